Source: an optimization exercise on an open RTL-to-GDS flow (aim: small area, a short achievable clock period and few clock cycles per item). Production flows keep margins and buffers that such runs may drop.
At most, simulation tests tie the RTL to the original design; equivalence was not proved.
Order is by start time. A run may have started before the one above it ended, and the first run may already hold edits.
Some runs may be left out. An edit can pass the tests and still lose a function that they never use.
The RTL of runs 2 to 5, 8 to 11 and 15 to 19 was laid out without a check of its function.

[design.v]
module float_mul_pipe #(
  parameter int E_BIT = 8,
  parameter int F_BIT = 23,
  parameter int TAG_W = 4
) (
  input  logic                 clk,
  input  logic                 rst,
  input  logic                 in_valid,
  output logic                 in_ready,
  input  logic [E_BIT+F_BIT:0] in_a,
  input  logic [E_BIT+F_BIT:0] in_b,
  input  logic [TAG_W-1:0]     in_tag,
  output logic                 out_valid,
  input  logic                 out_ready,
  output logic [E_BIT+F_BIT:0] out_p,
  output logic [TAG_W-1:0]     out_tag,
  output logic [3:0]           out_flags
);
  localparam int W  = 1 + E_BIT + F_BIT;
  localparam int PW = 2*F_BIT + 2;
  localparam int XW = E_BIT + 2;
  localparam logic [XW-1:0]    BIAS    = XW'((1 << (E_BIT-1)) - 1);
  localparam logic [XW-1:0]    EXP_OVF = XW'((1 << E_BIT) - 1);
  localparam logic [E_BIT-1:0] EMAX    = '1;
  localparam logic [1:0] C_NUM = 2'd0, C_ZERO = 2'd1, C_INF = 2'd2, C_NAN = 2'd3;
  typedef struct packed {
    logic             sign;
    logic [1:0]       cls;
    logic [PW-1:0]    prod;
    logic [XW-1:0]    ex;
    logic [TAG_W-1:0] tag;
  } s1_t;
  typedef struct packed {
    logic             sign;
    logic [1:0]       cls;
    logic [F_BIT-1:0] frac;
    logic             carry;
    logic [XW-1:0]    ex;
    logic             inexact;
    logic [TAG_W-1:0] tag;
  } s2_t;
  logic [3:0]       r_vld_pipe;
  logic [W-1:0]     r_a, r_b;
  logic [TAG_W-1:0] r_tag0;
  s1_t              r_s1, w_s1;
  s2_t              r_s2, w_s2;
  logic [W-1:0]     r_p, w_p;
  logic [TAG_W-1:0] r_tag;
  logic [3:0]       r_flags, w_flags;
  logic             w_adv;
  assign w_adv     = out_ready | ~r_vld_pipe[3];
  assign in_ready  = w_adv;
  assign out_valid = r_vld_pipe[3];
  assign out_p     = r_p;
  assign out_tag   = r_tag;
  assign out_flags = r_flags;
  logic [E_BIT-1:0] w_ea, w_eb;
  logic [F_BIT-1:0] w_fa, w_fb;
  logic w_za, w_zb, w_ia, w_ib, w_na, w_nb;
  assign w_ea = r_a[W-2:F_BIT];
  assign w_eb = r_b[W-2:F_BIT];
  assign w_fa = r_a[F_BIT-1:0];
  assign w_fb = r_b[F_BIT-1:0];
  assign w_za = (w_ea == '0);
  assign w_zb = (w_eb == '0);
  assign w_ia = (w_ea == EMAX) && (w_fa == '0);
  assign w_ib = (w_eb == EMAX) && (w_fb == '0);
  assign w_na = (w_ea == EMAX) && (w_fa != '0);
  assign w_nb = (w_eb == EMAX) && (w_fb != '0);
  always_comb begin
    w_s1      = '0;
    w_s1.sign = r_a[W-1] ^ r_b[W-1];
    w_s1.tag  = r_tag0;
    w_s1.prod = {{(F_BIT+1){1'b0}}, 1'b1, w_fa} * {{(F_BIT+1){1'b0}}, 1'b1, w_fb};
    w_s1.ex   = XW'(w_ea) + XW'(w_eb) - BIAS;
    if (w_na | w_nb | (w_ia & w_zb) | (w_za & w_ib)) w_s1.cls = C_NAN;
    else if (w_ia | w_ib)                            w_s1.cls = C_INF;
    else if (w_za | w_zb)                            w_s1.cls = C_ZERO;
    else                                             w_s1.cls = C_NUM;
  end
  logic             w_msb, w_guard, w_sticky, w_up;
  logic [F_BIT-1:0] w_frac;
  assign w_msb    = r_s1.prod[PW-1];
  assign w_frac   = w_msb ? r_s1.prod[PW-2 -: F_BIT] : r_s1.prod[PW-3 -: F_BIT];
  assign w_guard  = w_msb ? r_s1.prod[F_BIT]         : r_s1.prod[F_BIT-1];
  assign w_sticky = w_msb ? |r_s1.prod[F_BIT-1:0]    : |r_s1.prod[F_BIT-2:0];
  assign w_up = w_guard & (w_sticky | w_frac[0]);
  always_comb begin
    w_s2         = '0;
    w_s2.sign    = r_s1.sign;
    w_s2.cls     = r_s1.cls;
    w_s2.tag     = r_s1.tag;
    w_s2.inexact = w_guard | w_sticky;
    w_s2.ex      = r_s1.ex + {{(XW-1){1'b0}}, w_msb};
    {w_s2.carry, w_s2.frac} = {1'b0, w_frac} + {{F_BIT{1'b0}}, w_up};
  end
  logic signed [XW-1:0] w_exp3;
  assign w_exp3 = $signed(r_s2.ex + {{(XW-1){1'b0}}, r_s2.carry});
  always_comb begin
    w_p     = '0;
    w_flags = '0;
    case (r_s2.cls)
      C_NAN: begin
        w_p     = {1'b0, EMAX, 1'b1, {(F_BIT-1){1'b0}}};
        w_flags = 4'b1000;
      end
      C_INF:  w_p = {r_s2.sign, EMAX, {F_BIT{1'b0}}};
      C_ZERO: w_p = {r_s2.sign, {(W-1){1'b0}}};
      default: begin
        if (w_exp3 <= 0) begin
          w_p     = {r_s2.sign, {(W-1){1'b0}}};
          w_flags = 4'b0011;
        end else if (w_exp3 >= $signed(EXP_OVF)) begin
          w_p     = {r_s2.sign, EMAX, {F_BIT{1'b0}}};
          w_flags = 4'b0101;
        end else begin
          w_p     = {r_s2.sign, w_exp3[E_BIT-1:0], r_s2.frac};
          w_flags = {3'b000, r_s2.inexact};
        end
      end
    endcase
  end
  always_ff @(posedge clk or posedge rst) begin
    if (rst) begin
      r_vld_pipe <= '0;
      r_a        <= '0;
      r_b        <= '0;
      r_tag0     <= '0;
      r_s1       <= '0;
      r_s2       <= '0;
      r_p        <= '0;
      r_tag      <= '0;
      r_flags    <= '0;
    end else if (w_adv) begin
      r_vld_pipe <= {r_vld_pipe[2:0], in_valid};
      r_a        <= in_a;
      r_b        <= in_b;
      r_tag0     <= in_tag;
      r_s1       <= w_s1;
      r_s2       <= w_s2;
      r_p        <= w_p;
      r_tag      <= r_s2.tag;
      r_flags    <= w_flags;
    end
  end
endmodule
[run.sh]
#!/bin/bash
# synth_recipe.tcl (not shown) runs the flow's synth.tcl, then flattens the netlist and writes it again
# the make line also repeats each setting of config.mk as NAME=value (left out here)
make -C /OpenROAD-flow-scripts/flow DESIGN_CONFIG=/design/flow/config.mk WORK_HOME=/design/flow/orfs CLKGATE_MAP_FILE= SYNTH_SCRIPT=/design/flow/synth_recipe.tcl finish
[config.mk]
export PLATFORM = sky130hd
export DESIGN_NAME = float_mul_pipe
export DESIGN_NICKNAME = float_mul_pipe
export VERILOG_FILES = /design/flow/design.v
export SDC_FILE = /design/flow/constraint.sdc
export NUM_CORES = 4
export LEC_CHECK = 0
export CAP_MARGIN = 20
export CORE_MARGIN = 2
export CORE_UTILIZATION = 40
export SLEW_MARGIN = 20
[constraint.sdc]
create_clock -name core_clock -period 8.0 [get_ports {clk}]
set_input_delay 1.6000 -clock core_clock [delete_from_list [all_inputs] [get_ports {clk}]]
set_output_delay 1.6000 -clock core_clock [all_outputs]
set_load 0.01 [all_outputs]
==> results of run 1 <==
area by class of cell:
cell class | count | area, µm² | share of cell area
diodes | 1 | 2.50 | 0.0000781
well taps | 950 | 1190 | 0.0371
clock buffers | 28 | 668 | 0.0209
repair buffers | 192 | 1740 | 0.0542
flip-flops and latches | 219 | 5480 | 0.171
clock inverters | 20 | 282 | 0.00879
inverters | 589 | 2220 | 0.0694
multi-input cells | 2258 | 20500 | 0.638
flip-flops by register name, summed over array words and instances (netlist names), 32 cells and up:
signal / count
r_a: 32
r_s2: 42
r_p: 32
r_s1: 65
r_b: 32
how the worst max path moves through the flow:
stage	start	endpoint	slack, ps	depth (start not counted)
after floorplan	rst	r_a[0]	410	1
after global placement	r_b[19]	r_s1[58]	500	20
after detailed placement	r_b[5]	r_s1[58]	580	24
after CTS	r_b[19]	r_s1[58]	530	20
after global routing	r_b[16]	r_s1[58]	90	21
final	r_b[16]	r_s1[58]	450	21
per-stage QoR:
step / utilization / instance area (µm²) / hold WS (ps) / setup WS, ps
after floorplan: - / 28800 / 430 / 407
after global placement: 0.435 / 31100 / 447 / 498
after detailed placement: 0.435 / 31100 / 456 / 577
after CTS: 0.448 / 32000 / 470 / 526
after global routing: 0.448 / 32000 / 483 / 85.9
final: 0.448 / 32000 / 462 / 448
routing by layer:
| layer | up-vias | global-route usage | routed length, µm |
|---|---|---|---|
| met5 | - | 0 | 18 |
| met4 | 2 | 0.0693 | 2870 |
| met3 | 152 | 0.0526 | 5970 |
| met2 | 604 | 0.363 | 37700 |
| met1 | 10825 | 0.299 | 34400 |
| li1 | 9965 | - | - |
placed cells by master (no fill, tap or decap), types with 23 or more instances in the layout:
cell	instances
a21o_1	23
a21oi_1	91
a22o_1	23
and2_1	250
buf_4	78
clkbuf_16	26
clkdlybuf4s50_1	113
dfrtp_1	217
fa_1	483
ha_1	193
inv_1	583
nand2_1	618
nand3_1	29
nand4_1	24
nor2_1	121
o21ai_0	93
xnor2_1	57
xor2_1	43
kinds of logic (layout without fill, tap and decap cells):
kind of cell	Yosys count	count (layout)
other	0	1
and+or+nand+nor	1131	1131
AOI/OAI and AO/OA	333	333
DFF	219	219
muxes	18	18
adders and majority gates	676	676
buffers and inverters	760	829
xor gates and xnor gates	100	100
==> flow_summary.json, run 1 <==
{
  "die_y_um": 272,
  "critPathKind": "register to register",
  "grt_start_max_net_pins": 159,
  "cts.path.max_buffers": 3,
  "worstPathCellList": "buf_4 -> nand2_1 -> fa_1 -> inv_1 -> fa_1 -> fa_1 -> fa_1 -> fa_1 -> fa_1 -> inv_1 -> fa_1 -> inv_1 -> ha_1 -> nand3_1 -> nor3b_1 -> o21ai_0 -> a311oi_1 -> o21ai_1 -> a31oi_1 -> mux2i_1 -> o21ai_1",
  "hold_viol": 0,
  "hold_end": "r_vld_pipe[3]",
  "skew_ps": 32.9,
  "cp_slowest_cell": "dfrtp_1",
  "r2r_slack_ps": 450,
  "outcome": "complete, no violations",
  "worstPathArrival_ps": 8000,
  "path_clk_slew_ps": 60,
  "layout-drive-gt1-share": 0.0445,
  "hold_depth": 1,
  "finalSetupTns_ps": 0,
  "viasPerCell": 5.06,
  "cts_sinks": 219,
  "htree_levels": 1,
  "ys_ff_latch": 219,
  "synth_compound_area_frac": 0.0721,
  "dieWidth_um": 272,
  "cpMostUsedCell": "fa_1",
  "slew_headroom": 0.262,
  "area_growth_pct": 11.1,
  "ant_nets": 0,
  "io_pins": 114,
  "period_minus_slack_ps": 7550,
  "cts_buffers": 26,
  "syn_area_per_cell_um2": 8.91,
  "grtUsageTotal": 0.225,
  "cp_max_fo": 18,
  "cp.required_ps": 8450,
  "post-synth-top-area-fraction": 0.335,
  "grt_pass1_vias": 22547,
  "yosysWarnings": 1,
  "grt_pass1_wl_um": 128000,
  "dp.cells": 4208,
  "synth.distinct_cells": 72,
  "synthSimpleGateAreaFrac": 0.181,
  "crit_family": "adder cells",
  "async_flop_share": 1.00,
  "cts_tree": "built",
  "initial_core_util": 0.403,
  "drt-initial-drc-count": 1324,
  "r2r-start": "r_b[16]",
  "netlist_instances": 3237,
  "row_count": 98,
  "start_kind": "register",
  "dpl.hpwl_um": 64200,
  "drv_cap": 0,
  "synth.cell_area_mm2": 0.0288,
  "die_area_mm2": 0.0742,
  "hp-start": "r_vld_pipe[2]",
  "synth-seq-area-share": 0.190,
  "antenna_found_initial": 2,
  "timing.final.setup_violations": 0,
  "final_cells": 4257,
  "first_pass_iters": 5,
  "slew_violations": 0,
  "cp_num_buf_inv": 4,
  "yosys.cell_count.top_type": "nand2_1",
  "synthMuxAreaShare": 0.00629,
  "wl_um": 81000,
  "fp.coreArea_mm2": 0.0715,
  "r2r.worst_path.cells": 21,
  "cts_setup_buffers": 0,
  "drc_errors": 0,
  "crit_path_max_incr_delay_ps": 1070,
  "grt_setup_unrepaired": "false",
  "gp_congestion": 0.916,
  "hold_buffers": 0,
  "nNetsFinal": 4034,
  "io_buffers": 113,
  "synth_comb_area_leader": "adder cells",
  "cts_resized": 0,
  "synth-xor-area-share": 0.0304,
  "synth_top_area_cell": "fa_1",
  "fillers": 7044,
  "overflow": 0,
  "synth_ff_type": "dfrtp_1",
  "clkLatencyLatePin_ps": 590,
  "synth_common_cells": "nand2_1 (618), inv_1 (585), fa_1 (483), and2_1 (250), dfrtp_1 (219)",
  "num_vias": 21548,
  "finalCritPeriodShare": 0.944,
  "worst-slew-pin-transition_ps": 1110,
  "synth_fa_ha_area_frac": 0.419,
  "reg2reg_to": "r_s1[58]",
  "root_buffer": "clkbuf_16",
  "synth_area_leaders": "fa_1 (34%), dfrtp_1 (19%), ha_1 (8.4%)",
  "synth-edff-count": 0,
  "endpoint_kind": "register",
  "timing.fmax_ghz": 0.132,
  "wl_per_cell_um": 19.0,
  "worstHoldPathType": "register to register"
}
Testbench counts, summed over its fixed seeds: cycles 160,032, items 160,000.
Power of run 1 is left out: the tool's default activity adds up to more than one toggle a clock period on the data nets, which glitch-free logic cannot reach.
==> inputs of run 2 (changes only) <==
==> design.v (replaced) <==
module float_mul_pipe #(
  parameter int E_BIT = 8,
  parameter int F_BIT = 23,
  parameter int TAG_W = 4
) (
  input  logic                 clk,
  input  logic                 rst,
  input  logic                 in_valid,
  output logic                 in_ready,
  input  logic [E_BIT+F_BIT:0] in_a,
  input  logic [E_BIT+F_BIT:0] in_b,
  input  logic [TAG_W-1:0]     in_tag,
  output logic                 out_valid,
  input  logic                 out_ready,
  output logic [E_BIT+F_BIT:0] out_p,
  output logic [TAG_W-1:0]     out_tag,
  output logic [3:0]           out_flags
);
  localparam logic [1:0] C_NUM = 2'd0, C_ZERO = 2'd1, C_INF = 2'd2, C_NAN = 2'd3;
  logic r_v0, r_v1, r_ov, r_sv, r_rdy;
  logic w_adv;
  assign w_adv     = ~r_sv;
  assign in_ready  = r_rdy;
  assign out_valid = r_ov;
  logic [7:0]  w_ea, w_eb;
  logic [22:0] w_fa, w_fb;
  logic        w_za, w_zb, w_ia, w_ib, w_na, w_nb;
  logic [1:0]  w_cls0;
  logic [23:0] w_mb;
  logic [11:0] w_neg, w_one, w_two;
  assign w_ea = in_a[30:23];
  assign w_eb = in_b[30:23];
  assign w_fa = in_a[22:0];
  assign w_fb = in_b[22:0];
  assign w_za = (w_ea == 8'd0);
  assign w_zb = (w_eb == 8'd0);
  assign w_ia = (w_ea == 8'hFF) && (w_fa == 23'd0);
  assign w_ib = (w_eb == 8'hFF) && (w_fb == 23'd0);
  assign w_na = (w_ea == 8'hFF) && (w_fa != 23'd0);
  assign w_nb = (w_eb == 8'hFF) && (w_fb != 23'd0);
  always_comb begin
    if (w_na | w_nb | (w_ia & w_zb) | (w_za & w_ib)) w_cls0 = C_NAN;
    else if (w_ia | w_ib)                            w_cls0 = C_INF;
    else if (w_za | w_zb)                            w_cls0 = C_ZERO;
    else                                             w_cls0 = C_NUM;
  end
  assign w_mb = {1'b1, w_fb};
  always_comb begin
    for (int i = 0; i < 12; i++) begin
      logic bh, bm, bl;
      bh = w_mb[2*i+1];
      bm = w_mb[2*i];
      bl = (i == 0) ? 1'b0 : w_mb[2*i-1];
      w_one[i] = bm ^ bl;
      w_two[i] = (bh & ~bm & ~bl) | (~bh & bm & bl);
      w_neg[i] = bh & ~(bm & bl);
    end
  end
  logic [22:0] r0_fa;
  logic [11:0] r0_neg, r0_one, r0_two;
  logic [9:0]  r0_ex;
  logic [1:0]  r0_cls;
  logic        r0_sign;
  logic [3:0]  r0_tag;
  always_ff @(posedge clk) begin
    if (w_adv) begin
      r0_fa   <= w_fa;
      r0_neg  <= w_neg;
      r0_one  <= w_one;
      r0_two  <= w_two;
      r0_ex   <= {2'b00, w_ea} + {2'b00, w_eb} - 10'd127;
      r0_cls  <= w_cls0;
      r0_sign <= in_a[31] ^ in_b[31];
      r0_tag  <= in_tag;
    end
  end
  logic [23:0] w_ma;
  assign w_ma = {1'b1, r0_fa};
  logic [24:0] pp0, pp1, pp2, pp3, pp4, pp5, pp6, pp7, pp8, pp9, pp10, pp11;
  logic [24:0] w_pp [12];
  always_comb begin
    for (int i = 0; i < 12; i++) begin
      for (int j = 0; j < 25; j++) begin
        logic m1, m2;
        m1 = (j < 24) ? w_ma[j] : 1'b0;
        m2 = (j > 0) ? w_ma[j-1] : 1'b0;
        w_pp[i][j] = ((r0_one[i] & m1) | (r0_two[i] & m2)) ^ r0_neg[i];
      end
    end
  end
  assign pp0 = w_pp[0];  assign pp1 = w_pp[1];  assign pp2  = w_pp[2];  assign pp3  = w_pp[3];
  assign pp4 = w_pp[4];  assign pp5 = w_pp[5];  assign pp6  = w_pp[6];  assign pp7  = w_pp[7];
  assign pp8 = w_pp[8];  assign pp9 = w_pp[9];  assign pp10 = w_pp[10]; assign pp11 = w_pp[11];
  wire t0s, t0c;
  assign {t0c, t0s} = {1'b0, r0_neg[8]} + {1'b0, pp0[16]};
  wire t1s, t1c;
  assign {t1c, t1s} = {1'b0, pp0[17]} + {1'b0, pp1[15]};
  wire t2s, t2c;
  assign {t2c, t2s} = {1'b0, r0_neg[9]} + {1'b0, pp0[18]} + {1'b0, pp1[16]};
  wire t3s, t3c;
  assign {t3c, t3s} = {1'b0, pp2[14]} + {1'b0, pp3[12]};
  wire t4s, t4c;
  assign {t4c, t4s} = {1'b0, pp0[19]} + {1'b0, pp1[17]} + {1'b0, pp2[15]};
  wire t5s, t5c;
  assign {t5c, t5s} = {1'b0, pp3[13]} + {1'b0, pp4[11]};
  wire t6s, t6c;
  assign {t6c, t6s} = {1'b0, r0_neg[10]} + {1'b0, pp0[20]} + {1'b0, pp1[18]};
  wire t7s, t7c;
  assign {t7c, t7s} = {1'b0, pp2[16]} + {1'b0, pp3[14]} + {1'b0, pp4[12]};
  wire t8s, t8c;
  assign {t8c, t8s} = {1'b0, pp5[10]} + {1'b0, pp6[8]};
  wire t9s, t9c;
  assign {t9c, t9s} = {1'b0, pp0[21]} + {1'b0, pp1[19]} + {1'b0, pp2[17]};
  wire t10s, t10c;
  assign {t10c, t10s} = {1'b0, pp3[15]} + {1'b0, pp4[13]} + {1'b0, pp5[11]};
  wire t11s, t11c;
  assign {t11c, t11s} = {1'b0, pp6[9]} + {1'b0, pp7[7]};
  wire t12s, t12c;
  assign {t12c, t12s} = {1'b0, r0_neg[11]} + {1'b0, pp0[22]} + {1'b0, pp1[20]};
  wire t13s, t13c;
  assign {t13c, t13s} = {1'b0, pp2[18]} + {1'b0, pp3[16]} + {1'b0, pp4[14]};
  wire t14s, t14c;
  assign {t14c, t14s} = {1'b0, pp5[12]} + {1'b0, pp6[10]} + {1'b0, pp7[8]};
  wire t15s, t15c;
  assign {t15c, t15s} = {1'b0, pp8[6]} + {1'b0, pp9[4]};
  wire t16s, t16c;
  assign {t16c, t16s} = {1'b0, pp0[23]} + {1'b0, pp1[21]} + {1'b0, pp2[19]};
  wire t17s, t17c;
  assign {t17c, t17s} = {1'b0, pp3[17]} + {1'b0, pp4[15]} + {1'b0, pp5[13]};
  wire t18s, t18c;
  assign {t18c, t18s} = {1'b0, pp6[11]} + {1'b0, pp7[9]} + {1'b0, pp8[7]};
  wire t19s, t19c;
  assign {t19c, t19s} = {1'b0, pp9[5]} + {1'b0, pp10[3]};
  wire t20s, t20c;
  assign {t20c, t20s} = {1'b0, r0_fa[0]} + {1'b0, pp0[24]} + {1'b0, pp1[22]};
  wire t21s, t21c;
  assign {t21c, t21s} = {1'b0, pp2[20]} + {1'b0, pp3[18]} + {1'b0, pp4[16]};
  wire t22s, t22c;
  assign {t22c, t22s} = {1'b0, pp5[14]} + {1'b0, pp6[12]} + {1'b0, pp7[10]};
  wire t23s, t23c;
  assign {t23c, t23s} = {1'b0, pp8[8]} + {1'b0, pp9[6]} + {1'b0, pp10[4]};
  wire t24s, t24c;
  assign {t24c, t24s} = {1'b0, r0_neg[0]} + {1'b0, r0_fa[1]} + {1'b0, pp1[23]};
  wire t25s, t25c;
  assign {t25c, t25s} = {1'b0, pp2[21]} + {1'b0, pp3[19]} + {1'b0, pp4[17]};
  wire t26s, t26c;
  assign {t26c, t26s} = {1'b0, pp5[15]} + {1'b0, pp6[13]} + {1'b0, pp7[11]};
  wire t27s, t27c;
  assign {t27c, t27s} = {1'b0, pp8[9]} + {1'b0, pp9[7]} + {1'b0, pp10[5]};
  wire t28s, t28c;
  assign {t28c, t28s} = {1'b0, r0_neg[0]} + {1'b0, r0_fa[2]} + {1'b0, pp1[24]};
  wire t29s, t29c;
  assign {t29c, t29s} = {1'b0, pp2[22]} + {1'b0, pp3[20]} + {1'b0, pp4[18]};
  wire t30s, t30c;
  assign {t30c, t30s} = {1'b0, pp5[16]} + {1'b0, pp6[14]} + {1'b0, pp7[12]};
  wire t31s, t31c;
  assign {t31c, t31s} = {1'b0, pp8[10]} + {1'b0, pp9[8]} + {1'b0, pp10[6]};
  wire t32s, t32c;
  assign {t32c, t32s} = {1'b0, ~r0_neg[0]} + {1'b0, ~r0_neg[1]} + {1'b0, r0_fa[3]};
  wire t33s, t33c;
  assign {t33c, t33s} = {1'b0, pp2[23]} + {1'b0, pp3[21]} + {1'b0, pp4[19]};
  wire t34s, t34c;
  assign {t34c, t34s} = {1'b0, pp5[17]} + {1'b0, pp6[15]} + {1'b0, pp7[13]};
  wire t35s, t35c;
  assign {t35c, t35s} = {1'b0, pp8[11]} + {1'b0, pp9[9]} + {1'b0, pp10[7]};
  wire t36s, t36c;
  assign {t36c, t36s} = {1'b0, 1'b1} + {1'b0, r0_fa[4]} + {1'b0, pp2[24]};
  wire t37s, t37c;
  assign {t37c, t37s} = {1'b0, pp3[22]} + {1'b0, pp4[20]} + {1'b0, pp5[18]};
  wire t38s, t38c;
  assign {t38c, t38s} = {1'b0, pp6[16]} + {1'b0, pp7[14]} + {1'b0, pp8[12]};
  wire t39s, t39c;
  assign {t39c, t39s} = {1'b0, pp9[10]} + {1'b0, pp10[8]};
  wire t40s, t40c;
  assign {t40c, t40s} = {1'b0, ~r0_neg[2]} + {1'b0, r0_fa[5]} + {1'b0, pp3[23]};
  wire t41s, t41c;
  assign {t41c, t41s} = {1'b0, pp4[21]} + {1'b0, pp5[19]} + {1'b0, pp6[17]};
  wire t42s, t42c;
  assign {t42c, t42s} = {1'b0, pp7[15]} + {1'b0, pp8[13]} + {1'b0, pp9[11]};
  wire t43s, t43c;
  assign {t43c, t43s} = {1'b0, 1'b1} + {1'b0, r0_fa[6]} + {1'b0, pp3[24]};
  wire t44s, t44c;
  assign {t44c, t44s} = {1'b0, pp4[22]} + {1'b0, pp5[20]} + {1'b0, pp6[18]};
  wire t45s, t45c;
  assign {t45c, t45s} = {1'b0, pp7[16]} + {1'b0, pp8[14]};
  wire t46s, t46c;
  assign {t46c, t46s} = {1'b0, ~r0_neg[3]} + {1'b0, r0_fa[7]} + {1'b0, pp4[23]};
  wire t47s, t47c;
  assign {t47c, t47s} = {1'b0, pp5[21]} + {1'b0, pp6[19]} + {1'b0, pp7[17]};
  wire t48s, t48c;
  assign {t48c, t48s} = {1'b0, 1'b1} + {1'b0, r0_fa[8]} + {1'b0, pp4[24]};
  wire t49s, t49c;
  assign {t49c, t49s} = {1'b0, pp5[22]} + {1'b0, pp6[20]};
  wire t50s, t50c;
  assign {t50c, t50s} = {1'b0, ~r0_neg[4]} + {1'b0, r0_fa[9]} + {1'b0, pp5[23]};
  wire t51s, t51c;
  assign {t51c, t51s} = {1'b0, 1'b1} + {1'b0, r0_fa[10]};
  wire t52s, t52c;
  assign {t52c, t52s} = {1'b0, r0_neg[5]} + {1'b0, pp0[10]};
  wire t53s, t53c;
  assign {t53c, t53s} = {1'b0, pp0[11]} + {1'b0, pp1[9]};
  wire t54s, t54c;
  assign {t54c, t54s} = {1'b0, r0_neg[6]} + {1'b0, pp0[12]} + {1'b0, pp1[10]};
  wire t55s, t55c;
  assign {t55c, t55s} = {1'b0, pp2[8]} + {1'b0, pp3[6]};
  wire t56s, t56c;
  assign {t56c, t56s} = {1'b0, pp0[13]} + {1'b0, pp1[11]} + {1'b0, pp2[9]};
  wire t57s, t57c;
  assign {t57c, t57s} = {1'b0, pp3[7]} + {1'b0, pp4[5]};
  wire t58s, t58c;
  assign {t58c, t58s} = {1'b0, r0_neg[7]} + {1'b0, pp0[14]} + {1'b0, pp1[12]};
  wire t59s, t59c;
  assign {t59c, t59s} = {1'b0, pp2[10]} + {1'b0, pp3[8]} + {1'b0, pp4[6]};
  wire t60s, t60c;
  assign {t60c, t60s} = {1'b0, pp5[4]} + {1'b0, pp6[2]};
  wire t61s, t61c;
  assign {t61c, t61s} = {1'b0, pp0[15]} + {1'b0, pp1[13]} + {1'b0, pp2[11]};
  wire t62s, t62c;
  assign {t62c, t62s} = {1'b0, pp3[9]} + {1'b0, pp4[7]} + {1'b0, pp5[5]};
  wire t63s, t63c;
  assign {t63c, t63s} = {1'b0, pp6[3]} + {1'b0, pp7[1]};
  wire t64s, t64c;
  assign {t64c, t64s} = {1'b0, pp1[14]} + {1'b0, pp2[12]} + {1'b0, pp3[10]};
  wire t65s, t65c;
  assign {t65c, t65s} = {1'b0, pp4[8]} + {1'b0, pp5[6]} + {1'b0, pp6[4]};
  wire t66s, t66c;
  assign {t66c, t66s} = {1'b0, pp7[2]} + {1'b0, pp8[0]} + {1'b0, t0s};
  wire t67s, t67c;
  assign {t67c, t67s} = {1'b0, pp2[13]} + {1'b0, pp3[11]} + {1'b0, pp4[9]};
  wire t68s, t68c;
  assign {t68c, t68s} = {1'b0, pp5[7]} + {1'b0, pp6[5]} + {1'b0, pp7[3]};
  wire t69s, t69c;
  assign {t69c, t69s} = {1'b0, pp8[1]} + {1'b0, t0c} + {1'b0, t1s};
  wire t70s, t70c;
  assign {t70c, t70s} = {1'b0, pp4[10]} + {1'b0, pp5[8]} + {1'b0, pp6[6]};
  wire t71s, t71c;
  assign {t71c, t71s} = {1'b0, pp7[4]} + {1'b0, pp8[2]} + {1'b0, pp9[0]};
  wire t72s, t72c;
  assign {t72c, t72s} = {1'b0, t1c} + {1'b0, t3s} + {1'b0, t2s};
  wire t73s, t73c;
  assign {t73c, t73s} = {1'b0, pp5[9]} + {1'b0, pp6[7]} + {1'b0, pp7[5]};
  wire t74s, t74c;
  assign {t74c, t74s} = {1'b0, pp8[3]} + {1'b0, pp9[1]} + {1'b0, t3c};
  wire t75s, t75c;
  assign {t75c, t75s} = {1'b0, t5s} + {1'b0, t2c} + {1'b0, t4s};
  wire t76s, t76c;
  assign {t76c, t76s} = {1'b0, pp7[6]} + {1'b0, pp8[4]} + {1'b0, pp9[2]};
  wire t77s, t77c;
  assign {t77c, t77s} = {1'b0, pp10[0]} + {1'b0, t5c} + {1'b0, t8s};
  wire t78s, t78c;
  assign {t78c, t78s} = {1'b0, t4c} + {1'b0, t6s} + {1'b0, t7s};
  wire t79s, t79c;
  assign {t79c, t79s} = {1'b0, pp8[5]} + {1'b0, pp9[3]} + {1'b0, pp10[1]};
  wire t80s, t80c;
  assign {t80c, t80s} = {1'b0, t8c} + {1'b0, t11s} + {1'b0, t6c};
  wire t81s, t81c;
  assign {t81c, t81s} = {1'b0, t7c} + {1'b0, t9s} + {1'b0, t10s};
  wire t82s, t82c;
  assign {t82c, t82s} = {1'b0, pp10[2]} + {1'b0, pp11[0]} + {1'b0, t11c};
  wire t83s, t83c;
  assign {t83c, t83s} = {1'b0, t15s} + {1'b0, t9c} + {1'b0, t10c};
  wire t84s, t84c;
  assign {t84c, t84s} = {1'b0, t12s} + {1'b0, t13s} + {1'b0, t14s};
  wire t85s, t85c;
  assign {t85c, t85s} = {1'b0, pp11[1]} + {1'b0, t15c} + {1'b0, t19s};
  wire t86s, t86c;
  assign {t86c, t86s} = {1'b0, t12c} + {1'b0, t13c} + {1'b0, t14c};
  wire t87s, t87c;
  assign {t87c, t87s} = {1'b0, t16s} + {1'b0, t17s} + {1'b0, t18s};
  wire t88s, t88c;
  assign {t88c, t88s} = {1'b0, pp11[2]} + {1'b0, t19c} + {1'b0, t16c};
  wire t89s, t89c;
  assign {t89c, t89s} = {1'b0, t17c} + {1'b0, t18c} + {1'b0, t20s};
  wire t90s, t90c;
  assign {t90c, t90s} = {1'b0, t21s} + {1'b0, t22s} + {1'b0, t23s};
  wire t91s, t91c;
  assign {t91c, t91s} = {1'b0, pp11[3]} + {1'b0, t20c} + {1'b0, t21c};
  wire t92s, t92c;
  assign {t92c, t92s} = {1'b0, t22c} + {1'b0, t23c} + {1'b0, t24s};
  wire t93s, t93c;
  assign {t93c, t93s} = {1'b0, t25s} + {1'b0, t26s} + {1'b0, t27s};
  wire t94s, t94c;
  assign {t94c, t94s} = {1'b0, pp11[4]} + {1'b0, t24c} + {1'b0, t25c};
  wire t95s, t95c;
  assign {t95c, t95s} = {1'b0, t26c} + {1'b0, t27c} + {1'b0, t28s};
  wire t96s, t96c;
  assign {t96c, t96s} = {1'b0, t29s} + {1'b0, t30s} + {1'b0, t31s};
  wire t97s, t97c;
  assign {t97c, t97s} = {1'b0, t32s} + {1'b0, pp11[5]} + {1'b0, t28c};
  wire t98s, t98c;
  assign {t98c, t98s} = {1'b0, t29c} + {1'b0, t30c} + {1'b0, t31c};
  wire t99s, t99c;
  assign {t99c, t99s} = {1'b0, t33s} + {1'b0, t34s} + {1'b0, t35s};
  wire t100s, t100c;
  assign {t100c, t100s} = {1'b0, t32c} + {1'b0, pp11[6]} + {1'b0, t39s};
  wire t101s, t101c;
  assign {t101c, t101s} = {1'b0, t33c} + {1'b0, t34c} + {1'b0, t35c};
  wire t102s, t102c;
  assign {t102c, t102s} = {1'b0, t36s} + {1'b0, t37s} + {1'b0, t38s};
  wire t103s, t103c;
  assign {t103c, t103s} = {1'b0, pp10[9]} + {1'b0, pp11[7]} + {1'b0, t39c};
  wire t104s, t104c;
  assign {t104c, t104s} = {1'b0, t36c} + {1'b0, t37c} + {1'b0, t38c};
  wire t105s, t105c;
  assign {t105c, t105s} = {1'b0, t40s} + {1'b0, t41s} + {1'b0, t42s};
  wire t106s, t106c;
  assign {t106c, t106s} = {1'b0, pp9[12]} + {1'b0, pp10[10]} + {1'b0, pp11[8]};
  wire t107s, t107c;
  assign {t107c, t107s} = {1'b0, t45s} + {1'b0, t40c} + {1'b0, t41c};
  wire t108s, t108c;
  assign {t108c, t108s} = {1'b0, t42c} + {1'b0, t43s} + {1'b0, t44s};
  wire t109s, t109c;
  assign {t109c, t109s} = {1'b0, pp8[15]} + {1'b0, pp9[13]} + {1'b0, pp10[11]};
  wire t110s, t110c;
  assign {t110c, t110s} = {1'b0, pp11[9]} + {1'b0, t45c} + {1'b0, t43c};
  wire t111s, t111c;
  assign {t111c, t111s} = {1'b0, t44c} + {1'b0, t46s} + {1'b0, t47s};
  wire t112s, t112c;
  assign {t112c, t112s} = {1'b0, pp7[18]} + {1'b0, pp8[16]} + {1'b0, pp9[14]};
  wire t113s, t113c;
  assign {t113c, t113s} = {1'b0, pp10[12]} + {1'b0, pp11[10]} + {1'b0, t49s};
  wire t114s, t114c;
  assign {t114c, t114s} = {1'b0, t46c} + {1'b0, t47c} + {1'b0, t48s};
  wire t115s, t115c;
  assign {t115c, t115s} = {1'b0, pp6[21]} + {1'b0, pp7[19]} + {1'b0, pp8[17]};
  wire t116s, t116c;
  assign {t116c, t116s} = {1'b0, pp9[15]} + {1'b0, pp10[13]} + {1'b0, pp11[11]};
  wire t117s, t117c;
  assign {t117c, t117s} = {1'b0, t49c} + {1'b0, t48c} + {1'b0, t50s};
  wire t118s, t118c;
  assign {t118c, t118s} = {1'b0, t51s} + {1'b0, pp5[24]} + {1'b0, pp6[22]};
  wire t119s, t119c;
  assign {t119c, t119s} = {1'b0, pp7[20]} + {1'b0, pp8[18]} + {1'b0, pp9[16]};
  wire t120s, t120c;
  assign {t120c, t120s} = {1'b0, pp10[14]} + {1'b0, pp11[12]} + {1'b0, t50c};
  wire t121s, t121c;
  assign {t121c, t121s} = {1'b0, ~r0_neg[5]} + {1'b0, r0_fa[11]} + {1'b0, t51c};
  wire t122s, t122c;
  assign {t122c, t122s} = {1'b0, pp6[23]} + {1'b0, pp7[21]} + {1'b0, pp8[19]};
  wire t123s, t123c;
  assign {t123c, t123s} = {1'b0, pp9[17]} + {1'b0, pp10[15]} + {1'b0, pp11[13]};
  wire t124s, t124c;
  assign {t124c, t124s} = {1'b0, 1'b1} + {1'b0, r0_fa[12]} + {1'b0, pp6[24]};
  wire t125s, t125c;
  assign {t125c, t125s} = {1'b0, pp7[22]} + {1'b0, pp8[20]} + {1'b0, pp9[18]};
  wire t126s, t126c;
  assign {t126c, t126s} = {1'b0, pp10[16]} + {1'b0, pp11[14]};
  wire t127s, t127c;
  assign {t127c, t127s} = {1'b0, ~r0_neg[6]} + {1'b0, r0_fa[13]} + {1'b0, pp7[23]};
  wire t128s, t128c;
  assign {t128c, t128s} = {1'b0, pp8[21]} + {1'b0, pp9[19]} + {1'b0, pp10[17]};
  wire t129s, t129c;
  assign {t129c, t129s} = {1'b0, 1'b1} + {1'b0, r0_fa[14]} + {1'b0, pp7[24]};
  wire t130s, t130c;
  assign {t130c, t130s} = {1'b0, pp8[22]} + {1'b0, pp9[20]};
  wire t131s, t131c;
  assign {t131c, t131s} = {1'b0, ~r0_neg[7]} + {1'b0, r0_fa[15]} + {1'b0, pp8[23]};
  wire t132s, t132c;
  assign {t132c, t132s} = {1'b0, 1'b1} + {1'b0, r0_fa[16]};
  wire t133s, t133c;
  assign {t133c, t133s} = {1'b0, r0_neg[3]} + {1'b0, pp0[6]};
  wire t134s, t134c;
  assign {t134c, t134s} = {1'b0, pp0[7]} + {1'b0, pp1[5]};
  wire t135s, t135c;
  assign {t135c, t135s} = {1'b0, r0_neg[4]} + {1'b0, pp0[8]} + {1'b0, pp1[6]};
  wire t136s, t136c;
  assign {t136c, t136s} = {1'b0, pp2[4]} + {1'b0, pp3[2]};
  wire t137s, t137c;
  assign {t137c, t137s} = {1'b0, pp0[9]} + {1'b0, pp1[7]} + {1'b0, pp2[5]};
  wire t138s, t138c;
  assign {t138c, t138s} = {1'b0, pp3[3]} + {1'b0, pp4[1]};
  wire t139s, t139c;
  assign {t139c, t139s} = {1'b0, pp1[8]} + {1'b0, pp2[6]} + {1'b0, pp3[4]};
  wire t140s, t140c;
  assign {t140c, t140s} = {1'b0, pp4[2]} + {1'b0, pp5[0]} + {1'b0, t52s};
  wire t141s, t141c;
  assign {t141c, t141s} = {1'b0, pp2[7]} + {1'b0, pp3[5]} + {1'b0, pp4[3]};
  wire t142s, t142c;
  assign {t142c, t142s} = {1'b0, pp5[1]} + {1'b0, t52c} + {1'b0, t53s};
  wire t143s, t143c;
  assign {t143c, t143s} = {1'b0, pp4[4]} + {1'b0, pp5[2]} + {1'b0, pp6[0]};
  wire t144s, t144c;
  assign {t144c, t144s} = {1'b0, t53c} + {1'b0, t55s} + {1'b0, t54s};
  wire t145s, t145c;
  assign {t145c, t145s} = {1'b0, pp5[3]} + {1'b0, pp6[1]} + {1'b0, t55c};
  wire t146s, t146c;
  assign {t146c, t146s} = {1'b0, t57s} + {1'b0, t54c} + {1'b0, t56s};
  wire t147s, t147c;
  assign {t147c, t147s} = {1'b0, pp7[0]} + {1'b0, t57c} + {1'b0, t60s};
  wire t148s, t148c;
  assign {t148c, t148s} = {1'b0, t56c} + {1'b0, t58s} + {1'b0, t59s};
  wire t149s, t149c;
  assign {t149c, t149s} = {1'b0, t60c} + {1'b0, t63s} + {1'b0, t58c};
  wire t150s, t150c;
  assign {t150c, t150s} = {1'b0, t59c} + {1'b0, t61s} + {1'b0, t62s};
  wire t151s, t151c;
  assign {t151c, t151s} = {1'b0, t63c} + {1'b0, t61c} + {1'b0, t62c};
  wire t152s, t152c;
  assign {t152c, t152s} = {1'b0, t64s} + {1'b0, t65s} + {1'b0, t66s};
  wire t153s, t153c;
  assign {t153c, t153s} = {1'b0, t64c} + {1'b0, t65c} + {1'b0, t67s};
  wire t154s, t154c;
  assign {t154c, t154s} = {1'b0, t68s} + {1'b0, t66c} + {1'b0, t69s};
  wire t155s, t155c;
  assign {t155c, t155s} = {1'b0, t67c} + {1'b0, t68c} + {1'b0, t70s};
  wire t156s, t156c;
  assign {t156c, t156s} = {1'b0, t71s} + {1'b0, t69c} + {1'b0, t72s};
  wire t157s, t157c;
  assign {t157c, t157s} = {1'b0, t70c} + {1'b0, t71c} + {1'b0, t73s};
  wire t158s, t158c;
  assign {t158c, t158s} = {1'b0, t74s} + {1'b0, t72c} + {1'b0, t75s};
  wire t159s, t159c;
  assign {t159c, t159s} = {1'b0, t73c} + {1'b0, t76s} + {1'b0, t74c};
  wire t160s, t160c;
  assign {t160c, t160s} = {1'b0, t77s} + {1'b0, t75c} + {1'b0, t78s};
  wire t161s, t161c;
  assign {t161c, t161s} = {1'b0, t76c} + {1'b0, t79s} + {1'b0, t77c};
  wire t162s, t162c;
  assign {t162c, t162s} = {1'b0, t80s} + {1'b0, t78c} + {1'b0, t81s};
  wire t163s, t163c;
  assign {t163c, t163s} = {1'b0, t79c} + {1'b0, t82s} + {1'b0, t80c};
  wire t164s, t164c;
  assign {t164c, t164s} = {1'b0, t83s} + {1'b0, t81c} + {1'b0, t84s};
  wire t165s, t165c;
  assign {t165c, t165s} = {1'b0, t82c} + {1'b0, t85s} + {1'b0, t83c};
  wire t166s, t166c;
  assign {t166c, t166s} = {1'b0, t86s} + {1'b0, t84c} + {1'b0, t87s};
  wire t167s, t167c;
  assign {t167c, t167s} = {1'b0, t85c} + {1'b0, t86c} + {1'b0, t88s};
  wire t168s, t168c;
  assign {t168c, t168s} = {1'b0, t87c} + {1'b0, t89s} + {1'b0, t90s};
  wire t169s, t169c;
  assign {t169c, t169s} = {1'b0, t88c} + {1'b0, t91s} + {1'b0, t89c};
  wire t170s, t170c;
  assign {t170c, t170s} = {1'b0, t90c} + {1'b0, t92s} + {1'b0, t93s};
  wire t171s, t171c;
  assign {t171c, t171s} = {1'b0, t91c} + {1'b0, t94s} + {1'b0, t92c};
  wire t172s, t172c;
  assign {t172c, t172s} = {1'b0, t93c} + {1'b0, t95s} + {1'b0, t96s};
  wire t173s, t173c;
  assign {t173c, t173s} = {1'b0, t94c} + {1'b0, t97s} + {1'b0, t98s};
  wire t174s, t174c;
  assign {t174c, t174s} = {1'b0, t95c} + {1'b0, t96c} + {1'b0, t99s};
  wire t175s, t175c;
  assign {t175c, t175s} = {1'b0, t100s} + {1'b0, t97c} + {1'b0, t98c};
  wire t176s, t176c;
  assign {t176c, t176s} = {1'b0, t101s} + {1'b0, t99c} + {1'b0, t102s};
  wire t177s, t177c;
  assign {t177c, t177s} = {1'b0, t103s} + {1'b0, t100c} + {1'b0, t101c};
  wire t178s, t178c;
  assign {t178c, t178s} = {1'b0, t104s} + {1'b0, t102c} + {1'b0, t105s};
  wire t179s, t179c;
  assign {t179c, t179s} = {1'b0, t106s} + {1'b0, t103c} + {1'b0, t104c};
  wire t180s, t180c;
  assign {t180c, t180s} = {1'b0, t107s} + {1'b0, t105c} + {1'b0, t108s};
  wire t181s, t181c;
  assign {t181c, t181s} = {1'b0, t106c} + {1'b0, t109s} + {1'b0, t107c};
  wire t182s, t182c;
  assign {t182c, t182s} = {1'b0, t110s} + {1'b0, t108c} + {1'b0, t111s};
  wire t183s, t183c;
  assign {t183c, t183s} = {1'b0, t109c} + {1'b0, t112s} + {1'b0, t113s};
  wire t184s, t184c;
  assign {t184c, t184s} = {1'b0, t110c} + {1'b0, t111c} + {1'b0, t114s};
  wire t185s, t185c;
  assign {t185c, t185s} = {1'b0, t112c} + {1'b0, t115s} + {1'b0, t116s};
  wire t186s, t186c;
  assign {t186c, t186s} = {1'b0, t113c} + {1'b0, t114c} + {1'b0, t117s};
  wire t187s, t187c;
  assign {t187c, t187s} = {1'b0, t115c} + {1'b0, t116c} + {1'b0, t118s};
  wire t188s, t188c;
  assign {t188c, t188s} = {1'b0, t119s} + {1'b0, t120s} + {1'b0, t117c};
  wire t189s, t189c;
  assign {t189c, t189s} = {1'b0, t121s} + {1'b0, t118c} + {1'b0, t119c};
  wire t190s, t190c;
  assign {t190c, t190s} = {1'b0, t122s} + {1'b0, t123s} + {1'b0, t120c};
  wire t191s, t191c;
  assign {t191c, t191s} = {1'b0, t121c} + {1'b0, t126s} + {1'b0, t122c};
  wire t192s, t192c;
  assign {t192c, t192s} = {1'b0, t123c} + {1'b0, t124s} + {1'b0, t125s};
  wire t193s, t193c;
  assign {t193c, t193s} = {1'b0, pp11[15]} + {1'b0, t126c} + {1'b0, t124c};
  wire t194s, t194c;
  assign {t194c, t194s} = {1'b0, t125c} + {1'b0, t127s} + {1'b0, t128s};
  wire t195s, t195c;
  assign {t195c, t195s} = {1'b0, pp10[18]} + {1'b0, pp11[16]} + {1'b0, t130s};
  wire t196s, t196c;
  assign {t196c, t196s} = {1'b0, t127c} + {1'b0, t128c} + {1'b0, t129s};
  wire t197s, t197c;
  assign {t197c, t197s} = {1'b0, pp9[21]} + {1'b0, pp10[19]} + {1'b0, pp11[17]};
  wire t198s, t198c;
  assign {t198c, t198s} = {1'b0, t130c} + {1'b0, t129c} + {1'b0, t131s};
  wire t199s, t199c;
  assign {t199c, t199s} = {1'b0, t132s} + {1'b0, pp8[24]} + {1'b0, pp9[22]};
  wire t200s, t200c;
  assign {t200c, t200s} = {1'b0, pp10[20]} + {1'b0, pp11[18]} + {1'b0, t131c};
  wire t201s, t201c;
  assign {t201c, t201s} = {1'b0, ~r0_neg[8]} + {1'b0, r0_fa[17]} + {1'b0, t132c};
  wire t202s, t202c;
  assign {t202c, t202s} = {1'b0, pp9[23]} + {1'b0, pp10[21]} + {1'b0, pp11[19]};
  wire t203s, t203c;
  assign {t203c, t203s} = {1'b0, 1'b1} + {1'b0, r0_fa[18]} + {1'b0, pp9[24]};
  wire t204s, t204c;
  assign {t204c, t204s} = {1'b0, pp10[22]} + {1'b0, pp11[20]};
  wire t205s, t205c;
  assign {t205c, t205s} = {1'b0, ~r0_neg[9]} + {1'b0, r0_fa[19]} + {1'b0, pp10[23]};
  wire t206s, t206c;
  assign {t206c, t206s} = {1'b0, 1'b1} + {1'b0, r0_fa[20]};
  wire t207s, t207c;
  assign {t207c, t207s} = {1'b0, r0_neg[2]} + {1'b0, pp0[4]};
  wire t208s, t208c;
  assign {t208c, t208s} = {1'b0, pp0[5]} + {1'b0, pp1[3]};
  wire t209s, t209c;
  assign {t209c, t209s} = {1'b0, pp1[4]} + {1'b0, pp2[2]} + {1'b0, pp3[0]};
  wire t210s, t210c;
  assign {t210c, t210s} = {1'b0, pp2[3]} + {1'b0, pp3[1]} + {1'b0, t133c};
  wire t211s, t211c;
  assign {t211c, t211s} = {1'b0, pp4[0]} + {1'b0, t134c} + {1'b0, t136s};
  wire t212s, t212c;
  assign {t212c, t212s} = {1'b0, t136c} + {1'b0, t138s} + {1'b0, t135c};
  wire t213s, t213c;
  assign {t213c, t213s} = {1'b0, t138c} + {1'b0, t137c} + {1'b0, t139s};
  wire t214s, t214c;
  assign {t214c, t214s} = {1'b0, t139c} + {1'b0, t141s} + {1'b0, t140c};
  wire t215s, t215c;
  assign {t215c, t215s} = {1'b0, t141c} + {1'b0, t143s} + {1'b0, t142c};
  wire t216s, t216c;
  assign {t216c, t216s} = {1'b0, t143c} + {1'b0, t145s} + {1'b0, t144c};
  wire t217s, t217c;
  assign {t217c, t217s} = {1'b0, t145c} + {1'b0, t147s} + {1'b0, t146c};
  wire t218s, t218c;
  assign {t218c, t218s} = {1'b0, t147c} + {1'b0, t149s} + {1'b0, t148c};
  wire t219s, t219c;
  assign {t219c, t219s} = {1'b0, t149c} + {1'b0, t151s} + {1'b0, t150c};
  wire t220s, t220c;
  assign {t220c, t220s} = {1'b0, t151c} + {1'b0, t153s} + {1'b0, t152c};
  wire t221s, t221c;
  assign {t221c, t221s} = {1'b0, t153c} + {1'b0, t155s} + {1'b0, t154c};
  wire t222s, t222c;
  assign {t222c, t222s} = {1'b0, t155c} + {1'b0, t157s} + {1'b0, t156c};
  wire t223s, t223c;
  assign {t223c, t223s} = {1'b0, t157c} + {1'b0, t159s} + {1'b0, t158c};
  wire t224s, t224c;
  assign {t224c, t224s} = {1'b0, t159c} + {1'b0, t161s} + {1'b0, t160c};
  wire t225s, t225c;
  assign {t225c, t225s} = {1'b0, t161c} + {1'b0, t163s} + {1'b0, t162c};
  wire t226s, t226c;
  assign {t226c, t226s} = {1'b0, t163c} + {1'b0, t165s} + {1'b0, t164c};
  wire t227s, t227c;
  assign {t227c, t227s} = {1'b0, t165c} + {1'b0, t167s} + {1'b0, t166c};
  wire t228s, t228c;
  assign {t228c, t228s} = {1'b0, t167c} + {1'b0, t169s} + {1'b0, t168c};
  wire t229s, t229c;
  assign {t229c, t229s} = {1'b0, t169c} + {1'b0, t171s} + {1'b0, t170c};
  wire t230s, t230c;
  assign {t230c, t230s} = {1'b0, t171c} + {1'b0, t173s} + {1'b0, t172c};
  wire t231s, t231c;
  assign {t231c, t231s} = {1'b0, t173c} + {1'b0, t175s} + {1'b0, t174c};
  wire t232s, t232c;
  assign {t232c, t232s} = {1'b0, t175c} + {1'b0, t177s} + {1'b0, t176c};
  wire t233s, t233c;
  assign {t233c, t233s} = {1'b0, t177c} + {1'b0, t179s} + {1'b0, t178c};
  wire t234s, t234c;
  assign {t234c, t234s} = {1'b0, t179c} + {1'b0, t181s} + {1'b0, t180c};
  wire t235s, t235c;
  assign {t235c, t235s} = {1'b0, t181c} + {1'b0, t183s} + {1'b0, t182c};
  wire t236s, t236c;
  assign {t236c, t236s} = {1'b0, t185s} + {1'b0, t183c} + {1'b0, t184c};
  wire t237s, t237c;
  assign {t237c, t237s} = {1'b0, t185c} + {1'b0, t187s} + {1'b0, t188s};
  wire t238s, t238c;
  assign {t238c, t238s} = {1'b0, t189s} + {1'b0, t187c} + {1'b0, t188c};
  wire t239s, t239c;
  assign {t239c, t239s} = {1'b0, t189c} + {1'b0, t191s} + {1'b0, t192s};
  wire t240s, t240c;
  assign {t240c, t240s} = {1'b0, t191c} + {1'b0, t193s} + {1'b0, t192c};
  wire t241s, t241c;
  assign {t241c, t241s} = {1'b0, t195s} + {1'b0, t193c} + {1'b0, t194c};
  wire t242s, t242c;
  assign {t242c, t242s} = {1'b0, t197s} + {1'b0, t195c} + {1'b0, t196c};
  wire t243s, t243c;
  assign {t243c, t243s} = {1'b0, t197c} + {1'b0, t199s} + {1'b0, t200s};
  wire t244s, t244c;
  assign {t244c, t244s} = {1'b0, t201s} + {1'b0, t199c} + {1'b0, t202s};
  wire t245s, t245c;
  assign {t245c, t245s} = {1'b0, t201c} + {1'b0, t204s} + {1'b0, t202c};
  wire t246s, t246c;
  assign {t246c, t246s} = {1'b0, pp11[21]} + {1'b0, t204c} + {1'b0, t203c};
  wire t247s, t247c;
  assign {t247c, t247s} = {1'b0, t206s} + {1'b0, pp10[24]} + {1'b0, pp11[22]};
  wire t248s, t248c;
  assign {t248c, t248s} = {1'b0, ~r0_neg[10]} + {1'b0, r0_fa[21]} + {1'b0, t206c};
  wire t249s, t249c;
  assign {t249c, t249s} = {1'b0, 1'b1} + {1'b0, r0_fa[22]};
  wire t250s, t250c;
  assign {t250c, t250s} = {1'b0, r0_neg[1]} + {1'b0, pp0[2]};
  wire t251s, t251c;
  assign {t251c, t251s} = {1'b0, pp0[3]} + {1'b0, pp1[1]};
  wire t252s, t252c;
  assign {t252c, t252s} = {1'b0, pp1[2]} + {1'b0, pp2[0]} + {1'b0, t207s};
  wire t253s, t253c;
  assign {t253c, t253s} = {1'b0, pp2[1]} + {1'b0, t207c} + {1'b0, t208s};
  wire t254s, t254c;
  assign {t254c, t254s} = {1'b0, t208c} + {1'b0, t133s} + {1'b0, t209s};
  wire t255s, t255c;
  assign {t255c, t255s} = {1'b0, t134s} + {1'b0, t209c} + {1'b0, t210s};
  wire t256s, t256c;
  assign {t256c, t256s} = {1'b0, t135s} + {1'b0, t210c} + {1'b0, t211s};
  wire t257s, t257c;
  assign {t257c, t257s} = {1'b0, t137s} + {1'b0, t211c} + {1'b0, t212s};
  wire t258s, t258c;
  assign {t258c, t258s} = {1'b0, t140s} + {1'b0, t212c} + {1'b0, t213s};
  wire t259s, t259c;
  assign {t259c, t259s} = {1'b0, t142s} + {1'b0, t213c} + {1'b0, t214s};
  wire t260s, t260c;
  assign {t260c, t260s} = {1'b0, t144s} + {1'b0, t214c} + {1'b0, t215s};
  wire t261s, t261c;
  assign {t261c, t261s} = {1'b0, t146s} + {1'b0, t215c} + {1'b0, t216s};
  wire t262s, t262c;
  assign {t262c, t262s} = {1'b0, t148s} + {1'b0, t216c} + {1'b0, t217s};
  wire t263s, t263c;
  assign {t263c, t263s} = {1'b0, t150s} + {1'b0, t217c} + {1'b0, t218s};
  wire t264s, t264c;
  assign {t264c, t264s} = {1'b0, t218c} + {1'b0, t152s} + {1'b0, t219s};
  wire t265s, t265c;
  assign {t265c, t265s} = {1'b0, t219c} + {1'b0, t154s} + {1'b0, t220s};
  wire t266s, t266c;
  assign {t266c, t266s} = {1'b0, t156s} + {1'b0, t220c} + {1'b0, t221s};
  wire t267s, t267c;
  assign {t267c, t267s} = {1'b0, t158s} + {1'b0, t221c} + {1'b0, t222s};
  wire t268s, t268c;
  assign {t268c, t268s} = {1'b0, t160s} + {1'b0, t222c} + {1'b0, t223s};
  wire t269s, t269c;
  assign {t269c, t269s} = {1'b0, t162s} + {1'b0, t223c} + {1'b0, t224s};
  wire t270s, t270c;
  assign {t270c, t270s} = {1'b0, t164s} + {1'b0, t224c} + {1'b0, t225s};
  wire t271s, t271c;
  assign {t271c, t271s} = {1'b0, t166s} + {1'b0, t225c} + {1'b0, t226s};
  wire t272s, t272c;
  assign {t272c, t272s} = {1'b0, t168s} + {1'b0, t226c} + {1'b0, t227s};
  wire t273s, t273c;
  assign {t273c, t273s} = {1'b0, t170s} + {1'b0, t227c} + {1'b0, t228s};
  wire t274s, t274c;
  assign {t274c, t274s} = {1'b0, t172s} + {1'b0, t228c} + {1'b0, t229s};
  wire t275s, t275c;
  assign {t275c, t275s} = {1'b0, t174s} + {1'b0, t229c} + {1'b0, t230s};
  wire t276s, t276c;
  assign {t276c, t276s} = {1'b0, t176s} + {1'b0, t230c} + {1'b0, t231s};
  wire t277s, t277c;
  assign {t277c, t277s} = {1'b0, t178s} + {1'b0, t231c} + {1'b0, t232s};
  wire t278s, t278c;
  assign {t278c, t278s} = {1'b0, t180s} + {1'b0, t232c} + {1'b0, t233s};
  wire t279s, t279c;
  assign {t279c, t279s} = {1'b0, t182s} + {1'b0, t233c} + {1'b0, t234s};
  wire t280s, t280c;
  assign {t280c, t280s} = {1'b0, t184s} + {1'b0, t234c} + {1'b0, t235s};
  wire t281s, t281c;
  assign {t281c, t281s} = {1'b0, t186s} + {1'b0, t235c} + {1'b0, t236s};
  wire t282s, t282c;
  assign {t282c, t282s} = {1'b0, t186c} + {1'b0, t236c} + {1'b0, t237s};
  wire t283s, t283c;
  assign {t283c, t283s} = {1'b0, t190s} + {1'b0, t238s} + {1'b0, t237c};
  wire t284s, t284c;
  assign {t284c, t284s} = {1'b0, t190c} + {1'b0, t239s} + {1'b0, t238c};
  wire t285s, t285c;
  assign {t285c, t285s} = {1'b0, t194s} + {1'b0, t240s} + {1'b0, t239c};
  wire t286s, t286c;
  assign {t286c, t286s} = {1'b0, t196s} + {1'b0, t240c} + {1'b0, t241s};
  wire t287s, t287c;
  assign {t287c, t287s} = {1'b0, t198s} + {1'b0, t241c} + {1'b0, t242s};
  wire t288s, t288c;
  assign {t288c, t288s} = {1'b0, t198c} + {1'b0, t242c} + {1'b0, t243s};
  wire t289s, t289c;
  assign {t289c, t289s} = {1'b0, t200c} + {1'b0, t244s} + {1'b0, t243c};
  wire t290s, t290c;
  assign {t290c, t290s} = {1'b0, t203s} + {1'b0, t245s} + {1'b0, t244c};
  wire t291s, t291c;
  assign {t291c, t291s} = {1'b0, t205s} + {1'b0, t245c} + {1'b0, t246s};
  wire t292s, t292c;
  assign {t292c, t292s} = {1'b0, t205c} + {1'b0, t247s} + {1'b0, t246c};
  wire t293s, t293c;
  assign {t293c, t293s} = {1'b0, pp11[23]} + {1'b0, t248s} + {1'b0, t247c};
  wire t294s, t294c;
  assign {t294c, t294s} = {1'b0, t249s} + {1'b0, pp11[24]} + {1'b0, t248c};
  wire t295s, t295c;
  assign {t295c, t295s} = {1'b0, 1'b1} + {1'b0, ~r0_neg[11]} + {1'b0, t249c};
  logic [47:0] r1_s, r1_c;
  logic [9:0]  r1_ex;
  logic [1:0]  r1_cls;
  logic        r1_sign;
  logic [3:0]  r1_tag;
  always_ff @(posedge clk) begin
    if (w_adv) begin
      r1_s[0] <= r0_neg[0];
      r1_s[1] <= pp0[1];
      r1_s[2] <= t250s;
      r1_s[3] <= t251s;
      r1_s[4] <= t252s;
      r1_s[5] <= t253s;
      r1_s[6] <= t254s;
      r1_s[7] <= t255s;
      r1_s[8] <= t256s;
      r1_s[9] <= t257s;
      r1_s[10] <= t258s;
      r1_s[11] <= t259s;
      r1_s[12] <= t260s;
      r1_s[13] <= t261s;
      r1_s[14] <= t262s;
      r1_s[15] <= t263s;
      r1_s[16] <= t264s;
      r1_s[17] <= t265s;
      r1_s[18] <= t266s;
      r1_s[19] <= t267s;
      r1_s[20] <= t268s;
      r1_s[21] <= t269s;
      r1_s[22] <= t270s;
      r1_s[23] <= t271s;
      r1_s[24] <= t272s;
      r1_s[25] <= t273s;
      r1_s[26] <= t274s;
      r1_s[27] <= t275s;
      r1_s[28] <= t276s;
      r1_s[29] <= t277s;
      r1_s[30] <= t278s;
      r1_s[31] <= t279s;
      r1_s[32] <= t280s;
      r1_s[33] <= t281s;
      r1_s[34] <= t282s;
      r1_s[35] <= t283s;
      r1_s[36] <= t284s;
      r1_s[37] <= t285s;
      r1_s[38] <= t286s;
      r1_s[39] <= t287s;
      r1_s[40] <= t288s;
      r1_s[41] <= t289s;
      r1_s[42] <= t290s;
      r1_s[43] <= t291s;
      r1_s[44] <= t292s;
      r1_s[45] <= t293s;
      r1_s[46] <= t294s;
      r1_s[47] <= t295s;
      r1_c[0] <= pp0[0];
      r1_c[2] <= pp1[0];
      r1_c[3] <= t250c;
      r1_c[4] <= t251c;
      r1_c[5] <= t252c;
      r1_c[6] <= t253c;
      r1_c[7] <= t254c;
      r1_c[8] <= t255c;
      r1_c[9] <= t256c;
      r1_c[10] <= t257c;
      r1_c[11] <= t258c;
      r1_c[12] <= t259c;
      r1_c[13] <= t260c;
      r1_c[14] <= t261c;
      r1_c[15] <= t262c;
      r1_c[16] <= t263c;
      r1_c[17] <= t264c;
      r1_c[18] <= t265c;
      r1_c[19] <= t266c;
      r1_c[20] <= t267c;
      r1_c[21] <= t268c;
      r1_c[22] <= t269c;
      r1_c[23] <= t270c;
      r1_c[24] <= t271c;
      r1_c[25] <= t272c;
      r1_c[26] <= t273c;
      r1_c[27] <= t274c;
      r1_c[28] <= t275c;
      r1_c[29] <= t276c;
      r1_c[30] <= t277c;
      r1_c[31] <= t278c;
      r1_c[32] <= t279c;
      r1_c[33] <= t280c;
      r1_c[34] <= t281c;
      r1_c[35] <= t282c;
      r1_c[36] <= t283c;
      r1_c[37] <= t284c;
      r1_c[38] <= t285c;
      r1_c[39] <= t286c;
      r1_c[40] <= t287c;
      r1_c[41] <= t288c;
      r1_c[42] <= t289c;
      r1_c[43] <= t290c;
      r1_c[44] <= t291c;
      r1_c[45] <= t292c;
      r1_c[46] <= t293c;
      r1_c[47] <= t294c;
      r1_ex   <= r0_ex;
      r1_cls  <= r0_cls;
      r1_sign <= r0_sign;
      r1_tag  <= r0_tag;
    end
  end
  logic [47:0] w_s, w_c, w_prod;
  assign w_s[0] = r1_s[0];
  assign w_c[0] = r1_c[0];
  assign w_s[1] = r1_s[1];
  assign w_c[1] = 1'b0;
  assign w_s[2] = r1_s[2];
  assign w_c[2] = r1_c[2];
  assign w_s[3] = r1_s[3];
  assign w_c[3] = r1_c[3];
  assign w_s[4] = r1_s[4];
  assign w_c[4] = r1_c[4];
  assign w_s[5] = r1_s[5];
  assign w_c[5] = r1_c[5];
  assign w_s[6] = r1_s[6];
  assign w_c[6] = r1_c[6];
  assign w_s[7] = r1_s[7];
  assign w_c[7] = r1_c[7];
  assign w_s[8] = r1_s[8];
  assign w_c[8] = r1_c[8];
  assign w_s[9] = r1_s[9];
  assign w_c[9] = r1_c[9];
  assign w_s[10] = r1_s[10];
  assign w_c[10] = r1_c[10];
  assign w_s[11] = r1_s[11];
  assign w_c[11] = r1_c[11];
  assign w_s[12] = r1_s[12];
  assign w_c[12] = r1_c[12];
  assign w_s[13] = r1_s[13];
  assign w_c[13] = r1_c[13];
  assign w_s[14] = r1_s[14];
  assign w_c[14] = r1_c[14];
  assign w_s[15] = r1_s[15];
  assign w_c[15] = r1_c[15];
  assign w_s[16] = r1_s[16];
  assign w_c[16] = r1_c[16];
  assign w_s[17] = r1_s[17];
  assign w_c[17] = r1_c[17];
  assign w_s[18] = r1_s[18];
  assign w_c[18] = r1_c[18];
  assign w_s[19] = r1_s[19];
  assign w_c[19] = r1_c[19];
  assign w_s[20] = r1_s[20];
  assign w_c[20] = r1_c[20];
  assign w_s[21] = r1_s[21];
  assign w_c[21] = r1_c[21];
  assign w_s[22] = r1_s[22];
  assign w_c[22] = r1_c[22];
  assign w_s[23] = r1_s[23];
  assign w_c[23] = r1_c[23];
  assign w_s[24] = r1_s[24];
  assign w_c[24] = r1_c[24];
  assign w_s[25] = r1_s[25];
  assign w_c[25] = r1_c[25];
  assign w_s[26] = r1_s[26];
  assign w_c[26] = r1_c[26];
  assign w_s[27] = r1_s[27];
  assign w_c[27] = r1_c[27];
  assign w_s[28] = r1_s[28];
  assign w_c[28] = r1_c[28];
  assign w_s[29] = r1_s[29];
  assign w_c[29] = r1_c[29];
  assign w_s[30] = r1_s[30];
  assign w_c[30] = r1_c[30];
  assign w_s[31] = r1_s[31];
  assign w_c[31] = r1_c[31];
  assign w_s[32] = r1_s[32];
  assign w_c[32] = r1_c[32];
  assign w_s[33] = r1_s[33];
  assign w_c[33] = r1_c[33];
  assign w_s[34] = r1_s[34];
  assign w_c[34] = r1_c[34];
  assign w_s[35] = r1_s[35];
  assign w_c[35] = r1_c[35];
  assign w_s[36] = r1_s[36];
  assign w_c[36] = r1_c[36];
  assign w_s[37] = r1_s[37];
  assign w_c[37] = r1_c[37];
  assign w_s[38] = r1_s[38];
  assign w_c[38] = r1_c[38];
  assign w_s[39] = r1_s[39];
  assign w_c[39] = r1_c[39];
  assign w_s[40] = r1_s[40];
  assign w_c[40] = r1_c[40];
  assign w_s[41] = r1_s[41];
  assign w_c[41] = r1_c[41];
  assign w_s[42] = r1_s[42];
  assign w_c[42] = r1_c[42];
  assign w_s[43] = r1_s[43];
  assign w_c[43] = r1_c[43];
  assign w_s[44] = r1_s[44];
  assign w_c[44] = r1_c[44];
  assign w_s[45] = r1_s[45];
  assign w_c[45] = r1_c[45];
  assign w_s[46] = r1_s[46];
  assign w_c[46] = r1_c[46];
  assign w_s[47] = r1_s[47];
  assign w_c[47] = r1_c[47];
  logic [47:0] w_g, w_pr;
  assign w_g  = w_s & w_c;
  assign w_pr = w_s ^ w_c;
  wire sk0_g1 = w_g[1] | (w_pr[1] & w_g[0]);
  wire sk0_p1 = w_pr[1] & w_pr[0];
  wire sk0_g3 = w_g[3] | (w_pr[3] & w_g[2]);
  wire sk0_p3 = w_pr[3] & w_pr[2];
  wire sk0_g5 = w_g[5] | (w_pr[5] & w_g[4]);
  wire sk0_p5 = w_pr[5] & w_pr[4];
  wire sk0_g7 = w_g[7] | (w_pr[7] & w_g[6]);
  wire sk0_p7 = w_pr[7] & w_pr[6];
  wire sk0_g9 = w_g[9] | (w_pr[9] & w_g[8]);
  wire sk0_p9 = w_pr[9] & w_pr[8];
  wire sk0_g11 = w_g[11] | (w_pr[11] & w_g[10]);
  wire sk0_p11 = w_pr[11] & w_pr[10];
  wire sk0_g13 = w_g[13] | (w_pr[13] & w_g[12]);
  wire sk0_p13 = w_pr[13] & w_pr[12];
  wire sk0_g15 = w_g[15] | (w_pr[15] & w_g[14]);
  wire sk0_p15 = w_pr[15] & w_pr[14];
  wire sk0_g17 = w_g[17] | (w_pr[17] & w_g[16]);
  wire sk0_p17 = w_pr[17] & w_pr[16];
  wire sk0_g19 = w_g[19] | (w_pr[19] & w_g[18]);
  wire sk0_p19 = w_pr[19] & w_pr[18];
  wire sk0_g21 = w_g[21] | (w_pr[21] & w_g[20]);
  wire sk0_p21 = w_pr[21] & w_pr[20];
  wire sk0_g23 = w_g[23] | (w_pr[23] & w_g[22]);
  wire sk0_p23 = w_pr[23] & w_pr[22];
  wire sk0_g25 = w_g[25] | (w_pr[25] & w_g[24]);
  wire sk0_p25 = w_pr[25] & w_pr[24];
  wire sk0_g27 = w_g[27] | (w_pr[27] & w_g[26]);
  wire sk0_p27 = w_pr[27] & w_pr[26];
  wire sk0_g29 = w_g[29] | (w_pr[29] & w_g[28]);
  wire sk0_p29 = w_pr[29] & w_pr[28];
  wire sk0_g31 = w_g[31] | (w_pr[31] & w_g[30]);
  wire sk0_p31 = w_pr[31] & w_pr[30];
  wire sk0_g33 = w_g[33] | (w_pr[33] & w_g[32]);
  wire sk0_p33 = w_pr[33] & w_pr[32];
  wire sk0_g35 = w_g[35] | (w_pr[35] & w_g[34]);
  wire sk0_p35 = w_pr[35] & w_pr[34];
  wire sk0_g37 = w_g[37] | (w_pr[37] & w_g[36]);
  wire sk0_p37 = w_pr[37] & w_pr[36];
  wire sk0_g39 = w_g[39] | (w_pr[39] & w_g[38]);
  wire sk0_p39 = w_pr[39] & w_pr[38];
  wire sk0_g41 = w_g[41] | (w_pr[41] & w_g[40]);
  wire sk0_p41 = w_pr[41] & w_pr[40];
  wire sk0_g43 = w_g[43] | (w_pr[43] & w_g[42]);
  wire sk0_p43 = w_pr[43] & w_pr[42];
  wire sk0_g45 = w_g[45] | (w_pr[45] & w_g[44]);
  wire sk0_p45 = w_pr[45] & w_pr[44];
  wire sk0_g47 = w_g[47] | (w_pr[47] & w_g[46]);
  wire sk0_p47 = w_pr[47] & w_pr[46];
  wire sk1_g2 = w_g[2] | (w_pr[2] & sk0_g1);
  wire sk1_p2 = w_pr[2] & sk0_p1;
  wire sk1_g3 = sk0_g3 | (sk0_p3 & sk0_g1);
  wire sk1_p3 = sk0_p3 & sk0_p1;
  wire sk1_g6 = w_g[6] | (w_pr[6] & sk0_g5);
  wire sk1_p6 = w_pr[6] & sk0_p5;
  wire sk1_g7 = sk0_g7 | (sk0_p7 & sk0_g5);
  wire sk1_p7 = sk0_p7 & sk0_p5;
  wire sk1_g10 = w_g[10] | (w_pr[10] & sk0_g9);
  wire sk1_p10 = w_pr[10] & sk0_p9;
  wire sk1_g11 = sk0_g11 | (sk0_p11 & sk0_g9);
  wire sk1_p11 = sk0_p11 & sk0_p9;
  wire sk1_g14 = w_g[14] | (w_pr[14] & sk0_g13);
  wire sk1_p14 = w_pr[14] & sk0_p13;
  wire sk1_g15 = sk0_g15 | (sk0_p15 & sk0_g13);
  wire sk1_p15 = sk0_p15 & sk0_p13;
  wire sk1_g18 = w_g[18] | (w_pr[18] & sk0_g17);
  wire sk1_p18 = w_pr[18] & sk0_p17;
  wire sk1_g19 = sk0_g19 | (sk0_p19 & sk0_g17);
  wire sk1_p19 = sk0_p19 & sk0_p17;
  wire sk1_g22 = w_g[22] | (w_pr[22] & sk0_g21);
  wire sk1_p22 = w_pr[22] & sk0_p21;
  wire sk1_g23 = sk0_g23 | (sk0_p23 & sk0_g21);
  wire sk1_p23 = sk0_p23 & sk0_p21;
  wire sk1_g26 = w_g[26] | (w_pr[26] & sk0_g25);
  wire sk1_p26 = w_pr[26] & sk0_p25;
  wire sk1_g27 = sk0_g27 | (sk0_p27 & sk0_g25);
  wire sk1_p27 = sk0_p27 & sk0_p25;
  wire sk1_g30 = w_g[30] | (w_pr[30] & sk0_g29);
  wire sk1_p30 = w_pr[30] & sk0_p29;
  wire sk1_g31 = sk0_g31 | (sk0_p31 & sk0_g29);
  wire sk1_p31 = sk0_p31 & sk0_p29;
  wire sk1_g34 = w_g[34] | (w_pr[34] & sk0_g33);
  wire sk1_p34 = w_pr[34] & sk0_p33;
  wire sk1_g35 = sk0_g35 | (sk0_p35 & sk0_g33);
  wire sk1_p35 = sk0_p35 & sk0_p33;
  wire sk1_g38 = w_g[38] | (w_pr[38] & sk0_g37);
  wire sk1_p38 = w_pr[38] & sk0_p37;
  wire sk1_g39 = sk0_g39 | (sk0_p39 & sk0_g37);
  wire sk1_p39 = sk0_p39 & sk0_p37;
  wire sk1_g42 = w_g[42] | (w_pr[42] & sk0_g41);
  wire sk1_p42 = w_pr[42] & sk0_p41;
  wire sk1_g43 = sk0_g43 | (sk0_p43 & sk0_g41);
  wire sk1_p43 = sk0_p43 & sk0_p41;
  wire sk1_g46 = w_g[46] | (w_pr[46] & sk0_g45);
  wire sk1_p46 = w_pr[46] & sk0_p45;
  wire sk1_g47 = sk0_g47 | (sk0_p47 & sk0_g45);
  wire sk1_p47 = sk0_p47 & sk0_p45;
  wire sk2_g4 = w_g[4] | (w_pr[4] & sk1_g3);
  wire sk2_p4 = w_pr[4] & sk1_p3;
  wire sk2_g5 = sk0_g5 | (sk0_p5 & sk1_g3);
  wire sk2_p5 = sk0_p5 & sk1_p3;
  wire sk2_g6 = sk1_g6 | (sk1_p6 & sk1_g3);
  wire sk2_p6 = sk1_p6 & sk1_p3;
  wire sk2_g7 = sk1_g7 | (sk1_p7 & sk1_g3);
  wire sk2_p7 = sk1_p7 & sk1_p3;
  wire sk2_g12 = w_g[12] | (w_pr[12] & sk1_g11);
  wire sk2_p12 = w_pr[12] & sk1_p11;
  wire sk2_g13 = sk0_g13 | (sk0_p13 & sk1_g11);
  wire sk2_p13 = sk0_p13 & sk1_p11;
  wire sk2_g14 = sk1_g14 | (sk1_p14 & sk1_g11);
  wire sk2_p14 = sk1_p14 & sk1_p11;
  wire sk2_g15 = sk1_g15 | (sk1_p15 & sk1_g11);
  wire sk2_p15 = sk1_p15 & sk1_p11;
  wire sk2_g20 = w_g[20] | (w_pr[20] & sk1_g19);
  wire sk2_p20 = w_pr[20] & sk1_p19;
  wire sk2_g21 = sk0_g21 | (sk0_p21 & sk1_g19);
  wire sk2_p21 = sk0_p21 & sk1_p19;
  wire sk2_g22 = sk1_g22 | (sk1_p22 & sk1_g19);
  wire sk2_p22 = sk1_p22 & sk1_p19;
  wire sk2_g23 = sk1_g23 | (sk1_p23 & sk1_g19);
  wire sk2_p23 = sk1_p23 & sk1_p19;
  wire sk2_g28 = w_g[28] | (w_pr[28] & sk1_g27);
  wire sk2_p28 = w_pr[28] & sk1_p27;
  wire sk2_g29 = sk0_g29 | (sk0_p29 & sk1_g27);
  wire sk2_p29 = sk0_p29 & sk1_p27;
  wire sk2_g30 = sk1_g30 | (sk1_p30 & sk1_g27);
  wire sk2_p30 = sk1_p30 & sk1_p27;
  wire sk2_g31 = sk1_g31 | (sk1_p31 & sk1_g27);
  wire sk2_p31 = sk1_p31 & sk1_p27;
  wire sk2_g36 = w_g[36] | (w_pr[36] & sk1_g35);
  wire sk2_p36 = w_pr[36] & sk1_p35;
  wire sk2_g37 = sk0_g37 | (sk0_p37 & sk1_g35);
  wire sk2_p37 = sk0_p37 & sk1_p35;
  wire sk2_g38 = sk1_g38 | (sk1_p38 & sk1_g35);
  wire sk2_p38 = sk1_p38 & sk1_p35;
  wire sk2_g39 = sk1_g39 | (sk1_p39 & sk1_g35);
  wire sk2_p39 = sk1_p39 & sk1_p35;
  wire sk2_g44 = w_g[44] | (w_pr[44] & sk1_g43);
  wire sk2_p44 = w_pr[44] & sk1_p43;
  wire sk2_g45 = sk0_g45 | (sk0_p45 & sk1_g43);
  wire sk2_p45 = sk0_p45 & sk1_p43;
  wire sk2_g46 = sk1_g46 | (sk1_p46 & sk1_g43);
  wire sk2_p46 = sk1_p46 & sk1_p43;
  wire sk2_g47 = sk1_g47 | (sk1_p47 & sk1_g43);
  wire sk2_p47 = sk1_p47 & sk1_p43;
  wire sk3_g8 = w_g[8] | (w_pr[8] & sk2_g7);
  wire sk3_p8 = w_pr[8] & sk2_p7;
  wire sk3_g9 = sk0_g9 | (sk0_p9 & sk2_g7);
  wire sk3_p9 = sk0_p9 & sk2_p7;
  wire sk3_g10 = sk1_g10 | (sk1_p10 & sk2_g7);
  wire sk3_p10 = sk1_p10 & sk2_p7;
  wire sk3_g11 = sk1_g11 | (sk1_p11 & sk2_g7);
  wire sk3_p11 = sk1_p11 & sk2_p7;
  wire sk3_g12 = sk2_g12 | (sk2_p12 & sk2_g7);
  wire sk3_p12 = sk2_p12 & sk2_p7;
  wire sk3_g13 = sk2_g13 | (sk2_p13 & sk2_g7);
  wire sk3_p13 = sk2_p13 & sk2_p7;
  wire sk3_g14 = sk2_g14 | (sk2_p14 & sk2_g7);
  wire sk3_p14 = sk2_p14 & sk2_p7;
  wire sk3_g15 = sk2_g15 | (sk2_p15 & sk2_g7);
  wire sk3_p15 = sk2_p15 & sk2_p7;
  wire sk3_g24 = w_g[24] | (w_pr[24] & sk2_g23);
  wire sk3_p24 = w_pr[24] & sk2_p23;
  wire sk3_g25 = sk0_g25 | (sk0_p25 & sk2_g23);
  wire sk3_p25 = sk0_p25 & sk2_p23;
  wire sk3_g26 = sk1_g26 | (sk1_p26 & sk2_g23);
  wire sk3_p26 = sk1_p26 & sk2_p23;
  wire sk3_g27 = sk1_g27 | (sk1_p27 & sk2_g23);
  wire sk3_p27 = sk1_p27 & sk2_p23;
  wire sk3_g28 = sk2_g28 | (sk2_p28 & sk2_g23);
  wire sk3_p28 = sk2_p28 & sk2_p23;
  wire sk3_g29 = sk2_g29 | (sk2_p29 & sk2_g23);
  wire sk3_p29 = sk2_p29 & sk2_p23;
  wire sk3_g30 = sk2_g30 | (sk2_p30 & sk2_g23);
  wire sk3_p30 = sk2_p30 & sk2_p23;
  wire sk3_g31 = sk2_g31 | (sk2_p31 & sk2_g23);
  wire sk3_p31 = sk2_p31 & sk2_p23;
  wire sk3_g40 = w_g[40] | (w_pr[40] & sk2_g39);
  wire sk3_p40 = w_pr[40] & sk2_p39;
  wire sk3_g41 = sk0_g41 | (sk0_p41 & sk2_g39);
  wire sk3_p41 = sk0_p41 & sk2_p39;
  wire sk3_g42 = sk1_g42 | (sk1_p42 & sk2_g39);
  wire sk3_p42 = sk1_p42 & sk2_p39;
  wire sk3_g43 = sk1_g43 | (sk1_p43 & sk2_g39);
  wire sk3_p43 = sk1_p43 & sk2_p39;
  wire sk3_g44 = sk2_g44 | (sk2_p44 & sk2_g39);
  wire sk3_p44 = sk2_p44 & sk2_p39;
  wire sk3_g45 = sk2_g45 | (sk2_p45 & sk2_g39);
  wire sk3_p45 = sk2_p45 & sk2_p39;
  wire sk3_g46 = sk2_g46 | (sk2_p46 & sk2_g39);
  wire sk3_p46 = sk2_p46 & sk2_p39;
  wire sk3_g47 = sk2_g47 | (sk2_p47 & sk2_g39);
  wire sk3_p47 = sk2_p47 & sk2_p39;
  wire sk4_g16 = w_g[16] | (w_pr[16] & sk3_g15);
  wire sk4_p16 = w_pr[16] & sk3_p15;
  wire sk4_g17 = sk0_g17 | (sk0_p17 & sk3_g15);
  wire sk4_p17 = sk0_p17 & sk3_p15;
  wire sk4_g18 = sk1_g18 | (sk1_p18 & sk3_g15);
  wire sk4_p18 = sk1_p18 & sk3_p15;
  wire sk4_g19 = sk1_g19 | (sk1_p19 & sk3_g15);
  wire sk4_p19 = sk1_p19 & sk3_p15;
  wire sk4_g20 = sk2_g20 | (sk2_p20 & sk3_g15);
  wire sk4_p20 = sk2_p20 & sk3_p15;
  wire sk4_g21 = sk2_g21 | (sk2_p21 & sk3_g15);
  wire sk4_p21 = sk2_p21 & sk3_p15;
  wire sk4_g22 = sk2_g22 | (sk2_p22 & sk3_g15);
  wire sk4_p22 = sk2_p22 & sk3_p15;
  wire sk4_g23 = sk2_g23 | (sk2_p23 & sk3_g15);
  wire sk4_p23 = sk2_p23 & sk3_p15;
  wire sk4_g24 = sk3_g24 | (sk3_p24 & sk3_g15);
  wire sk4_p24 = sk3_p24 & sk3_p15;
  wire sk4_g25 = sk3_g25 | (sk3_p25 & sk3_g15);
  wire sk4_p25 = sk3_p25 & sk3_p15;
  wire sk4_g26 = sk3_g26 | (sk3_p26 & sk3_g15);
  wire sk4_p26 = sk3_p26 & sk3_p15;
  wire sk4_g27 = sk3_g27 | (sk3_p27 & sk3_g15);
  wire sk4_p27 = sk3_p27 & sk3_p15;
  wire sk4_g28 = sk3_g28 | (sk3_p28 & sk3_g15);
  wire sk4_p28 = sk3_p28 & sk3_p15;
  wire sk4_g29 = sk3_g29 | (sk3_p29 & sk3_g15);
  wire sk4_p29 = sk3_p29 & sk3_p15;
  wire sk4_g30 = sk3_g30 | (sk3_p30 & sk3_g15);
  wire sk4_p30 = sk3_p30 & sk3_p15;
  wire sk4_g31 = sk3_g31 | (sk3_p31 & sk3_g15);
  wire sk4_p31 = sk3_p31 & sk3_p15;
  wire sk5_g32 = w_g[32] | (w_pr[32] & sk4_g31);
  wire sk5_p32 = w_pr[32] & sk4_p31;
  wire sk5_g33 = sk0_g33 | (sk0_p33 & sk4_g31);
  wire sk5_p33 = sk0_p33 & sk4_p31;
  wire sk5_g34 = sk1_g34 | (sk1_p34 & sk4_g31);
  wire sk5_p34 = sk1_p34 & sk4_p31;
  wire sk5_g35 = sk1_g35 | (sk1_p35 & sk4_g31);
  wire sk5_p35 = sk1_p35 & sk4_p31;
  wire sk5_g36 = sk2_g36 | (sk2_p36 & sk4_g31);
  wire sk5_p36 = sk2_p36 & sk4_p31;
  wire sk5_g37 = sk2_g37 | (sk2_p37 & sk4_g31);
  wire sk5_p37 = sk2_p37 & sk4_p31;
  wire sk5_g38 = sk2_g38 | (sk2_p38 & sk4_g31);
  wire sk5_p38 = sk2_p38 & sk4_p31;
  wire sk5_g39 = sk2_g39 | (sk2_p39 & sk4_g31);
  wire sk5_p39 = sk2_p39 & sk4_p31;
  wire sk5_g40 = sk3_g40 | (sk3_p40 & sk4_g31);
  wire sk5_p40 = sk3_p40 & sk4_p31;
  wire sk5_g41 = sk3_g41 | (sk3_p41 & sk4_g31);
  wire sk5_p41 = sk3_p41 & sk4_p31;
  wire sk5_g42 = sk3_g42 | (sk3_p42 & sk4_g31);
  wire sk5_p42 = sk3_p42 & sk4_p31;
  wire sk5_g43 = sk3_g43 | (sk3_p43 & sk4_g31);
  wire sk5_p43 = sk3_p43 & sk4_p31;
  wire sk5_g44 = sk3_g44 | (sk3_p44 & sk4_g31);
  wire sk5_p44 = sk3_p44 & sk4_p31;
  wire sk5_g45 = sk3_g45 | (sk3_p45 & sk4_g31);
  wire sk5_p45 = sk3_p45 & sk4_p31;
  wire sk5_g46 = sk3_g46 | (sk3_p46 & sk4_g31);
  wire sk5_p46 = sk3_p46 & sk4_p31;
  wire sk5_g47 = sk3_g47 | (sk3_p47 & sk4_g31);
  wire sk5_p47 = sk3_p47 & sk4_p31;
  logic [47:0] w_cy;
  assign w_cy[0] = 1'b0;
  assign w_cy[1] = w_g[0];
  assign w_cy[2] = sk0_g1;
  assign w_cy[3] = sk1_g2;
  assign w_cy[4] = sk1_g3;
  assign w_cy[5] = sk2_g4;
  assign w_cy[6] = sk2_g5;
  assign w_cy[7] = sk2_g6;
  assign w_cy[8] = sk2_g7;
  assign w_cy[9] = sk3_g8;
  assign w_cy[10] = sk3_g9;
  assign w_cy[11] = sk3_g10;
  assign w_cy[12] = sk3_g11;
  assign w_cy[13] = sk3_g12;
  assign w_cy[14] = sk3_g13;
  assign w_cy[15] = sk3_g14;
  assign w_cy[16] = sk3_g15;
  assign w_cy[17] = sk4_g16;
  assign w_cy[18] = sk4_g17;
  assign w_cy[19] = sk4_g18;
  assign w_cy[20] = sk4_g19;
  assign w_cy[21] = sk4_g20;
  assign w_cy[22] = sk4_g21;
  assign w_cy[23] = sk4_g22;
  assign w_cy[24] = sk4_g23;
  assign w_cy[25] = sk4_g24;
  assign w_cy[26] = sk4_g25;
  assign w_cy[27] = sk4_g26;
  assign w_cy[28] = sk4_g27;
  assign w_cy[29] = sk4_g28;
  assign w_cy[30] = sk4_g29;
  assign w_cy[31] = sk4_g30;
  assign w_cy[32] = sk4_g31;
  assign w_cy[33] = sk5_g32;
  assign w_cy[34] = sk5_g33;
  assign w_cy[35] = sk5_g34;
  assign w_cy[36] = sk5_g35;
  assign w_cy[37] = sk5_g36;
  assign w_cy[38] = sk5_g37;
  assign w_cy[39] = sk5_g38;
  assign w_cy[40] = sk5_g39;
  assign w_cy[41] = sk5_g40;
  assign w_cy[42] = sk5_g41;
  assign w_cy[43] = sk5_g42;
  assign w_cy[44] = sk5_g43;
  assign w_cy[45] = sk5_g44;
  assign w_cy[46] = sk5_g45;
  assign w_cy[47] = sk5_g46;
  assign w_prod = w_pr ^ w_cy;
  logic        w_msb;
  logic        w_g1, w_g0, w_st1, w_st0, w_up1, w_up0, w_inexact;
  logic [22:0] w_q, w_pa;       
  logic [22:0] w_z1, w_z0, w_i1, w_i0, w_frac;
  logic        w_all1, w_all0, w_carry;
  assign w_msb = w_prod[47];
  assign w_g1  = w_prod[23];
  assign w_st1 = |w_prod[22:0];
  assign w_g0  = w_prod[22];
  assign w_st0 = |w_prod[21:0];
  assign w_q   = w_prod[46:24];
  wire ap0_1 = w_q[1] & w_q[0];
  wire ap0_3 = w_q[3] & w_q[2];
  wire ap0_5 = w_q[5] & w_q[4];
  wire ap0_7 = w_q[7] & w_q[6];
  wire ap0_9 = w_q[9] & w_q[8];
  wire ap0_11 = w_q[11] & w_q[10];
  wire ap0_13 = w_q[13] & w_q[12];
  wire ap0_15 = w_q[15] & w_q[14];
  wire ap0_17 = w_q[17] & w_q[16];
  wire ap0_19 = w_q[19] & w_q[18];
  wire ap0_21 = w_q[21] & w_q[20];
  wire ap1_2 = w_q[2] & ap0_1;
  wire ap1_3 = ap0_3 & ap0_1;
  wire ap1_6 = w_q[6] & ap0_5;
  wire ap1_7 = ap0_7 & ap0_5;
  wire ap1_10 = w_q[10] & ap0_9;
  wire ap1_11 = ap0_11 & ap0_9;
  wire ap1_14 = w_q[14] & ap0_13;
  wire ap1_15 = ap0_15 & ap0_13;
  wire ap1_18 = w_q[18] & ap0_17;
  wire ap1_19 = ap0_19 & ap0_17;
  wire ap1_22 = w_q[22] & ap0_21;
  wire ap2_4 = w_q[4] & ap1_3;
  wire ap2_5 = ap0_5 & ap1_3;
  wire ap2_6 = ap1_6 & ap1_3;
  wire ap2_7 = ap1_7 & ap1_3;
  wire ap2_12 = w_q[12] & ap1_11;
  wire ap2_13 = ap0_13 & ap1_11;
  wire ap2_14 = ap1_14 & ap1_11;
  wire ap2_15 = ap1_15 & ap1_11;
  wire ap2_20 = w_q[20] & ap1_19;
  wire ap2_21 = ap0_21 & ap1_19;
  wire ap2_22 = ap1_22 & ap1_19;
  wire ap3_8 = w_q[8] & ap2_7;
  wire ap3_9 = ap0_9 & ap2_7;
  wire ap3_10 = ap1_10 & ap2_7;
  wire ap3_11 = ap1_11 & ap2_7;
  wire ap3_12 = ap2_12 & ap2_7;
  wire ap3_13 = ap2_13 & ap2_7;
  wire ap3_14 = ap2_14 & ap2_7;
  wire ap3_15 = ap2_15 & ap2_7;
  wire ap4_16 = w_q[16] & ap3_15;
  wire ap4_17 = ap0_17 & ap3_15;
  wire ap4_18 = ap1_18 & ap3_15;
  wire ap4_19 = ap1_19 & ap3_15;
  wire ap4_20 = ap2_20 & ap3_15;
  wire ap4_21 = ap2_21 & ap3_15;
  wire ap4_22 = ap2_22 & ap3_15;
  assign w_pa[0] = w_q[0];
  assign w_pa[1] = ap0_1;
  assign w_pa[2] = ap1_2;
  assign w_pa[3] = ap1_3;
  assign w_pa[4] = ap2_4;
  assign w_pa[5] = ap2_5;
  assign w_pa[6] = ap2_6;
  assign w_pa[7] = ap2_7;
  assign w_pa[8] = ap3_8;
  assign w_pa[9] = ap3_9;
  assign w_pa[10] = ap3_10;
  assign w_pa[11] = ap3_11;
  assign w_pa[12] = ap3_12;
  assign w_pa[13] = ap3_13;
  assign w_pa[14] = ap3_14;
  assign w_pa[15] = ap3_15;
  assign w_pa[16] = ap4_16;
  assign w_pa[17] = ap4_17;
  assign w_pa[18] = ap4_18;
  assign w_pa[19] = ap4_19;
  assign w_pa[20] = ap4_20;
  assign w_pa[21] = ap4_21;
  assign w_pa[22] = ap4_22;
  assign w_z1 = w_prod[46:24];
  assign w_z0 = w_prod[45:23];
  assign w_i1 = w_z1 ^ {w_pa[21:0], 1'b1};
  assign w_i0 = w_z0 ^ {w_pa[20:0] & {21{w_prod[23]}}, w_prod[23], 1'b1};
  assign w_all1 = w_pa[22];
  assign w_all0 = w_pa[21] & w_prod[23];
  assign w_up1 = w_g1 & (w_st1 | w_z1[0]);
  assign w_up0 = w_g0 & (w_st0 | w_z0[0]);
  always_comb begin
    if (w_msb) begin
      w_frac  = w_up1 ? w_i1 : w_z1;
      w_carry = w_up1 & w_all1;
    end else begin
      w_frac  = w_up0 ? w_i0 : w_z0;
      w_carry = w_up0 & w_all0;
    end
  end
  assign w_inexact = w_msb ? (w_g1 | w_st1) : (w_g0 | w_st0);
  logic [9:0] w_e0, w_e1, w_e2;
  logic       w_uf0, w_uf1, w_uf2, w_of0, w_of1, w_of2;
  assign w_e0 = r1_ex;
  assign w_e1 = r1_ex + 10'd1;
  assign w_e2 = r1_ex + 10'd2;
  assign w_uf0 = $signed(w_e0) <= 0;
  assign w_uf1 = $signed(w_e1) <= 0;
  assign w_uf2 = $signed(w_e2) <= 0;
  assign w_of0 = $signed(w_e0) >= 10'sd255;
  assign w_of1 = $signed(w_e1) >= 10'sd255;
  assign w_of2 = $signed(w_e2) >= 10'sd255;
  logic [7:0] w_ef;
  logic       w_uf, w_of;
  always_comb begin
    case ({w_msb, w_carry})
      2'b00:   begin w_ef = w_e0[7:0]; w_uf = w_uf0; w_of = w_of0; end
      2'b11:   begin w_ef = w_e2[7:0]; w_uf = w_uf2; w_of = w_of2; end
      default: begin w_ef = w_e1[7:0]; w_uf = w_uf1; w_of = w_of1; end
    endcase
  end
  logic [31:0] w_p;
  logic [3:0]  w_flags;
  always_comb begin
    w_p     = '0;
    w_flags = '0;
    case (r1_cls)
      C_NAN: begin
        w_p     = 32'h7FC00000;
        w_flags = 4'b1000;
      end
      C_INF:  w_p = {r1_sign, 8'hFF, 23'd0};
      C_ZERO: w_p = {r1_sign, 31'd0};
      default: begin
        if (w_uf) begin
          w_p     = {r1_sign, 31'd0};
          w_flags = 4'b0011;
        end else if (w_of) begin
          w_p     = {r1_sign, 8'hFF, 23'd0};
          w_flags = 4'b0101;
        end else begin
          w_p     = {r1_sign, w_ef, w_frac};
          w_flags = {3'b000, w_inexact};
        end
      end
    endcase
  end
  logic [31:0] r_p, r_sp;
  logic [3:0]  r_flags, r_sflags, r_tag, r_stag;
  assign out_p     = r_p;
  assign out_tag   = r_tag;
  assign out_flags = r_flags;
  always_ff @(posedge clk) begin
    if (r_sv) begin
      if (out_ready) begin
        r_p     <= r_sp;
        r_flags <= r_sflags;
        r_tag   <= r_stag;
      end
    end else if (~r_ov | out_ready) begin
      r_p     <= w_p;
      r_flags <= w_flags;
      r_tag   <= r1_tag;
    end else begin
      r_sp     <= w_p;
      r_sflags <= w_flags;
      r_stag   <= r1_tag;
    end
  end
  always_ff @(posedge clk or posedge rst) begin
    if (rst) begin
      r_v0  <= 1'b0;
      r_v1  <= 1'b0;
      r_ov  <= 1'b0;
      r_sv  <= 1'b0;
      r_rdy <= 1'b1;
    end else begin
      if (w_adv) begin
        r_v0 <= in_valid;
        r_v1 <= r_v0;
      end
      if (r_sv) begin
        if (out_ready) begin
          r_sv  <= 1'b0;
          r_rdy <= 1'b1;
        end
      end else if (~r_ov | out_ready) begin
        r_ov <= r_v1;
      end else if (r_v1) begin
        r_sv  <= 1'b1;
        r_rdy <= 1'b0;
      end
    end
  end
endmodule
--- a/config.mk
+++ b/config.mk
@@ -8,4 +8,5 @@
 export CAP_MARGIN = 20
 export CORE_MARGIN = 2
-export CORE_UTILIZATION = 40
+export CORE_UTILIZATION = 60
+export SETUP_SLACK_MARGIN = 4.5
 export SLEW_MARGIN = 20
==> flow_summary.json, run 2 <==
{
  "yosysWarnings": 2,
  "crit_path_max_incr_delay_ps": 450,
  "finalSetupTns_ps": 0,
  "skew_ps": 22.8,
  "cts_buffers": 30,
  "layout_common_cells": "edfxtp_1 (268), xnor2_1 (243), inv_1 (220)",
  "diodes": 0,
  "r2r-start": "r1_c[15]",
  "drv_cap": 0,
  "post-synth-top-area-fraction": 0.304,
  "async_flop_share": 0.0183,
  "reg_top3": "r1_s: 48 flops, r1_c: 47 flops",
  "final_common_cell": "edfxtp_1",
  "io_pins": 114,
  "cp.required_ps": 8430,
  "register_area_mm2": 0.00817,
  "num_vias": 20852,
  "die_area_mm2": 0.0458,
  "setup_ws_ps": 1440,
  "synth_ff_type": "edfxtp_1",
  "timing.fmax_ghz": 0.153,
  "synth.distinct_cells": 99,
  "endpoint_kind": "register",
  "cp_max_fo": 8,
  "drt-initial-drc-count": 2145,
  "largest-register": "r1_s",
  "synth-seq-area-share": 0.309,
  "outcome": "complete, no violations",
  "slew_headroom": 0.354,
  "period_minus_slack_ps": 6560,
  "hold_depth": 0,
  "grt_pass1_vias": 21147,
  "row_count": 76,
  "grtUsageTotal": 0.332,
  "multi_input_area_mm2": 0.0185,
  "grt_start_max_net_pins": 97,
  "post-place-ws_ps": 307,
  "drc_errors": 0,
  "final_cells": 3232,
  "viasPerCell": 6.45,
  "io_buffers": 113,
  "netlist_instances": 2459,
  "r2r.worst_path.cells": 29,
  "overflow": 0,
  "hold_viol": 0,
  "worstPathArrival_ps": 6980,
  "critPathKind": "register to register",
  "r2r_slack_ps": 1440,
  "cts_sinks": 273,
  "slew_violations": 0,
  "worst-slew-pin-transition_ps": 969,
  "synth_top_area_cell": "edfxtp_1",
  "gp_congestion": 0.922,
  "path_clk_slew_ps": 60,
  "fp.coreArea_mm2": 0.0433,
  "start_kind": "register",
  "hold_end": "r1_ex[6]",
  "dp.cells": 3042,
  "cts.path.max_buffers": 3,
  "synth_area_leaders": "edfxtp_1 (30%), fa_1 (20%), xnor2_1 (8.6%)",
  "cp_slowest_cell": "or4_4",
  "grt_setup_unrepaired": "true",
  "reg2reg_to": "r_p[15]",
  "hold_buffers": 0,
  "dpl.hpwl_um": 49200,
  "yosys.cell_count.top_type": "a22oi_1",
  "cts_tree": "built",
  "grt_pass1_wl_um": 120000,
  "fillers": 2765,
  "syn_area_per_cell_um2": 10.8,
  "crit_family": "simple AND/OR/NAND/NOR gates",
  "root_buffer": "clkbuf_16",
  "largest_reg_flops": 48,
  "dieWidth_um": 214,
  "antenna_found_initial": 1,
  "die_y_um": 214,
  "timing.final.setup_violations": 0,
  "synth_common_cells": "a22oi_1 (269), edfxtp_1 (268), fa_1 (263), xnor2_1 (260), inv_1 (240)",
  "synth-edff-count": 268,
  "hp-start": "r0_ex[6]",
  "first_pass_iters": 6,
  "ys_ff_latch": 273,
  "synth.cell_area_mm2": 0.0264,
  "cp_num_buf_inv": 4,
  "area_growth_pct": 24.6,
  "ant_nets": 0,
  "wl_um": 79500,
  "initial_core_util": 0.611,
  "wl_per_cell_um": 24.6,
  "layout-drive-gt1-share": 0.257,
  "clkLatencyLatePin_ps": 600,
  "finalCritPeriodShare": 0.819,
  "nNetsFinal": 3082,
  "worstHoldPathType": "register to register",
  "htree_levels": 1
}
run 2: cell types whose count changed after synthesis, moves of 69 or more:
cell / before / now
dfrtp_1: 219 / 4
xnor2_1: 57 / 260
fa_1: 483 / 263
ha_1: 193 / 124
edfxtp_1: 0 / 268
a22oi_1: 3 / 269
and2_1: 250 / 12
inv_1: 585 / 240
nand2_1: 618 / 107
run 2: how the worst max path moves through the flow:
stage                        start      end  slack, ps  cells after the start
after detailed placement  r1_c[13]  r_p[14]        310                     25
after global placement    r1_s[13]  r_p[14]        540                     25
after CTS                  r1_s[0]   r_p[4]       1520                     28
after global routing      r1_s[15]  r_p[19]       1220                     29
after floorplan           r1_c[15]   r_p[7]       1470                     29
final                     r1_c[15]  r_p[15]       1440                     29
run 2: logic make-up (layout without fill, tap and decap cells):
family,after synthesis,count (layout),synth area share
compound gates,555,555,0.152
buf+inv,425,611,0.0608
simple gates,414,416,0.0833
fa+ha+maj,387,387,0.258
xor+xnor,367,367,0.122
flops,273,273,0.309
mux,38,38,0.0156
run 2: layout make-up:
class	instances	share of cell area
clock inverters	20	0.00729
flip-flops and latches	273	0.248
inverters	244	0.0284
clock buffers	36	0.0235
multi-input cells	1763	0.560
repair buffers	311	0.110
well taps	585	0.0222
run 2: routing by layer:
metal | up-vias | GRT usage | wire length [µm]
li1 | 9005 | - | -
met1 | 10129 | 0.428 | 29900
met2 | 1356 | 0.534 | 35600
met3 | 362 | 0.0826 | 8830
met4 | 0 | 0.146 | 5240
met5 | - | 0 | 0
run 2: metrics by stage:
step | utilization | hold slack (ps) | instance area [µm²]
5_1_grt | 0.762 | 421 | 33000
6_report | 0.762 | 412 | 33000
3_3_place_gp | 0.664 | 401 | 28700
2_1_floorplan | - | 400 | 27600
4_1_cts | 0.728 | 414 | 31500
3_5_place_dp | 0.664 | 405 | 28700
run 2: repair_timing:
action / CTS / global route
setup buffers: 65 / 45
gates resized for setup: 223 / 192
gates cloned: 10 / 14
pin swaps: 73 / 114
endpoints found under the setup margin: 118 / 114
Power of run 2 is left out for the same reason.
==> inputs of run 3 (changes only) <==
--- a/config.mk
+++ b/config.mk
@@ -9,4 +9,3 @@
 export CORE_MARGIN = 2
 export CORE_UTILIZATION = 60
-export SETUP_SLACK_MARGIN = 4.5
 export SLEW_MARGIN = 20
==> flow_summary.json, run 3 <==
{
  "synth-xor-area-share": 0.122,
  "start_kind": "register",
  "r2r_slack_ps": 410,
  "grtUsageTotal": 0.310,
  "viasPerCell": 6.36,
  "worstPathArrival_ps": 8000,
  "crit_path_max_incr_delay_ps": 610,
  "largest-register": "r1_s",
  "synth.distinct_cells": 99,
  "area_growth_pct": 10.8,
  "fp.coreArea_mm2": 0.0433,
  "synth-edff-count": 268,
  "worstHoldPathType": "register to register",
  "largest_reg_flops": 48,
  "first_pass_iters": 6,
  "cts.path.max_buffers": 3,
  "reg2reg_to": "r_p[18]",
  "final_cells": 3096,
  "gp_congestion": 0.915,
  "async_flop_share": 0.0183,
  "ant_nets": 0,
  "timing.fmax_ghz": 0.132,
  "grt_pass1_wl_um": 112000,
  "clkLatencyLatePin_ps": 600,
  "overflow": 0,
  "io_pins": 114,
  "reg_top3": "r1_s: 48 flops, r1_c: 47 flops",
  "diodes": 0,
  "dieWidth_um": 214,
  "root_buffer": "clkbuf_16",
  "r2r-start": "r1_s[11]",
  "whs_ps": 422,
  "endpoint_kind": "register",
  "synth_compound_area_frac": 0.152,
  "crit_start": "r1_s[11]",
  "nNetsFinal": 2949,
  "layout-drive-gt1-share": 0.0753,
  "hold_viol": 0,
  "period_minus_slack_ps": 7590,
  "cp.required_ps": 8410,
  "synth-seq-area-share": 0.309,
  "grt_start_max_net_pins": 94,
  "syn_area_per_cell_um2": 10.8,
  "endpoint": "r_p[18]",
  "io_buffers": 113,
  "cp_slowest_cell": "or4_4",
  "drv_cap": 0,
  "synth_ff_type": "edfxtp_1",
  "netlist_instances": 2459,
  "dpl.hpwl_um": 49100,
  "path_clk_slew_ps": 60,
  "synth_area_leaders": "edfxtp_1 (30%), fa_1 (20%), xnor2_1 (8.6%)",
  "outcome": "complete, no violations",
  "layout_common_cells": "a22oi_1 (269), edfxtp_1 (268), fa_1 (263)",
  "ys_ff_latch": 273,
  "yosysWarnings": 2,
  "synth_common_cells": "a22oi_1 (269), edfxtp_1 (268), fa_1 (263), xnor2_1 (260), inv_1 (240)",
  "row_count": 76,
  "synth.cell_area_mm2": 0.0264,
  "synth_top_area_cell": "edfxtp_1",
  "synth_fa_ha_area_frac": 0.258,
  "grt_pass1_vias": 20136,
  "wl_per_cell_um": 23.1,
  "critPathKind": "register to register",
  "skew_ps": 19.2,
  "wl_um": 71400,
  "finalCritPeriodShare": 0.948,
  "cts_buffers": 29,
  "slew_headroom": 0.172,
  "worst-slew-pin-transition_ps": 1240,
  "drc_errors": 0,
  "cts_sinks": 273,
  "synthMuxAreaShare": 0.0156,
  "dp.cells": 3039,
  "drt-initial-drc-count": 1905,
  "antenna_found_initial": 0,
  "timing.final.setup_violations": 0,
  "cp_max_fo": 10,
  "num_vias": 19684,
  "synthSimpleGateAreaFrac": 0.0833,
  "synth_comb_area_leader": "adder cells",
  "slew_violations": 0,
  "die_area_mm2": 0.0458,
  "yosys.cell_count.top_type": "a22oi_1",
  "die_y_um": 214,
  "initial_core_util": 0.611,
  "cts_tree": "built",
  "final_common_cell": "a22oi_1",
  "post-synth-top-area-fraction": 0.304,
  "r2r.worst_path.cells": 26,
  "htree_levels": 1
}
[run 3: cell counts after synthesis]
No cell type changed its count.
[run 3: kinds of logic after synthesis]
| logic type | count (synthesis) |
|---|---|
| adder cells (fa/ha/maj) | 387 |
| flip-flops | 273 |
| AO/OA/AOI/OAI | 555 |
| AND/OR/NAND/NOR | 414 |
| multiplexers | 38 |
| buffers and inverters | 425 |
| XOR/XNOR | 367 |
[run 3: worst max-delay path, delay by kind of cell, from the launching register on]
kind | cells | cell delay (ps)
xor gates and xnor gates | 1 | 180
adders and majority gates | 3 | 930
buffers and inverters | 1 | 170
DFF | 1 | 390
AOI/OAI and AO/OA | 10 | 2420
and+or+nand+nor | 11 | 3290
[run 3: per-stage QoR]
| stage | util | TNS [ps] | setup slack [ps] | instance area, µm² |
|---|---|---|---|---|
| 2_1_floorplan | - | 0 | 157 | 26400 |
| 3_3_place_gp | 0.650 | 0 | 573 | 28100 |
| 3_5_place_dp | 0.650 | 0 | 400 | 28100 |
| 4_1_cts | 0.675 | 0 | 360 | 29200 |
| 5_1_grt | 0.677 | -179 | -39.9 | 29300 |
| 6_report | 0.677 | 0 | 412 | 29300 |
[run 3: timing repair]
action                                  in CTS  in global routing
hold buffers                                 0                  0
gates resized for setup                      0                  7
setup buffers                                0                  1
endpoints found under the setup margin       0                 34
[run 3: layout make-up]
cell class	instances	area [µm²]
Multi-Input combinational cell	1761	16700
Inverter	244	923
Clock buffer	43	838
Clock inverter	9	213
Timing Repair Buffer	181	1710
Sequential cell	273	8170
Tap cell	585	732
Fill cell	3338	14000
[run 3: per-layer routing]
layer,wire (µm),part of all wire,global-route usage,vias to the layer above
met5,0,0,0,-
met4,3430,0.048,0.125,0
met3,7420,0.10,0.0719,253
met2,31700,0.44,0.494,1155
met1,28800,0.40,0.411,9546
li1,-,-,-,8730
[run 3: worst min path at each step]
stage,from,cells past startpoint,to,slack [ps]
2_1_floorplan,r0_cls[0],0,r1_cls[0],400
3_5_place_dp,r0_ex[6],0,r1_ex[6],410
4_1_cts,r0_ex[6],0,r1_ex[6],420
3_3_place_gp,r0_tag[0],0,r1_tag[0],400
6_report,r0_ex[6],0,r1_ex[6],420
5_1_grt,r0_ex[6],0,r1_ex[6],430
Power of run 3 is left out for the same reason.
==> inputs of run 4 (changes only) <==
--- a/design.v
+++ b/design.v
@@ -57,5 +57,12 @@
     end
   end
+  function automatic logic [4:0] tz23(input logic [22:0] f);
+    tz23 = 5'd23;
+    for (int k = 22; k >= 0; k--) if (f[k]) tz23 = 5'(k);
+  endfunction
+  logic [5:0] w_tz;
+  assign w_tz = {1'b0, tz23(w_fa)} + {1'b0, tz23(w_fb)};
   logic [22:0] r0_fa;
+  logic        r0_st0, r0_st1;
   logic [11:0] r0_neg, r0_one, r0_two;
   logic [9:0]  r0_ex;
@@ -73,4 +80,6 @@
       r0_sign <= in_a[31] ^ in_b[31];
       r0_tag  <= in_tag;
+      r0_st0  <= w_tz < 6'd22;
+      r0_st1  <= w_tz < 6'd23;
     end
   end
@@ -689,4 +698,5 @@
   logic        r1_sign;
   logic [3:0]  r1_tag;
+  logic        r1_st0, r1_st1;
   always_ff @(posedge clk) begin
     if (w_adv) begin
@@ -790,4 +800,6 @@
       r1_sign <= r0_sign;
       r1_tag  <= r0_tag;
+      r1_st0  <= r0_st0;
+      r1_st1  <= r0_st1;
     end
   end
@@ -892,283 +904,203 @@
   assign w_g  = w_s & w_c;
   assign w_pr = w_s ^ w_c;
-  wire sk0_g1 = w_g[1] | (w_pr[1] & w_g[0]);
-  wire sk0_p1 = w_pr[1] & w_pr[0];
-  wire sk0_g3 = w_g[3] | (w_pr[3] & w_g[2]);
-  wire sk0_p3 = w_pr[3] & w_pr[2];
-  wire sk0_g5 = w_g[5] | (w_pr[5] & w_g[4]);
-  wire sk0_p5 = w_pr[5] & w_pr[4];
-  wire sk0_g7 = w_g[7] | (w_pr[7] & w_g[6]);
-  wire sk0_p7 = w_pr[7] & w_pr[6];
-  wire sk0_g9 = w_g[9] | (w_pr[9] & w_g[8]);
-  wire sk0_p9 = w_pr[9] & w_pr[8];
-  wire sk0_g11 = w_g[11] | (w_pr[11] & w_g[10]);
-  wire sk0_p11 = w_pr[11] & w_pr[10];
-  wire sk0_g13 = w_g[13] | (w_pr[13] & w_g[12]);
-  wire sk0_p13 = w_pr[13] & w_pr[12];
-  wire sk0_g15 = w_g[15] | (w_pr[15] & w_g[14]);
-  wire sk0_p15 = w_pr[15] & w_pr[14];
-  wire sk0_g17 = w_g[17] | (w_pr[17] & w_g[16]);
-  wire sk0_p17 = w_pr[17] & w_pr[16];
-  wire sk0_g19 = w_g[19] | (w_pr[19] & w_g[18]);
-  wire sk0_p19 = w_pr[19] & w_pr[18];
-  wire sk0_g21 = w_g[21] | (w_pr[21] & w_g[20]);
-  wire sk0_p21 = w_pr[21] & w_pr[20];
-  wire sk0_g23 = w_g[23] | (w_pr[23] & w_g[22]);
-  wire sk0_p23 = w_pr[23] & w_pr[22];
-  wire sk0_g25 = w_g[25] | (w_pr[25] & w_g[24]);
-  wire sk0_p25 = w_pr[25] & w_pr[24];
-  wire sk0_g27 = w_g[27] | (w_pr[27] & w_g[26]);
-  wire sk0_p27 = w_pr[27] & w_pr[26];
-  wire sk0_g29 = w_g[29] | (w_pr[29] & w_g[28]);
-  wire sk0_p29 = w_pr[29] & w_pr[28];
-  wire sk0_g31 = w_g[31] | (w_pr[31] & w_g[30]);
-  wire sk0_p31 = w_pr[31] & w_pr[30];
-  wire sk0_g33 = w_g[33] | (w_pr[33] & w_g[32]);
-  wire sk0_p33 = w_pr[33] & w_pr[32];
-  wire sk0_g35 = w_g[35] | (w_pr[35] & w_g[34]);
-  wire sk0_p35 = w_pr[35] & w_pr[34];
-  wire sk0_g37 = w_g[37] | (w_pr[37] & w_g[36]);
-  wire sk0_p37 = w_pr[37] & w_pr[36];
-  wire sk0_g39 = w_g[39] | (w_pr[39] & w_g[38]);
-  wire sk0_p39 = w_pr[39] & w_pr[38];
-  wire sk0_g41 = w_g[41] | (w_pr[41] & w_g[40]);
-  wire sk0_p41 = w_pr[41] & w_pr[40];
-  wire sk0_g43 = w_g[43] | (w_pr[43] & w_g[42]);
-  wire sk0_p43 = w_pr[43] & w_pr[42];
-  wire sk0_g45 = w_g[45] | (w_pr[45] & w_g[44]);
-  wire sk0_p45 = w_pr[45] & w_pr[44];
-  wire sk0_g47 = w_g[47] | (w_pr[47] & w_g[46]);
-  wire sk0_p47 = w_pr[47] & w_pr[46];
-  wire sk1_g2 = w_g[2] | (w_pr[2] & sk0_g1);
-  wire sk1_p2 = w_pr[2] & sk0_p1;
-  wire sk1_g3 = sk0_g3 | (sk0_p3 & sk0_g1);
-  wire sk1_p3 = sk0_p3 & sk0_p1;
-  wire sk1_g6 = w_g[6] | (w_pr[6] & sk0_g5);
-  wire sk1_p6 = w_pr[6] & sk0_p5;
-  wire sk1_g7 = sk0_g7 | (sk0_p7 & sk0_g5);
-  wire sk1_p7 = sk0_p7 & sk0_p5;
-  wire sk1_g10 = w_g[10] | (w_pr[10] & sk0_g9);
-  wire sk1_p10 = w_pr[10] & sk0_p9;
-  wire sk1_g11 = sk0_g11 | (sk0_p11 & sk0_g9);
-  wire sk1_p11 = sk0_p11 & sk0_p9;
-  wire sk1_g14 = w_g[14] | (w_pr[14] & sk0_g13);
-  wire sk1_p14 = w_pr[14] & sk0_p13;
-  wire sk1_g15 = sk0_g15 | (sk0_p15 & sk0_g13);
-  wire sk1_p15 = sk0_p15 & sk0_p13;
-  wire sk1_g18 = w_g[18] | (w_pr[18] & sk0_g17);
-  wire sk1_p18 = w_pr[18] & sk0_p17;
-  wire sk1_g19 = sk0_g19 | (sk0_p19 & sk0_g17);
-  wire sk1_p19 = sk0_p19 & sk0_p17;
-  wire sk1_g22 = w_g[22] | (w_pr[22] & sk0_g21);
-  wire sk1_p22 = w_pr[22] & sk0_p21;
-  wire sk1_g23 = sk0_g23 | (sk0_p23 & sk0_g21);
-  wire sk1_p23 = sk0_p23 & sk0_p21;
-  wire sk1_g26 = w_g[26] | (w_pr[26] & sk0_g25);
-  wire sk1_p26 = w_pr[26] & sk0_p25;
-  wire sk1_g27 = sk0_g27 | (sk0_p27 & sk0_g25);
-  wire sk1_p27 = sk0_p27 & sk0_p25;
-  wire sk1_g30 = w_g[30] | (w_pr[30] & sk0_g29);
-  wire sk1_p30 = w_pr[30] & sk0_p29;
-  wire sk1_g31 = sk0_g31 | (sk0_p31 & sk0_g29);
-  wire sk1_p31 = sk0_p31 & sk0_p29;
-  wire sk1_g34 = w_g[34] | (w_pr[34] & sk0_g33);
-  wire sk1_p34 = w_pr[34] & sk0_p33;
-  wire sk1_g35 = sk0_g35 | (sk0_p35 & sk0_g33);
-  wire sk1_p35 = sk0_p35 & sk0_p33;
-  wire sk1_g38 = w_g[38] | (w_pr[38] & sk0_g37);
-  wire sk1_p38 = w_pr[38] & sk0_p37;
-  wire sk1_g39 = sk0_g39 | (sk0_p39 & sk0_g37);
-  wire sk1_p39 = sk0_p39 & sk0_p37;
-  wire sk1_g42 = w_g[42] | (w_pr[42] & sk0_g41);
-  wire sk1_p42 = w_pr[42] & sk0_p41;
-  wire sk1_g43 = sk0_g43 | (sk0_p43 & sk0_g41);
-  wire sk1_p43 = sk0_p43 & sk0_p41;
-  wire sk1_g46 = w_g[46] | (w_pr[46] & sk0_g45);
-  wire sk1_p46 = w_pr[46] & sk0_p45;
-  wire sk1_g47 = sk0_g47 | (sk0_p47 & sk0_g45);
-  wire sk1_p47 = sk0_p47 & sk0_p45;
-  wire sk2_g4 = w_g[4] | (w_pr[4] & sk1_g3);
-  wire sk2_p4 = w_pr[4] & sk1_p3;
-  wire sk2_g5 = sk0_g5 | (sk0_p5 & sk1_g3);
-  wire sk2_p5 = sk0_p5 & sk1_p3;
-  wire sk2_g6 = sk1_g6 | (sk1_p6 & sk1_g3);
-  wire sk2_p6 = sk1_p6 & sk1_p3;
-  wire sk2_g7 = sk1_g7 | (sk1_p7 & sk1_g3);
-  wire sk2_p7 = sk1_p7 & sk1_p3;
-  wire sk2_g12 = w_g[12] | (w_pr[12] & sk1_g11);
-  wire sk2_p12 = w_pr[12] & sk1_p11;
-  wire sk2_g13 = sk0_g13 | (sk0_p13 & sk1_g11);
-  wire sk2_p13 = sk0_p13 & sk1_p11;
-  wire sk2_g14 = sk1_g14 | (sk1_p14 & sk1_g11);
-  wire sk2_p14 = sk1_p14 & sk1_p11;
-  wire sk2_g15 = sk1_g15 | (sk1_p15 & sk1_g11);
-  wire sk2_p15 = sk1_p15 & sk1_p11;
-  wire sk2_g20 = w_g[20] | (w_pr[20] & sk1_g19);
-  wire sk2_p20 = w_pr[20] & sk1_p19;
-  wire sk2_g21 = sk0_g21 | (sk0_p21 & sk1_g19);
-  wire sk2_p21 = sk0_p21 & sk1_p19;
-  wire sk2_g22 = sk1_g22 | (sk1_p22 & sk1_g19);
-  wire sk2_p22 = sk1_p22 & sk1_p19;
-  wire sk2_g23 = sk1_g23 | (sk1_p23 & sk1_g19);
-  wire sk2_p23 = sk1_p23 & sk1_p19;
-  wire sk2_g28 = w_g[28] | (w_pr[28] & sk1_g27);
-  wire sk2_p28 = w_pr[28] & sk1_p27;
-  wire sk2_g29 = sk0_g29 | (sk0_p29 & sk1_g27);
-  wire sk2_p29 = sk0_p29 & sk1_p27;
-  wire sk2_g30 = sk1_g30 | (sk1_p30 & sk1_g27);
-  wire sk2_p30 = sk1_p30 & sk1_p27;
-  wire sk2_g31 = sk1_g31 | (sk1_p31 & sk1_g27);
-  wire sk2_p31 = sk1_p31 & sk1_p27;
-  wire sk2_g36 = w_g[36] | (w_pr[36] & sk1_g35);
-  wire sk2_p36 = w_pr[36] & sk1_p35;
-  wire sk2_g37 = sk0_g37 | (sk0_p37 & sk1_g35);
-  wire sk2_p37 = sk0_p37 & sk1_p35;
-  wire sk2_g38 = sk1_g38 | (sk1_p38 & sk1_g35);
-  wire sk2_p38 = sk1_p38 & sk1_p35;
-  wire sk2_g39 = sk1_g39 | (sk1_p39 & sk1_g35);
-  wire sk2_p39 = sk1_p39 & sk1_p35;
-  wire sk2_g44 = w_g[44] | (w_pr[44] & sk1_g43);
-  wire sk2_p44 = w_pr[44] & sk1_p43;
-  wire sk2_g45 = sk0_g45 | (sk0_p45 & sk1_g43);
-  wire sk2_p45 = sk0_p45 & sk1_p43;
-  wire sk2_g46 = sk1_g46 | (sk1_p46 & sk1_g43);
-  wire sk2_p46 = sk1_p46 & sk1_p43;
-  wire sk2_g47 = sk1_g47 | (sk1_p47 & sk1_g43);
-  wire sk2_p47 = sk1_p47 & sk1_p43;
-  wire sk3_g8 = w_g[8] | (w_pr[8] & sk2_g7);
-  wire sk3_p8 = w_pr[8] & sk2_p7;
-  wire sk3_g9 = sk0_g9 | (sk0_p9 & sk2_g7);
-  wire sk3_p9 = sk0_p9 & sk2_p7;
-  wire sk3_g10 = sk1_g10 | (sk1_p10 & sk2_g7);
-  wire sk3_p10 = sk1_p10 & sk2_p7;
-  wire sk3_g11 = sk1_g11 | (sk1_p11 & sk2_g7);
-  wire sk3_p11 = sk1_p11 & sk2_p7;
-  wire sk3_g12 = sk2_g12 | (sk2_p12 & sk2_g7);
-  wire sk3_p12 = sk2_p12 & sk2_p7;
-  wire sk3_g13 = sk2_g13 | (sk2_p13 & sk2_g7);
-  wire sk3_p13 = sk2_p13 & sk2_p7;
-  wire sk3_g14 = sk2_g14 | (sk2_p14 & sk2_g7);
-  wire sk3_p14 = sk2_p14 & sk2_p7;
-  wire sk3_g15 = sk2_g15 | (sk2_p15 & sk2_g7);
-  wire sk3_p15 = sk2_p15 & sk2_p7;
-  wire sk3_g24 = w_g[24] | (w_pr[24] & sk2_g23);
-  wire sk3_p24 = w_pr[24] & sk2_p23;
-  wire sk3_g25 = sk0_g25 | (sk0_p25 & sk2_g23);
-  wire sk3_p25 = sk0_p25 & sk2_p23;
-  wire sk3_g26 = sk1_g26 | (sk1_p26 & sk2_g23);
-  wire sk3_p26 = sk1_p26 & sk2_p23;
-  wire sk3_g27 = sk1_g27 | (sk1_p27 & sk2_g23);
-  wire sk3_p27 = sk1_p27 & sk2_p23;
-  wire sk3_g28 = sk2_g28 | (sk2_p28 & sk2_g23);
-  wire sk3_p28 = sk2_p28 & sk2_p23;
-  wire sk3_g29 = sk2_g29 | (sk2_p29 & sk2_g23);
-  wire sk3_p29 = sk2_p29 & sk2_p23;
-  wire sk3_g30 = sk2_g30 | (sk2_p30 & sk2_g23);
-  wire sk3_p30 = sk2_p30 & sk2_p23;
-  wire sk3_g31 = sk2_g31 | (sk2_p31 & sk2_g23);
-  wire sk3_p31 = sk2_p31 & sk2_p23;
-  wire sk3_g40 = w_g[40] | (w_pr[40] & sk2_g39);
-  wire sk3_p40 = w_pr[40] & sk2_p39;
-  wire sk3_g41 = sk0_g41 | (sk0_p41 & sk2_g39);
-  wire sk3_p41 = sk0_p41 & sk2_p39;
-  wire sk3_g42 = sk1_g42 | (sk1_p42 & sk2_g39);
-  wire sk3_p42 = sk1_p42 & sk2_p39;
-  wire sk3_g43 = sk1_g43 | (sk1_p43 & sk2_g39);
-  wire sk3_p43 = sk1_p43 & sk2_p39;
-  wire sk3_g44 = sk2_g44 | (sk2_p44 & sk2_g39);
-  wire sk3_p44 = sk2_p44 & sk2_p39;
-  wire sk3_g45 = sk2_g45 | (sk2_p45 & sk2_g39);
-  wire sk3_p45 = sk2_p45 & sk2_p39;
-  wire sk3_g46 = sk2_g46 | (sk2_p46 & sk2_g39);
-  wire sk3_p46 = sk2_p46 & sk2_p39;
-  wire sk3_g47 = sk2_g47 | (sk2_p47 & sk2_g39);
-  wire sk3_p47 = sk2_p47 & sk2_p39;
-  wire sk4_g16 = w_g[16] | (w_pr[16] & sk3_g15);
-  wire sk4_p16 = w_pr[16] & sk3_p15;
-  wire sk4_g17 = sk0_g17 | (sk0_p17 & sk3_g15);
-  wire sk4_p17 = sk0_p17 & sk3_p15;
-  wire sk4_g18 = sk1_g18 | (sk1_p18 & sk3_g15);
-  wire sk4_p18 = sk1_p18 & sk3_p15;
-  wire sk4_g19 = sk1_g19 | (sk1_p19 & sk3_g15);
-  wire sk4_p19 = sk1_p19 & sk3_p15;
-  wire sk4_g20 = sk2_g20 | (sk2_p20 & sk3_g15);
-  wire sk4_p20 = sk2_p20 & sk3_p15;
-  wire sk4_g21 = sk2_g21 | (sk2_p21 & sk3_g15);
-  wire sk4_p21 = sk2_p21 & sk3_p15;
-  wire sk4_g22 = sk2_g22 | (sk2_p22 & sk3_g15);
-  wire sk4_p22 = sk2_p22 & sk3_p15;
-  wire sk4_g23 = sk2_g23 | (sk2_p23 & sk3_g15);
-  wire sk4_p23 = sk2_p23 & sk3_p15;
-  wire sk4_g24 = sk3_g24 | (sk3_p24 & sk3_g15);
-  wire sk4_p24 = sk3_p24 & sk3_p15;
-  wire sk4_g25 = sk3_g25 | (sk3_p25 & sk3_g15);
-  wire sk4_p25 = sk3_p25 & sk3_p15;
-  wire sk4_g26 = sk3_g26 | (sk3_p26 & sk3_g15);
-  wire sk4_p26 = sk3_p26 & sk3_p15;
-  wire sk4_g27 = sk3_g27 | (sk3_p27 & sk3_g15);
-  wire sk4_p27 = sk3_p27 & sk3_p15;
-  wire sk4_g28 = sk3_g28 | (sk3_p28 & sk3_g15);
-  wire sk4_p28 = sk3_p28 & sk3_p15;
-  wire sk4_g29 = sk3_g29 | (sk3_p29 & sk3_g15);
-  wire sk4_p29 = sk3_p29 & sk3_p15;
-  wire sk4_g30 = sk3_g30 | (sk3_p30 & sk3_g15);
-  wire sk4_p30 = sk3_p30 & sk3_p15;
-  wire sk4_g31 = sk3_g31 | (sk3_p31 & sk3_g15);
-  wire sk4_p31 = sk3_p31 & sk3_p15;
-  wire sk5_g32 = w_g[32] | (w_pr[32] & sk4_g31);
-  wire sk5_p32 = w_pr[32] & sk4_p31;
-  wire sk5_g33 = sk0_g33 | (sk0_p33 & sk4_g31);
-  wire sk5_p33 = sk0_p33 & sk4_p31;
-  wire sk5_g34 = sk1_g34 | (sk1_p34 & sk4_g31);
-  wire sk5_p34 = sk1_p34 & sk4_p31;
-  wire sk5_g35 = sk1_g35 | (sk1_p35 & sk4_g31);
-  wire sk5_p35 = sk1_p35 & sk4_p31;
-  wire sk5_g36 = sk2_g36 | (sk2_p36 & sk4_g31);
-  wire sk5_p36 = sk2_p36 & sk4_p31;
-  wire sk5_g37 = sk2_g37 | (sk2_p37 & sk4_g31);
-  wire sk5_p37 = sk2_p37 & sk4_p31;
-  wire sk5_g38 = sk2_g38 | (sk2_p38 & sk4_g31);
-  wire sk5_p38 = sk2_p38 & sk4_p31;
-  wire sk5_g39 = sk2_g39 | (sk2_p39 & sk4_g31);
-  wire sk5_p39 = sk2_p39 & sk4_p31;
-  wire sk5_g40 = sk3_g40 | (sk3_p40 & sk4_g31);
-  wire sk5_p40 = sk3_p40 & sk4_p31;
-  wire sk5_g41 = sk3_g41 | (sk3_p41 & sk4_g31);
-  wire sk5_p41 = sk3_p41 & sk4_p31;
-  wire sk5_g42 = sk3_g42 | (sk3_p42 & sk4_g31);
-  wire sk5_p42 = sk3_p42 & sk4_p31;
-  wire sk5_g43 = sk3_g43 | (sk3_p43 & sk4_g31);
-  wire sk5_p43 = sk3_p43 & sk4_p31;
-  wire sk5_g44 = sk3_g44 | (sk3_p44 & sk4_g31);
-  wire sk5_p44 = sk3_p44 & sk4_p31;
-  wire sk5_g45 = sk3_g45 | (sk3_p45 & sk4_g31);
-  wire sk5_p45 = sk3_p45 & sk4_p31;
-  wire sk5_g46 = sk3_g46 | (sk3_p46 & sk4_g31);
-  wire sk5_p46 = sk3_p46 & sk4_p31;
-  wire sk5_g47 = sk3_g47 | (sk3_p47 & sk4_g31);
-  wire sk5_p47 = sk3_p47 & sk4_p31;
-  logic [47:0] w_cy;
-  assign w_cy[0] = 1'b0;
-  assign w_cy[1] = w_g[0];
-  assign w_cy[2] = sk0_g1;
-  assign w_cy[3] = sk1_g2;
-  assign w_cy[4] = sk1_g3;
-  assign w_cy[5] = sk2_g4;
-  assign w_cy[6] = sk2_g5;
-  assign w_cy[7] = sk2_g6;
-  assign w_cy[8] = sk2_g7;
-  assign w_cy[9] = sk3_g8;
-  assign w_cy[10] = sk3_g9;
-  assign w_cy[11] = sk3_g10;
-  assign w_cy[12] = sk3_g11;
-  assign w_cy[13] = sk3_g12;
-  assign w_cy[14] = sk3_g13;
-  assign w_cy[15] = sk3_g14;
-  assign w_cy[16] = sk3_g15;
-  assign w_cy[17] = sk4_g16;
-  assign w_cy[18] = sk4_g17;
-  assign w_cy[19] = sk4_g18;
-  assign w_cy[20] = sk4_g19;
-  assign w_cy[21] = sk4_g20;
+  wire sk0_g1;
+  fmul_pfx_g u_sk0_g1 (.gh(w_g[1]), .ph(w_pr[1]), .gl(w_g[0]), .g(sk0_g1));
+  wire sk0_g3, sk0_p3;
+  fmul_pfx_gp u_sk0_g3 (.gh(w_g[3]), .ph(w_pr[3]), .gl(w_g[2]), .pl(w_pr[2]), .g(sk0_g3), .p(sk0_p3));
+  wire sk0_g5, sk0_p5;
+  fmul_pfx_gp u_sk0_g5 (.gh(w_g[5]), .ph(w_pr[5]), .gl(w_g[4]), .pl(w_pr[4]), .g(sk0_g5), .p(sk0_p5));
+  wire sk0_g7, sk0_p7;
+  fmul_pfx_gp u_sk0_g7 (.gh(w_g[7]), .ph(w_pr[7]), .gl(w_g[6]), .pl(w_pr[6]), .g(sk0_g7), .p(sk0_p7));
+  wire sk0_g9, sk0_p9;
+  fmul_pfx_gp u_sk0_g9 (.gh(w_g[9]), .ph(w_pr[9]), .gl(w_g[8]), .pl(w_pr[8]), .g(sk0_g9), .p(sk0_p9));
+  wire sk0_g11, sk0_p11;
+  fmul_pfx_gp u_sk0_g11 (.gh(w_g[11]), .ph(w_pr[11]), .gl(w_g[10]), .pl(w_pr[10]), .g(sk0_g11), .p(sk0_p11));
+  wire sk0_g13, sk0_p13;
+  fmul_pfx_gp u_sk0_g13 (.gh(w_g[13]), .ph(w_pr[13]), .gl(w_g[12]), .pl(w_pr[12]), .g(sk0_g13), .p(sk0_p13));
+  wire sk0_g15, sk0_p15;
+  fmul_pfx_gp u_sk0_g15 (.gh(w_g[15]), .ph(w_pr[15]), .gl(w_g[14]), .pl(w_pr[14]), .g(sk0_g15), .p(sk0_p15));
+  wire sk0_g17, sk0_p17;
+  fmul_pfx_gp u_sk0_g17 (.gh(w_g[17]), .ph(w_pr[17]), .gl(w_g[16]), .pl(w_pr[16]), .g(sk0_g17), .p(sk0_p17));
+  wire sk0_g19, sk0_p19;
+  fmul_pfx_gp u_sk0_g19 (.gh(w_g[19]), .ph(w_pr[19]), .gl(w_g[18]), .pl(w_pr[18]), .g(sk0_g19), .p(sk0_p19));
+  wire sk0_g21, sk0_p21;
+  fmul_pfx_gp u_sk0_g21 (.gh(w_g[21]), .ph(w_pr[21]), .gl(w_g[20]), .pl(w_pr[20]), .g(sk0_g21), .p(sk0_p21));
+  wire sk0_g23, sk0_p23;
+  fmul_pfx_gp u_sk0_g23 (.gh(w_g[23]), .ph(w_pr[23]), .gl(w_g[22]), .pl(w_pr[22]), .g(sk0_g23), .p(sk0_p23));
+  wire sk0_g25, sk0_p25;
+  fmul_pfx_gp u_sk0_g25 (.gh(w_g[25]), .ph(w_pr[25]), .gl(w_g[24]), .pl(w_pr[24]), .g(sk0_g25), .p(sk0_p25));
+  wire sk0_g27, sk0_p27;
+  fmul_pfx_gp u_sk0_g27 (.gh(w_g[27]), .ph(w_pr[27]), .gl(w_g[26]), .pl(w_pr[26]), .g(sk0_g27), .p(sk0_p27));
+  wire sk0_g29, sk0_p29;
+  fmul_pfx_gp u_sk0_g29 (.gh(w_g[29]), .ph(w_pr[29]), .gl(w_g[28]), .pl(w_pr[28]), .g(sk0_g29), .p(sk0_p29));
+  wire sk0_g31, sk0_p31;
+  fmul_pfx_gp u_sk0_g31 (.gh(w_g[31]), .ph(w_pr[31]), .gl(w_g[30]), .pl(w_pr[30]), .g(sk0_g31), .p(sk0_p31));
+  wire sk0_g33, sk0_p33;
+  fmul_pfx_gp u_sk0_g33 (.gh(w_g[33]), .ph(w_pr[33]), .gl(w_g[32]), .pl(w_pr[32]), .g(sk0_g33), .p(sk0_p33));
+  wire sk0_g35, sk0_p35;
+  fmul_pfx_gp u_sk0_g35 (.gh(w_g[35]), .ph(w_pr[35]), .gl(w_g[34]), .pl(w_pr[34]), .g(sk0_g35), .p(sk0_p35));
+  wire sk0_g37, sk0_p37;
+  fmul_pfx_gp u_sk0_g37 (.gh(w_g[37]), .ph(w_pr[37]), .gl(w_g[36]), .pl(w_pr[36]), .g(sk0_g37), .p(sk0_p37));
+  wire sk0_g39, sk0_p39;
+  fmul_pfx_gp u_sk0_g39 (.gh(w_g[39]), .ph(w_pr[39]), .gl(w_g[38]), .pl(w_pr[38]), .g(sk0_g39), .p(sk0_p39));
+  wire sk0_g41, sk0_p41;
+  fmul_pfx_gp u_sk0_g41 (.gh(w_g[41]), .ph(w_pr[41]), .gl(w_g[40]), .pl(w_pr[40]), .g(sk0_g41), .p(sk0_p41));
+  wire sk0_g43, sk0_p43;
+  fmul_pfx_gp u_sk0_g43 (.gh(w_g[43]), .ph(w_pr[43]), .gl(w_g[42]), .pl(w_pr[42]), .g(sk0_g43), .p(sk0_p43));
+  wire sk0_g45, sk0_p45;
+  fmul_pfx_gp u_sk0_g45 (.gh(w_g[45]), .ph(w_pr[45]), .gl(w_g[44]), .pl(w_pr[44]), .g(sk0_g45), .p(sk0_p45));
+  wire sk1_g3;
+  fmul_pfx_g u_sk1_g3 (.gh(sk0_g3), .ph(sk0_p3), .gl(sk0_g1), .g(sk1_g3));
+  wire sk1_g7, sk1_p7;
+  fmul_pfx_gp u_sk1_g7 (.gh(sk0_g7), .ph(sk0_p7), .gl(sk0_g5), .pl(sk0_p5), .g(sk1_g7), .p(sk1_p7));
+  wire sk1_g11, sk1_p11;
+  fmul_pfx_gp u_sk1_g11 (.gh(sk0_g11), .ph(sk0_p11), .gl(sk0_g9), .pl(sk0_p9), .g(sk1_g11), .p(sk1_p11));
+  wire sk1_g15, sk1_p15;
+  fmul_pfx_gp u_sk1_g15 (.gh(sk0_g15), .ph(sk0_p15), .gl(sk0_g13), .pl(sk0_p13), .g(sk1_g15), .p(sk1_p15));
+  wire sk1_g19, sk1_p19;
+  fmul_pfx_gp u_sk1_g19 (.gh(sk0_g19), .ph(sk0_p19), .gl(sk0_g17), .pl(sk0_p17), .g(sk1_g19), .p(sk1_p19));
+  wire sk1_g22, sk1_p22;
+  fmul_pfx_gp u_sk1_g22 (.gh(w_g[22]), .ph(w_pr[22]), .gl(sk0_g21), .pl(sk0_p21), .g(sk1_g22), .p(sk1_p22));
+  wire sk1_g23, sk1_p23;
+  fmul_pfx_gp u_sk1_g23 (.gh(sk0_g23), .ph(sk0_p23), .gl(sk0_g21), .pl(sk0_p21), .g(sk1_g23), .p(sk1_p23));
+  wire sk1_g26, sk1_p26;
+  fmul_pfx_gp u_sk1_g26 (.gh(w_g[26]), .ph(w_pr[26]), .gl(sk0_g25), .pl(sk0_p25), .g(sk1_g26), .p(sk1_p26));
+  wire sk1_g27, sk1_p27;
+  fmul_pfx_gp u_sk1_g27 (.gh(sk0_g27), .ph(sk0_p27), .gl(sk0_g25), .pl(sk0_p25), .g(sk1_g27), .p(sk1_p27));
+  wire sk1_g30, sk1_p30;
+  fmul_pfx_gp u_sk1_g30 (.gh(w_g[30]), .ph(w_pr[30]), .gl(sk0_g29), .pl(sk0_p29), .g(sk1_g30), .p(sk1_p30));
+  wire sk1_g31, sk1_p31;
+  fmul_pfx_gp u_sk1_g31 (.gh(sk0_g31), .ph(sk0_p31), .gl(sk0_g29), .pl(sk0_p29), .g(sk1_g31), .p(sk1_p31));
+  wire sk1_g34, sk1_p34;
+  fmul_pfx_gp u_sk1_g34 (.gh(w_g[34]), .ph(w_pr[34]), .gl(sk0_g33), .pl(sk0_p33), .g(sk1_g34), .p(sk1_p34));
+  wire sk1_g35, sk1_p35;
+  fmul_pfx_gp u_sk1_g35 (.gh(sk0_g35), .ph(sk0_p35), .gl(sk0_g33), .pl(sk0_p33), .g(sk1_g35), .p(sk1_p35));
+  wire sk1_g38, sk1_p38;
+  fmul_pfx_gp u_sk1_g38 (.gh(w_g[38]), .ph(w_pr[38]), .gl(sk0_g37), .pl(sk0_p37), .g(sk1_g38), .p(sk1_p38));
+  wire sk1_g39, sk1_p39;
+  fmul_pfx_gp u_sk1_g39 (.gh(sk0_g39), .ph(sk0_p39), .gl(sk0_g37), .pl(sk0_p37), .g(sk1_g39), .p(sk1_p39));
+  wire sk1_g42, sk1_p42;
+  fmul_pfx_gp u_sk1_g42 (.gh(w_g[42]), .ph(w_pr[42]), .gl(sk0_g41), .pl(sk0_p41), .g(sk1_g42), .p(sk1_p42));
+  wire sk1_g43, sk1_p43;
+  fmul_pfx_gp u_sk1_g43 (.gh(sk0_g43), .ph(sk0_p43), .gl(sk0_g41), .pl(sk0_p41), .g(sk1_g43), .p(sk1_p43));
+  wire sk1_g46, sk1_p46;
+  fmul_pfx_gp u_sk1_g46 (.gh(w_g[46]), .ph(w_pr[46]), .gl(sk0_g45), .pl(sk0_p45), .g(sk1_g46), .p(sk1_p46));
+  wire sk2_g7;
+  fmul_pfx_g u_sk2_g7 (.gh(sk1_g7), .ph(sk1_p7), .gl(sk1_g3), .g(sk2_g7));
+  wire sk2_g15, sk2_p15;
+  fmul_pfx_gp u_sk2_g15 (.gh(sk1_g15), .ph(sk1_p15), .gl(sk1_g11), .pl(sk1_p11), .g(sk2_g15), .p(sk2_p15));
+  wire sk2_g21, sk2_p21;
+  fmul_pfx_gp u_sk2_g21 (.gh(sk0_g21), .ph(sk0_p21), .gl(sk1_g19), .pl(sk1_p19), .g(sk2_g21), .p(sk2_p21));
+  wire sk2_g22, sk2_p22;
+  fmul_pfx_gp u_sk2_g22 (.gh(sk1_g22), .ph(sk1_p22), .gl(sk1_g19), .pl(sk1_p19), .g(sk2_g22), .p(sk2_p22));
+  wire sk2_g23, sk2_p23;
+  fmul_pfx_gp u_sk2_g23 (.gh(sk1_g23), .ph(sk1_p23), .gl(sk1_g19), .pl(sk1_p19), .g(sk2_g23), .p(sk2_p23));
+  wire sk2_g28, sk2_p28;
+  fmul_pfx_gp u_sk2_g28 (.gh(w_g[28]), .ph(w_pr[28]), .gl(sk1_g27), .pl(sk1_p27), .g(sk2_g28), .p(sk2_p28));
+  wire sk2_g29, sk2_p29;
+  fmul_pfx_gp u_sk2_g29 (.gh(sk0_g29), .ph(sk0_p29), .gl(sk1_g27), .pl(sk1_p27), .g(sk2_g29), .p(sk2_p29));
+  wire sk2_g30, sk2_p30;
+  fmul_pfx_gp u_sk2_g30 (.gh(sk1_g30), .ph(sk1_p30), .gl(sk1_g27), .pl(sk1_p27), .g(sk2_g30), .p(sk2_p30));
+  wire sk2_g31, sk2_p31;
+  fmul_pfx_gp u_sk2_g31 (.gh(sk1_g31), .ph(sk1_p31), .gl(sk1_g27), .pl(sk1_p27), .g(sk2_g31), .p(sk2_p31));
+  wire sk2_g36, sk2_p36;
+  fmul_pfx_gp u_sk2_g36 (.gh(w_g[36]), .ph(w_pr[36]), .gl(sk1_g35), .pl(sk1_p35), .g(sk2_g36), .p(sk2_p36));
+  wire sk2_g37, sk2_p37;
+  fmul_pfx_gp u_sk2_g37 (.gh(sk0_g37), .ph(sk0_p37), .gl(sk1_g35), .pl(sk1_p35), .g(sk2_g37), .p(sk2_p37));
+  wire sk2_g38, sk2_p38;
+  fmul_pfx_gp u_sk2_g38 (.gh(sk1_g38), .ph(sk1_p38), .gl(sk1_g35), .pl(sk1_p35), .g(sk2_g38), .p(sk2_p38));
+  wire sk2_g39, sk2_p39;
+  fmul_pfx_gp u_sk2_g39 (.gh(sk1_g39), .ph(sk1_p39), .gl(sk1_g35), .pl(sk1_p35), .g(sk2_g39), .p(sk2_p39));
+  wire sk2_g44, sk2_p44;
+  fmul_pfx_gp u_sk2_g44 (.gh(w_g[44]), .ph(w_pr[44]), .gl(sk1_g43), .pl(sk1_p43), .g(sk2_g44), .p(sk2_p44));
+  wire sk2_g45, sk2_p45;
+  fmul_pfx_gp u_sk2_g45 (.gh(sk0_g45), .ph(sk0_p45), .gl(sk1_g43), .pl(sk1_p43), .g(sk2_g45), .p(sk2_p45));
+  wire sk2_g46, sk2_p46;
+  fmul_pfx_gp u_sk2_g46 (.gh(sk1_g46), .ph(sk1_p46), .gl(sk1_g43), .pl(sk1_p43), .g(sk2_g46), .p(sk2_p46));
+  wire sk3_g15;
+  fmul_pfx_g u_sk3_g15 (.gh(sk2_g15), .ph(sk2_p15), .gl(sk2_g7), .g(sk3_g15));
+  wire sk3_g24, sk3_p24;
+  fmul_pfx_gp u_sk3_g24 (.gh(w_g[24]), .ph(w_pr[24]), .gl(sk2_g23), .pl(sk2_p23), .g(sk3_g24), .p(sk3_p24));
+  wire sk3_g25, sk3_p25;
+  fmul_pfx_gp u_sk3_g25 (.gh(sk0_g25), .ph(sk0_p25), .gl(sk2_g23), .pl(sk2_p23), .g(sk3_g25), .p(sk3_p25));
+  wire sk3_g26, sk3_p26;
+  fmul_pfx_gp u_sk3_g26 (.gh(sk1_g26), .ph(sk1_p26), .gl(sk2_g23), .pl(sk2_p23), .g(sk3_g26), .p(sk3_p26));
+  wire sk3_g27, sk3_p27;
+  fmul_pfx_gp u_sk3_g27 (.gh(sk1_g27), .ph(sk1_p27), .gl(sk2_g23), .pl(sk2_p23), .g(sk3_g27), .p(sk3_p27));
+  wire sk3_g28, sk3_p28;
+  fmul_pfx_gp u_sk3_g28 (.gh(sk2_g28), .ph(sk2_p28), .gl(sk2_g23), .pl(sk2_p23), .g(sk3_g28), .p(sk3_p28));
+  wire sk3_g29, sk3_p29;
+  fmul_pfx_gp u_sk3_g29 (.gh(sk2_g29), .ph(sk2_p29), .gl(sk2_g23), .pl(sk2_p23), .g(sk3_g29), .p(sk3_p29));
+  wire sk3_g30, sk3_p30;
+  fmul_pfx_gp u_sk3_g30 (.gh(sk2_g30), .ph(sk2_p30), .gl(sk2_g23), .pl(sk2_p23), .g(sk3_g30), .p(sk3_p30));
+  wire sk3_g31, sk3_p31;
+  fmul_pfx_gp u_sk3_g31 (.gh(sk2_g31), .ph(sk2_p31), .gl(sk2_g23), .pl(sk2_p23), .g(sk3_g31), .p(sk3_p31));
+  wire sk3_g40, sk3_p40;
+  fmul_pfx_gp u_sk3_g40 (.gh(w_g[40]), .ph(w_pr[40]), .gl(sk2_g39), .pl(sk2_p39), .g(sk3_g40), .p(sk3_p40));
+  wire sk3_g41, sk3_p41;
+  fmul_pfx_gp u_sk3_g41 (.gh(sk0_g41), .ph(sk0_p41), .gl(sk2_g39), .pl(sk2_p39), .g(sk3_g41), .p(sk3_p41));
+  wire sk3_g42, sk3_p42;
+  fmul_pfx_gp u_sk3_g42 (.gh(sk1_g42), .ph(sk1_p42), .gl(sk2_g39), .pl(sk2_p39), .g(sk3_g42), .p(sk3_p42));
+  wire sk3_g43, sk3_p43;
+  fmul_pfx_gp u_sk3_g43 (.gh(sk1_g43), .ph(sk1_p43), .gl(sk2_g39), .pl(sk2_p39), .g(sk3_g43), .p(sk3_p43));
+  wire sk3_g44, sk3_p44;
+  fmul_pfx_gp u_sk3_g44 (.gh(sk2_g44), .ph(sk2_p44), .gl(sk2_g39), .pl(sk2_p39), .g(sk3_g44), .p(sk3_p44));
+  wire sk3_g45, sk3_p45;
+  fmul_pfx_gp u_sk3_g45 (.gh(sk2_g45), .ph(sk2_p45), .gl(sk2_g39), .pl(sk2_p39), .g(sk3_g45), .p(sk3_p45));
+  wire sk3_g46, sk3_p46;
+  fmul_pfx_gp u_sk3_g46 (.gh(sk2_g46), .ph(sk2_p46), .gl(sk2_g39), .pl(sk2_p39), .g(sk3_g46), .p(sk3_p46));
+  wire sk4_g21;
+  fmul_pfx_g u_sk4_g21 (.gh(sk2_g21), .ph(sk2_p21), .gl(sk3_g15), .g(sk4_g21));
+  wire sk4_g22;
+  fmul_pfx_g u_sk4_g22 (.gh(sk2_g22), .ph(sk2_p22), .gl(sk3_g15), .g(sk4_g22));
+  wire sk4_g23;
+  fmul_pfx_g u_sk4_g23 (.gh(sk2_g23), .ph(sk2_p23), .gl(sk3_g15), .g(sk4_g23));
+  wire sk4_g24;
+  fmul_pfx_g u_sk4_g24 (.gh(sk3_g24), .ph(sk3_p24), .gl(sk3_g15), .g(sk4_g24));
+  wire sk4_g25;
+  fmul_pfx_g u_sk4_g25 (.gh(sk3_g25), .ph(sk3_p25), .gl(sk3_g15), .g(sk4_g25));
+  wire sk4_g26;
+  fmul_pfx_g u_sk4_g26 (.gh(sk3_g26), .ph(sk3_p26), .gl(sk3_g15), .g(sk4_g26));
+  wire sk4_g27;
+  fmul_pfx_g u_sk4_g27 (.gh(sk3_g27), .ph(sk3_p27), .gl(sk3_g15), .g(sk4_g27));
+  wire sk4_g28;
+  fmul_pfx_g u_sk4_g28 (.gh(sk3_g28), .ph(sk3_p28), .gl(sk3_g15), .g(sk4_g28));
+  wire sk4_g29;
+  fmul_pfx_g u_sk4_g29 (.gh(sk3_g29), .ph(sk3_p29), .gl(sk3_g15), .g(sk4_g29));
+  wire sk4_g30;
+  fmul_pfx_g u_sk4_g30 (.gh(sk3_g30), .ph(sk3_p30), .gl(sk3_g15), .g(sk4_g30));
+  wire sk4_g31;
+  fmul_pfx_g u_sk4_g31 (.gh(sk3_g31), .ph(sk3_p31), .gl(sk3_g15), .g(sk4_g31));
+  wire sk5_g32;
+  fmul_pfx_g u_sk5_g32 (.gh(w_g[32]), .ph(w_pr[32]), .gl(sk4_g31), .g(sk5_g32));
+  wire sk5_g33;
+  fmul_pfx_g u_sk5_g33 (.gh(sk0_g33), .ph(sk0_p33), .gl(sk4_g31), .g(sk5_g33));
+  wire sk5_g34;
+  fmul_pfx_g u_sk5_g34 (.gh(sk1_g34), .ph(sk1_p34), .gl(sk4_g31), .g(sk5_g34));
+  wire sk5_g35;
+  fmul_pfx_g u_sk5_g35 (.gh(sk1_g35), .ph(sk1_p35), .gl(sk4_g31), .g(sk5_g35));
+  wire sk5_g36;
+  fmul_pfx_g u_sk5_g36 (.gh(sk2_g36), .ph(sk2_p36), .gl(sk4_g31), .g(sk5_g36));
+  wire sk5_g37;
+  fmul_pfx_g u_sk5_g37 (.gh(sk2_g37), .ph(sk2_p37), .gl(sk4_g31), .g(sk5_g37));
+  wire sk5_g38;
+  fmul_pfx_g u_sk5_g38 (.gh(sk2_g38), .ph(sk2_p38), .gl(sk4_g31), .g(sk5_g38));
+  wire sk5_g39;
+  fmul_pfx_g u_sk5_g39 (.gh(sk2_g39), .ph(sk2_p39), .gl(sk4_g31), .g(sk5_g39));
+  wire sk5_g40;
+  fmul_pfx_g u_sk5_g40 (.gh(sk3_g40), .ph(sk3_p40), .gl(sk4_g31), .g(sk5_g40));
+  wire sk5_g41;
+  fmul_pfx_g u_sk5_g41 (.gh(sk3_g41), .ph(sk3_p41), .gl(sk4_g31), .g(sk5_g41));
+  wire sk5_g42;
+  fmul_pfx_g u_sk5_g42 (.gh(sk3_g42), .ph(sk3_p42), .gl(sk4_g31), .g(sk5_g42));
+  wire sk5_g43;
+  fmul_pfx_g u_sk5_g43 (.gh(sk3_g43), .ph(sk3_p43), .gl(sk4_g31), .g(sk5_g43));
+  wire sk5_g44;
+  fmul_pfx_g u_sk5_g44 (.gh(sk3_g44), .ph(sk3_p44), .gl(sk4_g31), .g(sk5_g44));
+  wire sk5_g45;
+  fmul_pfx_g u_sk5_g45 (.gh(sk3_g45), .ph(sk3_p45), .gl(sk4_g31), .g(sk5_g45));
+  wire sk5_g46;
+  fmul_pfx_g u_sk5_g46 (.gh(sk3_g46), .ph(sk3_p46), .gl(sk4_g31), .g(sk5_g46));
+  logic [47:22] w_cy;
   assign w_cy[22] = sk4_g21;
   assign w_cy[23] = sk4_g22;
@@ -1197,5 +1129,6 @@
   assign w_cy[46] = sk5_g45;
   assign w_cy[47] = sk5_g46;
-  assign w_prod = w_pr ^ w_cy;
+  assign w_prod[47:22] = w_pr[47:22] ^ w_cy;
+  assign w_prod[21:0] = 22'd0;   
   logic        w_msb;
   logic        w_g1, w_g0, w_st1, w_st0, w_up1, w_up0, w_inexact;
@@ -1205,56 +1138,104 @@
   assign w_msb = w_prod[47];
   assign w_g1  = w_prod[23];
-  assign w_st1 = |w_prod[22:0];
+  assign w_st1 = r1_st1;
   assign w_g0  = w_prod[22];
-  assign w_st0 = |w_prod[21:0];
+  assign w_st0 = r1_st0;
   assign w_q   = w_prod[46:24];
-  wire ap0_1 = w_q[1] & w_q[0];
-  wire ap0_3 = w_q[3] & w_q[2];
-  wire ap0_5 = w_q[5] & w_q[4];
-  wire ap0_7 = w_q[7] & w_q[6];
-  wire ap0_9 = w_q[9] & w_q[8];
-  wire ap0_11 = w_q[11] & w_q[10];
-  wire ap0_13 = w_q[13] & w_q[12];
-  wire ap0_15 = w_q[15] & w_q[14];
-  wire ap0_17 = w_q[17] & w_q[16];
-  wire ap0_19 = w_q[19] & w_q[18];
-  wire ap0_21 = w_q[21] & w_q[20];
-  wire ap1_2 = w_q[2] & ap0_1;
-  wire ap1_3 = ap0_3 & ap0_1;
-  wire ap1_6 = w_q[6] & ap0_5;
-  wire ap1_7 = ap0_7 & ap0_5;
-  wire ap1_10 = w_q[10] & ap0_9;
-  wire ap1_11 = ap0_11 & ap0_9;
-  wire ap1_14 = w_q[14] & ap0_13;
-  wire ap1_15 = ap0_15 & ap0_13;
-  wire ap1_18 = w_q[18] & ap0_17;
-  wire ap1_19 = ap0_19 & ap0_17;
-  wire ap1_22 = w_q[22] & ap0_21;
-  wire ap2_4 = w_q[4] & ap1_3;
-  wire ap2_5 = ap0_5 & ap1_3;
-  wire ap2_6 = ap1_6 & ap1_3;
-  wire ap2_7 = ap1_7 & ap1_3;
-  wire ap2_12 = w_q[12] & ap1_11;
-  wire ap2_13 = ap0_13 & ap1_11;
-  wire ap2_14 = ap1_14 & ap1_11;
-  wire ap2_15 = ap1_15 & ap1_11;
-  wire ap2_20 = w_q[20] & ap1_19;
-  wire ap2_21 = ap0_21 & ap1_19;
-  wire ap2_22 = ap1_22 & ap1_19;
-  wire ap3_8 = w_q[8] & ap2_7;
-  wire ap3_9 = ap0_9 & ap2_7;
-  wire ap3_10 = ap1_10 & ap2_7;
-  wire ap3_11 = ap1_11 & ap2_7;
-  wire ap3_12 = ap2_12 & ap2_7;
-  wire ap3_13 = ap2_13 & ap2_7;
-  wire ap3_14 = ap2_14 & ap2_7;
-  wire ap3_15 = ap2_15 & ap2_7;
-  wire ap4_16 = w_q[16] & ap3_15;
-  wire ap4_17 = ap0_17 & ap3_15;
-  wire ap4_18 = ap1_18 & ap3_15;
-  wire ap4_19 = ap1_19 & ap3_15;
-  wire ap4_20 = ap2_20 & ap3_15;
-  wire ap4_21 = ap2_21 & ap3_15;
-  wire ap4_22 = ap2_22 & ap3_15;
+  wire ap0_1;
+  fmul_and2 u_ap0_1 (.a(w_q[1]), .b(w_q[0]), .y(ap0_1));
+  wire ap0_3;
+  fmul_and2 u_ap0_3 (.a(w_q[3]), .b(w_q[2]), .y(ap0_3));
+  wire ap0_5;
+  fmul_and2 u_ap0_5 (.a(w_q[5]), .b(w_q[4]), .y(ap0_5));
+  wire ap0_7;
+  fmul_and2 u_ap0_7 (.a(w_q[7]), .b(w_q[6]), .y(ap0_7));
+  wire ap0_9;
+  fmul_and2 u_ap0_9 (.a(w_q[9]), .b(w_q[8]), .y(ap0_9));
+  wire ap0_11;
+  fmul_and2 u_ap0_11 (.a(w_q[11]), .b(w_q[10]), .y(ap0_11));
+  wire ap0_13;
+  fmul_and2 u_ap0_13 (.a(w_q[13]), .b(w_q[12]), .y(ap0_13));
+  wire ap0_15;
+  fmul_and2 u_ap0_15 (.a(w_q[15]), .b(w_q[14]), .y(ap0_15));
+  wire ap0_17;
+  fmul_and2 u_ap0_17 (.a(w_q[17]), .b(w_q[16]), .y(ap0_17));
+  wire ap0_19;
+  fmul_and2 u_ap0_19 (.a(w_q[19]), .b(w_q[18]), .y(ap0_19));
+  wire ap0_21;
+  fmul_and2 u_ap0_21 (.a(w_q[21]), .b(w_q[20]), .y(ap0_21));
+  wire ap1_2;
+  fmul_and2 u_ap1_2 (.a(w_q[2]), .b(ap0_1), .y(ap1_2));
+  wire ap1_3;
+  fmul_and2 u_ap1_3 (.a(ap0_3), .b(ap0_1), .y(ap1_3));
+  wire ap1_6;
+  fmul_and2 u_ap1_6 (.a(w_q[6]), .b(ap0_5), .y(ap1_6));
+  wire ap1_7;
+  fmul_and2 u_ap1_7 (.a(ap0_7), .b(ap0_5), .y(ap1_7));
+  wire ap1_10;
+  fmul_and2 u_ap1_10 (.a(w_q[10]), .b(ap0_9), .y(ap1_10));
+  wire ap1_11;
+  fmul_and2 u_ap1_11 (.a(ap0_11), .b(ap0_9), .y(ap1_11));
+  wire ap1_14;
+  fmul_and2 u_ap1_14 (.a(w_q[14]), .b(ap0_13), .y(ap1_14));
+  wire ap1_15;
+  fmul_and2 u_ap1_15 (.a(ap0_15), .b(ap0_13), .y(ap1_15));
+  wire ap1_18;
+  fmul_and2 u_ap1_18 (.a(w_q[18]), .b(ap0_17), .y(ap1_18));
+  wire ap1_19;
+  fmul_and2 u_ap1_19 (.a(ap0_19), .b(ap0_17), .y(ap1_19));
+  wire ap1_22;
+  fmul_and2 u_ap1_22 (.a(w_q[22]), .b(ap0_21), .y(ap1_22));
+  wire ap2_4;
+  fmul_and2 u_ap2_4 (.a(w_q[4]), .b(ap1_3), .y(ap2_4));
+  wire ap2_5;
+  fmul_and2 u_ap2_5 (.a(ap0_5), .b(ap1_3), .y(ap2_5));
+  wire ap2_6;
+  fmul_and2 u_ap2_6 (.a(ap1_6), .b(ap1_3), .y(ap2_6));
+  wire ap2_7;
+  fmul_and2 u_ap2_7 (.a(ap1_7), .b(ap1_3), .y(ap2_7));
+  wire ap2_12;
+  fmul_and2 u_ap2_12 (.a(w_q[12]), .b(ap1_11), .y(ap2_12));
+  wire ap2_13;
+  fmul_and2 u_ap2_13 (.a(ap0_13), .b(ap1_11), .y(ap2_13));
+  wire ap2_14;
+  fmul_and2 u_ap2_14 (.a(ap1_14), .b(ap1_11), .y(ap2_14));
+  wire ap2_15;
+  fmul_and2 u_ap2_15 (.a(ap1_15), .b(ap1_11), .y(ap2_15));
+  wire ap2_20;
+  fmul_and2 u_ap2_20 (.a(w_q[20]), .b(ap1_19), .y(ap2_20));
+  wire ap2_21;
+  fmul_and2 u_ap2_21 (.a(ap0_21), .b(ap1_19), .y(ap2_21));
+  wire ap2_22;
+  fmul_and2 u_ap2_22 (.a(ap1_22), .b(ap1_19), .y(ap2_22));
+  wire ap3_8;
+  fmul_and2 u_ap3_8 (.a(w_q[8]), .b(ap2_7), .y(ap3_8));
+  wire ap3_9;
+  fmul_and2 u_ap3_9 (.a(ap0_9), .b(ap2_7), .y(ap3_9));
+  wire ap3_10;
+  fmul_and2 u_ap3_10 (.a(ap1_10), .b(ap2_7), .y(ap3_10));
+  wire ap3_11;
+  fmul_and2 u_ap3_11 (.a(ap1_11), .b(ap2_7), .y(ap3_11));
+  wire ap3_12;
+  fmul_and2 u_ap3_12 (.a(ap2_12), .b(ap2_7), .y(ap3_12));
+  wire ap3_13;
+  fmul_and2 u_ap3_13 (.a(ap2_13), .b(ap2_7), .y(ap3_13));
+  wire ap3_14;
+  fmul_and2 u_ap3_14 (.a(ap2_14), .b(ap2_7), .y(ap3_14));
+  wire ap3_15;
+  fmul_and2 u_ap3_15 (.a(ap2_15), .b(ap2_7), .y(ap3_15));
+  wire ap4_16;
+  fmul_and2 u_ap4_16 (.a(w_q[16]), .b(ap3_15), .y(ap4_16));
+  wire ap4_17;
+  fmul_and2 u_ap4_17 (.a(ap0_17), .b(ap3_15), .y(ap4_17));
+  wire ap4_18;
+  fmul_and2 u_ap4_18 (.a(ap1_18), .b(ap3_15), .y(ap4_18));
+  wire ap4_19;
+  fmul_and2 u_ap4_19 (.a(ap1_19), .b(ap3_15), .y(ap4_19));
+  wire ap4_20;
+  fmul_and2 u_ap4_20 (.a(ap2_20), .b(ap3_15), .y(ap4_20));
+  wire ap4_21;
+  fmul_and2 u_ap4_21 (.a(ap2_21), .b(ap3_15), .y(ap4_21));
+  wire ap4_22;
+  fmul_and2 u_ap4_22 (.a(ap2_22), .b(ap3_15), .y(ap4_22));
   assign w_pa[0] = w_q[0];
   assign w_pa[1] = ap0_1;
@@ -1392,2 +1373,21 @@
   end
 endmodule
+module fmul_pfx_gp (
+  input  logic gh, ph, gl, pl,
+  output logic g, p
+);
+  assign g = gh | (ph & gl);
+  assign p = ph & pl;
+endmodule
+module fmul_pfx_g (
+  input  logic gh, ph, gl,
+  output logic g
+);
+  assign g = gh | (ph & gl);
+endmodule
+module fmul_and2 (
+  input  logic a, b,
+  output logic y
+);
+  assign y = a & b;
+endmodule
--- a/config.mk
+++ b/config.mk
@@ -9,3 +9,6 @@
 export CORE_MARGIN = 2
 export CORE_UTILIZATION = 60
+export SETUP_SLACK_MARGIN = 3.5
 export SLEW_MARGIN = 20
+export SYNTH_HIERARCHICAL = 1
+export SYNTH_MINIMUM_KEEP_SIZE = 0
==> flow_summary.json, run 4 <==
{
  "outcome": "complete, no violations",
  "register_area_mm2": 0.00830,
  "drc_errors": 0,
  "syn_area_per_cell_um2": 10.7,
  "wl_um": 73900,
  "worst-slew-pin-transition_ps": 1230,
  "nNetsFinal": 3025,
  "root_buffer": "clkbuf_16",
  "grt_start_max_net_pins": 118,
  "hold_depth": 0,
  "overflow": 0,
  "antenna_found_initial": 1,
  "synth-edff-count": 272,
  "gp_congestion": 0.904,
  "critPathKind": "register to register",
  "num_vias": 19825,
  "io_buffers": 113,
  "layout_common_cells": "edfxtp_1 (272), a22oi_1 (264), fa_1 (259)",
  "synth_common_cells": "edfxtp_1 (272), a22oi_1 (264), fa_1 (259), xnor2_1 (255), inv_1 (237)",
  "cp_max_fo": 8,
  "final_common_cell": "edfxtp_1",
  "slew_headroom": 0.182,
  "row_count": 76,
  "slew_violations": 0,
  "yosys.cell_count.top_type": "edfxtp_1",
  "finalCritPeriodShare": 0.629,
  "grtUsageTotal": 0.318,
  "dieWidth_um": 214,
  "period_minus_slack_ps": 5030,
  "cts_buffers": 30,
  "die_y_um": 214,
  "cts_tree": "built",
  "async_flop_share": 0.0181,
  "synth.cell_area_mm2": 0.0265,
  "reg_top3": "r1_s: 48 flops, r1_c: 47 flops",
  "multi_input_area_mm2": 0.0173,
  "ys_ff_latch": 277,
  "grt_pass1_vias": 20567,
  "worstPathArrival_ps": 5450,
  "hold_viol": 0,
  "finalSetupTns_ps": 0,
  "grt_pass1_wl_um": 115000,
  "synth_ff_type": "edfxtp_1",
  "path_clk_slew_ps": 60,
  "r2r_slack_ps": 2970,
  "die_area_mm2": 0.0458,
  "initial_core_util": 0.611,
  "ant_nets": 0,
  "synth_area_leaders": "edfxtp_1 (31%), fa_1 (20%), xnor2_1 (8.4%)",
  "first_pass_iters": 9,
  "synth_top_area_cell": "edfxtp_1",
  "cts.path.max_buffers": 3,
  "dpl.hpwl_um": 47700,
  "clkLatencyLatePin_ps": 590,
  "drt-initial-drc-count": 2046,
  "final_area_mm2": 0.0304,
  "fillers": 3225,
  "fp.coreArea_mm2": 0.0433,
  "yosysWarnings": 8,
  "timing.final.setup_violations": 0,
  "skew_ps": 21.1,
  "synth.distinct_cells": 66,
  "post-synth-top-area-fraction": 0.309,
  "area_growth_pct": 15.0,
  "timing.fmax_ghz": 0.199,
  "htree_levels": 1,
  "grt_setup_unrepaired": "true",
  "placed_cell_area_mm2": 0.0282,
  "largest-register": "r1_s",
  "drv_cap": 0,
  "viasPerCell": 6.23,
  "wl_per_cell_um": 23.2,
  "layout-drive-gt1-share": 0.119,
  "r2r.worst_path.cells": 24,
  "largest_reg_flops": 48,
  "diodes": 0,
  "hold_buffers": 0,
  "synth-seq-area-share": 0.314,
  "start_kind": "register",
  "worstHoldPathType": "register to register",
  "endpoint_kind": "register",
  "cp.required_ps": 8410,
  "io_pins": 114,
  "cts_sinks": 277,
  "netlist_instances": 2477
}
-- run 4: cell count changes in the layout (fill, tap and decap cells not counted), moves of 14 or more --
| cell | change |
|---|---|
| nand2_1 | -21 |
| a21o_1 | +89 |
| mux2_2 | -18 |
| buf_4 | +48 |
| nor2_1 | -18 |
| and2_1 | +95 |
| xor2_2 | +16 |
| ha_1 | -14 |
| nand3_1 | -18 |
-- run 4: area by class of cell --
type | count | area share
multi-input cells | 1777 | 0.567
clock inverters | 15 | 0.00387
clock buffers | 41 | 0.0260
inverters | 241 | 0.0301
repair buffers | 245 | 0.0762
flip-flops and latches | 277 | 0.273
well taps | 585 | 0.0241
-- run 4: worst max-delay path, stage by stage, from the launching register on --
cell       delay (ps)
edfxtp_1          420
ha_4              280
and2_1            180
a21o_1            210
a21o_4            220
a21o_4            240
a21o_4            230
a21o_1            210
xor2_2            150
and2_4            160
and2_4            140
and2_4            130
and2_4            150
and2_4            140
nand2_4            50
o21ai_4           240
ha_4              260
buf_4             160
nand3b_1          160
a21o_1            180
nand3_4            90
nand3b_1          210
buf_6             170
bufbuf_16         280
o31ai_2           190
-- run 4: timing repair --
item | in CTS | in global routing
setup buffers | 42 | 27
resized for setup | 74 | 51
pin swaps | 29 | 18
cloned | 6 | 1
endpoints found under the setup margin | 76 | 77
hold endpoints to repair | 0 | 0
-- run 4: cells by family after synthesis --
| logic type | after synthesis | share of synthesized area |
|---|---|---|
| adder cells (fa/ha/maj) | 381 | 0.254 |
| other | 1 | 0.000142 |
| flip-flops | 277 | 0.314 |
| XOR/XNOR | 366 | 0.121 |
| AND/OR/NAND/NOR | 420 | 0.0836 |
| AO/OA/AOI/OAI | 594 | 0.160 |
| multiplexers | 13 | 0.00582 |
| buffers and inverters | 425 | 0.0620 |
-- run 4: stage by stage --
stage	util	hold WS (ps)	std cells	setup WS, ps
6_report	0.703	418	3181	2970
2_1_floorplan	-	400	2477	3400
4_1_cts	0.692	418	3153	3080
5_1_grt	0.703	424	3181	2790
3_3_place_gp	0.651	400	3049	2180
3_5_place_dp	0.651	405	3049	2020
-- run 4: final timing paths --
kind | start | end
max | r1_c[22] | r_p[11]
min | r0_ex[9] | r1_ex[9]
max reg2reg | r1_c[22] | r_p[11]
min reg2reg | r0_ex[9] | r1_ex[9]
max in group asynchronous | rst | r_rdy
min in group asynchronous | rst | r_v0
-- run 4: per-module statistics from Yosys, one instance, submodules excluded --
module / copies in the design / cells inside / cell area [µm²]
float_mul_pipe: 1 / 2261 / 25000
fmul_pfx_gp: 69 / 2 / 13.8
fmul_pfx_g: 30 / 1 / 7.51
fmul_and2: 48 / 1 / 6.26
-- run 4: routing by layer --
metal	up-vias	global-route usage	wire length, µm	part of all wire
li1	8742	-	-	-
met1	9650	0.425	28900	0.39
met2	1199	0.498	33400	0.45
met3	234	0.0936	9020	0.12
met4	0	0.110	2600	0.035
met5	-	0	0	0
Power of run 4 is left out for the same reason.
==> inputs of run 5 (changes only) <==
--- a/config.mk
+++ b/config.mk
@@ -9,5 +9,4 @@
 export CORE_MARGIN = 2
 export CORE_UTILIZATION = 60
-export SETUP_SLACK_MARGIN = 3.5
 export SLEW_MARGIN = 20
 export SYNTH_HIERARCHICAL = 1
==> flow_summary.json, run 5 <==
{
  "netlist_instances": 2477,
  "met1_usage": 0.423,
  "finalSetupTns_ps": 0,
  "overflow": 0,
  "die_area_mm2": 0.0458,
  "endpoint_kind": "register",
  "hold_viol": 0,
  "worstHoldPathType": "register to register",
  "htree_levels": 1,
  "initial_core_util": 0.611,
  "layout-drive-gt1-share": 0.0595,
  "cts.path.max_buffers": 3,
  "synth_ff_type": "edfxtp_1",
  "grt_pass1_vias": 20048,
  "outcome": "complete, no violations",
  "drc_errors": 0,
  "dpl.hpwl_um": 48000,
  "yosysWarnings": 8,
  "slew_violations": 0,
  "reg2reg_to": "r_p[13]",
  "synth_top_area_cell": "edfxtp_1",
  "path_clk_slew_ps": 60,
  "grt_pass1_wl_um": 110000,
  "timing.final.setup_violations": 0,
  "grt_start_max_net_pins": 114,
  "viasPerCell": 6.25,
  "ant_nets": 0,
  "hold_end": "r1_ex[1]",
  "cts_setup_buffers": 0,
  "gr-max-usage-layer": "met2",
  "placed_cell_area_mm2": 0.0280,
  "synth-edff-count": 272,
  "synth_area_leaders": "edfxtp_1 (31%), fa_1 (20%), xnor2_1 (8.4%)",
  "final_area_mm2": 0.0291,
  "layout_common_cells": "edfxtp_1 (272), a22oi_1 (264), fa_1 (259)",
  "critPathKind": "register to register",
  "slew_headroom": 0.183,
  "dp.cells": 3050,
  "drv_cap": 0,
  "nNetsFinal": 2952,
  "num_vias": 19420,
  "first_pass_iters": 6,
  "async_flop_share": 0.0181,
  "r2r-start": "r1_c[15]",
  "synth-seq-area-share": 0.314,
  "synth_common_cells": "edfxtp_1 (272), a22oi_1 (264), fa_1 (259), xnor2_1 (255), inv_1 (237)",
  "wl_per_cell_um": 22.5,
  "cp.required_ps": 8420,
  "skew_ps": 23.2,
  "r2r.worst_path.cells": 24,
  "fp.coreArea_mm2": 0.0433,
  "drt-initial-drc-count": 2292,
  "synth.distinct_cells": 66,
  "die_y_um": 214,
  "ys_ff_latch": 277,
  "yosys.cell_count.top_type": "edfxtp_1",
  "worst-slew-pin-transition_ps": 1230,
  "io_buffers": 113,
  "final_common_cell": "edfxtp_1",
  "syn_area_per_cell_um2": 10.7,
  "r2r_slack_ps": 1360,
  "grt_setup_unrepaired": "false",
  "reg_top3": "r1_s: 48 flops, r1_c: 47 flops",
  "row_count": 76,
  "final_cells": 3108,
  "largest_reg_flops": 48,
  "largest-register": "r1_s",
  "cts_resized": 0,
  "antenna_found_initial": 1,
  "root_buffer": "clkbuf_16",
  "hold_depth": 0,
  "cts_tree": "built",
  "synth.cell_area_mm2": 0.0265,
  "wl_um": 70100,
  "worstPathArrival_ps": 7050,
  "cts_sinks": 277,
  "grtUsageTotal": 0.306,
  "use_met2": 0.471,
  "hp-start": "r0_ex[1]",
  "gp_congestion": 0.905,
  "cp_max_fo": 46,
  "use_met3": 0.0781,
  "post-synth-top-area-fraction": 0.309,
  "dieWidth_um": 214,
  "timing.fmax_ghz": 0.151,
  "hold_buffers": 0,
  "area_growth_pct": 10.1,
  "clkLatencyLatePin_ps": 600,
  "cts_buffers": 30,
  "io_pins": 114,
  "finalCritPeriodShare": 0.830,
  "start_kind": "register",
  "period_minus_slack_ps": 6640
}
## run 5: cell counts after synthesis
No cell type changed its count.
## run 5: worst max-delay path by stage
stage / slack (ps) / startpoint / endpoint / cells after the start
global placement: 1630 / r1_s[7] / r_p[12] / 24
CTS: 1420 / r1_s[11] / r_p[13] / 24
finish: 1360 / r1_c[15] / r_p[13] / 24
floorplan: 2970 / r1_s[17] / r_p[21] / 27
global route: 870 / r1_s[15] / r_p[10] / 24
detailed placement: 1410 / r1_s[11] / r_p[12] / 24
## run 5: logic make-up after synthesis
group | share of synthesized area
AO/OA/AOI/OAI | 0.160
XOR/XNOR | 0.121
adder cells (fa/ha/maj) | 0.254
buffers and inverters | 0.0620
flip-flops | 0.314
multiplexers | 0.00582
other | 0.000142
AND/OR/NAND/NOR | 0.0836
## run 5: cell type report
type / instances / area [µm²]
Sequential cell: 277 / 8300
Inverter: 241 / 912
Fill cell: 3342 / 14200
Multi-Input combinational cell: 1775 / 16500
Clock buffer: 34 / 766
Timing Repair Buffer: 174 / 1620
Clock inverter: 21 / 250
Tap cell: 585 / 732
Antenna cell: 1 / 2.50
## run 5: routing by layer
metal  vias to the layer above  wire length (µm)
met4                         2              2320
met2                      1064             30800
met5                         -                12
met3                       224              8370
met1                      9519             28500
li1                       8611                 -
## run 5: stage by stage
step | setup WS (ps) | utilization | hold slack (ps)
floorplan | 2970 | - | 400
global placement | 1630 | 0.648 | 401
detailed placement | 1410 | 0.648 | 406
CTS | 1420 | 0.672 | 419
global route | 867 | 0.673 | 433
finish | 1360 | 0.673 | 420
## run 5: per-module statistics from Yosys (local to each module, per instance)
module / area (µm²) / flip-flops and latches / times used
fmul_pfx_gp: 13.8 / 0 / 69
fmul_and2: 6.26 / 0 / 48
fmul_pfx_g: 7.51 / 0 / 30
float_mul_pipe: 25000 / 277 / 1
## run 5: worst max-delay path, cell delays in order, from the launching register on
cell and delay, ps:
edfxtp_1 370, ha_1 300, and2_1 140, and2_1 140, and2_1 140, a21o_1 360, a21o_1 550, a21o_1 200
xor2_1 320, and2_1 180, and2_1 180, and2_1 130, and2_1 280, and2_1 170, nand2_1 50, o21ai_0 530
ha_1 590, nand2b_1 230, nor2_1 50, o21a_1 110, a41oi_1 240, nand3_2 300, nand3b_1 280, buf_4 300
o31ai_1 300
Power of run 5 is left out for the same reason.
==> inputs of run 6 (changes only) <==
--- a/design.v
+++ b/design.v
@@ -1133,7 +1133,9 @@
   logic        w_msb;
   logic        w_g1, w_g0, w_st1, w_st0, w_up1, w_up0, w_inexact;
-  logic [22:0] w_q, w_pa;       
-  logic [22:0] w_z1, w_z0, w_i1, w_i0, w_frac;
-  logic        w_all1, w_all0, w_carry;
+  logic [46:24] w_t;
+  logic [21:0]  w_tq, w_qa;     
+  logic [22:0]  w_o1, w_o0;     
+  logic [22:0]  w_z1, w_z0, w_i1, w_i0, w_frac;
+  logic         w_all1, w_all0, w_carry;
   assign w_msb = w_prod[47];
   assign w_g1  = w_prod[23];
@@ -1141,51 +1143,50 @@
   assign w_g0  = w_prod[22];
   assign w_st0 = r1_st0;
-  assign w_q   = w_prod[46:24];
+  assign w_t  = w_pr[46:24] ^ w_g[45:23];
+  assign w_tq = w_t[46:25];
   wire ap0_1;
-  fmul_and2 u_ap0_1 (.a(w_q[1]), .b(w_q[0]), .y(ap0_1));
+  fmul_and2 u_ap0_1 (.a(w_tq[1]), .b(w_tq[0]), .y(ap0_1));
   wire ap0_3;
-  fmul_and2 u_ap0_3 (.a(w_q[3]), .b(w_q[2]), .y(ap0_3));
+  fmul_and2 u_ap0_3 (.a(w_tq[3]), .b(w_tq[2]), .y(ap0_3));
   wire ap0_5;
-  fmul_and2 u_ap0_5 (.a(w_q[5]), .b(w_q[4]), .y(ap0_5));
+  fmul_and2 u_ap0_5 (.a(w_tq[5]), .b(w_tq[4]), .y(ap0_5));
   wire ap0_7;
-  fmul_and2 u_ap0_7 (.a(w_q[7]), .b(w_q[6]), .y(ap0_7));
+  fmul_and2 u_ap0_7 (.a(w_tq[7]), .b(w_tq[6]), .y(ap0_7));
   wire ap0_9;
-  fmul_and2 u_ap0_9 (.a(w_q[9]), .b(w_q[8]), .y(ap0_9));
+  fmul_and2 u_ap0_9 (.a(w_tq[9]), .b(w_tq[8]), .y(ap0_9));
   wire ap0_11;
-  fmul_and2 u_ap0_11 (.a(w_q[11]), .b(w_q[10]), .y(ap0_11));
+  fmul_and2 u_ap0_11 (.a(w_tq[11]), .b(w_tq[10]), .y(ap0_11));
   wire ap0_13;
-  fmul_and2 u_ap0_13 (.a(w_q[13]), .b(w_q[12]), .y(ap0_13));
+  fmul_and2 u_ap0_13 (.a(w_tq[13]), .b(w_tq[12]), .y(ap0_13));
   wire ap0_15;
-  fmul_and2 u_ap0_15 (.a(w_q[15]), .b(w_q[14]), .y(ap0_15));
+  fmul_and2 u_ap0_15 (.a(w_tq[15]), .b(w_tq[14]), .y(ap0_15));
   wire ap0_17;
-  fmul_and2 u_ap0_17 (.a(w_q[17]), .b(w_q[16]), .y(ap0_17));
+  fmul_and2 u_ap0_17 (.a(w_tq[17]), .b(w_tq[16]), .y(ap0_17));
   wire ap0_19;
-  fmul_and2 u_ap0_19 (.a(w_q[19]), .b(w_q[18]), .y(ap0_19));
+  fmul_and2 u_ap0_19 (.a(w_tq[19]), .b(w_tq[18]), .y(ap0_19));
   wire ap0_21;
-  fmul_and2 u_ap0_21 (.a(w_q[21]), .b(w_q[20]), .y(ap0_21));
+  fmul_and2 u_ap0_21 (.a(w_tq[21]), .b(w_tq[20]), .y(ap0_21));
   wire ap1_2;
-  fmul_and2 u_ap1_2 (.a(w_q[2]), .b(ap0_1), .y(ap1_2));
+  fmul_and2 u_ap1_2 (.a(w_tq[2]), .b(ap0_1), .y(ap1_2));
   wire ap1_3;
   fmul_and2 u_ap1_3 (.a(ap0_3), .b(ap0_1), .y(ap1_3));
   wire ap1_6;
-  fmul_and2 u_ap1_6 (.a(w_q[6]), .b(ap0_5), .y(ap1_6));
+  fmul_and2 u_ap1_6 (.a(w_tq[6]), .b(ap0_5), .y(ap1_6));
   wire ap1_7;
   fmul_and2 u_ap1_7 (.a(ap0_7), .b(ap0_5), .y(ap1_7));
   wire ap1_10;
-  fmul_and2 u_ap1_10 (.a(w_q[10]), .b(ap0_9), .y(ap1_10));
+  fmul_and2 u_ap1_10 (.a(w_tq[10]), .b(ap0_9), .y(ap1_10));
   wire ap1_11;
   fmul_and2 u_ap1_11 (.a(ap0_11), .b(ap0_9), .y(ap1_11));
   wire ap1_14;
-  fmul_and2 u_ap1_14 (.a(w_q[14]), .b(ap0_13), .y(ap1_14));
+  fmul_and2 u_ap1_14 (.a(w_tq[14]), .b(ap0_13), .y(ap1_14));
   wire ap1_15;
   fmul_and2 u_ap1_15 (.a(ap0_15), .b(ap0_13), .y(ap1_15));
   wire ap1_18;
-  fmul_and2 u_ap1_18 (.a(w_q[18]), .b(ap0_17), .y(ap1_18));
+  fmul_and2 u_ap1_18 (.a(w_tq[18]), .b(ap0_17), .y(ap1_18));
   wire ap1_19;
   fmul_and2 u_ap1_19 (.a(ap0_19), .b(ap0_17), .y(ap1_19));
-  wire ap1_22;
-  fmul_and2 u_ap1_22 (.a(w_q[22]), .b(ap0_21), .y(ap1_22));
   wire ap2_4;
-  fmul_and2 u_ap2_4 (.a(w_q[4]), .b(ap1_3), .y(ap2_4));
+  fmul_and2 u_ap2_4 (.a(w_tq[4]), .b(ap1_3), .y(ap2_4));
   wire ap2_5;
   fmul_and2 u_ap2_5 (.a(ap0_5), .b(ap1_3), .y(ap2_5));
@@ -1195,5 +1196,5 @@
   fmul_and2 u_ap2_7 (.a(ap1_7), .b(ap1_3), .y(ap2_7));
   wire ap2_12;
-  fmul_and2 u_ap2_12 (.a(w_q[12]), .b(ap1_11), .y(ap2_12));
+  fmul_and2 u_ap2_12 (.a(w_tq[12]), .b(ap1_11), .y(ap2_12));
   wire ap2_13;
   fmul_and2 u_ap2_13 (.a(ap0_13), .b(ap1_11), .y(ap2_13));
@@ -1203,11 +1204,9 @@
   fmul_and2 u_ap2_15 (.a(ap1_15), .b(ap1_11), .y(ap2_15));
   wire ap2_20;
-  fmul_and2 u_ap2_20 (.a(w_q[20]), .b(ap1_19), .y(ap2_20));
+  fmul_and2 u_ap2_20 (.a(w_tq[20]), .b(ap1_19), .y(ap2_20));
   wire ap2_21;
   fmul_and2 u_ap2_21 (.a(ap0_21), .b(ap1_19), .y(ap2_21));
-  wire ap2_22;
-  fmul_and2 u_ap2_22 (.a(ap1_22), .b(ap1_19), .y(ap2_22));
   wire ap3_8;
-  fmul_and2 u_ap3_8 (.a(w_q[8]), .b(ap2_7), .y(ap3_8));
+  fmul_and2 u_ap3_8 (.a(w_tq[8]), .b(ap2_7), .y(ap3_8));
   wire ap3_9;
   fmul_and2 u_ap3_9 (.a(ap0_9), .b(ap2_7), .y(ap3_9));
@@ -1225,5 +1224,5 @@
   fmul_and2 u_ap3_15 (.a(ap2_15), .b(ap2_7), .y(ap3_15));
   wire ap4_16;
-  fmul_and2 u_ap4_16 (.a(w_q[16]), .b(ap3_15), .y(ap4_16));
+  fmul_and2 u_ap4_16 (.a(w_tq[16]), .b(ap3_15), .y(ap4_16));
   wire ap4_17;
   fmul_and2 u_ap4_17 (.a(ap0_17), .b(ap3_15), .y(ap4_17));
@@ -1236,35 +1235,34 @@
   wire ap4_21;
   fmul_and2 u_ap4_21 (.a(ap2_21), .b(ap3_15), .y(ap4_21));
-  wire ap4_22;
-  fmul_and2 u_ap4_22 (.a(ap2_22), .b(ap3_15), .y(ap4_22));
-  assign w_pa[0] = w_q[0];
-  assign w_pa[1] = ap0_1;
-  assign w_pa[2] = ap1_2;
-  assign w_pa[3] = ap1_3;
-  assign w_pa[4] = ap2_4;
-  assign w_pa[5] = ap2_5;
-  assign w_pa[6] = ap2_6;
-  assign w_pa[7] = ap2_7;
-  assign w_pa[8] = ap3_8;
-  assign w_pa[9] = ap3_9;
-  assign w_pa[10] = ap3_10;
-  assign w_pa[11] = ap3_11;
-  assign w_pa[12] = ap3_12;
-  assign w_pa[13] = ap3_13;
-  assign w_pa[14] = ap3_14;
-  assign w_pa[15] = ap3_15;
-  assign w_pa[16] = ap4_16;
-  assign w_pa[17] = ap4_17;
-  assign w_pa[18] = ap4_18;
-  assign w_pa[19] = ap4_19;
-  assign w_pa[20] = ap4_20;
-  assign w_pa[21] = ap4_21;
-  assign w_pa[22] = ap4_22;
+  assign w_qa[0] = w_tq[0];
+  assign w_qa[1] = ap0_1;
+  assign w_qa[2] = ap1_2;
+  assign w_qa[3] = ap1_3;
+  assign w_qa[4] = ap2_4;
+  assign w_qa[5] = ap2_5;
+  assign w_qa[6] = ap2_6;
+  assign w_qa[7] = ap2_7;
+  assign w_qa[8] = ap3_8;
+  assign w_qa[9] = ap3_9;
+  assign w_qa[10] = ap3_10;
+  assign w_qa[11] = ap3_11;
+  assign w_qa[12] = ap3_12;
+  assign w_qa[13] = ap3_13;
+  assign w_qa[14] = ap3_14;
+  assign w_qa[15] = ap3_15;
+  assign w_qa[16] = ap4_16;
+  assign w_qa[17] = ap4_17;
+  assign w_qa[18] = ap4_18;
+  assign w_qa[19] = ap4_19;
+  assign w_qa[20] = ap4_20;
+  assign w_qa[21] = ap4_21;
+  assign w_o1 = {w_qa[20:0] & {21{w_prod[24]}}, w_prod[24], 1'b1};
+  assign w_o0 = {w_qa[19:0] & {20{w_prod[23] & w_t[24]}}, w_prod[23] & w_t[24], w_prod[23], 1'b1};
   assign w_z1 = w_prod[46:24];
   assign w_z0 = w_prod[45:23];
-  assign w_i1 = w_z1 ^ {w_pa[21:0], 1'b1};
-  assign w_i0 = w_z0 ^ {w_pa[20:0] & {21{w_prod[23]}}, w_prod[23], 1'b1};
-  assign w_all1 = w_pa[22];
-  assign w_all0 = w_pa[21] & w_prod[23];
+  assign w_i1 = w_z1 ^ w_o1;
+  assign w_i0 = w_z0 ^ w_o0;
+  assign w_all1 = w_prod[24] & w_qa[21];
+  assign w_all0 = w_prod[23] & w_t[24] & w_qa[20];
   assign w_up1 = w_g1 & (w_st1 | w_z1[0]);
   assign w_up0 = w_g0 & (w_st0 | w_z0[0]);
--- a/config.mk
+++ b/config.mk
@@ -9,4 +9,5 @@
 export CORE_MARGIN = 2
 export CORE_UTILIZATION = 60
+export SETUP_SLACK_MARGIN = 4.2
 export SLEW_MARGIN = 20
 export SYNTH_HIERARCHICAL = 1
==> flow_summary.json, run 6 <==
{
  "drv_cap": 0,
  "critPathKind": "register to register",
  "reg_top3": "r1_s: 48 flops, r1_c: 47 flops",
  "root_buffer": "clkbuf_16",
  "use_met3": 0.0980,
  "io_buffers": 113,
  "cp.required_ps": 8280,
  "met1_usage": 0.449,
  "nNetsFinal": 3052,
  "synth_ff_type": "edfxtp_1",
  "gr-max-usage-layer": "met2",
  "use_met2": 0.518,
  "cts_tree": "built",
  "wl_per_cell_um": 24.1,
  "grt_start_max_net_pins": 128,
  "viasPerCell": 6.22,
  "cp_max_fo": 6,
  "endpoint_kind": "register",
  "layout_common_cells": "edfxtp_1 (272), xnor2_1 (259), inv_1 (219)",
  "crit_path_max_incr_delay_ps": 620,
  "grtUsageTotal": 0.332,
  "grt_setup_unrepaired": "true",
  "overflow": 0,
  "synth.cell_area_mm2": 0.0264,
  "gp_congestion": 0.947,
  "cts.path.max_buffers": 3,
  "cp_slowest_cell": "fa_2",
  "cpMostUsedCell": "fa_2",
  "synth.distinct_cells": 62,
  "timing.fmax_ghz": 0.251,
  "htree_levels": 2,
  "largest_reg_flops": 48,
  "synth-edff-count": 272,
  "synth_area_leaders": "edfxtp_1 (31%), fa_1 (20%), xnor2_1 (9.0%)",
  "largest-register": "r1_s",
  "cts_buffers": 34,
  "first_pass_iters": 6,
  "yosys.cell_count.top_type": "edfxtp_1",
  "hold_buffers": 0,
  "fp.coreArea_mm2": 0.0433,
  "reg2reg_to": "r1_s[22]",
  "num_vias": 19988,
  "register_area_mm2": 0.00830,
  "drt-initial-drc-count": 2198,
  "final_area_mm2": 0.0324,
  "r2r-start": "r0_fa[15]",
  "hold_depth": 0,
  "clkLatencyLatePin_ps": 550,
  "row_count": 76,
  "placed_cell_area_mm2": 0.0281,
  "outcome": "complete, no violations",
  "finalCritPeriodShare": 0.498,
  "multi_input_area_mm2": 0.0182,
  "diodes": 0,
  "netlist_instances": 2446,
  "worstPathArrival_ps": 4270,
  "path_clk_slew_ps": 60,
  "hold_viol": 0,
  "async_flop_share": 0.0181,
  "antenna_found_initial": 0,
  "start_kind": "register",
  "post-synth-top-area-fraction": 0.309,
  "ys_ff_latch": 277,
  "synth_top_area_cell": "edfxtp_1",
  "slew_headroom": 0.283,
  "r2r.worst_path.cells": 10,
  "hp-start": "r0_ex[3]",
  "area_growth_pct": 22.8,
  "dpl.hpwl_um": 46900,
  "die_area_mm2": 0.0457,
  "skew_ps": 29.7,
  "io_pins": 114,
  "finalSetupTns_ps": 0,
  "synth_common_cells": "edfxtp_1 (272), xnor2_1 (271), a22oi_1 (266), fa_1 (259), inv_1 (227)",
  "fillers": 2933,
  "timing.final.setup_violations": 0,
  "cts_sinks": 277,
  "drc_errors": 0,
  "hold_end": "r1_ex[3]",
  "die_y_um": 214,
  "dieWidth_um": 214,
  "layout-drive-gt1-share": 0.211,
  "initial_core_util": 0.611,
  "worstHoldPathType": "register to register",
  "grt_pass1_wl_um": 114000,
  "grt_pass1_vias": 20113,
  "synth-seq-area-share": 0.314,
  "slew_violations": 0,
  "period_minus_slack_ps": 3980,
  "wl_um": 77500,
  "ant_nets": 0,
  "worst-slew-pin-transition_ps": 1080,
  "syn_area_per_cell_um2": 10.8,
  "yosysWarnings": 8,
  "worstPathCellList": "buf_6 -> clkbuf_16 -> a22oi_2 -> xnor2_2 -> fa_2 -> fa_1 -> fa_2 -> fa_2 -> fa_2 -> inv_1",
  "final_common_cell": "edfxtp_1",
  "r2r_slack_ps": 4020
}
-- run 6: worst max path at each step --
stage / startpoint / slack [ps] / to / depth (start not counted)
2_1_floorplan: in_b[21] / 4020 / r0_st1 / 16
3_3_place_gp: in_b[21] / 3070 / r0_st1 / 17
3_5_place_dp: in_b[21] / 3020 / r0_st1 / 17
4_1_cts: r1_c[3] / 3890 / r_flags[1] / 15
5_1_grt: r1_s[22] / 3910 / r_p[7] / 16
6_report: r0_fa[15] / 4020 / r1_s[22] / 10
-- run 6: repair_timing --
| action | 4_1_cts | 5_1_grt |
|---|---|---|
| gates cloned | 9 | 8 |
| setup buffers | 85 | 27 |
| gates resized for setup | 206 | 273 |
| pin swaps | 104 | 153 |
| setup endpoints to repair | 119 | 89 |
-- run 6: area by class of cell --
| type | instances | share of cell area |
|---|---|---|
| Clock inverter | 25 | 0.00841 |
| Inverter | 230 | 0.0278 |
| Multi-Input combinational cell | 1770 | 0.560 |
| Tap cell | 585 | 0.0226 |
| Sequential cell | 277 | 0.256 |
| Clock buffer | 35 | 0.0270 |
| Timing Repair Buffer | 289 | 0.0979 |
-- run 6: cell families (layout without fill, tap and decap cells) --
logic type      count (synthesis)  after routing  synth area share
compound gates                542            543             0.149
xor+xnor                      412            412             0.137
fa+ha+maj                     378            378             0.253
buf+inv                       407            579            0.0593
flops                         277            277             0.314
mux                            11             11           0.00469
other cells                     1              1          0.000142
simple gates                  418            425            0.0826
-- run 6: per-stage QoR --
step	hold slack (ps)	utilization	worst slack [ps]	std cells
final	412	0.750	4020	3211
after global routing	412	0.750	3910	3211
after CTS	413	0.713	3890	3176
after detailed placement	405	0.649	3020	3022
after global placement	400	0.649	3070	3022
after floorplan	400	-	4020	2446
-- run 6: layer usage --
layer	vias up	share of wire
met1	9716	0.39
met4	0	0.042
met5	-	0
met3	266	0.13
li1	8747	-
met2	1259	0.44
-- run 6: per-module statistics from Yosys, one instance, submodules excluded --
module,copies in the design,cell area (µm²)
fmul_pfx_g,30,7.51
fmul_pfx_gp,69,13.8
float_mul_pipe,1,25000
fmul_and2,45,6.26
-- run 6: worst max-delay path: cells and delay by family (launching register included) --
family                   cells  cell delay, ps
AO/OA/AOI/OAI                1             250
adder cells (fa/ha/maj)      5            2510
XOR/XNOR                     1             120
buffers and inverters        3             400
flip-flops                   1             460
Testbench counts for the RTL of run 6, summed over its fixed seeds: cycles 160,024, items 160,000.
Power of run 6 is left out for the same reason.
==> inputs of run 7 (changes only) <==
--- a/config.mk
+++ b/config.mk
@@ -9,5 +9,5 @@
 export CORE_MARGIN = 2
 export CORE_UTILIZATION = 60
-export SETUP_SLACK_MARGIN = 4.2
+export SETUP_SLACK_MARGIN = 3.5
 export SLEW_MARGIN = 20
 export SYNTH_HIERARCHICAL = 1
==> flow_summary.json, run 7 <==
{
  "outcome": "complete, no violations",
  "overflow": 0,
  "layout_common_cells": "edfxtp_1 (272), xnor2_1 (271), a22oi_1 (266)",
  "layout-drive-gt1-share": 0.0729,
  "netlist_instances": 2446,
  "syn_area_per_cell_um2": 10.8,
  "reg_top3": "r1_s: 48 flops, r1_c: 47 flops",
  "skew_ps": 24.9,
  "drt-initial-drc-count": 1910,
  "io_pins": 114,
  "diodes": 0,
  "fillers": 3343,
  "dieWidth_um": 214,
  "grt_pass1_wl_um": 108000,
  "row_count": 76,
  "synth_area_leaders": "edfxtp_1 (31%), fa_1 (20%), xnor2_1 (9.0%)",
  "first_pass_iters": 6,
  "endpoint_kind": "register",
  "initial_core_util": 0.611,
  "largest-register": "r1_s",
  "viasPerCell": 6.16,
  "synth.cell_area_mm2": 0.0264,
  "largest_reg_flops": 48,
  "synth_top_area_cell": "edfxtp_1",
  "root_buffer": "clkbuf_16",
  "io_buffers": 113,
  "final_cells": 3095,
  "worstHoldPathType": "register to register",
  "grtUsageTotal": 0.312,
  "cts_buffers": 30,
  "grt_start_max_net_pins": 124,
  "grt_pass1_vias": 19561,
  "htree_levels": 1,
  "period_minus_slack_ps": 4420,
  "fp.coreArea_mm2": 0.0433,
  "timing.fmax_ghz": 0.226,
  "synth_ff_type": "edfxtp_1",
  "cts_tree": "built",
  "drc_errors": 0,
  "start_kind": "register",
  "die_y_um": 214,
  "async_flop_share": 0.0181,
  "cp.required_ps": 8340,
  "final_util": 0.675,
  "dp.cells": 3023,
  "yosys.cell_count.top_type": "edfxtp_1",
  "grt_setup_unrepaired": "false",
  "cts_sinks": 277,
  "hold_viol": 0,
  "synth.distinct_cells": 62,
  "clkLatencyLatePin_ps": 590,
  "critPathKind": "register to register",
  "worst-slew-pin-transition_ps": 1180,
  "drv_cap": 0,
  "placed_cell_area_mm2": 0.0280,
  "synth_common_cells": "edfxtp_1 (272), xnor2_1 (271), a22oi_1 (266), fa_1 (259), inv_1 (227)",
  "cts.path.max_buffers": 3,
  "post-synth-top-area-fraction": 0.309,
  "path_clk_slew_ps": 60,
  "yosysWarnings": 8,
  "slew_violations": 0,
  "timing.final.setup_violations": 0,
  "cp_max_fo": 24,
  "die_area_mm2": 0.0457,
  "ant_nets": 0,
  "finalCritPeriodShare": 0.553,
  "gp_congestion": 0.922,
  "slew_headroom": 0.212,
  "finalSetupTns_ps": 0,
  "ys_ff_latch": 277,
  "worstPathArrival_ps": 4760,
  "final_area_mm2": 0.0292,
  "area_growth_pct": 10.6,
  "synth-seq-area-share": 0.314,
  "wl_um": 70600,
  "final_common_cell": "edfxtp_1",
  "wl_per_cell_um": 22.8,
  "synth-edff-count": 272,
  "nNetsFinal": 2938,
  "dpl.hpwl_um": 47800,
  "num_vias": 19074,
  "antenna_found_initial": 1
}
run 7: cell types whose count changed in the layout (fill, tap and decap cells not counted), sizes merged, moves of 3 or more:
cell	change
buf	-101
clkdlybuf4s50	+28
clkbuf	-12
dlygate4sd2	-10
nand2	-6
dlymetal6s2s	-5
clkinvlp	-4
bufinv	-3
run 7: critical path, cell delays in order (launching register included):
cell      delay [ps]
edfxtp_1        1080
a22oi_1          190
xnor2_1          220
fa_1             580
fa_1             470
fa_1             430
fa_1             520
fa_1             630
inv_1             60
run 7: final timing paths:
path	startpoint	end	slack (ps)	depth (start not counted)
min	r0_ex[3]	r1_ex[3]	410	0
min in group asynchronous	rst	r_v0	1210	2
min reg2reg	r0_ex[3]	r1_ex[3]	410	0
max reg2reg	r0_one[2]	r1_s[23]	3580	8
max	r0_one[2]	r1_s[23]	3580	8
max in group asynchronous	rst	r_rdy	6540	2
run 7: metrics by stage:
stage | setup WS, ps | hold slack [ps]
floorplan | 3760 | 400
global placement | 3110 | 400
detailed placement | 3010 | 405
CTS | 3510 | 409
global route | 3500 | 419
finish | 3580 | 413
run 7: repair_timing:
action / in CTS / in global routing
endpoints found under the setup margin: 66 / 78
pin swaps: 1 / 1
hold buffers: 0 / 0
resized for setup: 8 / 13
gates cloned: 0 / 1
setup buffers: 3 / 13
run 7: Yosys stat by module, one instance, submodules excluded:
| module | flops+latches | copies in the design | cells | cell area (µm²) |
|---|---|---|---|---|
| fmul_pfx_g | 0 | 30 | 1 | 7.51 |
| fmul_pfx_gp | 0 | 69 | 2 | 13.8 |
| float_mul_pipe | 277 | 1 | 2233 | 25000 |
| fmul_and2 | 0 | 45 | 1 | 6.26 |
run 7: cell families after synthesis:
kind of cell,count (synthesis),share of synthesized area
other,1,0.000142
DFF,277,0.314
AOI/OAI and AO/OA,542,0.149
buffers and inverters,407,0.0593
muxes,11,0.00469
xor gates and xnor gates,412,0.137
and+or+nand+nor,418,0.0826
adders and majority gates,378,0.253
run 7: final cells by class:
type / instances / area (µm²) / area share
multi-input combinational: 1763 / 16600 / 0.569
sequential: 277 / 8300 / 0.284
timing repair buffer: 186 / 1730 / 0.0592
inverter: 230 / 875 / 0.0299
clock buffer: 34 / 766 / 0.0262
tap: 585 / 732 / 0.0250
clock inverter: 20 / 185 / 0.00634
run 7: layer usage:
metal | global-route usage | wire [µm] | share of wire | vias to the layer above
met5 | 0 | 18 | 0.00026 | -
met4 | 0.107 | 2800 | 0.040 | 2
met3 | 0.0933 | 8280 | 0.12 | 240
met2 | 0.480 | 31000 | 0.44 | 1093
met1 | 0.424 | 28400 | 0.40 | 9235
li1 | - | - | - | 8504
Power of run 7 is left out for the same reason.
==> inputs of run 8 (changes only) <==
--- a/design.v
+++ b/design.v
@@ -18,8 +18,8 @@
 );
   localparam logic [1:0] C_NUM = 2'd0, C_ZERO = 2'd1, C_INF = 2'd2, C_NAN = 2'd3;
-  logic r_v0, r_v1, r_ov, r_sv, r_rdy;
+  logic r_v0, r_v1, r_ov;
   logic w_adv;
-  assign w_adv     = ~r_sv;
-  assign in_ready  = r_rdy;
+  assign w_adv     = out_ready | ~r_ov;
+  assign in_ready  = w_adv;
   assign out_valid = r_ov;
   logic [7:0]  w_ea, w_eb;
@@ -1323,49 +1323,25 @@
     endcase
   end
-  logic [31:0] r_p, r_sp;
-  logic [3:0]  r_flags, r_sflags, r_tag, r_stag;
+  logic [31:0] r_p;
+  logic [3:0]  r_flags, r_tag;
   assign out_p     = r_p;
   assign out_tag   = r_tag;
   assign out_flags = r_flags;
   always_ff @(posedge clk) begin
-    if (r_sv) begin
-      if (out_ready) begin
-        r_p     <= r_sp;
-        r_flags <= r_sflags;
-        r_tag   <= r_stag;
-      end
-    end else if (~r_ov | out_ready) begin
+    if (w_adv) begin
       r_p     <= w_p;
       r_flags <= w_flags;
       r_tag   <= r1_tag;
-    end else begin
-      r_sp     <= w_p;
-      r_sflags <= w_flags;
-      r_stag   <= r1_tag;
     end
   end
   always_ff @(posedge clk or posedge rst) begin
     if (rst) begin
-      r_v0  <= 1'b0;
-      r_v1  <= 1'b0;
-      r_ov  <= 1'b0;
-      r_sv  <= 1'b0;
-      r_rdy <= 1'b1;
-    end else begin
-      if (w_adv) begin
-        r_v0 <= in_valid;
-        r_v1 <= r_v0;
-      end
-      if (r_sv) begin
-        if (out_ready) begin
-          r_sv  <= 1'b0;
-          r_rdy <= 1'b1;
-        end
-      end else if (~r_ov | out_ready) begin
-        r_ov <= r_v1;
-      end else if (r_v1) begin
-        r_sv  <= 1'b1;
-        r_rdy <= 1'b0;
-      end
+      r_v0 <= 1'b0;
+      r_v1 <= 1'b0;
+      r_ov <= 1'b0;
+    end else if (w_adv) begin
+      r_v0 <= in_valid;
+      r_v1 <= r_v0;
+      r_ov <= r_v1;
     end
   end
==> flow_summary.json, run 8 <==
{
  "outcome": "complete, no violations",
  "overflow": 0,
  "root_buffer": "clkbuf_16",
  "cts_sinks": 235,
  "netlist_instances": 2342,
  "grt_start_max_net_pins": 81,
  "layout_common_cells": "xnor2_1 (267), a22oi_1 (265), fa_1 (259)",
  "grt_setup_unrepaired": "true",
  "worst-slew-pin-transition_ps": 1230,
  "r2r-start": "r1_c[7]",
  "synth_common_cells": "xnor2_1 (270), a22oi_1 (265), fa_1 (259), edfxtp_1 (232), inv_1 (227)",
  "hp-start": "r0_ex[2]",
  "dp.cells": 2872,
  "synth-seq-area-share": 0.285,
  "layout-drive-gt1-share": 0.0860,
  "hold_depth": 0,
  "async_flop_share": 0.0128,
  "finalCritPeriodShare": 0.572,
  "hold_end": "r1_ex[2]",
  "ys_ff_latch": 235,
  "cp.required_ps": 8400,
  "synth.distinct_cells": 63,
  "use_met2": 0.527,
  "clkLatencyLatePin_ps": 580,
  "r2r_slack_ps": 3430,
  "wl_um": 69000,
  "drc_errors": 0,
  "reg_top3": "r1_s: 48 flops, r1_c: 47 flops, r_p: 32 flops",
  "io_pins": 114,
  "critPathKind": "register to register",
  "gr-max-usage-layer": "met2",
  "io_buffers": 113,
  "post-place-ws_ps": 2200,
  "grtUsageTotal": 0.325,
  "path_clk_slew_ps": 70,
  "use_met3": 0.0686,
  "r2r.worst_path.cells": 21,
  "row_count": 74,
  "htree_levels": 1,
  "initial_core_util": 0.606,
  "grt_pass1_vias": 19182,
  "period_minus_slack_ps": 4570,
  "worstHoldPathType": "register to register",
  "antenna_found_initial": 0,
  "area_growth_pct": 13.0,
  "ant_nets": 0,
  "cts_buffers": 27,
  "syn_area_per_cell_um2": 10.5,
  "drv_cap": 0,
  "gp_congestion": 0.929,
  "post-synth-top-area-fraction": 0.282,
  "first_pass_iters": 6,
  "cts_tree": "built",
  "yosys.cell_count.top_type": "xnor2_1",
  "largest_reg_flops": 48,
  "wl_per_cell_um": 23.3,
  "synth_ff_type": "edfxtp_1",
  "dieWidth_um": 207,
  "final_common_cell": "xnor2_1",
  "crit_start": "r1_c[7]",
  "worstPathArrival_ps": 4970,
  "fp.coreArea_mm2": 0.0407,
  "largest-register": "r1_s",
  "final_cells": 2963,
  "synth.cell_area_mm2": 0.0247,
  "start_kind": "register",
  "cp_max_fo": 6,
  "hold_viol": 0,
  "slew_headroom": 0.181,
  "setup_ws_ps": 3430,
  "synth-edff-count": 232,
  "timing.fmax_ghz": 0.219,
  "met1_usage": 0.435,
  "grt_pass1_wl_um": 107000,
  "synth_top_area_cell": "edfxtp_1",
  "num_vias": 18347,
  "viasPerCell": 6.19,
  "die_y_um": 207,
  "slew_violations": 0,
  "skew_ps": 16.6,
  "endpoint_kind": "register",
  "nNetsFinal": 2863,
  "whs_ps": 408,
  "finalSetupTns_ps": 0,
  "die_area_mm2": 0.0428,
  "dpl.hpwl_um": 44900,
  "timing.final.setup_violations": 0,
  "fillers": 3180,
  "yosysWarnings": 8,
  "synth_area_leaders": "edfxtp_1 (28%), fa_1 (21%), xnor2_1 (9.6%)",
  "reg2reg_to": "r_p[2]",
  "drt-initial-drc-count": 1925,
  "cts.path.max_buffers": 3
}
[run 8: cell count changes after synthesis, moves of 8 or more]
cell      change
edfxtp_1     -40
o31ai_2      -17
nand2_1       -9
nor2_1        -8
[run 8: area by class of cell]
cell class	count	area (µm²)	share of cell area
multi-input combinational	1708	16400	0.589
sequential	235	7040	0.252
timing repair buffer	208	2010	0.0721
inverter	231	867	0.0311
clock buffer	35	746	0.0267
tap	532	666	0.0239
clock inverter	13	133	0.00475
antenna	1	2.50	0.0000897
[run 8: cell families (layout without fill, tap and decap cells)]
logic type,count (synthesis),count (layout),synth area share
other,1,2,0.000152
xor gates and xnor gates,404,404,0.143
adders and majority gates,380,380,0.271
muxes,6,6,0.00314
and+or+nand+nor,392,397,0.0844
AOI/OAI and AO/OA,520,520,0.149
DFF,235,235,0.285
buffers and inverters,404,487,0.0634
[run 8: per-stage QoR]
stage	area (µm²)	util
floorplan	24700	-
global placement	26300	0.644
detailed placement	26300	0.644
CTS	27500	0.676
global route	27900	0.685
finish	27900	0.685
[run 8: timing repair]
action | in CTS | in global routing
pin swaps | 4 | 31
setup buffers | 15 | 18
gates resized for setup | 39 | 43
endpoints found under the setup margin | 35 | 47
hold buffers | 0 | 0
gates cloned | 7 | 2
[run 8: worst max path at each step]
stage,endpoint
floorplan,in_ready
finish,r_p[2]
detailed placement,r_p[2]
global placement,r_p[2]
CTS,r_p[2]
global route,r_p[2]
[run 8: modules after synthesis, one instance, submodules excluded]
module / cells inside / times used
fmul_and2: 1 / 45
fmul_pfx_g: 1 / 30
fmul_pfx_gp: 2 / 69
float_mul_pipe: 2129 / 1
[run 8: layer usage]
metal / wire length, µm / vias up / share of wire
li1: - / 8154 / -
met1: 27200 / 8916 / 0.39
met2: 32000 / 1073 / 0.46
met3: 7360 / 204 / 0.11
met4: 2390 / 0 / 0.035
met5: 0 / - / 0
[run 8: worst max-delay path, cell delays in order, from the launching register on]
cell	delay [ps]
edfxtp_1	370
ha_1	310
and2_1	170
and2_1	150
a21o_1	210
a21o_4	280
a21o_4	240
a21o_1	180
xnor2_2	150
xnor2_2	280
nand3_2	150
o21ai_4	110
inv_2	70
ha_4	160
and4b_1	190
o21ai_1	120
o221ai_1	140
a31oi_1	200
o32a_1	240
buf_6	160
nand3_4	170
a211oi_2	320
Power of run 8 is left out for the same reason.
==> inputs of run 9 (changes only) <==
==> design.v (replaced) <==
module float_mul_pipe #(
  parameter int E_BIT = 8,
  parameter int F_BIT = 23,
  parameter int TAG_W = 4
) (
  input  logic                 clk,
  input  logic                 rst,
  input  logic                 in_valid,
  output logic                 in_ready,
  input  logic [E_BIT+F_BIT:0] in_a,
  input  logic [E_BIT+F_BIT:0] in_b,
  input  logic [TAG_W-1:0]     in_tag,
  output logic                 out_valid,
  input  logic                 out_ready,
  output logic [E_BIT+F_BIT:0] out_p,
  output logic [TAG_W-1:0]     out_tag,
  output logic [3:0]           out_flags
);
  localparam logic [1:0] C_NUM = 2'd0, C_ZERO = 2'd1, C_INF = 2'd2, C_NAN = 2'd3;
  logic r_v0, r_v1, r_ov;
  logic w_adv;
  assign w_adv     = out_ready | ~r_ov;
  assign in_ready  = w_adv;
  assign out_valid = r_ov;
  logic [7:0]  w_ea, w_eb;
  logic [22:0] w_fa, w_fb;
  logic        w_za, w_zb, w_ia, w_ib, w_na, w_nb;
  logic [1:0]  w_cls0;
  logic [23:0] w_mb;
  logic [11:0] w_neg, w_one, w_two;
  assign w_ea = in_a[30:23];
  assign w_eb = in_b[30:23];
  assign w_fa = in_a[22:0];
  assign w_fb = in_b[22:0];
  assign w_za = (w_ea == 8'd0);
  assign w_zb = (w_eb == 8'd0);
  assign w_ia = (w_ea == 8'hFF) && (w_fa == 23'd0);
  assign w_ib = (w_eb == 8'hFF) && (w_fb == 23'd0);
  assign w_na = (w_ea == 8'hFF) && (w_fa != 23'd0);
  assign w_nb = (w_eb == 8'hFF) && (w_fb != 23'd0);
  always_comb begin
    if (w_na | w_nb | (w_ia & w_zb) | (w_za & w_ib)) w_cls0 = C_NAN;
    else if (w_ia | w_ib)                            w_cls0 = C_INF;
    else if (w_za | w_zb)                            w_cls0 = C_ZERO;
    else                                             w_cls0 = C_NUM;
  end
  assign w_mb = {1'b1, w_fb};
  always_comb begin
    for (int i = 0; i < 12; i++) begin
      logic bh, bm, bl;
      bh = w_mb[2*i+1];
      bm = w_mb[2*i];
      bl = (i == 0) ? 1'b0 : w_mb[2*i-1];
      w_one[i] = bm ^ bl;
      w_two[i] = (bh & ~bm & ~bl) | (~bh & bm & bl);
      w_neg[i] = bh & ~(bm & bl);
    end
  end
  function automatic logic [4:0] tz23(input logic [22:0] f);
    tz23 = 5'd23;
    for (int k = 22; k >= 0; k--) if (f[k]) tz23 = 5'(k);
  endfunction
  logic [5:0] w_tz;
  assign w_tz = {1'b0, tz23(w_fa)} + {1'b0, tz23(w_fb)};
  logic [22:0] r0_fa;
  logic        r0_st0, r0_st1;
  logic [11:0] r0_neg, r0_one, r0_two;
  logic [9:0]  r0_ex;
  logic [1:0]  r0_cls;
  logic        r0_sign;
  logic [3:0]  r0_tag;
  always_ff @(posedge clk) begin
    if (w_adv) begin
      r0_fa   <= w_fa;
      r0_neg  <= w_neg;
      r0_one  <= w_one;
      r0_two  <= w_two;
      r0_ex   <= {2'b00, w_ea} + {2'b00, w_eb} - 10'd127;
      r0_cls  <= w_cls0;
      r0_sign <= in_a[31] ^ in_b[31];
      r0_tag  <= in_tag;
      r0_st0  <= w_tz < 6'd22;
      r0_st1  <= w_tz < 6'd23;
    end
  end
  logic [23:0] w_ma;
  assign w_ma = {1'b1, r0_fa};
  logic [24:0] pp0, pp1, pp2, pp3, pp4, pp5, pp6, pp7, pp8, pp9, pp10, pp11;
  logic [24:0] w_pp [12];
  always_comb begin
    for (int i = 0; i < 12; i++) begin
      for (int j = 0; j < 25; j++) begin
        logic m1, m2;
        m1 = (j < 24) ? w_ma[j] : 1'b0;
        m2 = (j > 0) ? w_ma[j-1] : 1'b0;
        w_pp[i][j] = ((r0_one[i] & m1) | (r0_two[i] & m2)) ^ r0_neg[i];
      end
    end
  end
  assign pp0 = w_pp[0];  assign pp1 = w_pp[1];  assign pp2  = w_pp[2];  assign pp3  = w_pp[3];
  assign pp4 = w_pp[4];  assign pp5 = w_pp[5];  assign pp6  = w_pp[6];  assign pp7  = w_pp[7];
  assign pp8 = w_pp[8];  assign pp9 = w_pp[9];  assign pp10 = w_pp[10]; assign pp11 = w_pp[11];
  wire t0s, t0c;
  fmul_ha u_t0 (.a(r0_neg[1]), .b(pp0[2]), .s(t0s), .co(t0c));
  wire t1s, t1c;
  fmul_ha u_t1 (.a(pp0[3]), .b(pp1[1]), .s(t1s), .co(t1c));
  wire t2s, t2c;
  fmul_fa u_t2 (.a(r0_neg[2]), .b(pp0[4]), .c(pp1[2]), .s(t2s), .co(t2c));
  wire t3s, t3c;
  fmul_fa u_t3 (.a(pp0[5]), .b(pp1[3]), .c(pp2[1]), .s(t3s), .co(t3c));
  wire t4s, t4c;
  fmul_fa u_t4 (.a(r0_neg[3]), .b(pp0[6]), .c(pp1[4]), .s(t4s), .co(t4c));
  wire t5s, t5c;
  fmul_ha u_t5 (.a(pp2[2]), .b(pp3[0]), .s(t5s), .co(t5c));
  wire t6s, t6c;
  fmul_fa u_t6 (.a(pp0[7]), .b(pp1[5]), .c(pp2[3]), .s(t6s), .co(t6c));
  wire t7s, t7c;
  fmul_fa u_t7 (.a(r0_neg[4]), .b(pp0[8]), .c(pp1[6]), .s(t7s), .co(t7c));
  wire t8s, t8c;
  fmul_fa u_t8 (.a(pp2[4]), .b(pp3[2]), .c(pp4[0]), .s(t8s), .co(t8c));
  wire t9s, t9c;
  fmul_fa u_t9 (.a(pp0[9]), .b(pp1[7]), .c(pp2[5]), .s(t9s), .co(t9c));
  wire t10s, t10c;
  fmul_ha u_t10 (.a(pp3[3]), .b(pp4[1]), .s(t10s), .co(t10c));
  wire t11s, t11c;
  fmul_ha u_t11 (.a(r0_neg[8]), .b(pp0[16]), .s(t11s), .co(t11c));
  wire t12s, t12c;
  fmul_ha u_t12 (.a(pp0[17]), .b(pp1[15]), .s(t12s), .co(t12c));
  wire t13s, t13c;
  fmul_fa u_t13 (.a(r0_neg[9]), .b(pp0[18]), .c(pp1[16]), .s(t13s), .co(t13c));
  wire t14s, t14c;
  fmul_ha u_t14 (.a(pp2[14]), .b(pp3[12]), .s(t14s), .co(t14c));
  wire t15s, t15c;
  fmul_fa u_t15 (.a(pp0[19]), .b(pp1[17]), .c(pp2[15]), .s(t15s), .co(t15c));
  wire t16s, t16c;
  fmul_ha u_t16 (.a(pp3[13]), .b(pp4[11]), .s(t16s), .co(t16c));
  wire t17s, t17c;
  fmul_fa u_t17 (.a(r0_neg[10]), .b(pp0[20]), .c(pp1[18]), .s(t17s), .co(t17c));
  wire t18s, t18c;
  fmul_fa u_t18 (.a(pp2[16]), .b(pp3[14]), .c(pp4[12]), .s(t18s), .co(t18c));
  wire t19s, t19c;
  fmul_ha u_t19 (.a(pp5[10]), .b(pp6[8]), .s(t19s), .co(t19c));
  wire t20s, t20c;
  fmul_fa u_t20 (.a(pp0[21]), .b(pp1[19]), .c(pp2[17]), .s(t20s), .co(t20c));
  wire t21s, t21c;
  fmul_fa u_t21 (.a(pp3[15]), .b(pp4[13]), .c(pp5[11]), .s(t21s), .co(t21c));
  wire t22s, t22c;
  fmul_ha u_t22 (.a(pp6[9]), .b(pp7[7]), .s(t22s), .co(t22c));
  wire t23s, t23c;
  fmul_fa u_t23 (.a(r0_neg[11]), .b(pp0[22]), .c(pp1[20]), .s(t23s), .co(t23c));
  wire t24s, t24c;
  fmul_fa u_t24 (.a(pp2[18]), .b(pp3[16]), .c(pp4[14]), .s(t24s), .co(t24c));
  wire t25s, t25c;
  fmul_fa u_t25 (.a(pp5[12]), .b(pp6[10]), .c(pp7[8]), .s(t25s), .co(t25c));
  wire t26s, t26c;
  fmul_ha u_t26 (.a(pp8[6]), .b(pp9[4]), .s(t26s), .co(t26c));
  wire t27s, t27c;
  fmul_fa u_t27 (.a(pp0[23]), .b(pp1[21]), .c(pp2[19]), .s(t27s), .co(t27c));
  wire t28s, t28c;
  fmul_fa u_t28 (.a(pp3[17]), .b(pp4[15]), .c(pp5[13]), .s(t28s), .co(t28c));
  wire t29s, t29c;
  fmul_fa u_t29 (.a(pp6[11]), .b(pp7[9]), .c(pp8[7]), .s(t29s), .co(t29c));
  wire t30s, t30c;
  fmul_ha u_t30 (.a(pp9[5]), .b(pp10[3]), .s(t30s), .co(t30c));
  wire t31s, t31c;
  fmul_fa u_t31 (.a(r0_fa[0]), .b(pp0[24]), .c(pp1[22]), .s(t31s), .co(t31c));
  wire t32s, t32c;
  fmul_fa u_t32 (.a(pp2[20]), .b(pp3[18]), .c(pp4[16]), .s(t32s), .co(t32c));
  wire t33s, t33c;
  fmul_fa u_t33 (.a(pp5[14]), .b(pp6[12]), .c(pp7[10]), .s(t33s), .co(t33c));
  wire t34s, t34c;
  fmul_fa u_t34 (.a(pp8[8]), .b(pp9[6]), .c(pp10[4]), .s(t34s), .co(t34c));
  wire t35s, t35c;
  fmul_fa u_t35 (.a(r0_neg[0]), .b(r0_fa[1]), .c(pp1[23]), .s(t35s), .co(t35c));
  wire t36s, t36c;
  fmul_fa u_t36 (.a(pp2[21]), .b(pp3[19]), .c(pp4[17]), .s(t36s), .co(t36c));
  wire t37s, t37c;
  fmul_fa u_t37 (.a(pp5[15]), .b(pp6[13]), .c(pp7[11]), .s(t37s), .co(t37c));
  wire t38s, t38c;
  fmul_fa u_t38 (.a(pp8[9]), .b(pp9[7]), .c(pp10[5]), .s(t38s), .co(t38c));
  wire t39s, t39c;
  fmul_fa u_t39 (.a(r0_neg[0]), .b(r0_fa[2]), .c(pp1[24]), .s(t39s), .co(t39c));
  wire t40s, t40c;
  fmul_fa u_t40 (.a(pp2[22]), .b(pp3[20]), .c(pp4[18]), .s(t40s), .co(t40c));
  wire t41s, t41c;
  fmul_fa u_t41 (.a(pp5[16]), .b(pp6[14]), .c(pp7[12]), .s(t41s), .co(t41c));
  wire t42s, t42c;
  fmul_fa u_t42 (.a(pp8[10]), .b(pp9[8]), .c(pp10[6]), .s(t42s), .co(t42c));
  wire t43s, t43c;
  fmul_fa u_t43 (.a(~r0_neg[0]), .b(~r0_neg[1]), .c(r0_fa[3]), .s(t43s), .co(t43c));
  wire t44s, t44c;
  fmul_fa u_t44 (.a(pp2[23]), .b(pp3[21]), .c(pp4[19]), .s(t44s), .co(t44c));
  wire t45s, t45c;
  fmul_fa u_t45 (.a(pp5[17]), .b(pp6[15]), .c(pp7[13]), .s(t45s), .co(t45c));
  wire t46s, t46c;
  fmul_fa u_t46 (.a(pp8[11]), .b(pp9[9]), .c(pp10[7]), .s(t46s), .co(t46c));
  wire t47s, t47c;
  fmul_fa u_t47 (.a(1'b1), .b(r0_fa[4]), .c(pp2[24]), .s(t47s), .co(t47c));
  wire t48s, t48c;
  fmul_fa u_t48 (.a(pp3[22]), .b(pp4[20]), .c(pp5[18]), .s(t48s), .co(t48c));
  wire t49s, t49c;
  fmul_fa u_t49 (.a(pp6[16]), .b(pp7[14]), .c(pp8[12]), .s(t49s), .co(t49c));
  wire t50s, t50c;
  fmul_ha u_t50 (.a(pp9[10]), .b(pp10[8]), .s(t50s), .co(t50c));
  wire t51s, t51c;
  fmul_fa u_t51 (.a(~r0_neg[2]), .b(r0_fa[5]), .c(pp3[23]), .s(t51s), .co(t51c));
  wire t52s, t52c;
  fmul_fa u_t52 (.a(pp4[21]), .b(pp5[19]), .c(pp6[17]), .s(t52s), .co(t52c));
  wire t53s, t53c;
  fmul_fa u_t53 (.a(pp7[15]), .b(pp8[13]), .c(pp9[11]), .s(t53s), .co(t53c));
  wire t54s, t54c;
  fmul_fa u_t54 (.a(1'b1), .b(r0_fa[6]), .c(pp3[24]), .s(t54s), .co(t54c));
  wire t55s, t55c;
  fmul_fa u_t55 (.a(pp4[22]), .b(pp5[20]), .c(pp6[18]), .s(t55s), .co(t55c));
  wire t56s, t56c;
  fmul_ha u_t56 (.a(pp7[16]), .b(pp8[14]), .s(t56s), .co(t56c));
  wire t57s, t57c;
  fmul_fa u_t57 (.a(~r0_neg[3]), .b(r0_fa[7]), .c(pp4[23]), .s(t57s), .co(t57c));
  wire t58s, t58c;
  fmul_fa u_t58 (.a(pp5[21]), .b(pp6[19]), .c(pp7[17]), .s(t58s), .co(t58c));
  wire t59s, t59c;
  fmul_fa u_t59 (.a(1'b1), .b(r0_fa[8]), .c(pp4[24]), .s(t59s), .co(t59c));
  wire t60s, t60c;
  fmul_ha u_t60 (.a(pp5[22]), .b(pp6[20]), .s(t60s), .co(t60c));
  wire t61s, t61c;
  fmul_fa u_t61 (.a(~r0_neg[4]), .b(r0_fa[9]), .c(pp5[23]), .s(t61s), .co(t61c));
  wire t62s, t62c;
  fmul_ha u_t62 (.a(1'b1), .b(r0_fa[10]), .s(t62s), .co(t62c));
  wire t63s, t63c;
  fmul_ha u_t63 (.a(pp2[0]), .b(t1c), .s(t63s), .co(t63c));
  wire t64s, t64c;
  fmul_ha u_t64 (.a(t2c), .b(t3s), .s(t64s), .co(t64c));
  wire t65s, t65c;
  fmul_fa u_t65 (.a(t5s), .b(t3c), .c(t4s), .s(t65s), .co(t65c));
  wire t66s, t66c;
  fmul_fa u_t66 (.a(pp3[1]), .b(t5c), .c(t4c), .s(t66s), .co(t66c));
  wire t67s, t67c;
  fmul_fa u_t67 (.a(t6c), .b(t7s), .c(t8s), .s(t67s), .co(t67c));
  wire t68s, t68c;
  fmul_fa u_t68 (.a(t10s), .b(t7c), .c(t8c), .s(t68s), .co(t68c));
  wire t69s, t69c;
  fmul_fa u_t69 (.a(r0_neg[5]), .b(pp0[10]), .c(pp1[8]), .s(t69s), .co(t69c));
  wire t70s, t70c;
  fmul_fa u_t70 (.a(pp2[6]), .b(pp3[4]), .c(pp4[2]), .s(t70s), .co(t70c));
  wire t71s, t71c;
  fmul_fa u_t71 (.a(pp0[11]), .b(pp1[9]), .c(pp2[7]), .s(t71s), .co(t71c));
  wire t72s, t72c;
  fmul_fa u_t72 (.a(r0_neg[6]), .b(pp0[12]), .c(pp1[10]), .s(t72s), .co(t72c));
  wire t73s, t73c;
  fmul_ha u_t73 (.a(pp2[8]), .b(pp3[6]), .s(t73s), .co(t73c));
  wire t74s, t74c;
  fmul_fa u_t74 (.a(pp0[13]), .b(pp1[11]), .c(pp2[9]), .s(t74s), .co(t74c));
  wire t75s, t75c;
  fmul_ha u_t75 (.a(pp3[7]), .b(pp4[5]), .s(t75s), .co(t75c));
  wire t76s, t76c;
  fmul_fa u_t76 (.a(r0_neg[7]), .b(pp0[14]), .c(pp1[12]), .s(t76s), .co(t76c));
  wire t77s, t77c;
  fmul_fa u_t77 (.a(pp2[10]), .b(pp3[8]), .c(pp4[6]), .s(t77s), .co(t77c));
  wire t78s, t78c;
  fmul_ha u_t78 (.a(pp5[4]), .b(pp6[2]), .s(t78s), .co(t78c));
  wire t79s, t79c;
  fmul_fa u_t79 (.a(pp0[15]), .b(pp1[13]), .c(pp2[11]), .s(t79s), .co(t79c));
  wire t80s, t80c;
  fmul_fa u_t80 (.a(pp3[9]), .b(pp4[7]), .c(pp5[5]), .s(t80s), .co(t80c));
  wire t81s, t81c;
  fmul_ha u_t81 (.a(pp6[3]), .b(pp7[1]), .s(t81s), .co(t81c));
  wire t82s, t82c;
  fmul_fa u_t82 (.a(pp1[14]), .b(pp2[12]), .c(pp3[10]), .s(t82s), .co(t82c));
  wire t83s, t83c;
  fmul_fa u_t83 (.a(pp4[8]), .b(pp5[6]), .c(pp6[4]), .s(t83s), .co(t83c));
  wire t84s, t84c;
  fmul_fa u_t84 (.a(pp7[2]), .b(pp8[0]), .c(t11s), .s(t84s), .co(t84c));
  wire t85s, t85c;
  fmul_fa u_t85 (.a(pp2[13]), .b(pp3[11]), .c(pp4[9]), .s(t85s), .co(t85c));
  wire t86s, t86c;
  fmul_fa u_t86 (.a(pp5[7]), .b(pp6[5]), .c(pp7[3]), .s(t86s), .co(t86c));
  wire t87s, t87c;
  fmul_fa u_t87 (.a(pp8[1]), .b(t11c), .c(t12s), .s(t87s), .co(t87c));
  wire t88s, t88c;
  fmul_fa u_t88 (.a(pp4[10]), .b(pp5[8]), .c(pp6[6]), .s(t88s), .co(t88c));
  wire t89s, t89c;
  fmul_fa u_t89 (.a(pp7[4]), .b(pp8[2]), .c(pp9[0]), .s(t89s), .co(t89c));
  wire t90s, t90c;
  fmul_fa u_t90 (.a(t12c), .b(t14s), .c(t13s), .s(t90s), .co(t90c));
  wire t91s, t91c;
  fmul_fa u_t91 (.a(pp5[9]), .b(pp6[7]), .c(pp7[5]), .s(t91s), .co(t91c));
  wire t92s, t92c;
  fmul_fa u_t92 (.a(pp8[3]), .b(pp9[1]), .c(t14c), .s(t92s), .co(t92c));
  wire t93s, t93c;
  fmul_fa u_t93 (.a(t16s), .b(t13c), .c(t15s), .s(t93s), .co(t93c));
  wire t94s, t94c;
  fmul_fa u_t94 (.a(pp7[6]), .b(pp8[4]), .c(pp9[2]), .s(t94s), .co(t94c));
  wire t95s, t95c;
  fmul_fa u_t95 (.a(pp10[0]), .b(t16c), .c(t19s), .s(t95s), .co(t95c));
  wire t96s, t96c;
  fmul_fa u_t96 (.a(t15c), .b(t17s), .c(t18s), .s(t96s), .co(t96c));
  wire t97s, t97c;
  fmul_fa u_t97 (.a(pp8[5]), .b(pp9[3]), .c(pp10[1]), .s(t97s), .co(t97c));
  wire t98s, t98c;
  fmul_fa u_t98 (.a(t19c), .b(t22s), .c(t17c), .s(t98s), .co(t98c));
  wire t99s, t99c;
  fmul_fa u_t99 (.a(t18c), .b(t20s), .c(t21s), .s(t99s), .co(t99c));
  wire t100s, t100c;
  fmul_fa u_t100 (.a(pp10[2]), .b(pp11[0]), .c(t22c), .s(t100s), .co(t100c));
  wire t101s, t101c;
  fmul_fa u_t101 (.a(t26s), .b(t20c), .c(t21c), .s(t101s), .co(t101c));
  wire t102s, t102c;
  fmul_fa u_t102 (.a(t23s), .b(t24s), .c(t25s), .s(t102s), .co(t102c));
  wire t103s, t103c;
  fmul_fa u_t103 (.a(pp11[1]), .b(t26c), .c(t30s), .s(t103s), .co(t103c));
  wire t104s, t104c;
  fmul_fa u_t104 (.a(t23c), .b(t24c), .c(t25c), .s(t104s), .co(t104c));
  wire t105s, t105c;
  fmul_fa u_t105 (.a(t27s), .b(t28s), .c(t29s), .s(t105s), .co(t105c));
  wire t106s, t106c;
  fmul_fa u_t106 (.a(pp11[2]), .b(t30c), .c(t27c), .s(t106s), .co(t106c));
  wire t107s, t107c;
  fmul_fa u_t107 (.a(t28c), .b(t29c), .c(t31s), .s(t107s), .co(t107c));
  wire t108s, t108c;
  fmul_fa u_t108 (.a(t32s), .b(t33s), .c(t34s), .s(t108s), .co(t108c));
  wire t109s, t109c;
  fmul_fa u_t109 (.a(pp11[3]), .b(t31c), .c(t32c), .s(t109s), .co(t109c));
  wire t110s, t110c;
  fmul_fa u_t110 (.a(t33c), .b(t34c), .c(t35s), .s(t110s), .co(t110c));
  wire t111s, t111c;
  fmul_fa u_t111 (.a(t36s), .b(t37s), .c(t38s), .s(t111s), .co(t111c));
  wire t112s, t112c;
  fmul_fa u_t112 (.a(pp11[4]), .b(t35c), .c(t36c), .s(t112s), .co(t112c));
  wire t113s, t113c;
  fmul_fa u_t113 (.a(t37c), .b(t38c), .c(t39s), .s(t113s), .co(t113c));
  wire t114s, t114c;
  fmul_fa u_t114 (.a(t40s), .b(t41s), .c(t42s), .s(t114s), .co(t114c));
  wire t115s, t115c;
  fmul_fa u_t115 (.a(t43s), .b(pp11[5]), .c(t39c), .s(t115s), .co(t115c));
  wire t116s, t116c;
  fmul_fa u_t116 (.a(t40c), .b(t41c), .c(t42c), .s(t116s), .co(t116c));
  wire t117s, t117c;
  fmul_fa u_t117 (.a(t44s), .b(t45s), .c(t46s), .s(t117s), .co(t117c));
  wire t118s, t118c;
  fmul_fa u_t118 (.a(t43c), .b(pp11[6]), .c(t50s), .s(t118s), .co(t118c));
  wire t119s, t119c;
  fmul_fa u_t119 (.a(t44c), .b(t45c), .c(t46c), .s(t119s), .co(t119c));
  wire t120s, t120c;
  fmul_fa u_t120 (.a(t47s), .b(t48s), .c(t49s), .s(t120s), .co(t120c));
  wire t121s, t121c;
  fmul_fa u_t121 (.a(pp10[9]), .b(pp11[7]), .c(t50c), .s(t121s), .co(t121c));
  wire t122s, t122c;
  fmul_fa u_t122 (.a(t47c), .b(t48c), .c(t49c), .s(t122s), .co(t122c));
  wire t123s, t123c;
  fmul_fa u_t123 (.a(t51s), .b(t52s), .c(t53s), .s(t123s), .co(t123c));
  wire t124s, t124c;
  fmul_fa u_t124 (.a(pp9[12]), .b(pp10[10]), .c(pp11[8]), .s(t124s), .co(t124c));
  wire t125s, t125c;
  fmul_fa u_t125 (.a(t56s), .b(t51c), .c(t52c), .s(t125s), .co(t125c));
  wire t126s, t126c;
  fmul_fa u_t126 (.a(t53c), .b(t54s), .c(t55s), .s(t126s), .co(t126c));
  wire t127s, t127c;
  fmul_fa u_t127 (.a(pp8[15]), .b(pp9[13]), .c(pp10[11]), .s(t127s), .co(t127c));
  wire t128s, t128c;
  fmul_fa u_t128 (.a(pp11[9]), .b(t56c), .c(t54c), .s(t128s), .co(t128c));
  wire t129s, t129c;
  fmul_fa u_t129 (.a(t55c), .b(t57s), .c(t58s), .s(t129s), .co(t129c));
  wire t130s, t130c;
  fmul_fa u_t130 (.a(pp7[18]), .b(pp8[16]), .c(pp9[14]), .s(t130s), .co(t130c));
  wire t131s, t131c;
  fmul_fa u_t131 (.a(pp10[12]), .b(pp11[10]), .c(t60s), .s(t131s), .co(t131c));
  wire t132s, t132c;
  fmul_fa u_t132 (.a(t57c), .b(t58c), .c(t59s), .s(t132s), .co(t132c));
  wire t133s, t133c;
  fmul_fa u_t133 (.a(pp6[21]), .b(pp7[19]), .c(pp8[17]), .s(t133s), .co(t133c));
  wire t134s, t134c;
  fmul_fa u_t134 (.a(pp9[15]), .b(pp10[13]), .c(pp11[11]), .s(t134s), .co(t134c));
  wire t135s, t135c;
  fmul_fa u_t135 (.a(t60c), .b(t59c), .c(t61s), .s(t135s), .co(t135c));
  wire t136s, t136c;
  fmul_fa u_t136 (.a(t62s), .b(pp5[24]), .c(pp6[22]), .s(t136s), .co(t136c));
  wire t137s, t137c;
  fmul_fa u_t137 (.a(pp7[20]), .b(pp8[18]), .c(pp9[16]), .s(t137s), .co(t137c));
  wire t138s, t138c;
  fmul_fa u_t138 (.a(pp10[14]), .b(pp11[12]), .c(t61c), .s(t138s), .co(t138c));
  wire t139s, t139c;
  fmul_fa u_t139 (.a(~r0_neg[5]), .b(r0_fa[11]), .c(t62c), .s(t139s), .co(t139c));
  wire t140s, t140c;
  fmul_fa u_t140 (.a(pp6[23]), .b(pp7[21]), .c(pp8[19]), .s(t140s), .co(t140c));
  wire t141s, t141c;
  fmul_fa u_t141 (.a(pp9[17]), .b(pp10[15]), .c(pp11[13]), .s(t141s), .co(t141c));
  wire t142s, t142c;
  fmul_fa u_t142 (.a(1'b1), .b(r0_fa[12]), .c(pp6[24]), .s(t142s), .co(t142c));
  wire t143s, t143c;
  fmul_fa u_t143 (.a(pp7[22]), .b(pp8[20]), .c(pp9[18]), .s(t143s), .co(t143c));
  wire t144s, t144c;
  fmul_ha u_t144 (.a(pp10[16]), .b(pp11[14]), .s(t144s), .co(t144c));
  wire t145s, t145c;
  fmul_fa u_t145 (.a(~r0_neg[6]), .b(r0_fa[13]), .c(pp7[23]), .s(t145s), .co(t145c));
  wire t146s, t146c;
  fmul_fa u_t146 (.a(pp8[21]), .b(pp9[19]), .c(pp10[17]), .s(t146s), .co(t146c));
  wire t147s, t147c;
  fmul_fa u_t147 (.a(1'b1), .b(r0_fa[14]), .c(pp7[24]), .s(t147s), .co(t147c));
  wire t148s, t148c;
  fmul_ha u_t148 (.a(pp8[22]), .b(pp9[20]), .s(t148s), .co(t148c));
  wire t149s, t149c;
  fmul_fa u_t149 (.a(~r0_neg[7]), .b(r0_fa[15]), .c(pp8[23]), .s(t149s), .co(t149c));
  wire t150s, t150c;
  fmul_ha u_t150 (.a(1'b1), .b(r0_fa[16]), .s(t150s), .co(t150c));
  wire t151s, t151c;
  fmul_ha u_t151 (.a(t6s), .b(t66s), .s(t151s), .co(t151c));
  wire t152s, t152c;
  fmul_ha u_t152 (.a(t66c), .b(t67s), .s(t152s), .co(t152c));
  wire t153s, t153c;
  fmul_fa u_t153 (.a(t9s), .b(t68s), .c(t67c), .s(t153s), .co(t153c));
  wire t154s, t154c;
  fmul_fa u_t154 (.a(pp5[0]), .b(t10c), .c(t9c), .s(t154s), .co(t154c));
  wire t155s, t155c;
  fmul_ha u_t155 (.a(t69s), .b(t70s), .s(t155s), .co(t155c));
  wire t156s, t156c;
  fmul_fa u_t156 (.a(pp3[5]), .b(pp4[3]), .c(pp5[1]), .s(t156s), .co(t156c));
  wire t157s, t157c;
  fmul_fa u_t157 (.a(t69c), .b(t70c), .c(t71s), .s(t157s), .co(t157c));
  wire t158s, t158c;
  fmul_fa u_t158 (.a(pp4[4]), .b(pp5[2]), .c(pp6[0]), .s(t158s), .co(t158c));
  wire t159s, t159c;
  fmul_fa u_t159 (.a(t73s), .b(t71c), .c(t72s), .s(t159s), .co(t159c));
  wire t160s, t160c;
  fmul_fa u_t160 (.a(pp5[3]), .b(pp6[1]), .c(t73c), .s(t160s), .co(t160c));
  wire t161s, t161c;
  fmul_fa u_t161 (.a(t75s), .b(t72c), .c(t74s), .s(t161s), .co(t161c));
  wire t162s, t162c;
  fmul_fa u_t162 (.a(pp7[0]), .b(t75c), .c(t78s), .s(t162s), .co(t162c));
  wire t163s, t163c;
  fmul_fa u_t163 (.a(t74c), .b(t76s), .c(t77s), .s(t163s), .co(t163c));
  wire t164s, t164c;
  fmul_fa u_t164 (.a(t78c), .b(t81s), .c(t76c), .s(t164s), .co(t164c));
  wire t165s, t165c;
  fmul_fa u_t165 (.a(t77c), .b(t79s), .c(t80s), .s(t165s), .co(t165c));
  wire t166s, t166c;
  fmul_fa u_t166 (.a(t81c), .b(t79c), .c(t80c), .s(t166s), .co(t166c));
  wire t167s, t167c;
  fmul_fa u_t167 (.a(t82s), .b(t83s), .c(t84s), .s(t167s), .co(t167c));
  wire t168s, t168c;
  fmul_fa u_t168 (.a(t82c), .b(t83c), .c(t85s), .s(t168s), .co(t168c));
  wire t169s, t169c;
  fmul_fa u_t169 (.a(t86s), .b(t84c), .c(t87s), .s(t169s), .co(t169c));
  wire t170s, t170c;
  fmul_fa u_t170 (.a(t85c), .b(t86c), .c(t88s), .s(t170s), .co(t170c));
  wire t171s, t171c;
  fmul_fa u_t171 (.a(t89s), .b(t87c), .c(t90s), .s(t171s), .co(t171c));
  wire t172s, t172c;
  fmul_fa u_t172 (.a(t88c), .b(t89c), .c(t91s), .s(t172s), .co(t172c));
  wire t173s, t173c;
  fmul_fa u_t173 (.a(t92s), .b(t90c), .c(t93s), .s(t173s), .co(t173c));
  wire t174s, t174c;
  fmul_fa u_t174 (.a(t91c), .b(t94s), .c(t92c), .s(t174s), .co(t174c));
  wire t175s, t175c;
  fmul_fa u_t175 (.a(t95s), .b(t93c), .c(t96s), .s(t175s), .co(t175c));
  wire t176s, t176c;
  fmul_fa u_t176 (.a(t94c), .b(t97s), .c(t95c), .s(t176s), .co(t176c));
  wire t177s, t177c;
  fmul_fa u_t177 (.a(t98s), .b(t96c), .c(t99s), .s(t177s), .co(t177c));
  wire t178s, t178c;
  fmul_fa u_t178 (.a(t97c), .b(t100s), .c(t98c), .s(t178s), .co(t178c));
  wire t179s, t179c;
  fmul_fa u_t179 (.a(t101s), .b(t99c), .c(t102s), .s(t179s), .co(t179c));
  wire t180s, t180c;
  fmul_fa u_t180 (.a(t100c), .b(t103s), .c(t101c), .s(t180s), .co(t180c));
  wire t181s, t181c;
  fmul_fa u_t181 (.a(t104s), .b(t102c), .c(t105s), .s(t181s), .co(t181c));
  wire t182s, t182c;
  fmul_fa u_t182 (.a(t103c), .b(t104c), .c(t106s), .s(t182s), .co(t182c));
  wire t183s, t183c;
  fmul_fa u_t183 (.a(t105c), .b(t107s), .c(t108s), .s(t183s), .co(t183c));
  wire t184s, t184c;
  fmul_fa u_t184 (.a(t106c), .b(t109s), .c(t107c), .s(t184s), .co(t184c));
  wire t185s, t185c;
  fmul_fa u_t185 (.a(t108c), .b(t110s), .c(t111s), .s(t185s), .co(t185c));
  wire t186s, t186c;
  fmul_fa u_t186 (.a(t109c), .b(t112s), .c(t110c), .s(t186s), .co(t186c));
  wire t187s, t187c;
  fmul_fa u_t187 (.a(t111c), .b(t113s), .c(t114s), .s(t187s), .co(t187c));
  wire t188s, t188c;
  fmul_fa u_t188 (.a(t112c), .b(t115s), .c(t116s), .s(t188s), .co(t188c));
  wire t189s, t189c;
  fmul_fa u_t189 (.a(t113c), .b(t114c), .c(t117s), .s(t189s), .co(t189c));
  wire t190s, t190c;
  fmul_fa u_t190 (.a(t118s), .b(t115c), .c(t116c), .s(t190s), .co(t190c));
  wire t191s, t191c;
  fmul_fa u_t191 (.a(t119s), .b(t117c), .c(t120s), .s(t191s), .co(t191c));
  wire t192s, t192c;
  fmul_fa u_t192 (.a(t121s), .b(t118c), .c(t119c), .s(t192s), .co(t192c));
  wire t193s, t193c;
  fmul_fa u_t193 (.a(t122s), .b(t120c), .c(t123s), .s(t193s), .co(t193c));
  wire t194s, t194c;
  fmul_fa u_t194 (.a(t124s), .b(t121c), .c(t122c), .s(t194s), .co(t194c));
  wire t195s, t195c;
  fmul_fa u_t195 (.a(t125s), .b(t123c), .c(t126s), .s(t195s), .co(t195c));
  wire t196s, t196c;
  fmul_fa u_t196 (.a(t124c), .b(t127s), .c(t125c), .s(t196s), .co(t196c));
  wire t197s, t197c;
  fmul_fa u_t197 (.a(t128s), .b(t126c), .c(t129s), .s(t197s), .co(t197c));
  wire t198s, t198c;
  fmul_fa u_t198 (.a(t127c), .b(t130s), .c(t131s), .s(t198s), .co(t198c));
  wire t199s, t199c;
  fmul_fa u_t199 (.a(t128c), .b(t129c), .c(t132s), .s(t199s), .co(t199c));
  wire t200s, t200c;
  fmul_fa u_t200 (.a(t130c), .b(t133s), .c(t134s), .s(t200s), .co(t200c));
  wire t201s, t201c;
  fmul_fa u_t201 (.a(t131c), .b(t132c), .c(t135s), .s(t201s), .co(t201c));
  wire t202s, t202c;
  fmul_fa u_t202 (.a(t133c), .b(t134c), .c(t136s), .s(t202s), .co(t202c));
  wire t203s, t203c;
  fmul_fa u_t203 (.a(t137s), .b(t138s), .c(t135c), .s(t203s), .co(t203c));
  wire t204s, t204c;
  fmul_fa u_t204 (.a(t139s), .b(t136c), .c(t137c), .s(t204s), .co(t204c));
  wire t205s, t205c;
  fmul_fa u_t205 (.a(t140s), .b(t141s), .c(t138c), .s(t205s), .co(t205c));
  wire t206s, t206c;
  fmul_fa u_t206 (.a(t139c), .b(t144s), .c(t140c), .s(t206s), .co(t206c));
  wire t207s, t207c;
  fmul_fa u_t207 (.a(t141c), .b(t142s), .c(t143s), .s(t207s), .co(t207c));
  wire t208s, t208c;
  fmul_fa u_t208 (.a(pp11[15]), .b(t144c), .c(t142c), .s(t208s), .co(t208c));
  wire t209s, t209c;
  fmul_fa u_t209 (.a(t143c), .b(t145s), .c(t146s), .s(t209s), .co(t209c));
  wire t210s, t210c;
  fmul_fa u_t210 (.a(pp10[18]), .b(pp11[16]), .c(t148s), .s(t210s), .co(t210c));
  wire t211s, t211c;
  fmul_fa u_t211 (.a(t145c), .b(t146c), .c(t147s), .s(t211s), .co(t211c));
  wire t212s, t212c;
  fmul_fa u_t212 (.a(pp9[21]), .b(pp10[19]), .c(pp11[17]), .s(t212s), .co(t212c));
  wire t213s, t213c;
  fmul_fa u_t213 (.a(t148c), .b(t147c), .c(t149s), .s(t213s), .co(t213c));
  wire t214s, t214c;
  fmul_fa u_t214 (.a(t150s), .b(pp8[24]), .c(pp9[22]), .s(t214s), .co(t214c));
  wire t215s, t215c;
  fmul_fa u_t215 (.a(pp10[20]), .b(pp11[18]), .c(t149c), .s(t215s), .co(t215c));
  wire t216s, t216c;
  fmul_fa u_t216 (.a(~r0_neg[8]), .b(r0_fa[17]), .c(t150c), .s(t216s), .co(t216c));
  wire t217s, t217c;
  fmul_fa u_t217 (.a(pp9[23]), .b(pp10[21]), .c(pp11[19]), .s(t217s), .co(t217c));
  wire t218s, t218c;
  fmul_fa u_t218 (.a(1'b1), .b(r0_fa[18]), .c(pp9[24]), .s(t218s), .co(t218c));
  wire t219s, t219c;
  fmul_ha u_t219 (.a(pp10[22]), .b(pp11[20]), .s(t219s), .co(t219c));
  wire t220s, t220c;
  fmul_fa u_t220 (.a(~r0_neg[9]), .b(r0_fa[19]), .c(pp10[23]), .s(t220s), .co(t220c));
  wire t221s, t221c;
  fmul_ha u_t221 (.a(1'b1), .b(r0_fa[20]), .s(t221s), .co(t221c));
  wire t222s, t222c;
  fmul_ha u_t222 (.a(t155s), .b(t68c), .s(t222s), .co(t222c));
  wire t223s, t223c;
  fmul_fa u_t223 (.a(t156s), .b(t155c), .c(t154c), .s(t223s), .co(t223c));
  wire t224s, t224c;
  fmul_fa u_t224 (.a(t156c), .b(t158s), .c(t157c), .s(t224s), .co(t224c));
  wire t225s, t225c;
  fmul_fa u_t225 (.a(t158c), .b(t160s), .c(t159c), .s(t225s), .co(t225c));
  wire t226s, t226c;
  fmul_fa u_t226 (.a(t160c), .b(t162s), .c(t161c), .s(t226s), .co(t226c));
  wire t227s, t227c;
  fmul_fa u_t227 (.a(t162c), .b(t164s), .c(t163c), .s(t227s), .co(t227c));
  wire t228s, t228c;
  fmul_fa u_t228 (.a(t164c), .b(t166s), .c(t165c), .s(t228s), .co(t228c));
  wire t229s, t229c;
  fmul_fa u_t229 (.a(t166c), .b(t168s), .c(t167c), .s(t229s), .co(t229c));
  wire t230s, t230c;
  fmul_fa u_t230 (.a(t168c), .b(t170s), .c(t169c), .s(t230s), .co(t230c));
  wire t231s, t231c;
  fmul_fa u_t231 (.a(t170c), .b(t172s), .c(t171c), .s(t231s), .co(t231c));
  wire t232s, t232c;
  fmul_fa u_t232 (.a(t172c), .b(t174s), .c(t173c), .s(t232s), .co(t232c));
  wire t233s, t233c;
  fmul_fa u_t233 (.a(t174c), .b(t176s), .c(t175c), .s(t233s), .co(t233c));
  wire t234s, t234c;
  fmul_fa u_t234 (.a(t176c), .b(t178s), .c(t177c), .s(t234s), .co(t234c));
  wire t235s, t235c;
  fmul_fa u_t235 (.a(t178c), .b(t180s), .c(t179c), .s(t235s), .co(t235c));
  wire t236s, t236c;
  fmul_fa u_t236 (.a(t180c), .b(t182s), .c(t181c), .s(t236s), .co(t236c));
  wire t237s, t237c;
  fmul_fa u_t237 (.a(t182c), .b(t184s), .c(t183c), .s(t237s), .co(t237c));
  wire t238s, t238c;
  fmul_fa u_t238 (.a(t184c), .b(t186s), .c(t185c), .s(t238s), .co(t238c));
  wire t239s, t239c;
  fmul_fa u_t239 (.a(t186c), .b(t188s), .c(t187c), .s(t239s), .co(t239c));
  wire t240s, t240c;
  fmul_fa u_t240 (.a(t188c), .b(t190s), .c(t189c), .s(t240s), .co(t240c));
  wire t241s, t241c;
  fmul_fa u_t241 (.a(t190c), .b(t192s), .c(t191c), .s(t241s), .co(t241c));
  wire t242s, t242c;
  fmul_fa u_t242 (.a(t192c), .b(t194s), .c(t193c), .s(t242s), .co(t242c));
  wire t243s, t243c;
  fmul_fa u_t243 (.a(t194c), .b(t196s), .c(t195c), .s(t243s), .co(t243c));
  wire t244s, t244c;
  fmul_fa u_t244 (.a(t196c), .b(t198s), .c(t197c), .s(t244s), .co(t244c));
  wire t245s, t245c;
  fmul_fa u_t245 (.a(t200s), .b(t198c), .c(t199c), .s(t245s), .co(t245c));
  wire t246s, t246c;
  fmul_fa u_t246 (.a(t200c), .b(t202s), .c(t203s), .s(t246s), .co(t246c));
  wire t247s, t247c;
  fmul_fa u_t247 (.a(t204s), .b(t202c), .c(t203c), .s(t247s), .co(t247c));
  wire t248s, t248c;
  fmul_fa u_t248 (.a(t204c), .b(t206s), .c(t207s), .s(t248s), .co(t248c));
  wire t249s, t249c;
  fmul_fa u_t249 (.a(t206c), .b(t208s), .c(t207c), .s(t249s), .co(t249c));
  wire t250s, t250c;
  fmul_fa u_t250 (.a(t210s), .b(t208c), .c(t209c), .s(t250s), .co(t250c));
  wire t251s, t251c;
  fmul_fa u_t251 (.a(t212s), .b(t210c), .c(t211c), .s(t251s), .co(t251c));
  wire t252s, t252c;
  fmul_fa u_t252 (.a(t212c), .b(t214s), .c(t215s), .s(t252s), .co(t252c));
  wire t253s, t253c;
  fmul_fa u_t253 (.a(t216s), .b(t214c), .c(t217s), .s(t253s), .co(t253c));
  wire t254s, t254c;
  fmul_fa u_t254 (.a(t216c), .b(t219s), .c(t217c), .s(t254s), .co(t254c));
  wire t255s, t255c;
  fmul_fa u_t255 (.a(pp11[21]), .b(t219c), .c(t218c), .s(t255s), .co(t255c));
  wire t256s, t256c;
  fmul_fa u_t256 (.a(t221s), .b(pp10[24]), .c(pp11[22]), .s(t256s), .co(t256c));
  wire t257s, t257c;
  fmul_fa u_t257 (.a(~r0_neg[10]), .b(r0_fa[21]), .c(t221c), .s(t257s), .co(t257c));
  wire t258s, t258c;
  fmul_ha u_t258 (.a(1'b1), .b(r0_fa[22]), .s(t258s), .co(t258c));
  wire t259s, t259c;
  fmul_ha u_t259 (.a(t154s), .b(t222s), .s(t259s), .co(t259c));
  wire t260s, t260c;
  fmul_fa u_t260 (.a(t157s), .b(t222c), .c(t223s), .s(t260s), .co(t260c));
  wire t261s, t261c;
  fmul_fa u_t261 (.a(t159s), .b(t223c), .c(t224s), .s(t261s), .co(t261c));
  wire t262s, t262c;
  fmul_fa u_t262 (.a(t161s), .b(t224c), .c(t225s), .s(t262s), .co(t262c));
  wire t263s, t263c;
  fmul_fa u_t263 (.a(t163s), .b(t225c), .c(t226s), .s(t263s), .co(t263c));
  wire t264s, t264c;
  fmul_fa u_t264 (.a(t165s), .b(t226c), .c(t227s), .s(t264s), .co(t264c));
  wire t265s, t265c;
  fmul_fa u_t265 (.a(t227c), .b(t167s), .c(t228s), .s(t265s), .co(t265c));
  wire t266s, t266c;
  fmul_fa u_t266 (.a(t228c), .b(t169s), .c(t229s), .s(t266s), .co(t266c));
  wire t267s, t267c;
  fmul_fa u_t267 (.a(t171s), .b(t229c), .c(t230s), .s(t267s), .co(t267c));
  wire t268s, t268c;
  fmul_fa u_t268 (.a(t173s), .b(t230c), .c(t231s), .s(t268s), .co(t268c));
  wire t269s, t269c;
  fmul_fa u_t269 (.a(t175s), .b(t231c), .c(t232s), .s(t269s), .co(t269c));
  wire t270s, t270c;
  fmul_fa u_t270 (.a(t177s), .b(t232c), .c(t233s), .s(t270s), .co(t270c));
  wire t271s, t271c;
  fmul_fa u_t271 (.a(t179s), .b(t233c), .c(t234s), .s(t271s), .co(t271c));
  wire t272s, t272c;
  fmul_fa u_t272 (.a(t181s), .b(t234c), .c(t235s), .s(t272s), .co(t272c));
  wire t273s, t273c;
  fmul_fa u_t273 (.a(t183s), .b(t235c), .c(t236s), .s(t273s), .co(t273c));
  wire t274s, t274c;
  fmul_fa u_t274 (.a(t185s), .b(t236c), .c(t237s), .s(t274s), .co(t274c));
  wire t275s, t275c;
  fmul_fa u_t275 (.a(t187s), .b(t237c), .c(t238s), .s(t275s), .co(t275c));
  wire t276s, t276c;
  fmul_fa u_t276 (.a(t189s), .b(t238c), .c(t239s), .s(t276s), .co(t276c));
  wire t277s, t277c;
  fmul_fa u_t277 (.a(t191s), .b(t239c), .c(t240s), .s(t277s), .co(t277c));
  wire t278s, t278c;
  fmul_fa u_t278 (.a(t193s), .b(t240c), .c(t241s), .s(t278s), .co(t278c));
  wire t279s, t279c;
  fmul_fa u_t279 (.a(t195s), .b(t241c), .c(t242s), .s(t279s), .co(t279c));
  wire t280s, t280c;
  fmul_fa u_t280 (.a(t197s), .b(t242c), .c(t243s), .s(t280s), .co(t280c));
  wire t281s, t281c;
  fmul_fa u_t281 (.a(t199s), .b(t243c), .c(t244s), .s(t281s), .co(t281c));
  wire t282s, t282c;
  fmul_fa u_t282 (.a(t201s), .b(t244c), .c(t245s), .s(t282s), .co(t282c));
  wire t283s, t283c;
  fmul_fa u_t283 (.a(t201c), .b(t245c), .c(t246s), .s(t283s), .co(t283c));
  wire t284s, t284c;
  fmul_fa u_t284 (.a(t205s), .b(t247s), .c(t246c), .s(t284s), .co(t284c));
  wire t285s, t285c;
  fmul_fa u_t285 (.a(t205c), .b(t248s), .c(t247c), .s(t285s), .co(t285c));
  wire t286s, t286c;
  fmul_fa u_t286 (.a(t209s), .b(t249s), .c(t248c), .s(t286s), .co(t286c));
  wire t287s, t287c;
  fmul_fa u_t287 (.a(t211s), .b(t249c), .c(t250s), .s(t287s), .co(t287c));
  wire t288s, t288c;
  fmul_fa u_t288 (.a(t213s), .b(t250c), .c(t251s), .s(t288s), .co(t288c));
  wire t289s, t289c;
  fmul_fa u_t289 (.a(t213c), .b(t251c), .c(t252s), .s(t289s), .co(t289c));
  wire t290s, t290c;
  fmul_fa u_t290 (.a(t215c), .b(t253s), .c(t252c), .s(t290s), .co(t290c));
  wire t291s, t291c;
  fmul_fa u_t291 (.a(t218s), .b(t254s), .c(t253c), .s(t291s), .co(t291c));
  wire t292s, t292c;
  fmul_fa u_t292 (.a(t220s), .b(t254c), .c(t255s), .s(t292s), .co(t292c));
  wire t293s, t293c;
  fmul_fa u_t293 (.a(t220c), .b(t256s), .c(t255c), .s(t293s), .co(t293c));
  wire t294s, t294c;
  fmul_fa u_t294 (.a(pp11[23]), .b(t257s), .c(t256c), .s(t294s), .co(t294c));
  wire t295s, t295c;
  fmul_fa u_t295 (.a(t258s), .b(pp11[24]), .c(t257c), .s(t295s), .co(t295c));
  wire t296s, t296c;
  fmul_fa u_t296 (.a(1'b1), .b(~r0_neg[11]), .c(t258c), .s(t296s), .co(t296c));
  logic [9:0] w_lg, w_lp;
  assign w_lg[0] = r0_neg[0] & pp0[0];
  assign w_lp[0] = r0_neg[0] ^ pp0[0];
  assign w_lg[1] = 1'b0;
  assign w_lp[1] = pp0[1];
  assign w_lg[2] = pp1[0] & t0s;
  assign w_lp[2] = pp1[0] ^ t0s;
  assign w_lg[3] = t0c & t1s;
  assign w_lp[3] = t0c ^ t1s;
  assign w_lg[4] = t63s & t2s;
  assign w_lp[4] = t63s ^ t2s;
  assign w_lg[5] = t63c & t64s;
  assign w_lp[5] = t63c ^ t64s;
  assign w_lg[6] = t64c & t65s;
  assign w_lp[6] = t64c ^ t65s;
  assign w_lg[7] = t65c & t151s;
  assign w_lp[7] = t65c ^ t151s;
  assign w_lg[8] = t151c & t152s;
  assign w_lp[8] = t151c ^ t152s;
  assign w_lg[9] = t152c & t153s;
  assign w_lp[9] = t152c ^ t153s;
  wire lk0_g1;
  fmul_pfx_g u_lk0_g1 (.gh(w_lg[1]), .ph(w_lp[1]), .gl(w_lg[0]), .g(lk0_g1));
  wire lk0_g3, lk0_p3;
  fmul_pfx_gp u_lk0_g3 (.gh(w_lg[3]), .ph(w_lp[3]), .gl(w_lg[2]), .pl(w_lp[2]), .g(lk0_g3), .p(lk0_p3));
  wire lk0_g5, lk0_p5;
  fmul_pfx_gp u_lk0_g5 (.gh(w_lg[5]), .ph(w_lp[5]), .gl(w_lg[4]), .pl(w_lp[4]), .g(lk0_g5), .p(lk0_p5));
  wire lk0_g7, lk0_p7;
  fmul_pfx_gp u_lk0_g7 (.gh(w_lg[7]), .ph(w_lp[7]), .gl(w_lg[6]), .pl(w_lp[6]), .g(lk0_g7), .p(lk0_p7));
  wire lk0_g9, lk0_p9;
  fmul_pfx_gp u_lk0_g9 (.gh(w_lg[9]), .ph(w_lp[9]), .gl(w_lg[8]), .pl(w_lp[8]), .g(lk0_g9), .p(lk0_p9));
  wire lk1_g3;
  fmul_pfx_g u_lk1_g3 (.gh(lk0_g3), .ph(lk0_p3), .gl(lk0_g1), .g(lk1_g3));
  wire lk1_g7, lk1_p7;
  fmul_pfx_gp u_lk1_g7 (.gh(lk0_g7), .ph(lk0_p7), .gl(lk0_g5), .pl(lk0_p5), .g(lk1_g7), .p(lk1_p7));
  wire lk2_g7;
  fmul_pfx_g u_lk2_g7 (.gh(lk1_g7), .ph(lk1_p7), .gl(lk1_g3), .g(lk2_g7));
  wire lk3_g9;
  fmul_pfx_g u_lk3_g9 (.gh(lk0_g9), .ph(lk0_p9), .gl(lk2_g7), .g(lk3_g9));
  wire w_lowc = lk3_g9;
  logic [47:0] r1_s, r1_c;
  logic [9:0]  r1_ex;
  logic [1:0]  r1_cls;
  logic        r1_sign;
  logic [3:0]  r1_tag;
  logic        r1_st0, r1_st1;
  logic        r1_lowc;       
  always_ff @(posedge clk) begin
    if (w_adv) begin
      r1_s[10] <= t259s;
      r1_s[11] <= t260s;
      r1_s[12] <= t261s;
      r1_s[13] <= t262s;
      r1_s[14] <= t263s;
      r1_s[15] <= t264s;
      r1_s[16] <= t265s;
      r1_s[17] <= t266s;
      r1_s[18] <= t267s;
      r1_s[19] <= t268s;
      r1_s[20] <= t269s;
      r1_s[21] <= t270s;
      r1_s[22] <= t271s;
      r1_s[23] <= t272s;
      r1_s[24] <= t273s;
      r1_s[25] <= t274s;
      r1_s[26] <= t275s;
      r1_s[27] <= t276s;
      r1_s[28] <= t277s;
      r1_s[29] <= t278s;
      r1_s[30] <= t279s;
      r1_s[31] <= t280s;
      r1_s[32] <= t281s;
      r1_s[33] <= t282s;
      r1_s[34] <= t283s;
      r1_s[35] <= t284s;
      r1_s[36] <= t285s;
      r1_s[37] <= t286s;
      r1_s[38] <= t287s;
      r1_s[39] <= t288s;
      r1_s[40] <= t289s;
      r1_s[41] <= t290s;
      r1_s[42] <= t291s;
      r1_s[43] <= t292s;
      r1_s[44] <= t293s;
      r1_s[45] <= t294s;
      r1_s[46] <= t295s;
      r1_s[47] <= t296s;
      r1_c[10] <= t153c;
      r1_c[11] <= t259c;
      r1_c[12] <= t260c;
      r1_c[13] <= t261c;
      r1_c[14] <= t262c;
      r1_c[15] <= t263c;
      r1_c[16] <= t264c;
      r1_c[17] <= t265c;
      r1_c[18] <= t266c;
      r1_c[19] <= t267c;
      r1_c[20] <= t268c;
      r1_c[21] <= t269c;
      r1_c[22] <= t270c;
      r1_c[23] <= t271c;
      r1_c[24] <= t272c;
      r1_c[25] <= t273c;
      r1_c[26] <= t274c;
      r1_c[27] <= t275c;
      r1_c[28] <= t276c;
      r1_c[29] <= t277c;
      r1_c[30] <= t278c;
      r1_c[31] <= t279c;
      r1_c[32] <= t280c;
      r1_c[33] <= t281c;
      r1_c[34] <= t282c;
      r1_c[35] <= t283c;
      r1_c[36] <= t284c;
      r1_c[37] <= t285c;
      r1_c[38] <= t286c;
      r1_c[39] <= t287c;
      r1_c[40] <= t288c;
      r1_c[41] <= t289c;
      r1_c[42] <= t290c;
      r1_c[43] <= t291c;
      r1_c[44] <= t292c;
      r1_c[45] <= t293c;
      r1_c[46] <= t294c;
      r1_c[47] <= t295c;
      r1_lowc <= w_lowc;
      r1_ex   <= r0_ex;
      r1_cls  <= r0_cls;
      r1_sign <= r0_sign;
      r1_tag  <= r0_tag;
      r1_st0  <= r0_st0;
      r1_st1  <= r0_st1;
    end
  end
  logic [47:0] w_s, w_c, w_prod;
  assign w_s[0] = 1'b0;
  assign w_c[0] = 1'b0;
  assign w_s[1] = 1'b0;
  assign w_c[1] = 1'b0;
  assign w_s[2] = 1'b0;
  assign w_c[2] = 1'b0;
  assign w_s[3] = 1'b0;
  assign w_c[3] = 1'b0;
  assign w_s[4] = 1'b0;
  assign w_c[4] = 1'b0;
  assign w_s[5] = 1'b0;
  assign w_c[5] = 1'b0;
  assign w_s[6] = 1'b0;
  assign w_c[6] = 1'b0;
  assign w_s[7] = 1'b0;
  assign w_c[7] = 1'b0;
  assign w_s[8] = 1'b0;
  assign w_c[8] = 1'b0;
  assign w_s[9] = 1'b0;
  assign w_c[9] = 1'b0;
  assign w_s[10] = r1_s[10];
  assign w_c[10] = r1_c[10];
  assign w_s[11] = r1_s[11];
  assign w_c[11] = r1_c[11];
  assign w_s[12] = r1_s[12];
  assign w_c[12] = r1_c[12];
  assign w_s[13] = r1_s[13];
  assign w_c[13] = r1_c[13];
  assign w_s[14] = r1_s[14];
  assign w_c[14] = r1_c[14];
  assign w_s[15] = r1_s[15];
  assign w_c[15] = r1_c[15];
  assign w_s[16] = r1_s[16];
  assign w_c[16] = r1_c[16];
  assign w_s[17] = r1_s[17];
  assign w_c[17] = r1_c[17];
  assign w_s[18] = r1_s[18];
  assign w_c[18] = r1_c[18];
  assign w_s[19] = r1_s[19];
  assign w_c[19] = r1_c[19];
  assign w_s[20] = r1_s[20];
  assign w_c[20] = r1_c[20];
  assign w_s[21] = r1_s[21];
  assign w_c[21] = r1_c[21];
  assign w_s[22] = r1_s[22];
  assign w_c[22] = r1_c[22];
  assign w_s[23] = r1_s[23];
  assign w_c[23] = r1_c[23];
  assign w_s[24] = r1_s[24];
  assign w_c[24] = r1_c[24];
  assign w_s[25] = r1_s[25];
  assign w_c[25] = r1_c[25];
  assign w_s[26] = r1_s[26];
  assign w_c[26] = r1_c[26];
  assign w_s[27] = r1_s[27];
  assign w_c[27] = r1_c[27];
  assign w_s[28] = r1_s[28];
  assign w_c[28] = r1_c[28];
  assign w_s[29] = r1_s[29];
  assign w_c[29] = r1_c[29];
  assign w_s[30] = r1_s[30];
  assign w_c[30] = r1_c[30];
  assign w_s[31] = r1_s[31];
  assign w_c[31] = r1_c[31];
  assign w_s[32] = r1_s[32];
  assign w_c[32] = r1_c[32];
  assign w_s[33] = r1_s[33];
  assign w_c[33] = r1_c[33];
  assign w_s[34] = r1_s[34];
  assign w_c[34] = r1_c[34];
  assign w_s[35] = r1_s[35];
  assign w_c[35] = r1_c[35];
  assign w_s[36] = r1_s[36];
  assign w_c[36] = r1_c[36];
  assign w_s[37] = r1_s[37];
  assign w_c[37] = r1_c[37];
  assign w_s[38] = r1_s[38];
  assign w_c[38] = r1_c[38];
  assign w_s[39] = r1_s[39];
  assign w_c[39] = r1_c[39];
  assign w_s[40] = r1_s[40];
  assign w_c[40] = r1_c[40];
  assign w_s[41] = r1_s[41];
  assign w_c[41] = r1_c[41];
  assign w_s[42] = r1_s[42];
  assign w_c[42] = r1_c[42];
  assign w_s[43] = r1_s[43];
  assign w_c[43] = r1_c[43];
  assign w_s[44] = r1_s[44];
  assign w_c[44] = r1_c[44];
  assign w_s[45] = r1_s[45];
  assign w_c[45] = r1_c[45];
  assign w_s[46] = r1_s[46];
  assign w_c[46] = r1_c[46];
  assign w_s[47] = r1_s[47];
  assign w_c[47] = r1_c[47];
  logic [47:0] w_g, w_pr;
  assign w_g  = w_s & w_c;
  assign w_pr = w_s ^ w_c;
  wire sk0_g1;
  fmul_pfx_g u_sk0_g1 (.gh(w_g[10]), .ph(w_pr[10]), .gl(r1_lowc), .g(sk0_g1));
  wire sk0_g3, sk0_p3;
  fmul_pfx_gp u_sk0_g3 (.gh(w_g[12]), .ph(w_pr[12]), .gl(w_g[11]), .pl(w_pr[11]), .g(sk0_g3), .p(sk0_p3));
  wire sk0_g5, sk0_p5;
  fmul_pfx_gp u_sk0_g5 (.gh(w_g[14]), .ph(w_pr[14]), .gl(w_g[13]), .pl(w_pr[13]), .g(sk0_g5), .p(sk0_p5));
  wire sk0_g7, sk0_p7;
  fmul_pfx_gp u_sk0_g7 (.gh(w_g[16]), .ph(w_pr[16]), .gl(w_g[15]), .pl(w_pr[15]), .g(sk0_g7), .p(sk0_p7));
  wire sk0_g9, sk0_p9;
  fmul_pfx_gp u_sk0_g9 (.gh(w_g[18]), .ph(w_pr[18]), .gl(w_g[17]), .pl(w_pr[17]), .g(sk0_g9), .p(sk0_p9));
  wire sk0_g11, sk0_p11;
  fmul_pfx_gp u_sk0_g11 (.gh(w_g[20]), .ph(w_pr[20]), .gl(w_g[19]), .pl(w_pr[19]), .g(sk0_g11), .p(sk0_p11));
  wire sk0_g13, sk0_p13;
  fmul_pfx_gp u_sk0_g13 (.gh(w_g[22]), .ph(w_pr[22]), .gl(w_g[21]), .pl(w_pr[21]), .g(sk0_g13), .p(sk0_p13));
  wire sk0_g15, sk0_p15;
  fmul_pfx_gp u_sk0_g15 (.gh(w_g[24]), .ph(w_pr[24]), .gl(w_g[23]), .pl(w_pr[23]), .g(sk0_g15), .p(sk0_p15));
  wire sk0_g17, sk0_p17;
  fmul_pfx_gp u_sk0_g17 (.gh(w_g[26]), .ph(w_pr[26]), .gl(w_g[25]), .pl(w_pr[25]), .g(sk0_g17), .p(sk0_p17));
  wire sk0_g19, sk0_p19;
  fmul_pfx_gp u_sk0_g19 (.gh(w_g[28]), .ph(w_pr[28]), .gl(w_g[27]), .pl(w_pr[27]), .g(sk0_g19), .p(sk0_p19));
  wire sk0_g21, sk0_p21;
  fmul_pfx_gp u_sk0_g21 (.gh(w_g[30]), .ph(w_pr[30]), .gl(w_g[29]), .pl(w_pr[29]), .g(sk0_g21), .p(sk0_p21));
  wire sk0_g23, sk0_p23;
  fmul_pfx_gp u_sk0_g23 (.gh(w_g[32]), .ph(w_pr[32]), .gl(w_g[31]), .pl(w_pr[31]), .g(sk0_g23), .p(sk0_p23));
  wire sk0_g25, sk0_p25;
  fmul_pfx_gp u_sk0_g25 (.gh(w_g[34]), .ph(w_pr[34]), .gl(w_g[33]), .pl(w_pr[33]), .g(sk0_g25), .p(sk0_p25));
  wire sk0_g27, sk0_p27;
  fmul_pfx_gp u_sk0_g27 (.gh(w_g[36]), .ph(w_pr[36]), .gl(w_g[35]), .pl(w_pr[35]), .g(sk0_g27), .p(sk0_p27));
  wire sk0_g29, sk0_p29;
  fmul_pfx_gp u_sk0_g29 (.gh(w_g[38]), .ph(w_pr[38]), .gl(w_g[37]), .pl(w_pr[37]), .g(sk0_g29), .p(sk0_p29));
  wire sk0_g31, sk0_p31;
  fmul_pfx_gp u_sk0_g31 (.gh(w_g[40]), .ph(w_pr[40]), .gl(w_g[39]), .pl(w_pr[39]), .g(sk0_g31), .p(sk0_p31));
  wire sk0_g33, sk0_p33;
  fmul_pfx_gp u_sk0_g33 (.gh(w_g[42]), .ph(w_pr[42]), .gl(w_g[41]), .pl(w_pr[41]), .g(sk0_g33), .p(sk0_p33));
  wire sk0_g35, sk0_p35;
  fmul_pfx_gp u_sk0_g35 (.gh(w_g[44]), .ph(w_pr[44]), .gl(w_g[43]), .pl(w_pr[43]), .g(sk0_g35), .p(sk0_p35));
  wire sk0_g37, sk0_p37;
  fmul_pfx_gp u_sk0_g37 (.gh(w_g[46]), .ph(w_pr[46]), .gl(w_g[45]), .pl(w_pr[45]), .g(sk0_g37), .p(sk0_p37));
  wire sk1_g3;
  fmul_pfx_g u_sk1_g3 (.gh(sk0_g3), .ph(sk0_p3), .gl(sk0_g1), .g(sk1_g3));
  wire sk1_g7, sk1_p7;
  fmul_pfx_gp u_sk1_g7 (.gh(sk0_g7), .ph(sk0_p7), .gl(sk0_g5), .pl(sk0_p5), .g(sk1_g7), .p(sk1_p7));
  wire sk1_g11, sk1_p11;
  fmul_pfx_gp u_sk1_g11 (.gh(sk0_g11), .ph(sk0_p11), .gl(sk0_g9), .pl(sk0_p9), .g(sk1_g11), .p(sk1_p11));
  wire sk1_g14, sk1_p14;
  fmul_pfx_gp u_sk1_g14 (.gh(w_g[23]), .ph(w_pr[23]), .gl(sk0_g13), .pl(sk0_p13), .g(sk1_g14), .p(sk1_p14));
  wire sk1_g15, sk1_p15;
  fmul_pfx_gp u_sk1_g15 (.gh(sk0_g15), .ph(sk0_p15), .gl(sk0_g13), .pl(sk0_p13), .g(sk1_g15), .p(sk1_p15));
  wire sk1_g18, sk1_p18;
  fmul_pfx_gp u_sk1_g18 (.gh(w_g[27]), .ph(w_pr[27]), .gl(sk0_g17), .pl(sk0_p17), .g(sk1_g18), .p(sk1_p18));
  wire sk1_g19, sk1_p19;
  fmul_pfx_gp u_sk1_g19 (.gh(sk0_g19), .ph(sk0_p19), .gl(sk0_g17), .pl(sk0_p17), .g(sk1_g19), .p(sk1_p19));
  wire sk1_g22, sk1_p22;
  fmul_pfx_gp u_sk1_g22 (.gh(w_g[31]), .ph(w_pr[31]), .gl(sk0_g21), .pl(sk0_p21), .g(sk1_g22), .p(sk1_p22));
  wire sk1_g23, sk1_p23;
  fmul_pfx_gp u_sk1_g23 (.gh(sk0_g23), .ph(sk0_p23), .gl(sk0_g21), .pl(sk0_p21), .g(sk1_g23), .p(sk1_p23));
  wire sk1_g26, sk1_p26;
  fmul_pfx_gp u_sk1_g26 (.gh(w_g[35]), .ph(w_pr[35]), .gl(sk0_g25), .pl(sk0_p25), .g(sk1_g26), .p(sk1_p26));
  wire sk1_g27, sk1_p27;
  fmul_pfx_gp u_sk1_g27 (.gh(sk0_g27), .ph(sk0_p27), .gl(sk0_g25), .pl(sk0_p25), .g(sk1_g27), .p(sk1_p27));
  wire sk1_g30, sk1_p30;
  fmul_pfx_gp u_sk1_g30 (.gh(w_g[39]), .ph(w_pr[39]), .gl(sk0_g29), .pl(sk0_p29), .g(sk1_g30), .p(sk1_p30));
  wire sk1_g31, sk1_p31;
  fmul_pfx_gp u_sk1_g31 (.gh(sk0_g31), .ph(sk0_p31), .gl(sk0_g29), .pl(sk0_p29), .g(sk1_g31), .p(sk1_p31));
  wire sk1_g34, sk1_p34;
  fmul_pfx_gp u_sk1_g34 (.gh(w_g[43]), .ph(w_pr[43]), .gl(sk0_g33), .pl(sk0_p33), .g(sk1_g34), .p(sk1_p34));
  wire sk1_g35, sk1_p35;
  fmul_pfx_gp u_sk1_g35 (.gh(sk0_g35), .ph(sk0_p35), .gl(sk0_g33), .pl(sk0_p33), .g(sk1_g35), .p(sk1_p35));
  wire sk2_g7;
  fmul_pfx_g u_sk2_g7 (.gh(sk1_g7), .ph(sk1_p7), .gl(sk1_g3), .g(sk2_g7));
  wire sk2_g12, sk2_p12;
  fmul_pfx_gp u_sk2_g12 (.gh(w_g[21]), .ph(w_pr[21]), .gl(sk1_g11), .pl(sk1_p11), .g(sk2_g12), .p(sk2_p12));
  wire sk2_g13, sk2_p13;
  fmul_pfx_gp u_sk2_g13 (.gh(sk0_g13), .ph(sk0_p13), .gl(sk1_g11), .pl(sk1_p11), .g(sk2_g13), .p(sk2_p13));
  wire sk2_g14, sk2_p14;
  fmul_pfx_gp u_sk2_g14 (.gh(sk1_g14), .ph(sk1_p14), .gl(sk1_g11), .pl(sk1_p11), .g(sk2_g14), .p(sk2_p14));
  wire sk2_g15, sk2_p15;
  fmul_pfx_gp u_sk2_g15 (.gh(sk1_g15), .ph(sk1_p15), .gl(sk1_g11), .pl(sk1_p11), .g(sk2_g15), .p(sk2_p15));
  wire sk2_g20, sk2_p20;
  fmul_pfx_gp u_sk2_g20 (.gh(w_g[29]), .ph(w_pr[29]), .gl(sk1_g19), .pl(sk1_p19), .g(sk2_g20), .p(sk2_p20));
  wire sk2_g21, sk2_p21;
  fmul_pfx_gp u_sk2_g21 (.gh(sk0_g21), .ph(sk0_p21), .gl(sk1_g19), .pl(sk1_p19), .g(sk2_g21), .p(sk2_p21));
  wire sk2_g22, sk2_p22;
  fmul_pfx_gp u_sk2_g22 (.gh(sk1_g22), .ph(sk1_p22), .gl(sk1_g19), .pl(sk1_p19), .g(sk2_g22), .p(sk2_p22));
  wire sk2_g23, sk2_p23;
  fmul_pfx_gp u_sk2_g23 (.gh(sk1_g23), .ph(sk1_p23), .gl(sk1_g19), .pl(sk1_p19), .g(sk2_g23), .p(sk2_p23));
  wire sk2_g28, sk2_p28;
  fmul_pfx_gp u_sk2_g28 (.gh(w_g[37]), .ph(w_pr[37]), .gl(sk1_g27), .pl(sk1_p27), .g(sk2_g28), .p(sk2_p28));
  wire sk2_g29, sk2_p29;
  fmul_pfx_gp u_sk2_g29 (.gh(sk0_g29), .ph(sk0_p29), .gl(sk1_g27), .pl(sk1_p27), .g(sk2_g29), .p(sk2_p29));
  wire sk2_g30, sk2_p30;
  fmul_pfx_gp u_sk2_g30 (.gh(sk1_g30), .ph(sk1_p30), .gl(sk1_g27), .pl(sk1_p27), .g(sk2_g30), .p(sk2_p30));
  wire sk2_g31, sk2_p31;
  fmul_pfx_gp u_sk2_g31 (.gh(sk1_g31), .ph(sk1_p31), .gl(sk1_g27), .pl(sk1_p27), .g(sk2_g31), .p(sk2_p31));
  wire sk2_g36, sk2_p36;
  fmul_pfx_gp u_sk2_g36 (.gh(w_g[45]), .ph(w_pr[45]), .gl(sk1_g35), .pl(sk1_p35), .g(sk2_g36), .p(sk2_p36));
  wire sk2_g37, sk2_p37;
  fmul_pfx_gp u_sk2_g37 (.gh(sk0_g37), .ph(sk0_p37), .gl(sk1_g35), .pl(sk1_p35), .g(sk2_g37), .p(sk2_p37));
  wire sk3_g12;
  fmul_pfx_g u_sk3_g12 (.gh(sk2_g12), .ph(sk2_p12), .gl(sk2_g7), .g(sk3_g12));
  wire sk3_g13;
  fmul_pfx_g u_sk3_g13 (.gh(sk2_g13), .ph(sk2_p13), .gl(sk2_g7), .g(sk3_g13));
  wire sk3_g14;
  fmul_pfx_g u_sk3_g14 (.gh(sk2_g14), .ph(sk2_p14), .gl(sk2_g7), .g(sk3_g14));
  wire sk3_g15;
  fmul_pfx_g u_sk3_g15 (.gh(sk2_g15), .ph(sk2_p15), .gl(sk2_g7), .g(sk3_g15));
  wire sk3_g24, sk3_p24;
  fmul_pfx_gp u_sk3_g24 (.gh(w_g[33]), .ph(w_pr[33]), .gl(sk2_g23), .pl(sk2_p23), .g(sk3_g24), .p(sk3_p24));
  wire sk3_g25, sk3_p25;
  fmul_pfx_gp u_sk3_g25 (.gh(sk0_g25), .ph(sk0_p25), .gl(sk2_g23), .pl(sk2_p23), .g(sk3_g25), .p(sk3_p25));
  wire sk3_g26, sk3_p26;
  fmul_pfx_gp u_sk3_g26 (.gh(sk1_g26), .ph(sk1_p26), .gl(sk2_g23), .pl(sk2_p23), .g(sk3_g26), .p(sk3_p26));
  wire sk3_g27, sk3_p27;
  fmul_pfx_gp u_sk3_g27 (.gh(sk1_g27), .ph(sk1_p27), .gl(sk2_g23), .pl(sk2_p23), .g(sk3_g27), .p(sk3_p27));
  wire sk3_g28, sk3_p28;
  fmul_pfx_gp u_sk3_g28 (.gh(sk2_g28), .ph(sk2_p28), .gl(sk2_g23), .pl(sk2_p23), .g(sk3_g28), .p(sk3_p28));
  wire sk3_g29, sk3_p29;
  fmul_pfx_gp u_sk3_g29 (.gh(sk2_g29), .ph(sk2_p29), .gl(sk2_g23), .pl(sk2_p23), .g(sk3_g29), .p(sk3_p29));
  wire sk3_g30, sk3_p30;
  fmul_pfx_gp u_sk3_g30 (.gh(sk2_g30), .ph(sk2_p30), .gl(sk2_g23), .pl(sk2_p23), .g(sk3_g30), .p(sk3_p30));
  wire sk3_g31, sk3_p31;
  fmul_pfx_gp u_sk3_g31 (.gh(sk2_g31), .ph(sk2_p31), .gl(sk2_g23), .pl(sk2_p23), .g(sk3_g31), .p(sk3_p31));
  wire sk4_g16;
  fmul_pfx_g u_sk4_g16 (.gh(w_g[25]), .ph(w_pr[25]), .gl(sk3_g15), .g(sk4_g16));
  wire sk4_g17;
  fmul_pfx_g u_sk4_g17 (.gh(sk0_g17), .ph(sk0_p17), .gl(sk3_g15), .g(sk4_g17));
  wire sk4_g18;
  fmul_pfx_g u_sk4_g18 (.gh(sk1_g18), .ph(sk1_p18), .gl(sk3_g15), .g(sk4_g18));
  wire sk4_g19;
  fmul_pfx_g u_sk4_g19 (.gh(sk1_g19), .ph(sk1_p19), .gl(sk3_g15), .g(sk4_g19));
  wire sk4_g20;
  fmul_pfx_g u_sk4_g20 (.gh(sk2_g20), .ph(sk2_p20), .gl(sk3_g15), .g(sk4_g20));
  wire sk4_g21;
  fmul_pfx_g u_sk4_g21 (.gh(sk2_g21), .ph(sk2_p21), .gl(sk3_g15), .g(sk4_g21));
  wire sk4_g22;
  fmul_pfx_g u_sk4_g22 (.gh(sk2_g22), .ph(sk2_p22), .gl(sk3_g15), .g(sk4_g22));
  wire sk4_g23;
  fmul_pfx_g u_sk4_g23 (.gh(sk2_g23), .ph(sk2_p23), .gl(sk3_g15), .g(sk4_g23));
  wire sk4_g24;
  fmul_pfx_g u_sk4_g24 (.gh(sk3_g24), .ph(sk3_p24), .gl(sk3_g15), .g(sk4_g24));
  wire sk4_g25;
  fmul_pfx_g u_sk4_g25 (.gh(sk3_g25), .ph(sk3_p25), .gl(sk3_g15), .g(sk4_g25));
  wire sk4_g26;
  fmul_pfx_g u_sk4_g26 (.gh(sk3_g26), .ph(sk3_p26), .gl(sk3_g15), .g(sk4_g26));
  wire sk4_g27;
  fmul_pfx_g u_sk4_g27 (.gh(sk3_g27), .ph(sk3_p27), .gl(sk3_g15), .g(sk4_g27));
  wire sk4_g28;
  fmul_pfx_g u_sk4_g28 (.gh(sk3_g28), .ph(sk3_p28), .gl(sk3_g15), .g(sk4_g28));
  wire sk4_g29;
  fmul_pfx_g u_sk4_g29 (.gh(sk3_g29), .ph(sk3_p29), .gl(sk3_g15), .g(sk4_g29));
  wire sk4_g30;
  fmul_pfx_g u_sk4_g30 (.gh(sk3_g30), .ph(sk3_p30), .gl(sk3_g15), .g(sk4_g30));
  wire sk4_g31;
  fmul_pfx_g u_sk4_g31 (.gh(sk3_g31), .ph(sk3_p31), .gl(sk3_g15), .g(sk4_g31));
  wire sk5_g32;
  fmul_pfx_g u_sk5_g32 (.gh(w_g[41]), .ph(w_pr[41]), .gl(sk4_g31), .g(sk5_g32));
  wire sk5_g33;
  fmul_pfx_g u_sk5_g33 (.gh(sk0_g33), .ph(sk0_p33), .gl(sk4_g31), .g(sk5_g33));
  wire sk5_g34;
  fmul_pfx_g u_sk5_g34 (.gh(sk1_g34), .ph(sk1_p34), .gl(sk4_g31), .g(sk5_g34));
  wire sk5_g35;
  fmul_pfx_g u_sk5_g35 (.gh(sk1_g35), .ph(sk1_p35), .gl(sk4_g31), .g(sk5_g35));
  wire sk5_g36;
  fmul_pfx_g u_sk5_g36 (.gh(sk2_g36), .ph(sk2_p36), .gl(sk4_g31), .g(sk5_g36));
  wire sk5_g37;
  fmul_pfx_g u_sk5_g37 (.gh(sk2_g37), .ph(sk2_p37), .gl(sk4_g31), .g(sk5_g37));
  logic [47:22] w_cy;
  assign w_cy[22] = sk3_g12;
  assign w_cy[23] = sk3_g13;
  assign w_cy[24] = sk3_g14;
  assign w_cy[25] = sk3_g15;
  assign w_cy[26] = sk4_g16;
  assign w_cy[27] = sk4_g17;
  assign w_cy[28] = sk4_g18;
  assign w_cy[29] = sk4_g19;
  assign w_cy[30] = sk4_g20;
  assign w_cy[31] = sk4_g21;
  assign w_cy[32] = sk4_g22;
  assign w_cy[33] = sk4_g23;
  assign w_cy[34] = sk4_g24;
  assign w_cy[35] = sk4_g25;
  assign w_cy[36] = sk4_g26;
  assign w_cy[37] = sk4_g27;
  assign w_cy[38] = sk4_g28;
  assign w_cy[39] = sk4_g29;
  assign w_cy[40] = sk4_g30;
  assign w_cy[41] = sk4_g31;
  assign w_cy[42] = sk5_g32;
  assign w_cy[43] = sk5_g33;
  assign w_cy[44] = sk5_g34;
  assign w_cy[45] = sk5_g35;
  assign w_cy[46] = sk5_g36;
  assign w_cy[47] = sk5_g37;
  assign w_prod[47:22] = w_pr[47:22] ^ w_cy;
  assign w_prod[21:0] = 22'd0;   
  logic        w_msb;
  logic        w_g1, w_g0, w_st1, w_st0, w_up1, w_up0, w_inexact;
  logic [46:24] w_t;
  logic [21:0]  w_tq, w_qa;     
  logic [22:0]  w_o1, w_o0;     
  logic [22:0]  w_z1, w_z0, w_i1, w_i0, w_frac;
  logic         w_all1, w_all0, w_carry;
  assign w_msb = w_prod[47];
  assign w_g1  = w_prod[23];
  assign w_st1 = r1_st1;
  assign w_g0  = w_prod[22];
  assign w_st0 = r1_st0;
  assign w_t  = w_pr[46:24] ^ w_g[45:23];
  assign w_tq = w_t[46:25];
  wire ap0_1;
  fmul_and2 u_ap0_1 (.a(w_tq[1]), .b(w_tq[0]), .y(ap0_1));
  wire ap0_3;
  fmul_and2 u_ap0_3 (.a(w_tq[3]), .b(w_tq[2]), .y(ap0_3));
  wire ap0_5;
  fmul_and2 u_ap0_5 (.a(w_tq[5]), .b(w_tq[4]), .y(ap0_5));
  wire ap0_7;
  fmul_and2 u_ap0_7 (.a(w_tq[7]), .b(w_tq[6]), .y(ap0_7));
  wire ap0_9;
  fmul_and2 u_ap0_9 (.a(w_tq[9]), .b(w_tq[8]), .y(ap0_9));
  wire ap0_11;
  fmul_and2 u_ap0_11 (.a(w_tq[11]), .b(w_tq[10]), .y(ap0_11));
  wire ap0_13;
  fmul_and2 u_ap0_13 (.a(w_tq[13]), .b(w_tq[12]), .y(ap0_13));
  wire ap0_15;
  fmul_and2 u_ap0_15 (.a(w_tq[15]), .b(w_tq[14]), .y(ap0_15));
  wire ap0_17;
  fmul_and2 u_ap0_17 (.a(w_tq[17]), .b(w_tq[16]), .y(ap0_17));
  wire ap0_19;
  fmul_and2 u_ap0_19 (.a(w_tq[19]), .b(w_tq[18]), .y(ap0_19));
  wire ap0_21;
  fmul_and2 u_ap0_21 (.a(w_tq[21]), .b(w_tq[20]), .y(ap0_21));
  wire ap1_2;
  fmul_and2 u_ap1_2 (.a(w_tq[2]), .b(ap0_1), .y(ap1_2));
  wire ap1_3;
  fmul_and2 u_ap1_3 (.a(ap0_3), .b(ap0_1), .y(ap1_3));
  wire ap1_6;
  fmul_and2 u_ap1_6 (.a(w_tq[6]), .b(ap0_5), .y(ap1_6));
  wire ap1_7;
  fmul_and2 u_ap1_7 (.a(ap0_7), .b(ap0_5), .y(ap1_7));
  wire ap1_10;
  fmul_and2 u_ap1_10 (.a(w_tq[10]), .b(ap0_9), .y(ap1_10));
  wire ap1_11;
  fmul_and2 u_ap1_11 (.a(ap0_11), .b(ap0_9), .y(ap1_11));
  wire ap1_14;
  fmul_and2 u_ap1_14 (.a(w_tq[14]), .b(ap0_13), .y(ap1_14));
  wire ap1_15;
  fmul_and2 u_ap1_15 (.a(ap0_15), .b(ap0_13), .y(ap1_15));
  wire ap1_18;
  fmul_and2 u_ap1_18 (.a(w_tq[18]), .b(ap0_17), .y(ap1_18));
  wire ap1_19;
  fmul_and2 u_ap1_19 (.a(ap0_19), .b(ap0_17), .y(ap1_19));
  wire ap2_4;
  fmul_and2 u_ap2_4 (.a(w_tq[4]), .b(ap1_3), .y(ap2_4));
  wire ap2_5;
  fmul_and2 u_ap2_5 (.a(ap0_5), .b(ap1_3), .y(ap2_5));
  wire ap2_6;
  fmul_and2 u_ap2_6 (.a(ap1_6), .b(ap1_3), .y(ap2_6));
  wire ap2_7;
  fmul_and2 u_ap2_7 (.a(ap1_7), .b(ap1_3), .y(ap2_7));
  wire ap2_12;
  fmul_and2 u_ap2_12 (.a(w_tq[12]), .b(ap1_11), .y(ap2_12));
  wire ap2_13;
  fmul_and2 u_ap2_13 (.a(ap0_13), .b(ap1_11), .y(ap2_13));
  wire ap2_14;
  fmul_and2 u_ap2_14 (.a(ap1_14), .b(ap1_11), .y(ap2_14));
  wire ap2_15;
  fmul_and2 u_ap2_15 (.a(ap1_15), .b(ap1_11), .y(ap2_15));
  wire ap2_20;
  fmul_and2 u_ap2_20 (.a(w_tq[20]), .b(ap1_19), .y(ap2_20));
  wire ap2_21;
  fmul_and2 u_ap2_21 (.a(ap0_21), .b(ap1_19), .y(ap2_21));
  wire ap3_8;
  fmul_and2 u_ap3_8 (.a(w_tq[8]), .b(ap2_7), .y(ap3_8));
  wire ap3_9;
  fmul_and2 u_ap3_9 (.a(ap0_9), .b(ap2_7), .y(ap3_9));
  wire ap3_10;
  fmul_and2 u_ap3_10 (.a(ap1_10), .b(ap2_7), .y(ap3_10));
  wire ap3_11;
  fmul_and2 u_ap3_11 (.a(ap1_11), .b(ap2_7), .y(ap3_11));
  wire ap3_12;
  fmul_and2 u_ap3_12 (.a(ap2_12), .b(ap2_7), .y(ap3_12));
  wire ap3_13;
  fmul_and2 u_ap3_13 (.a(ap2_13), .b(ap2_7), .y(ap3_13));
  wire ap3_14;
  fmul_and2 u_ap3_14 (.a(ap2_14), .b(ap2_7), .y(ap3_14));
  wire ap3_15;
  fmul_and2 u_ap3_15 (.a(ap2_15), .b(ap2_7), .y(ap3_15));
  wire ap4_16;
  fmul_and2 u_ap4_16 (.a(w_tq[16]), .b(ap3_15), .y(ap4_16));
  wire ap4_17;
  fmul_and2 u_ap4_17 (.a(ap0_17), .b(ap3_15), .y(ap4_17));
  wire ap4_18;
  fmul_and2 u_ap4_18 (.a(ap1_18), .b(ap3_15), .y(ap4_18));
  wire ap4_19;
  fmul_and2 u_ap4_19 (.a(ap1_19), .b(ap3_15), .y(ap4_19));
  wire ap4_20;
  fmul_and2 u_ap4_20 (.a(ap2_20), .b(ap3_15), .y(ap4_20));
  wire ap4_21;
  fmul_and2 u_ap4_21 (.a(ap2_21), .b(ap3_15), .y(ap4_21));
  assign w_qa[0] = w_tq[0];
  assign w_qa[1] = ap0_1;
  assign w_qa[2] = ap1_2;
  assign w_qa[3] = ap1_3;
  assign w_qa[4] = ap2_4;
  assign w_qa[5] = ap2_5;
  assign w_qa[6] = ap2_6;
  assign w_qa[7] = ap2_7;
  assign w_qa[8] = ap3_8;
  assign w_qa[9] = ap3_9;
  assign w_qa[10] = ap3_10;
  assign w_qa[11] = ap3_11;
  assign w_qa[12] = ap3_12;
  assign w_qa[13] = ap3_13;
  assign w_qa[14] = ap3_14;
  assign w_qa[15] = ap3_15;
  assign w_qa[16] = ap4_16;
  assign w_qa[17] = ap4_17;
  assign w_qa[18] = ap4_18;
  assign w_qa[19] = ap4_19;
  assign w_qa[20] = ap4_20;
  assign w_qa[21] = ap4_21;
  assign w_o1 = {w_qa[20:0] & {21{w_prod[24]}}, w_prod[24], 1'b1};
  assign w_o0 = {w_qa[19:0] & {20{w_prod[23] & w_t[24]}}, w_prod[23] & w_t[24], w_prod[23], 1'b1};
  assign w_z1 = w_prod[46:24];
  assign w_z0 = w_prod[45:23];
  assign w_i1 = w_z1 ^ w_o1;
  assign w_i0 = w_z0 ^ w_o0;
  assign w_all1 = w_prod[24] & w_qa[21];
  assign w_all0 = w_prod[23] & w_t[24] & w_qa[20];
  assign w_up1 = w_g1 & (w_st1 | w_z1[0]);
  assign w_up0 = w_g0 & (w_st0 | w_z0[0]);
  always_comb begin
    if (w_msb) begin
      w_frac  = w_up1 ? w_i1 : w_z1;
      w_carry = w_up1 & w_all1;
    end else begin
      w_frac  = w_up0 ? w_i0 : w_z0;
      w_carry = w_up0 & w_all0;
    end
  end
  assign w_inexact = w_msb ? (w_g1 | w_st1) : (w_g0 | w_st0);
  logic [9:0] w_e0, w_e1, w_e2;
  logic       w_uf0, w_uf1, w_uf2, w_of0, w_of1, w_of2;
  assign w_e0 = r1_ex;
  assign w_e1 = r1_ex + 10'd1;
  assign w_e2 = r1_ex + 10'd2;
  assign w_uf0 = $signed(w_e0) <= 0;
  assign w_uf1 = $signed(w_e1) <= 0;
  assign w_uf2 = $signed(w_e2) <= 0;
  assign w_of0 = $signed(w_e0) >= 10'sd255;
  assign w_of1 = $signed(w_e1) >= 10'sd255;
  assign w_of2 = $signed(w_e2) >= 10'sd255;
  logic [7:0] w_ef;
  logic       w_uf, w_of;
  always_comb begin
    case ({w_msb, w_carry})
      2'b00:   begin w_ef = w_e0[7:0]; w_uf = w_uf0; w_of = w_of0; end
      2'b11:   begin w_ef = w_e2[7:0]; w_uf = w_uf2; w_of = w_of2; end
      default: begin w_ef = w_e1[7:0]; w_uf = w_uf1; w_of = w_of1; end
    endcase
  end
  logic [31:0] w_p;
  logic [3:0]  w_flags;
  always_comb begin
    w_p     = '0;
    w_flags = '0;
    case (r1_cls)
      C_NAN: begin
        w_p     = 32'h7FC00000;
        w_flags = 4'b1000;
      end
      C_INF:  w_p = {r1_sign, 8'hFF, 23'd0};
      C_ZERO: w_p = {r1_sign, 31'd0};
      default: begin
        if (w_uf) begin
          w_p     = {r1_sign, 31'd0};
          w_flags = 4'b0011;
        end else if (w_of) begin
          w_p     = {r1_sign, 8'hFF, 23'd0};
          w_flags = 4'b0101;
        end else begin
          w_p     = {r1_sign, w_ef, w_frac};
          w_flags = {3'b000, w_inexact};
        end
      end
    endcase
  end
  logic [31:0] r_p;
  logic [3:0]  r_flags, r_tag;
  assign out_p     = r_p;
  assign out_tag   = r_tag;
  assign out_flags = r_flags;
  always_ff @(posedge clk) begin
    if (w_adv) begin
      r_p     <= w_p;
      r_flags <= w_flags;
      r_tag   <= r1_tag;
    end
  end
  always_ff @(posedge clk or posedge rst) begin
    if (rst) begin
      r_v0 <= 1'b0;
      r_v1 <= 1'b0;
      r_ov <= 1'b0;
    end else if (w_adv) begin
      r_v0 <= in_valid;
      r_v1 <= r_v0;
      r_ov <= r_v1;
    end
  end
endmodule
module fmul_pfx_gp (
  input  logic gh, ph, gl, pl,
  output logic g, p
);
  assign g = gh | (ph & gl);
  assign p = ph & pl;
endmodule
module fmul_pfx_g (
  input  logic gh, ph, gl,
  output logic g
);
  assign g = gh | (ph & gl);
endmodule
module fmul_fa (
  input  logic a, b, c,
  output logic s, co
);
  assign {co, s} = {1'b0, a} + {1'b0, b} + {1'b0, c};
endmodule
module fmul_ha (
  input  logic a, b,
  output logic s, co
);
  assign {co, s} = {1'b0, a} + {1'b0, b};
endmodule
module fmul_and2 (
  input  logic a, b,
  output logic y
);
  assign y = a & b;
endmodule
--- a/config.mk
+++ b/config.mk
@@ -8,6 +8,6 @@
 export CAP_MARGIN = 20
 export CORE_MARGIN = 2
-export CORE_UTILIZATION = 60
-export SETUP_SLACK_MARGIN = 3.5
+export CORE_UTILIZATION = 70
+export SETUP_SLACK_MARGIN = 4.0
 export SLEW_MARGIN = 20
 export SYNTH_HIERARCHICAL = 1
==> flow_summary.json, run 9 <==
{
  "layout_common_cells": "xnor2_1 (344), fa_1 (265), a22oi_1 (264)",
  "slew_headroom": 0.292,
  "first_pass_iters": 10,
  "grtUsageTotal": 0.384,
  "outcome": "complete, no violations",
  "hold_end": "r1_ex[5]",
  "yosys.cell_count.top_type": "xnor2_1",
  "cts_tree": "built",
  "layout-drive-gt1-share": 0.117,
  "finalCritPeriodShare": 0.512,
  "area_growth_pct": 15.5,
  "async_flop_share": 0.0138,
  "io_buffers": 113,
  "clkLatencyLatePin_ps": 560,
  "slew_violations": 0,
  "grt_pass1_vias": 18705,
  "skew_ps": 28.9,
  "worstHoldPathType": "register to register",
  "initial_core_util": 0.713,
  "path_clk_slew_ps": 80,
  "worst-slew-pin-transition_ps": 1060,
  "worstPathArrival_ps": 4440,
  "reg_top3": "r1_c: 38 flops, r1_s: 38 flops, r_p: 32 flops",
  "nNetsFinal": 2672,
  "fp.coreArea_mm2": 0.0327,
  "drv_cap": 0,
  "ys_ff_latch": 217,
  "dpl.hpwl_um": 42200,
  "syn_area_per_cell_um2": 11.2,
  "num_vias": 18424,
  "cts_buffers": 24,
  "r2r-start": "r1_s[10]",
  "grt_pass1_wl_um": 103000,
  "root_buffer": "clkbuf_16",
  "hp-start": "r0_ex[5]",
  "synth.cell_area_mm2": 0.0233,
  "row_count": 66,
  "viasPerCell": 6.88,
  "dieWidth_um": 187,
  "die_y_um": 187,
  "synth_area_leaders": "edfxtp_1 (28%), fa_1 (23%), xnor2_1 (13%)",
  "cts.path.max_buffers": 3,
  "drt-initial-drc-count": 2125,
  "grt_start_max_net_pins": 76,
  "gp_congestion": 0.914,
  "io_pins": 114,
  "netlist_instances": 2083,
  "overflow": 0,
  "synth_ff_type": "edfxtp_1",
  "r2r_slack_ps": 3910,
  "cts_sinks": 217,
  "synth_common_cells": "xnor2_1 (344), fa_1 (266), a22oi_1 (264), edfxtp_1 (214)",
  "yosysWarnings": 8,
  "hold_viol": 0,
  "cp_max_fo": 7,
  "timing.fmax_ghz": 0.244,
  "endpoint_kind": "register",
  "start_kind": "register",
  "antenna_found_initial": 7,
  "reg2reg_to": "r_p[2]",
  "finalSetupTns_ps": 0,
  "synth.distinct_cells": 69,
  "synth_top_area_cell": "edfxtp_1",
  "die_area_mm2": 0.0348,
  "htree_levels": 1,
  "final_common_cell": "xnor2_1",
  "hold_depth": 0,
  "wl_um": 69700,
  "cp.required_ps": 8350,
  "period_minus_slack_ps": 4090,
  "post-synth-top-area-fraction": 0.275,
  "ant_nets": 0,
  "drc_errors": 0,
  "synth-seq-area-share": 0.279,
  "grt_setup_unrepaired": "true",
  "critPathKind": "register to register",
  "r2r.worst_path.cells": 15,
  "wl_per_cell_um": 26.0,
  "synth-edff-count": 214,
  "timing.final.setup_violations": 0
}
run 9: cell count changes after synthesis, sizes merged, moves of 12 or more:
cell    previous run  this run
xor2             134        65
buf               23        35
xnor2            270       344
inv              230        41
edfxtp           232       214
nor3              26        14
clkbuf           150       120
a21o             109        96
run 9: cell type report:
class                           instances  area [µm²]
Fill cell                            1877        5760
Sequential cell                       217        6500
Antenna cell                            1        2.50
Tap cell                              442         553
Clock buffer                           26         629
Inverter                               41         154
Multi-Input combinational cell       1687       16600
Timing Repair Buffer                  245        2310
Clock inverter                         18         246
run 9: cell families (layout without fill, tap and decap cells):
group,count (synthesis),after routing,synth area share
xor gates and xnor gates,410,412,0.155
AOI/OAI and AO/OA,500,500,0.154
adders and majority gates,384,384,0.292
buffers and inverters,196,330,0.0337
muxes,6,6,0.00274
DFF,217,217,0.279
other,2,13,0.000322
and+or+nand+nor,368,373,0.0841
run 9: worst max-delay path by stage:
stage              start        to  slack [ps]  cells after the start
4_1_cts         r1_s[11]    r_p[2]        3990                     15
3_3_place_gp    in_b[20]    r0_st1        3150                     14
3_5_place_dp    r1_s[26]    r_p[2]        2900                     14
5_1_grt         r1_s[23]    r_p[1]        3790                     16
6_report        r1_s[10]    r_p[2]        3910                     15
2_1_floorplan  out_ready  in_ready        3250                      1
run 9: metrics by stage:
stage / instances / cell area, µm² / worst slack [ps] / hold slack, ps / util
floorplan: 2093 / 23400 / 3250 / 400 / -
detailed placement: 2537 / 24800 / 2900 / 405 / 0.757
finish: 2677 / 26900 / 3910 / 418 / 0.824
CTS: 2625 / 26200 / 3990 / 418 / 0.802
global placement: 2537 / 24800 / 3150 / 401 / 0.757
global route: 2677 / 26900 / 3790 / 421 / 0.824
run 9: Yosys stat by module (local to each module, per instance):
| module | cell area (µm²) | cells | copies in the design |
|---|---|---|---|
| fmul_ha | 12.5 | 1 | 33 |
| float_mul_pipe | 16300 | 1590 | 1 |
| fmul_fa | 20.0 | 1 | 264 |
| fmul_pfx_g | 7.51 | 1 | 33 |
| fmul_pfx_gp | 13.8 | 2 | 59 |
| fmul_and2 | 6.26 | 1 | 45 |
run 9: per-layer routing:
layer / GRT usage / up-vias / wire, µm
li1: - / 7640 / -
met1: 0.499 / 8993 / 25200
met5: 0 / - / 56
met3: 0.134 / 334 / 9750
met4: 0.157 / 8 / 3270
met2: 0.593 / 1449 / 31400
run 9: worst max-delay path, cell delays in order (launching register included):
cell,delay [ps]
edfxtp_1,370
ha_1,320
a21o_1,190
a21o_1,170
a21o_1,190
a21o_1,180
buf_8,140
a21o_4,220
a21o_4,220
xor3_4,490
a41o_4,300
and2_4,180
o211ai_4,90
o311a_4,290
nand4b_4,230
a211oi_2,310
run 9: what timing repair did:
item,CTS,global route
endpoints found under the setup margin,141,124
setup buffers,38,48
pin swaps,19,44
hold buffers,0,0
gates resized for setup,58,71
gates cloned,6,1
Power of run 9 is left out for the same reason.
==> inputs of run 10 (changes only) <==
--- a/config.mk
+++ b/config.mk
@@ -9,4 +9,5 @@
 export CORE_MARGIN = 2
 export CORE_UTILIZATION = 70
+export CTS_BUF_LIST = sky130_fd_sc_hd__clkbuf_4 sky130_fd_sc_hd__clkbuf_8
 export SETUP_SLACK_MARGIN = 4.0
 export SLEW_MARGIN = 20
==> flow_summary.json, run 10 <==
{
  "outcome": "complete, no violations",
  "synth.cell_area_mm2": 0.0233,
  "overflow": 0,
  "hold_buffers": 0,
  "ys_ff_latch": 217,
  "start_kind": "register",
  "grt_setup_unrepaired": "true",
  "synth.distinct_cells": 69,
  "synth_ff_type": "edfxtp_1",
  "fp.coreArea_mm2": 0.0327,
  "timing.final.setup_violations": 0,
  "hp-start": "r0_ex[2]",
  "clkLatencyLatePin_ps": 640,
  "synth_area_leaders": "edfxtp_1 (28%), fa_1 (23%), xnor2_1 (13%)",
  "crit_family": "adder cells",
  "skew_ps": 60.9,
  "placed_cell_area_mm2": 0.0248,
  "final_cells": 2697,
  "grt_pass1_wl_um": 104000,
  "wl_um": 69400,
  "worstPathCellList": "a22oi_1 -> xnor2_1 -> fa_1 -> fa_1 -> fa_1 -> fa_1 -> fa_1",
  "worstHoldPathType": "register to register",
  "syn_area_per_cell_um2": 11.2,
  "cp_slowest_cell": "edfxtp_1",
  "io_pins": 114,
  "gp_congestion": 0.914,
  "slew_headroom": 0.370,
  "cpMostUsedCell": "fa_1",
  "antenna_found_initial": 6,
  "worstPathArrival_ps": 4350,
  "reg_top3": "r1_c: 38 flops, r1_s: 38 flops, r_p: 32 flops",
  "dieWidth_um": 187,
  "cts_tree": "built",
  "die_area_mm2": 0.0348,
  "crit_start": "r0_fa[3]",
  "post-synth-top-area-fraction": 0.275,
  "netlist_instances": 2083,
  "area_growth_pct": 14.5,
  "finalCritPeriodShare": 0.503,
  "yosys.cell_count.top_type": "xnor2_1",
  "period_minus_slack_ps": 4030,
  "drv_cap": 0,
  "cts_sinks": 217,
  "dpl.hpwl_um": 42200,
  "worst-slew-pin-transition_ps": 945,
  "synth_common_cells": "xnor2_1 (344), fa_1 (266), a22oi_1 (264), edfxtp_1 (214)",
  "final_common_cell": "xnor2_1",
  "dp.cells": 2537,
  "yosysWarnings": 8,
  "grt_start_max_net_pins": 76,
  "num_vias": 18364,
  "layout-drive-gt1-share": 0.114,
  "row_count": 66,
  "crit_path_max_incr_delay_ps": 850,
  "async_flop_share": 0.0138,
  "drc_errors": 0,
  "cts_buffers": 38,
  "timing.fmax_ghz": 0.248,
  "wl_per_cell_um": 25.7,
  "first_pass_iters": 10,
  "synth_top_area_cell": "edfxtp_1",
  "critPathKind": "register to register",
  "hold_viol": 0,
  "finalSetupTns_ps": 0,
  "synth-seq-area-share": 0.279,
  "nNetsFinal": 2681,
  "die_y_um": 187,
  "cts.path.max_buffers": 3,
  "initial_core_util": 0.713,
  "htree_levels": 2,
  "endpoint_kind": "register",
  "ant_nets": 0,
  "root_buffer": "clkbuf_8",
  "drt-initial-drc-count": 2201,
  "path_clk_slew_ps": 90,
  "grtUsageTotal": 0.390,
  "io_buffers": 113,
  "grt_pass1_vias": 18893,
  "cp_max_fo": 14,
  "cp_num_buf_inv": 0,
  "synth-edff-count": 214,
  "layout_common_cells": "xnor2_1 (344), fa_1 (265), a22oi_1 (264)",
  "cp.required_ps": 8320,
  "final_util": 0.816,
  "viasPerCell": 6.81,
  "r2r-start": "r0_fa[3]",
  "final_area_mm2": 0.0267,
  "slew_violations": 0
}
## run 10: cell counts after synthesis
Identical to the previous run, type by type.
## run 10: cell type report
cell class | instances | area, µm²
Antenna cell | 3 | 7.51
Clock inverter | 20 | 171
Inverter | 41 | 154
Timing Repair Buffer | 240 | 2280
Fill cell | 1938 | 6000
Sequential cell | 217 | 6500
Tap cell | 442 | 553
Clock buffer | 47 | 591
Multi-Input combinational cell | 1687 | 16400
## run 10: cell families (layout without fill, tap and decap cells)
family,count (synthesis),after routing,synth area share
AOI/OAI and AO/OA,500,500,0.154
xor gates and xnor gates,410,412,0.155
adders and majority gates,384,384,0.292
and+or+nand+nor,368,373,0.0841
DFF,217,217,0.279
buffers and inverters,196,348,0.0337
muxes,6,6,0.00274
other,2,15,0.000322
## run 10: routing by layer
metal | global-route usage | part of all wire
met4 | 0.185 | 0.053
met2 | 0.592 | 0.44
met3 | 0.143 | 0.14
met1 | 0.501 | 0.36
met5 | 0 | 0.00046
## run 10: path summary, 6_finish.rpt
| check | to | slack (ps) | cells past startpoint |
|---|---|---|---|
| worst min register to register | r1_ex[2] | 390 | 0 |
| max in group asynchronous | r_ov | 6680 | 2 |
| worst max-delay path | r1_s[25] | 3970 | 7 |
| worst min-delay path | r1_ex[2] | 390 | 0 |
| min in group asynchronous | r_v0 | 1180 | 2 |
| worst max register to register | r1_s[25] | 3970 | 7 |
## run 10: per-stage QoR
step / setup slack (ps) / hold slack (ps)
final: 3970 / 393
after detailed placement: 2900 / 405
after CTS: 3940 / 381
after floorplan: 3250 / 400
after global placement: 3150 / 401
after global routing: 3950 / 408
## run 10: per-module statistics from Yosys (local to each module, per instance)
module | flip-flops and latches | times used | cells | cell area, µm²
fmul_pfx_g | 0 | 33 | 1 | 7.51
fmul_pfx_gp | 0 | 59 | 2 | 13.8
float_mul_pipe | 217 | 1 | 1590 | 16300
fmul_fa | 0 | 264 | 1 | 20.0
fmul_ha | 0 | 33 | 1 | 12.5
fmul_and2 | 0 | 45 | 1 | 6.26
## run 10: worst register-to-register path: cells and delay by family (launching register included)
kind | cells | cell delay [ps]
DFF | 1 | 850
AOI/OAI and AO/OA | 1 | 180
xor gates and xnor gates | 1 | 240
adders and majority gates | 5 | 2470
## run 10: repair_timing
item / 4_1_cts / 5_1_grt
endpoints found under the setup margin: 142 / 55
cloned: 7 / 0
pin swaps: 14 / 16
setup buffers: 36 / 46
resized for setup: 48 / 45
Power of run 10 is left out for the same reason.
==> inputs of run 11 (changes only) <==
==> flow/run.sh (new file) <==
#!/bin/bash
# The standard layout, with plain buf_1 cells (instead of the delay cells that
# buffer_ports picks by default) as the buffers on the input and output ports.
set -euo pipefail
bash standard.sh "BUFFER_PORTS_ARGS=-buffer_cell sky130_fd_sc_hd__buf_1" finish > flow_make.log 2>&1
==> standard.sh (new file) <==
#!/bin/bash
# synth_recipe.tcl (not shown) runs the flow's synth.tcl, then flattens the netlist and writes it again
# the make line also repeats each setting of config.mk as NAME=value (left out here)
make -C /OpenROAD-flow-scripts/flow DESIGN_CONFIG=/design/flow/config.mk WORK_HOME=/design/flow/orfs CLKGATE_MAP_FILE= SYNTH_SCRIPT=/design/flow/synth_recipe.tcl "${@:-finish}"
removed: run.sh
==> flow_summary.json, run 11 <==
{
  "outcome": "complete, no violations",
  "synth_common_cells": "xnor2_1 (344), fa_1 (266), a22oi_1 (264), edfxtp_1 (214)",
  "grt_pass1_vias": 18569,
  "grt_setup_unrepaired": "false",
  "hold_viol": 0,
  "cp_max_fo": 13,
  "reg_top3": "r1_c: 38 flops, r1_s: 38 flops, r_p: 32 flops",
  "die_area_mm2": 0.0348,
  "grt_pass1_wl_um": 102000,
  "die_y_um": 187,
  "layout-drive-gt1-share": 0.116,
  "synth_area_leaders": "edfxtp_1 (28%), fa_1 (23%), xnor2_1 (13%)",
  "crit_family": "adder cells",
  "io_pins": 114,
  "hold_buffers": 0,
  "antenna_found_initial": 3,
  "timing.fmax_ghz": 0.247,
  "cts_sinks": 217,
  "worst-slew-pin-transition_ps": 921,
  "yosysWarnings": 8,
  "slew_headroom": 0.384,
  "synth_top_area_cell": "edfxtp_1",
  "drc_errors": 0,
  "cp.required_ps": 8340,
  "register_area_mm2": 0.00650,
  "fp.coreArea_mm2": 0.0327,
  "post-synth-top-area-fraction": 0.275,
  "dpl.hpwl_um": 41200,
  "grtUsageTotal": 0.379,
  "viasPerCell": 6.82,
  "row_count": 66,
  "cts.path.max_buffers": 3,
  "first_pass_iters": 7,
  "htree_levels": 2,
  "period_minus_slack_ps": 4040,
  "r2r.worst_path.cells": 7,
  "cpMostUsedCell": "fa_1",
  "slew_violations": 0,
  "synth-seq-area-share": 0.279,
  "synth.cell_area_mm2": 0.0233,
  "cts_tree": "built",
  "synth-edff-count": 214,
  "wl_um": 67900,
  "worstHoldPathType": "register to register",
  "clkLatencyLatePin_ps": 620,
  "endpoint_kind": "register",
  "io_buffers": 113,
  "fillers": 2100,
  "gp_congestion": 0.967,
  "cp_num_buf_inv": 0,
  "skew_ps": 47.0,
  "ys_ff_latch": 217,
  "grt_start_max_net_pins": 69,
  "worstPathCellList": "a22oi_1 -> xnor2_1 -> fa_1 -> fa_1 -> fa_1 -> fa_1 -> fa_1",
  "overflow": 0,
  "critPathKind": "register to register",
  "final_common_cell": "xnor2_1",
  "nNetsFinal": 2687,
  "finalCritPeriodShare": 0.505,
  "timing.final.setup_violations": 0,
  "cp_slowest_cell": "edfxtp_1",
  "drv_cap": 0,
  "area_growth_pct": 11.9,
  "async_flop_share": 0.0138,
  "initial_core_util": 0.713,
  "layout_common_cells": "xnor2_1 (344), fa_1 (265), a22oi_1 (264)",
  "synth_ff_type": "edfxtp_1",
  "cts_buffers": 38,
  "ant_nets": 0,
  "multi_input_area_mm2": 0.0165,
  "hold_depth": 0,
  "worstSetupPathDepth": 7,
  "drt-initial-drc-count": 2101,
  "path_clk_slew_ps": 60,
  "syn_area_per_cell_um2": 11.2,
  "synth.distinct_cells": 69,
  "worstPathArrival_ps": 4380,
  "crit_path_max_incr_delay_ps": 810,
  "dieWidth_um": 187,
  "num_vias": 18425,
  "yosys.cell_count.top_type": "xnor2_1",
  "wl_per_cell_um": 25.1,
  "root_buffer": "clkbuf_8",
  "start_kind": "register",
  "finalSetupTns_ps": 0,
  "netlist_instances": 2083
}
run 11: cell counts after synthesis:
No cell type changed its count.
run 11: repair_timing:
action,CTS,global route
setup buffers,20,70
setup endpoints to repair,65,58
hold endpoints to repair,0,0
gates cloned,4,2
gates resized for setup,22,34
pin swaps,3,17
run 11: modules after synthesis, one instance, submodules excluded:
module	cells inside	copies in the design
fmul_fa	1	264
float_mul_pipe	1590	1
fmul_pfx_g	1	33
fmul_ha	1	33
fmul_pfx_gp	2	59
fmul_and2	1	45
run 11: per-layer routing:
layer	vias to the layer above	GRT usage	share of wire
li1	7685	-	-
met1	9017	0.497	0.37
met2	1408	0.574	0.44
met3	309	0.138	0.13
met4	6	0.164	0.046
met5	-	0	0.0012
run 11: worst paths after layout:
kind                       startpoint  slack, ps       end
min reg2reg                  r0_ex[6]        390  r1_ex[6]
min                          r0_ex[6]        390  r1_ex[6]
max in group asynchronous         rst       7020      r_v1
min in group asynchronous         rst        860      r_v0
max                         r0_two[6]       3960  r1_s[28]
max reg2reg                 r0_two[6]       3960  r1_s[28]
run 11: cells by family (layout without fill, tap and decap cells):
kind of cell | after synthesis | after routing | share of synthesized area
other cells | 2 | 14 | 0.000322
mux | 6 | 6 | 0.00274
flops | 217 | 217 | 0.279
xor+xnor | 410 | 412 | 0.155
compound gates | 500 | 502 | 0.154
buf+inv | 196 | 356 | 0.0337
fa+ha+maj | 384 | 384 | 0.292
simple gates | 368 | 370 | 0.0841
run 11: area by class of cell:
class                           instances  area share
Antenna cell                            2    0.000192
Clock buffer                           50      0.0244
Clock inverter                         18     0.00589
Inverter                               41     0.00589
Multi-Input combinational cell       1686       0.631
Sequential cell                       217       0.249
Tap cell                              442      0.0212
Timing Repair Buffer                  247      0.0620
run 11: worst register-to-register path, stage by stage (launching register included):
cell and delay (ps):
edfxtp_1 810, a22oi_1 200, xnor2_1 260, fa_1 470, fa_1 560, fa_1 410
fa_1 610, fa_1 500
run 11: stage by stage:
stage          setup slack (ps)  hold slack (ps)  std cells  cell area [µm²]   util
6_report                   3960              389       2703            26100  0.798
5_1_grt                    3920              408       2701            26100  0.798
4_1_cts                    4000              403       2629            25300  0.772
3_5_place_dp               3050              405       2537            24100  0.736
3_3_place_gp               3240              400       2537            24100  0.736
2_1_floorplan              3250              400       2093            23400      -
Power of run 11 is left out for the same reason.
==> inputs of run 12 (changes only) <==
--- a/design.v
+++ b/design.v
@@ -930,196 +930,270 @@
   assign w_pr = w_s ^ w_c;
   wire sk0_g1;
-  fmul_pfx_g u_sk0_g1 (.gh(w_g[10]), .ph(w_pr[10]), .gl(r1_lowc), .g(sk0_g1));
+  fmul_pfx_g_n u_sk0_g1 (.gh(w_g[10]), .ph(w_pr[10]), .gl(r1_lowc), .g(sk0_g1));
   wire sk0_g3, sk0_p3;
-  fmul_pfx_gp u_sk0_g3 (.gh(w_g[12]), .ph(w_pr[12]), .gl(w_g[11]), .pl(w_pr[11]), .g(sk0_g3), .p(sk0_p3));
+  fmul_pfx_gp_n u_sk0_g3 (.gh(w_g[12]), .ph(w_pr[12]), .gl(w_g[11]), .pl(w_pr[11]), .g(sk0_g3), .p(sk0_p3));
   wire sk0_g5, sk0_p5;
-  fmul_pfx_gp u_sk0_g5 (.gh(w_g[14]), .ph(w_pr[14]), .gl(w_g[13]), .pl(w_pr[13]), .g(sk0_g5), .p(sk0_p5));
+  fmul_pfx_gp_n u_sk0_g5 (.gh(w_g[14]), .ph(w_pr[14]), .gl(w_g[13]), .pl(w_pr[13]), .g(sk0_g5), .p(sk0_p5));
   wire sk0_g7, sk0_p7;
-  fmul_pfx_gp u_sk0_g7 (.gh(w_g[16]), .ph(w_pr[16]), .gl(w_g[15]), .pl(w_pr[15]), .g(sk0_g7), .p(sk0_p7));
+  fmul_pfx_gp_n u_sk0_g7 (.gh(w_g[16]), .ph(w_pr[16]), .gl(w_g[15]), .pl(w_pr[15]), .g(sk0_g7), .p(sk0_p7));
   wire sk0_g9, sk0_p9;
-  fmul_pfx_gp u_sk0_g9 (.gh(w_g[18]), .ph(w_pr[18]), .gl(w_g[17]), .pl(w_pr[17]), .g(sk0_g9), .p(sk0_p9));
+  fmul_pfx_gp_n u_sk0_g9 (.gh(w_g[18]), .ph(w_pr[18]), .gl(w_g[17]), .pl(w_pr[17]), .g(sk0_g9), .p(sk0_p9));
   wire sk0_g11, sk0_p11;
-  fmul_pfx_gp u_sk0_g11 (.gh(w_g[20]), .ph(w_pr[20]), .gl(w_g[19]), .pl(w_pr[19]), .g(sk0_g11), .p(sk0_p11));
+  fmul_pfx_gp_n u_sk0_g11 (.gh(w_g[20]), .ph(w_pr[20]), .gl(w_g[19]), .pl(w_pr[19]), .g(sk0_g11), .p(sk0_p11));
   wire sk0_g13, sk0_p13;
-  fmul_pfx_gp u_sk0_g13 (.gh(w_g[22]), .ph(w_pr[22]), .gl(w_g[21]), .pl(w_pr[21]), .g(sk0_g13), .p(sk0_p13));
+  fmul_pfx_gp_n u_sk0_g13 (.gh(w_g[22]), .ph(w_pr[22]), .gl(w_g[21]), .pl(w_pr[21]), .g(sk0_g13), .p(sk0_p13));
   wire sk0_g15, sk0_p15;
-  fmul_pfx_gp u_sk0_g15 (.gh(w_g[24]), .ph(w_pr[24]), .gl(w_g[23]), .pl(w_pr[23]), .g(sk0_g15), .p(sk0_p15));
+  fmul_pfx_gp_n u_sk0_g15 (.gh(w_g[24]), .ph(w_pr[24]), .gl(w_g[23]), .pl(w_pr[23]), .g(sk0_g15), .p(sk0_p15));
   wire sk0_g17, sk0_p17;
-  fmul_pfx_gp u_sk0_g17 (.gh(w_g[26]), .ph(w_pr[26]), .gl(w_g[25]), .pl(w_pr[25]), .g(sk0_g17), .p(sk0_p17));
+  fmul_pfx_gp_n u_sk0_g17 (.gh(w_g[26]), .ph(w_pr[26]), .gl(w_g[25]), .pl(w_pr[25]), .g(sk0_g17), .p(sk0_p17));
   wire sk0_g19, sk0_p19;
-  fmul_pfx_gp u_sk0_g19 (.gh(w_g[28]), .ph(w_pr[28]), .gl(w_g[27]), .pl(w_pr[27]), .g(sk0_g19), .p(sk0_p19));
+  fmul_pfx_gp_n u_sk0_g19 (.gh(w_g[28]), .ph(w_pr[28]), .gl(w_g[27]), .pl(w_pr[27]), .g(sk0_g19), .p(sk0_p19));
   wire sk0_g21, sk0_p21;
-  fmul_pfx_gp u_sk0_g21 (.gh(w_g[30]), .ph(w_pr[30]), .gl(w_g[29]), .pl(w_pr[29]), .g(sk0_g21), .p(sk0_p21));
+  fmul_pfx_gp_n u_sk0_g21 (.gh(w_g[30]), .ph(w_pr[30]), .gl(w_g[29]), .pl(w_pr[29]), .g(sk0_g21), .p(sk0_p21));
   wire sk0_g23, sk0_p23;
-  fmul_pfx_gp u_sk0_g23 (.gh(w_g[32]), .ph(w_pr[32]), .gl(w_g[31]), .pl(w_pr[31]), .g(sk0_g23), .p(sk0_p23));
+  fmul_pfx_gp_n u_sk0_g23 (.gh(w_g[32]), .ph(w_pr[32]), .gl(w_g[31]), .pl(w_pr[31]), .g(sk0_g23), .p(sk0_p23));
   wire sk0_g25, sk0_p25;
-  fmul_pfx_gp u_sk0_g25 (.gh(w_g[34]), .ph(w_pr[34]), .gl(w_g[33]), .pl(w_pr[33]), .g(sk0_g25), .p(sk0_p25));
+  fmul_pfx_gp_n u_sk0_g25 (.gh(w_g[34]), .ph(w_pr[34]), .gl(w_g[33]), .pl(w_pr[33]), .g(sk0_g25), .p(sk0_p25));
   wire sk0_g27, sk0_p27;
-  fmul_pfx_gp u_sk0_g27 (.gh(w_g[36]), .ph(w_pr[36]), .gl(w_g[35]), .pl(w_pr[35]), .g(sk0_g27), .p(sk0_p27));
+  fmul_pfx_gp_n u_sk0_g27 (.gh(w_g[36]), .ph(w_pr[36]), .gl(w_g[35]), .pl(w_pr[35]), .g(sk0_g27), .p(sk0_p27));
   wire sk0_g29, sk0_p29;
-  fmul_pfx_gp u_sk0_g29 (.gh(w_g[38]), .ph(w_pr[38]), .gl(w_g[37]), .pl(w_pr[37]), .g(sk0_g29), .p(sk0_p29));
+  fmul_pfx_gp_n u_sk0_g29 (.gh(w_g[38]), .ph(w_pr[38]), .gl(w_g[37]), .pl(w_pr[37]), .g(sk0_g29), .p(sk0_p29));
   wire sk0_g31, sk0_p31;
-  fmul_pfx_gp u_sk0_g31 (.gh(w_g[40]), .ph(w_pr[40]), .gl(w_g[39]), .pl(w_pr[39]), .g(sk0_g31), .p(sk0_p31));
+  fmul_pfx_gp_n u_sk0_g31 (.gh(w_g[40]), .ph(w_pr[40]), .gl(w_g[39]), .pl(w_pr[39]), .g(sk0_g31), .p(sk0_p31));
   wire sk0_g33, sk0_p33;
-  fmul_pfx_gp u_sk0_g33 (.gh(w_g[42]), .ph(w_pr[42]), .gl(w_g[41]), .pl(w_pr[41]), .g(sk0_g33), .p(sk0_p33));
+  fmul_pfx_gp_n u_sk0_g33 (.gh(w_g[42]), .ph(w_pr[42]), .gl(w_g[41]), .pl(w_pr[41]), .g(sk0_g33), .p(sk0_p33));
   wire sk0_g35, sk0_p35;
-  fmul_pfx_gp u_sk0_g35 (.gh(w_g[44]), .ph(w_pr[44]), .gl(w_g[43]), .pl(w_pr[43]), .g(sk0_g35), .p(sk0_p35));
+  fmul_pfx_gp_n u_sk0_g35 (.gh(w_g[44]), .ph(w_pr[44]), .gl(w_g[43]), .pl(w_pr[43]), .g(sk0_g35), .p(sk0_p35));
   wire sk0_g37, sk0_p37;
-  fmul_pfx_gp u_sk0_g37 (.gh(w_g[46]), .ph(w_pr[46]), .gl(w_g[45]), .pl(w_pr[45]), .g(sk0_g37), .p(sk0_p37));
+  fmul_pfx_gp_n u_sk0_g37 (.gh(w_g[46]), .ph(w_pr[46]), .gl(w_g[45]), .pl(w_pr[45]), .g(sk0_g37), .p(sk0_p37));
   wire sk1_g3;
-  fmul_pfx_g u_sk1_g3 (.gh(sk0_g3), .ph(sk0_p3), .gl(sk0_g1), .g(sk1_g3));
+  fmul_pfx_g_i u_sk1_g3 (.gh(sk0_g3), .ph(sk0_p3), .gl(sk0_g1), .g(sk1_g3));
   wire sk1_g7, sk1_p7;
-  fmul_pfx_gp u_sk1_g7 (.gh(sk0_g7), .ph(sk0_p7), .gl(sk0_g5), .pl(sk0_p5), .g(sk1_g7), .p(sk1_p7));
+  fmul_pfx_gp_i u_sk1_g7 (.gh(sk0_g7), .ph(sk0_p7), .gl(sk0_g5), .pl(sk0_p5), .g(sk1_g7), .p(sk1_p7));
   wire sk1_g11, sk1_p11;
-  fmul_pfx_gp u_sk1_g11 (.gh(sk0_g11), .ph(sk0_p11), .gl(sk0_g9), .pl(sk0_p9), .g(sk1_g11), .p(sk1_p11));
+  fmul_pfx_gp_i u_sk1_g11 (.gh(sk0_g11), .ph(sk0_p11), .gl(sk0_g9), .pl(sk0_p9), .g(sk1_g11), .p(sk1_p11));
+  wire skinv0;
+  fmul_inv u_skinv0 (.a(sk0_g13), .y(skinv0));
+  wire skinv1;
+  fmul_inv u_skinv1 (.a(sk0_p13), .y(skinv1));
   wire sk1_g14, sk1_p14;
-  fmul_pfx_gp u_sk1_g14 (.gh(w_g[23]), .ph(w_pr[23]), .gl(sk0_g13), .pl(sk0_p13), .g(sk1_g14), .p(sk1_p14));
+  fmul_pfx_gp_n u_sk1_g14 (.gh(w_g[23]), .ph(w_pr[23]), .gl(skinv0), .pl(skinv1), .g(sk1_g14), .p(sk1_p14));
   wire sk1_g15, sk1_p15;
-  fmul_pfx_gp u_sk1_g15 (.gh(sk0_g15), .ph(sk0_p15), .gl(sk0_g13), .pl(sk0_p13), .g(sk1_g15), .p(sk1_p15));
+  fmul_pfx_gp_i u_sk1_g15 (.gh(sk0_g15), .ph(sk0_p15), .gl(sk0_g13), .pl(sk0_p13), .g(sk1_g15), .p(sk1_p15));
+  wire skinv2;
+  fmul_inv u_skinv2 (.a(sk0_g17), .y(skinv2));
+  wire skinv3;
+  fmul_inv u_skinv3 (.a(sk0_p17), .y(skinv3));
   wire sk1_g18, sk1_p18;
-  fmul_pfx_gp u_sk1_g18 (.gh(w_g[27]), .ph(w_pr[27]), .gl(sk0_g17), .pl(sk0_p17), .g(sk1_g18), .p(sk1_p18));
+  fmul_pfx_gp_n u_sk1_g18 (.gh(w_g[27]), .ph(w_pr[27]), .gl(skinv2), .pl(skinv3), .g(sk1_g18), .p(sk1_p18));
   wire sk1_g19, sk1_p19;
-  fmul_pfx_gp u_sk1_g19 (.gh(sk0_g19), .ph(sk0_p19), .gl(sk0_g17), .pl(sk0_p17), .g(sk1_g19), .p(sk1_p19));
+  fmul_pfx_gp_i u_sk1_g19 (.gh(sk0_g19), .ph(sk0_p19), .gl(sk0_g17), .pl(sk0_p17), .g(sk1_g19), .p(sk1_p19));
+  wire skinv4;
+  fmul_inv u_skinv4 (.a(sk0_g21), .y(skinv4));
+  wire skinv5;
+  fmul_inv u_skinv5 (.a(sk0_p21), .y(skinv5));
   wire sk1_g22, sk1_p22;
-  fmul_pfx_gp u_sk1_g22 (.gh(w_g[31]), .ph(w_pr[31]), .gl(sk0_g21), .pl(sk0_p21), .g(sk1_g22), .p(sk1_p22));
+  fmul_pfx_gp_n u_sk1_g22 (.gh(w_g[31]), .ph(w_pr[31]), .gl(skinv4), .pl(skinv5), .g(sk1_g22), .p(sk1_p22));
   wire sk1_g23, sk1_p23;
-  fmul_pfx_gp u_sk1_g23 (.gh(sk0_g23), .ph(sk0_p23), .gl(sk0_g21), .pl(sk0_p21), .g(sk1_g23), .p(sk1_p23));
+  fmul_pfx_gp_i u_sk1_g23 (.gh(sk0_g23), .ph(sk0_p23), .gl(sk0_g21), .pl(sk0_p21), .g(sk1_g23), .p(sk1_p23));
+  wire skinv6;
+  fmul_inv u_skinv6 (.a(sk0_g25), .y(skinv6));
+  wire skinv7;
+  fmul_inv u_skinv7 (.a(sk0_p25), .y(skinv7));
   wire sk1_g26, sk1_p26;
-  fmul_pfx_gp u_sk1_g26 (.gh(w_g[35]), .ph(w_pr[35]), .gl(sk0_g25), .pl(sk0_p25), .g(sk1_g26), .p(sk1_p26));
+  fmul_pfx_gp_n u_sk1_g26 (.gh(w_g[35]), .ph(w_pr[35]), .gl(skinv6), .pl(skinv7), .g(sk1_g26), .p(sk1_p26));
   wire sk1_g27, sk1_p27;
-  fmul_pfx_gp u_sk1_g27 (.gh(sk0_g27), .ph(sk0_p27), .gl(sk0_g25), .pl(sk0_p25), .g(sk1_g27), .p(sk1_p27));
+  fmul_pfx_gp_i u_sk1_g27 (.gh(sk0_g27), .ph(sk0_p27), .gl(sk0_g25), .pl(sk0_p25), .g(sk1_g27), .p(sk1_p27));
+  wire skinv8;
+  fmul_inv u_skinv8 (.a(sk0_g29), .y(skinv8));
+  wire skinv9;
+  fmul_inv u_skinv9 (.a(sk0_p29), .y(skinv9));
   wire sk1_g30, sk1_p30;
-  fmul_pfx_gp u_sk1_g30 (.gh(w_g[39]), .ph(w_pr[39]), .gl(sk0_g29), .pl(sk0_p29), .g(sk1_g30), .p(sk1_p30));
+  fmul_pfx_gp_n u_sk1_g30 (.gh(w_g[39]), .ph(w_pr[39]), .gl(skinv8), .pl(skinv9), .g(sk1_g30), .p(sk1_p30));
   wire sk1_g31, sk1_p31;
-  fmul_pfx_gp u_sk1_g31 (.gh(sk0_g31), .ph(sk0_p31), .gl(sk0_g29), .pl(sk0_p29), .g(sk1_g31), .p(sk1_p31));
+  fmul_pfx_gp_i u_sk1_g31 (.gh(sk0_g31), .ph(sk0_p31), .gl(sk0_g29), .pl(sk0_p29), .g(sk1_g31), .p(sk1_p31));
+  wire skinv10;
+  fmul_inv u_skinv10 (.a(sk0_g33), .y(skinv10));
+  wire skinv11;
+  fmul_inv u_skinv11 (.a(sk0_p33), .y(skinv11));
   wire sk1_g34, sk1_p34;
-  fmul_pfx_gp u_sk1_g34 (.gh(w_g[43]), .ph(w_pr[43]), .gl(sk0_g33), .pl(sk0_p33), .g(sk1_g34), .p(sk1_p34));
+  fmul_pfx_gp_n u_sk1_g34 (.gh(w_g[43]), .ph(w_pr[43]), .gl(skinv10), .pl(skinv11), .g(sk1_g34), .p(sk1_p34));
   wire sk1_g35, sk1_p35;
-  fmul_pfx_gp u_sk1_g35 (.gh(sk0_g35), .ph(sk0_p35), .gl(sk0_g33), .pl(sk0_p33), .g(sk1_g35), .p(sk1_p35));
+  fmul_pfx_gp_i u_sk1_g35 (.gh(sk0_g35), .ph(sk0_p35), .gl(sk0_g33), .pl(sk0_p33), .g(sk1_g35), .p(sk1_p35));
   wire sk2_g7;
-  fmul_pfx_g u_sk2_g7 (.gh(sk1_g7), .ph(sk1_p7), .gl(sk1_g3), .g(sk2_g7));
+  fmul_pfx_g_n u_sk2_g7 (.gh(sk1_g7), .ph(sk1_p7), .gl(sk1_g3), .g(sk2_g7));
   wire sk2_g12, sk2_p12;
-  fmul_pfx_gp u_sk2_g12 (.gh(w_g[21]), .ph(w_pr[21]), .gl(sk1_g11), .pl(sk1_p11), .g(sk2_g12), .p(sk2_p12));
+  fmul_pfx_gp_n u_sk2_g12 (.gh(w_g[21]), .ph(w_pr[21]), .gl(sk1_g11), .pl(sk1_p11), .g(sk2_g12), .p(sk2_p12));
+  wire skinv12;
+  fmul_inv u_skinv12 (.a(sk1_g11), .y(skinv12));
+  wire skinv13;
+  fmul_inv u_skinv13 (.a(sk1_p11), .y(skinv13));
   wire sk2_g13, sk2_p13;
-  fmul_pfx_gp u_sk2_g13 (.gh(sk0_g13), .ph(sk0_p13), .gl(sk1_g11), .pl(sk1_p11), .g(sk2_g13), .p(sk2_p13));
+  fmul_pfx_gp_i u_sk2_g13 (.gh(sk0_g13), .ph(sk0_p13), .gl(skinv12), .pl(skinv13), .g(sk2_g13), .p(sk2_p13));
   wire sk2_g14, sk2_p14;
-  fmul_pfx_gp u_sk2_g14 (.gh(sk1_g14), .ph(sk1_p14), .gl(sk1_g11), .pl(sk1_p11), .g(sk2_g14), .p(sk2_p14));
+  fmul_pfx_gp_i u_sk2_g14 (.gh(sk1_g14), .ph(sk1_p14), .gl(skinv12), .pl(skinv13), .g(sk2_g14), .p(sk2_p14));
   wire sk2_g15, sk2_p15;
-  fmul_pfx_gp u_sk2_g15 (.gh(sk1_g15), .ph(sk1_p15), .gl(sk1_g11), .pl(sk1_p11), .g(sk2_g15), .p(sk2_p15));
+  fmul_pfx_gp_n u_sk2_g15 (.gh(sk1_g15), .ph(sk1_p15), .gl(sk1_g11), .pl(sk1_p11), .g(sk2_g15), .p(sk2_p15));
   wire sk2_g20, sk2_p20;
-  fmul_pfx_gp u_sk2_g20 (.gh(w_g[29]), .ph(w_pr[29]), .gl(sk1_g19), .pl(sk1_p19), .g(sk2_g20), .p(sk2_p20));
+  fmul_pfx_gp_n u_sk2_g20 (.gh(w_g[29]), .ph(w_pr[29]), .gl(sk1_g19), .pl(sk1_p19), .g(sk2_g20), .p(sk2_p20));
+  wire skinv14;
+  fmul_inv u_skinv14 (.a(sk1_g19), .y(skinv14));
+  wire skinv15;
+  fmul_inv u_skinv15 (.a(sk1_p19), .y(skinv15));
   wire sk2_g21, sk2_p21;
-  fmul_pfx_gp u_sk2_g21 (.gh(sk0_g21), .ph(sk0_p21), .gl(sk1_g19), .pl(sk1_p19), .g(sk2_g21), .p(sk2_p21));
+  fmul_pfx_gp_i u_sk2_g21 (.gh(sk0_g21), .ph(sk0_p21), .gl(skinv14), .pl(skinv15), .g(sk2_g21), .p(sk2_p21));
   wire sk2_g22, sk2_p22;
-  fmul_pfx_gp u_sk2_g22 (.gh(sk1_g22), .ph(sk1_p22), .gl(sk1_g19), .pl(sk1_p19), .g(sk2_g22), .p(sk2_p22));
+  fmul_pfx_gp_i u_sk2_g22 (.gh(sk1_g22), .ph(sk1_p22), .gl(skinv14), .pl(skinv15), .g(sk2_g22), .p(sk2_p22));
   wire sk2_g23, sk2_p23;
-  fmul_pfx_gp u_sk2_g23 (.gh(sk1_g23), .ph(sk1_p23), .gl(sk1_g19), .pl(sk1_p19), .g(sk2_g23), .p(sk2_p23));
+  fmul_pfx_gp_n u_sk2_g23 (.gh(sk1_g23), .ph(sk1_p23), .gl(sk1_g19), .pl(sk1_p19), .g(sk2_g23), .p(sk2_p23));
   wire sk2_g28, sk2_p28;
-  fmul_pfx_gp u_sk2_g28 (.gh(w_g[37]), .ph(w_pr[37]), .gl(sk1_g27), .pl(sk1_p27), .g(sk2_g28), .p(sk2_p28));
+  fmul_pfx_gp_n u_sk2_g28 (.gh(w_g[37]), .ph(w_pr[37]), .gl(sk1_g27), .pl(sk1_p27), .g(sk2_g28), .p(sk2_p28));
+  wire skinv16;
+  fmul_inv u_skinv16 (.a(sk1_g27), .y(skinv16));
+  wire skinv17;
+  fmul_inv u_skinv17 (.a(sk1_p27), .y(skinv17));
   wire sk2_g29, sk2_p29;
-  fmul_pfx_gp u_sk2_g29 (.gh(sk0_g29), .ph(sk0_p29), .gl(sk1_g27), .pl(sk1_p27), .g(sk2_g29), .p(sk2_p29));
+  fmul_pfx_gp_i u_sk2_g29 (.gh(sk0_g29), .ph(sk0_p29), .gl(skinv16), .pl(skinv17), .g(sk2_g29), .p(sk2_p29));
   wire sk2_g30, sk2_p30;
-  fmul_pfx_gp u_sk2_g30 (.gh(sk1_g30), .ph(sk1_p30), .gl(sk1_g27), .pl(sk1_p27), .g(sk2_g30), .p(sk2_p30));
+  fmul_pfx_gp_i u_sk2_g30 (.gh(sk1_g30), .ph(sk1_p30), .gl(skinv16), .pl(skinv17), .g(sk2_g30), .p(sk2_p30));
   wire sk2_g31, sk2_p31;
-  fmul_pfx_gp u_sk2_g31 (.gh(sk1_g31), .ph(sk1_p31), .gl(sk1_g27), .pl(sk1_p27), .g(sk2_g31), .p(sk2_p31));
+  fmul_pfx_gp_n u_sk2_g31 (.gh(sk1_g31), .ph(sk1_p31), .gl(sk1_g27), .pl(sk1_p27), .g(sk2_g31), .p(sk2_p31));
   wire sk2_g36, sk2_p36;
-  fmul_pfx_gp u_sk2_g36 (.gh(w_g[45]), .ph(w_pr[45]), .gl(sk1_g35), .pl(sk1_p35), .g(sk2_g36), .p(sk2_p36));
+  fmul_pfx_gp_n u_sk2_g36 (.gh(w_g[45]), .ph(w_pr[45]), .gl(sk1_g35), .pl(sk1_p35), .g(sk2_g36), .p(sk2_p36));
+  wire skinv18;
+  fmul_inv u_skinv18 (.a(sk1_g35), .y(skinv18));
+  wire skinv19;
+  fmul_inv u_skinv19 (.a(sk1_p35), .y(skinv19));
   wire sk2_g37, sk2_p37;
-  fmul_pfx_gp u_sk2_g37 (.gh(sk0_g37), .ph(sk0_p37), .gl(sk1_g35), .pl(sk1_p35), .g(sk2_g37), .p(sk2_p37));
+  fmul_pfx_gp_i u_sk2_g37 (.gh(sk0_g37), .ph(sk0_p37), .gl(skinv18), .pl(skinv19), .g(sk2_g37), .p(sk2_p37));
   wire sk3_g12;
-  fmul_pfx_g u_sk3_g12 (.gh(sk2_g12), .ph(sk2_p12), .gl(sk2_g7), .g(sk3_g12));
+  fmul_pfx_g_i u_sk3_g12 (.gh(sk2_g12), .ph(sk2_p12), .gl(sk2_g7), .g(sk3_g12));
+  wire skinv20;
+  fmul_inv u_skinv20 (.a(sk2_g7), .y(skinv20));
   wire sk3_g13;
-  fmul_pfx_g u_sk3_g13 (.gh(sk2_g13), .ph(sk2_p13), .gl(sk2_g7), .g(sk3_g13));
+  fmul_pfx_g_n u_sk3_g13 (.gh(sk2_g13), .ph(sk2_p13), .gl(skinv20), .g(sk3_g13));
   wire sk3_g14;
-  fmul_pfx_g u_sk3_g14 (.gh(sk2_g14), .ph(sk2_p14), .gl(sk2_g7), .g(sk3_g14));
+  fmul_pfx_g_n u_sk3_g14 (.gh(sk2_g14), .ph(sk2_p14), .gl(skinv20), .g(sk3_g14));
   wire sk3_g15;
-  fmul_pfx_g u_sk3_g15 (.gh(sk2_g15), .ph(sk2_p15), .gl(sk2_g7), .g(sk3_g15));
+  fmul_pfx_g_i u_sk3_g15 (.gh(sk2_g15), .ph(sk2_p15), .gl(sk2_g7), .g(sk3_g15));
+  wire skinv21;
+  fmul_inv u_skinv21 (.a(sk2_g23), .y(skinv21));
+  wire skinv22;
+  fmul_inv u_skinv22 (.a(sk2_p23), .y(skinv22));
   wire sk3_g24, sk3_p24;
-  fmul_pfx_gp u_sk3_g24 (.gh(w_g[33]), .ph(w_pr[33]), .gl(sk2_g23), .pl(sk2_p23), .g(sk3_g24), .p(sk3_p24));
+  fmul_pfx_gp_n u_sk3_g24 (.gh(w_g[33]), .ph(w_pr[33]), .gl(skinv21), .pl(skinv22), .g(sk3_g24), .p(sk3_p24));
   wire sk3_g25, sk3_p25;
-  fmul_pfx_gp u_sk3_g25 (.gh(sk0_g25), .ph(sk0_p25), .gl(sk2_g23), .pl(sk2_p23), .g(sk3_g25), .p(sk3_p25));
+  fmul_pfx_gp_i u_sk3_g25 (.gh(sk0_g25), .ph(sk0_p25), .gl(sk2_g23), .pl(sk2_p23), .g(sk3_g25), .p(sk3_p25));
   wire sk3_g26, sk3_p26;
-  fmul_pfx_gp u_sk3_g26 (.gh(sk1_g26), .ph(sk1_p26), .gl(sk2_g23), .pl(sk2_p23), .g(sk3_g26), .p(sk3_p26));
+  fmul_pfx_gp_i u_sk3_g26 (.gh(sk1_g26), .ph(sk1_p26), .gl(sk2_g23), .pl(sk2_p23), .g(sk3_g26), .p(sk3_p26));
   wire sk3_g27, sk3_p27;
-  fmul_pfx_gp u_sk3_g27 (.gh(sk1_g27), .ph(sk1_p27), .gl(sk2_g23), .pl(sk2_p23), .g(sk3_g27), .p(sk3_p27));
+  fmul_pfx_gp_n u_sk3_g27 (.gh(sk1_g27), .ph(sk1_p27), .gl(skinv21), .pl(skinv22), .g(sk3_g27), .p(sk3_p27));
   wire sk3_g28, sk3_p28;
-  fmul_pfx_gp u_sk3_g28 (.gh(sk2_g28), .ph(sk2_p28), .gl(sk2_g23), .pl(sk2_p23), .g(sk3_g28), .p(sk3_p28));
+  fmul_pfx_gp_i u_sk3_g28 (.gh(sk2_g28), .ph(sk2_p28), .gl(sk2_g23), .pl(sk2_p23), .g(sk3_g28), .p(sk3_p28));
   wire sk3_g29, sk3_p29;
-  fmul_pfx_gp u_sk3_g29 (.gh(sk2_g29), .ph(sk2_p29), .gl(sk2_g23), .pl(sk2_p23), .g(sk3_g29), .p(sk3_p29));
+  fmul_pfx_gp_n u_sk3_g29 (.gh(sk2_g29), .ph(sk2_p29), .gl(skinv21), .pl(skinv22), .g(sk3_g29), .p(sk3_p29));
   wire sk3_g30, sk3_p30;
-  fmul_pfx_gp u_sk3_g30 (.gh(sk2_g30), .ph(sk2_p30), .gl(sk2_g23), .pl(sk2_p23), .g(sk3_g30), .p(sk3_p30));
+  fmul_pfx_gp_n u_sk3_g30 (.gh(sk2_g30), .ph(sk2_p30), .gl(skinv21), .pl(skinv22), .g(sk3_g30), .p(sk3_p30));
   wire sk3_g31, sk3_p31;
-  fmul_pfx_gp u_sk3_g31 (.gh(sk2_g31), .ph(sk2_p31), .gl(sk2_g23), .pl(sk2_p23), .g(sk3_g31), .p(sk3_p31));
+  fmul_pfx_gp_i u_sk3_g31 (.gh(sk2_g31), .ph(sk2_p31), .gl(sk2_g23), .pl(sk2_p23), .g(sk3_g31), .p(sk3_p31));
   wire sk4_g16;
-  fmul_pfx_g u_sk4_g16 (.gh(w_g[25]), .ph(w_pr[25]), .gl(sk3_g15), .g(sk4_g16));
+  fmul_pfx_g_n u_sk4_g16 (.gh(w_g[25]), .ph(w_pr[25]), .gl(sk3_g15), .g(sk4_g16));
+  wire skinv23;
+  fmul_inv u_skinv23 (.a(sk3_g15), .y(skinv23));
   wire sk4_g17;
-  fmul_pfx_g u_sk4_g17 (.gh(sk0_g17), .ph(sk0_p17), .gl(sk3_g15), .g(sk4_g17));
+  fmul_pfx_g_i u_sk4_g17 (.gh(sk0_g17), .ph(sk0_p17), .gl(skinv23), .g(sk4_g17));
   wire sk4_g18;
-  fmul_pfx_g u_sk4_g18 (.gh(sk1_g18), .ph(sk1_p18), .gl(sk3_g15), .g(sk4_g18));
+  fmul_pfx_g_i u_sk4_g18 (.gh(sk1_g18), .ph(sk1_p18), .gl(skinv23), .g(sk4_g18));
   wire sk4_g19;
-  fmul_pfx_g u_sk4_g19 (.gh(sk1_g19), .ph(sk1_p19), .gl(sk3_g15), .g(sk4_g19));
+  fmul_pfx_g_n u_sk4_g19 (.gh(sk1_g19), .ph(sk1_p19), .gl(sk3_g15), .g(sk4_g19));
   wire sk4_g20;
-  fmul_pfx_g u_sk4_g20 (.gh(sk2_g20), .ph(sk2_p20), .gl(sk3_g15), .g(sk4_g20));
+  fmul_pfx_g_i u_sk4_g20 (.gh(sk2_g20), .ph(sk2_p20), .gl(skinv23), .g(sk4_g20));
   wire sk4_g21;
-  fmul_pfx_g u_sk4_g21 (.gh(sk2_g21), .ph(sk2_p21), .gl(sk3_g15), .g(sk4_g21));
+  fmul_pfx_g_n u_sk4_g21 (.gh(sk2_g21), .ph(sk2_p21), .gl(sk3_g15), .g(sk4_g21));
   wire sk4_g22;
-  fmul_pfx_g u_sk4_g22 (.gh(sk2_g22), .ph(sk2_p22), .gl(sk3_g15), .g(sk4_g22));
+  fmul_pfx_g_n u_sk4_g22 (.gh(sk2_g22), .ph(sk2_p22), .gl(sk3_g15), .g(sk4_g22));
   wire sk4_g23;
-  fmul_pfx_g u_sk4_g23 (.gh(sk2_g23), .ph(sk2_p23), .gl(sk3_g15), .g(sk4_g23));
+  fmul_pfx_g_i u_sk4_g23 (.gh(sk2_g23), .ph(sk2_p23), .gl(skinv23), .g(sk4_g23));
   wire sk4_g24;
-  fmul_pfx_g u_sk4_g24 (.gh(sk3_g24), .ph(sk3_p24), .gl(sk3_g15), .g(sk4_g24));
+  fmul_pfx_g_i u_sk4_g24 (.gh(sk3_g24), .ph(sk3_p24), .gl(skinv23), .g(sk4_g24));
   wire sk4_g25;
-  fmul_pfx_g u_sk4_g25 (.gh(sk3_g25), .ph(sk3_p25), .gl(sk3_g15), .g(sk4_g25));
+  fmul_pfx_g_n u_sk4_g25 (.gh(sk3_g25), .ph(sk3_p25), .gl(sk3_g15), .g(sk4_g25));
   wire sk4_g26;
-  fmul_pfx_g u_sk4_g26 (.gh(sk3_g26), .ph(sk3_p26), .gl(sk3_g15), .g(sk4_g26));
+  fmul_pfx_g_n u_sk4_g26 (.gh(sk3_g26), .ph(sk3_p26), .gl(sk3_g15), .g(sk4_g26));
   wire sk4_g27;
-  fmul_pfx_g u_sk4_g27 (.gh(sk3_g27), .ph(sk3_p27), .gl(sk3_g15), .g(sk4_g27));
+  fmul_pfx_g_i u_sk4_g27 (.gh(sk3_g27), .ph(sk3_p27), .gl(skinv23), .g(sk4_g27));
   wire sk4_g28;
-  fmul_pfx_g u_sk4_g28 (.gh(sk3_g28), .ph(sk3_p28), .gl(sk3_g15), .g(sk4_g28));
+  fmul_pfx_g_n u_sk4_g28 (.gh(sk3_g28), .ph(sk3_p28), .gl(sk3_g15), .g(sk4_g28));
   wire sk4_g29;
-  fmul_pfx_g u_sk4_g29 (.gh(sk3_g29), .ph(sk3_p29), .gl(sk3_g15), .g(sk4_g29));
+  fmul_pfx_g_i u_sk4_g29 (.gh(sk3_g29), .ph(sk3_p29), .gl(skinv23), .g(sk4_g29));
   wire sk4_g30;
-  fmul_pfx_g u_sk4_g30 (.gh(sk3_g30), .ph(sk3_p30), .gl(sk3_g15), .g(sk4_g30));
+  fmul_pfx_g_i u_sk4_g30 (.gh(sk3_g30), .ph(sk3_p30), .gl(skinv23), .g(sk4_g30));
   wire sk4_g31;
-  fmul_pfx_g u_sk4_g31 (.gh(sk3_g31), .ph(sk3_p31), .gl(sk3_g15), .g(sk4_g31));
+  fmul_pfx_g_n u_sk4_g31 (.gh(sk3_g31), .ph(sk3_p31), .gl(sk3_g15), .g(sk4_g31));
+  wire skinv24;
+  fmul_inv u_skinv24 (.a(sk4_g31), .y(skinv24));
   wire sk5_g32;
-  fmul_pfx_g u_sk5_g32 (.gh(w_g[41]), .ph(w_pr[41]), .gl(sk4_g31), .g(sk5_g32));
+  fmul_pfx_g_n u_sk5_g32 (.gh(w_g[41]), .ph(w_pr[41]), .gl(skinv24), .g(sk5_g32));
   wire sk5_g33;
-  fmul_pfx_g u_sk5_g33 (.gh(sk0_g33), .ph(sk0_p33), .gl(sk4_g31), .g(sk5_g33));
+  fmul_pfx_g_i u_sk5_g33 (.gh(sk0_g33), .ph(sk0_p33), .gl(sk4_g31), .g(sk5_g33));
   wire sk5_g34;
-  fmul_pfx_g u_sk5_g34 (.gh(sk1_g34), .ph(sk1_p34), .gl(sk4_g31), .g(sk5_g34));
+  fmul_pfx_g_i u_sk5_g34 (.gh(sk1_g34), .ph(sk1_p34), .gl(sk4_g31), .g(sk5_g34));
   wire sk5_g35;
-  fmul_pfx_g u_sk5_g35 (.gh(sk1_g35), .ph(sk1_p35), .gl(sk4_g31), .g(sk5_g35));
+  fmul_pfx_g_n u_sk5_g35 (.gh(sk1_g35), .ph(sk1_p35), .gl(skinv24), .g(sk5_g35));
   wire sk5_g36;
-  fmul_pfx_g u_sk5_g36 (.gh(sk2_g36), .ph(sk2_p36), .gl(sk4_g31), .g(sk5_g36));
+  fmul_pfx_g_i u_sk5_g36 (.gh(sk2_g36), .ph(sk2_p36), .gl(sk4_g31), .g(sk5_g36));
   wire sk5_g37;
-  fmul_pfx_g u_sk5_g37 (.gh(sk2_g37), .ph(sk2_p37), .gl(sk4_g31), .g(sk5_g37));
+  fmul_pfx_g_n u_sk5_g37 (.gh(sk2_g37), .ph(sk2_p37), .gl(skinv24), .g(sk5_g37));
+  wire skinv25;
+  fmul_inv u_skinv25 (.a(sk3_g13), .y(skinv25));
+  wire skinv26;
+  fmul_inv u_skinv26 (.a(sk3_g14), .y(skinv26));
+  wire skinv27;
+  fmul_inv u_skinv27 (.a(sk4_g16), .y(skinv27));
+  wire skinv28;
+  fmul_inv u_skinv28 (.a(sk4_g19), .y(skinv28));
+  wire skinv29;
+  fmul_inv u_skinv29 (.a(sk4_g21), .y(skinv29));
+  wire skinv30;
+  fmul_inv u_skinv30 (.a(sk4_g22), .y(skinv30));
+  wire skinv31;
+  fmul_inv u_skinv31 (.a(sk4_g25), .y(skinv31));
+  wire skinv32;
+  fmul_inv u_skinv32 (.a(sk4_g26), .y(skinv32));
+  wire skinv33;
+  fmul_inv u_skinv33 (.a(sk4_g28), .y(skinv33));
+  wire skinv34;
+  fmul_inv u_skinv34 (.a(sk5_g32), .y(skinv34));
+  wire skinv35;
+  fmul_inv u_skinv35 (.a(sk5_g35), .y(skinv35));
+  wire skinv36;
+  fmul_inv u_skinv36 (.a(sk5_g37), .y(skinv36));
   logic [47:22] w_cy;
   assign w_cy[22] = sk3_g12;
-  assign w_cy[23] = sk3_g13;
-  assign w_cy[24] = sk3_g14;
+  assign w_cy[23] = skinv25;
+  assign w_cy[24] = skinv26;
   assign w_cy[25] = sk3_g15;
-  assign w_cy[26] = sk4_g16;
+  assign w_cy[26] = skinv27;
   assign w_cy[27] = sk4_g17;
   assign w_cy[28] = sk4_g18;
-  assign w_cy[29] = sk4_g19;
+  assign w_cy[29] = skinv28;
   assign w_cy[30] = sk4_g20;
-  assign w_cy[31] = sk4_g21;
-  assign w_cy[32] = sk4_g22;
+  assign w_cy[31] = skinv29;
+  assign w_cy[32] = skinv30;
   assign w_cy[33] = sk4_g23;
   assign w_cy[34] = sk4_g24;
-  assign w_cy[35] = sk4_g25;
-  assign w_cy[36] = sk4_g26;
+  assign w_cy[35] = skinv31;
+  assign w_cy[36] = skinv32;
   assign w_cy[37] = sk4_g27;
-  assign w_cy[38] = sk4_g28;
+  assign w_cy[38] = skinv33;
   assign w_cy[39] = sk4_g29;
   assign w_cy[40] = sk4_g30;
-  assign w_cy[41] = sk4_g31;
-  assign w_cy[42] = sk5_g32;
+  assign w_cy[41] = skinv24;
+  assign w_cy[42] = skinv34;
   assign w_cy[43] = sk5_g33;
   assign w_cy[44] = sk5_g34;
-  assign w_cy[45] = sk5_g35;
+  assign w_cy[45] = skinv35;
   assign w_cy[46] = sk5_g36;
-  assign w_cy[47] = sk5_g37;
+  assign w_cy[47] = skinv36;
   assign w_prod[47:22] = w_pr[47:22] ^ w_cy;
   assign w_prod[21:0] = 22'd0;   
@@ -1365,4 +1439,36 @@
   assign {co, s} = {1'b0, a} + {1'b0, b};
 endmodule
+module fmul_pfx_gp_n (
+  input  logic gh, ph, gl, pl,
+  output logic g, p
+);
+  assign g = ~(gh | (ph & gl));
+  assign p = ~(ph & pl);
+endmodule
+module fmul_pfx_g_n (
+  input  logic gh, ph, gl,
+  output logic g
+);
+  assign g = ~(gh | (ph & gl));
+endmodule
+module fmul_pfx_gp_i (
+  input  logic gh, ph, gl, pl,
+  output logic g, p
+);
+  assign g = ~(gh & (ph | gl));
+  assign p = ~(ph | pl);
+endmodule
+module fmul_pfx_g_i (
+  input  logic gh, ph, gl,
+  output logic g
+);
+  assign g = ~(gh & (ph | gl));
+endmodule
+module fmul_inv (
+  input  logic a,
+  output logic y
+);
+  assign y = ~a;
+endmodule
 module fmul_and2 (
   input  logic a, b,
==> run.sh (new file) <==
#!/bin/bash
# synth_recipe.tcl (not shown) runs the flow's synth.tcl, then flattens the netlist and writes it again
# the make line also repeats each setting of config.mk as NAME=value (left out here)
make -C /OpenROAD-flow-scripts/flow DESIGN_CONFIG=/design/flow/config.mk WORK_HOME=/design/flow/orfs CLKGATE_MAP_FILE= SYNTH_SCRIPT=/design/flow/synth_recipe.tcl finish
removed: flow/run.sh
removed: standard.sh
==> flow_summary.json, run 12 <==
{
  "synth-xor-area-share": 0.157,
  "clkLatencyLatePin_ps": 610,
  "final_area_mm2": 0.0267,
  "finalCritPeriodShare": 0.501,
  "cp_max_fo": 2,
  "synth-edff-count": 214,
  "viasPerCell": 6.74,
  "io_pins": 114,
  "grtUsageTotal": 0.377,
  "path_clk_slew_ps": 60,
  "hold_viol": 0,
  "reg2reg_to": "r1_s[23]",
  "post-place-ws_ps": 2620,
  "synth_top_area_cell": "edfxtp_1",
  "synth_common_cells": "xnor2_1 (347), fa_1 (266), a22oi_1 (264), edfxtp_1 (214)",
  "overflow": 0,
  "setup_ws_ps": 3990,
  "cts_sinks": 217,
  "reg_top3": "r1_c: 38 flops, r1_s: 38 flops, r_p: 32 flops",
  "placed_cell_area_mm2": 0.0248,
  "layout-drive-gt1-share": 0.144,
  "period_minus_slack_ps": 4010,
  "slew_headroom": 0.332,
  "outcome": "complete, no violations",
  "cp_slowest_cell": "or3_1",
  "io_buffers": 113,
  "synth_compound_area_frac": 0.156,
  "r2r_slack_ps": 4020,
  "crit_path_max_incr_delay_ps": 380,
  "dieWidth_um": 186,
  "drc_errors": 0,
  "netlist_instances": 2112,
  "start_kind": "primary input",
  "yosys.cell_count.top_type": "xnor2_1",
  "timing.final.setup_violations": 0,
  "grt_pass1_wl_um": 101000,
  "dpl.hpwl_um": 41100,
  "cts.path.max_buffers": 3,
  "critPathKind": "primary input to register",
  "wl_per_cell_um": 24.5,
  "wl_um": 66800,
  "slew_violations": 0,
  "synth_ff_type": "edfxtp_1",
  "ant_nets": 0,
  "antenna_found_initial": 1,
  "root_buffer": "clkbuf_8",
  "htree_levels": 2,
  "initial_core_util": 0.714,
  "drv_cap": 0,
  "post-synth-top-area-fraction": 0.276,
  "synth_area_leaders": "edfxtp_1 (28%), fa_1 (23%), xnor2_1 (13%)",
  "timing.fmax_ghz": 0.250,
  "cp.required_ps": 8350,
  "r2r-start": "r0_one[1]",
  "die_area_mm2": 0.0348,
  "skew_ps": 23.0,
  "drt-initial-drc-count": 2074,
  "hp-start": "r0_cls[1]",
  "grt_setup_unrepaired": "true",
  "hold_end": "r1_cls[1]",
  "worstHoldPathType": "register to register",
  "num_vias": 18326,
  "ys_ff_latch": 217,
  "worstPathArrival_ps": 4360,
  "synth_comb_area_leader": "adder cells",
  "final_common_cell": "xnor2_1",
  "worstPathCellList": "buf_12 -> inv_16 -> ha_4 -> o21bai_1 -> a21oi_1 -> nor2_1 -> o21ai_1 -> a311oi_1 -> or3_1 -> a211o_1 -> ha_2 -> fa_2 -> a21o_1 -> a21oi_2 -> xnor2_1 -> and4_1 -> a21oi_1",
  "synth.distinct_cells": 64,
  "synth.cell_area_mm2": 0.0233,
  "first_pass_iters": 9,
  "syn_area_per_cell_um2": 11.0,
  "synth_fa_ha_area_frac": 0.292,
  "grt_start_max_net_pins": 165,
  "area_growth_pct": 14.8,
  "worst-slew-pin-transition_ps": 999,
  "gp_congestion": 0.912,
  "r2r.worst_path.cells": 7,
  "layout_common_cells": "xnor2_1 (347), fa_1 (265), a22oi_1 (264)",
  "cts_tree": "built",
  "grt_pass1_vias": 18505,
  "yosysWarnings": 8,
  "endpoint_kind": "register",
  "hold_depth": 0,
  "fp.coreArea_mm2": 0.0326,
  "row_count": 66,
  "finalSetupTns_ps": 0,
  "nNetsFinal": 2705,
  "synthMuxAreaShare": 0.00188,
  "die_y_um": 186,
  "cpMostUsedCell": "a21oi_1",
  "async_flop_share": 0.0138,
  "synthSimpleGateAreaFrac": 0.0736,
  "synth-seq-area-share": 0.279,
  "cp_num_buf_inv": 2,
  "cts_buffers": 39,
  "crit_family": "compound AO/OA/AOI/OAI gates"
}
[run 12: area by class of cell]
| class | count | area [µm²] |
|---|---|---|
| Multi-Input combinational cell | 1676 | 16300 |
| Sequential cell | 217 | 6500 |
| Fill cell | 1903 | 5880 |
| Timing Repair Buffer | 234 | 2250 |
| Clock buffer | 47 | 597 |
| Tap cell | 442 | 553 |
| Inverter | 81 | 320 |
| Clock inverter | 23 | 259 |
| Antenna cell | 1 | 2.50 |
[run 12: cells by family (layout without fill, tap and decap cells)]
family / count (synthesis) / in the layout
compound gates: 498 / 498
xor+xnor: 415 / 417
fa+ha+maj: 384 / 384
buf+inv: 235 / 385
flops: 217 / 217
mux: 4 / 4
other cells: 2 / 13
simple gates: 357 / 361
[run 12: worst reg2reg max path, delay by kind of cell (launching register included)]
kind	cells	cell delay, ps
AO/OA/AOI/OAI	1	240
adder cells (fa/ha/maj)	5	2420
flip-flops	1	790
XOR/XNOR	1	270
[run 12: metal layers]
metal	GRT usage	up-vias	wire (µm)
met3	0.129	309	9340
met1	0.483	8904	24400
met5	0	-	11
met4	0.171	2	3290
li1	-	7687	-
met2	0.581	1424	29700
[run 12: stage by stage]
stage / std cells / utilization / hold WS [ps]
finish: 2721 / 0.820 / 417
global route: 2720 / 0.820 / 421
CTS: 2683 / 0.804 / 418
detailed placement: 2568 / 0.760 / 405
global placement: 2568 / 0.760 / 400
floorplan: 2122 / - / 400
[run 12: Yosys stat by module (local to each module, per instance)]
module / times used / flip-flops and latches / cells inside
fmul_pfx_gp_i: 19 / 0 / 2
fmul_pfx_gp_n: 35 / 0 / 2
float_mul_pipe: 1 / 217 / 1582
fmul_ha: 33 / 0 / 1
fmul_pfx_g_i: 14 / 0 / 1
fmul_pfx_g_n: 15 / 0 / 1
fmul_inv: 37 / 0 / 1
fmul_pfx_gp: 5 / 0 / 2
fmul_fa: 264 / 0 / 1
fmul_and2: 45 / 0 / 1
fmul_pfx_g: 4 / 0 / 1
[run 12: worst max path at each step]
stage | to | slack (ps) | startpoint | cells after the start
2_1_floorplan | in_ready | 3250 | out_ready | 1
4_1_cts | r0_st1 | 3990 | in_b[21] | 17
3_3_place_gp | r_p[2] | 2730 | r1_s[10] | 17
6_report | r0_st1 | 3990 | in_b[21] | 17
5_1_grt | r0_st1 | 3870 | in_b[21] | 17
3_5_place_dp | r_p[28] | 2620 | r1_s[10] | 17
[run 12: repair_timing]
action,4_1_cts,5_1_grt
hold buffers,0,0
setup endpoints to repair,65,49
resized for setup,77,31
setup buffers,39,36
endpoints found under the hold margin,0,0
gates cloned,6,0
pin swaps,33,30
Testbench counts for the RTL of run 12, summed over its fixed seeds: cycles 160,024, items 160,000.
Power of run 12 is left out for the same reason.
==> inputs of run 13 (changes only) <==
==> flow/run.sh (new file) <==
#!/bin/bash
# The standard layout, with plain buf_1 cells (instead of the delay cells that
# buffer_ports picks by default) as the buffers on the input and output ports.
set -euo pipefail
bash standard.sh "BUFFER_PORTS_ARGS=-buffer_cell sky130_fd_sc_hd__buf_1" finish > flow_make.log 2>&1
==> standard.sh (new file) <==
#!/bin/bash
# synth_recipe.tcl (not shown) runs the flow's synth.tcl, then flattens the netlist and writes it again
# the make line also repeats each setting of config.mk as NAME=value (left out here)
make -C /OpenROAD-flow-scripts/flow DESIGN_CONFIG=/design/flow/config.mk WORK_HOME=/design/flow/orfs CLKGATE_MAP_FILE= SYNTH_SCRIPT=/design/flow/synth_recipe.tcl "${@:-finish}"
removed: run.sh
==> flow_summary.json, run 13 <==
{
  "syn_area_per_cell_um2": 11.0,
  "synth_top_area_cell": "edfxtp_1",
  "final_common_cell": "xnor2_1",
  "grt_start_max_net_pins": 82,
  "layout_common_cells": "xnor2_1 (347), fa_1 (265), a22oi_1 (263)",
  "wl_um": 67900,
  "die_y_um": 186,
  "whs_ps": 418,
  "slew_headroom": 0.196,
  "synth_area_leaders": "edfxtp_1 (28%), fa_1 (23%), xnor2_1 (13%)",
  "drt-initial-drc-count": 2465,
  "crit_path_max_incr_delay_ps": 870,
  "hold_viol": 0,
  "cts.path.max_buffers": 3,
  "skew_ps": 29.0,
  "cts_buffers": 39,
  "outcome": "complete, no violations",
  "worstPathArrival_ps": 4400,
  "synth_common_cells": "xnor2_1 (347), fa_1 (266), a22oi_1 (264), edfxtp_1 (214)",
  "area_growth_pct": 12.9,
  "r2r.worst_path.cells": 7,
  "grt_pass1_wl_um": 103000,
  "layout-drive-gt1-share": 0.151,
  "io_buffers": 113,
  "viasPerCell": 6.71,
  "async_flop_share": 0.0138,
  "initial_core_util": 0.714,
  "cp.required_ps": 8310,
  "dieWidth_um": 186,
  "ys_ff_latch": 217,
  "io_pins": 114,
  "finalSetupTns_ps": 0,
  "cp_slowest_cell": "edfxtp_1",
  "synth-edff-count": 214,
  "first_pass_iters": 7,
  "worstPathCellList": "a22oi_1 -> xnor2_1 -> fa_1 -> fa_1 -> fa_1 -> fa_1 -> fa_1",
  "path_clk_slew_ps": 60,
  "ant_nets": 0,
  "overflow": 0,
  "critPathKind": "register to register",
  "root_buffer": "clkbuf_8",
  "grt_pass1_vias": 18653,
  "gp_congestion": 0.936,
  "cts_sinks": 217,
  "synth.distinct_cells": 64,
  "cts_tree": "built",
  "clkLatencyLatePin_ps": 620,
  "dpl.hpwl_um": 41300,
  "wl_per_cell_um": 24.8,
  "finalCritPeriodShare": 0.511,
  "die_area_mm2": 0.0348,
  "synth-seq-area-share": 0.279,
  "worst-slew-pin-transition_ps": 1200,
  "period_minus_slack_ps": 4080,
  "synth_ff_type": "edfxtp_1",
  "start_kind": "register",
  "antenna_found_initial": 3,
  "num_vias": 18400,
  "hold_depth": 0,
  "drc_errors": 0,
  "htree_levels": 2,
  "grt_setup_unrepaired": "true",
  "cpMostUsedCell": "fa_1",
  "reg_top3": "r1_c: 38 flops, r1_s: 38 flops, r_p: 32 flops",
  "slew_violations": 0,
  "fp.coreArea_mm2": 0.0326,
  "timing.final.setup_violations": 0,
  "hold_buffers": 0,
  "yosysWarnings": 8,
  "endpoint_kind": "register",
  "worstHoldPathType": "register to register",
  "fillers": 1990,
  "timing.fmax_ghz": 0.245,
  "yosys.cell_count.top_type": "xnor2_1",
  "nNetsFinal": 2724,
  "post-synth-top-area-fraction": 0.276,
  "grtUsageTotal": 0.382,
  "drv_cap": 0,
  "netlist_instances": 2112,
  "synth.cell_area_mm2": 0.0233,
  "row_count": 66,
  "cp_max_fo": 14
}
[run 13: final timing paths]
kind                            from        end  slack [ps]
setup / recovery            r0_fa[3]   r1_s[26]        3920
hold / removal             r0_tag[1]  r1_tag[1]         420
setup reg to reg            r0_fa[3]   r1_s[26]        3920
hold reg to reg            r0_tag[1]  r1_tag[1]         420
max in group asynchronous        rst       r_v1        7040
min in group asynchronous        rst       r_v0         830
[run 13: through the flow]
stage / util / instances / worst slack (ps) / cell area [µm²]
after floorplan: - / 2122 / 3250 / 23400
after global placement: 0.736 / 2561 / 2750 / 24000
after detailed placement: 0.736 / 2561 / 2530 / 24000
after CTS: 0.779 / 2676 / 3980 / 25400
after global routing: 0.806 / 2740 / 3850 / 26300
final: 0.806 / 2741 / 3920 / 26300
[run 13: final cells by class]
type	instances	area (µm²)	share of cell area
repair buffers	252	1830	0.0694
clock inverters	22	190	0.00723
clock buffers	49	612	0.0233
multi-input cells	1677	16300	0.619
flip-flops and latches	217	6500	0.247
inverters	81	320	0.0122
diodes	1	2.50	0.0000952
well taps	442	553	0.0210
[run 13: cell families after synthesis]
family / count (synthesis) / synth area share
buffers and inverters: 235 / 0.0400
xor gates and xnor gates: 415 / 0.157
adders and majority gates: 384 / 0.292
muxes: 4 / 0.00188
and+or+nand+nor: 357 / 0.0736
AOI/OAI and AO/OA: 498 / 0.156
other: 2 / 0.000322
DFF: 217 / 0.279
[run 13: Yosys stat by module (local to each module, per instance), a selection]
module / times used / flops+latches / cells inside / cell area (µm²)
fmul_and2: 45 / 0 / 1 / 6.26
fmul_ha: 33 / 0 / 1 / 12.5
fmul_inv: 37 / 0 / 1 / 3.75
fmul_pfx_g: 4 / 0 / 1 / 7.51
fmul_pfx_g_i: 14 / 0 / 1 / 5.00
fmul_pfx_gp_i: 19 / 0 / 2 / 12.5
fmul_pfx_gp_n: 35 / 0 / 2 / 12.5
[run 13: repair_timing]
action	CTS	global route
hold endpoints to repair	0	0
setup buffers	39	60
cloned	5	2
resized for setup	32	45
endpoints found under the setup margin	72	55
pin swaps	21	36
[run 13: per-layer routing]
layer,GRT usage,up-vias,part of all wire
met5,0,-,0.0010
met4,0.166,4,0.046
met3,0.135,322,0.14
met2,0.575,1467,0.44
met1,0.505,8883,0.37
li1,-,7724,-
[run 13: critical path, delay by kind of cell (launching register included)]
family | cells | cell delay, ps
AO/OA/AOI/OAI | 1 | 230
adder cells (fa/ha/maj) | 5 | 2430
XOR/XNOR | 1 | 240
flip-flops | 1 | 870
Power of run 13 is left out for the same reason.
==> inputs of run 14 (changes only) <==
--- a/config.mk
+++ b/config.mk
@@ -8,7 +8,7 @@
 export CAP_MARGIN = 20
 export CORE_MARGIN = 2
-export CORE_UTILIZATION = 70
+export CORE_UTILIZATION = 80
 export CTS_BUF_LIST = sky130_fd_sc_hd__clkbuf_4 sky130_fd_sc_hd__clkbuf_8
-export SETUP_SLACK_MARGIN = 4.0
+export SETUP_SLACK_MARGIN = 4.4
 export SLEW_MARGIN = 20
 export SYNTH_HIERARCHICAL = 1
==> flow_summary.json, run 14 <==
{
  "worst_path_end_type": "register data pin",
  "grt_start_max_net_pins": 158,
  "cts_sinks": 217,
  "synth_ff_type": "edfxtp_1",
  "io_buffers": 113,
  "gp_congestion": 0.973,
  "synth_common_cells": "xnor2_1 (347), fa_1 (266), a22oi_1 (264), edfxtp_1 (214)",
  "synth_area_leaders": "edfxtp_1 (28%), fa_1 (23%), xnor2_1 (13%)",
  "die_y_um": 175,
  "cts.path.max_buffers": 3,
  "initial_core_util": 0.812,
  "async_flop_share": 0.0138,
  "netlist_instances": 2112,
  "synth.cell_area_mm2": 0.0233,
  "postGrtWorstEndpoint": "r0_st1$_DFFE_PP_/D",
  "htree_levels": 2,
  "root_buffer": "clkbuf_8",
  "lastStage": "global routing",
  "ys_ff_latch": 217,
  "syn_area_per_cell_um2": 11.0,
  "dieWidth_um": 175,
  "dpl.hpwl_um": 41500,
  "outcome": "did not finish",
  "synth-edff-count": 214,
  "stop_error": "[ERROR DPL-0038] Utilization greater than 100%, impossible to legalize",
  "hold_buffers": 0,
  "synth-seq-area-share": 0.279,
  "io_pins": 114,
  "yosysWarnings": 8,
  "synth_top_area_cell": "edfxtp_1",
  "synth.distinct_cells": 64,
  "row_count": 62,
  "cts_buffers": 37,
  "post-synth-top-area-fraction": 0.276,
  "yosys.cell_count.top_type": "xnor2_1"
}
==> run 14: cell counts after synthesis <==
Identical to the previous run, type by type.
==> run 14: logic make-up after synthesis <==
logic type | synth area share
other | 0.000322
AOI/OAI and AO/OA | 0.156
buffers and inverters | 0.0400
DFF | 0.279
xor gates and xnor gates | 0.157
muxes | 0.00188
adders and majority gates | 0.292
and+or+nand+nor | 0.0736
==> run 14: timing repair <==
item,4_1_cts
pin swaps,87
endpoints found under the setup margin,94
resized for setup,198
setup buffers,138
gates cloned,17
==> run 14: worst min path at each step <==
stage                          from        end  slack, ps  cells after the start
after floorplan           r0_cls[0]  r1_cls[0]        400                      0
after global placement      r0_sign    r1_sign        400                      0
after detailed placement  r0_tag[2]  r1_tag[2]        410                      0
after CTS                  r0_ex[0]   r1_ex[0]        420                      0
==> run 14: per-module statistics from Yosys (local to each module, per instance) <==
| module | cells | times used | flops+latches | area (µm²) |
|---|---|---|---|---|
| fmul_pfx_gp_i | 2 | 19 | 0 | 12.5 |
| fmul_pfx_g | 1 | 4 | 0 | 7.51 |
| fmul_pfx_g_n | 1 | 15 | 0 | 8.76 |
| fmul_pfx_gp | 2 | 5 | 0 | 13.8 |
| fmul_fa | 1 | 264 | 0 | 20.0 |
| fmul_pfx_g_i | 1 | 14 | 0 | 5.00 |
| fmul_pfx_gp_n | 2 | 35 | 0 | 12.5 |
| float_mul_pipe | 1582 | 1 | 217 | 16200 |
| fmul_and2 | 1 | 45 | 0 | 6.26 |
| fmul_inv | 1 | 37 | 0 | 3.75 |
| fmul_ha | 1 | 33 | 0 | 12.5 |
==> run 14: metrics by stage <==
stage	instances	area, µm²	hold slack, ps	util	setup slack (ps)
CTS	2721	27200	420	0.949	3840
floorplan	2122	23400	400	-	3250
detailed placement	2500	23900	406	0.834	2720
global placement	2500	23900	400	0.834	2960
==> inputs of run 15 (changes only) <==
--- a/design.v
+++ b/design.v
@@ -61,8 +61,6 @@
     for (int k = 22; k >= 0; k--) if (f[k]) tz23 = 5'(k);
   endfunction
-  logic [5:0] w_tz;
-  assign w_tz = {1'b0, tz23(w_fa)} + {1'b0, tz23(w_fb)};
   logic [22:0] r0_fa;
-  logic        r0_st0, r0_st1;
+  logic [4:0]  r0_tzb;
   logic [11:0] r0_neg, r0_one, r0_two;
   logic [9:0]  r0_ex;
@@ -80,6 +78,5 @@
       r0_sign <= in_a[31] ^ in_b[31];
       r0_tag  <= in_tag;
-      r0_st0  <= w_tz < 6'd22;
-      r0_st1  <= w_tz < 6'd23;
+      r0_tzb  <= tz23(w_fb);
     end
   end
@@ -735,4 +732,6 @@
   fmul_pfx_g u_lk3_g9 (.gh(lk0_g9), .ph(lk0_p9), .gl(lk2_g7), .g(lk3_g9));
   wire w_lowc = lk3_g9;
+  logic [5:0] w_tz;
+  assign w_tz = {1'b0, tz23(r0_fa)} + {1'b0, r0_tzb};
   logic [47:0] r1_s, r1_c;
   logic [9:0]  r1_ex;
@@ -825,6 +824,6 @@
       r1_sign <= r0_sign;
       r1_tag  <= r0_tag;
-      r1_st0  <= r0_st0;
-      r1_st1  <= r0_st1;
+      r1_st0  <= w_tz < 6'd22;
+      r1_st1  <= w_tz < 6'd23;
     end
   end
--- a/config.mk
+++ b/config.mk
@@ -8,7 +8,7 @@
 export CAP_MARGIN = 20
 export CORE_MARGIN = 2
-export CORE_UTILIZATION = 80
+export CORE_UTILIZATION = 70
 export CTS_BUF_LIST = sky130_fd_sc_hd__clkbuf_4 sky130_fd_sc_hd__clkbuf_8
-export SETUP_SLACK_MARGIN = 4.4
+export SETUP_SLACK_MARGIN = 4.0
 export SLEW_MARGIN = 20
 export SYNTH_HIERARCHICAL = 1
==> flow_summary.json, run 15 <==
{
  "synth.distinct_cells": 65,
  "r2r.worst_path.cells": 18,
  "critPathKind": "register to register",
  "hp-start": "r0_ex[8]",
  "ys_ff_latch": 220,
  "initial_core_util": 0.705,
  "row_count": 67,
  "synth_area_leaders": "edfxtp_1 (28%), fa_1 (23%), xnor2_1 (13%)",
  "post-synth-top-area-fraction": 0.278,
  "r2r-start": "r1_s[24]",
  "htree_levels": 2,
  "finalCritPeriodShare": 0.505,
  "hold_depth": 0,
  "timing.final.setup_violations": 0,
  "async_flop_share": 0.0136,
  "synth.cell_area_mm2": 0.0235,
  "outcome": "complete, no violations",
  "area_growth_pct": 10.2,
  "synth_ff_type": "edfxtp_1",
  "path_clk_slew_ps": 60,
  "first_pass_iters": 7,
  "fillers": 2188,
  "grt_pass1_vias": 18442,
  "io_buffers": 113,
  "cts_sinks": 220,
  "dpl.hpwl_um": 41300,
  "overflow": 0,
  "nNetsFinal": 2704,
  "reg2reg_to": "r_p[25]",
  "dieWidth_um": 187,
  "synth_top_area_cell": "edfxtp_1",
  "io_pins": 114,
  "grtUsageTotal": 0.370,
  "fp.coreArea_mm2": 0.0333,
  "final_common_cell": "xnor2_1",
  "timing.fmax_ghz": 0.248,
  "grt_pass1_wl_um": 99900,
  "gp_congestion": 0.949,
  "drc_errors": 0,
  "synth-edff-count": 217,
  "slew_violations": 0,
  "worstHoldPathType": "register to register",
  "viasPerCell": 6.69,
  "hold_viol": 0,
  "cp.required_ps": 8300,
  "grt_start_max_net_pins": 176,
  "drt-initial-drc-count": 2119,
  "die_y_um": 187,
  "antenna_found_initial": 3,
  "worst-slew-pin-transition_ps": 972,
  "syn_area_per_cell_um2": 10.9,
  "synth_common_cells": "xnor2_1 (346), fa_1 (266), a22oi_1 (264), edfxtp_1 (217), clkbuf_1 (125)",
  "endpoint_kind": "register",
  "yosys.cell_count.top_type": "xnor2_1",
  "start_kind": "register",
  "yosysWarnings": 8,
  "wl_per_cell_um": 24.2,
  "cts_buffers": 37,
  "r2r_slack_ps": 3960,
  "netlist_instances": 2155,
  "cts.path.max_buffers": 3,
  "reg_top3": "r1_c: 38 flops, r1_s: 38 flops, r_p: 32 flops",
  "drv_cap": 0,
  "cp_max_fo": 8,
  "synth-seq-area-share": 0.281,
  "slew_headroom": 0.352,
  "hold_end": "r1_ex[8]",
  "grt_setup_unrepaired": "true",
  "clkLatencyLatePin_ps": 620,
  "layout_common_cells": "xnor2_1 (346), fa_1 (266), a22oi_1 (264)",
  "layout-drive-gt1-share": 0.134,
  "skew_ps": 36.9,
  "period_minus_slack_ps": 4040,
  "worstPathArrival_ps": 4340,
  "finalSetupTns_ps": 0,
  "cts_tree": "built",
  "wl_um": 65800,
  "die_area_mm2": 0.0350,
  "num_vias": 18218,
  "ant_nets": 0,
  "root_buffer": "clkbuf_8"
}
## run 15: layout make-up
| type | count | area, µm² | share of cell area |
|---|---|---|---|
| Sequential cell | 220 | 6590 | 0.255 |
| Antenna cell | 3 | 7.51 | 0.000290 |
| Tap cell | 448 | 561 | 0.0217 |
| Clock inverter | 17 | 135 | 0.00522 |
| Inverter | 84 | 315 | 0.0122 |
| Clock buffer | 48 | 592 | 0.0229 |
| Multi-Input combinational cell | 1689 | 16300 | 0.632 |
| Timing Repair Buffer | 216 | 1320 | 0.0509 |
## run 15: repair_timing
action / in CTS / in global routing
setup buffers: 15 / 29
hold buffers: 0 / 0
pin swaps: 7 / 19
endpoints found under the setup margin: 63 / 53
gates cloned: 0 / 3
resized for setup: 29 / 50
## run 15: metrics by stage
stage	hold WS [ps]	utilization	cell area, µm²	instances	worst slack, ps
2_1_floorplan	400	-	23600	2165	3230
3_3_place_gp	400	0.731	24300	2610	3600
3_5_place_dp	405	0.731	24300	2610	3340
4_1_cts	417	0.760	25300	2690	4010
5_1_grt	422	0.777	25900	2723	3810
6_report	415	0.777	25900	2725	3960
## run 15: worst max-delay path by stage
stage          endpoint  depth (start not counted)      start
3_3_place_gp     r_p[2]                         17   r1_c[23]
6_report        r_p[25]                         18   r1_s[24]
2_1_floorplan  in_ready                          1  out_ready
4_1_cts         r_p[24]                         16   r1_s[21]
5_1_grt         r_p[25]                         18   r1_s[14]
3_5_place_dp     r_p[2]                         17   r1_c[21]
## run 15: Yosys stat by module, one instance, submodules excluded
module	times used	cells	flip-flops and latches	cell area (µm²)
fmul_pfx_g_n	15	1	0	8.76
fmul_fa	264	1	0	20.0
fmul_and2	45	1	0	6.26
fmul_pfx_gp	5	2	0	13.8
fmul_pfx_gp_i	19	2	0	12.5
fmul_pfx_g_i	14	1	0	5.00
float_mul_pipe	1	1625	220	16400
fmul_ha	33	1	0	12.5
fmul_inv	37	1	0	3.75
fmul_pfx_gp_n	35	2	0	12.5
fmul_pfx_g	4	1	0	7.51
## run 15: kinds of logic (layout without fill, tap and decap cells)
group | Yosys count | after routing | share of synthesized area
compound gates | 500 | 500 | 0.154
xor+xnor | 414 | 414 | 0.156
fa+ha+maj | 384 | 384 | 0.290
buf+inv | 258 | 365 | 0.0422
flops | 220 | 220 | 0.281
mux | 2 | 2 | 0.000960
other cells | 2 | 15 | 0.000320
simple gates | 375 | 377 | 0.0765
## run 15: per-layer routing
metal	up-vias	wire (µm)	track usage
li1	7713	-	-
met1	8768	25000	0.495
met2	1436	28900	0.562
met3	297	8740	0.114
met4	4	3070	0.159
met5	-	77	0.0124
## run 15: worst max-delay path, cell delays in order (launching register included)
cell	delay (ps)
edfxtp_1	430
ha_4	300
a21oi_2	160
o21ai_2	70
a21oi_2	150
o21ai_4	120
a21oi_4	200
inv_2	80
a21oi_2	140
inv_1	60
xor3_2	380
buf_6	130
a41oi_4	40
or4_1	550
o32a_1	300
and3_4	250
a21oi_4	160
buf_12	150
a31oi_1	40
Power of run 15 is left out for the same reason.
==> inputs of run 16 (changes only) <==
--- a/config.mk
+++ b/config.mk
@@ -10,5 +10,5 @@
 export CORE_UTILIZATION = 70
 export CTS_BUF_LIST = sky130_fd_sc_hd__clkbuf_4 sky130_fd_sc_hd__clkbuf_8
-export SETUP_SLACK_MARGIN = 4.0
+export SETUP_SLACK_MARGIN = 4.4
 export SLEW_MARGIN = 20
 export SYNTH_HIERARCHICAL = 1
==> flow_summary.json, run 16 <==
{
  "syn_area_per_cell_um2": 10.9,
  "r2r_slack_ps": 4130,
  "grt_setup_unrepaired": "true",
  "overflow": 0,
  "synth.distinct_cells": 65,
  "grtUsageTotal": 0.402,
  "hold_depth": 0,
  "ant_nets": 0,
  "drt-initial-drc-count": 2795,
  "dieWidth_um": 187,
  "synth_common_cells": "xnor2_1 (346), fa_1 (266), a22oi_1 (264), edfxtp_1 (217), clkbuf_1 (125)",
  "netlist_instances": 2155,
  "worstPathCellList": "ha_4 -> nand2_2 -> o21ai_4 -> a21oi_4 -> o21ai_4 -> a21oi_4 -> inv_2 -> a21oi_2 -> inv_1 -> xor3_2 -> and4_4 -> or4_1 -> o32a_1 -> and3_4 -> a21oi_4 -> a31oi_1",
  "async_flop_share": 0.0136,
  "outcome": "complete, no violations",
  "start_kind": "register",
  "reg_top3": "r1_c: 38 flops, r1_s: 38 flops, r_p: 32 flops",
  "diodes": 0,
  "synth-seq-area-share": 0.281,
  "crit_path_max_incr_delay_ps": 450,
  "hold_end": "r1_ex[7]",
  "grt_pass1_wl_um": 108000,
  "nNetsFinal": 2782,
  "yosysWarnings": 8,
  "worst-slew-pin-transition_ps": 1040,
  "hp-start": "r0_ex[7]",
  "fp.coreArea_mm2": 0.0333,
  "cts.path.max_buffers": 3,
  "cp.required_ps": 8300,
  "layout-drive-gt1-share": 0.257,
  "worstHoldPathType": "register to register",
  "layout_common_cells": "xnor2_1 (322), edfxtp_1 (217), fa_1 (190)",
  "finalCritPeriodShare": 0.483,
  "row_count": 67,
  "r2r.worst_path.cells": 16,
  "antenna_found_initial": 2,
  "slew_headroom": 0.301,
  "reg2reg_to": "r_p[25]",
  "hold_viol": 0,
  "die_y_um": 187,
  "area_growth_pct": 20.2,
  "drv_cap": 0,
  "cts_buffers": 38,
  "ys_ff_latch": 220,
  "die_area_mm2": 0.0350,
  "worstPathArrival_ps": 4160,
  "htree_levels": 2,
  "post-synth-top-area-fraction": 0.278,
  "setup_ws_ps": 4130,
  "wl_um": 74900,
  "root_buffer": "clkbuf_8",
  "cts_tree": "built",
  "io_pins": 114,
  "cts_sinks": 220,
  "cp_slowest_cell": "edfxtp_1",
  "path_clk_slew_ps": 60,
  "cpMostUsedCell": "a21oi_4",
  "grt_pass1_vias": 19465,
  "drc_errors": 0,
  "slew_violations": 0,
  "grt_start_max_net_pins": 168,
  "final_area_mm2": 0.0282,
  "clkLatencyLatePin_ps": 610,
  "synth.cell_area_mm2": 0.0235,
  "endpoint_kind": "register",
  "initial_core_util": 0.705,
  "synth_top_area_cell": "edfxtp_1",
  "synth_area_leaders": "edfxtp_1 (28%), fa_1 (23%), xnor2_1 (13%)",
  "yosys.cell_count.top_type": "xnor2_1",
  "r2r-start": "r1_c[12]",
  "timing.final.setup_violations": 0,
  "io_buffers": 113,
  "skew_ps": 35.4,
  "critPathKind": "register to register",
  "post-place-ws_ps": 3430,
  "crit_start": "r1_c[12]",
  "timing.fmax_ghz": 0.259,
  "placed_cell_area_mm2": 0.0245,
  "synth-edff-count": 217,
  "gp_congestion": 0.871,
  "finalSetupTns_ps": 0,
  "period_minus_slack_ps": 3870,
  "dpl.hpwl_um": 41100,
  "final_common_cell": "xnor2_1",
  "wl_per_cell_um": 26.7,
  "first_pass_iters": 8,
  "viasPerCell": 6.97,
  "cp_max_fo": 8,
  "num_vias": 19532,
  "synth_ff_type": "edfxtp_1"
}
## run 16: changes by cell type in the layout (fill, tap and decap cells not counted), moves of 7 or more
cell / delta
buf_6: +35
fa_2: +76
buf_12: +22
xnor2_1: -24
buf_16: +7
a22oi_2: +97
a22oi_1: -97
xnor2_2: +24
nor2_2: +10
fa_1: -76
nor2_1: -13
## run 16: routing by layer
| layer | part of all wire | GRT usage | wire (µm) | vias to the layer above |
|---|---|---|---|---|
| li1 | - | - | - | 7890 |
| met1 | 0.35 | 0.509 | 25900 | 9256 |
| met2 | 0.43 | 0.614 | 32400 | 1846 |
| met3 | 0.15 | 0.141 | 11000 | 538 |
| met4 | 0.073 | 0.208 | 5500 | 2 |
| met5 | 0.00045 | 0 | 34 | - |
## run 16: critical path, delay by kind of cell (launching register included)
| family | cells | cell delay [ps] |
|---|---|---|
| simple gates | 4 | 920 |
| buf+inv | 2 | 140 |
| flops | 1 | 450 |
| compound gates | 8 | 1390 |
| fa+ha+maj | 1 | 310 |
| xor+xnor | 1 | 330 |
## run 16: what timing repair did
item	CTS	global route
endpoints found under the setup margin	92	78
setup buffers	65	41
pin swaps	90	119
endpoints found under the hold margin	0	0
hold buffers	0	0
cloned	14	5
gates resized for setup	210	189
## run 16: final cells by class
cell class,instances,area [µm²]
timing repair buffer,290,2580
clock inverter,18,123
multi-input combinational,1692,17400
tap,448,561
clock buffer,50,619
sequential,220,6590
fill,1738,5080
inverter,84,315
## run 16: per-module statistics from Yosys, one instance, submodules excluded, a selection
module,cell area (µm²),cells
float_mul_pipe,16400,1625
fmul_fa,20.0,1
fmul_ha,12.5,1
fmul_pfx_gp_i,12.5,2
fmul_pfx_gp_n,12.5,2
fmul_pfx_g_n,8.76,1
fmul_pfx_g,7.51,1
fmul_and2,6.26,1
fmul_pfx_g_i,5.00,1
fmul_inv,3.75,1
## run 16: per-stage QoR
step,utilization,std cells,hold WS (ps)
floorplan,-,2165,400
global placement,0.736,2609,402
detailed placement,0.736,2609,405
CTS,0.812,2756,418
global route,0.847,2802,423
finish,0.847,2802,419
## run 16: logic make-up after synthesis
| kind of cell | after synthesis | share of synthesized area |
|---|---|---|
| compound gates | 500 | 0.154 |
| buf+inv | 258 | 0.0422 |
| fa+ha+maj | 384 | 0.290 |
| simple gates | 375 | 0.0765 |
| flops | 220 | 0.281 |
| other cells | 2 | 0.000320 |
| xor+xnor | 414 | 0.156 |
| mux | 2 | 0.000960 |
## run 16: worst max-delay path by stage
stage | slack (ps) | to | cells after the start
final | 4130 | r_p[25] | 16
after global routing | 4020 | r_p[25] | 16
after CTS | 4110 | r_p[25] | 16
after detailed placement | 3430 | r_p[25] | 15
after global placement | 3520 | r_p[2] | 17
after floorplan | 3230 | in_ready | 1
Power of run 16 is left out for the same reason.
==> inputs of run 17 (changes only) <==
--- a/design.v
+++ b/design.v
@@ -1333,13 +1333,4 @@
   assign w_up1 = w_g1 & (w_st1 | w_z1[0]);
   assign w_up0 = w_g0 & (w_st0 | w_z0[0]);
-  always_comb begin
-    if (w_msb) begin
-      w_frac  = w_up1 ? w_i1 : w_z1;
-      w_carry = w_up1 & w_all1;
-    end else begin
-      w_frac  = w_up0 ? w_i0 : w_z0;
-      w_carry = w_up0 & w_all0;
-    end
-  end
   assign w_inexact = w_msb ? (w_g1 | w_st1) : (w_g0 | w_st0);
   logic [9:0] w_e0, w_e1, w_e2;
@@ -1354,38 +1345,52 @@
   assign w_of1 = $signed(w_e1) >= 10'sd255;
   assign w_of2 = $signed(w_e2) >= 10'sd255;
-  logic [7:0] w_ef;
-  logic       w_uf, w_of;
-  always_comb begin
-    case ({w_msb, w_carry})
-      2'b00:   begin w_ef = w_e0[7:0]; w_uf = w_uf0; w_of = w_of0; end
-      2'b11:   begin w_ef = w_e2[7:0]; w_uf = w_uf2; w_of = w_of2; end
-      default: begin w_ef = w_e1[7:0]; w_uf = w_uf1; w_of = w_of1; end
-    endcase
-  end
-  logic [31:0] w_p;
-  logic [3:0]  w_flags;
+  logic [31:0] w_pm0, w_pm1, w_p;
+  logic [3:0]  w_fm0, w_fm1, w_flags;
   always_comb begin
-    w_p     = '0;
-    w_flags = '0;
+    logic       c0, c1;
+    logic [7:0] ef0, ef1;
+    logic       uf0, uf1, of0, of1;
+    c0 = w_up0 & w_all0;
+    c1 = w_up1 & w_all1;
+    ef0 = c0 ? w_e1[7:0] : w_e0[7:0];
+    uf0 = c0 ? w_uf1 : w_uf0;
+    of0 = c0 ? w_of1 : w_of0;
+    ef1 = c1 ? w_e2[7:0] : w_e1[7:0];
+    uf1 = c1 ? w_uf2 : w_uf1;
+    of1 = c1 ? w_of2 : w_of1;
+    w_pm0 = '0; w_fm0 = '0;
+    w_pm1 = '0; w_fm1 = '0;
     case (r1_cls)
       C_NAN: begin
-        w_p     = 32'h7FC00000;
-        w_flags = 4'b1000;
+        w_pm0 = 32'h7FC00000; w_fm0 = 4'b1000;
+        w_pm1 = 32'h7FC00000; w_fm1 = 4'b1000;
+      end
+      C_INF: begin
+        w_pm0 = {r1_sign, 8'hFF, 23'd0};
+        w_pm1 = {r1_sign, 8'hFF, 23'd0};
+      end
+      C_ZERO: begin
+        w_pm0 = {r1_sign, 31'd0};
+        w_pm1 = {r1_sign, 31'd0};
       end
-      C_INF:  w_p = {r1_sign, 8'hFF, 23'd0};
-      C_ZERO: w_p = {r1_sign, 31'd0};
       default: begin
-        if (w_uf) begin
-          w_p     = {r1_sign, 31'd0};
-          w_flags = 4'b0011;
-        end else if (w_of) begin
-          w_p     = {r1_sign, 8'hFF, 23'd0};
-          w_flags = 4'b0101;
+        if (uf0) begin
+          w_pm0 = {r1_sign, 31'd0}; w_fm0 = 4'b0011;
+        end else if (of0) begin
+          w_pm0 = {r1_sign, 8'hFF, 23'd0}; w_fm0 = 4'b0101;
+        end else begin
+          w_pm0 = {r1_sign, ef0, w_z0 ^ (w_o0 & {23{w_up0}})}; w_fm0 = {3'b000, w_g0 | w_st0};
+        end
+        if (uf1) begin
+          w_pm1 = {r1_sign, 31'd0}; w_fm1 = 4'b0011;
+        end else if (of1) begin
+          w_pm1 = {r1_sign, 8'hFF, 23'd0}; w_fm1 = 4'b0101;
         end else begin
-          w_p     = {r1_sign, w_ef, w_frac};
-          w_flags = {3'b000, w_inexact};
+          w_pm1 = {r1_sign, ef1, w_z1 ^ (w_o1 & {23{w_up1}})}; w_fm1 = {3'b000, w_g1 | w_st1};
         end
       end
     endcase
+    w_p     = w_msb ? w_pm1 : w_pm0;
+    w_flags = w_msb ? w_fm1 : w_fm0;
   end
   logic [31:0] r_p;
--- a/config.mk
+++ b/config.mk
@@ -10,5 +10,5 @@
 export CORE_UTILIZATION = 70
 export CTS_BUF_LIST = sky130_fd_sc_hd__clkbuf_4 sky130_fd_sc_hd__clkbuf_8
-export SETUP_SLACK_MARGIN = 4.4
+export SETUP_SLACK_MARGIN = 4.0
 export SLEW_MARGIN = 20
 export SYNTH_HIERARCHICAL = 1
==> flow_summary.json, run 17 <==
{
  "grtUsageTotal": 0.392,
  "slew_headroom": 0.374,
  "wl_um": 68700,
  "die_y_um": 188,
  "gp_congestion": 0.928,
  "fillers": 2149,
  "dpl.hpwl_um": 44000,
  "finalSetupTns_ps": 0,
  "path_clk_slew_ps": 60,
  "area_growth_pct": 9.27,
  "critPathKind": "register to register",
  "layout-drive-gt1-share": 0.124,
  "initial_core_util": 0.711,
  "num_vias": 18519,
  "finalCritPeriodShare": 0.501,
  "endpoint_kind": "register",
  "worstHoldPathType": "register to register",
  "syn_area_per_cell_um2": 11.0,
  "grt_pass1_wl_um": 106000,
  "yosys.cell_count.top_type": "xnor2_1",
  "hold_end": "r_tag[1]",
  "start_kind": "register",
  "drt-initial-drc-count": 2493,
  "row_count": 67,
  "dieWidth_um": 188,
  "diodes": 0,
  "hold_viol": 0,
  "first_pass_iters": 9,
  "synth_area_leaders": "edfxtp_1 (27%), fa_1 (22%), xnor2_1 (13%)",
  "outcome": "complete, no violations",
  "netlist_instances": 2170,
  "hp-start": "r1_tag[1]",
  "synth.distinct_cells": 72,
  "cts_tree": "built",
  "wl_per_cell_um": 25.1,
  "grt_setup_unrepaired": "false",
  "io_pins": 114,
  "reg_top3": "r1_c: 38 flops, r1_s: 38 flops, r_p: 32 flops",
  "synth_common_cells": "xnor2_1 (349), a22oi_1 (286), fa_1 (266), edfxtp_1 (217), ha_1 (120)",
  "final_common_cell": "xnor2_1",
  "htree_levels": 2,
  "period_minus_slack_ps": 4010,
  "synth-edff-count": 217,
  "async_flop_share": 0.0136,
  "overflow": 0,
  "grt_pass1_vias": 18607,
  "cts_buffers": 39,
  "layout_common_cells": "xnor2_1 (347), a22oi_1 (286), fa_1 (266)",
  "cts_sinks": 220,
  "cp.required_ps": 8320,
  "r2r-start": "r0_two[4]",
  "drv_cap": 0,
  "root_buffer": "clkbuf_8",
  "yosysWarnings": 8,
  "antenna_found_initial": 1,
  "cts.path.max_buffers": 3,
  "fp.coreArea_mm2": 0.0334,
  "viasPerCell": 6.76,
  "synth-seq-area-share": 0.277,
  "die_area_mm2": 0.0354,
  "skew_ps": 38.9,
  "worst-slew-pin-transition_ps": 940,
  "r2r_slack_ps": 3990,
  "crit_start": "r0_two[4]",
  "timing.fmax_ghz": 0.249,
  "post-synth-top-area-fraction": 0.274,
  "grt_start_max_net_pins": 158,
  "hold_depth": 0,
  "worstPathArrival_ps": 4330,
  "timing.final.setup_violations": 0,
  "synth_ff_type": "edfxtp_1",
  "io_buffers": 113,
  "reg2reg_to": "r1_c[29]",
  "r2r.worst_path.cells": 7,
  "clkLatencyLatePin_ps": 610,
  "nNetsFinal": 2721,
  "drc_errors": 0,
  "synth.cell_area_mm2": 0.0238,
  "hold_buffers": 0,
  "cp_max_fo": 13,
  "synth_top_area_cell": "edfxtp_1",
  "ant_nets": 0,
  "slew_violations": 0,
  "ys_ff_latch": 220
}
==> run 17: changes by cell type after synthesis, sizes merged, moves of 6 or more <==
cell and change:
a21oi -30, a22oi +23, buf +20, nor2 -14, clkbuf -13, nor3 -7, o21ai +6
==> run 17: kinds of logic after synthesis <==
group                      after synthesis  synth area share
muxes                                    4           0.00179
and+or+nand+nor                        368            0.0754
buffers and inverters                  264            0.0444
xor gates and xnor gates               418             0.154
DFF                                    220             0.277
other                                    2          0.000316
adders and majority gates              386             0.287
AOI/OAI and AO/OA                      508             0.159
==> run 17: how the worst max path moves through the flow <==
stage | end | slack (ps) | cells after the start
2_1_floorplan | in_ready | 3230 | 1
3_3_place_gp | r_p[24] | 3680 | 14
3_5_place_dp | r_p[22] | 3520 | 15
4_1_cts | r1_st1 | 4000 | 17
5_1_grt | r_p[3] | 3980 | 19
6_report | r1_c[29] | 3990 | 7
==> run 17: Yosys stat by module, one instance, submodules excluded, excerpt <==
module,cells,flops+latches,area (µm²),copies in the design
fmul_pfx_gp_n,2,0,12.5,35
fmul_pfx_gp_i,2,0,12.5,19
fmul_ha,1,0,12.5,33
fmul_pfx_g_n,1,0,8.76,15
fmul_pfx_g_i,1,0,5.00,14
fmul_inv,1,0,3.75,37
==> run 17: per-layer routing <==
| metal | routed length (µm) | part of all wire | GRT usage |
|---|---|---|---|
| met4 | 3110 | 0.045 | 0.158 |
| met2 | 29700 | 0.43 | 0.584 |
| met1 | 27000 | 0.39 | 0.534 |
| met3 | 8920 | 0.13 | 0.130 |
| met5 | 0 | 0 | 0 |
==> run 17: timing repair <==
| item | 4_1_cts | 5_1_grt |
|---|---|---|
| resized for setup | 15 | 30 |
| setup buffers | 22 | 32 |
| cloned | 2 | 2 |
| setup endpoints to repair | 60 | 51 |
| pin swaps | 3 | 8 |
==> run 17: critical path: stages, from the launching register on <==
cell and delay [ps]:
edfxtp_1 840, a22oi_1 210, xnor2_1 300, fa_1 490, fa_1 480, fa_1 450, fa_1 500, fa_1 500
==> run 17: per-stage QoR <==
step | util | std cells | hold slack, ps | instance area (µm²) | setup WS (ps)
2_1_floorplan | - | 2180 | 400 | 23800 | 3230
3_3_place_gp | 0.731 | 2612 | 401 | 24500 | 3680
3_5_place_dp | 0.731 | 2612 | 406 | 24500 | 3520
4_1_cts | 0.764 | 2705 | 426 | 25500 | 4000
5_1_grt | 0.776 | 2739 | 437 | 26000 | 3980
6_report | 0.776 | 2739 | 421 | 26000 | 3990
==> run 17: layout make-up <==
type | count | area (µm²) | area share
repair buffers | 222 | 1410 | 0.0542
inverters | 83 | 312 | 0.0120
well taps | 448 | 561 | 0.0216
flip-flops and latches | 220 | 6590 | 0.254
clock inverters | 25 | 211 | 0.00814
multi-input cells | 1697 | 16300 | 0.628
clock buffers | 44 | 574 | 0.0221
Power of run 17 is left out for the same reason.
==> inputs of run 18 (changes only) <==
--- a/config.mk
+++ b/config.mk
@@ -10,5 +10,5 @@
 export CORE_UTILIZATION = 70
 export CTS_BUF_LIST = sky130_fd_sc_hd__clkbuf_4 sky130_fd_sc_hd__clkbuf_8
-export SETUP_SLACK_MARGIN = 4.0
+export SETUP_SLACK_MARGIN = 3.6
 export SLEW_MARGIN = 20
 export SYNTH_HIERARCHICAL = 1
==> flow_summary.json, run 18 <==
{
  "worstHoldPathType": "register to register",
  "row_count": 67,
  "overflow": 0,
  "root_buffer": "clkbuf_8",
  "netlist_instances": 2170,
  "r2r_slack_ps": 3640,
  "yosysWarnings": 8,
  "initial_core_util": 0.711,
  "synth-edff-count": 217,
  "slew_violations": 0,
  "grt_start_max_net_pins": 158,
  "ys_ff_latch": 220,
  "clkLatencyLatePin_ps": 600,
  "endpoint_kind": "register",
  "cts_tree": "built",
  "async_flop_share": 0.0136,
  "post-synth-top-area-fraction": 0.274,
  "die_area_mm2": 0.0354,
  "grtUsageTotal": 0.380,
  "finalCritPeriodShare": 0.545,
  "cp_max_fo": 24,
  "path_clk_slew_ps": 60,
  "wl_per_cell_um": 24.7,
  "timing.final.setup_violations": 0,
  "antenna_found_initial": 1,
  "timing.fmax_ghz": 0.229,
  "worst-slew-pin-transition_ps": 1110,
  "htree_levels": 2,
  "hold_buffers": 0,
  "nNetsFinal": 2671,
  "cts.path.max_buffers": 3,
  "synth.cell_area_mm2": 0.0238,
  "skew_ps": 35.1,
  "diodes": 0,
  "final_util": 0.758,
  "outcome": "complete, no violations",
  "cts_buffers": 39,
  "synth.distinct_cells": 72,
  "die_y_um": 188,
  "io_pins": 114,
  "synth_top_area_cell": "edfxtp_1",
  "wl_um": 66300,
  "final_common_cell": "xnor2_1",
  "fillers": 2214,
  "dpl.hpwl_um": 44000,
  "hold_viol": 0,
  "slew_headroom": 0.260,
  "grt_pass1_vias": 18347,
  "fp.coreArea_mm2": 0.0334,
  "first_pass_iters": 6,
  "synth_common_cells": "xnor2_1 (349), a22oi_1 (286), fa_1 (266), edfxtp_1 (217), ha_1 (120)",
  "drt-initial-drc-count": 2325,
  "synth_ff_type": "edfxtp_1",
  "num_vias": 17949,
  "cts_sinks": 220,
  "crit_family": "adder cells",
  "layout_common_cells": "xnor2_1 (349), a22oi_1 (286), fa_1 (266)",
  "viasPerCell": 6.67,
  "start_kind": "register",
  "dieWidth_um": 188,
  "crit_start": "r0_one[4]",
  "layout-drive-gt1-share": 0.0964,
  "whs_ps": 421,
  "r2r-start": "r0_one[4]",
  "area_growth_pct": 6.74,
  "syn_area_per_cell_um2": 11.0,
  "drv_cap": 0,
  "grt_pass1_wl_um": 103000,
  "worstPathCellList": "a22oi_1 -> xnor2_1 -> fa_1 -> fa_1 -> fa_1 -> fa_1 -> fa_1",
  "cp_num_buf_inv": 0,
  "period_minus_slack_ps": 4360,
  "reg_top3": "r1_c: 38 flops, r1_s: 38 flops, r_p: 32 flops",
  "ant_nets": 0,
  "critPathKind": "register to register",
  "worstSetupPathDepth": 7,
  "reg2reg_to": "r1_c[29]",
  "synth-seq-area-share": 0.277,
  "finalSetupTns_ps": 0,
  "worstPathArrival_ps": 4670,
  "endpoint": "r1_c[29]",
  "crit_path_max_incr_delay_ps": 1080,
  "grt_setup_unrepaired": "false",
  "drc_errors": 0,
  "gp_congestion": 0.928,
  "synth_area_leaders": "edfxtp_1 (27%), fa_1 (22%), xnor2_1 (13%)",
  "cp_slowest_cell": "edfxtp_1",
  "io_buffers": 113,
  "cp.required_ps": 8310,
  "yosys.cell_count.top_type": "xnor2_1",
  "r2r.worst_path.cells": 7,
  "cpMostUsedCell": "fa_1"
}
==> run 18: cell counts after synthesis <==
Identical to the previous run, type by type.
==> run 18: how the worst min path moves through the flow <==
stage / startpoint / to / slack (ps) / cells past startpoint
4_1_cts: r1_tag[1] / r_tag[1] / 430 / 0
3_3_place_gp: r0_tag[3] / r1_tag[3] / 400 / 0
2_1_floorplan: r0_cls[0] / r1_cls[0] / 400 / 0
6_report: r1_tag[1] / r_tag[1] / 420 / 0
5_1_grt: r0_ex[7] / r1_ex[7] / 440 / 0
3_5_place_dp: r0_ex[4] / r1_ex[4] / 410 / 0
==> run 18: timing repair <==
item                                   CTS  global route
pin swaps                                0             2
setup endpoints to repair               25            36
resized for setup                        0            12
setup buffers                            2             4
gates cloned                             0             1
endpoints found under the hold margin    0             0
==> run 18: per-layer routing <==
layer / vias to the layer above / GRT usage / share of wire / wire length [µm]
li1: 7702 / - / - / -
met1: 8705 / 0.529 / 0.40 / 26300
met2: 1319 / 0.571 / 0.44 / 29300
met3: 223 / 0.110 / 0.12 / 8280
met4: 0 / 0.142 / 0.036 / 2410
met5: - / 0 / 0 / 0
==> run 18: kinds of logic after synthesis <==
family | Yosys count | synth area share
other | 2 | 0.000316
flip-flops | 220 | 0.277
AO/OA/AOI/OAI | 508 | 0.159
buffers and inverters | 264 | 0.0444
XOR/XNOR | 418 | 0.154
multiplexers | 4 | 0.00179
AND/OR/NAND/NOR | 368 | 0.0754
adder cells (fa/ha/maj) | 386 | 0.287
==> run 18: modules after synthesis (local to each module, per instance) <==
module / cell area [µm²] / copies in the design / cells inside / flops+latches
float_mul_pipe: 16700 / 1 / 1640 / 220
fmul_and2: 6.26 / 45 / 1 / 0
fmul_fa: 20.0 / 264 / 1 / 0
fmul_ha: 12.5 / 33 / 1 / 0
fmul_inv: 3.75 / 37 / 1 / 0
fmul_pfx_g: 7.51 / 4 / 1 / 0
fmul_pfx_g_i: 5.00 / 14 / 1 / 0
fmul_pfx_g_n: 8.76 / 15 / 1 / 0
fmul_pfx_gp: 13.8 / 5 / 2 / 0
fmul_pfx_gp_i: 12.5 / 19 / 2 / 0
fmul_pfx_gp_n: 12.5 / 35 / 2 / 0
==> run 18: cell type report <==
cell class / count / area, µm² / area share
multi-input combinational: 1697 / 16200 / 0.639
sequential: 220 / 6590 / 0.260
timing repair buffer: 172 / 907 / 0.0358
clock buffer: 44 / 574 / 0.0226
tap: 448 / 561 / 0.0221
inverter: 83 / 312 / 0.0123
clock inverter: 25 / 211 / 0.00834
==> run 18: per-stage QoR <==
stage / worst slack [ps] / instances / cell area, µm²
floorplan: 3230 / 2180 / 23800
global placement: 3680 / 2612 / 24500
detailed placement: 3520 / 2612 / 24500
CTS: 3640 / 2683 / 25300
global route: 3620 / 2689 / 25400
finish: 3640 / 2689 / 25400
Power of run 18 is left out for the same reason.
==> inputs of run 19 (changes only) <==
--- a/config.mk
+++ b/config.mk
@@ -9,6 +9,7 @@
 export CORE_MARGIN = 2
 export CORE_UTILIZATION = 70
-export CTS_BUF_LIST = sky130_fd_sc_hd__clkbuf_4 sky130_fd_sc_hd__clkbuf_8
-export SETUP_SLACK_MARGIN = 3.6
+export CTS_BUF_LIST = sky130_fd_sc_hd__clkbuf_2 sky130_fd_sc_hd__clkbuf_4
+export CTS_CLUSTER_SIZE = 25
+export SETUP_SLACK_MARGIN = 4.0
 export SLEW_MARGIN = 20
 export SYNTH_HIERARCHICAL = 1
==> flow_summary.json, run 19 <==
{
  "worst-slew-pin-transition_ps": 976,
  "cts_sinks": 220,
  "start_kind": "register",
  "async_flop_share": 0.0136,
  "synth_fa_ha_area_frac": 0.287,
  "skew_ps": 56.4,
  "cts_buffers": 60,
  "htree_levels": 2,
  "timing.fmax_ghz": 0.250,
  "wl_met2_um": 29900,
  "period_minus_slack_ps": 4010,
  "antenna_found_initial": 4,
  "layout_common_cells": "xnor2_1 (347), a22oi_1 (286), fa_1 (266)",
  "synth_ff_type": "edfxtp_1",
  "critPathKind": "register to register",
  "yosys.cell_count.top_type": "xnor2_1",
  "cp_slowest_cell": "edfxtp_1",
  "synth-xor-area-share": 0.154,
  "slew_violations": 0,
  "netlist_instances": 2170,
  "row_count": 67,
  "worstPathArrival_ps": 4520,
  "setup_ws_ps": 3990,
  "nNetsFinal": 2742,
  "multi_input_area_mm2": 0.0163,
  "initial_core_util": 0.711,
  "clkLatencyLatePin_ps": 830,
  "synth_comb_area_leader": "adder cells",
  "die_y_um": 188,
  "layout-drive-gt1-share": 0.135,
  "syn_area_per_cell_um2": 11.0,
  "worstHoldPathType": "register to register",
  "synthMuxAreaShare": 0.00179,
  "dpl.hpwl_um": 44000,
  "grtUsageTotal": 0.392,
  "cpMostUsedCell": "fa_1",
  "hold_viol": 0,
  "io_pins": 114,
  "synth_common_cells": "xnor2_1 (349), a22oi_1 (286), fa_1 (266), edfxtp_1 (217), ha_1 (120)",
  "drc_errors": 0,
  "ant_nets": 0,
  "cp_num_buf_inv": 0,
  "ys_ff_latch": 220,
  "grt_pass1_wl_um": 106000,
  "final_common_cell": "xnor2_1",
  "synth_compound_area_frac": 0.159,
  "wl_met1_um": 26600,
  "top_layer": "met5",
  "drv_cap": 0,
  "dieWidth_um": 188,
  "wl_um": 69100,
  "wl_per_cell_um": 24.9,
  "num_vias": 18690,
  "yosysWarnings": 8,
  "fillers": 2163,
  "root_buffer": "clkbuf_4",
  "post-synth-top-area-fraction": 0.274,
  "synth_area_leaders": "edfxtp_1 (27%), fa_1 (22%), xnor2_1 (13%)",
  "path_clk_slew_ps": 70,
  "worstPathCellList": "a21oi_1 -> xnor2_1 -> fa_1 -> fa_1 -> fa_1 -> fa_1 -> fa_1",
  "gp_congestion": 0.928,
  "crit_path_max_incr_delay_ps": 800,
  "cts.path.max_buffers": 3,
  "area_growth_pct": 8.96,
  "timing.final.setup_violations": 0,
  "post-place-ws_ps": 3520,
  "synthSimpleGateAreaFrac": 0.0754,
  "viasPerCell": 6.73,
  "grt_start_max_net_pins": 158,
  "grt_setup_unrepaired": "true",
  "whs_ps": 421,
  "cts_tree": "built",
  "register_area_mm2": 0.00659,
  "crit_family": "adder cells",
  "die_area_mm2": 0.0354,
  "synth.distinct_cells": 72,
  "endpoint_kind": "register",
  "slew_headroom": 0.350,
  "cp.required_ps": 8520,
  "outcome": "complete, no violations",
  "drt-initial-drc-count": 2627,
  "grt_pass1_vias": 18717,
  "overflow": 0,
  "fp.coreArea_mm2": 0.0334,
  "cp_max_fo": 13,
  "finalSetupTns_ps": 0,
  "synth-seq-area-share": 0.277,
  "synth-edff-count": 217,
  "route.met3.wl_um": 9530,
  "reg_top3": "r1_c: 38 flops, r1_s: 38 flops, r_p: 32 flops",
  "first_pass_iters": 8,
  "io_buffers": 113,
  "synth_top_area_cell": "edfxtp_1",
  "finalCritPeriodShare": 0.501,
  "synth.cell_area_mm2": 0.0238
}
==> run 19: cell types whose count changed in the layout (fill, tap and decap cells not counted), moves of 4 or more <==
cell and delta:
nor2_1 -4, diode_2 +4, nor2_2 +5, clkinv_1 +6, clkbuf_8 -39, buf_4 +40, buf_6 +5, clkbuf_4 +72
clkinvlp_4 -4, buf_12 +5
==> run 19: per-layer routing <==
metal,vias up,GRT usage
met5,-,0
met3,285,0.133
met4,2,0.161
met1,9030,0.532
met2,1501,0.584
li1,7872,-
==> run 19: per-module statistics from Yosys, one instance, submodules excluded, a selection <==
module,cells,cell area [µm²],flip-flops and latches
float_mul_pipe,1640,16700,220
fmul_pfx_gp,2,13.8,0
fmul_pfx_gp_i,2,12.5,0
fmul_and2,1,6.26,0
fmul_pfx_g,1,7.51,0
fmul_pfx_g_n,1,8.76,0
fmul_ha,1,12.5,0
fmul_pfx_gp_n,2,12.5,0
fmul_pfx_g_i,1,5.00,0
fmul_fa,1,20.0,0
==> run 19: kinds of logic (layout without fill, tap and decap cells) <==
group / after synthesis / count (layout)
compound gates: 508 / 508
xor+xnor: 418 / 418
fa+ha+maj: 386 / 386
simple gates: 368 / 370
buf+inv: 264 / 408
flops: 220 / 220
mux: 4 / 4
other cells: 2 / 16
==> run 19: final timing paths <==
check / start / to / slack [ps] / cells past startpoint
worst max-delay path: r0_two[0] / r1_s[25] / 3990 / 7
worst min register to register: r0_ex[4] / r1_ex[4] / 420 / 0
worst max register to register: r0_two[0] / r1_s[25] / 3990 / 7
max in group asynchronous: rst / r_v0 / 7230 / 2
min in group asynchronous: rst / r_ov / 640 / 2
worst min-delay path: r0_ex[4] / r1_ex[4] / 420 / 0
==> run 19: final cells by class <==
cell class                 instances  area share
timing repair buffer             221      0.0521
tap                              448      0.0216
sequential                       220       0.255
clock inverter                    27     0.00672
multi-input combinational       1698       0.630
inverter                          83      0.0120
clock buffer                      77      0.0223
antenna                            4    0.000387
==> run 19: what timing repair did <==
action | CTS | global route
cloned | 1 | 2
pin swaps | 4 | 6
hold buffers | 0 | 0
resized for setup | 14 | 29
setup buffers | 23 | 32
endpoints found under the setup margin | 61 | 54
==> run 19: stage by stage <==
step                std cells  cell area [µm²]   util
floorplan                2180            23800      -
global placement         2612            24500  0.731
detailed placement       2612            24500  0.731
CTS                      2740            25500  0.763
global route             2777            25900  0.774
finish                   2778            25900  0.774
Power of run 19 is left out for the same reason.
==> inputs of run 20 (changes only) <==
--- a/design.v
+++ b/design.v
@@ -64,5 +64,5 @@
   logic [4:0]  r0_tzb;
   logic [11:0] r0_neg, r0_one, r0_two;
-  logic [9:0]  r0_ex;
+  logic [8:0]  r0_es;          
   logic [1:0]  r0_cls;
   logic        r0_sign;
@@ -74,5 +74,5 @@
       r0_one  <= w_one;
       r0_two  <= w_two;
-      r0_ex   <= {2'b00, w_ea} + {2'b00, w_eb} - 10'd127;
+      r0_es   <= {1'b0, w_ea} + {1'b0, w_eb};
       r0_cls  <= w_cls0;
       r0_sign <= in_a[31] ^ in_b[31];
@@ -193,5 +193,6 @@
   fmul_fa u_t46 (.a(pp8[11]), .b(pp9[9]), .c(pp10[7]), .s(t46s), .co(t46c));
   wire t47s, t47c;
-  fmul_fa u_t47 (.a(1'b1), .b(r0_fa[4]), .c(pp2[24]), .s(t47s), .co(t47c));
+  assign t47s = ~(r0_fa[4] ^ pp2[24]);
+  assign t47c = r0_fa[4] | pp2[24];
   wire t48s, t48c;
   fmul_fa u_t48 (.a(pp3[22]), .b(pp4[20]), .c(pp5[18]), .s(t48s), .co(t48c));
@@ -207,5 +208,6 @@
   fmul_fa u_t53 (.a(pp7[15]), .b(pp8[13]), .c(pp9[11]), .s(t53s), .co(t53c));
   wire t54s, t54c;
-  fmul_fa u_t54 (.a(1'b1), .b(r0_fa[6]), .c(pp3[24]), .s(t54s), .co(t54c));
+  assign t54s = ~(r0_fa[6] ^ pp3[24]);
+  assign t54c = r0_fa[6] | pp3[24];
   wire t55s, t55c;
   fmul_fa u_t55 (.a(pp4[22]), .b(pp5[20]), .c(pp6[18]), .s(t55s), .co(t55c));
@@ -217,5 +219,6 @@
   fmul_fa u_t58 (.a(pp5[21]), .b(pp6[19]), .c(pp7[17]), .s(t58s), .co(t58c));
   wire t59s, t59c;
-  fmul_fa u_t59 (.a(1'b1), .b(r0_fa[8]), .c(pp4[24]), .s(t59s), .co(t59c));
+  assign t59s = ~(r0_fa[8] ^ pp4[24]);
+  assign t59c = r0_fa[8] | pp4[24];
   wire t60s, t60c;
   fmul_ha u_t60 (.a(pp5[22]), .b(pp6[20]), .s(t60s), .co(t60c));
@@ -223,5 +226,6 @@
   fmul_fa u_t61 (.a(~r0_neg[4]), .b(r0_fa[9]), .c(pp5[23]), .s(t61s), .co(t61c));
   wire t62s, t62c;
-  fmul_ha u_t62 (.a(1'b1), .b(r0_fa[10]), .s(t62s), .co(t62c));
+  assign t62s = ~r0_fa[10];
+  assign t62c = r0_fa[10];
   wire t63s, t63c;
   fmul_ha u_t63 (.a(pp2[0]), .b(t1c), .s(t63s), .co(t63c));
@@ -383,5 +387,6 @@
   fmul_fa u_t141 (.a(pp9[17]), .b(pp10[15]), .c(pp11[13]), .s(t141s), .co(t141c));
   wire t142s, t142c;
-  fmul_fa u_t142 (.a(1'b1), .b(r0_fa[12]), .c(pp6[24]), .s(t142s), .co(t142c));
+  assign t142s = ~(r0_fa[12] ^ pp6[24]);
+  assign t142c = r0_fa[12] | pp6[24];
   wire t143s, t143c;
   fmul_fa u_t143 (.a(pp7[22]), .b(pp8[20]), .c(pp9[18]), .s(t143s), .co(t143c));
@@ -393,5 +398,6 @@
   fmul_fa u_t146 (.a(pp8[21]), .b(pp9[19]), .c(pp10[17]), .s(t146s), .co(t146c));
   wire t147s, t147c;
-  fmul_fa u_t147 (.a(1'b1), .b(r0_fa[14]), .c(pp7[24]), .s(t147s), .co(t147c));
+  assign t147s = ~(r0_fa[14] ^ pp7[24]);
+  assign t147c = r0_fa[14] | pp7[24];
   wire t148s, t148c;
   fmul_ha u_t148 (.a(pp8[22]), .b(pp9[20]), .s(t148s), .co(t148c));
@@ -399,5 +405,6 @@
   fmul_fa u_t149 (.a(~r0_neg[7]), .b(r0_fa[15]), .c(pp8[23]), .s(t149s), .co(t149c));
   wire t150s, t150c;
-  fmul_ha u_t150 (.a(1'b1), .b(r0_fa[16]), .s(t150s), .co(t150c));
+  assign t150s = ~r0_fa[16];
+  assign t150c = r0_fa[16];
   wire t151s, t151c;
   fmul_ha u_t151 (.a(t6s), .b(t66s), .s(t151s), .co(t151c));
@@ -535,5 +542,6 @@
   fmul_fa u_t217 (.a(pp9[23]), .b(pp10[21]), .c(pp11[19]), .s(t217s), .co(t217c));
   wire t218s, t218c;
-  fmul_fa u_t218 (.a(1'b1), .b(r0_fa[18]), .c(pp9[24]), .s(t218s), .co(t218c));
+  assign t218s = ~(r0_fa[18] ^ pp9[24]);
+  assign t218c = r0_fa[18] | pp9[24];
   wire t219s, t219c;
   fmul_ha u_t219 (.a(pp10[22]), .b(pp11[20]), .s(t219s), .co(t219c));
@@ -541,5 +549,6 @@
   fmul_fa u_t220 (.a(~r0_neg[9]), .b(r0_fa[19]), .c(pp10[23]), .s(t220s), .co(t220c));
   wire t221s, t221c;
-  fmul_ha u_t221 (.a(1'b1), .b(r0_fa[20]), .s(t221s), .co(t221c));
+  assign t221s = ~r0_fa[20];
+  assign t221c = r0_fa[20];
   wire t222s, t222c;
   fmul_ha u_t222 (.a(t155s), .b(t68c), .s(t222s), .co(t222c));
@@ -615,5 +624,6 @@
   fmul_fa u_t257 (.a(~r0_neg[10]), .b(r0_fa[21]), .c(t221c), .s(t257s), .co(t257c));
   wire t258s, t258c;
-  fmul_ha u_t258 (.a(1'b1), .b(r0_fa[22]), .s(t258s), .co(t258c));
+  assign t258s = ~r0_fa[22];
+  assign t258c = r0_fa[22];
   wire t259s, t259c;
   fmul_ha u_t259 (.a(t154s), .b(t222s), .s(t259s), .co(t259c));
@@ -691,5 +701,6 @@
   fmul_fa u_t295 (.a(t258s), .b(pp11[24]), .c(t257c), .s(t295s), .co(t295c));
   wire t296s, t296c;
-  fmul_fa u_t296 (.a(1'b1), .b(~r0_neg[11]), .c(t258c), .s(t296s), .co(t296c));
+  assign t296s = ~(~r0_neg[11] ^ t258c);
+  assign t296c = ~r0_neg[11] | t258c;
   logic [9:0] w_lg, w_lp;
   assign w_lg[0] = r0_neg[0] & pp0[0];
@@ -735,5 +746,5 @@
   assign w_tz = {1'b0, tz23(r0_fa)} + {1'b0, r0_tzb};
   logic [47:0] r1_s, r1_c;
-  logic [9:0]  r1_ex;
+  logic [8:0]  r1_es;
   logic [1:0]  r1_cls;
   logic        r1_sign;
@@ -820,5 +831,5 @@
       r1_c[47] <= t295c;
       r1_lowc <= w_lowc;
-      r1_ex   <= r0_ex;
+      r1_es   <= r0_es;
       r1_cls  <= r0_cls;
       r1_sign <= r0_sign;
@@ -1198,10 +1209,10 @@
   assign w_prod[21:0] = 22'd0;   
   logic        w_msb;
-  logic        w_g1, w_g0, w_st1, w_st0, w_up1, w_up0, w_inexact;
+  logic        w_g1, w_g0, w_st1, w_st0, w_up1, w_up0;
   logic [46:24] w_t;
   logic [21:0]  w_tq, w_qa;     
   logic [22:0]  w_o1, w_o0;     
-  logic [22:0]  w_z1, w_z0, w_i1, w_i0, w_frac;
-  logic         w_all1, w_all0, w_carry;
+  logic [22:0]  w_z1, w_z0;
+  logic         w_all1, w_all0;
   assign w_msb = w_prod[47];
   assign w_g1  = w_prod[23];
@@ -1327,22 +1338,19 @@
   assign w_z1 = w_prod[46:24];
   assign w_z0 = w_prod[45:23];
-  assign w_i1 = w_z1 ^ w_o1;
-  assign w_i0 = w_z0 ^ w_o0;
   assign w_all1 = w_prod[24] & w_qa[21];
   assign w_all0 = w_prod[23] & w_t[24] & w_qa[20];
   assign w_up1 = w_g1 & (w_st1 | w_z1[0]);
   assign w_up0 = w_g0 & (w_st0 | w_z0[0]);
-  assign w_inexact = w_msb ? (w_g1 | w_st1) : (w_g0 | w_st0);
-  logic [9:0] w_e0, w_e1, w_e2;
+  logic [7:0] w_e0, w_e1, w_e2;
   logic       w_uf0, w_uf1, w_uf2, w_of0, w_of1, w_of2;
-  assign w_e0 = r1_ex;
-  assign w_e1 = r1_ex + 10'd1;
-  assign w_e2 = r1_ex + 10'd2;
-  assign w_uf0 = $signed(w_e0) <= 0;
-  assign w_uf1 = $signed(w_e1) <= 0;
-  assign w_uf2 = $signed(w_e2) <= 0;
-  assign w_of0 = $signed(w_e0) >= 10'sd255;
-  assign w_of1 = $signed(w_e1) >= 10'sd255;
-  assign w_of2 = $signed(w_e2) >= 10'sd255;
+  assign w_e0 = r1_es[7:0] + 8'd129;
+  assign w_e1 = r1_es[7:0] + 8'd130;
+  assign w_e2 = r1_es[7:0] + 8'd131;
+  assign w_uf0 = r1_es <= 9'd127;
+  assign w_uf1 = r1_es <= 9'd126;
+  assign w_uf2 = r1_es <= 9'd125;
+  assign w_of0 = r1_es >= 9'd382;
+  assign w_of1 = r1_es >= 9'd381;
+  assign w_of2 = r1_es >= 9'd380;
   logic [31:0] w_pm0, w_pm1, w_p;
   logic [3:0]  w_fm0, w_fm1, w_flags;
@@ -1353,8 +1361,8 @@
     c0 = w_up0 & w_all0;
     c1 = w_up1 & w_all1;
-    ef0 = c0 ? w_e1[7:0] : w_e0[7:0];
+    ef0 = c0 ? w_e1 : w_e0;
     uf0 = c0 ? w_uf1 : w_uf0;
     of0 = c0 ? w_of1 : w_of0;
-    ef1 = c1 ? w_e2[7:0] : w_e1[7:0];
+    ef1 = c1 ? w_e2 : w_e1;
     uf1 = c1 ? w_uf2 : w_uf1;
     of1 = c1 ? w_of2 : w_of1;
--- a/config.mk
+++ b/config.mk
@@ -9,6 +9,5 @@
 export CORE_MARGIN = 2
 export CORE_UTILIZATION = 70
-export CTS_BUF_LIST = sky130_fd_sc_hd__clkbuf_2 sky130_fd_sc_hd__clkbuf_4
-export CTS_CLUSTER_SIZE = 25
+export CTS_BUF_LIST = sky130_fd_sc_hd__clkbuf_4 sky130_fd_sc_hd__clkbuf_8
 export SETUP_SLACK_MARGIN = 4.0
 export SLEW_MARGIN = 20
==> flow_summary.json, run 20 <==
{
  "slew_headroom": 0.323,
  "dieWidth_um": 186,
  "final_common_cell": "xnor2_1",
  "root_buffer": "clkbuf_8",
  "cts_buffers": 40,
  "final_cells": 2640,
  "cts_tree": "built",
  "post-synth-top-area-fraction": 0.278,
  "yosys.cell_count.top_type": "xnor2_1",
  "die_y_um": 186,
  "die_area_mm2": 0.0347,
  "grt_setup_unrepaired": "false",
  "wl_per_cell_um": 24.3,
  "grtUsageTotal": 0.377,
  "cp.required_ps": 8330,
  "outcome": "complete, no violations",
  "first_pass_iters": 9,
  "grt_start_max_net_pins": 83,
  "drc_errors": 0,
  "synth.cell_area_mm2": 0.0233,
  "fp.coreArea_mm2": 0.0326,
  "layout-drive-gt1-share": 0.122,
  "dpl.hpwl_um": 40700,
  "ant_nets": 0,
  "wl_um": 64200,
  "synth_top_area_cell": "edfxtp_1",
  "worstHoldPathType": "register to register",
  "endpoint_kind": "register",
  "netlist_instances": 2091,
  "yosysWarnings": 8,
  "synth_common_cells": "xnor2_1 (372), a22oi_1 (264), fa_1 (259), edfxtp_1 (215), ha_1 (114)",
  "synth-edff-count": 215,
  "critPathKind": "register to register",
  "clkLatencyLatePin_ps": 630,
  "hold_depth": 0,
  "drv_cap": 0,
  "period_minus_slack_ps": 3980,
  "overflow": 0,
  "finalSetupTns_ps": 0,
  "cp_max_fo": 28,
  "timing.final.setup_violations": 0,
  "dp.cells": 2533,
  "synth_ff_type": "edfxtp_1",
  "hold_viol": 0,
  "synth.distinct_cells": 72,
  "async_flop_share": 0.0138,
  "start_kind": "register",
  "finalCritPeriodShare": 0.498,
  "skew_ps": 43.3,
  "nNetsFinal": 2613,
  "area_growth_pct": 8.93,
  "cts_sinks": 218,
  "timing.fmax_ghz": 0.251,
  "r2r.worst_path.cells": 8,
  "antenna_found_initial": 0,
  "synth_area_leaders": "edfxtp_1 (28%), fa_1 (22%), xnor2_1 (14%)",
  "gp_congestion": 0.910,
  "syn_area_per_cell_um2": 11.1,
  "reg_top3": "r1_c: 38 flops, r1_s: 38 flops, r_p: 32 flops",
  "ys_ff_latch": 218,
  "row_count": 66,
  "grt_pass1_wl_um": 98100,
  "slew_violations": 0,
  "worstPathArrival_ps": 4310,
  "diodes": 0,
  "num_vias": 17741,
  "layout_common_cells": "xnor2_1 (372), a22oi_1 (264), fa_1 (259)",
  "hold_buffers": 0,
  "worst-slew-pin-transition_ps": 1010,
  "io_pins": 114,
  "path_clk_slew_ps": 60,
  "whs_ps": 416,
  "grt_pass1_vias": 17937,
  "initial_core_util": 0.713,
  "cts.path.max_buffers": 3,
  "htree_levels": 2,
  "io_buffers": 113,
  "drt-initial-drc-count": 2085,
  "viasPerCell": 6.72,
  "synth-seq-area-share": 0.281
}
-- run 20: cell count changes after synthesis, sizes merged, moves of 7 or more --
cell / before / now
fa: 266 / 259
nand2b: 7 / 14
xor2: 69 / 41
o22ai: 2 / 27
a22oi: 287 / 265
inv: 83 / 98
o21ai: 62 / 54
nor2: 83 / 55
xnor2: 349 / 373
clkbuf: 112 / 104
nor3: 17 / 5
-- run 20: final cells by class --
class / instances / area, µm²
clock inverters: 29 / 273
fillers: 2159 / 7290
inverters: 98 / 368
clock buffers: 43 / 573
flip-flops and latches: 218 / 6530
multi-input cells: 1611 / 15800
well taps: 442 / 553
repair buffers: 199 / 1220
-- run 20: final timing paths --
kind / end / slack, ps / startpoint
worst max-delay path: r1_s[29] / 4020 / r0_fa[15]
worst min-delay path: r1_es[4] / 420 / r0_es[4]
worst max register to register: r1_s[29] / 4020 / r0_fa[15]
worst min register to register: r1_es[4] / 420 / r0_es[4]
max in group asynchronous: r_ov / 7070 / rst
min in group asynchronous: r_v0 / 800 / rst
-- run 20: cells by family after synthesis --
group                    synth area share
XOR/XNOR                            0.158
multiplexers                      0.00291
AO/OA/AOI/OAI                       0.161
flip-flops                          0.281
buffers and inverters              0.0448
adder cells (fa/ha/maj)             0.284
AND/OR/NAND/NOR                    0.0678
other                            0.000161
-- run 20: modules after synthesis, one instance, submodules excluded --
module | cells | copies in the design | flip-flops and latches | area [µm²]
float_mul_pipe | 1572 | 1 | 218 | 16300
fmul_fa | 1 | 257 | 0 | 20.0
fmul_pfx_gp | 2 | 5 | 0 | 13.8
fmul_ha | 1 | 29 | 0 | 12.5
fmul_pfx_gp_i | 2 | 19 | 0 | 12.5
fmul_pfx_gp_n | 2 | 35 | 0 | 12.5
fmul_pfx_g_n | 1 | 15 | 0 | 8.76
fmul_pfx_g | 1 | 4 | 0 | 7.51
fmul_and2 | 1 | 45 | 0 | 6.26
fmul_pfx_g_i | 1 | 14 | 0 | 5.00
fmul_inv | 1 | 37 | 0 | 3.75
-- run 20: metal layers --
layer / share of wire / vias to the layer above / GRT usage / wire (µm)
met5: 0 / - / 0 / 0
met4: 0.043 / 0 / 0.169 / 2740
met1: 0.38 / 8602 / 0.505 / 24200
li1: - / 7500 / - / -
met2: 0.45 / 1367 / 0.572 / 28700
met3: 0.13 / 272 / 0.111 / 8550
-- run 20: worst max-delay path, cell delays in order (launching register included) --
cell      delay, ps
edfxtp_1        330
buf_4           370
a22oi_1         190
xnor2_1         180
fa_1            590
fa_1            480
fa_1            410
fa_1            650
fa_1            460
-- run 20: timing repair --
action | 4_1_cts | 5_1_grt
endpoints found under the hold margin | 0 | 0
gates cloned | 3 | 1
setup endpoints to repair | 90 | 50
setup buffers | 13 | 18
gates resized for setup | 6 | 13
pin swaps | 0 | 3
-- run 20: through the flow --
stage	worst slack [ps]	instance area (µm²)	utilization
final	4020	25300	0.776
after global routing	3990	25300	0.776
after CTS	4000	25000	0.767
after detailed placement	3340	24000	0.735
after floorplan	3240	23300	-
after global placement	3460	24000	0.735
Testbench counts for the RTL of run 20, summed over its fixed seeds: cycles 160,024, items 160,000.
Power of run 20 is left out for the same reason.
==> inputs of run 21 (changes only) <==
--- a/config.mk
+++ b/config.mk
@@ -10,5 +10,5 @@
 export CORE_UTILIZATION = 70
 export CTS_BUF_LIST = sky130_fd_sc_hd__clkbuf_4 sky130_fd_sc_hd__clkbuf_8
-export SETUP_SLACK_MARGIN = 4.0
+export SETUP_SLACK_MARGIN = 4.3
 export SLEW_MARGIN = 20
 export SYNTH_HIERARCHICAL = 1
==> flow_summary.json, run 21 <==
{
  "gp_congestion": 0.883,
  "initial_core_util": 0.713,
  "num_vias": 17988,
  "wl_um": 66300,
  "slew_violations": 0,
  "final_common_cell": "xnor2_1",
  "layout-drive-gt1-share": 0.170,
  "synth.distinct_cells": 72,
  "route.met3.wl_um": 8880,
  "synth-seq-area-share": 0.281,
  "r2r_slack_ps": 4240,
  "hold_viol": 0,
  "setup_ws_ps": 4240,
  "grt_pass1_wl_um": 100000,
  "antenna_found_initial": 0,
  "synth_top_area_cell": "edfxtp_1",
  "worstHoldPathType": "register to register",
  "drt-initial-drc-count": 2194,
  "dieWidth_um": 186,
  "start_kind": "register",
  "worst-slew-pin-transition_ps": 1040,
  "die_area_mm2": 0.0347,
  "path_clk_slew_ps": 60,
  "finalCritPeriodShare": 0.470,
  "cts_buffers": 41,
  "final_util": 0.807,
  "ys_ff_latch": 218,
  "wl_per_cell_um": 24.8,
  "die_y_um": 186,
  "area_growth_pct": 13.2,
  "drv_cap": 0,
  "first_pass_iters": 7,
  "slew_headroom": 0.305,
  "fillers": 2031,
  "grtUsageTotal": 0.382,
  "r2r-start": "r0_fa[5]",
  "grt_start_max_net_pins": 160,
  "critPathKind": "register to register",
  "r2r.worst_path.cells": 8,
  "yosys.cell_count.top_type": "xnor2_1",
  "worstPathArrival_ps": 4070,
  "ant_nets": 0,
  "async_flop_share": 0.0138,
  "layout_common_cells": "xnor2_1 (368), fa_1 (249), a22oi_1 (219)",
  "endpoint_kind": "register",
  "cts_tree": "built",
  "wl_met1_um": 24400,
  "netlist_instances": 2091,
  "io_pins": 114,
  "cp_max_fo": 29,
  "root_buffer": "clkbuf_8",
  "viasPerCell": 6.73,
  "cts.path.max_buffers": 3,
  "io_buffers": 113,
  "row_count": 66,
  "overflow": 0,
  "grt_pass1_vias": 18374,
  "syn_area_per_cell_um2": 11.1,
  "synth_area_leaders": "edfxtp_1 (28%), fa_1 (22%), xnor2_1 (14%)",
  "crit_start": "r0_fa[5]",
  "top_layer": "met4",
  "endpoint": "r1_s[26]",
  "period_minus_slack_ps": 3760,
  "dpl.hpwl_um": 39800,
  "reg_top3": "r1_c: 38 flops, r1_s: 38 flops, r_p: 32 flops",
  "diodes": 0,
  "outcome": "complete, no violations",
  "synth_ff_type": "edfxtp_1",
  "timing.final.setup_violations": 0,
  "synth-edff-count": 215,
  "drc_errors": 0,
  "fp.coreArea_mm2": 0.0326,
  "cp.required_ps": 8310,
  "synth_common_cells": "xnor2_1 (372), a22oi_1 (264), fa_1 (259), edfxtp_1 (215), ha_1 (114)",
  "cts_sinks": 218,
  "skew_ps": 49.8,
  "wl_met2_um": 30100,
  "htree_levels": 2,
  "post-synth-top-area-fraction": 0.278,
  "hold_buffers": 0,
  "grt_setup_unrepaired": "true",
  "timing.fmax_ghz": 0.266,
  "yosysWarnings": 8,
  "nNetsFinal": 2644,
  "finalSetupTns_ps": 0,
  "whs_ps": 417,
  "reg2reg_to": "r1_s[26]",
  "post-place-ws_ps": 3450,
  "synth.cell_area_mm2": 0.0233,
  "clkLatencyLatePin_ps": 630
}
==> run 21: cell counts after synthesis <==
Identical to the previous run, type by type.
==> run 21: how the worst min path moves through the flow <==
stage / slack, ps / from / cells after the start / endpoint
3_5_place_dp: 410 / r1_tag[2] / 0 / r_tag[2]
6_report: 420 / r1_tag[2] / 0 / r_tag[2]
4_1_cts: 420 / r1_tag[2] / 0 / r_tag[2]
3_3_place_gp: 400 / r0_es[3] / 0 / r1_es[3]
2_1_floorplan: 400 / r0_cls[0] / 0 / r1_cls[0]
5_1_grt: 420 / r1_tag[3] / 0 / r_tag[3]
==> run 21: critical path, stage by stage (launching register included) <==
cell,delay [ps]
edfxtp_1,360
buf_6,310
a22oi_1,160
xnor2_1,170
fa_1,580
fa_1,470
fa_1,430
fa_1,530
fa_1,430
==> run 21: area by class of cell <==
class                      count  area [µm²]  area share
clock buffer                  47         616      0.0234
clock inverter                29         285      0.0108
inverter                      98         370      0.0141
multi-input combinational   1611       16200       0.615
sequential                   218        6530       0.248
tap                          442         553      0.0210
timing repair buffer         229        1770      0.0674
==> run 21: repair_timing <==
| action | CTS | global route |
|---|---|---|
| setup buffers | 43 | 16 |
| gates cloned | 4 | 5 |
| resized for setup | 53 | 111 |
| setup endpoints to repair | 78 | 61 |
| pin swaps | 9 | 21 |
==> run 21: logic make-up after synthesis <==
| family | synth area share |
|---|---|
| buffers and inverters | 0.0448 |
| AOI/OAI and AO/OA | 0.161 |
| xor gates and xnor gates | 0.158 |
| DFF | 0.281 |
| other | 0.000161 |
| adders and majority gates | 0.284 |
| and+or+nand+nor | 0.0678 |
| muxes | 0.00291 |
==> run 21: per-module statistics from Yosys (local to each module, per instance), a selection <==
module         cell area [µm²]  flops+latches  copies in the design  cells
fmul_pfx_gp_n             12.5              0                    35      2
fmul_pfx_g                7.51              0                     4      1
fmul_inv                  3.75              0                    37      1
fmul_ha                   12.5              0                    29      1
fmul_and2                 6.26              0                    45      1
fmul_pfx_g_n              8.76              0                    15      1
fmul_pfx_gp               13.8              0                     5      2
fmul_pfx_gp_i             12.5              0                    19      2
fmul_fa                   20.0              0                   257      1
fmul_pfx_g_i              5.00              0                    14      1
==> run 21: through the flow <==
stage | std cells | area (µm²)
floorplan | 2091 | 23300
global placement | 2530 | 24000
detailed placement | 2530 | 24000
CTS | 2653 | 25600
global route | 2674 | 26300
finish | 2674 | 26300
==> run 21: routing by layer <==
layer	up-vias	GRT usage
met1	8769	0.492
li1	7573	-
met5	-	0
met2	1373	0.606
met3	273	0.119
met4	0	0.158
Power of run 21 is not shown: the default activity estimate is doubtful for this run.
==> inputs of run 22 (changes only) <==
--- a/config.mk
+++ b/config.mk
@@ -10,5 +10,5 @@
 export CORE_UTILIZATION = 70
 export CTS_BUF_LIST = sky130_fd_sc_hd__clkbuf_4 sky130_fd_sc_hd__clkbuf_8
-export SETUP_SLACK_MARGIN = 4.3
+export SETUP_SLACK_MARGIN = 4.15
 export SLEW_MARGIN = 20
 export SYNTH_HIERARCHICAL = 1
==> flow_summary.json, run 22 <==
{
  "outcome": "complete, no violations",
  "yosys.cell_count.top_type": "xnor2_1",
  "syn_area_per_cell_um2": 11.1,
  "synth.cell_area_mm2": 0.0233,
  "cpMostUsedCell": "fa_1",
  "row_count": 66,
  "period_minus_slack_ps": 3880,
  "netlist_instances": 2091,
  "critPathKind": "register to register",
  "worst-slew-pin-transition_ps": 971,
  "nNetsFinal": 2615,
  "cts_tree": "built",
  "cts_buffers": 39,
  "grt_start_max_net_pins": 162,
  "clkLatencyLatePin_ps": 600,
  "cp_slowest_cell": "fa_1",
  "grt_setup_unrepaired": "false",
  "synth-seq-area-share": 0.281,
  "root_buffer": "clkbuf_8",
  "overflow": 0,
  "wl_um": 63000,
  "register_area_mm2": 0.00653,
  "timing.fmax_ghz": 0.258,
  "die_y_um": 186,
  "synth_area_leaders": "edfxtp_1 (28%), fa_1 (22%), xnor2_1 (14%)",
  "io_pins": 114,
  "area_growth_pct": 9.08,
  "fillers": 2148,
  "synth_top_area_cell": "edfxtp_1",
  "yosysWarnings": 8,
  "skew_ps": 43.4,
  "ys_ff_latch": 218,
  "async_flop_share": 0.0138,
  "grtUsageTotal": 0.372,
  "synth-edff-count": 215,
  "final_common_cell": "xnor2_1",
  "grt_pass1_vias": 17747,
  "viasPerCell": 6.71,
  "hold_buffers": 0,
  "wl_per_cell_um": 23.9,
  "io_buffers": 113,
  "synth.distinct_cells": 72,
  "reg_top3": "r1_c: 38 flops, r1_s: 38 flops, r_p: 32 flops",
  "path_clk_slew_ps": 70,
  "cp.required_ps": 8290,
  "crit_family": "adder cells",
  "hold_viol": 0,
  "layout_common_cells": "xnor2_1 (372), a22oi_1 (262), fa_1 (258)",
  "cp_max_fo": 24,
  "cp_num_buf_inv": 1,
  "final_area_mm2": 0.0254,
  "drt-initial-drc-count": 1894,
  "fp.coreArea_mm2": 0.0326,
  "drc_errors": 0,
  "gp_congestion": 0.933,
  "final_util": 0.778,
  "worstPathArrival_ps": 4170,
  "finalCritPeriodShare": 0.485,
  "dp.cells": 2532,
  "dieWidth_um": 186,
  "cts.path.max_buffers": 3,
  "cts_sinks": 218,
  "multi_input_area_mm2": 0.0158,
  "finalSetupTns_ps": 0,
  "slew_headroom": 0.352,
  "layout-drive-gt1-share": 0.124,
  "drv_cap": 0,
  "antenna_found_initial": 0,
  "worstHoldPathType": "register to register",
  "timing.final.setup_violations": 0,
  "ant_nets": 0,
  "crit_path_max_incr_delay_ps": 620,
  "final_cells": 2636,
  "diodes": 0,
  "htree_levels": 2,
  "dpl.hpwl_um": 39500,
  "die_area_mm2": 0.0347,
  "slew_violations": 0,
  "num_vias": 17686,
  "initial_core_util": 0.713,
  "grt_pass1_wl_um": 97000,
  "start_kind": "register",
  "synth_common_cells": "xnor2_1 (372), a22oi_1 (264), fa_1 (259), edfxtp_1 (215), ha_1 (114)",
  "synth_ff_type": "edfxtp_1",
  "post-synth-top-area-fraction": 0.278,
  "endpoint_kind": "register",
  "worstPathCellList": "buf_4 -> a22oi_1 -> xnor2_1 -> fa_1 -> fa_1 -> fa_1 -> fa_1 -> fa_1",
  "placed_cell_area_mm2": 0.0240,
  "first_pass_iters": 6
}
-- run 22: cell counts after synthesis --
No cell type changed its count.
-- run 22: final timing paths --
kind / startpoint / endpoint / slack, ps / cells after the start
min: r0_es[0] / r1_es[0] / 410 / 0
max reg2reg: r0_two[7] / r1_s[29] / 4120 / 8
max in group asynchronous: rst / r_v1 / 7030 / 2
min in group asynchronous: rst / r_ov / 830 / 2
max: r0_two[7] / r1_s[29] / 4120 / 8
min reg2reg: r0_es[0] / r1_es[0] / 410 / 0
-- run 22: metrics by stage --
step                hold slack (ps)  worst slack (ps)
floorplan                       400              3240
global placement                401              3590
detailed placement              405              3450
CTS                             414              4150
global route                    424              4150
finish                          413              4120
-- run 22: worst reg2reg max path, delay by kind of cell (launching register included) --
kind                       cells  cell delay [ps]
adders and majority gates      5             2480
DFF                            1              330
buffers and inverters          1              360
AOI/OAI and AO/OA              1              180
xor gates and xnor gates       1              240
-- run 22: per-module statistics from Yosys (local to each module, per instance), excerpt --
module / cells / flip-flops and latches / cell area (µm²)
fmul_and2: 1 / 0 / 6.26
fmul_pfx_gp_n: 2 / 0 / 12.5
float_mul_pipe: 1572 / 218 / 16300
fmul_pfx_gp: 2 / 0 / 13.8
fmul_pfx_gp_i: 2 / 0 / 12.5
fmul_inv: 1 / 0 / 3.75
fmul_pfx_g: 1 / 0 / 7.51
fmul_pfx_g_n: 1 / 0 / 8.76
fmul_ha: 1 / 0 / 12.5
fmul_pfx_g_i: 1 / 0 / 5.00
-- run 22: area by class of cell --
cell class / instances / share of cell area
inverter: 98 / 0.0145
clock inverter: 18 / 0.00592
timing repair buffer: 203 / 0.0530
multi-input combinational: 1610 / 0.624
tap: 442 / 0.0218
clock buffer: 47 / 0.0235
sequential: 218 / 0.258
-- run 22: cells by family (layout without fill, tap and decap cells) --
group	count (synthesis)	in the layout	share of synthesized area
AOI/OAI and AO/OA	500	500	0.161
xor gates and xnor gates	415	415	0.158
adders and majority gates	373	373	0.284
buffers and inverters	266	366	0.0448
DFF	218	218	0.281
muxes	6	6	0.00291
other	1	1	0.000161
and+or+nand+nor	312	315	0.0678
-- run 22: timing repair --
| action | 4_1_cts | 5_1_grt |
|---|---|---|
| pin swaps | 1 | 3 |
| endpoints found under the hold margin | 0 | 0 |
| setup buffers | 21 | 14 |
| gates cloned | 3 | 1 |
| setup endpoints to repair | 67 | 55 |
| resized for setup | 12 | 33 |
-- run 22: per-layer routing --
metal  wire length [µm]  track usage  vias up  share of wire
li1                   -            -     7507              -
met1              23700        0.491     8635           0.38
met2              28500        0.580     1303           0.45
met3               7960        0.102      239           0.13
met4               2760        0.165        2          0.044
met5                 64       0.0143        -         0.0010
Power of run 22 is not shown: the default activity estimate is doubtful for this run.
==> inputs of run 23 (changes only) <==
--- a/config.mk
+++ b/config.mk
@@ -8,5 +8,5 @@
 export CAP_MARGIN = 20
 export CORE_MARGIN = 2
-export CORE_UTILIZATION = 70
+export CORE_UTILIZATION = 76
 export CTS_BUF_LIST = sky130_fd_sc_hd__clkbuf_4 sky130_fd_sc_hd__clkbuf_8
 export SETUP_SLACK_MARGIN = 4.15
==> flow_summary.json, run 23 <==
{
  "outcome": "complete, no violations",
  "worstPathCellList": "buf_12 -> a21oi_1 -> xnor2_1 -> fa_1 -> fa_1 -> fa_1 -> fa_1 -> fa_1",
  "grt_setup_unrepaired": "false",
  "worst-slew-pin-transition_ps": 961,
  "cp_num_buf_inv": 1,
  "io_buffers": 113,
  "synth-seq-area-share": 0.281,
  "synth-edff-count": 215,
  "syn_area_per_cell_um2": 11.1,
  "dpl.hpwl_um": 40900,
  "post-synth-top-area-fraction": 0.278,
  "ant_nets": 0,
  "yosys.cell_count.top_type": "xnor2_1",
  "placed_cell_area_mm2": 0.0239,
  "wl_per_cell_um": 25.6,
  "critPathKind": "register to register",
  "register_area_mm2": 0.00653,
  "yosysWarnings": 8,
  "cts_tree": "built",
  "synth_ff_type": "edfxtp_1",
  "cts_sinks": 218,
  "synthSimpleGateAreaFrac": 0.0678,
  "nNetsFinal": 2635,
  "cts.path.max_buffers": 3,
  "fp.coreArea_mm2": 0.0303,
  "wl_um": 66900,
  "ys_ff_latch": 218,
  "layout-drive-gt1-share": 0.131,
  "gp_congestion": 0.917,
  "finalSetupTns_ps": 0,
  "final_area_mm2": 0.0255,
  "num_vias": 18549,
  "cp.required_ps": 8270,
  "synthMuxAreaShare": 0.00291,
  "fillers": 1665,
  "dieWidth_um": 179,
  "synth_common_cells": "xnor2_1 (372), a22oi_1 (264), fa_1 (259), edfxtp_1 (215), ha_1 (114)",
  "period_minus_slack_ps": 3850,
  "drc_errors": 0,
  "start_kind": "register",
  "cp_max_fo": 9,
  "async_flop_share": 0.0138,
  "io_pins": 114,
  "reg_top3": "r1_c: 38 flops, r1_s: 38 flops, r_p: 32 flops",
  "synth.distinct_cells": 72,
  "r2r_slack_ps": 4150,
  "multi_input_area_mm2": 0.0158,
  "finalCritPeriodShare": 0.481,
  "grt_start_max_net_pins": 166,
  "cp_slowest_cell": "fa_1",
  "slew_violations": 0,
  "initial_core_util": 0.766,
  "layout_common_cells": "xnor2_1 (371), a22oi_1 (261), fa_1 (259)",
  "overflow": 0,
  "first_pass_iters": 9,
  "hold_viol": 0,
  "endpoint_kind": "register",
  "grt_pass1_wl_um": 99200,
  "drv_cap": 0,
  "final_common_cell": "xnor2_1",
  "cts_buffers": 38,
  "row_count": 64,
  "path_clk_slew_ps": 60,
  "synth_area_leaders": "edfxtp_1 (28%), fa_1 (22%), xnor2_1 (14%)",
  "cpMostUsedCell": "fa_1",
  "crit_path_max_incr_delay_ps": 580,
  "synth_compound_area_frac": 0.161,
  "clkLatencyLatePin_ps": 580,
  "antenna_found_initial": 3,
  "htree_levels": 2,
  "worstPathArrival_ps": 4120,
  "slew_headroom": 0.359,
  "synth_top_area_cell": "edfxtp_1",
  "synth.cell_area_mm2": 0.0233,
  "grtUsageTotal": 0.411,
  "skew_ps": 30.8,
  "area_growth_pct": 9.50,
  "worstHoldPathType": "register to register",
  "synth_comb_area_leader": "adder cells",
  "netlist_instances": 2091,
  "crit_family": "adder cells",
  "root_buffer": "clkbuf_8",
  "timing.final.setup_violations": 0,
  "synth_fa_ha_area_frac": 0.284,
  "die_area_mm2": 0.0320,
  "die_y_um": 179,
  "drt-initial-drc-count": 3031,
  "viasPerCell": 7.09,
  "grt_pass1_vias": 18249,
  "timing.fmax_ghz": 0.260,
  "synth-xor-area-share": 0.158
}
[run 23: cell counts after synthesis]
No cell type changed its count.
[run 23: path summary, 6_finish.rpt]
check | start | endpoint | depth (start not counted)
setup / recovery | r0_two[1] | r1_s[27] | 8
hold / removal | r0_es[6] | r1_es[6] | 0
setup reg to reg | r0_two[1] | r1_s[27] | 8
hold reg to reg | r0_es[6] | r1_es[6] | 0
max in group asynchronous | rst | r_v1 | 2
min in group asynchronous | rst | r_ov | 2
[run 23: cells by family after synthesis]
logic type                 count (synthesis)
other                                      1
buffers and inverters                    266
DFF                                      218
AOI/OAI and AO/OA                        500
muxes                                      6
xor gates and xnor gates                 415
and+or+nand+nor                          312
adders and majority gates                373
[run 23: area by class of cell]
cell class,count,share of cell area
Tap cell,396,0.0195
Inverter,98,0.0144
Clock inverter,22,0.00816
Multi-Input combinational cell,1611,0.621
Antenna cell,3,0.000295
Clock buffer,44,0.0223
Sequential cell,218,0.257
Timing Repair Buffer,223,0.0575
[run 23: through the flow]
| stage | setup slack (ps) | std cells | hold WS (ps) | utilization |
|---|---|---|---|---|
| 6_report | 4150 | 2615 | 415 | 0.839 |
| 5_1_grt | 4140 | 2612 | 425 | 0.839 |
| 4_1_cts | 4150 | 2586 | 414 | 0.826 |
| 3_5_place_dp | 3530 | 2483 | 405 | 0.788 |
| 3_3_place_gp | 3640 | 2483 | 401 | 0.788 |
| 2_1_floorplan | 3240 | 2091 | 400 | - |
[run 23: timing repair]
| action | 4_1_cts | 5_1_grt |
|---|---|---|
| endpoints found under the setup margin | 67 | 62 |
| setup buffers | 34 | 25 |
| cloned | 3 | 1 |
| hold buffers | 0 | 0 |
| resized for setup | 8 | 32 |
| pin swaps | 0 | 6 |
[run 23: routing by layer]
metal / vias up / share of wire / GRT usage
met5: - / 0.00051 / 0
li1: 7546 / - / -
met4: 6 / 0.063 / 0.194
met1: 8898 / 0.35 / 0.534
met3: 471 / 0.15 / 0.159
met2: 1628 / 0.43 / 0.610
[run 23: per-module statistics from Yosys, one instance, submodules excluded]
module          cells  times used  flip-flops and latches  cell area, µm²
float_mul_pipe   1572           1                     218           16300
fmul_and2           1          45                       0            6.26
fmul_fa             1         257                       0            20.0
fmul_ha             1          29                       0            12.5
fmul_inv            1          37                       0            3.75
fmul_pfx_g          1           4                       0            7.51
fmul_pfx_g_i        1          14                       0            5.00
fmul_pfx_g_n        1          15                       0            8.76
fmul_pfx_gp         2           5                       0            13.8
fmul_pfx_gp_i       2          19                       0            12.5
fmul_pfx_gp_n       2          35                       0            12.5
Power of run 23 is not shown: default switching activity piles up to over one toggle a cycle in this logic, so the estimate is an artifact.

port drivers added, routing unchanged:
How much do the figures lean on ideal ports? The routed layouts below were timed once more, with nothing changed but the port constraints. Step 1 (the two cells are an assumption about what drives the block):
set clk [get_ports {clk}]
set_driving_cell -lib_cell sky130_fd_sc_hd__clkbuf_16 $clk
set_driving_cell -lib_cell sky130_fd_sc_hd__buf_2 [delete_from_list [all_inputs] $clk]
Step 2 also shifts input and output timing later by t, the mid clock arrival at the registers, as if the neighbouring blocks saw the same clock. Three values: ideal ports, drivers, drivers and shift; two values: the first two.
| run | t, ns | setup slack, ns | clock arrival spread, ns | worst register clock-pin slew, ns | pins driven straight from the clock port |
|---|---|---|---|---|---|
| run 1 | 0.627 | 0.448 / 0.448 / 0.448 | 0.033 / 0.033 | 0.07 / 0.07 | 1 |
| run 2 | 0.651 | 1.445 / 1.445 / 1.445 | 0.023 / 0.023 | 0.06 / 0.06 | 1 |
| run 3 | 0.653 | 0.412 / 0.412 / 0.412 | 0.022 / 0.022 | 0.06 / 0.06 | 1 |
| run 4 | 0.635 | 2.967 / 2.967 / 2.967 | 0.024 / 0.024 | 0.07 / 0.07 | 1 |
| run 5 | 0.645 | 1.362 / 1.362 / 1.362 | 0.023 / 0.024 | 0.07 / 0.07 | 1 |
| run 6 | 0.599 | 4.016 / 4.016 / 3.678 | 0.029 / 0.029 | 0.07 / 0.07 | 1 |
| run 7 | 0.641 | 3.576 / 3.576 / 3.145 | 0.025 / 0.025 | 0.06 / 0.06 | 1 |
| run 8 | 0.628 | 3.425 / 3.425 / 3.100 | 0.017 / 0.018 | 0.07 / 0.07 | 1 |
| run 9 | 0.599 | 3.907 / 3.907 / 3.497 | 0.030 / 0.029 | 0.08 / 0.08 | 1 |
| run 10 | 0.664 | 3.973 / 3.973 / 3.423 | 0.062 / 0.062 | 0.10 / 0.10 | 1 |
| run 11 | 0.645 | 3.958 / 3.958 / 3.419 | 0.047 / 0.047 | 0.09 / 0.09 | 1 |
| run 12 | 0.653 | 3.994 / 3.985 / 3.331 | 0.023 / 0.023 | 0.06 / 0.06 | 1 |
| run 13 | 0.655 | 3.916 / 3.916 / 3.324 | 0.029 / 0.029 | 0.07 / 0.07 | 1 |
| run 15 | 0.651 | 3.964 / 3.964 / 3.964 | 0.043 / 0.042 | 0.07 / 0.07 | 1 |
| run 16 | 0.641 | 4.134 / 4.134 / 4.134 | 0.041 / 0.041 | 0.07 / 0.07 | 1 |
| run 17 | 0.643 | 3.991 / 3.991 / 3.991 | 0.041 / 0.041 | 0.07 / 0.07 | 1 |
| run 18 | 0.637 | 3.642 / 3.642 / 3.642 | 0.035 / 0.036 | 0.07 / 0.07 | 1 |
| run 19 | 0.855 | 3.994 / 3.994 / 3.994 | 0.060 / 0.060 | 0.08 / 0.08 | 1 |
| run 20 | 0.661 | 4.019 / 4.019 / 3.671 | 0.043 / 0.043 | 0.07 / 0.07 | 1 |
| run 21 | 0.650 | 4.244 / 4.244 / 4.038 | 0.054 / 0.054 | 0.08 / 0.08 | 1 |
| run 22 | 0.629 | 4.120 / 4.120 / 3.993 | 0.043 / 0.043 | 0.07 / 0.07 | 1 |
| run 23 | 0.612 | 4.151 / 4.151 / 3.943 | 0.031 / 0.030 | 0.07 / 0.07 | 1 |
After both steps every run listed still meets setup and hold. For run 12, which loses most, drivers alone change the setup slack by -0.009 ns; drivers and shift together by -0.663 ns.
